This is an optimization exercise on Yosys and OpenROAD, whose aim is small area and a short achievable clock period, not a production implementation.
At most, simulation tests tie the RTL to the original design; equivalence was not proved.
The runs stand in the order in which they began. Some may have run side by side, so a run need not build on the results above it, and the first need not be the original design.
Some runs may be left out. An edit can pass the tests and still lose a function that they never use.
The RTL of runs 2 to 6, 8 to 17, 22 to 25, 41, 42, 46, 47 and 51 was laid out without a check of its function.
No activity file was given, so power comes from the tool's default toggle rates.

$ cat design/flow/run.sh
#!/bin/bash
# synth_recipe.tcl (not shown) runs the flow's synth.tcl, then flattens the netlist and writes it again
# the make line also repeats each setting of config.mk as NAME=value (left out here)
make -C /OpenROAD-flow-scripts/flow DESIGN_CONFIG=/design/flow/config.mk WORK_HOME=/design/flow/orfs CLKGATE_MAP_FILE= SYNTH_SCRIPT=/design/flow/synth_recipe.tcl finish
$ cat design/flow/config.mk
export PLATFORM = sky130hd
export DESIGN_NAME = norm_rnd
export DESIGN_NICKNAME = norm_rnd
export VERILOG_FILES = /design/flow/design.v
export SDC_FILE = /design/flow/constraint.sdc
export NUM_CORES = 4
export LEC_CHECK = 0
export CAP_MARGIN = 20
export CORE_MARGIN = 2
export CORE_UTILIZATION = 30
export SLEW_MARGIN = 20
$ cat design/flow/constraint.sdc
create_clock -name core_clock -period 14.0 [get_ports {clk}]
set_input_delay 2.8000 -clock core_clock [delete_from_list [all_inputs] [get_ports {clk}]]
set_output_delay 2.8000 -clock core_clock [all_outputs]
set_load 0.01 [all_outputs]
$ cat design/flow/design.v
`timescale 1ns/1ps
`default_nettype none
module lead_zero_count
(
    input  wire  [105:0] fract,
    output logic [6:0]   count
);
    localparam int RAW_W = 106;   
    always_comb
    begin
        count = 7'(RAW_W);   
        for (int i = 0; i < RAW_W; i++)
        begin
            if (fract[i])
                count = 7'(RAW_W - 1 - i);
        end
    end
endmodule
`default_nettype wire
`timescale 1ns/1ps
`default_nettype none
module normalizer
(
    input  wire  [105:0] fract_in,
    input  wire  [10:0]  exp_in,
    output logic [105:0] fract_out,    
    output logic [10:0]  exp_out,
    output logic         denorm_out,
    output logic         exp_ovf_out   
);
    localparam logic [10:0] EXP_MAX = 11'h7FE;   
    logic [6:0]  lz;
    logic [10:0] lz_exp;     
    logic [10:0] shift_l;    
    logic        limited;    
    lead_zero_count u_lzc
    (
        .fract (fract_in),
        .count (lz)
    );
    assign lz_exp  = {4'b0, lz};
    assign limited = lz_exp > exp_in;
    assign shift_l = limited ? exp_in - 1'b1 : lz_exp - 1'b1;
    always_comb
    begin
        denorm_out = 1'b0;
        if (lz == 7'd0)
        begin
            fract_out = fract_in >> 1;
            exp_out   = exp_in + 1'b1;
        end
        else if (lz == 7'd1)
        begin
            fract_out = fract_in;
            exp_out   = exp_in;
        end
        else if (limited)
        begin
            fract_out  = fract_in << shift_l;
            exp_out    = 11'd1;
            denorm_out = 1'b1;
        end
        else
        begin
            fract_out = fract_in << shift_l;
            exp_out   = exp_in - shift_l;
        end
    end
    assign exp_ovf_out = (lz == 7'd0) && (exp_in >= EXP_MAX);
endmodule
`default_nettype wire
`timescale 1ns/1ps
`default_nettype none
module rounder
(
    input  wire          clk,
    input  wire          reset,
    input  wire          sign,
    input  wire  [1:0]   r_mode,
    input  wire  [105:0] in_fract,
    input  wire  [10:0]  in_exp,
    input  wire          in_denorm,
    input  wire          in_exp_ovf,
    output logic [52:0]  fract_out,
    output logic [10:0]  exp_out,
    output logic         dn_out,
    output logic         ine_out,
    output logic         overflow_out,
    output logic         infinite_out
);
    localparam logic [10:0] EXP_INF = 11'h7FF;
    localparam logic [10:0] EXP_MAX = 11'h7FE;   
    localparam logic [1:0] ROUND_NEAREST = 2'd0;   
    localparam logic [1:0] ROUND_ZERO    = 2'd1;
    localparam logic [1:0] ROUND_UP      = 2'd2;   
    localparam logic [1:0] ROUND_DOWN    = 2'd3;   
    logic [52:0] fract_trunc;
    logic [52:0] fract_inc;
    logic        carry;        
    logic        guard;
    logic        sticky;
    logic        inexact;
    logic        round_inc;
    logic [52:0] fract_rnd;
    logic [10:0] exp_rnd;
    logic        overflow;
    logic        to_inf;
    logic [52:0] fract_next;
    logic [10:0] exp_next;
    assign fract_trunc = in_fract[104:52];
    assign guard       = in_fract[51];
    assign sticky      = |in_fract[50:0];
    assign inexact     = guard | sticky;
    always_comb
    begin
        case (r_mode)
            ROUND_NEAREST: round_inc = guard & (sticky | fract_trunc[0]);
            ROUND_ZERO:    round_inc = 1'b0;
            ROUND_UP:      round_inc = inexact & ~sign;
            default:       round_inc = inexact & sign;    
        endcase
    end
    assign {carry, fract_inc} = {1'b0, fract_trunc} + 1'b1;
    always_comb
    begin
        fract_rnd = fract_trunc;
        exp_rnd   = in_exp;
        if (round_inc)
        begin
            fract_rnd = carry ? {carry, fract_inc[52:1]} : fract_inc;
            exp_rnd   = in_exp + {10'b0, carry};
        end
    end
    assign overflow = in_exp_ovf | (round_inc & carry & (in_exp >= EXP_MAX));
    assign to_inf = overflow &
                    ((r_mode == ROUND_NEAREST) |
                     ((r_mode == ROUND_UP) & ~sign) |
                     ((r_mode == ROUND_DOWN) & sign));
    always_comb
    begin
        if (to_inf)
        begin
            fract_next = '0;
            exp_next   = EXP_INF;
        end
        else if (overflow)
        begin
            fract_next = '1;        
            exp_next   = EXP_MAX;
        end
        else
        begin
            fract_next = fract_rnd;
            exp_next   = exp_rnd;
        end
    end
    always_ff @(posedge clk)
    begin
        if (reset)
        begin
            fract_out    <= '0;
            exp_out      <= '0;
            dn_out       <= 1'b0;
            ine_out      <= 1'b0;
            overflow_out <= 1'b0;
            infinite_out <= 1'b0;
        end
        else
        begin
            fract_out    <= fract_next;
            exp_out      <= exp_next;
            dn_out       <= in_denorm;
            ine_out      <= inexact | overflow;
            overflow_out <= overflow;
            infinite_out <= to_inf;
        end
    end
endmodule
`default_nettype wire
`timescale 1ns/1ps
`default_nettype none
module norm_rnd
(
    input  wire          clk,
    input  wire          reset,
    input  wire  [105:0] fract_in,
    input  wire  [10:0]  exp_in,
    input  wire          sign,
    input  wire  [1:0]   r_mode,
    output logic [52:0]  fract_out,
    output logic [10:0]  exp_out,
    output logic         dn_out,
    output logic         ine_out,
    output logic         overflow_out,
    output logic         infinite_out
);
    logic [105:0] nb_fract;
    logic [10:0]  nb_exp;
    logic         nb_denorm;
    logic         nb_exp_ovf;
    normalizer u_normalizer
    (
        .fract_in    (fract_in),
        .exp_in      (exp_in),
        .fract_out   (nb_fract),
        .exp_out     (nb_exp),
        .denorm_out  (nb_denorm),
        .exp_ovf_out (nb_exp_ovf)
    );
    rounder u_rounder
    (
        .clk          (clk),
        .reset        (reset),
        .sign         (sign),
        .r_mode       (r_mode),
        .in_fract     (nb_fract),
        .in_exp       (nb_exp),
        .in_denorm    (nb_denorm),
        .in_exp_ovf   (nb_exp_ovf),
        .fract_out    (fract_out),
        .exp_out      (exp_out),
        .dn_out       (dn_out),
        .ine_out      (ine_out),
        .overflow_out (overflow_out),
        .infinite_out (infinite_out)
    );
endmodule
`default_nettype wire
==> notes.md, run 1 <==
- Outcome: no timing/DRC/antenna violations
- Crit. End Element: flip-flop
- Synth async-reset ratio: 0%
- Sequential cell area fraction in the yosys report: 7.37%
- All-Layer GR Usage: 40.8%
- Number of pins exceeding their max-slew limit in the final report: 0
- Floorplan core area: 60600 µm²
- Startpoint Class: input pin
- FMAX: 76.8 MHz
- Post-synthesis area per instance: 6.62 µm²
- Area share of the leading cell type in the synthesized netlist: 7.64%
- Count of distinct cell types in the synthesized netlist: 116
- Dominant synthesized flop cell: dfxtp_1
- First-pass GRT wire length: 189 mm
- Crit path kind: input pin to flip-flop
- Antenna violations before repair: 6
- Static Leakage: 8.04 nW
- Int Pwr: 0.902 mW
- Number of CTS-inserted buffers: 9
- Most area-consuming cells after synthesis: mux2i_1, dfxtp_1, a21oi_1, nor2_1, nand2_1
- Total wire length after detailed routing: around 140 mm
- Net Switching: 1.29 mW
- # port buffers: 189
- Synth-to-Final Area Change: 20.6%
- DRT antenna net count: 0
- Die height: 252 µm
- Number of instances resized during post-cts repair: 0
- CP Data Arrival Time: roughly 13000 ps
- Total vias in the final route: ~27000
- Clock-pin slew on the worst setup and hold paths: 60 ps
- Total iterations of the first detailed-routing run: 7
- Number of setup buffers added after CTS: 0
- Clock root buffer: clkbuf_16
- Setup Slack @ Placement: between 1000 and 1500 ps
- Number of hold-repair buffers added at the cts stage: 0
- Worst slew pin tran: 1300 ps
- Horizontal die dimension: ~250 µm
- Count of synthesis-stage warnings from yosys: 3
- Clock Tree Buf Depth: 2
- Crit path time final: 13020 ps
- Seq cells post-synth: 68
- Power share of the clock group: 9.9%
- Final count of negative-setup-slack endpoints: 0
- Detailed-route wire length per cell: 36.3 µm
- Post-route DRC violation count: 0
- Required time of the critical path: 14210 ps
- Syn_nets: 2939
- DRC violation total after the first TritonRoute iteration: 4517
- RSZ-0062 raised after global routing: false
- Number of maximum-capacitance violations: 0
- Most frequently used cell type in the post-synthesis netlist: nor2_1
- Headroom to the max-slew limit: 10.9%
- Instance count of the mapped netlist: around 2800
- Worst hold slack after final layout: between 3000 and 4000 ps
- Layout cell share with drive strength beyond 1: 13.9%
- H-tree lvl count: 3
- Sinks on the clock net: 68
- Peak ir drop on the vdd network: 65.4 µV
- Post-synth top cells: nor2_1, nand2_1, a21oi_1, o21ai_0, mux2i_1
- CTS tree: done
- Hpwl dp: approximately 100 mm
- Initial standard-cell utilization of the core: just over 30%
- Part of the total power dissipated in combinational logic: 79.6%
- Number of nets in the final layout: roughly 3000
- Final period utilization: between 90% and 100%
- Aggregate negative setup slack: 0 ps
- Die area: 63600 µm²
- PwrDens: approximately 99 nW/µm²
- Synth Cell Area: roughly 18000 µm²
- Post-synth top area cell: mux2i_1
- Switching part of the total: 58.9%
- Grt ovf: 0
- Number of enable-type register cells in the synthesized netlist: 0
- Largest net degree at the start of global routing: 95
- I/O pin cnt: 190
- Final weighted congestion in routability-driven placement: 1.12
- Setup slack of the critical path after layout: around 1000 ps
- Via count of the first global-routing pass: 24800
- Sequential share of power: 10.5%
- Per-cell via count in the routed design: 7.17
- Hold Path Class: input pin to flip-flop
- Highest net fanout along the worst path: 19
- Row cnt: 90
- Final Total Pwr: 2.20 mW
- Hold Vio Cnt, Final: 0
metrics by stage:
step | std cells | utilization [%] | area [µm²]
final | 3728 | 36.8 | 22300
after global placement | 3709 | 36.3 | 22000
after global routing | 3726 | 36.8 | 22300
after CTS | 3725 | 36.7 | 22300
after detailed placement | 3709 | 36.3 | 22000
after floorplan | 2790 | - | 18500
worst max-delay path: stages:
cell and delay, ps:
clkdlybuf4s50_1 730, or4_1 670, nor4b_2 550, nand3_1 260, nor3_2 450, ha_1 340
a2111oi_0 740, a21oi_2 210, mux2i_4 940, buf_4 390, mux2_2 370, o21ai_0 480
mux2i_1 400, mux2i_1 550, a21boi_0 240, o32a_1 220, nor2_1 130, o22ai_1 500
a41oi_1 480, o311ai_2 410, and2_1 590, nor3_1 130, a31oi_2 300, buf_12 190
a31oi_1 100
cells in the final DEF, fill, tap and decap left out, drive strengths merged, types with 27 or more instances in the layout:
master / n
buf: 225
or4: 27
mux2: 65
a221oi: 40
o221ai: 29
or3: 28
o21ai: 190
inv: 61
nor3: 123
nand2: 244
o22ai: 53
nand4: 42
mux2i: 141
dfxtp: 68
a31oi: 76
o211ai: 42
nand3: 118
nor4: 61
and3: 27
a22oi: 42
o31ai: 31
a21oi: 221
a211oi: 49
clkdlybuf4s50: 189
nor2: 260
power groups by stage:
stage | combinational, mW | sequential, mW | clock [mW]
finish | 1.75 | 0.230 | 0.218
global route | 1.77 | 0.232 | 0.232
CTS | 1.64 | 0.230 | 0.221
detailed placement | 1.63 | 0.234 | 0
global placement | 1.65 | 0.235 | 0
floorplan | 0.892 | 0.247 | 0
registers in the layout (all words and copies together) (netlist names):
name / count
u_rounder.ine_out: 1
u_rounder.exp_out: 11
u_rounder.infinite_out: 1
u_rounder.dn_out: 1
u_rounder.fract_out: 53
u_rounder.overflow_out: 1
path summary, 6_finish.rpt:
check	slack (ps)	endpoint	depth (start not counted)	startpoint
worst max-delay path	980	u_rounder.fract_out[18]$_SDFF_PP0_	25	fract_in[105]
worst min-delay path	3430	u_rounder.overflow_out$_SDFF_PP0_	2	reset
routing by layer:
| layer | share of wire (%) | vias to the layer above | routed length, µm | track usage (%) |
|---|---|---|---|---|
| li1 | - | 11100 | - | - |
| met1 | 38 | 12800 | 51800 | 51.3 |
| met2 | 41 | 2230 | 55000 | 59.4 |
| met3 | 13 | 555 | 17500 | 13.4 |
| met4 | 8.0 | 4 | 10800 | 26.4 |
| met5 | 0.038 | - | 52 | 0.154 |
cell families (layout without fill, tap and decap cells):
logic type	Yosys count	count (layout)	synth area share, %
AOI/OAI and AO/OA	1038	1038	39.1
xor gates and xnor gates	40	40	1.90
adders and majority gates	27	27	1.87
buffers and inverters	335	489	8.40
DFF	68	68	7.37
muxes	206	206	11.6
other	0	2	0
and+or+nand+nor	1076	1076	29.8
layout make-up:
type                            instances  area [µm²]
Fill cell                            6587       38300
Multi-Input combinational cell       2387       15700
Timing Repair Buffer                  414        3770
Sequential cell                        68        1360
Tap cell                              782         978
Clock buffer                           10         239
Inverter                               59         224
Clock inverter                          6        47.5
Antenna cell                            2        5.00
--- run 2: outline of the changes from run 1 ---
design/flow/design.v: 228 -> 267 lines; modules unchanged: 0
  lead_zero_count: edited, 16 -> 48 lines
  normalizer: edited, 49 -> 66 lines, shown in part
  rounder: edited, 105 -> 83 lines, not shown
  norm_rnd: edited, 46 -> 58 lines, not shown
==> module lead_zero_count as of run 2 <==
module lead_zero_count
(
    input  wire  [105:0] fract,
    output logic [6:0]   count
);
    logic [127:0] x;
    logic [63:0]  v1;  logic [63:0]  c1;    
    logic [31:0]  v2;  logic [63:0]  c2;    
    logic [15:0]  v3;  logic [47:0]  c3;    
    logic [7:0]   v4;  logic [31:0]  c4;    
    logic [3:0]   v5;  logic [19:0]  c5;    
    logic [1:0]   v6;  logic [11:0]  c6;    
    assign x = {fract, 1'b1, 21'b0};
    always_comb
    begin
        for (int i = 0; i < 64; i++)
        begin
            v1[i] = x[2*i+1] | x[2*i];
            c1[i] = ~x[2*i+1];
        end
        for (int i = 0; i < 32; i++)
        begin
            v2[i] = v1[2*i+1] | v1[2*i];
            c2[2*i+:2] = v1[2*i+1] ? {1'b0, c1[2*i+1]} : {1'b1, c1[2*i]};
        end
        for (int i = 0; i < 16; i++)
        begin
            v3[i] = v2[2*i+1] | v2[2*i];
            c3[3*i+:3] = v2[2*i+1] ? {1'b0, c2[2*(2*i+1)+:2]} : {1'b1, c2[2*(2*i)+:2]};
        end
        for (int i = 0; i < 8; i++)
        begin
            v4[i] = v3[2*i+1] | v3[2*i];
            c4[4*i+:4] = v3[2*i+1] ? {1'b0, c3[3*(2*i+1)+:3]} : {1'b1, c3[3*(2*i)+:3]};
        end
        for (int i = 0; i < 4; i++)
        begin
            v5[i] = v4[2*i+1] | v4[2*i];
            c5[5*i+:5] = v4[2*i+1] ? {1'b0, c4[4*(2*i+1)+:4]} : {1'b1, c4[4*(2*i)+:4]};
        end
        for (int i = 0; i < 2; i++)
        begin
            v6[i] = v5[2*i+1] | v5[2*i];
            c6[6*i+:6] = v5[2*i+1] ? {1'b0, c5[5*(2*i+1)+:5]} : {1'b1, c5[5*(2*i)+:5]};
        end
        count = v6[1] ? {1'b0, c6[11:6]} : {1'b1, c6[5:0]};
    end
endmodule
==> module normalizer, changes in run 2, first 53 of 99 lines <==
@@ -2,48 +2,65 @@
 (
     input  wire  [105:0] fract_in,
     input  wire  [10:0]  exp_in,
-    output logic [105:0] fract_out,    
-    output logic [10:0]  exp_out,
+    output logic [52:0]  trunc_out,    
+    output logic         guard_out,    
+    output logic         sticky_out,   
+    output logic [10:0]  exp_out,      
+    output logic [10:0]  exp_inc_out,  
     output logic         denorm_out,
+    output logic         kill_out,     
     output logic         exp_ovf_out   
 );
-    localparam logic [10:0] EXP_MAX = 11'h7FE;   
-    logic [6:0]  lz;
-    logic [10:0] lz_exp;     
-    logic [10:0] shift_l;    
-    logic        limited;    
+    logic [10:0]  e1;        
+    logic [105:0] stop;      
+    logic [6:0]   sh;        
+    logic         fzero;
+    assign e1 = {exp_in[10:1], exp_in[0] | ~|exp_in[10:1]};
+    always_comb
+    begin
+        for (int i = 0; i < 106; i++)
+            stop[i] = ~|e1[10:7] & (e1[6:0] == 7'(105 - i));
+    end
     lead_zero_count u_lzc
     (
-        .fract (fract_in),
-        .count (lz)
+        .fract (fract_in | stop),
+        .count (sh)
     );
-    assign lz_exp  = {4'b0, lz};
-    assign limited = lz_exp > exp_in;
-    assign shift_l = limited ? exp_in - 1'b1 : lz_exp - 1'b1;
+    logic [105:0] p6, p5, p4, p3, p2, p1, p0;
+    logic [5:0]   drop;
     always_comb
     begin
-        denorm_out = 1'b0;
-        if (lz == 7'd0)
+        for (int i = 0; i < 106; i++)
         begin
-            fract_out = fract_in >> 1;
-            exp_out   = exp_in + 1'b1;
+            p6[i] = (i >= 64) ? (fract_in[i] | (sh[6] & fract_in[i-64])) :
+                    (i >= 42) ? fract_in[i] : (fract_in[i] & ~sh[6]);
+            p5[i] = (i >= 74) ? (p6[i] | (sh[5] & p6[i-32])) :
--- a/design/flow/config.mk
+++ b/design/flow/config.mk
@@ -5,6 +5,7 @@
 export SDC_FILE = /design/flow/constraint.sdc
 export NUM_CORES = 4
 export LEC_CHECK = 0
+export ABC_AREA = 1
 export CAP_MARGIN = 20
 export CORE_MARGIN = 2
 export CORE_UTILIZATION = 30
==> notes.md, run 2 <==
- Outcome: no timing/DRC/antenna violations
- Leading cell types in the layout, fill and taps excluded: nand2_1, nand3_1, nor2_1, inv_1, clkdlybuf4s50_1
- Detailed-route wire length per cell: 20.7 µm (-43%)
- Switching part of the total: 42.9% (-16 points)
- Hold Path Class: input pin to flip-flop
- Number of placed instances with taps included: 3371 (-9.1%)
- Hpwl dp: 57.4 mm (-45%)
- DRT antenna net count: 0 (unchanged)
- Antenna diodes: 0 (-2)
- Total iterations of the first detailed-routing run: 6 (-1)
- Sequential cell area fraction in the yosys report: 9.99% (+2.6 points)
- Synth-to-Final Area Change: 16.8%
- CP Data Arrival Time: 12100 ps (-1130 ps)
- Most common cell after layout, fill and taps aside: nand2_1
- Number of fillers in the final layout: 5278 (-20%)
- Largest net degree at the start of global routing: 84 (-12%)
- Final count of negative-setup-slack endpoints: 0 (unchanged)
- Post-synth top area cell: nand3_1
- Via count of the first global-routing pass: 17500 (-29%)
- Worst slew pin tran: 1090 ps (-210 ps)
- H-tree lvl count: 3 (unchanged)
- Die area: 47100 µm² (-26%)
- Number of flip-flops in the largest register: 53 (unchanged)
- Final design utilization: 35.3% (-1.5 points)
- Dominant synthesized flop cell: dfxtp_1
- Horizontal die dimension: 217 µm (-14%)
- Post-synth top cells: nand2_1, nand3_1, nor2_1, inv_1, buf_2
- Headroom to the max-slew limit: 27.1% (+16 points)
- Sequential share of power: 23.9% (+13 points)
- Number of pins exceeding their max-slew limit in the final report: 0 (unchanged)
- RSZ-0062 raised after global routing: false
- Power share of the clock group: 24.2% (+14 points)
- Setup Slack @ Placement: 2230 ps (+1050 ps)
- Clock Tree Buf Depth: 2 (unchanged)
- Startpoint Class: input pin
- Floorplan core area: 45100 µm² (-26%)
- Required time of the critical path: 14180 ps (-30 ps)
- Area share of the leading cell type in the synthesized netlist: 24.6% (+17 points)
- Register with the most flip-flops: u_rounder.fract_out
- Final period utilization: 85.2% (-7.8 points)
- # port buffers: 189 (unchanged)
- Post-synthesis area per instance: 5.05 µm² (-24%)
- Syn_nets: 2848 (-3.1%)
- Row cnt: 78 (-13%)
- Part of the total power dissipated in combinational logic: 51.9% (-28 points)
- Aggregate negative setup slack: 0 ps (unchanged)
- Number of CTS-inserted buffers: 9 (unchanged)
- Final weighted congestion in routability-driven placement: 1.05 (-5.6%)
- Post-route cell area: 15900 µm² (-29%)
- Highest net fanout along the worst path: 79 (+60)
- Crit path kind: input pin to flip-flop
- Antenna violations before repair: 0 (-6)
- Slowest cell on the critical path: clkdlybuf4s50_1
- Die height: 217 µm (-14%)
- Worst hold slack after final layout: 3250 ps (-183 ps)
- Post-route DRC violation count: 0 (unchanged)
- Seq cells post-synth: 68 (unchanged)
- Crit path time final: 11920 ps (-1090 ps)
- Most area-consuming cells after synthesis: nand3_1, nand2_1, nor2_1, dfxtp_1, inv_1
- Crit. End Element: flip-flop
- Synth async-reset ratio: 0% (unchanged)
- FMAX: 83.9 MHz (+9.2%)
- Grt ovf: 0 (unchanged)
- Setup slack of the critical path after layout: 2080 ps (+1090 ps)
- Count of non-filler cells in the finished layout: 3386 (-9.2%)
- Per-cell via count in the routed design: 5.59 (-22%)
- Initial standard-cell utilization of the core: 30.2% (-0.28 points)
- Number of setup buffers added after CTS: 0 (unchanged)
- Count of synthesis-stage warnings from yosys: 3 (unchanged)
- Clock-pin slew on the worst setup and hold paths: 50 ps (about the same)
- All-Layer GR Usage: 29.2% (-12 points)
- Count of distinct cell types in the synthesized netlist: 46 (-60%)
- Hold Vio Cnt, Final: 0 (unchanged)
- Number of hold-repair buffers added at the cts stage: 0 (unchanged)
- Clock root buffer: clkbuf_16
- Final Total Pwr: 0.918 mW (-58%)
- PwrDens: 57.7 nW/µm² (-41%)
- Instance count of the mapped netlist: 2698 (-3.3%)
- Number of instances resized during post-cts repair: 0 (unchanged)
- CTS tree: done
- Sinks on the clock net: 68 (unchanged)
- Layout cell share with drive strength beyond 1: 3.88% (-10 points)
- Static Leakage: 7.34 nW (-8.8%)
- Synth Cell Area: 13600 µm² (-26%)
- Most repeated library cell on the critical path: nand2_1
- Number of nets in the final layout: 2932 (-5.1%)
- Total vias in the final route: 18900 (-29%)
- Number of enable-type register cells in the synthesized netlist: 0 (unchanged)
- Largest registers: u_rounder.fract_out x53, u_rounder.exp_out x11
- Number of maximum-capacitance violations: 0 (unchanged)
- Crit-path max cell delay: 1190 ps (+250 ps)
- Most frequently used cell type in the post-synthesis netlist: nand2_1
- First-pass GRT wire length: 105 mm (-44%)
- I/O pin cnt: 190 (unchanged)
- Int Pwr: 0.524 mW (-42%)
- Net Switching: 0.394 mW (-70%)
- Total wire length after detailed routing: 70.1 mm (-48%)
- Peak ir drop on the vdd network: 48.5 µV (-26%)
- Placed standard-cell area: 15600 µm² (-29%)
- DRC violation total after the first TritonRoute iteration: 2878 (-36%)
-- run 2: critical path, delay by kind of cell --
kind                   cells  cell delay, ps
AO/OA/AOI/OAI              1             340
buffers and inverters      4            2930
AND/OR/NAND/NOR           28            5850
-- run 2: cell type report --
type,instances,area [µm²],area share (%)
Tap cell,600,751,4.72
Clock inverter,4,50.0,0.314
Sequential cell,68,1360,8.55
Multi-Input combinational cell,2282,10700,67.2
Clock buffer,11,243,1.52
Timing Repair Buffer,203,2000,12.5
Inverter,218,821,5.16
-- run 2: metal layers --
layer	wire length (µm)	vias to the layer above	global-route usage, %
met5	0	-	0
met2	30400	1143	46.6
li1	-	9026	-
met4	3430	0	12.4
met3	7220	173	4.79
met1	29100	8580	38.9
-- run 2: power groups by stage --
stage / clock [mW] / sequential (mW) / combinational [mW]
6_report: 0.222 / 0.220 / 0.476
2_1_floorplan: 0 / 0.234 / 0.264
3_5_place_dp: 0 / 0.224 / 0.464
5_1_grt: 0.237 / 0.221 / 0.520
3_3_place_gp: 0 / 0.224 / 0.467
4_1_cts: 0.229 / 0.220 / 0.466
-- run 2: cells by family after synthesis --
kind of cell | Yosys count | share of synthesized area (%)
flip-flops | 68 | 9.99
AND/OR/NAND/NOR | 2041 | 65.6
XOR/XNOR | 56 | 3.60
buffers and inverters | 348 | 11.6
AO/OA/AOI/OAI | 157 | 6.48
adder cells (fa/ha/maj) | 28 | 2.68
-- run 2: final timing paths --
check  cells after the start  slack (ps)  startpoint                                 end
max                       33        2080   exp_in[1]  u_rounder.fract_out[19]$_SDFF_PP0_
min                        5        3250        sign   u_rounder.infinite_out$_SDFF_PP0_
==> inputs of run 3 (changes only) <==
--- a/design/flow/design.v
+++ b/design/flow/design.v
@@ -62,7 +62,8 @@
     output logic [10:0]  exp_inc_out,  
     output logic         denorm_out,
     output logic         kill_out,     
-    output logic         exp_ovf_out   
+    output logic         exp_ovf_out,  
+    output logic         exp_top_out   
 );
     logic [10:0]  e1;        
     logic [105:0] stop;      
@@ -116,6 +117,10 @@
     assign exp_inc_out = exp_in + 11'd2 - {4'b0, sh};
     assign kill_out    = ~|exp_in & ~fract_in[105] & ~fract_in[104];
     assign exp_ovf_out = fract_in[105] & (&exp_in[10:1]);
+    assign exp_top_out = (&exp_in[10:2]) &
+                         ((fract_in[105] & (exp_in[1:0] == 2'd1 | exp_in[1:0] == 2'd2)) |
+                          (~fract_in[105] & fract_in[104] & exp_in[1]) |
+                          (fract_in[105:103] == 3'b001 & exp_in[1:0] == 2'd3));
 endmodule
 `default_nettype wire
 `timescale 1ns/1ps
@@ -134,6 +139,7 @@
     input  wire          in_denorm,
     input  wire          in_kill,
     input  wire          in_exp_ovf,
+    input  wire          in_exp_top,   
     output logic [52:0]  fract_out,
     output logic [10:0]  exp_out,
     output logic         dn_out,
@@ -161,7 +167,7 @@
     end
     assign carry     = round_inc & (&in_trunc);
     assign fract_rnd = (in_trunc + {52'b0, round_inc}) | {carry, 52'b0};
-    assign overflow = in_exp_ovf | (carry & (&in_exp[10:1]));
+    assign overflow = in_exp_ovf | (carry & in_exp_top);
     assign to_inf   = overflow & ((r_mode == 2'd0) | ((r_mode == 2'd2) & ~sign) |
                                   ((r_mode == 2'd3) & sign));
     always_comb
@@ -229,6 +235,7 @@
     logic        nb_denorm;
     logic        nb_kill;
     logic        nb_exp_ovf;
+    logic        nb_exp_top;
     normalizer u_normalizer
     (
         .fract_in    (fract_in),
@@ -240,7 +247,8 @@
         .exp_inc_out (nb_exp_inc),
         .denorm_out  (nb_denorm),
         .kill_out    (nb_kill),
-        .exp_ovf_out (nb_exp_ovf)
+        .exp_ovf_out (nb_exp_ovf),
+        .exp_top_out (nb_exp_top)
     );
     rounder u_rounder
     (
@@ -256,6 +264,7 @@
         .in_denorm    (nb_denorm),
         .in_kill      (nb_kill),
         .in_exp_ovf   (nb_exp_ovf),
+        .in_exp_top   (nb_exp_top),
         .fract_out    (fract_out),
         .exp_out      (exp_out),
         .dn_out       (dn_out),
--- a/design/flow/config.mk
+++ b/design/flow/config.mk
@@ -9,4 +9,6 @@
 export CAP_MARGIN = 20
 export CORE_MARGIN = 2
 export CORE_UTILIZATION = 30
+export SETUP_SLACK_MARGIN = 5
 export SLEW_MARGIN = 20
+export TNS_END_PERCENT = 100
==> notes.md, run 3 <==
- Crit path kind: input pin to flip-flop
- Number of pins exceeding their max-slew limit in the final report: 0 (unchanged)
- Crit path time final: 8880 ps (-3040 ps)
- Detailed-route wire length per cell: 21.5 µm (+4.0%)
- Slowest cell on the critical path: clkdlybuf4s50_1
- Row cnt: 77 (-1.3%)
- Clock root buffer: clkbuf_16
- Dominant synthesized flop cell: dfxtp_1
- Per-cell via count in the routed design: 5.65 (+1.2%)
- Kind of cell with the highest combined delay on the critical path: simple AND/OR/NAND/NOR gates
- Leading cell types in the layout, fill and taps excluded: nand2_1, nand3_1, nor2_1, clkdlybuf4s50_1, inv_1
- Post-synthesis area per instance: 5.03 µm² (-0.47%)
- Highest net fanout along the worst path: 34 (-57%)
- Worst Hold Launch: reset
- Number of CTS-inserted buffers: 9 (unchanged)
- Aggregate negative setup slack: 0 ps (unchanged)
- Total wire length after detailed routing: 72.4 mm (+3.2%)
- Synthesized-area fraction occupied by ao, oa, aoi and oai cells: 7.50% (+1.0 points)
- Count of distinct cell types in the synthesized netlist: 45 (-2.2%)
- Post-synthesis share of cell area spent on and, or, nand and nor gates: 65.1% (-0.56 points)
- Die area: 45900 µm² (-2.6%)
- Count of non-filler cells in the finished layout: 3361 (-0.74%)
- Multiplexer fraction of the synthesized cell area: 0% (unchanged)
- Number of placed instances with taps included: 3321 (-1.5%)
- Clock Tree Buf Depth: 2 (unchanged)
- Worst slew pin tran: 866 ps (-224 ps)
- Final count of negative-setup-slack endpoints: 0 (unchanged)
- Number of maximum-capacitance violations: 0 (unchanged)
- # port buffers: 189 (unchanged)
- Static Leakage: 7.48 nW (+1.9%)
- Horizontal die dimension: 214 µm (-1.3%)
- Die height: 214 µm (-1.3%)
- All-Layer GR Usage: 29.9% (+0.65 points)
- Number of flip-flops in the largest register: 53 (unchanged)
- Largest net degree at the start of global routing: 78 (-7.1%)
- Number of enable-type register cells in the synthesized netlist: 0 (unchanged)
- RSZ-0062 raised after global routing: true
- Min-Delay Endpoint: u_rounder.dn_out$_SDFF_PP0_
- Area share of the leading cell type in the synthesized netlist: 24.8% (+0.18 points)
- CP Data Arrival Time: 9110 ps (-2990 ps)
- Synth async-reset ratio: 0% (unchanged)
- Most frequently used cell type in the post-synthesis netlist: nand2_1
- Antenna violations before repair: 2 (+2)
- Count of cells along the worst hold path: 2 (-3)
- Most area-consuming cells after synthesis: nand3_1, nand2_1, nor2_1, dfxtp_1, inv_1
- Final period utilization: 63.4% (-22 points)
- Number of nets in the final layout: 2917 (-0.51%)
- Largest registers: u_rounder.fract_out x53, u_rounder.exp_out x11
- Final weighted congestion in routability-driven placement: 1.11 (+5.5%)
- Area share of fa/ha/maj cells after synthesis: 3.04% (+0.36 points)
- Largest family of logic cells by synthesized area: simple AND/OR/NAND/NOR gates
- H-tree lvl count: 3 (unchanged)
- Crit-path max cell delay: 540 ps (-650 ps)
- Synth Cell Area: 13300 µm² (-2.6%)
- Required time of the critical path: 14230 ps (+50 ps)
- Via count of the first global-routing pass: 17500 (-0.35%)
- Total iterations of the first detailed-routing run: 7 (+1)
- Clock-pin slew on the worst setup and hold paths: 60 ps (about the same)
- Syn_nets: 2792 (-2.0%)
- Hold Path Class: input pin to flip-flop
- DRT antenna net count: 0 (unchanged)
- DRC violation total after the first TritonRoute iteration: 2772 (-3.7%)
- FMAX: 113 MHz (+34%)
- Hold Vio Cnt, Final: 0 (unchanged)
- Layout cell share with drive strength beyond 1: 5.16% (+1.3 points)
- Outcome: no timing/DRC/antenna violations
- Most common cell after layout, fill and taps aside: nand2_1
- Hpwl dp: 57.8 mm (+0.58%)
- Share of the synthesized netlist area taken by xor and xnor gates: 3.57% (-0.034 points)
- Register with the most flip-flops: u_rounder.fract_out
- Instance count of the mapped netlist: 2639 (-2.2%)
- I/O pin cnt: 190 (unchanged)
- Antenna diodes: 0 (unchanged)
- Count of synthesis-stage warnings from yosys: 3 (unchanged)
- First-pass GRT wire length: 105 mm (about the same)
- Crit. End Element: flip-flop
- Headroom to the max-slew limit: 42.2% (+15 points)
- Post-route DRC violation count: 0 (unchanged)
- Synth-to-Final Area Change: 23.4%
- CTS tree: done
- Count of buffer and inverter cells on the critical path: 9 (+5)
- Total vias in the final route: 19000 (+0.43%)
- Startpoint Class: input pin
- Final design utilization: 37.2% (+1.9 points)
- Post-synth top cells: nand2_1, nand3_1, nor2_1, inv_1, dfxtp_1
- Sequential cell area fraction in the yosys report: 10.3% (+0.27 points)
- Initial standard-cell utilization of the core: 30.2% (about the same)
- Floorplan core area: 43900 µm² (-2.6%)
- PwrDens: 57.2 nW/µm² (-0.82%)
- Sinks on the clock net: 68 (unchanged)
- Most repeated library cell on the critical path: nand2_1
- Seq cells post-synth: 68 (unchanged)
- Post-synth top area cell: nand3_1
- Grt ovf: 0 (unchanged)
- Peak ir drop on the vdd network: 53.2 µV (+9.6%)
==> run 3: cell types whose count changed in the layout (fill, tap and decap cells not counted), moves of 12 or more <==
| cell | before | now |
|---|---|---|
| a21oi_1 | 47 | 63 |
| inv_1 | 189 | 167 |
| nand2_1 | 820 | 853 |
| nand3_1 | 668 | 654 |
| nand4_1 | 68 | 42 |
| nor2_1 | 402 | 362 |
| nor2_4 | 6 | 18 |
==> run 3: cells by family after synthesis <==
group / Yosys count
compound gates: 177
xor+xnor: 54
fa+ha+maj: 31
buf+inv: 308
flops: 68
simple gates: 2001
==> run 3: area by class of cell <==
class,count,area (µm²)
Timing Repair Buffer,224,2390
Tap cell,592,741
Inverter,192,739
Clock buffer,9,225
Clock inverter,7,81.3
Multi-Input combinational cell,2269,10800
Sequential cell,68,1360
Fill cell,5115,27600
==> run 3: report_power, final <==
part,switching [mW],internal (mW),leakage (nW)
combinational,0.309,0.172,6.76
sequential,0.00650,0.214,0.566
clock,0.0938,0.140,0.147
total,0.409,0.526,7.48
==> run 3: worst max path at each step <==
stage	slack, ps	endpoint	cells after the start	startpoint
6_report	5120	u_rounder.fract_out[50]$_SDFF_PP0_	38	exp_in[7]
5_1_grt	4950	u_rounder.fract_out[40]$_SDFF_PP0_	39	exp_in[7]
4_1_cts	4930	u_rounder.fract_out[40]$_SDFF_PP0_	39	exp_in[7]
3_5_place_dp	3140	u_rounder.fract_out[32]$_SDFF_PP0_	37	exp_in[0]
3_3_place_gp	3070	u_rounder.fract_out[32]$_SDFF_PP0_	37	exp_in[0]
2_1_floorplan	6980	u_rounder.fract_out[32]$_SDFF_PP0_	37	exp_in[7]
==> run 3: layer usage <==
layer  track usage, %  share of wire, %  vias up
li1                 -                 -     8957
met1             40.0                41     8648
met2             46.4                42     1191
met3             6.24                11      205
met4             12.6               5.2        2
met5                0             0.018        -
==> run 3: timing repair <==
item,in CTS,in global routing
setup buffers,2,10
gates cloned,3,9
pin swaps,2,14
setup endpoints to repair,67,67
hold buffers,0,0
resized for setup,44,48
hold endpoints to repair,0,0
==> run 3: stage by stage <==
| step | area, µm² | setup slack [ps] | power [mW] | hold WS [ps] |
|---|---|---|---|---|
| after global placement | 15400 | 3070 | 0.688 | 3540 |
| after floorplan | 13300 | 6980 | 0.494 | 2880 |
| after detailed placement | 15400 | 3140 | 0.683 | 3530 |
| after CTS | 15900 | 4930 | 0.921 | 3170 |
| after global routing | 16400 | 4950 | 0.991 | 3200 |
| final | 16400 | 5120 | 0.936 | 3200 |
==> inputs of run 4 (changes only) <==
--- a/design/flow/design.v
+++ b/design/flow/design.v
@@ -66,20 +66,30 @@
     output logic         exp_top_out   
 );
     logic [10:0]  e1;        
-    logic [105:0] stop;      
+    logic [6:0]   lz;
     logic [6:0]   sh;        
-    logic         fzero;
+    logic [7:0]   eq;        
+    logic [7:0]   gt;        
+    logic [7:0]   lt;        
     assign e1 = {exp_in[10:1], exp_in[0] | ~|exp_in[10:1]};
-    always_comb
-    begin
-        for (int i = 0; i < 106; i++)
-            stop[i] = ~|e1[10:7] & (e1[6:0] == 7'(105 - i));
-    end
     lead_zero_count u_lzc
     (
-        .fract (fract_in | stop),
-        .count (sh)
+        .fract (fract_in),
+        .count (lz)
     );
+    always_comb
+    begin
+        eq[7] = ~|e1[10:7];
+        gt[7] = 1'b0;
+        lt[7] = |e1[10:7];
+        for (int k = 6; k >= 0; k--)
+        begin
+            sh[k]  = lt[k+1] ? lz[k] : gt[k+1] ? e1[k] : (lz[k] & e1[k]);
+            gt[k]  = gt[k+1] | (eq[k+1] & lz[k] & ~e1[k]);
+            lt[k]  = lt[k+1] | (eq[k+1] & ~lz[k] & e1[k]);
+            eq[k]  = eq[k+1] & (lz[k] == e1[k]);
+        end
+    end
     logic [105:0] p6, p5, p4, p3, p2, p1, p0;
     logic [5:0]   drop;
     always_comb
@@ -111,8 +121,7 @@
     assign trunc_out   = p0[105:53];
     assign guard_out   = p0[52];
     assign sticky_out  = |drop;
-    assign fzero       = ~|fract_in;
-    assign denorm_out  = ~p0[105] & ~(fzero & (|e1[10:7] | (e1[6:0] >= 7'd106)));
+    assign denorm_out  = gt[0];
     assign exp_out     = exp_in + 11'd1 - {4'b0, sh};
     assign exp_inc_out = exp_in + 11'd2 - {4'b0, sh};
     assign kill_out    = ~|exp_in & ~fract_in[105] & ~fract_in[104];
==> design/flow/flow/run.sh (new file) <==
#!/bin/bash
# The standard layout, with plain buf_1 cells as the port buffers instead of
# the delay cells buffer_ports picks by default. Every port still gets its
# own buffer.
set -euo pipefail
export BUFFER_PORTS_ARGS="-buffer_cell sky130_fd_sc_hd__buf_1"
bash standard.sh > standard_flow.log 2>&1
==> design/flow/standard.sh (new file) <==
#!/bin/bash
# synth_recipe.tcl (not shown) runs the flow's synth.tcl, then flattens the netlist and writes it again
# the make line also repeats each setting of config.mk as NAME=value (left out here)
make -C /OpenROAD-flow-scripts/flow DESIGN_CONFIG=/design/flow/config.mk WORK_HOME=/design/flow/orfs CLKGATE_MAP_FILE= SYNTH_SCRIPT=/design/flow/synth_recipe.tcl "${@:-finish}"
removed: design/flow/run.sh
==> notes.md, run 4 <==
- Met2 track demand over resource: 42.7% (-3.8 points)
- Number of nets in the final layout: 2695 (-7.6%)
- DRC violation total after the first TritonRoute iteration: 1818 (-34%)
- Net Switching: 0.411 mW (+0.36%)
- Final count of negative-setup-slack endpoints: 0 (unchanged)
- Total vias in the final route: 16500 (-13%)
- Met2 wirelength from detailed routing: 25.6 mm (-16%)
- Number of enable-type register cells in the synthesized netlist: 0 (unchanged)
- Slowest cell on the critical path: buf_4
- Die area: 43400 µm² (-5.6%)
- Number of fillers in the final layout: 4903 (-4.1%)
- Horizontal die dimension: 208 µm (-2.8%)
- Row cnt: 74 (-3.9%)
- Count of synthesis-stage warnings from yosys: 3 (unchanged)
- Most repeated library cell on the critical path: nand2_1
- Hold Vio Cnt, Final: 0 (unchanged)
- Leading cell types in the layout, fill and taps excluded: nand2_1, nand3_1, nor2_1, buf_1, inv_1
- DRT antenna net count: 0 (unchanged)
- Total wire length after detailed routing: 55.4 mm (-24%)
- Instance count of the mapped netlist: 2431 (-7.9%)
- RSZ-0062 raised after global routing: true
- Antenna violations before repair: 0 (-2)
- Most congested layer reported by global routing: met2
- Power share of the clock group: 26.4% (+1.4 points)
- Number of CTS-inserted buffers: 9 (unchanged)
- Crit path kind: input pin to flip-flop
- Antenna diodes: 0 (unchanged)
- Setup Slack @ Placement: 4370 ps (+1230 ps)
- Final weighted congestion in routability-driven placement: 1.04 (-6.3%)
- Detailed-route wire length per cell: 18.0 µm (-16%)
- Static Leakage: 6.59 nW (-12%)
- Hpwl dp: 45.4 mm (-21%)
- Required time of the critical path: 14220 ps (about the same)
- Seq cells post-synth: 68 (unchanged)
- Number of flip-flops in the largest register: 53 (unchanged)
- Post-route cell area: 13800 µm² (-16%)
- Sinks on the clock net: 68 (unchanged)
- Headroom to the max-slew limit: 41.2% (-1.1 points)
- Startpoint Class: input pin
- First-pass GRT wire length: 86.0 mm (-18%)
- Dominant synthesized flop cell: dfxtp_1
- Placed standard-cell area: 13300 µm² (-13%)
- # port buffers: 189 (unchanged)
- Worst hold slack after final layout: 2910 ps (-297 ps)
- Layout cell share with drive strength beyond 1: 4.29% (-0.87 points)
- Sequential cell area fraction in the yosys report: 10.9% (+0.62 points)
- Synth-to-Final Area Change: 9.94%
- Int Pwr: 0.488 mW (-7.2%)
- Setup slack of the critical path after layout: 5520 ps (+397 ps)
- Number of maximum-capacitance violations: 0 (unchanged)
- Switching part of the total: 45.7% (+1.9 points)
- Die height: 208 µm (-2.8%)
- Top layer reached by signal wires: met4
- Sequential share of power: 24.8% (+1.2 points)
- WL met1: 23.2 mm (-22%)
- Crit-path max cell delay: 530 ps (about the same)
- CTS tree: done
- Hold Path Class: input pin to flip-flop
- Outcome: no timing/DRC/antenna violations
- Critical Path Source: fract_in[81]
- Syn_nets: 2590 (-7.2%)
- Aggregate negative setup slack: 0 ps (unchanged)
- I/O pin cnt: 190 (unchanged)
- Largest registers: u_rounder.fract_out x53, u_rounder.exp_out x11
- Critical Path End: u_rounder.fract_out[30]$_SDFF_PP0_
- Synth Cell Area: 12500 µm² (-5.7%)
- Post-synth top area cell: nand2_1
- Floorplan core area: 41000 µm² (-6.6%)
- Post-synth top cells: nand2_1, nand3_1, nor2_1, inv_1, a21oi_1
- All-Layer GR Usage: 25.1% (-4.8 points)
- Via count of the first global-routing pass: 15500 (-11%)
- Crit path time final: 8480 ps (-397 ps)
- Area share of the leading cell type in the synthesized netlist: 24.1% (-0.63 points)
- Per-cell via count in the routed design: 5.37 (-5.1%)
- Final period utilization: 60.6% (-2.8 points)
- Clock-pin slew on the worst setup and hold paths: 60 ps (about the same)
- Count of distinct cell types in the synthesized netlist: 46 (+2.2%)
- Highest net fanout along the worst path: 66 (+94%)
- Clock root buffer: clkbuf_16
- Register with the most flip-flops: u_rounder.fract_out
- Clock Tree Buf Depth: 2 (unchanged)
- Post-synthesis area per instance: 5.15 µm² (+2.4%)
- Number of pins exceeding their max-slew limit in the final report: 0 (unchanged)
- CP Data Arrival Time: 8700 ps (-410 ps)
- Most area-consuming cells after synthesis: nand2_1, nand3_1, dfxtp_1, nor2_1, inv_1
- H-tree lvl count: 3 (unchanged)
- Initial standard-cell utilization of the core: 30.5% (+0.31 points)
- Grt ovf: 0 (unchanged)
- Part of the total power dissipated in combinational logic: 48.8% (-2.6 points)
- Number of hold-repair buffers added at the cts stage: 0 (unchanged)
- WL met3: 4.03 mm (-51%)
- Total iterations of the first detailed-routing run: 8 (+1)
- Met1 demand-to-capacity share in global routing: 31.5% (-8.5 points)
- Post-route DRC violation count: 0 (unchanged)
- Worst slew pin tran: 875 ps (+8.28 ps)
- Peak ir drop on the vdd network: 63.1 µV (+19%)
- Most common cell after layout, fill and taps aside: nand2_1
- PwrDens: 65.3 nW/µm² (+14%)
- Synth async-reset ratio: 0% (unchanged)
- FMAX: 118 MHz (+4.7%)
- Final Total Pwr: 0.899 mW (-3.9%)
- Crit. End Element: flip-flop
- Global-route track usage on met3: 3.61% (-2.6 points)
- Largest net degree at the start of global routing: 74 (-5.1%)
- Most frequently used cell type in the post-synthesis netlist: nand2_1
## run 4: cell count changes after synthesis, moves of 7 or more
cell and delta:
nand4_1 -7, xor2_1 +11, o21ai_0 -23, nand2_1 -57, nand3b_1 +12, nor2_1 -35
inv_2 -14, o22ai_1 -8, a21oi_1 +23, buf_2 -11, nand3_1 -112, xnor2_1 -18
## run 4: worst min path at each step
stage,start,to,cells past startpoint
3_3_place_gp,u_rounder.fract_out[29]$_SDFF_PP0_,fract_out[29],1
6_report,reset,u_rounder.exp_out[0]$_SDFF_PP0_,4
5_1_grt,reset,u_rounder.exp_out[0]$_SDFF_PP0_,4
3_5_place_dp,u_rounder.fract_out[38]$_SDFF_PP0_,fract_out[38],1
4_1_cts,reset,u_rounder.exp_out[0]$_SDFF_PP0_,4
2_1_floorplan,reset,u_rounder.dn_out$_SDFF_PP0_,3
## run 4: kinds of logic (layout without fill, tap and decap cells)
family                     after synthesis  after routing  share of synthesized area, %
and+or+nand+nor                       1819           1819                          63.3
buffers and inverters                  292            402                          11.1
adders and majority gates               37             37                          3.82
AOI/OAI and AO/OA                      168            168                          7.56
xor gates and xnor gates                47             47                          3.29
DFF                                     68             68                          10.9
## run 4: final cells by class
type,count,area [µm²],share of cell area (%)
repair buffers,204,882,6.41
multi-input cells,2071,9840,71.5
well taps,532,666,4.84
clock inverters,7,80.1,0.582
inverters,182,701,5.09
clock buffers,9,225,1.64
flip-flops and latches,68,1360,9.90
## run 4: power groups by stage
stage | logic (mW) | clock network (mW) | registers, mW
finish | 0.439 | 0.237 | 0.223
global route | 0.488 | 0.250 | 0.225
CTS | 0.430 | 0.242 | 0.223
global placement | 0.429 | 0 | 0.228
floorplan | 0.282 | 0 | 0.237
detailed placement | 0.428 | 0 | 0.227
## run 4: timing repair
item | 4_1_cts | 5_1_grt
setup buffers | 0 | 3
pin swaps | 0 | 1
gates resized for setup | 5 | 34
gates cloned | 0 | 0
setup endpoints to repair | 55 | 67
## run 4: critical path: cells and delay by family
| kind | cells | cell delay [ps] |
|---|---|---|
| fa+ha+maj | 2 | 480 |
| simple gates | 28 | 4050 |
| buf+inv | 5 | 1130 |
| xor+xnor | 1 | 160 |
## run 4: per-stage QoR
| stage | utilization [%] | std cells |
|---|---|---|
| final | 33.5 | 3073 |
| after global routing | 33.5 | 3073 |
| after CTS | 33.2 | 3070 |
| after detailed placement | 32.4 | 3054 |
| after global placement | 32.4 | 3054 |
| after floorplan | - | 2431 |
==> inputs of run 5 (changes only) <==
--- a/design/flow/design.v
+++ b/design/flow/design.v
@@ -90,32 +90,39 @@
             eq[k]  = eq[k+1] & (lz[k] == e1[k]);
         end
     end
-    logic [105:0] p6, p5, p4, p3, p2, p1, p0;
-    logic [5:0]   drop;
-    always_comb
-    begin
+    logic [105:0] p5, p3, p1, p0;
+    logic [3:0]   d5, d3, d1;
+    logic [3:0]   drop;
+    always_comb
+    begin
+        for (int j = 0; j < 4; j++)
+        begin
+            d5[j] = sh[6:5] == 2'(j);
+            d3[j] = sh[4:3] == 2'(j);
+            d1[j] = sh[2:1] == 2'(j);
+        end
         for (int i = 0; i < 106; i++)
         begin
-            p6[i] = (i >= 64) ? (fract_in[i] | (sh[6] & fract_in[i-64])) :
-                    (i >= 42) ? fract_in[i] : (fract_in[i] & ~sh[6]);
-            p5[i] = (i >= 74) ? (p6[i] | (sh[5] & p6[i-32])) :
-                    (i >= 32) ? (sh[5] ? p6[i-32] : p6[i]) : (p6[i] & ~sh[5]);
-            p4[i] = (i >= 90) ? (p5[i] | (sh[4] & p5[i-16])) :
-                    (i >= 16) ? (sh[4] ? p5[i-16] : p5[i]) : (p5[i] & ~sh[4]);
-            p3[i] = (i >= 98) ? (p4[i] | (sh[3] & p4[i-8])) :
-                    (i >= 8)  ? (sh[3] ? p4[i-8] : p4[i]) : (p4[i] & ~sh[3]);
-            p2[i] = (i >= 102) ? (p3[i] | (sh[2] & p3[i-4])) :
-                    (i >= 4)   ? (sh[2] ? p3[i-4] : p3[i]) : (p3[i] & ~sh[2]);
-            p1[i] = (i >= 104) ? (p2[i] | (sh[1] & p2[i-2])) :
-                    (i >= 2)   ? (sh[1] ? p2[i-2] : p2[i]) : (p2[i] & ~sh[1]);
+            p5[i] = ((i >= 74) ? fract_in[i] : (d5[0] & fract_in[i])) |
+                    ((i >= 32) ? (d5[1] & fract_in[i-32]) : 1'b0) |
+                    ((i >= 64) ? (d5[2] & fract_in[i-64]) : 1'b0) |
+                    ((i >= 96) ? (d5[3] & fract_in[i-96]) : 1'b0);
+            p3[i] = ((i >= 98) ? p5[i] : (d3[0] & p5[i])) |
+                    ((i >= 8)  ? (d3[1] & p5[i-8])  : 1'b0) |
+                    ((i >= 16) ? (d3[2] & p5[i-16]) : 1'b0) |
+                    ((i >= 24) ? (d3[3] & p5[i-24]) : 1'b0);
+            p1[i] = ((i >= 104) ? p3[i] : (d1[0] & p3[i])) |
+                    ((i >= 2) ? (d1[1] & p3[i-2]) : 1'b0) |
+                    ((i >= 4) ? (d1[2] & p3[i-4]) : 1'b0) |
+                    ((i >= 6) ? (d1[3] & p3[i-6]) : 1'b0);
             p0[i] = (i >= 105) ? (p1[i] | (sh[0] & p1[i-1])) :
                     (i >= 1)   ? (sh[0] ? p1[i-1] : p1[i]) : (p1[i] & ~sh[0]);
         end
-        drop[5] = ~sh[5] & (|p6[20:1] | (p6[0] & |sh[4:0]));
-        drop[4] = ~sh[4] & |p5[36:21];
-        drop[3] = ~sh[3] & |p4[44:37];
-        drop[2] = ~sh[2] & |p3[48:45];
-        drop[1] = ~sh[1] & |p2[50:49];
+        drop[3] = d5[0] & (|fract_in[20:1] | (fract_in[0] & |sh[4:0]));
+        drop[2] = (~d3[3] & |p5[28:21]) | ((d3[0] | d3[1]) & |p5[36:29]) |
+                  (d3[0] & |p5[44:37]);
+        drop[1] = (~d1[3] & |p3[46:45]) | ((d1[0] | d1[1]) & |p3[48:47]) |
+                  (d1[0] & |p3[50:49]);
         drop[0] = ~sh[0] & p1[51];
     end
     assign trunc_out   = p0[105:53];
==> notes.md, run 5 <==
- Largest family of logic cells by synthesized area: simple AND/OR/NAND/NOR gates
- Sinks on the clock net: 68 (unchanged)
- Crit-path max cell delay: 690 ps (+160 ps)
- Area share of the leading cell type in the synthesized netlist: 25.0% (+0.85 points)
- FMAX: 116 MHz (-1.8%)
- Via count of the first global-routing pass: 16900 (+9.1%)
- Total vias in the final route: 19000 (+15%)
- Share of the synthesized netlist area taken by xor and xnor gates: 2.99% (-0.30 points)
- Worst hold slack after final layout: 2740 ps (-164 ps)
- Detailed-route wire length per cell: 18.1 µm (+0.40%)
- Post-route cell area: 15500 µm² (+12%)
- Min-Delay Endpoint: u_rounder.infinite_out$_SDFF_PP0_
- Leading cell types in the layout, fill and taps excluded: nand2_1, nor2_1, nand3_1, buf_1, inv_1
- Final count of negative-setup-slack endpoints: 0 (unchanged)
- Post-synthesis area per instance: 4.87 µm² (-5.5%)
- Count of distinct cell types in the synthesized netlist: 48 (+4.3%)
- Floorplan core area: 45400 µm² (+11%)
- I/O pin cnt: 190 (unchanged)
- Synth Cell Area: 13800 µm² (+10%)
- Syn_nets: 2989 (+15%)
- Synth async-reset ratio: 0% (unchanged)
- Post-synthesis share of cell area spent on and, or, nand and nor gates: 67.3% (+3.9 points)
- DRC violation total after the first TritonRoute iteration: 2171 (+19%)
- Most common cell after layout, fill and taps aside: nand2_1
- Post-synth top cells: nand2_1, nor2_1, nand3_1, inv_1, dfxtp_1
- Count of non-filler cells in the finished layout: 3545 (+15%)
- Number of enable-type register cells in the synthesized netlist: 0 (unchanged)
- Setup Slack @ Placement: 4160 ps (-217 ps)
- Largest registers: u_rounder.fract_out x53, u_rounder.exp_out x11
- Layout cell share with drive strength beyond 1: 5.43% (+1.1 points)
- Headroom to the max-slew limit: 35.7% (-5.4 points)
- Final Total Pwr: 0.944 mW (+5.0%)
- Multiplexer fraction of the synthesized cell area: 0% (unchanged)
- Post-route DRC violation count: 0 (unchanged)
- Number of pins exceeding their max-slew limit in the final report: 0 (unchanged)
- H-tree lvl count: 3 (unchanged)
- Antenna diodes: 0 (unchanged)
- Largest net degree at the start of global routing: 93 (+26%)
- Synthesized-area fraction occupied by ao, oa, aoi and oai cells: 6.21% (-1.4 points)
- Per-cell via count in the routed design: 5.36 (-0.18%)
- Final weighted congestion in routability-driven placement: 1.11 (+7.0%)
- Count of cells along the worst hold path: 3 (-1)
- Instance count of the mapped netlist: 2830 (+16%)
- Clock root buffer: clkbuf_16
- Synth-to-Final Area Change: 12.3%
- CP Data Arrival Time: 8850 ps (+150 ps)
- Sequential cell area fraction in the yosys report: 9.89% (-0.99 points)
- DRT antenna net count: 0 (unchanged)
- Register with the most flip-flops: u_rounder.fract_out
- Slowest cell on the critical path: buf_4
- Number of maximum-capacitance violations: 0 (unchanged)
- Most area-consuming cells after synthesis: nand2_1, nor2_1, nand3_1, dfxtp_1, inv_1
- Placed standard-cell area: 14700 µm² (+10%)
- Post-synth top area cell: nand2_1
- Hold Vio Cnt, Final: 0 (unchanged)
- Horizontal die dimension: 218 µm (+4.8%)
- Seq cells post-synth: 68 (unchanged)
- Total wire length after detailed routing: 64.1 mm (+16%)
- Most frequently used cell type in the post-synthesis netlist: nand2_1
- Total iterations of the first detailed-routing run: 6 (-2)
- Number of nets in the final layout: 3099 (+15%)
- Most repeated library cell on the critical path: nand2_1
- Number of fillers in the final layout: 5274 (+7.6%)
- Crit. End Element: flip-flop
- # port buffers: 189 (unchanged)
- Initial standard-cell utilization of the core: 30.3% (-0.17 points)
- CTS tree: done
- Startpoint Class: input pin
- Clock Tree Buf Depth: 2 (unchanged)
- Number of CTS-inserted buffers: 9 (unchanged)
- Crit path kind: input pin to flip-flop
- Dominant synthesized flop cell: dfxtp_1
- First-pass GRT wire length: 95.5 mm (+11%)
- Final design utilization: 34.1% (+0.52 points)
- Number of placed instances with taps included: 3510 (+15%)
- Die height: 218 µm (+4.8%)
- Worst slew pin tran: 955 ps (+80.6 ps)
- Hpwl dp: 49.9 mm (+9.9%)
- Number of flip-flops in the largest register: 53 (unchanged)
- Required time of the critical path: 14220 ps (about the same)
- Outcome: no timing/DRC/antenna violations
- Highest net fanout along the worst path: 76 (+15%)
- Count of synthesis-stage warnings from yosys: 3 (unchanged)
- Final period utilization: 61.7% (+1.1 points)
- Worst Hold Launch: sign
- Die area: 47600 µm² (+9.8%)
- Crit path time final: 8640 ps (+154 ps)
- Number of hold-repair buffers added at the cts stage: 0 (unchanged)
- Aggregate negative setup slack: 0 ps (unchanged)
- Grt ovf: 0 (unchanged)
- Peak ir drop on the vdd network: 60.3 µV (-4.4%)
- RSZ-0062 raised after global routing: true
- Clock-pin slew on the worst setup and hold paths: 60 ps (about the same)
- PwrDens: 61.0 nW/µm² (-6.6%)
- Area share of fa/ha/maj cells after synthesis: 3.47% (-0.35 points)
- All-Layer GR Usage: 25.8% (+0.70 points)
- Static Leakage: 7.60 nW (+15%)
- Setup slack of the critical path after layout: 5360 ps (-154 ps)
- Antenna violations before repair: 1 (+1)
- Hold Path Class: input pin to flip-flop
- Row cnt: 78 (+5.4%)
-- run 5: cell types whose count changed after synthesis, sizes merged, moves of 4 or more --
cell / previous run / this run
nand3b: 17 / 2
nand4: 36 / 52
a21oi: 87 / 54
nand2: 823 / 944
clkbuf: 7 / 16
nor3: 15 / 9
nand3: 548 / 382
inv: 180 / 200
o211ai: 15 / 11
nor2: 368 / 807
o21ai: 47 / 65
-- run 5: critical path, delay by kind of cell --
family	cells	cell delay [ps]
AOI/OAI and AO/OA	2	690
xor gates and xnor gates	1	170
adders and majority gates	3	800
buffers and inverters	6	1500
and+or+nand+nor	25	2820
-- run 5: timing repair --
item                                    4_1_cts  5_1_grt
resized for setup                            13       44
pin swaps                                     4        8
setup buffers                                 7        2
endpoints found under the setup margin       54       67
gates cloned                                  3        7
-- run 5: worst max-delay path by stage --
| stage | from | to | depth (start not counted) |
|---|---|---|---|
| 2_1_floorplan | fract_in[69] | u_rounder.fract_out[32]$_SDFF_PP0_ | 44 |
| 3_5_place_dp | fract_in[105] | u_rounder.fract_out[48]$_SDFF_PP0_ | 43 |
| 5_1_grt | fract_in[56] | u_rounder.fract_out[48]$_SDFF_PP0_ | 43 |
| 3_3_place_gp | fract_in[105] | u_rounder.fract_out[48]$_SDFF_PP0_ | 43 |
| 6_report | fract_in[56] | u_rounder.fract_out[32]$_SDFF_PP0_ | 37 |
| 4_1_cts | fract_in[57] | u_rounder.fract_out[48]$_SDFF_PP0_ | 45 |
-- run 5: final cells by class --
cell class                      count  area (µm²)  area share [%]
Clock buffer                       10         239            1.55
Clock inverter                      6        95.1           0.615
Inverter                          200         757            4.90
Multi-Input combinational cell   2451       11300            72.9
Sequential cell                    68        1360            8.81
Tap cell                          600         751            4.86
Timing Repair Buffer              209         977            6.32
Timing Repair inverter              1        5.00          0.0324
-- run 5: metal layers --
metal	wire [µm]	part of all wire [%]	GRT usage [%]	vias to the layer above
met1	25000	39	32.3	8438
met2	28100	44	41.4	1130
met3	7250	11	5.23	226
met5	12	0.019	0	-
met4	3770	5.9	13.8	2
li1	-	-	-	9191
-- run 5: logic make-up (layout without fill, tap and decap cells) --
kind of cell,count (synthesis),count (layout)
buffers and inverters,318,426
AND/OR/NAND/NOR,2210,2216
adder cells (fa/ha/maj),37,37
XOR/XNOR,47,47
flip-flops,68,68
AO/OA/AOI/OAI,150,151
-- run 5: power by group --
part / switching, mW / internal [mW] / leakage [nW]
Sequential: 0.00671 / 0.214 / 0.565
Clock: 0.0896 / 0.162 / 0.163
Combinational: 0.336 / 0.135 / 6.87
Total: 0.432 / 0.512 / 7.60
==> inputs of run 6 (changes only) <==
--- a/design/flow/design.v
+++ b/design/flow/design.v
@@ -90,39 +90,32 @@
             eq[k]  = eq[k+1] & (lz[k] == e1[k]);
         end
     end
-    logic [105:0] p5, p3, p1, p0;
-    logic [3:0]   d5, d3, d1;
-    logic [3:0]   drop;
-    always_comb
-    begin
-        for (int j = 0; j < 4; j++)
-        begin
-            d5[j] = sh[6:5] == 2'(j);
-            d3[j] = sh[4:3] == 2'(j);
-            d1[j] = sh[2:1] == 2'(j);
-        end
+    logic [105:0] p6, p5, p4, p3, p2, p1, p0;
+    logic [5:0]   drop;
+    always_comb
+    begin
         for (int i = 0; i < 106; i++)
         begin
-            p5[i] = ((i >= 74) ? fract_in[i] : (d5[0] & fract_in[i])) |
-                    ((i >= 32) ? (d5[1] & fract_in[i-32]) : 1'b0) |
-                    ((i >= 64) ? (d5[2] & fract_in[i-64]) : 1'b0) |
-                    ((i >= 96) ? (d5[3] & fract_in[i-96]) : 1'b0);
-            p3[i] = ((i >= 98) ? p5[i] : (d3[0] & p5[i])) |
-                    ((i >= 8)  ? (d3[1] & p5[i-8])  : 1'b0) |
-                    ((i >= 16) ? (d3[2] & p5[i-16]) : 1'b0) |
-                    ((i >= 24) ? (d3[3] & p5[i-24]) : 1'b0);
-            p1[i] = ((i >= 104) ? p3[i] : (d1[0] & p3[i])) |
-                    ((i >= 2) ? (d1[1] & p3[i-2]) : 1'b0) |
-                    ((i >= 4) ? (d1[2] & p3[i-4]) : 1'b0) |
-                    ((i >= 6) ? (d1[3] & p3[i-6]) : 1'b0);
+            p6[i] = (i >= 64) ? (fract_in[i] | (sh[6] & fract_in[i-64])) :
+                    (i >= 42) ? fract_in[i] : (fract_in[i] & ~sh[6]);
+            p5[i] = (i >= 74) ? (p6[i] | (sh[5] & p6[i-32])) :
+                    (i >= 32) ? (sh[5] ? p6[i-32] : p6[i]) : (p6[i] & ~sh[5]);
+            p4[i] = (i >= 90) ? (p5[i] | (sh[4] & p5[i-16])) :
+                    (i >= 16) ? (sh[4] ? p5[i-16] : p5[i]) : (p5[i] & ~sh[4]);
+            p3[i] = (i >= 98) ? (p4[i] | (sh[3] & p4[i-8])) :
+                    (i >= 8)  ? (sh[3] ? p4[i-8] : p4[i]) : (p4[i] & ~sh[3]);
+            p2[i] = (i >= 102) ? (p3[i] | (sh[2] & p3[i-4])) :
+                    (i >= 4)   ? (sh[2] ? p3[i-4] : p3[i]) : (p3[i] & ~sh[2]);
+            p1[i] = (i >= 104) ? (p2[i] | (sh[1] & p2[i-2])) :
+                    (i >= 2)   ? (sh[1] ? p2[i-2] : p2[i]) : (p2[i] & ~sh[1]);
             p0[i] = (i >= 105) ? (p1[i] | (sh[0] & p1[i-1])) :
                     (i >= 1)   ? (sh[0] ? p1[i-1] : p1[i]) : (p1[i] & ~sh[0]);
         end
-        drop[3] = d5[0] & (|fract_in[20:1] | (fract_in[0] & |sh[4:0]));
-        drop[2] = (~d3[3] & |p5[28:21]) | ((d3[0] | d3[1]) & |p5[36:29]) |
-                  (d3[0] & |p5[44:37]);
-        drop[1] = (~d1[3] & |p3[46:45]) | ((d1[0] | d1[1]) & |p3[48:47]) |
-                  (d1[0] & |p3[50:49]);
+        drop[5] = ~sh[5] & (|p6[20:1] | (p6[0] & |sh[4:0]));
+        drop[4] = ~sh[4] & |p5[36:21];
+        drop[3] = ~sh[3] & |p4[44:37];
+        drop[2] = ~sh[2] & |p3[48:45];
+        drop[1] = ~sh[1] & |p2[50:49];
         drop[0] = ~sh[0] & p1[51];
     end
     assign trunc_out   = p0[105:53];
@@ -181,8 +174,21 @@
             default: round_inc = inexact & sign;
         endcase
     end
-    assign carry     = round_inc & (&in_trunc);
-    assign fract_rnd = (in_trunc + {52'b0, round_inc}) | {carry, 52'b0};
+    logic [6:0][52:0] pre;
+    logic [52:0]      all;
+    always_comb
+    begin
+        pre[0] = in_trunc;
+        for (int l = 1; l < 7; l++)
+            for (int i = 0; i < 53; i++)
+                if (i[l-1])
+                    pre[l][i] = pre[l-1][i] & pre[l-1][((i >> (l - 1)) << (l - 1)) - 1];
+                else
+                    pre[l][i] = pre[l-1][i];
+        all = pre[6];
+    end
+    assign carry     = round_inc & all[52];
+    assign fract_rnd = (in_trunc ^ ({53{round_inc}} & {all[51:0], 1'b1})) | {carry, 52'b0};
     assign overflow = in_exp_ovf | (carry & in_exp_top);
     assign to_inf   = overflow & ((r_mode == 2'd0) | ((r_mode == 2'd2) & ~sign) |
                                   ((r_mode == 2'd3) & sign));
==> notes.md, run 6 <==
- Number of nets in the final layout: 2554 (-18%)
- Most area-consuming cells after synthesis: nand2_1, nand3_1, dfxtp_1, nor2_1, inv_1
- Total vias in the final route: 15400 (-19%)
- Most common cell after layout, fill and taps aside: nand2_1
- Via count of the first global-routing pass: 14300 (-16%)
- Final count of negative-setup-slack endpoints: 0 (unchanged)
- Largest registers: u_rounder.fract_out x53, u_rounder.exp_out x11
- Count of distinct cell types in the synthesized netlist: 49 (+2.1%)
- Instance count of the mapped netlist: 2295 (-19%)
- Row cnt: 73 (-6.4%)
- Headroom to the max-slew limit: -8.30% (-44 points)
- Hpwl dp: 39.4 mm (-21%)
- Post-synth top cells: nand2_1, nand3_1, nor2_1, inv_1, a21oi_1
- DRC violation total after the first TritonRoute iteration: 1589 (-27%)
- CTS tree: done
- Crit. End Element: flip-flop
- Static Leakage: 6.46 nW (-15%)
- Register area: 1360 µm² (unchanged)
- CP Data Arrival Time: 8640 ps (-210 ps)
- Hold Path Class: input pin to flip-flop
- Clock-pin slew on the worst setup and hold paths: 60 ps (about the same)
- Setup slack of the critical path after layout: 5580 ps (+223 ps)
- Highest net fanout along the worst path: 68 (-11%)
- Grt ovf: 0 (unchanged)
- Number of flip-flops in the largest register: 53 (unchanged)
- Setup Slack @ Placement: 3610 ps (-543 ps)
- Syn_nets: 2453 (-18%)
- # port buffers: 189 (unchanged)
- H-tree lvl count: 3 (unchanged)
- Count of cells along the worst hold path: 4 (+1)
- Synth Cell Area: 11900 µm² (-13%)
- Number of hold-repair buffers added at the cts stage: 0 (unchanged)
- Number of CTS-inserted buffers: 9 (unchanged)
- Worst slew pin tran: 1620 ps (+663 ps)
- Total wire length after detailed routing: 49.8 mm (-22%)
- Crit path kind: input pin to flip-flop
- Final design utilization: 33.4% (-0.64 points)
- Area share of the leading cell type in the synthesized netlist: 23.5% (-1.4 points)
- Final weighted congestion in routability-driven placement: 1.02 (-8.4%)
- Sequential cell area fraction in the yosys report: 11.4% (+1.5 points)
- Area of combinational cells with multiple inputs: 9230 µm² (-18%)
- Number of fillers in the final layout: 4683 (-11%)
- Outcome: complete, but fails checks
- Hold Vio Cnt, Final: 0 (unchanged)
- Post-route DRC violation count: 0 (unchanged)
- Peak ir drop on the vdd network: 81.2 µV (+35%)
- Most frequently used cell type in the post-synthesis netlist: nand2_1
- Register with the most flip-flops: u_rounder.fract_out
- Post-synth top area cell: nand2_1
- Post-synthesis area per instance: 5.20 µm² (+6.8%)
- Largest net degree at the start of global routing: 81 (-13%)
- Antenna violations before repair: 0 (-1)
- Dominant synthesized flop cell: dfxtp_1
- Number of maximum-capacitance violations: 1 (+1)
- Crit path time final: 8420 ps (-223 ps)
- Slowest cell on the critical path: nand2_8
- Antenna diodes: 0 (unchanged)
- RSZ-0062 raised after global routing: false
- Startpoint Class: input pin
- Number of enable-type register cells in the synthesized netlist: 0 (unchanged)
- Leading cell types in the layout, fill and taps excluded: nand2_1, nand3_1, nor2_1, buf_1, inv_1
- Final period utilization: 60.1% (-1.6 points)
- Clock root buffer: clkbuf_16
- PwrDens: 65.4 nW/µm² (+7.2%)
- Horizontal die dimension: 203 µm (-6.8%)
- Die area: 41400 µm² (-13%)
- Most repeated library cell on the critical path: nand2_1
- Aggregate negative setup slack: 0 ps (unchanged)
- Layout check faults: max-capacitance violations, max-slew violations
- All-Layer GR Usage: 23.4% (-2.4 points)
- Die height: 203 µm (-6.8%)
- Total iterations of the first detailed-routing run: 10 (+4)
- Clock Tree Buf Depth: 2 (unchanged)
- Final Total Pwr: 0.863 mW (-8.6%)
- DRT antenna net count: 0 (unchanged)
- Worst Hold Launch: reset
- Required time of the critical path: 14230 ps (about the same)
- Detailed-route wire length per cell: 17.0 µm (-5.9%)
- I/O pin cnt: 190 (unchanged)
- Count of synthesis-stage warnings from yosys: 3 (unchanged)
- Min-Delay Endpoint: u_rounder.exp_out[0]$_SDFF_PP0_
- Synth-to-Final Area Change: 10.6%
- Layout cell share with drive strength beyond 1: 4.41% (-1.0 points)
- Seq cells post-synth: 68 (unchanged)
- Floorplan core area: 39500 µm² (-13%)
- FMAX: 119 MHz (+2.6%)
- Crit-path max cell delay: 380 ps (-310 ps)
- Synth async-reset ratio: 0% (unchanged)
- Sinks on the clock net: 68 (unchanged)
- Initial standard-cell utilization of the core: 30.2% (-0.13 points)
- Number of pins exceeding their max-slew limit in the final report: 15 (+15)
- Per-cell via count in the routed design: 5.27 (-1.7%)
- First-pass GRT wire length: 77.0 mm (-19%)
==> run 6: changes by cell type in the layout (fill, tap and decap cells not counted), moves of 9 or more <==
| cell | change |
|---|---|
| nor2_1 | -467 |
| nand2_1 | -171 |
| nand3_1 | +128 |
| a21oi_1 | +47 |
| nor2_2 | -20 |
| xor2_1 | -20 |
| o21ai_0 | -15 |
| xnor2_1 | +13 |
| inv_1 | -9 |
| nor2_4 | -9 |
==> run 6: cells by family after synthesis <==
| group | synth area share [%] |
|---|---|
| AOI/OAI and AO/OA | 8.46 |
| xor gates and xnor gates | 2.94 |
| adders and majority gates | 3.90 |
| buffers and inverters | 12.0 |
| DFF | 11.4 |
| and+or+nand+nor | 61.3 |
==> run 6: final cells by class <==
class	instances	area share, %
clock buffers	10	1.81
well taps	525	4.98
flip-flops and latches	68	10.3
repair buffers	205	6.57
inverters	188	5.58
clock inverters	6	0.721
multi-input cells	1924	70.0
==> run 6: how the worst max path moves through the flow <==
stage	from	endpoint	slack [ps]
final	fract_in[57]	u_rounder.fract_out[21]$_SDFF_PP0_	5580
after global routing	fract_in[81]	u_rounder.fract_out[19]$_SDFF_PP0_	5020
after CTS	fract_in[104]	u_rounder.fract_out[10]$_SDFF_PP0_	5050
after detailed placement	fract_in[104]	u_rounder.fract_out[10]$_SDFF_PP0_	3610
after global placement	fract_in[104]	u_rounder.fract_out[13]$_SDFF_PP0_	3670
after floorplan	fract_in[71]	u_rounder.exp_out[9]$_SDFF_PP0_	6870
==> run 6: where the power goes <==
part	internal [mW]	total, mW	leakage, nW	switching (mW)
clock network	0.162	0.250	0.164	0.0880
logic	0.122	0.392	5.73	0.270
registers	0.215	0.221	0.566	0.00568
==> run 6: metal layers <==
layer	share of wire (%)	wire length, µm	track usage [%]	vias to the layer above
met4	4.9	2420	10.6	0
met5	0	0	0	-
met3	7.5	3720	3.48	130
met1	42	20800	29.1	6930
li1	-	-	-	7707
met2	46	22900	39.7	640
==> run 6: per-stage QoR <==
step	hold WS, ps	cell area [µm²]	cells
final	2800	13200	2926
after global routing	2800	13200	2926
after CTS	2770	13000	2915
after detailed placement	3130	12700	2899
after global placement	3140	12700	2899
after floorplan	2950	11900	2295
==> run 6: repair_timing <==
item	in CTS	in global routing
resized for setup	9	20
setup buffers	0	6
pin swaps	0	3
gates cloned	0	5
endpoints found under the setup margin	67	67
==> run 6: critical path, delay by kind of cell <==
kind	cells	cell delay, ps
buf+inv	5	810
fa+ha+maj	1	220
simple gates	30	4730
==> inputs of run 7 (changes only) <==
--- a/design/flow/design.v
+++ b/design/flow/design.v
@@ -68,9 +68,9 @@
     logic [10:0]  e1;        
     logic [6:0]   lz;
     logic [6:0]   sh;        
-    logic [7:0]   eq;        
-    logic [7:0]   gt;        
-    logic [7:0]   lt;        
+    logic [6:0]   bit_gt;    
+    logic [6:0]   bit_eq;    
+    logic         limited;   
     assign e1 = {exp_in[10:1], exp_in[0] | ~|exp_in[10:1]};
     lead_zero_count u_lzc
     (
@@ -79,17 +79,23 @@
     );
     always_comb
     begin
-        eq[7] = ~|e1[10:7];
-        gt[7] = 1'b0;
-        lt[7] = |e1[10:7];
-        for (int k = 6; k >= 0; k--)
+        for (int k = 0; k < 7; k++)
         begin
-            sh[k]  = lt[k+1] ? lz[k] : gt[k+1] ? e1[k] : (lz[k] & e1[k]);
-            gt[k]  = gt[k+1] | (eq[k+1] & lz[k] & ~e1[k]);
-            lt[k]  = lt[k+1] | (eq[k+1] & ~lz[k] & e1[k]);
-            eq[k]  = eq[k+1] & (lz[k] == e1[k]);
+            bit_gt[k] = lz[k] & ~e1[k];
+            bit_eq[k] = lz[k] ~^ e1[k];
         end
+        limited = 1'b0;
+        for (int k = 0; k < 7; k++)
+        begin
+            logic above_eq;
+            above_eq = 1'b1;
+            for (int j = k + 1; j < 7; j++)
+                above_eq = above_eq & bit_eq[j];
+            limited = limited | (bit_gt[k] & above_eq);
+        end
+        limited = limited & ~|e1[10:7];
     end
+    assign sh = limited ? e1[6:0] : lz;
     logic [105:0] p6, p5, p4, p3, p2, p1, p0;
     logic [5:0]   drop;
     always_comb
@@ -121,9 +127,9 @@
     assign trunc_out   = p0[105:53];
     assign guard_out   = p0[52];
     assign sticky_out  = |drop;
-    assign denorm_out  = gt[0];
-    assign exp_out     = exp_in + 11'd1 - {4'b0, sh};
-    assign exp_inc_out = exp_in + 11'd2 - {4'b0, sh};
+    assign denorm_out  = limited;
+    assign exp_out     = limited ? 11'd1 : exp_in + 11'd1 - {4'b0, lz};
+    assign exp_inc_out = limited ? 11'd2 : exp_in + 11'd2 - {4'b0, lz};
     assign kill_out    = ~|exp_in & ~fract_in[105] & ~fract_in[104];
     assign exp_ovf_out = fract_in[105] & (&exp_in[10:1]);
     assign exp_top_out = (&exp_in[10:2]) &
==> notes.md, run 7 <==
- Clock root buffer: clkbuf_16
- Most frequently used cell type in the post-synthesis netlist: nand3_1
- Row cnt: 71 (-2.7%)
- Final count of negative-setup-slack endpoints: 0 (unchanged)
- Startpoint Class: input pin
- Clock-pin slew on the worst setup and hold paths: 50 ps (about the same)
- Synth Cell Area: 11300 µm² (-4.9%)
- Antenna diodes: 0 (unchanged)
- Hold Vio Cnt, Final: 0 (unchanged)
- Number of maximum-capacitance violations: 0 (-1)
- Die area: 39400 µm² (-4.8%)
- Post-route DRC violation count: 0 (unchanged)
- Setup slack of the critical path after layout: 5320 ps (-260 ps)
- CP Data Arrival Time: 8910 ps (+270 ps)
- Post-synth top area cell: nand3_1
- Setup Slack @ Placement: 3020 ps (-589 ps)
- Number of flip-flops in the largest register: 53 (unchanged)
- Number of nets in the final layout: 2447 (-4.2%)
- Critical Path End: u_rounder.exp_out[0]$_SDFF_PP0_
- Headroom to the max-slew limit: 28.0% (+36 points)
- Outcome: no timing/DRC/antenna violations
- Crit-path max cell delay: 330 ps (-50 ps)
- Aggregate negative setup slack: 0 ps (unchanged)
- Post-synthesis area per instance: 5.25 µm² (+1.0%)
- Grt ovf: 0 (unchanged)
- Placed standard-cell area: 12200 µm² (-3.6%)
- Sinks on the clock net: 68 (unchanged)
- Register with the most flip-flops: u_rounder.fract_out
- Crit path time final: 8680 ps (+260 ps)
- Largest registers: u_rounder.fract_out x53, u_rounder.exp_out x11
- Count of buffer and inverter cells on the critical path: 5 (unchanged)
- Total vias in the final route: 15600 (+1.1%)
- Post-synth top cells: nand3_1, nand2_1, nor2_1, inv_1, a21oi_1
- Final period utilization: 62.0% (+1.9 points)
- Hold Path Class: input pin to flip-flop
- Number of CTS-inserted buffers: 9 (unchanged)
- Total wire length after detailed routing: 55.3 mm (+11%)
- Layout cell share with drive strength beyond 1: 5.37% (+0.95 points)
- Required time of the critical path: 14240 ps (about the same)
- RSZ-0062 raised after global routing: true
- Total iterations of the first detailed-routing run: 6 (-4)
- Slowest cell on the critical path: ha_2
- Synth-to-Final Area Change: 14.9%
- Static Leakage: 6.11 nW (-5.4%)
- Syn_nets: 2318 (-5.5%)
- Register area: 1360 µm² (unchanged)
- Count of distinct cell types in the synthesized netlist: 46 (-6.1%)
- Seq cells post-synth: 68 (unchanged)
- All-Layer GR Usage: 28.0% (+4.6 points)
- Highest net fanout along the worst path: 38 (-44%)
- Area of combinational cells with multiple inputs: 9000 µm² (-2.5%)
- I/O pin cnt: 190 (unchanged)
- FMAX: 115 MHz (-3.0%)
- Most common cell after layout, fill and taps aside: nand3_1
- Number of hold-repair buffers added at the cts stage: 0 (unchanged)
- Total number of cells along the worst setup path: 39 (+8.3%)
- Crit path kind: input pin to flip-flop
- Horizontal die dimension: 198 µm (-2.4%)
- Dominant synthesized flop cell: dfxtp_1
- Peak ir drop on the vdd network: 56.0 µV (-31%)
- Sequential cell area fraction in the yosys report: 12.0% (+0.59 points)
- Instance count of the mapped netlist: 2160 (-5.9%)
- Kind of cell with the highest combined delay on the critical path: simple AND/OR/NAND/NOR gates
- Most area-consuming cells after synthesis: nand3_1, nand2_1, dfxtp_1, nor2_1, inv_1
- Crit. End Element: flip-flop
- Per-cell via count in the routed design: 5.56 (+5.5%)
- PwrDens: 58.1 nW/µm² (-11%)
- Floorplan core area: 37400 µm² (-5.2%)
- Critical Path Source: fract_in[105]
- First-pass GRT wire length: 84.2 mm (+9.4%)
- DRC violation total after the first TritonRoute iteration: 1579 (-0.63%)
- Via count of the first global-routing pass: 14700 (+2.6%)
- Worst slew pin tran: 1070 ps (-552 ps)
- Number of fillers in the final layout: 4280 (-8.6%)
- Detailed-route wire length per cell: 19.7 µm (+16%)
- Initial standard-cell utilization of the core: 30.3% (+0.097 points)
- # port buffers: 189 (unchanged)
- Antenna violations before repair: 1 (+1)
- Clock Tree Buf Depth: 2 (unchanged)
- Area share of the leading cell type in the synthesized netlist: 27.8% (+4.2 points)
- Number of pins exceeding their max-slew limit in the final report: 0 (-15)
- Count of synthesis-stage warnings from yosys: 3 (unchanged)
- Most repeated library cell on the critical path: nand2_1
- Post-route cell area: 13000 µm² (-1.2%)
- Hpwl dp: 42.6 mm (+8.2%)
- Number of enable-type register cells in the synthesized netlist: 0 (unchanged)
- H-tree lvl count: 3 (unchanged)
- Largest net degree at the start of global routing: 79 (-2.5%)
- Leading cell types in the layout, fill and taps excluded: nand3_1, nand2_1, nor2_1, buf_1, inv_1
- CTS tree: done
- Final weighted congestion in routability-driven placement: 1.03 (+0.69%)
- Die height: 198 µm (-2.4%)
- DRT antenna net count: 0 (unchanged)
- Synth async-reset ratio: 0% (unchanged)
==> run 7: repair_timing <==
action	in CTS	in global routing
setup buffers	5	10
gates resized for setup	44	30
pin swaps	4	7
cloned	9	2
endpoints found under the setup margin	67	67
==> run 7: cell families after synthesis <==
kind of cell,share of synthesized area [%]
AO/OA/AOI/OAI,9.24
XOR/XNOR,2.24
adder cells (fa/ha/maj),4.11
buffers and inverters,11.5
flip-flops,12.0
AND/OR/NAND/NOR,60.9
==> run 7: cell type report <==
| type | count | share of cell area [%] |
|---|---|---|
| tap | 511 | 4.91 |
| multi-input combinational | 1804 | 69.1 |
| timing repair buffer | 216 | 7.77 |
| clock buffer | 11 | 1.86 |
| sequential | 68 | 10.4 |
| inverter | 189 | 5.75 |
| clock inverter | 3 | 0.115 |
| timing repair inverter | 1 | 0.0672 |
==> run 7: report_power, final <==
part / internal [mW] / switching (mW) / leakage [nW]
logic: 0.104 / 0.235 / 5.42
registers: 0.213 / 0.00557 / 0.566
clock network: 0.121 / 0.0788 / 0.131
total: 0.438 / 0.320 / 6.11
==> run 7: worst min path at each step <==
stage	startpoint	to	slack, ps	cells past startpoint
5_1_grt	reset	u_rounder.dn_out$_SDFF_PP0_	2900	2
3_5_place_dp	u_rounder.fract_out[44]$_SDFF_PP0_	fract_out[44]	3190	1
2_1_floorplan	reset	u_rounder.dn_out$_SDFF_PP0_	2870	1
4_1_cts	reset	u_rounder.exp_out[0]$_SDFF_PP0_	2880	4
6_report	reset	u_rounder.exp_out[0]$_SDFF_PP0_	2890	4
3_3_place_gp	u_rounder.fract_out[30]$_SDFF_PP0_	fract_out[30]	3190	1
==> run 7: routing by layer <==
| metal | global-route usage, % | vias up | wire, µm |
|---|---|---|---|
| met5 | 0 | - | 13 |
| met4 | 12.0 | 2 | 2490 |
| met3 | 7.04 | 142 | 5200 |
| met2 | 46.0 | 777 | 25100 |
| met1 | 34.7 | 7195 | 22500 |
| li1 | - | 7462 | - |
==> run 7: stage by stage <==
stage | total power, mW | utilization, % | hold WS, ps | cells
floorplan | 0.438 | - | 2870 | 2160
global placement | 0.547 | 32.6 | 3190 | 2762
detailed placement | 0.548 | 32.6 | 3190 | 2762
CTS | 0.759 | 34.2 | 2880 | 2790
global route | 0.814 | 34.8 | 2900 | 2803
finish | 0.758 | 34.8 | 2890 | 2803
==> inputs of run 8 (changes only) <==
--- a/design/flow/design.v
+++ b/design/flow/design.v
@@ -66,57 +66,53 @@
     output logic         exp_top_out   
 );
     logic [10:0]  e1;        
-    logic [6:0]   lz;
+    logic         e1_big;    
+    logic [6:0]   e2;        
     logic [6:0]   sh;        
-    logic [6:0]   bit_gt;    
-    logic [6:0]   bit_eq;    
-    logic         limited;   
-    assign e1 = {exp_in[10:1], exp_in[0] | ~|exp_in[10:1]};
-    lead_zero_count u_lzc
-    (
-        .fract (fract_in),
-        .count (lz)
-    );
-    always_comb
-    begin
-        for (int k = 0; k < 7; k++)
-        begin
-            bit_gt[k] = lz[k] & ~e1[k];
-            bit_eq[k] = lz[k] ~^ e1[k];
-        end
-        limited = 1'b0;
-        for (int k = 0; k < 7; k++)
-        begin
-            logic above_eq;
-            above_eq = 1'b1;
-            for (int j = k + 1; j < 7; j++)
-                above_eq = above_eq & bit_eq[j];
-            limited = limited | (bit_gt[k] & above_eq);
-        end
-        limited = limited & ~|e1[10:7];
-    end
-    assign sh = limited ? e1[6:0] : lz;
+    logic [7:0]   at_e1;     
+    assign e1     = {exp_in[10:1], exp_in[0] | ~|exp_in[10:1]};
+    assign e1_big = |e1[10:7] | (e1[6:0] >= 7'd106);
+    assign e2     = e1_big ? 7'd106 : e1[6:0];
     logic [105:0] p6, p5, p4, p3, p2, p1, p0;
     logic [5:0]   drop;
     always_comb
     begin
+        at_e1[7] = 1'b1;
+        sh[6]    = ~|fract_in[105:42] & (~at_e1[7] | e2[6]);
+        at_e1[6] = at_e1[7] & (sh[6] == e2[6]);
         for (int i = 0; i < 106; i++)
-        begin
             p6[i] = (i >= 64) ? (fract_in[i] | (sh[6] & fract_in[i-64])) :
                     (i >= 42) ? fract_in[i] : (fract_in[i] & ~sh[6]);
+        sh[5]    = ~|p6[105:74] & (~at_e1[6] | e2[5]);
+        at_e1[5] = at_e1[6] & (sh[5] == e2[5]);
+        for (int i = 0; i < 106; i++)
             p5[i] = (i >= 74) ? (p6[i] | (sh[5] & p6[i-32])) :
                     (i >= 32) ? (sh[5] ? p6[i-32] : p6[i]) : (p6[i] & ~sh[5]);
+        sh[4]    = ~|p5[105:90] & (~at_e1[5] | e2[4]);
+        at_e1[4] = at_e1[5] & (sh[4] == e2[4]);
+        for (int i = 0; i < 106; i++)
             p4[i] = (i >= 90) ? (p5[i] | (sh[4] & p5[i-16])) :
                     (i >= 16) ? (sh[4] ? p5[i-16] : p5[i]) : (p5[i] & ~sh[4]);
+        sh[3]    = ~|p4[105:98] & (~at_e1[4] | e2[3]);
+        at_e1[3] = at_e1[4] & (sh[3] == e2[3]);
+        for (int i = 0; i < 106; i++)
             p3[i] = (i >= 98) ? (p4[i] | (sh[3] & p4[i-8])) :
                     (i >= 8)  ? (sh[3] ? p4[i-8] : p4[i]) : (p4[i] & ~sh[3]);
+        sh[2]    = ~|p3[105:102] & (~at_e1[3] | e2[2]);
+        at_e1[2] = at_e1[3] & (sh[2] == e2[2]);
+        for (int i = 0; i < 106; i++)
             p2[i] = (i >= 102) ? (p3[i] | (sh[2] & p3[i-4])) :
                     (i >= 4)   ? (sh[2] ? p3[i-4] : p3[i]) : (p3[i] & ~sh[2]);
+        sh[1]    = ~|p2[105:104] & (~at_e1[2] | e2[1]);
+        at_e1[1] = at_e1[2] & (sh[1] == e2[1]);
+        for (int i = 0; i < 106; i++)
             p1[i] = (i >= 104) ? (p2[i] | (sh[1] & p2[i-2])) :
                     (i >= 2)   ? (sh[1] ? p2[i-2] : p2[i]) : (p2[i] & ~sh[1]);
+        sh[0]    = ~p1[105] & (~at_e1[1] | e2[0]);
+        at_e1[0] = at_e1[1] & (sh[0] == e2[0]);
+        for (int i = 0; i < 106; i++)
             p0[i] = (i >= 105) ? (p1[i] | (sh[0] & p1[i-1])) :
                     (i >= 1)   ? (sh[0] ? p1[i-1] : p1[i]) : (p1[i] & ~sh[0]);
-        end
         drop[5] = ~sh[5] & (|p6[20:1] | (p6[0] & |sh[4:0]));
         drop[4] = ~sh[4] & |p5[36:21];
         drop[3] = ~sh[3] & |p4[44:37];
@@ -127,9 +123,9 @@
     assign trunc_out   = p0[105:53];
     assign guard_out   = p0[52];
     assign sticky_out  = |drop;
-    assign denorm_out  = limited;
-    assign exp_out     = limited ? 11'd1 : exp_in + 11'd1 - {4'b0, lz};
-    assign exp_inc_out = limited ? 11'd2 : exp_in + 11'd2 - {4'b0, lz};
+    assign denorm_out  = ~p0[105] & ~(~|fract_in & e1_big);
+    assign exp_out     = exp_in + 11'd1 - {4'b0, sh};
+    assign exp_inc_out = exp_in + 11'd2 - {4'b0, sh};
     assign kill_out    = ~|exp_in & ~fract_in[105] & ~fract_in[104];
     assign exp_ovf_out = fract_in[105] & (&exp_in[10:1]);
     assign exp_top_out = (&exp_in[10:2]) &
@@ -180,18 +176,19 @@
             default: round_inc = inexact & sign;
         endcase
     end
-    logic [6:0][52:0] pre;
-    logic [52:0]      all;
+    logic [7*53-1:0] pre;
+    logic [52:0]     all;
     always_comb
     begin
-        pre[0] = in_trunc;
+        pre[52:0] = in_trunc;
         for (int l = 1; l < 7; l++)
             for (int i = 0; i < 53; i++)
-                if (i[l-1])
-                    pre[l][i] = pre[l-1][i] & pre[l-1][((i >> (l - 1)) << (l - 1)) - 1];
+                if (((i >> (l - 1)) & 1) == 1)
+                    pre[53*l + i] = pre[53*(l-1) + i] &
+                                    pre[53*(l-1) + ((i >> (l - 1)) << (l - 1)) - 1];
                 else
-                    pre[l][i] = pre[l-1][i];
-        all = pre[6];
+                    pre[53*l + i] = pre[53*(l-1) + i];
+        all = pre[7*53-1:6*53];
     end
     assign carry     = round_inc & all[52];
     assign fract_rnd = (in_trunc ^ ({53{round_inc}} & {all[51:0], 1'b1})) | {carry, 52'b0};
==> notes.md, run 8 <==
- Initial standard-cell utilization of the core: 30.4% (+0.045 points)
- RSZ-0062 raised after global routing: false
- Synth Cell Area: 11400 µm² (+0.39%)
- Antenna violations before repair: 0 (-1)
- H-tree lvl count: 3 (unchanged)
- Antenna diodes: 0 (unchanged)
- Detailed-route wire length per cell: 18.8 µm (-4.5%)
- Number of enable-type register cells in the synthesized netlist: 0 (unchanged)
- Number of nets in the final layout: 2501 (+2.2%)
- Peak ir drop on the vdd network: 59.6 µV (+6.4%)
- Number of pins exceeding their max-slew limit in the final report: 0 (unchanged)
- Part of the total power dissipated in combinational logic: 44.9% (+0.2 points)
- Post-route DRC violation count: 0 (unchanged)
- Count of distinct cell types in the synthesized netlist: 49 (+6.5%)
- Post-synth top cells: nand2_1, inv_1, nor2_1, nand3_1, o21ai_0
- Clock Tree Buf Depth: 2 (unchanged)
- Leading cell types in the layout, fill and taps excluded: nand2_1, inv_1, nor2_1, nand3_1, buf_1
- Clock root buffer: clkbuf_16
- Number of hold-repair buffers added at the cts stage: 0 (unchanged)
- Final weighted congestion in routability-driven placement: 1.01 (-1.4%)
- Required time of the critical path: 14260 ps (+20 ps)
- Final period utilization: 63.0% (+1.0 points)
- Register with the most flip-flops: u_rounder.fract_out
- Synth-to-Final Area Change: 24.9%
- Via count of the first global-routing pass: 13000 (-11%)
- DRT antenna net count: 0 (unchanged)
- Number of CTS-inserted buffers: 9 (unchanged)
- Floorplan core area: 37500 µm² (+0.24%)
- Most frequently used cell type in the post-synthesis netlist: nand2_1
- Total wire length after detailed routing: 54.0 mm (-2.4%)
- Count of synthesis-stage warnings from yosys: 2 (-1)
- Static Leakage: 7.33 nW (+20%)
- Die area: 39500 µm² (+0.38%)
- Die height: 199 µm (+0.19%)
- Dominant synthesized flop cell: dfxtp_1
- Horizontal die dimension: 199 µm (+0.19%)
- PwrDens: 59.7 nW/µm² (+2.8%)
- Layout cell share with drive strength beyond 1: 12.4% (+7.0 points)
- Slowest cell on the critical path: fa_2
- First-pass GRT wire length: 75.1 mm (-11%)
- Int Pwr: 0.503 mW (+15%)
- Crit-path max cell delay: 400 ps (+70 ps)
- Seq cells post-synth: 68 (unchanged)
- CTS tree: done
- Worst slew pin tran: 909 ps (-158 ps)
- Power share of the clock group: 29.4% (+3.0 points)
- Syn_nets: 2316 (-0.086%)
- Crit path kind: input pin to flip-flop
- Most common cell after layout, fill and taps aside: nand2_1
- Startpoint Class: input pin
- Instance count of the mapped netlist: 2164 (+0.19%)
- All-Layer GR Usage: 24.8% (-3.2 points)
- Grt ovf: 0 (unchanged)
- Sinks on the clock net: 68 (unchanged)
- Aggregate negative setup slack: 0 ps (unchanged)
- CP Data Arrival Time: 9080 ps (+170 ps)
- Crit path time final: 8820 ps (+143 ps)
- Clock-pin slew on the worst setup and hold paths: 60 ps (about the same)
- Number of flip-flops in the largest register: 53 (unchanged)
- Most area-consuming cells after synthesis: nand2_1, dfxtp_1, inv_1, nand3_1, nor2_1
- Per-cell via count in the routed design: 5.16 (-7.1%)
- Total iterations of the first detailed-routing run: 6 (unchanged)
- I/O pin cnt: 190 (unchanged)
- Headroom to the max-slew limit: 38.6% (+11 points)
- Number of maximum-capacitance violations: 0 (unchanged)
- Hold Path Class: input pin to flip-flop
- Outcome: no timing/DRC/antenna violations
- Most repeated library cell on the critical path: nand2_1
- Synth async-reset ratio: 0% (unchanged)
- Worst Hold Launch: reset
- Hold Vio Cnt, Final: 0 (unchanged)
- Largest registers: u_rounder.fract_out x53, u_rounder.exp_out x11
- Number of fillers in the final layout: 4325 (+1.1%)
- Largest net degree at the start of global routing: 111 (+41%)
- Highest net fanout along the worst path: 15 (-61%)
- Net Switching: 0.346 mW (+8.2%)
- Sequential cell area fraction in the yosys report: 12.0% (-0.046 points)
- Area share of the leading cell type in the synthesized netlist: 22.6% (-5.2 points)
- Hpwl dp: 39.1 mm (-8.2%)
- Final Total Pwr: 0.849 mW (+12%)
- Crit. End Element: flip-flop
- Row cnt: 71 (unchanged)
- Post-synth top area cell: nand2_1
- Final count of negative-setup-slack endpoints: 0 (unchanged)
- Total vias in the final route: 14800 (-5.0%)
- Critical Path Source: fract_in[59]
- # port buffers: 189 (unchanged)
- DRC violation total after the first TritonRoute iteration: 1305 (-17%)
- FMAX: 113 MHz (-1.6%)
- Post-synthesis area per instance: 5.26 µm² (+0.20%)
- Sequential share of power: 25.7% (-3.1 points)
- Switching part of the total: 40.7% (-1.4 points)
-- run 8: worst paths after layout --
check,slack (ps),end,cells past startpoint
hold / removal,2980,u_rounder.exp_out[5]$_SDFF_PP0_,2
setup / recovery,5180,u_rounder.exp_out[9]$_SDFF_PP0_,51
-- run 8: stage by stage --
| stage | hold slack [ps] | instances | worst slack, ps | utilization, % | area, µm² |
|---|---|---|---|---|---|
| 2_1_floorplan | 2870 | 2164 | 6000 | - | 11400 |
| 3_3_place_gp | 3190 | 2754 | 2580 | 32.3 | 12100 |
| 3_5_place_dp | 3190 | 2754 | 2420 | 32.3 | 12100 |
| 4_1_cts | 2950 | 2797 | 5000 | 34.8 | 13000 |
| 5_1_grt | 2990 | 2865 | 4830 | 37.9 | 14200 |
| 6_report | 2980 | 2865 | 5180 | 37.9 | 14200 |
-- run 8: kinds of logic after synthesis --
family / synth area share [%]
AND/OR/NAND/NOR: 49.7
buffers and inverters: 16.0
AO/OA/AOI/OAI: 14.3
flip-flops: 12.0
XOR/XNOR: 4.54
adder cells (fa/ha/maj): 3.43
multiplexers: 0.0880
-- run 8: worst max-delay path, delay by kind of cell --
kind                       cells  cell delay [ps]
AOI/OAI and AO/OA              2              350
and+or+nand+nor               36             3680
adders and majority gates      3              750
buffers and inverters          9             1280
xor gates and xnor gates       1              180
-- run 8: layout make-up --
type / count / area, µm² / share of cell area [%]
well taps: 511 / 639 / 4.50
inverters: 291 / 1110 / 7.79
multi-input cells: 1705 / 8940 / 62.9
clock buffers: 11 / 253 / 1.78
flip-flops and latches: 68 / 1360 / 9.58
repair buffers: 273 / 1830 / 12.8
repair inverters: 1 / 5.00 / 0.0352
clock inverters: 5 / 81.3 / 0.572
-- run 8: what timing repair did --
| action | 4_1_cts | 5_1_grt |
|---|---|---|
| cloned | 17 | 21 |
| gates resized for setup | 62 | 105 |
| pin swaps | 11 | 62 |
| endpoints found under the setup margin | 68 | 67 |
| setup buffers | 10 | 46 |
-- run 8: power by group through the flow --
| stage | registers, mW | logic, mW | clock network [mW] |
|---|---|---|---|
| after detailed placement | 0.223 | 0.339 | 0 |
| after floorplan | 0.232 | 0.223 | 0 |
| after CTS | 0.219 | 0.353 | 0.256 |
| final | 0.218 | 0.381 | 0.250 |
| after global placement | 0.223 | 0.339 | 0 |
| after global routing | 0.220 | 0.422 | 0.263 |
-- run 8: routing by layer --
| metal | part of all wire (%) | GRT usage, % |
|---|---|---|
| met5 | 0 | 0 |
| met4 | 4.4 | 8.62 |
| met2 | 46 | 41.7 |
| met3 | 5.6 | 2.07 |
| met1 | 44 | 33.1 |
==> inputs of run 9 (changes only) <==
--- a/design/flow/config.mk
+++ b/design/flow/config.mk
@@ -5,7 +5,7 @@
 export SDC_FILE = /design/flow/constraint.sdc
 export NUM_CORES = 4
 export LEC_CHECK = 0
-export ABC_AREA = 1
+export ABC_AREA = 0
 export CAP_MARGIN = 20
 export CORE_MARGIN = 2
 export CORE_UTILIZATION = 30
==> notes.md, run 9 <==
- Outcome: no timing/DRC/antenna violations
- Synth-to-Final Area Change: 40.7%
- Per-cell via count in the routed design: 6.41 (+24%)
- Via count of the first global-routing pass: 13500 (+3.7%)
- Largest net degree at the start of global routing: 60 (-46%)
- Instance count of the mapped netlist: 1505 (-30%)
- Critical Path Source: fract_in[42]
- PwrDens: 59.1 nW/µm² (-1.1%)
- Row cnt: 68 (-4.2%)
- Number of nets in the final layout: 1920 (-23%)
- Hold Path Class: input pin to flip-flop
- Peak ir drop on the vdd network: 56.9 µV (-4.5%)
- Setup slack of the critical path after layout: 4760 ps (-422 ps)
- Final weighted congestion in routability-driven placement: 1.05 (+3.6%)
- Number of flip-flops in the largest register: 53 (unchanged)
- Grt ovf: 0 (unchanged)
- Highest net fanout along the worst path: 8 (-7)
- Die height: 192 µm (-3.4%)
- Horizontal die dimension: 192 µm (-3.4%)
- Post-synth top cells: nor2_1, a21oi_1, nand2_1, mux2i_1, o21ai_0
- Leading cell types in the layout, fill and taps excluded: buf_1, nor2_1, nand2_1, buf_4, a21oi_1
- H-tree lvl count: 3 (unchanged)
- Most frequently used cell type in the post-synthesis netlist: nor2_1
- Hpwl dp: 38.2 mm (-2.4%)
- Clock root buffer: clkbuf_16
- Register with the most flip-flops: u_rounder.fract_out
- Die area: 36800 µm² (-6.7%)
- Clock-pin slew on the worst setup and hold paths: 60 ps (about the same)
- Number of maximum-capacitance violations: 0 (unchanged)
- CP Data Arrival Time: 9540 ps (+460 ps)
- Synth async-reset ratio: 0% (unchanged)
- Most area-consuming cells after synthesis: dfxtp_1, mux2i_1, a21oi_1, nor2_1, nand2_1
- Number of pins exceeding their max-slew limit in the final report: 0 (unchanged)
- Post-synth top area cell: dfxtp_1
- Seq cells post-synth: 68 (unchanged)
- Detailed-route wire length per cell: 25.5 µm (+36%)
- Dominant synthesized flop cell: dfxtp_1
- Total vias in the final route: 14300 (-3.5%)
- Largest registers: u_rounder.fract_out x53, u_rounder.exp_out x11
- DRC violation total after the first TritonRoute iteration: 1903 (+46%)
- Final design utilization: 43.1% (+5.2 points)
- Count of non-filler cells in the finished layout: 2228 (-22%)
- Most repeated library cell on the critical path: buf_4
- Synth Cell Area: 10600 µm² (-6.9%)
- Hold Vio Cnt, Final: 0 (unchanged)
- Sinks on the clock net: 68 (unchanged)
- FMAX: 108 MHz (-4.6%)
- # port buffers: 189 (unchanged)
- Count of distinct cell types in the synthesized netlist: 104 (+110%)
- Crit-path max cell delay: 630 ps (+230 ps)
- Post-route DRC violation count: 0 (unchanged)
- First-pass GRT wire length: 81.0 mm (+7.8%)
- Floorplan core area: 34600 µm² (-7.6%)
- Count of synthesis-stage warnings from yosys: 2 (unchanged)
- Startpoint Class: input pin
- Aggregate negative setup slack: 0 ps (unchanged)
- Static Leakage: 5.72 nW (-22%)
- Placed standard-cell area: 11500 µm² (-5.1%)
- Final Total Pwr: 0.881 mW (+3.7%)
- Crit. End Element: flip-flop
- Sequential cell area fraction in the yosys report: 12.8% (+0.88 points)
- Required time of the critical path: 14300 ps (+40 ps)
- Most common cell after layout, fill and taps aside: buf_1
- Slowest cell on the critical path: or4_4
- Critical Path End: u_rounder.exp_out[9]$_SDFF_PP0_
- Number of enable-type register cells in the synthesized netlist: 0 (unchanged)
- CTS tree: done
- Layout cell share with drive strength beyond 1: 26.8% (+14 points)
- Number of placed instances with taps included: 2056 (-25%)
- Total iterations of the first detailed-routing run: 6 (unchanged)
- Setup Slack @ Placement: 1520 ps (-898 ps)
- Initial standard-cell utilization of the core: 30.6% (+0.25 points)
- Post-route cell area: 14900 µm² (+4.9%)
- Worst slew pin tran: 1190 ps (+279 ps)
- Number of CTS-inserted buffers: 9 (unchanged)
- Crit path time final: 9240 ps (+422 ps)
- DRT antenna net count: 0 (unchanged)
- Antenna diodes: 0 (unchanged)
- RSZ-0062 raised after global routing: true
- Area share of the leading cell type in the synthesized netlist: 12.8% (-9.7 points)
- Number of fillers in the final layout: 3445 (-20%)
- Clock Tree Buf Depth: 2 (unchanged)
- I/O pin cnt: 190 (unchanged)
- Antenna violations before repair: 1 (+1)
- Syn_nets: 1657 (-28%)
- Final period utilization: 66.0% (+3.0 points)
- All-Layer GR Usage: 28.8% (+4.0 points)
- Total wire length after detailed routing: 56.9 mm (+5.5%)
- Final count of negative-setup-slack endpoints: 0 (unchanged)
- Worst hold slack after final layout: 2810 ps (-167 ps)
- Post-synthesis area per instance: 7.04 µm² (+34%)
- Crit path kind: input pin to flip-flop
- Headroom to the max-slew limit: 20.8% (-18 points)
-- run 9: changes by cell type in the layout (fill, tap and decap cells not counted), moves of 72 or more --
cell / previous run / this run
inv_1: 266 / 30
mux2i_1: 1 / 96
nand2_1: 652 / 145
nand3_1: 196 / 37
nor2_1: 235 / 146
o21ai_0: 148 / 76
-- run 9: worst min-delay path by stage --
stage / from / to / slack, ps / cells after the start
floorplan: reset / u_rounder.exp_out[0]$_SDFF_PP0_ / 2870 / 1
global placement: reset / u_rounder.exp_out[0]$_SDFF_PP0_ / 3140 / 2
detailed placement: reset / u_rounder.exp_out[0]$_SDFF_PP0_ / 3130 / 2
CTS: reset / u_rounder.exp_out[0]$_SDFF_PP0_ / 2760 / 2
global route: reset / u_rounder.exp_out[0]$_SDFF_PP0_ / 2820 / 2
finish: reset / u_rounder.exp_out[0]$_SDFF_PP0_ / 2810 / 2
-- run 9: timing repair --
| action | CTS | global route |
|---|---|---|
| gates cloned | 20 | 12 |
| hold buffers | 0 | 0 |
| setup buffers | 76 | 48 |
| pin swaps | 47 | 57 |
| setup endpoints to repair | 67 | 67 |
| resized for setup | 170 | 171 |
-- run 9: cell families (layout without fill, tap and decap cells) --
family / count (synthesis) / in the layout / share of synthesized area [%]
buffers and inverters: 145 / 403 / 6.40
flip-flops: 68 / 68 / 12.8
multiplexers: 138 / 138 / 13.6
adder cells (fa/ha/maj): 30 / 30 / 3.68
AND/OR/NAND/NOR: 566 / 573 / 26.5
AO/OA/AOI/OAI: 528 / 531 / 34.4
XOR/XNOR: 30 / 30 / 2.48
-- run 9: area by class of cell --
cell class                      count  area [µm²]  area share (%)
Multi-Input combinational cell   1302        9860            66.1
Inverter                           36         214            1.43
Tap cell                          455         569            3.82
Sequential cell                    68        1360            9.13
Timing Repair inverter              5        51.3           0.344
Clock buffer                       11         253            1.69
Clock inverter                      5        83.8           0.562
Timing Repair Buffer              346        2520            16.9
-- run 9: layer usage --
metal	wire [µm]	global-route usage [%]	vias to the layer above	share of wire, %
li1	-	-	6327	-
met1	22200	35.6	6847	39
met2	26100	47.3	894	46
met3	5460	5.68	203	9.6
met4	3160	15.1	0	5.6
met5	0	0	-	0
-- run 9: report_power, final --
part	leakage (nW)	internal (mW)	switching [mW]	total, mW
logic	5.00	0.155	0.252	0.407
clock network	0.158	0.166	0.0880	0.254
registers	0.566	0.215	0.00569	0.220
total	5.72	0.535	0.346	0.881
-- run 9: critical path: cells and delay by family --
kind | cells | cell delay (ps)
buf+inv | 9 | 1460
simple gates | 7 | 2190
mux | 2 | 660
compound gates | 9 | 2440
==> inputs of run 10 (changes only) <==
--- a/design/flow/design.v
+++ b/design/flow/design.v
@@ -66,53 +66,57 @@
     output logic         exp_top_out   
 );
     logic [10:0]  e1;        
-    logic         e1_big;    
-    logic [6:0]   e2;        
+    logic [6:0]   lz;
     logic [6:0]   sh;        
-    logic [7:0]   at_e1;     
-    assign e1     = {exp_in[10:1], exp_in[0] | ~|exp_in[10:1]};
-    assign e1_big = |e1[10:7] | (e1[6:0] >= 7'd106);
-    assign e2     = e1_big ? 7'd106 : e1[6:0];
+    logic [6:0]   bit_gt;    
+    logic [6:0]   bit_eq;    
+    logic         limited;   
+    assign e1 = {exp_in[10:1], exp_in[0] | ~|exp_in[10:1]};
+    lead_zero_count u_lzc
+    (
+        .fract (fract_in),
+        .count (lz)
+    );
+    always_comb
+    begin
+        for (int k = 0; k < 7; k++)
+        begin
+            bit_gt[k] = lz[k] & ~e1[k];
+            bit_eq[k] = lz[k] ~^ e1[k];
+        end
+        limited = 1'b0;
+        for (int k = 0; k < 7; k++)
+        begin
+            logic above_eq;
+            above_eq = 1'b1;
+            for (int j = k + 1; j < 7; j++)
+                above_eq = above_eq & bit_eq[j];
+            limited = limited | (bit_gt[k] & above_eq);
+        end
+        limited = limited & ~|e1[10:7];
+    end
+    assign sh = limited ? e1[6:0] : lz;
     logic [105:0] p6, p5, p4, p3, p2, p1, p0;
     logic [5:0]   drop;
     always_comb
     begin
-        at_e1[7] = 1'b1;
-        sh[6]    = ~|fract_in[105:42] & (~at_e1[7] | e2[6]);
-        at_e1[6] = at_e1[7] & (sh[6] == e2[6]);
         for (int i = 0; i < 106; i++)
+        begin
             p6[i] = (i >= 64) ? (fract_in[i] | (sh[6] & fract_in[i-64])) :
                     (i >= 42) ? fract_in[i] : (fract_in[i] & ~sh[6]);
-        sh[5]    = ~|p6[105:74] & (~at_e1[6] | e2[5]);
-        at_e1[5] = at_e1[6] & (sh[5] == e2[5]);
-        for (int i = 0; i < 106; i++)
             p5[i] = (i >= 74) ? (p6[i] | (sh[5] & p6[i-32])) :
                     (i >= 32) ? (sh[5] ? p6[i-32] : p6[i]) : (p6[i] & ~sh[5]);
-        sh[4]    = ~|p5[105:90] & (~at_e1[5] | e2[4]);
-        at_e1[4] = at_e1[5] & (sh[4] == e2[4]);
-        for (int i = 0; i < 106; i++)
             p4[i] = (i >= 90) ? (p5[i] | (sh[4] & p5[i-16])) :
                     (i >= 16) ? (sh[4] ? p5[i-16] : p5[i]) : (p5[i] & ~sh[4]);
-        sh[3]    = ~|p4[105:98] & (~at_e1[4] | e2[3]);
-        at_e1[3] = at_e1[4] & (sh[3] == e2[3]);
-        for (int i = 0; i < 106; i++)
             p3[i] = (i >= 98) ? (p4[i] | (sh[3] & p4[i-8])) :
                     (i >= 8)  ? (sh[3] ? p4[i-8] : p4[i]) : (p4[i] & ~sh[3]);
-        sh[2]    = ~|p3[105:102] & (~at_e1[3] | e2[2]);
-        at_e1[2] = at_e1[3] & (sh[2] == e2[2]);
-        for (int i = 0; i < 106; i++)
             p2[i] = (i >= 102) ? (p3[i] | (sh[2] & p3[i-4])) :
                     (i >= 4)   ? (sh[2] ? p3[i-4] : p3[i]) : (p3[i] & ~sh[2]);
-        sh[1]    = ~|p2[105:104] & (~at_e1[2] | e2[1]);
-        at_e1[1] = at_e1[2] & (sh[1] == e2[1]);
-        for (int i = 0; i < 106; i++)
             p1[i] = (i >= 104) ? (p2[i] | (sh[1] & p2[i-2])) :
                     (i >= 2)   ? (sh[1] ? p2[i-2] : p2[i]) : (p2[i] & ~sh[1]);
-        sh[0]    = ~p1[105] & (~at_e1[1] | e2[0]);
-        at_e1[0] = at_e1[1] & (sh[0] == e2[0]);
-        for (int i = 0; i < 106; i++)
             p0[i] = (i >= 105) ? (p1[i] | (sh[0] & p1[i-1])) :
                     (i >= 1)   ? (sh[0] ? p1[i-1] : p1[i]) : (p1[i] & ~sh[0]);
+        end
         drop[5] = ~sh[5] & (|p6[20:1] | (p6[0] & |sh[4:0]));
         drop[4] = ~sh[4] & |p5[36:21];
         drop[3] = ~sh[3] & |p4[44:37];
@@ -123,9 +127,9 @@
     assign trunc_out   = p0[105:53];
     assign guard_out   = p0[52];
     assign sticky_out  = |drop;
-    assign denorm_out  = ~p0[105] & ~(~|fract_in & e1_big);
-    assign exp_out     = exp_in + 11'd1 - {4'b0, sh};
-    assign exp_inc_out = exp_in + 11'd2 - {4'b0, sh};
+    assign denorm_out  = limited;
+    assign exp_out     = limited ? 11'd1 : exp_in + 11'd1 - {4'b0, lz};
+    assign exp_inc_out = limited ? 11'd2 : exp_in + 11'd2 - {4'b0, lz};
     assign kill_out    = ~|exp_in & ~fract_in[105] & ~fract_in[104];
     assign exp_ovf_out = fract_in[105] & (&exp_in[10:1]);
     assign exp_top_out = (&exp_in[10:2]) &
--- a/design/flow/flow/run.sh
+++ b/design/flow/flow/run.sh
@@ -4,4 +4,5 @@
 # own buffer.
 set -euo pipefail
 export BUFFER_PORTS_ARGS="-buffer_cell sky130_fd_sc_hd__buf_1"
+export SETUP_SLACK_MARGIN=4
 bash standard.sh > standard_flow.log 2>&1
--- a/design/flow/config.mk
+++ b/design/flow/config.mk
@@ -5,10 +5,9 @@
 export SDC_FILE = /design/flow/constraint.sdc
 export NUM_CORES = 4
 export LEC_CHECK = 0
-export ABC_AREA = 0
+export ABC_AREA = 1
 export CAP_MARGIN = 20
 export CORE_MARGIN = 2
 export CORE_UTILIZATION = 30
-export SETUP_SLACK_MARGIN = 5
 export SLEW_MARGIN = 20
 export TNS_END_PERCENT = 100
==> notes.md, run 10 <==
- Hold Vio Cnt, Final: 0 (unchanged)
- Detailed-route wire length per cell: 19.4 µm (-24%)
- Final Total Pwr: 0.753 mW (-15%)
- Row cnt: 71 (+4.4%)
- Slowest cell on the critical path: ha_1
- Per-cell via count in the routed design: 5.54 (-14%)
- Clock Tree Buf Depth: 2 (unchanged)
- Number of fillers in the final layout: 4294 (+25%)
- Antenna violations before repair: 1 (unchanged)
- Post-synth top cells: nand3_1, nand2_1, nor2_1, inv_1, a21oi_1
- Static Leakage: 5.94 nW (+3.8%)
- Via count of the first global-routing pass: 14300 (+6.2%)
- # port buffers: 189 (unchanged)
- Most frequently used cell type in the post-synthesis netlist: nand3_1
- Leading cell types in the layout, fill and taps excluded: nand3_1, nand2_1, nor2_1, buf_1, inv_1
- Crit-path max cell delay: 390 ps (-240 ps)
- Floorplan core area: 37400 µm² (+8.0%)
- Final design utilization: 33.9% (-9.2 points)
- Number of CTS-inserted buffers: 9 (unchanged)
- Count of synthesis-stage warnings from yosys: 3 (+1)
- Synth-to-Final Area Change: 11.7%
- Most area-consuming cells after synthesis: nand3_1, nand2_1, dfxtp_1, nor2_1, inv_1
- DRC violation total after the first TritonRoute iteration: 1772 (-6.9%)
- Area share of the leading cell type in the synthesized netlist: 27.8% (+15 points)
- Number of maximum-capacitance violations: 0 (unchanged)
- Hold Path Class: input pin to flip-flop
- Final period utilization: 68.0% (+2.0 points)
- Layout cell share with drive strength beyond 1: 4.05% (-23 points)
- Register area: 1360 µm² (unchanged)
- Total vias in the final route: 15400 (+7.9%)
- DRT antenna net count: 0 (unchanged)
- Count of distinct cell types in the synthesized netlist: 46 (-56%)
- Count of non-filler cells in the finished layout: 2781 (+25%)
- Total iterations of the first detailed-routing run: 5 (-1)
- Number of enable-type register cells in the synthesized netlist: 0 (unchanged)
- Met1 demand-to-capacity share in global routing: 32.9% (-2.6 points)
- Placed standard-cell area: 12200 µm² (+6.0%)
- Required time of the critical path: 14210 ps (-90 ps)
- Most common cell after layout, fill and taps aside: nand3_1
- Post-synth top area cell: nand3_1
- Worst slew pin tran: 1050 ps (-136 ps)
- Die area: 39400 µm² (+6.8%)
- Final weighted congestion in routability-driven placement: 1.03 (-2.0%)
- Headroom to the max-slew limit: 29.0% (+8.3 points)
- Seq cells post-synth: 68 (unchanged)
- Setup Slack @ Placement: 3020 ps (+1500 ps)
- Number of hold-repair buffers added at the cts stage: 0 (unchanged)
- Synth Cell Area: 11300 µm² (+7.0%)
- Setup slack of the critical path after layout: 4480 ps (-276 ps)
- Register with the most flip-flops: u_rounder.fract_out
- Post-route cell area: 12700 µm² (-15%)
- Synth async-reset ratio: 0% (unchanged)
- CTS tree: done
- Crit. End Element: flip-flop
- I/O pin cnt: 190 (unchanged)
- Number of nets in the final layout: 2425 (+26%)
- Die height: 198 µm (+3.4%)
- Startpoint Class: input pin
- Crit path kind: input pin to flip-flop
- Total wire length after detailed routing: 53.8 mm (-5.4%)
- Post-route DRC violation count: 0 (unchanged)
- Number of pins exceeding their max-slew limit in the final report: 0 (unchanged)
- Antenna diodes: 0 (unchanged)
- Final count of negative-setup-slack endpoints: 0 (unchanged)
- Syn_nets: 2318 (+40%)
- Post-synthesis area per instance: 5.25 µm² (-25%)
- Most repeated library cell on the critical path: nand2_1
- Crit path time final: 9520 ps (+276 ps)
- RSZ-0062 raised after global routing: false
- Largest net degree at the start of global routing: 79 (+32%)
- PwrDens: 59.4 nW/µm² (+0.62%)
- Number of flip-flops in the largest register: 53 (unchanged)
- Sequential cell area fraction in the yosys report: 12.0% (-0.84 points)
- Area of combinational cells with multiple inputs: 8840 µm² (-10%)
- Largest registers: u_rounder.fract_out x53, u_rounder.exp_out x11
- Global-route track usage on met3: 6.38% (+0.69 points)
- Sinks on the clock net: 68 (unchanged)
- FMAX: 105 MHz (-2.9%)
- All-Layer GR Usage: 26.6% (-2.2 points)
- Instance count of the mapped netlist: 2160 (+44%)
- Grt ovf: 0 (unchanged)
- Outcome: no timing/DRC/antenna violations
- Hpwl dp: 42.6 mm (+12%)
- Horizontal die dimension: 198 µm (+3.4%)
- Clock root buffer: clkbuf_16
- Peak ir drop on the vdd network: 55.5 µV (-2.5%)
- Most congested layer reported by global routing: met2
- Aggregate negative setup slack: 0 ps (unchanged)
- Number of placed instances with taps included: 2762 (+34%)
- Highest net fanout along the worst path: 38 (+30)
- First-pass GRT wire length: 80.5 mm (-0.63%)
- Clock-pin slew on the worst setup and hold paths: 50 ps (about the same)
- Worst hold slack after final layout: 2890 ps (+81.3 ps)
- H-tree lvl count: 3 (unchanged)
- Met2 track demand over resource: 44.3% (-3.0 points)
- CP Data Arrival Time: 9730 ps (+190 ps)
- Initial standard-cell utilization of the core: 30.3% (-0.29 points)
- Dominant synthesized flop cell: dfxtp_1
[run 10: final cells by class]
class                           count  area share [%]
Multi-Input combinational cell   1799            69.8
Timing Repair Buffer              200            6.53
Tap cell                          511            5.05
Clock buffer                       11            1.92
Clock inverter                      3           0.119
Inverter                          189            5.80
Sequential cell                    68            10.7
[run 10: worst paths after layout]
path              slack (ps)           from                                 to  depth (start not counted)
hold / removal          2890          reset        u_rounder.dn_out$_SDFF_PP0_                          2
setup / recovery        4480  fract_in[105]  u_rounder.fract_out[4]$_SDFF_PP0_                         38
[run 10: cell families after synthesis]
family,synth area share (%)
simple gates,60.9
buf+inv,11.5
compound gates,9.24
flops,12.0
fa+ha+maj,4.11
xor+xnor,2.24
[run 10: repair_timing]
item | 4_1_cts | 5_1_grt
endpoints found under the setup margin | 63 | 67
resized for setup | 9 | 24
cloned | 0 | 4
setup buffers | 0 | 1
pin swaps | 0 | 2
[run 10: metal layers]
metal  vias to the layer above  wire [µm]
met1                      7083      22100
li1                       7404          -
met5                         -         13
met2                       768      24500
met4                         2       2300
met3                       141       4930
[run 10: power by group]
part | switching (mW) | total (mW) | leakage, nW | internal [mW]
Combinational | 0.232 | 0.334 | 5.25 | 0.102
Clock | 0.0784 | 0.200 | 0.131 | 0.121
Sequential | 0.00557 | 0.219 | 0.566 | 0.213
Total | 0.316 | 0.753 | 5.94 | 0.436
[run 10: critical path, delay by kind of cell]
kind                     cells  cell delay [ps]
buffers and inverters        4              680
AND/OR/NAND/NOR             28             4830
adder cells (fa/ha/maj)      1              390
AO/OA/AOI/OAI                5              980
==> inputs of run 11 (changes only) <==
--- a/design/flow/flow/run.sh
+++ b/design/flow/flow/run.sh
@@ -4,5 +4,5 @@
 # own buffer.
 set -euo pipefail
 export BUFFER_PORTS_ARGS="-buffer_cell sky130_fd_sc_hd__buf_1"
-export SETUP_SLACK_MARGIN=4
+export SETUP_SLACK_MARGIN=6
 bash standard.sh > standard_flow.log 2>&1
==> notes.md, run 11 <==
- Power share of the clock group: 24.1% (-2.4 points)
- Dominant synthesized flop cell: dfxtp_1
- Number of maximum-capacitance violations: 0 (unchanged)
- DRC violation total after the first TritonRoute iteration: 2060 (+16%)
- Static Leakage: 7.56 nW (+27%)
- Most frequently used cell type in the post-synthesis netlist: nand3_1
- Register with the most flip-flops: u_rounder.fract_out
- Crit-path max cell delay: 280 ps (-110 ps)
- Number of nets in the final layout: 2556 (+5.4%)
- Peak ir drop on the vdd network: 56.5 µV (+1.9%)
- Headroom to the max-slew limit: 20.0% (-9.0 points)
- Count of synthesis-stage warnings from yosys: 3 (unchanged)
- Outcome: no timing/DRC/antenna violations
- Most common cell after layout, fill and taps aside: nand2_1
- Grt ovf: 0 (unchanged)
- CTS tree: done
- Final count of negative-setup-slack endpoints: 0 (unchanged)
- Number of enable-type register cells in the synthesized netlist: 0 (unchanged)
- Aggregate negative setup slack: 0 ps (unchanged)
- Syn_nets: 2318 (unchanged)
- Clock-pin slew on the worst setup and hold paths: 50 ps (about the same)
- Synth-to-Final Area Change: 45.9%
- Die height: 198 µm (unchanged)
- Horizontal die dimension: 198 µm (unchanged)
- Total iterations of the first detailed-routing run: 7 (+2)
- Final design utilization: 44.2% (+10 points)
- Leading cell types in the layout, fill and taps excluded: nand2_1, nand3_1, nand3_2, nor2_1, inv_1
- Sequential cell area fraction in the yosys report: 12.0% (unchanged)
- Total wire length after detailed routing: 62.8 mm (+17%)
- All-Layer GR Usage: 28.8% (+2.2 points)
- Row cnt: 71 (unchanged)
- Initial standard-cell utilization of the core: 30.3% (unchanged)
- # port buffers: 189 (unchanged)
- Net Switching: 0.360 mW (+14%)
- Hold Path Class: input pin to flip-flop
- Number of pins exceeding their max-slew limit in the final report: 0 (unchanged)
- Highest net fanout along the worst path: 9 (-76%)
- Post-route DRC violation count: 0 (unchanged)
- Crit path time final: 8000 ps (-1510 ps)
- Int Pwr: 0.473 mW (+8.5%)
- Crit. End Element: flip-flop
- Startpoint Class: input pin
- FMAX: 125 MHz (+19%)
- Clock Tree Buf Depth: 2 (unchanged)
- Final weighted congestion in routability-driven placement: 1.03 (unchanged)
- Post-synth top cells: nand3_1, nand2_1, nor2_1, inv_1, a21oi_1
- Largest registers: u_rounder.fract_out x53, u_rounder.exp_out x11
- Crit path kind: input pin to flip-flop
- Synth Cell Area: 11300 µm² (unchanged)
- Kind of cell with the highest combined delay on the critical path: simple AND/OR/NAND/NOR gates
- CP Data Arrival Time: 8230 ps (-1500 ps)
- Number of fillers in the final layout: 3925 (-8.6%)
- RSZ-0062 raised after global routing: false
- Switching part of the total: 43.2% (+1.1 points)
- Count of distinct cell types in the synthesized netlist: 46 (unchanged)
- PwrDens: 50.4 nW/µm² (-15%)
- Slowest cell on the critical path: ha_4
- Register area: 1360 µm² (unchanged)
- Die area: 39400 µm² (unchanged)
- Number of flip-flops in the largest register: 53 (unchanged)
- Post-synth top area cell: nand3_1
- H-tree lvl count: 3 (unchanged)
- Area of combinational cells with multiple inputs: 11100 µm² (+25%)
- Most area-consuming cells after synthesis: nand3_1, nand2_1, dfxtp_1, nor2_1, inv_1
- Area share of the leading cell type in the synthesized netlist: 27.8% (unchanged)
- Instance count of the mapped netlist: 2160 (unchanged)
- Floorplan core area: 37400 µm² (unchanged)
- Number of CTS-inserted buffers: 9 (unchanged)
- Count of buffer and inverter cells on the critical path: 6 (+2)
- Count of non-filler cells in the finished layout: 2912 (+4.7%)
- Worst hold slack after final layout: 2900 ps (+6.98 ps)
- Final period utilization: 57.2% (-11 points)
- Sequential share of power: 26.2% (-2.8 points)
- Via count of the first global-routing pass: 15100 (+5.3%)
- Antenna diodes: 0 (unchanged)
- Largest net degree at the start of global routing: 79 (unchanged)
- Part of the total power dissipated in combinational logic: 49.7% (+5.3 points)
- Synth async-reset ratio: 0% (unchanged)
- DRT antenna net count: 0 (unchanged)
- Antenna violations before repair: 1 (unchanged)
- Number of placed instances with taps included: 2762 (unchanged)
- Hpwl dp: 42.6 mm (unchanged)
- Layout cell share with drive strength beyond 1: 26.9% (+23 points)
- Clock root buffer: clkbuf_16
- Detailed-route wire length per cell: 21.6 µm (+11%)
- Seq cells post-synth: 68 (unchanged)
- Worst slew pin tran: 1200 ps (+146 ps)
- Most repeated library cell on the critical path: nand2_4
- Post-synthesis area per instance: 5.25 µm² (unchanged)
- Total vias in the final route: 17000 (+10%)
- Sinks on the clock net: 68 (unchanged)
- Required time of the critical path: 14230 ps (+20 ps)
- Per-cell via count in the routed design: 5.84 (+5.4%)
- Hold Vio Cnt, Final: 0 (unchanged)
- I/O pin cnt: 190 (unchanged)
- First-pass GRT wire length: 86.6 mm (+7.6%)
-- run 11: cell count changes in the layout (fill, tap and decap cells not counted), moves of 16 or more --
| cell | previous run | this run |
|---|---|---|
| clkbuf_16 | 9 | 25 |
| buf_12 | 1 | 17 |
| buf_4 | 5 | 84 |
| nand2_2 | 10 | 92 |
| nand3_2 | 1 | 221 |
| nor2_1 | 245 | 207 |
| nand3_1 | 628 | 387 |
| clkbuf_2 | 0 | 19 |
| nand3_4 | 7 | 33 |
| buf_1 | 189 | 166 |
| nand2_1 | 572 | 475 |
| nor2_2 | 13 | 33 |
| nor2_4 | 9 | 27 |
-- run 11: area by class of cell --
type	instances	share of cell area [%]
inverter	189	4.78
multi-input combinational	1808	67.1
sequential	68	8.23
clock buffer	11	1.47
clock inverter	3	0.0908
timing repair inverter	3	0.257
timing repair buffer	319	14.2
tap	511	3.87
-- run 11: final timing paths --
check	start	endpoint	slack [ps]	depth (start not counted)
worst min-delay path	reset	u_rounder.exp_out[0]$_SDFF_PP0_	2900	4
worst max-delay path	fract_in[103]	u_rounder.fract_out[14]$_SDFF_PP0_	6000	38
-- run 11: metal layers --
metal | global-route usage (%) | vias up | part of all wire, %
li1 | - | 7728 | -
met1 | 35.3 | 7868 | 38
met2 | 47.1 | 1106 | 44
met3 | 7.24 | 292 | 11
met4 | 13.7 | 2 | 6.1
met5 | 0 | - | 0.022
-- run 11: logic make-up after synthesis --
group	after synthesis	share of synthesized area, %
DFF	68	12.0
and+or+nand+nor	1547	60.9
adders and majority gates	36	4.11
xor gates and xnor gates	29	2.24
AOI/OAI and AO/OA	183	9.24
buffers and inverters	297	11.5
-- run 11: power groups by stage --
stage	Clock, mW	Sequential [mW]	Combinational, mW
4_1_cts	0.208	0.219	0.339
5_1_grt	0.215	0.221	0.449
2_1_floorplan	0	0.232	0.207
3_3_place_gp	0	0.224	0.323
6_report	0.201	0.219	0.414
3_5_place_dp	0	0.223	0.324
-- run 11: metrics by stage --
stage                     cell area, µm²  worst slack (ps)  power, mW
after floorplan                    11300              6780      0.438
after global placement             12200              3010      0.547
after detailed placement           12200              3020      0.548
after CTS                          13600              6000      0.766
after global routing               16500              5810      0.885
final                              16500              6000      0.833
-- run 11: what timing repair did --
| action | 4_1_cts | 5_1_grt |
|---|---|---|
| hold buffers | 0 | 0 |
| pin swaps | 25 | 110 |
| cloned | 17 | 23 |
| endpoints found under the setup margin | 67 | 67 |
| gates resized for setup | 141 | 456 |
| setup buffers | 29 | 66 |
==> inputs of run 12 (changes only) <==
--- a/design/flow/design.v
+++ b/design/flow/design.v
@@ -66,36 +66,20 @@
     output logic         exp_top_out   
 );
     logic [10:0]  e1;        
-    logic [6:0]   lz;
+    logic [105:0] stop;      
     logic [6:0]   sh;        
-    logic [6:0]   bit_gt;    
-    logic [6:0]   bit_eq;    
-    logic         limited;   
+    logic         fzero;
     assign e1 = {exp_in[10:1], exp_in[0] | ~|exp_in[10:1]};
+    always_comb
+    begin
+        for (int i = 0; i < 106; i++)
+            stop[i] = ~|e1[10:7] & (e1[6:0] == 7'(105 - i));
+    end
     lead_zero_count u_lzc
     (
-        .fract (fract_in),
-        .count (lz)
+        .fract (fract_in | stop),
+        .count (sh)
     );
-    always_comb
-    begin
-        for (int k = 0; k < 7; k++)
-        begin
-            bit_gt[k] = lz[k] & ~e1[k];
-            bit_eq[k] = lz[k] ~^ e1[k];
-        end
-        limited = 1'b0;
-        for (int k = 0; k < 7; k++)
-        begin
-            logic above_eq;
-            above_eq = 1'b1;
-            for (int j = k + 1; j < 7; j++)
-                above_eq = above_eq & bit_eq[j];
-            limited = limited | (bit_gt[k] & above_eq);
-        end
-        limited = limited & ~|e1[10:7];
-    end
-    assign sh = limited ? e1[6:0] : lz;
     logic [105:0] p6, p5, p4, p3, p2, p1, p0;
     logic [5:0]   drop;
     always_comb
@@ -127,9 +111,10 @@
     assign trunc_out   = p0[105:53];
     assign guard_out   = p0[52];
     assign sticky_out  = |drop;
-    assign denorm_out  = limited;
-    assign exp_out     = limited ? 11'd1 : exp_in + 11'd1 - {4'b0, lz};
-    assign exp_inc_out = limited ? 11'd2 : exp_in + 11'd2 - {4'b0, lz};
+    assign fzero       = ~|fract_in;
+    assign denorm_out  = ~p0[105] & ~(fzero & (|e1[10:7] | (e1[6:0] >= 7'd106)));
+    assign exp_out     = exp_in + 11'd1 - {4'b0, sh};
+    assign exp_inc_out = exp_in + 11'd2 - {4'b0, sh};
     assign kill_out    = ~|exp_in & ~fract_in[105] & ~fract_in[104];
     assign exp_ovf_out = fract_in[105] & (&exp_in[10:1]);
     assign exp_top_out = (&exp_in[10:2]) &
--- a/design/flow/flow/run.sh
+++ b/design/flow/flow/run.sh
@@ -4,5 +4,4 @@
 # own buffer.
 set -euo pipefail
 export BUFFER_PORTS_ARGS="-buffer_cell sky130_fd_sc_hd__buf_1"
-export SETUP_SLACK_MARGIN=6
 bash standard.sh > standard_flow.log 2>&1
--- a/design/flow/config.mk
+++ b/design/flow/config.mk
@@ -9,5 +9,6 @@
 export CAP_MARGIN = 20
 export CORE_MARGIN = 2
 export CORE_UTILIZATION = 30
+export SETUP_SLACK_MARGIN = 5
 export SLEW_MARGIN = 20
 export TNS_END_PERCENT = 100
==> notes.md, run 12 <==
- Clock Tree Buf Depth: 2 (unchanged)
- Antenna violations before repair: 0 (-1)
- Largest net degree at the start of global routing: 76 (-3.8%)
- RSZ-0062 raised after global routing: false
- Placed standard-cell area: 13300 µm² (+9.4%)
- Net Switching: 0.349 mW (-3.0%)
- Post-route DRC violation count: 0 (unchanged)
- FMAX: 115 MHz (-7.7%)
- Crit. End Element: flip-flop
- Aggregate negative setup slack: 0 ps (unchanged)
- Per-cell via count in the routed design: 5.51 (-5.5%)
- Crit path time final: 8670 ps (+663 ps)
- Leading cell types in the layout, fill and taps excluded: nand2_1, nand3_1, nor2_1, inv_1, buf_1
- P_seq: 0.221 mW (about the same)
- Worst hold slack after final layout: 2780 ps (-123 ps)
- Most frequently used cell type in the post-synthesis netlist: nand2_1
- Part of the total power dissipated in combinational logic: 45.9% (-3.8 points)
- Floorplan core area: 41900 µm² (+12%)
- Final weighted congestion in routability-driven placement: 1.05 (+2.1%)
- Die area: 44000 µm² (+12%)
- DRC violation total after the first TritonRoute iteration: 2138 (+3.8%)
- Number of enable-type register cells in the synthesized netlist: 0 (unchanged)
- Number of placed instances with taps included: 3011 (+9.0%)
- Most common cell after layout, fill and taps aside: nand2_1
- Grt ovf: 0 (unchanged)
- Count of distinct cell types in the synthesized netlist: 57 (+24%)
- Total vias in the final route: 16800 (-1.3%)
- Clock-pin slew on the worst setup and hold paths: 50 ps (about the same)
- First-pass GRT wire length: 92.2 mm (+6.5%)
- Sinks on the clock net: 68 (unchanged)
- Seq cells post-synth: 68 (unchanged)
- Number of fillers in the final layout: 4895 (+25%)
- Leading power group: combinational logic
- Most area-consuming cells after synthesis: nand2_1, nand3_1, dfxtp_1, nor2_1, inv_1
- Hold Vio Cnt, Final: 0 (unchanged)
- Row cnt: 75 (+5.6%)
- Startpoint Class: input pin
- Horizontal die dimension: 210 µm (+5.7%)
- Post-route cell area: 14000 µm² (-15%)
- Total iterations of the first detailed-routing run: 6 (-1)
- Worst slew pin tran: 1190 ps (-2.18 ps)
- Post-synthesis area per instance: 5.30 µm² (+1.0%)
- Number of CTS-inserted buffers: 9 (unchanged)
- Reported clock group power: 0.216 mW (+7%)
- Peak ir drop on the vdd network: 61.5 µV (+8.8%)
- Final period utilization: 61.9% (+4.7 points)
- Slowest cell on the critical path: nor2_4
- Required time of the critical path: 14220 ps (about the same)
- CP Data Arrival Time: 8880 ps (+650 ps)
- Total wire length after detailed routing: 61.5 mm (-2.0%)
- Number of pins exceeding their max-slew limit in the final report: 0 (unchanged)
- Die height: 210 µm (+5.7%)
- Via count of the first global-routing pass: 15600 (+3.8%)
- Dominant synthesized flop cell: dfxtp_1
- Number of nets in the final layout: 2649 (+3.6%)
- Static Leakage: 6.42 nW (-15%)
- Post-synth top area cell: nand2_1
- DRT antenna net count: 0 (unchanged)
- Hpwl dp: 49.1 mm (+15%)
- Synth async-reset ratio: 0% (unchanged)
- Sequential share of power: 27.3% (+1.1 points)
- Instance count of the mapped netlist: 2394 (+11%)
- Register with the most flip-flops: u_rounder.fract_out
- PwrDens: 57.7 nW/µm² (+15%)
- Sequential cell area fraction in the yosys report: 10.7% (-1.3 points)
- Int Pwr: 0.458 mW (-3.3%)
- Outcome: no timing/DRC/antenna violations
- # port buffers: 189 (unchanged)
- All-Layer GR Usage: 27.3% (-1.5 points)
- I/O pin cnt: 190 (unchanged)
- Headroom to the max-slew limit: 20.1% (+0.089 points)
- Critical Path End: u_rounder.fract_out[44]$_SDFF_PP0_
- Syn_nets: 2546 (+9.8%)
- Number of flip-flops in the largest register: 53 (unchanged)
- Highest net fanout along the worst path: 58 (+49)
- Area share of the leading cell type in the synthesized netlist: 20.9% (-6.9 points)
- H-tree lvl count: 3 (unchanged)
- Clock root buffer: clkbuf_16
- Switching part of the total: 43.3% (+0.080 points)
- Critical Path Source: exp_in[7]
- Crit path kind: input pin to flip-flop
- Synth-to-Final Area Change: 10.1%
- Crit-path max cell delay: 320 ps (+40 ps)
- Largest registers: u_rounder.fract_out x53, u_rounder.exp_out x11
- Detailed-route wire length per cell: 20.2 µm (-6.2%)
- CTS tree: done
- Final count of negative-setup-slack endpoints: 0 (unchanged)
- Most repeated library cell on the critical path: nand2_1
- Hold Path Class: input pin to flip-flop
- Count of non-filler cells in the finished layout: 3042 (+4.5%)
- Initial standard-cell utilization of the core: 30.3% (about the same)
- Post-synth top cells: nand2_1, nand3_1, nor2_1, inv_1, o21ai_0
- Layout cell share with drive strength beyond 1: 6.52% (-20 points)
- Number of maximum-capacitance violations: 0 (unchanged)
- Count of synthesis-stage warnings from yosys: 3 (unchanged)
- Synth Cell Area: 12700 µm² (+12%)
- Power attributed to combinational cells: 0.371 mW (-10%)
- Number of hold-repair buffers added at the cts stage: 0 (unchanged)
- Power share of the clock group: 26.7% (+2.6 points)
run 12: cell count changes in the layout (fill, tap and decap cells not counted), moves of 52 or more:
cell | previous run | this run
nand3_1 | 387 | 506
nand3_2 | 221 | 6
nand2_2 | 92 | 10
nor2_1 | 207 | 259
buf_4 | 84 | 12
nand2_1 | 475 | 704
run 12: critical path, delay by kind of cell:
kind            cells  cell delay, ps
simple gates       25            3800
fa+ha+maj           1             230
buf+inv             7            1560
compound gates      2             410
run 12: worst min-delay path by stage:
stage               startpoint                         endpoint  slack, ps  depth (start not counted)
floorplan                reset  u_rounder.exp_out[0]$_SDFF_PP0_       2950                          3
global placement         reset  u_rounder.exp_out[0]$_SDFF_PP0_       3120                          4
detailed placement       reset  u_rounder.exp_out[0]$_SDFF_PP0_       3120                          4
CTS                      reset  u_rounder.exp_out[0]$_SDFF_PP0_       2760                          4
global route             reset  u_rounder.exp_out[0]$_SDFF_PP0_       2810                          4
finish                   reset  u_rounder.exp_out[0]$_SDFF_PP0_       2780                          4
run 12: cells by family (layout without fill, tap and decap cells):
logic type,after synthesis,in the layout,share of synthesized area [%]
flip-flops,68,68,10.7
adder cells (fa/ha/maj),30,30,3.08
AO/OA/AOI/OAI,251,252,11.2
buffers and inverters,346,448,13.2
AND/OR/NAND/NOR,1661,1665,59.2
XOR/XNOR,38,38,2.62
other,0,2,0
run 12: layout make-up:
cell class	instances	area (µm²)	share of cell area (%)
Sequential cell	68	1360	9.74
Antenna cell	2	5.00	0.0358
Inverter	224	886	6.34
Clock buffer	10	229	1.64
Tap cell	539	674	4.82
Clock inverter	5	53.8	0.385
Timing Repair Buffer	209	937	6.70
Multi-Input combinational cell	1985	9830	70.3
run 12: per-stage QoR:
stage,utilization [%],setup WS (ps),power (mW)
5_1_grt,33.4,5040,0.863
3_3_place_gp,31.9,2850,0.585
2_1_floorplan,-,7200,0.461
3_5_place_dp,31.9,2680,0.582
6_report,33.4,5330,0.807
4_1_cts,32.8,5010,0.803
run 12: per-layer routing:
metal  wire [µm]  track usage, %  vias to the layer above  part of all wire [%]
met5           0               0                        -                     0
met4        3670            12.5                        0                   6.0
met3        5880            5.99                      223                   9.6
met2       27200            44.7                      894                    44
met1       24800            34.3                     7550                    40
li1            -               -                     8109                     -
run 12: repair_timing:
| action | CTS | global route |
|---|---|---|
| resized for setup | 23 | 36 |
| pin swaps | 1 | 5 |
| setup buffers | 0 | 9 |
| gates cloned | 2 | 3 |
| setup endpoints to repair | 67 | 67 |
==> inputs of run 13 (changes only) <==
--- a/design/flow/design.v
+++ b/design/flow/design.v
@@ -66,20 +66,36 @@
     output logic         exp_top_out   
 );
     logic [10:0]  e1;        
-    logic [105:0] stop;      
+    logic [6:0]   lz;
     logic [6:0]   sh;        
-    logic         fzero;
+    logic [6:0]   bit_gt;    
+    logic [6:0]   bit_eq;    
+    logic         limited;   
     assign e1 = {exp_in[10:1], exp_in[0] | ~|exp_in[10:1]};
-    always_comb
-    begin
-        for (int i = 0; i < 106; i++)
-            stop[i] = ~|e1[10:7] & (e1[6:0] == 7'(105 - i));
-    end
     lead_zero_count u_lzc
     (
-        .fract (fract_in | stop),
-        .count (sh)
+        .fract (fract_in),
+        .count (lz)
     );
+    always_comb
+    begin
+        for (int k = 0; k < 7; k++)
+        begin
+            bit_gt[k] = lz[k] & ~e1[k];
+            bit_eq[k] = lz[k] ~^ e1[k];
+        end
+        limited = 1'b0;
+        for (int k = 0; k < 7; k++)
+        begin
+            logic above_eq;
+            above_eq = 1'b1;
+            for (int j = k + 1; j < 7; j++)
+                above_eq = above_eq & bit_eq[j];
+            limited = limited | (bit_gt[k] & above_eq);
+        end
+        limited = limited & ~|e1[10:7];
+    end
+    assign sh = limited ? e1[6:0] : lz;
     logic [105:0] p6, p5, p4, p3, p2, p1, p0;
     logic [5:0]   drop;
     always_comb
@@ -111,10 +127,9 @@
     assign trunc_out   = p0[105:53];
     assign guard_out   = p0[52];
     assign sticky_out  = |drop;
-    assign fzero       = ~|fract_in;
-    assign denorm_out  = ~p0[105] & ~(fzero & (|e1[10:7] | (e1[6:0] >= 7'd106)));
-    assign exp_out     = exp_in + 11'd1 - {4'b0, sh};
-    assign exp_inc_out = exp_in + 11'd2 - {4'b0, sh};
+    assign denorm_out  = limited;
+    assign exp_out     = limited ? 11'd1 : exp_in + 11'd1 - {4'b0, lz};
+    assign exp_inc_out = limited ? 11'd2 : exp_in + 11'd2 - {4'b0, lz};
     assign kill_out    = ~|exp_in & ~fract_in[105] & ~fract_in[104];
     assign exp_ovf_out = fract_in[105] & (&exp_in[10:1]);
     assign exp_top_out = (&exp_in[10:2]) &
--- a/design/flow/config.mk
+++ b/design/flow/config.mk
@@ -9,6 +9,7 @@
 export CAP_MARGIN = 20
 export CORE_MARGIN = 2
 export CORE_UTILIZATION = 30
+export PLACE_DENSITY = 0.8
 export SETUP_SLACK_MARGIN = 5
 export SLEW_MARGIN = 20
 export TNS_END_PERCENT = 100
==> notes.md, run 13 <==
- Area share of the leading cell type in the synthesized netlist: 27.8% (+6.9 points)
- Synth async-reset ratio: 0% (unchanged)
- Most area-consuming cells after synthesis: nand3_1, nand2_1, dfxtp_1, nor2_1, inv_1
- Leading cell types in the layout, fill and taps excluded: nand3_1, nand2_1, nor2_1, buf_1, inv_1
- Synth Cell Area: 11300 µm² (-11%)
- Total iterations of the first detailed-routing run: 7 (+1)
- Count of synthesis-stage warnings from yosys: 3 (unchanged)
- Sequential share of power: 28.2% (+0.9 points)
- Switching part of the total: 41.8% (-1.5 points)
- Largest registers: u_rounder.fract_out x53, u_rounder.exp_out x11
- Post-synthesis area per instance: 5.25 µm² (-1.0%)
- Count of cells along the worst hold path: 2 (-2)
- Outcome: no timing/DRC/antenna violations
- Post-synth top area cell: nand3_1
- Instance count of the mapped netlist: 2160 (-9.8%)
- Layout cell share with drive strength beyond 1: 4.91% (-1.6 points)
- Area of combinational cells with multiple inputs: 8940 µm² (-9.1%)
- Horizontal die dimension: 198 µm (-5.4%)
- Final Total Pwr: 0.783 mW (-2.9%)
- Sequential cell area fraction in the yosys report: 12.0% (+1.3 points)
- Clock Tree Buf Depth: 2 (unchanged)
- Hold Vio Cnt, Final: 0 (unchanged)
- Slowest cell on the critical path: nor2_1
- Clock-pin slew on the worst setup and hold paths: 60 ps (about the same)
- Die area: 39400 µm² (-10%)
- Min-Delay Endpoint: u_rounder.dn_out$_SDFF_PP0_
- Peak ir drop on the vdd network: 64.7 µV (+5.1%)
- Hpwl dp: 38.4 mm (-22%)
- Required time of the critical path: 14220 ps (about the same)
- Part of the total power dissipated in combinational logic: 42.3% (-3.6 points)
- Number of enable-type register cells in the synthesized netlist: 0 (unchanged)
- Int Pwr: 0.456 mW (-0.43%)
- DRT antenna net count: 0 (unchanged)
- Headroom to the max-slew limit: 30.4% (+10 points)
- Initial standard-cell utilization of the core: 30.3% (about the same)
- Number of nets in the final layout: 2434 (-8.1%)
- Final weighted congestion in routability-driven placement: 1.05 (-0.31%)
- Detailed-route wire length per cell: 17.6 µm (-13%)
- I/O pin cnt: 190 (unchanged)
- Number of maximum-capacitance violations: 0 (unchanged)
- Aggregate negative setup slack: 0 ps (unchanged)
- Highest net fanout along the worst path: 72 (+24%)
- Register area: 1360 µm² (unchanged)
- Seq cells post-synth: 68 (unchanged)
- Syn_nets: 2318 (-9.0%)
- Largest net degree at the start of global routing: 79 (+3.9%)
- Clock root buffer: clkbuf_16
- Static Leakage: 6.04 nW (-6.0%)
- Count of distinct cell types in the synthesized netlist: 46 (-19%)
- Worst slew pin tran: 1040 ps (-159 ps)
- CP Data Arrival Time: 8800 ps (-80 ps)
- Floorplan core area: 37400 µm² (-11%)
- Die height: 198 µm (-5.4%)
- Sinks on the clock net: 68 (unchanged)
- CTS tree: done
- Antenna diodes: 0 (-2)
- Worst Hold Launch: reset
- Synth-to-Final Area Change: 13.9%
- Net Switching: 0.327 mW (-6.2%)
- Number of pins exceeding their max-slew limit in the final report: 0 (unchanged)
- Post-route DRC violation count: 0 (unchanged)
- Number of CTS-inserted buffers: 9 (unchanged)
- First-pass GRT wire length: 73.9 mm (-20%)
- Most common cell after layout, fill and taps aside: nand3_1
- Dominant synthesized flop cell: dfxtp_1
- Most repeated library cell on the critical path: nand2_1
- Crit-path max cell delay: 480 ps (+160 ps)
- Number of hold-repair buffers added at the cts stage: 0 (unchanged)
- Hold Path Class: input pin to flip-flop
- Startpoint Class: input pin
- Post-synth top cells: nand3_1, nand2_1, nor2_1, inv_1, a21oi_1
- Power share of the clock group: 29.5% (+2.8 points)
- DRC violation total after the first TritonRoute iteration: 2337 (+9.3%)
- Per-cell via count in the routed design: 5.62 (+1.9%)
- Number of fillers in the final layout: 4191 (-14%)
- H-tree lvl count: 3 (unchanged)
- Register with the most flip-flops: u_rounder.fract_out
- Most frequently used cell type in the post-synthesis netlist: nand3_1
- Crit path kind: input pin to flip-flop
- Grt ovf: 0 (unchanged)
- Crit path time final: 8580 ps (-89.8 ps)
- Total vias in the final route: 15700 (-6.4%)
- Antenna violations before repair: 0 (unchanged)
- Row cnt: 71 (-5.3%)
- All-Layer GR Usage: 24.0% (-3.4 points)
- PwrDens: 60.7 nW/µm² (+5.1%)
- Crit. End Element: flip-flop
- FMAX: 117 MHz (+1.0%)
- Number of flip-flops in the largest register: 53 (unchanged)
- Via count of the first global-routing pass: 13900 (-11%)
- # port buffers: 189 (unchanged)
- Total wire length after detailed routing: 49.3 mm (-20%)
- Final period utilization: 61.3% (-0.64 points)
- RSZ-0062 raised after global routing: false
- Final count of negative-setup-slack endpoints: 0 (unchanged)
-- run 13: kinds of logic after synthesis --
| logic type | after synthesis | synth area share (%) |
|---|---|---|
| AOI/OAI and AO/OA | 183 | 9.24 |
| buffers and inverters | 297 | 11.5 |
| xor gates and xnor gates | 29 | 2.24 |
| DFF | 68 | 12.0 |
| adders and majority gates | 36 | 4.11 |
| and+or+nand+nor | 1547 | 60.9 |
-- run 13: area by class of cell --
type	count	share of cell area [%]
Clock inverter	7	0.620
Timing Repair Buffer	205	7.02
Multi-Input combinational cell	1803	69.3
Sequential cell	68	10.5
Clock buffer	9	1.74
Inverter	189	5.86
Tap cell	511	4.95
-- run 13: worst max-delay path by stage --
stage,start,slack (ps),end,depth (start not counted)
final,fract_in[8],5420,u_rounder.exp_out[0]$_SDFF_PP0_,39
after global routing,fract_in[41],5020,u_rounder.fract_out[20]$_SDFF_PP0_,36
after CTS,fract_in[105],5000,u_rounder.fract_out[14]$_SDFF_PP0_,38
after detailed placement,fract_in[105],3840,u_rounder.fract_out[14]$_SDFF_PP0_,38
after global placement,fract_in[105],3890,u_rounder.fract_out[4]$_SDFF_PP0_,38
after floorplan,fract_in[73],6780,u_rounder.fract_out[1]$_SDFF_PP0_,39
-- run 13: timing repair --
item                       CTS  global route
resized for setup           19            48
setup endpoints to repair   67            67
setup buffers                0             4
cloned                       2             7
pin swaps                    1             5
-- run 13: worst max-delay path: cells and delay by family --
family	cells	cell delay (ps)
AND/OR/NAND/NOR	29	4090
buffers and inverters	5	930
AO/OA/AOI/OAI	4	620
adder cells (fa/ha/maj)	1	280
-- run 13: through the flow --
stage	instances	utilization (%)	instance area, µm²	worst slack (ps)	hold WS [ps]
finish	2792	34.5	12900	5420	2830
CTS	2781	33.7	12600	5000	2810
floorplan	2160	-	11300	6780	2870
global placement	2763	32.6	12200	3890	3190
detailed placement	2763	32.6	12200	3840	3140
global route	2792	34.5	12900	5020	2820
-- run 13: power groups by stage --
stage | logic (mW) | registers [mW] | clock network [mW]
2_1_floorplan | 0.207 | 0.232 | 0
3_3_place_gp | 0.314 | 0.227 | 0
3_5_place_dp | 0.316 | 0.226 | 0
4_1_cts | 0.320 | 0.222 | 0.235
5_1_grt | 0.367 | 0.223 | 0.245
6_report | 0.332 | 0.221 | 0.231
-- run 13: routing by layer --
metal  vias to the layer above  share of wire (%)  GRT usage, %
met3                       214                 10          3.83
met1                      7045                 38          29.4
met5                         -                  0             0
li1                       7440                  -             -
met2                       995                 45          40.2
met4                         0                6.2          12.9
==> inputs of run 14 (changes only) <==
--- a/design/flow/design.v
+++ b/design/flow/design.v
@@ -55,8 +55,8 @@
 (
     input  wire  [105:0] fract_in,
     input  wire  [10:0]  exp_in,
-    output logic [52:0]  trunc_out,    
-    output logic         guard_out,    
+    output logic [52:0]  trunc_n_out,  
+    output logic         guard_n_out,  
     output logic         sticky_out,   
     output logic [10:0]  exp_out,      
     output logic [10:0]  exp_inc_out,  
@@ -96,37 +96,19 @@
         limited = limited & ~|e1[10:7];
     end
     assign sh = limited ? e1[6:0] : lz;
-    logic [105:0] p6, p5, p4, p3, p2, p1, p0;
-    logic [5:0]   drop;
-    always_comb
-    begin
-        for (int i = 0; i < 106; i++)
-        begin
-            p6[i] = (i >= 64) ? (fract_in[i] | (sh[6] & fract_in[i-64])) :
-                    (i >= 42) ? fract_in[i] : (fract_in[i] & ~sh[6]);
-            p5[i] = (i >= 74) ? (p6[i] | (sh[5] & p6[i-32])) :
-                    (i >= 32) ? (sh[5] ? p6[i-32] : p6[i]) : (p6[i] & ~sh[5]);
-            p4[i] = (i >= 90) ? (p5[i] | (sh[4] & p5[i-16])) :
-                    (i >= 16) ? (sh[4] ? p5[i-16] : p5[i]) : (p5[i] & ~sh[4]);
-            p3[i] = (i >= 98) ? (p4[i] | (sh[3] & p4[i-8])) :
-                    (i >= 8)  ? (sh[3] ? p4[i-8] : p4[i]) : (p4[i] & ~sh[3]);
-            p2[i] = (i >= 102) ? (p3[i] | (sh[2] & p3[i-4])) :
-                    (i >= 4)   ? (sh[2] ? p3[i-4] : p3[i]) : (p3[i] & ~sh[2]);
-            p1[i] = (i >= 104) ? (p2[i] | (sh[1] & p2[i-2])) :
-                    (i >= 2)   ? (sh[1] ? p2[i-2] : p2[i]) : (p2[i] & ~sh[1]);
-            p0[i] = (i >= 105) ? (p1[i] | (sh[0] & p1[i-1])) :
-                    (i >= 1)   ? (sh[0] ? p1[i-1] : p1[i]) : (p1[i] & ~sh[0]);
-        end
-        drop[5] = ~sh[5] & (|p6[20:1] | (p6[0] & |sh[4:0]));
-        drop[4] = ~sh[4] & |p5[36:21];
-        drop[3] = ~sh[3] & |p4[44:37];
-        drop[2] = ~sh[2] & |p3[48:45];
-        drop[1] = ~sh[1] & |p2[50:49];
-        drop[0] = ~sh[0] & p1[51];
-    end
-    assign trunc_out   = p0[105:53];
-    assign guard_out   = p0[52];
-    assign sticky_out  = |drop;
+    logic [52:0] trunc_n;
+    logic        guard_n;
+    norm_shift u_shift
+    (
+        .fract     (fract_in),
+        .sh        (sh),
+        .sh_n      (~sh),
+        .trunc_n   (trunc_n),
+        .guard_n   (guard_n),
+        .sticky    (sticky_out)
+    );
+    assign trunc_n_out = trunc_n;
+    assign guard_n_out = guard_n;
     assign denorm_out  = limited;
     assign exp_out     = limited ? 11'd1 : exp_in + 11'd1 - {4'b0, lz};
     assign exp_inc_out = limited ? 11'd2 : exp_in + 11'd2 - {4'b0, lz};
@@ -137,6 +119,64 @@
                           (~fract_in[105] & fract_in[104] & exp_in[1]) |
                           (fract_in[105:103] == 3'b001 & exp_in[1:0] == 2'd3));
 endmodule
+module norm_shift
+(
+    input  wire  [105:0] fract,
+    input  wire  [6:0]   sh,
+    input  wire  [6:0]   sh_n,
+    output logic [52:0]  trunc_n,    
+    output logic         guard_n,    
+    output logic         sticky      
+);
+    function automatic logic [105:0] step(input logic [105:0] d, input logic s,
+                                          input logic s_n, input int k, input int lo,
+                                          input logic pos);
+        logic [105:0] q;
+        q = '0;
+        for (int i = 0; i < 106; i++)
+        begin
+            if (i < lo)
+                q[i] = 1'b0;
+            else if (i >= 106 - k)
+            begin
+                if (i < k)
+                    q[i] = ~d[i];
+                else if (pos)
+                    q[i] = ~(d[i] | (s & d[i-k]));
+                else
+                    q[i] = ~(d[i] & (s_n | d[i-k]));
+            end
+            else if (i >= k)
+                q[i] = ~((d[i-k] | s_n) & (d[i] | s));
+            else if (pos)
+                q[i] = ~(d[i] & s_n);
+            else
+                q[i] = ~(d[i] | s);
+        end
+        step = q;
+    endfunction
+    logic [105:0] q6, q5, q4, q3, q2, q1, q0;    
+    logic [5:0]   drop;
+    always_comb
+    begin
+        q6 = step(fract, sh[6], sh_n[6], 64, 0,  1'b1);
+        q5 = step(q6,    sh[5], sh_n[5], 32, 21, 1'b0);
+        q4 = step(q5,    sh[4], sh_n[4], 16, 37, 1'b1);
+        q3 = step(q4,    sh[3], sh_n[3], 8,  45, 1'b0);
+        q2 = step(q3,    sh[2], sh_n[2], 4,  49, 1'b1);
+        q1 = step(q2,    sh[1], sh_n[1], 2,  51, 1'b0);
+        q0 = step(q1,    sh[0], sh_n[0], 1,  52, 1'b1);
+        drop[5] = sh_n[5] & (~&q6[20:1] | (~q6[0] & |sh[4:0]));
+        drop[4] = sh_n[4] & |q5[36:21];
+        drop[3] = sh_n[3] & ~&q4[44:37];
+        drop[2] = sh_n[2] & |q3[48:45];
+        drop[1] = sh_n[1] & ~&q2[50:49];
+        drop[0] = sh_n[0] & q1[51];
+    end
+    assign trunc_n = q0[105:53];
+    assign guard_n = q0[52];
+    assign sticky  = |drop;
+endmodule
 `default_nettype wire
 `timescale 1ns/1ps
 `default_nettype none
@@ -146,8 +186,8 @@
     input  wire          reset,
     input  wire          sign,
     input  wire  [1:0]   r_mode,
-    input  wire  [52:0]  in_trunc,
-    input  wire          in_guard,
+    input  wire  [52:0]  in_trunc_n,   
+    input  wire          in_guard_n,   
     input  wire          in_sticky,
     input  wire  [10:0]  in_exp,       
     input  wire  [10:0]  in_exp_inc,   
@@ -162,6 +202,8 @@
     output logic         overflow_out,
     output logic         infinite_out
 );
+    logic [52:0] in_trunc;
+    logic        in_guard;
     logic        inexact;
     logic        round_inc;
     logic        carry;
@@ -170,7 +212,9 @@
     logic        to_inf;
     logic [52:0] fract_next;
     logic [10:0] exp_next;
-    assign inexact = in_guard | in_sticky;
+    assign in_trunc = ~in_trunc_n;
+    assign in_guard = ~in_guard_n;
+    assign inexact  = in_guard | in_sticky;
     always_comb
     begin
         case (r_mode)
@@ -256,8 +300,8 @@
     output logic         overflow_out,
     output logic         infinite_out
 );
-    logic [52:0] nb_trunc;
-    logic        nb_guard;
+    logic [52:0] nb_trunc_n;
+    logic        nb_guard_n;
     logic        nb_sticky;
     logic [10:0] nb_exp;
     logic [10:0] nb_exp_inc;
@@ -269,8 +313,8 @@
     (
         .fract_in    (fract_in),
         .exp_in      (exp_in),
-        .trunc_out   (nb_trunc),
-        .guard_out   (nb_guard),
+        .trunc_n_out (nb_trunc_n),
+        .guard_n_out (nb_guard_n),
         .sticky_out  (nb_sticky),
         .exp_out     (nb_exp),
         .exp_inc_out (nb_exp_inc),
@@ -285,8 +329,8 @@
         .reset        (reset),
         .sign         (sign),
         .r_mode       (r_mode),
-        .in_trunc     (nb_trunc),
-        .in_guard     (nb_guard),
+        .in_trunc_n   (nb_trunc_n),
+        .in_guard_n   (nb_guard_n),
         .in_sticky    (nb_sticky),
         .in_exp       (nb_exp),
         .in_exp_inc   (nb_exp_inc),
--- a/design/flow/config.mk
+++ b/design/flow/config.mk
@@ -5,11 +5,12 @@
 export SDC_FILE = /design/flow/constraint.sdc
 export NUM_CORES = 4
 export LEC_CHECK = 0
-export ABC_AREA = 1
+export ABC_AREA = 0
 export CAP_MARGIN = 20
 export CORE_MARGIN = 2
 export CORE_UTILIZATION = 30
-export PLACE_DENSITY = 0.8
 export SETUP_SLACK_MARGIN = 5
 export SLEW_MARGIN = 20
+export SYNTH_HIERARCHICAL = 1
+export SYNTH_MINIMUM_KEEP_SIZE = 0
 export TNS_END_PERCENT = 100
==> notes.md, run 14 <==
- Outcome: no timing/DRC/antenna violations
- Instance count of the mapped netlist: 1306 (-40%)
- DRC violation total after the first TritonRoute iteration: 1910 (-18%)
- Final count of negative-setup-slack endpoints: 0 (unchanged)
- Total vias in the final route: 13300 (-15%)
- Per-cell via count in the routed design: 6.69 (+19%)
- Clock-pin slew on the worst setup and hold paths: 50 ps (about the same)
- Number of maximum-capacitance violations: 0 (unchanged)
- Number of pins exceeding their max-slew limit in the final report: 0 (unchanged)
- Horizontal die dimension: 181 µm (-8.9%)
- Dominant synthesized flop cell: dfxtp_1
- Initial standard-cell utilization of the core: 30.6% (+0.28 points)
- Hpwl dp: 34.0 mm (-11%)
- Clock root buffer: clkbuf_16
- Sinks on the clock net: 68 (unchanged)
- Required time of the critical path: 14240 ps (+20 ps)
- CP Data Arrival Time: 9640 ps (+840 ps)
- Slowest cell on the critical path: or4_4
- Largest registers: u_rounder.fract_out x53, u_rounder.exp_out x11
- Number of flip-flops in the largest register: 53 (unchanged)
- Count of synthesis-stage warnings from yosys: 10 (+7)
- Most frequently used cell type in the post-synthesis netlist: o22ai_1
- Count of distinct cell types in the synthesized netlist: 92 (+100%)
- Placed standard-cell area: 10400 µm² (-15%)
- Floorplan core area: 30700 µm² (-18%)
- Synth Cell Area: 9380 µm² (-17%)
- # port buffers: 189 (unchanged)
- Final period utilization: 67.2% (+5.9 points)
- Crit path kind: input pin to flip-flop
- Post-synth top area cell: dfxtp_1
- First-pass GRT wire length: 72.3 mm (-2.2%)
- Grt ovf: 0 (unchanged)
- Final weighted congestion in routability-driven placement: 1.03 (-1.1%)
- Aggregate negative setup slack: 0 ps (unchanged)
- Die area: 32700 µm² (-17%)
- Final design utilization: 48.7% (+14 points)
- Post-synthesis area per instance: 7.18 µm² (+37%)
- Detailed-route wire length per cell: 25.6 µm (+45%)
- Count of non-filler cells in the finished layout: 1986 (-29%)
- Highest net fanout along the worst path: 8 (-89%)
- Clock Tree Buf Depth: 2 (unchanged)
- RSZ-0062 raised after global routing: true
- Hold Path Class: input pin to flip-flop
- Antenna violations before repair: 0 (unchanged)
- Area share of the leading cell type in the synthesized netlist: 14.5% (-13 points)
- Layout cell share with drive strength beyond 1: 37.0% (+32 points)
- All-Layer GR Usage: 27.8% (+3.8 points)
- Number of nets in the final layout: 1742 (-28%)
- Hold Vio Cnt, Final: 0 (unchanged)
- Syn_nets: 1463 (-37%)
- Most repeated library cell on the critical path: o22ai_2
- Startpoint Class: input pin
- Number of CTS-inserted buffers: 9 (unchanged)
- Register with the most flip-flops: u_rounder.fract_out
- Number of enable-type register cells in the synthesized netlist: 0 (unchanged)
- Worst slew pin tran: 951 ps (-84.1 ps)
- Crit-path max cell delay: 590 ps (+110 ps)
- Leading cell types in the layout, fill and taps excluded: buf_1, buf_4, o22ai_2, a21oi_1, dfxtp_1
- Headroom to the max-slew limit: 36.6% (+6.2 points)
- PwrDens: 59.4 nW/µm² (-2.0%)
- H-tree lvl count: 3 (unchanged)
- Static Leakage: 5.46 nW (-9.6%)
- Post-route DRC violation count: 0 (unchanged)
- Via count of the first global-routing pass: 11900 (-14%)
- Synth-to-Final Area Change: 59.1%
- Crit path time final: 9400 ps (+827 ps)
- Total iterations of the first detailed-routing run: 6 (-1)
- Total wire length after detailed routing: 50.8 mm (+3.2%)
- Post-synth top cells: o22ai_1, a21oi_1, o21ai_0, nor2_1
- Most common cell after layout, fill and taps aside: buf_1
- Synth async-reset ratio: 0% (unchanged)
- Row cnt: 64 (-9.9%)
- Crit. End Element: flip-flop
- Largest net degree at the start of global routing: 65 (-18%)
- FMAX: 106 MHz (-8.8%)
- Peak ir drop on the vdd network: 61.9 µV (-4.4%)
- CTS tree: done
- Antenna diodes: 0 (unchanged)
- Most area-consuming cells after synthesis: dfxtp_1, o22ai_1, a21oi_1, ha_1, o21ai_0
- I/O pin cnt: 190 (unchanged)
- Sequential cell area fraction in the yosys report: 14.5% (+2.5 points)
- DRT antenna net count: 0 (unchanged)
- Post-route cell area: 14900 µm² (+16%)
- Die height: 181 µm (-8.9%)
- Number of placed instances with taps included: 1799 (-35%)
- Seq cells post-synth: 68 (unchanged)
==> run 14: cell count changes in the layout (fill, tap and decap cells not counted), sizes merged, moves of 131 or more <==
cell   change
o22ai    +178
inv      -131
nand2    -542
nor2     -198
nand3    -614
buf      +143
==> run 14: path summary, 6_finish.rpt <==
check	startpoint	endpoint	slack, ps	cells past startpoint
min	reset	u_rounder.dn_out$_SDFF_PP0_	2810	2
max	fract_in[25]	u_rounder.fract_out[50]$_SDFF_PP0_	4600	32
==> run 14: worst max-delay path, delay by kind of cell <==
family                     cells  cell delay (ps)
buffers and inverters          9             1150
and+or+nand+nor                9             2130
muxes                          2              530
AOI/OAI and AO/OA             11             2700
adders and majority gates      1              290
==> run 14: layer usage <==
metal  part of all wire [%]  track usage, %
met1                     39            36.2
met2                     43            43.3
met3                     10            4.58
met4                    7.3            16.0
met5                      0               0
==> run 14: power breakdown <==
group / leakage [nW] / internal (mW) / total (mW) / switching [mW]
Combinational: 4.73 / 0.166 / 0.427 / 0.261
Clock: 0.156 / 0.157 / 0.241 / 0.0842
Sequential: 0.567 / 0.213 / 0.219 / 0.00578
==> run 14: stage by stage <==
step           hold slack, ps  worst slack, ps  power (mW)
2_1_floorplan            2870             5010       0.420
3_3_place_gp             3130             1700       0.530
3_5_place_dp             3120             1680       0.531
4_1_cts                  2790             4910       0.831
5_1_grt                  2810             4490       0.923
6_report                 2810             4600       0.887
==> run 14: final cells by class <==
cell class              count  area, µm²
clock buffers               9        225
clock inverters             7       98.8
fillers                  2843      15700
inverters                  58        256
multi-input cells        1083       9870
flip-flops and latches     68       1360
well taps                 396        495
repair buffers            362       2590
repair inverters            3       28.8
==> run 14: cell families after synthesis <==
group           Yosys count  share of synthesized area [%]
compound gates          628                           46.0
xor+xnor                 34                           3.17
fa+ha+maj                35                           4.83
buf+inv                 167                           7.40
flops                    68                           14.5
mux                      27                           2.96
simple gates            347                           21.1
==> run 14: modules after synthesis (local to each module, per instance), a selection <==
module           flops+latches  cell area [µm²]  times used
norm_shift                   0             3590           1
rounder                     68             3090           1
normalizer                   0             1490           1
lead_zero_count              0             1210           1
==> run 14: timing repair <==
| item | CTS | global route |
|---|---|---|
| pin swaps | 122 | 50 |
| setup buffers | 102 | 42 |
| setup endpoints to repair | 67 | 67 |
| gates resized for setup | 348 | 168 |
| hold buffers | 0 | 0 |
| cloned | 20 | 7 |
==> inputs of run 15 (changes only) <==
--- a/design/flow/config.mk
+++ b/design/flow/config.mk
@@ -5,7 +5,7 @@
 export SDC_FILE = /design/flow/constraint.sdc
 export NUM_CORES = 4
 export LEC_CHECK = 0
-export ABC_AREA = 0
+export ABC_AREA = 1
 export CAP_MARGIN = 20
 export CORE_MARGIN = 2
 export CORE_UTILIZATION = 30
==> notes.md, run 15 <==
- Number of nets in the final layout: 2470 (+42%)
- Count of synthesis-stage warnings from yosys: 10 (unchanged)
- Headroom to the max-slew limit: 37.2% (+0.55 points)
- Sinks on the clock net: 68 (unchanged)
- Post-synth top area cell: nand3_1
- Row cnt: 72 (+13%)
- PwrDens: 63.1 nW/µm² (+6.2%)
- Required time of the critical path: 14240 ps (about the same)
- Final period utilization: 61.5% (-5.6 points)
- Most repeated library cell on the critical path: nand3_1
- Sequential share of power: 26.1% (+1.4 points)
- Startpoint Class: input pin
- Seq cells post-synth: 68 (unchanged)
- Total wire length after detailed routing: 54.0 mm (+6.3%)
- Aggregate negative setup slack: 0 ps (unchanged)
- Count of buffer and inverter cells on the critical path: 6 (-3)
- Initial standard-cell utilization of the core: 30.4% (-0.20 points)
- FMAX: 116 MHz (+9.2%)
- Crit-path max cell delay: 380 ps (-210 ps)
- Worst hold slack after final layout: 2760 ps (-47.4 ps)
- Most area-consuming cells after synthesis: nand3_1, nand2_1, dfxtp_1, nor2_1, inv_1
- Area share of the leading cell type in the synthesized netlist: 26.0% (+11 points)
- Sequential cell area fraction in the yosys report: 11.6% (-2.9 points)
- Peak ir drop on the vdd network: 53.6 µV (-13%)
- Register with the most flip-flops: u_rounder.fract_out
- Detailed-route wire length per cell: 19.1 µm (-26%)
- Final weighted congestion in routability-driven placement: 1.03 (-0.20%)
- Hold Path Class: input pin to flip-flop
- Synth Cell Area: 11800 µm² (+26%)
- Most common cell after layout, fill and taps aside: nand3_1
- Syn_nets: 2353 (+61%)
- Die area: 40800 µm² (+25%)
- Largest net degree at the start of global routing: 75 (+15%)
- Worst slew pin tran: 934 ps (-16.9 ps)
- DRC violation total after the first TritonRoute iteration: 1869 (-2.1%)
- First-pass GRT wire length: 82.4 mm (+14%)
- Die height: 202 µm (+12%)
- Power share of the clock group: 29.7% (+2.6 points)
- Int Pwr: 0.494 mW (-7.9%)
- Antenna violations before repair: 0 (unchanged)
- Leading cell types in the layout, fill and taps excluded: nand3_1, nand2_1, nor2_1, inv_1, buf_1
- Antenna diodes: 0 (unchanged)
- Clock root buffer: clkbuf_16
- Most frequently used cell type in the post-synthesis netlist: nand3_1
- Horizontal die dimension: 202 µm (+12%)
- Per-cell via count in the routed design: 5.46 (-18%)
- # port buffers: 189 (unchanged)
- Post-synth top cells: nand3_1, nand2_1, nor2_1, inv_1, dfxtp_1
- Area of combinational cells with multiple inputs: 9090 µm² (-7.9%)
- Net Switching: 0.346 mW (-1.6%)
- Total iterations of the first detailed-routing run: 6 (unchanged)
- Switching part of the total: 41.2% (+1.6 points)
- Number of maximum-capacitance violations: 0 (unchanged)
- H-tree lvl count: 3 (unchanged)
- CTS tree: done
- Count of cells along the worst hold path: 2 (unchanged)
- Count of distinct cell types in the synthesized netlist: 47 (-49%)
- Via count of the first global-routing pass: 14400 (+21%)
- Number of enable-type register cells in the synthesized netlist: 0 (unchanged)
- Largest registers: u_rounder.fract_out x53, u_rounder.exp_out x11
- Clock Tree Buf Depth: 2 (unchanged)
- Kind of cell with the highest combined delay on the critical path: simple AND/OR/NAND/NOR gates
- Hpwl dp: 43.0 mm (+26%)
- Total number of cells along the worst setup path: 35 (+9.4%)
- DRT antenna net count: 0 (unchanged)
- Layout cell share with drive strength beyond 1: 7.12% (-30 points)
- RSZ-0062 raised after global routing: true
- Grt ovf: 0 (unchanged)
- Highest net fanout along the worst path: 32 (+24)
- Crit. End Element: flip-flop
- Static Leakage: 6.31 nW (+16%)
- CP Data Arrival Time: 8850 ps (-790 ps)
- Number of hold-repair buffers added at the cts stage: 0 (unchanged)
- Register area: 1360 µm² (unchanged)
- Dominant synthesized flop cell: dfxtp_1
- Synth-to-Final Area Change: 13.0%
- Number of flip-flops in the largest register: 53 (unchanged)
- Number of pins exceeding their max-slew limit in the final report: 0 (unchanged)
- Part of the total power dissipated in combinational logic: 44.2% (-4.0 points)
- Final count of negative-setup-slack endpoints: 0 (unchanged)
- Total vias in the final route: 15500 (+17%)
- Slowest cell on the critical path: ha_1
- Outcome: no timing/DRC/antenna violations
- Clock-pin slew on the worst setup and hold paths: 50 ps (about the same)
- All-Layer GR Usage: 25.8% (-2.0 points)
- I/O pin cnt: 190 (unchanged)
- Synth async-reset ratio: 0% (unchanged)
- Post-route DRC violation count: 0 (unchanged)
- Crit path time final: 8610 ps (-791 ps)
- Number of CTS-inserted buffers: 9 (unchanged)
- Floorplan core area: 38700 µm² (+26%)
- Crit path kind: input pin to flip-flop
- Post-synthesis area per instance: 5.36 µm² (-25%)
- Number of fillers in the final layout: 4446 (+56%)
- Hold Vio Cnt, Final: 0 (unchanged)
- Instance count of the mapped netlist: 2196 (+68%)
## run 15: path summary, 6_finish.rpt
| path | from | endpoint | slack (ps) |
|---|---|---|---|
| min | reset | u_rounder.dn_out$_SDFF_PP0_ | 2760 |
| max | fract_in[24] | u_rounder.fract_out[31]$_SDFF_PP0_ | 5390 |
## run 15: per-module statistics from Yosys (local to each module, per instance), a selection
module,cells,cell area [µm²],copies in the design,flip-flops and latches
normalizer,247,1510,1,0
rounder,591,3760,1,68
lead_zero_count,358,1650,1,0
norm_shift,1000,4850,1,0
## run 15: what timing repair did
item | CTS | global route
pin swaps | 2 | 8
gates cloned | 3 | 3
setup buffers | 3 | 10
gates resized for setup | 17 | 43
endpoints found under the setup margin | 67 | 67
## run 15: power by group through the flow
stage	combinational, mW	sequential, mW	clock, mW
floorplan	0.224	0.234	0
global placement	0.353	0.224	0
detailed placement	0.355	0.224	0
CTS	0.359	0.220	0.255
global route	0.412	0.221	0.263
finish	0.371	0.219	0.249
## run 15: final cells by class
cell class                 instances  area share, %
multi-input combinational       1791           68.4
tap                              518           4.87
clock inverter                     3          0.517
sequential                        68           10.2
inverter                         230           6.75
timing repair buffer             213           7.30
clock buffer                      13           1.96
## run 15: through the flow
stage          power [mW]  cell area [µm²]  util, %  std cells  worst slack (ps)
2_1_floorplan       0.458            11800        -       2196              6660
3_3_place_gp        0.577            12600     32.4       2800              3580
3_5_place_dp        0.579            12600     32.4       2800              3370
4_1_cts             0.834            13000     33.6       2822              5040
5_1_grt             0.897            13300     34.3       2836              4970
6_report            0.839            13300     34.3       2836              5390
## run 15: cells by family (layout without fill, tap and decap cells)
| group | Yosys count | after routing | synth area share, % |
|---|---|---|---|
| DFF | 68 | 68 | 11.6 |
| and+or+nand+nor | 1524 | 1529 | 59.4 |
| buffers and inverters | 342 | 459 | 12.8 |
| AOI/OAI and AO/OA | 195 | 195 | 9.99 |
| adders and majority gates | 35 | 35 | 3.85 |
| xor gates and xnor gates | 32 | 32 | 2.38 |
## run 15: layer usage
| layer | wire length, µm | vias to the layer above | global-route usage, % | part of all wire (%) |
|---|---|---|---|---|
| met1 | 23600 | 7120 | 34.8 | 44 |
| met3 | 4320 | 109 | 3.27 | 8.0 |
| met2 | 23800 | 759 | 41.3 | 44 |
| met4 | 2300 | 0 | 10.9 | 4.3 |
| met5 | 0 | - | 0 | 0 |
| li1 | - | 7504 | - | - |
==> inputs of run 16 (changes only) <==
--- a/design/flow/flow/run.sh
+++ b/design/flow/flow/run.sh
@@ -4,4 +4,5 @@
 # own buffer.
 set -euo pipefail
 export BUFFER_PORTS_ARGS="-buffer_cell sky130_fd_sc_hd__buf_1"
+export SETUP_SLACK_MARGIN=0
 bash standard.sh > standard_flow.log 2>&1
--- a/design/flow/config.mk
+++ b/design/flow/config.mk
@@ -5,11 +5,10 @@
 export SDC_FILE = /design/flow/constraint.sdc
 export NUM_CORES = 4
 export LEC_CHECK = 0
-export ABC_AREA = 1
+export ABC_AREA = 0
 export CAP_MARGIN = 20
 export CORE_MARGIN = 2
 export CORE_UTILIZATION = 30
-export SETUP_SLACK_MARGIN = 5
 export SLEW_MARGIN = 20
 export SYNTH_HIERARCHICAL = 1
 export SYNTH_MINIMUM_KEEP_SIZE = 0
==> notes.md, run 16 <==
- Most repeated library cell on the critical path: buf_4
- Crit path kind: input pin to flip-flop
- Die height: 181 µm (-11%)
- Number of flip-flops in the largest register: 53 (unchanged)
- Sequential share of power: 28.4% (+2.3 points)
- DRT antenna net count: 0 (unchanged)
- Final count of negative-setup-slack endpoints: 0 (unchanged)
- Number of instances resized during post-cts repair: 0 (-17)
- Final period utilization: 87.9% (+26 points)
- Syn_nets: 1463 (-38%)
- Number of hold-repair buffers added at the cts stage: 0 (unchanged)
- RSZ-0062 raised after global routing: false
- Crit path time final: 12300 ps (+3690 ps)
- First-pass GRT wire length: 62.8 mm (-24%)
- PwrDens: 72.0 nW/µm² (+14%)
- Die area: 32700 µm² (-20%)
- Horizontal die dimension: 181 µm (-11%)
- Count of synthesis-stage warnings from yosys: 10 (unchanged)
- Number of maximum-capacitance violations: 0 (unchanged)
- FMAX: 81.3 MHz (-30%)
- DRC violation total after the first TritonRoute iteration: 1423 (-24%)
- Antenna diodes: 0 (unchanged)
- Worst slew pin tran: 960 ps (+26.2 ps)
- Switching part of the total: 37.1% (-4.1 points)
- Hpwl dp: 33.9 mm (-21%)
- Number of pins exceeding their max-slew limit in the final report: 0 (unchanged)
- Crit. End Element: flip-flop
- Number of CTS-inserted buffers: 9 (unchanged)
- Outcome: no timing/DRC/antenna violations
- Crit-path max cell delay: 770 ps (+390 ps)
- Required time of the critical path: 14220 ps (-20 ps)
- Most area-consuming cells after synthesis: dfxtp_1, o22ai_1, a21oi_1, ha_1, o21ai_0
- Worst hold slack after final layout: 2820 ps (+59.8 ps)
- Power share of the clock group: 30.5% (+0.8 points)
- Per-cell via count in the routed design: 6.31 (+15%)
- Sequential cell area fraction in the yosys report: 14.5% (+2.9 points)
- Row cnt: 64 (-11%)
- Final design utilization: 34.9% (+0.55 points)
- Peak ir drop on the vdd network: 55.7 µV (+3.9%)
- Final weighted congestion in routability-driven placement: 1.01 (-2.1%)
- All-Layer GR Usage: 24.0% (-1.8 points)
- Count of buffer and inverter cells on the critical path: 5 (-1)
- Layout cell share with drive strength beyond 1: 6.69% (-0.43 points)
- CTS tree: done
- Initial standard-cell utilization of the core: 30.6% (+0.20 points)
- Detailed-route wire length per cell: 22.9 µm (+20%)
- Largest registers: u_rounder.fract_out x53, u_rounder.exp_out x11
- Synth-to-Final Area Change: 14.0%
- Number of setup buffers added after CTS: 0 (-3)
- Grt ovf: 0 (unchanged)
- Number of nets in the final layout: 1574 (-36%)
- Floorplan core area: 30700 µm² (-21%)
- Synth async-reset ratio: 0% (unchanged)
- Net Switching: 0.286 mW (-17%)
- Aggregate negative setup slack: 0 ps (unchanged)
- Startpoint Class: input pin
- CP Data Arrival Time: 12520 ps (+3670 ps)
- # port buffers: 189 (unchanged)
- Clock Tree Buf Depth: 2 (unchanged)
- Hold Path Class: input pin to flip-flop
- Clock root buffer: clkbuf_16
- Sinks on the clock net: 68 (unchanged)
- Headroom to the max-slew limit: 35.5% (-1.7 points)
- Dominant synthesized flop cell: dfxtp_1
- Leading cell types in the layout, fill and taps excluded: buf_1, o22ai_1, a21oi_1, o21ai_0, nor2_1
- Total iterations of the first detailed-routing run: 7 (+1)
- H-tree lvl count: 3 (unchanged)
- I/O pin cnt: 190 (unchanged)
- Instance count of the mapped netlist: 1306 (-41%)
- Kind of cell with the highest combined delay on the critical path: simple AND/OR/NAND/NOR gates
- Most common cell after layout, fill and taps aside: buf_1
- Area share of the leading cell type in the synthesized netlist: 14.5% (-11 points)
- Slowest cell on the critical path: a2111oi_2
- Highest net fanout along the worst path: 35 (+9.4%)
- Count of distinct cell types in the synthesized netlist: 92 (+96%)
- Antenna violations before repair: 0 (unchanged)
- Total wire length after detailed routing: 41.6 mm (-23%)
- Hold Vio Cnt, Final: 0 (unchanged)
- Static Leakage: 3.70 nW (-41%)
- Via count of the first global-routing pass: 10500 (-27%)
- Seq cells post-synth: 68 (unchanged)
- Clock-pin slew on the worst setup and hold paths: 50 ps (about the same)
- Int Pwr: 0.485 mW (-1.9%)
- Post-synth top area cell: dfxtp_1
- Number of enable-type register cells in the synthesized netlist: 0 (unchanged)
- Most frequently used cell type in the post-synthesis netlist: o22ai_1
- Post-synth top cells: o22ai_1, a21oi_1, o21ai_0, nor2_1
- Register with the most flip-flops: u_rounder.fract_out
- Largest net degree at the start of global routing: 65 (-13%)
- Post-synthesis area per instance: 7.18 µm² (+34%)
- Total vias in the final route: 11500 (-26%)
- Synth Cell Area: 9380 µm² (-20%)
- Part of the total power dissipated in combinational logic: 41.1% (-3.1 points)
- Post-route DRC violation count: 0 (unchanged)
## run 16: power groups by stage
stage,Clock (mW),Combinational [mW],Sequential [mW]
6_report,0.235,0.317,0.219
5_1_grt,0.248,0.342,0.221
4_1_cts,0.240,0.310,0.219
3_5_place_dp,0,0.308,0.223
3_3_place_gp,0,0.307,0.223
2_1_floorplan,0,0.186,0.233
## run 16: per-module statistics from Yosys (local to each module, per instance), a selection
module / cell area, µm² / cells inside / flip-flops and latches / copies in the design
norm_shift: 3590 / 553 / 0 / 1
rounder: 3090 / 352 / 68 / 1
normalizer: 1490 / 198 / 0 / 1
lead_zero_count: 1210 / 203 / 0 / 1
## run 16: worst paths after layout
kind | slack, ps | depth (start not counted) | start | end
max | 1700 | 30 | fract_in[25] | u_rounder.fract_out[15]$_SDFF_PP0_
min | 2820 | 2 | reset | u_rounder.dn_out$_SDFF_PP0_
## run 16: area by class of cell
class | instances | area [µm²]
fill | 3373 | 20000
multi-input combinational | 1071 | 7450
sequential | 68 | 1360
timing repair buffer | 209 | 860
tap | 396 | 495
clock buffer | 11 | 243
inverter | 58 | 218
clock inverter | 4 | 73.8
## run 16: kinds of logic after synthesis
kind of cell               after synthesis  synth area share, %
DFF                                     68                 14.5
AOI/OAI and AO/OA                      628                 46.0
muxes                                   27                 2.96
and+or+nand+nor                        347                 21.1
adders and majority gates               35                 4.83
xor gates and xnor gates                34                 3.17
buffers and inverters                  167                 7.40
## run 16: layer usage
layer	vias up	global-route usage, %	share of wire (%)
met5	-	0	0
met4	0	9.10	3.8
met3	85	2.74	8.4
met2	679	37.2	43
met1	5331	34.0	44
li1	5369	-	-
## run 16: stage by stage
| step | power (mW) | cell area, µm² | setup slack (ps) | instances |
|---|---|---|---|---|
| after floorplan | 0.419 | 9380 | 4740 | 1306 |
| after global placement | 0.530 | 10400 | 1790 | 1802 |
| after detailed placement | 0.531 | 10400 | 1670 | 1802 |
| after CTS | 0.768 | 10700 | 1990 | 1817 |
| after global routing | 0.811 | 10700 | 1030 | 1817 |
| final | 0.771 | 10700 | 1700 | 1817 |
==> inputs of run 17 (changes only) <==
--- a/design/flow/flow/run.sh
+++ b/design/flow/flow/run.sh
@@ -4,5 +4,5 @@
 # own buffer.
 set -euo pipefail
 export BUFFER_PORTS_ARGS="-buffer_cell sky130_fd_sc_hd__buf_1"
-export SETUP_SLACK_MARGIN=0
+export SETUP_SLACK_MARGIN=3.5
 bash standard.sh > standard_flow.log 2>&1
==> notes.md, run 17 <==
- Worst Hold Launch: reset
- Post-synthesis share of cell area spent on and, or, nand and nor gates: 21.1% (unchanged)
- Instance count of the mapped netlist: 1306 (unchanged)
- Outcome: no timing/DRC/antenna violations
- Per-cell via count in the routed design: 6.35 (+0.60%)
- Crit path time final: 10260 ps (-2040 ps)
- Number of maximum-capacitance violations: 0 (unchanged)
- Synth-to-Final Area Change: 18.0%
- Share of the synthesized netlist area taken by xor and xnor gates: 3.17% (unchanged)
- Initial standard-cell utilization of the core: 30.6% (unchanged)
- Slowest cell on the critical path: or4_4
- Aggregate negative setup slack: 0 ps (unchanged)
- Required time of the critical path: 14220 ps (about the same)
- Number of flip-flops in the largest register: 53 (unchanged)
- Most frequently used cell type in the post-synthesis netlist: o22ai_1
- Post-route cell area: 11100 µm² (+3.4%)
- Leading cell types in the layout, fill and taps excluded: buf_1, o22ai_1, a21oi_1, o21ai_0
- Horizontal die dimension: 181 µm (unchanged)
- Die area: 32700 µm² (unchanged)
- Critical Path Source: fract_in[25]
- Count of non-filler cells in the finished layout: 1838 (+1.2%)
- Placed standard-cell area: 10400 µm² (unchanged)
- Antenna violations before repair: 0 (unchanged)
- Largest family of logic cells by synthesized area: compound AO/OA/AOI/OAI gates
- Total number of cells along the worst setup path: 31 (+3.3%)
- Clock Tree Buf Depth: 2 (unchanged)
- Post-synthesis area per instance: 7.18 µm² (unchanged)
- Count of synthesis-stage warnings from yosys: 10 (unchanged)
- Final period utilization: 73.3% (-15 points)
- Sinks on the clock net: 68 (unchanged)
- DRC violation total after the first TritonRoute iteration: 1578 (+11%)
- Number of enable-type register cells in the synthesized netlist: 0 (unchanged)
- CTS tree: done
- Post-synth top area cell: dfxtp_1
- Peak ir drop on the vdd network: 55.3 µV (-0.65%)
- Multiplexer fraction of the synthesized cell area: 2.96% (unchanged)
- Post-synth top cells: o22ai_1, a21oi_1, o21ai_0, nor2_1
- Grt ovf: 0 (unchanged)
- Final count of negative-setup-slack endpoints: 0 (unchanged)
- Total iterations of the first detailed-routing run: 8 (+1)
- Synthesized-area fraction occupied by ao, oa, aoi and oai cells: 46.0% (unchanged)
- Area share of fa/ha/maj cells after synthesis: 4.83% (unchanged)
- Detailed-route wire length per cell: 23.1 µm (+0.80%)
- Headroom to the max-slew limit: 36.7% (+1.2 points)
- Final weighted congestion in routability-driven placement: 1.01 (unchanged)
- Layout cell share with drive strength beyond 1: 9.57% (+2.9 points)
- Count of buffer and inverter cells on the critical path: 6 (+1)
- Number of nets in the final layout: 1595 (+1.3%)
- Highest net fanout along the worst path: 35 (unchanged)
- Synth async-reset ratio: 0% (unchanged)
- DRT antenna net count: 0 (unchanged)
- Synth Cell Area: 9380 µm² (unchanged)
- Final Total Pwr: 0.777 mW (+0.78%)
- Hpwl dp: 33.9 mm (unchanged)
- Floorplan core area: 30700 µm² (unchanged)
- Static Leakage: 3.85 nW (+3.9%)
- Total vias in the final route: 11700 (+1.8%)
- Clock root buffer: clkbuf_16
- Sequential cell area fraction in the yosys report: 14.5% (unchanged)
- Row cnt: 64 (unchanged)
- Number of CTS-inserted buffers: 9 (unchanged)
- Syn_nets: 1463 (unchanged)
- Number of pins exceeding their max-slew limit in the final report: 0 (unchanged)
- Most repeated library cell on the critical path: buf_4
- Final design utilization: 36.1% (+1.2 points)
- Setup slack of the critical path after layout: 3740 ps (+2040 ps)
- Worst slew pin tran: 943 ps (-17.3 ps)
- Most area-consuming cells after synthesis: dfxtp_1, o22ai_1, a21oi_1, ha_1, o21ai_0
- Die height: 181 µm (unchanged)
- Crit-path max cell delay: 620 ps (-150 ps)
- Seq cells post-synth: 68 (unchanged)
- H-tree lvl count: 3 (unchanged)
- Number of placed instances with taps included: 1802 (unchanged)
- Most common cell after layout, fill and taps aside: buf_1
- Crit path kind: input pin to flip-flop
- Worst hold slack after final layout: 2820 ps (-1.80 ps)
- FMAX: 97.5 MHz (+20%)
- Largest registers: u_rounder.fract_out x53, u_rounder.exp_out x11
- First-pass GRT wire length: 63.2 mm (+0.63%)
- Kind of cell with the highest combined delay on the critical path: simple AND/OR/NAND/NOR gates
- Post-route DRC violation count: 0 (unchanged)
- PwrDens: 70.2 nW/µm² (-2.6%)
- # port buffers: 189 (unchanged)
- Critical Path End: u_rounder.fract_out[15]$_SDFF_PP0_
- CP Data Arrival Time: 10480 ps (-2040 ps)
- Crit. End Element: flip-flop
- Largest net degree at the start of global routing: 65 (unchanged)
- Startpoint Class: input pin
- Dominant synthesized flop cell: dfxtp_1
- Hold Vio Cnt, Final: 0 (unchanged)
- Area share of the leading cell type in the synthesized netlist: 14.5% (unchanged)
- Hold Path Class: input pin to flip-flop
- Count of distinct cell types in the synthesized netlist: 92 (unchanged)
- All-Layer GR Usage: 24.2% (+0.14 points)
- Total wire length after detailed routing: 42.4 mm (+2.0%)
- Antenna diodes: 0 (unchanged)
- Via count of the first global-routing pass: 10600 (+0.71%)
- Clock-pin slew on the worst setup and hold paths: 50 ps (about the same)
- Register with the most flip-flops: u_rounder.fract_out
- I/O pin cnt: 190 (unchanged)
- RSZ-0062 raised after global routing: true
- Setup Slack @ Placement: 1670 ps (unchanged)
==> run 17: cell counts after synthesis <==
No cell type changed its count.
==> run 17: report_power, final <==
| part | internal, mW | total, mW | leakage, nW | switching, mW |
|---|---|---|---|---|
| Combinational | 0.114 | 0.323 | 3.13 | 0.209 |
| Clock | 0.160 | 0.235 | 0.156 | 0.0751 |
| Sequential | 0.213 | 0.219 | 0.567 | 0.00535 |
| Total | 0.487 | 0.777 | 3.85 | 0.290 |
==> run 17: modules after synthesis (local to each module, per instance), a selection <==
| module | cells inside | cell area, µm² | times used |
|---|---|---|---|
| lead_zero_count | 203 | 1210 | 1 |
| norm_shift | 553 | 3590 | 1 |
| rounder | 352 | 3090 | 1 |
| normalizer | 198 | 1490 | 1 |
==> run 17: timing repair <==
action / in CTS / in global routing
pin swaps: 4 / 5
setup endpoints to repair: 67 / 67
gates resized for setup: 11 / 30
hold buffers: 0 / 0
setup buffers: 6 / 12
cloned: 1 / 2
endpoints found under the hold margin: 0 / 0
==> run 17: kinds of logic (layout without fill, tap and decap cells) <==
group                      count (synthesis)  after routing
adders and majority gates                 35             35
buffers and inverters                    167            300
AOI/OAI and AO/OA                        628            628
muxes                                     27             29
DFF                                       68             68
and+or+nand+nor                          347            348
xor gates and xnor gates                  34             34
==> run 17: worst min-delay path by stage <==
stage / endpoint / slack (ps) / cells after the start
final: u_rounder.dn_out$_SDFF_PP0_ / 2820 / 2
after global routing: u_rounder.dn_out$_SDFF_PP0_ / 2880 / 2
after CTS: u_rounder.dn_out$_SDFF_PP0_ / 2820 / 2
after detailed placement: u_rounder.dn_out$_SDFF_PP0_ / 3150 / 2
after global placement: u_rounder.dn_out$_SDFF_PP0_ / 3150 / 2
after floorplan: u_rounder.ine_out$_SDFF_PP0_ / 2870 / 1
==> run 17: layout make-up <==
class	count	area (µm²)
fillers	3329	19600
multi-input cells	1074	7660
flip-flops and latches	68	1360
repair buffers	227	1010
well taps	396	495
clock buffers	11	243
inverters	58	225
clock inverters	4	73.8
==> run 17: layer usage <==
layer,vias up,global-route usage (%),wire [µm]
met2,675,37.6,18300
li1,5420,-,-
met1,5450,33.8,18900
met4,0,9.48,1850
met5,-,0,0
met3,121,3.02,3280
==> inputs of run 18 (changes only) <==
--- a/design/flow/design.v
+++ b/design/flow/design.v
@@ -77,6 +77,8 @@
         .fract (fract_in),
         .count (lz)
     );
+    logic [7:0] gt_above;    
+    logic [7:0] lt_above;
     always_comb
     begin
         for (int k = 0; k < 7; k++)
@@ -84,18 +86,24 @@
             bit_gt[k] = lz[k] & ~e1[k];
             bit_eq[k] = lz[k] ~^ e1[k];
         end
-        limited = 1'b0;
-        for (int k = 0; k < 7; k++)
+        for (int k = 0; k <= 7; k++)
         begin
-            logic above_eq;
-            above_eq = 1'b1;
-            for (int j = k + 1; j < 7; j++)
-                above_eq = above_eq & bit_eq[j];
-            limited = limited | (bit_gt[k] & above_eq);
+            gt_above[k] = 1'b0;
+            lt_above[k] = |e1[10:7];
+            for (int j = k; j < 7; j++)
+            begin
+                logic above_eq;
+                above_eq = 1'b1;
+                for (int i = j + 1; i < 7; i++)
+                    above_eq = above_eq & bit_eq[i];
+                gt_above[k] = gt_above[k] | (~|e1[10:7] & bit_gt[j] & above_eq);
+                lt_above[k] = lt_above[k] | (~lz[j] & e1[j] & above_eq);
+            end
         end
-        limited = limited & ~|e1[10:7];
+        for (int k = 0; k < 7; k++)
+            sh[k] = lt_above[k+1] ? lz[k] : gt_above[k+1] ? e1[k] : (lz[k] & e1[k]);
+        limited = gt_above[0];
     end
-    assign sh = limited ? e1[6:0] : lz;
     logic [52:0] trunc_n;
     logic        guard_n;
     norm_shift u_shift
--- a/design/flow/flow/run.sh
+++ b/design/flow/flow/run.sh
@@ -4,5 +4,5 @@
 # own buffer.
 set -euo pipefail
 export BUFFER_PORTS_ARGS="-buffer_cell sky130_fd_sc_hd__buf_1"
-export SETUP_SLACK_MARGIN=3.5
+export SETUP_SLACK_MARGIN=4
 bash standard.sh > standard_flow.log 2>&1
==> notes.md, run 18 <==
- Largest registers: u_rounder.fract_out x53, u_rounder.exp_out x11
- Crit-path max cell delay: 550 ps (-70 ps)
- PwrDens: 72.7 nW/µm² (+3.6%)
- Worst slew pin tran: 981 ps (+37.7 ps)
- Number of flip-flops in the largest register: 53 (unchanged)
- Final design utilization: 34.7% (-1.4 points)
- Initial standard-cell utilization of the core: 30.3% (-0.33 points)
- All-Layer GR Usage: 23.6% (-0.59 points)
- Crit. End Element: flip-flop
- H-tree lvl count: 3 (unchanged)
- Most common cell after layout, fill and taps aside: buf_1
- Synth async-reset ratio: 0% (unchanged)
- Clock root buffer: clkbuf_16
- Post-route DRC violation count: 0 (unchanged)
- Outcome: no timing/DRC/antenna violations
- Row cnt: 65 (+1.6%)
- Count of buffer and inverter cells on the critical path: 5 (-1)
- Sequential cell area fraction in the yosys report: 14.3% (-0.18 points)
- Part of the total power dissipated in combinational logic: 42.4% (+0.8 points)
- Crit path kind: input pin to flip-flop
- Startpoint Class: input pin
- Power share of the clock group: 29.8% (-0.4 points)
- CP Data Arrival Time: 9730 ps (-750 ps)
- I/O pin cnt: 190 (unchanged)
- Floorplan core area: 31400 µm² (+2.4%)
- Synth Cell Area: 9500 µm² (+1.2%)
- Peak ir drop on the vdd network: 73.2 µV (+32%)
- Antenna diodes: 0 (unchanged)
- DRT antenna net count: 0 (unchanged)
- Total vias in the final route: 11700 (+0.21%)
- Register with the most flip-flops: u_rounder.fract_out
- Area share of the leading cell type in the synthesized netlist: 14.3% (-0.18 points)
- Total wire length after detailed routing: 41.0 mm (-3.2%)
- Final period utilization: 67.5% (-5.8 points)
- Sequential share of power: 27.8% (-0.4 points)
- Hold Path Class: input pin to flip-flop
- Dominant synthesized flop cell: dfxtp_1
- Number of pins exceeding their max-slew limit in the final report: 0 (unchanged)
- Static Leakage: 3.83 nW (-0.50%)
- Setup slack of the critical path after layout: 4540 ps (+805 ps)
- Clock-pin slew on the worst setup and hold paths: 60 ps (about the same)
- Required time of the critical path: 14270 ps (+50 ps)
- Die height: 182 µm (+0.61%)
- Via count of the first global-routing pass: 10500 (-0.72%)
- Most frequently used cell type in the post-synthesis netlist: o22ai_1
- FMAX: 106 MHz (+8.5%)
- Final weighted congestion in routability-driven placement: 1.07 (+5.6%)
- Switching part of the total: 38.3% (+1.1 points)
- CTS tree: done
- Syn_nets: 1504 (+2.8%)
- Leading cell types in the layout, fill and taps excluded: buf_1, o22ai_1, a21oi_1, nor2_1, o21ai_0
- Kind of cell with the highest combined delay on the critical path: simple AND/OR/NAND/NOR gates
- Slowest cell on the critical path: nor4_1
- Clock Tree Buf Depth: 2 (unchanged)
- DRC violation total after the first TritonRoute iteration: 1092 (-31%)
- Net Switching: 0.303 mW (+4.8%)
- Hpwl dp: 33.4 mm (-1.7%)
- Number of enable-type register cells in the synthesized netlist: 0 (unchanged)
- Per-cell via count in the routed design: 6.27 (-1.2%)
- Post-synth top area cell: dfxtp_1
- Grt ovf: 0 (unchanged)
- Post-synthesis area per instance: 7.09 µm² (-1.3%)
- Die area: 33100 µm² (+1.2%)
- Total iterations of the first detailed-routing run: 8 (unchanged)
- RSZ-0062 raised after global routing: false
- Count of distinct cell types in the synthesized netlist: 89 (-3.3%)
- Crit path time final: 9460 ps (-805 ps)
- Sinks on the clock net: 68 (unchanged)
- Number of CTS-inserted buffers: 9 (unchanged)
- Most area-consuming cells after synthesis: dfxtp_1, o22ai_1, a21oi_1, ha_1, o21ai_0
- Largest net degree at the start of global routing: 65 (unchanged)
- Most repeated library cell on the critical path: o22ai_1
- Antenna violations before repair: 0 (unchanged)
- Instance count of the mapped netlist: 1339 (+2.5%)
- Post-synth top cells: o22ai_1, a21oi_1, nor2_1, o21ai_0, dfxtp_1
- Number of maximum-capacitance violations: 0 (unchanged)
- Headroom to the max-slew limit: 34.6% (-2.0 points)
- Setup Slack @ Placement: 3200 ps (+1530 ps)
- Horizontal die dimension: 182 µm (+0.61%)
- Layout cell share with drive strength beyond 1: 7.66% (-1.9 points)
- # port buffers: 189 (unchanged)
- Int Pwr: 0.488 mW (+0.15%)
- Seq cells post-synth: 68 (unchanged)
- Synth-to-Final Area Change: 14.6%
- Detailed-route wire length per cell: 22.0 µm (-4.5%)
- Count of synthesis-stage warnings from yosys: 10 (unchanged)
- First-pass GRT wire length: 62.0 mm (-1.9%)
- Final count of negative-setup-slack endpoints: 0 (unchanged)
- Hold Vio Cnt, Final: 0 (unchanged)
- Highest net fanout along the worst path: 20 (-43%)
- Number of nets in the final layout: 1623 (+1.8%)
- Aggregate negative setup slack: 0 ps (unchanged)
run 18: changes by cell type after synthesis, moves of 4 or more:
cell	delta
inv_1	+6
ha_1	+8
and2_1	-4
nor2_1	+18
mux2i_1	-9
a21oi_1	+12
xnor2_1	+4
xor2_1	-4
nand2_1	+5
run 18: modules after synthesis, one instance, submodules excluded, a selection:
module / flops+latches / cells
normalizer: 0 / 231
rounder: 68 / 352
lead_zero_count: 0 / 203
norm_shift: 0 / 553
run 18: area by class of cell:
| class | count | area (µm²) |
|---|---|---|
| clock inverter | 6 | 90.1 |
| sequential | 68 | 1360 |
| clock buffer | 9 | 225 |
| multi-input combinational | 1103 | 7550 |
| timing repair buffer | 212 | 908 |
| inverter | 63 | 244 |
| tap | 402 | 503 |
| fill | 3474 | 20500 |
| timing repair inverter | 1 | 7.51 |
run 18: worst paths after layout:
kind                    startpoint                                 end  slack (ps)  depth (start not counted)
worst max-delay path  fract_in[56]  u_rounder.fract_out[47]$_SDFF_PP0_        4540                         25
worst min-delay path         reset        u_rounder.ine_out$_SDFF_PP0_        2770                          2
run 18: power by group through the flow:
| stage | logic [mW] | clock network [mW] | registers [mW] |
|---|---|---|---|
| global placement | 0.322 | 0 | 0.225 |
| floorplan | 0.198 | 0 | 0.234 |
| global route | 0.365 | 0.248 | 0.222 |
| CTS | 0.326 | 0.239 | 0.220 |
| finish | 0.336 | 0.236 | 0.220 |
| detailed placement | 0.324 | 0 | 0.225 |
run 18: repair_timing:
action / in CTS / in global routing
hold buffers: 0 / 0
pin swaps: 0 / 2
endpoints found under the setup margin: 20 / 66
gates cloned: 0 / 1
setup buffers: 0 / 5
gates resized for setup: 3 / 18
run 18: metal layers:
metal / share of wire (%) / up-vias / track usage, %
met5: 0 / - / 0
met4: 4.2 / 0 / 9.13
met3: 8.9 / 98 / 3.29
met2: 42 / 658 / 36.0
met1: 45 / 5443 / 33.4
li1: - / 5491 / -
run 18: kinds of logic (layout without fill, tap and decap cells):
family / after synthesis / count (layout) / share of synthesized area (%)
fa+ha+maj: 43 / 43 / 5.82
flops: 68 / 68 / 14.3
simple gates: 374 / 374 / 22.2
xor+xnor: 34 / 34 / 3.14
mux: 19 / 19 / 2.09
compound gates: 633 / 633 / 45.1
buf+inv: 168 / 291 / 7.30
run 18: metrics by stage:
step	total power [mW]	std cells	hold WS (ps)	area [µm²]
after global routing	0.835	1864	2800	10900
after global placement	0.546	1843	3080	10400
after CTS	0.785	1858	2770	10800
final	0.791	1864	2770	10900
after floorplan	0.432	1339	2870	9500
after detailed placement	0.548	1843	3080	10400
==> inputs of run 19 (changes only) <==
--- a/design/flow/flow/run.sh
+++ b/design/flow/flow/run.sh
@@ -4,5 +4,5 @@
 # own buffer.
 set -euo pipefail
 export BUFFER_PORTS_ARGS="-buffer_cell sky130_fd_sc_hd__buf_1"
-export SETUP_SLACK_MARGIN=4
+export SETUP_SLACK_MARGIN=4.5
 bash standard.sh > standard_flow.log 2>&1
==> notes.md, run 19 <==
- Count of synthesis-stage warnings from yosys: 10 (unchanged)
- Post-synth top area cell: dfxtp_1
- First-pass GRT wire length: 62.3 mm (+0.39%)
- Final weighted congestion in routability-driven placement: 1.07 (unchanged)
- Top layer reached by signal wires: met4
- Instance count of the mapped netlist: 1339 (unchanged)
- WL met3: 3.71 mm (+1.4%)
- Final period utilization: 65.4% (-2.1 points)
- Headroom to the max-slew limit: 34.1% (-0.50 points)
- Grt ovf: 0 (unchanged)
- RSZ-0062 raised after global routing: true
- Largest net degree at the start of global routing: 65 (unchanged)
- Peak ir drop on the vdd network: 73.1 µV (-0.15%)
- Most frequently used cell type in the post-synthesis netlist: o22ai_1
- Area of combinational cells with multiple inputs: 7610 µm² (+0.85%)
- DRT antenna net count: 0 (unchanged)
- CP Data Arrival Time: 9410 ps (-320 ps)
- Total wire length after detailed routing: 41.1 mm (about the same)
- Number of pins exceeding their max-slew limit in the final report: 0 (unchanged)
- Outcome: no timing/DRC/antenna violations
- Seq cells post-synth: 68 (unchanged)
- Sequential share of power: 27.8% (about the same)
- Most area-consuming cells after synthesis: dfxtp_1, o22ai_1, a21oi_1, ha_1, o21ai_0
- Static Leakage: 3.89 nW (+1.5%)
- Horizontal die dimension: 182 µm (unchanged)
- Number of nets in the final layout: 1629 (+0.37%)
- Post-synth top cells: o22ai_1, a21oi_1, nor2_1, o21ai_0, dfxtp_1
- Detailed-route wire length per cell: 22.0 µm (-0.23%)
- Most repeated library cell on the critical path: o22ai_1
- Die height: 182 µm (unchanged)
- Post-route cell area: 11000 µm² (+1.3%)
- Count of buffer and inverter cells on the critical path: 7 (+2)
- Post-route DRC violation count: 0 (unchanged)
- Met2 wirelength from detailed routing: 17.2 mm (about the same)
- Crit-path max cell delay: 560 ps (about the same)
- I/O pin cnt: 190 (unchanged)
- Register with the most flip-flops: u_rounder.fract_out
- Switching part of the total: 38.4% (about the same)
- Worst hold slack after final layout: 2780 ps (+4.63 ps)
- Clock-pin slew on the worst setup and hold paths: 50 ps (about the same)
- Hold Path Class: input pin to flip-flop
- Kind of cell with the highest combined delay on the critical path: simple AND/OR/NAND/NOR gates
- Final Total Pwr: 0.792 mW (about the same)
- DRC violation total after the first TritonRoute iteration: 1255 (+15%)
- # port buffers: 189 (unchanged)
- Most common cell after layout, fill and taps aside: buf_1
- Per-cell via count in the routed design: 6.26 (-0.18%)
- Number of placed instances with taps included: 1843 (unchanged)
- Synth async-reset ratio: 0% (unchanged)
- Synth-to-Final Area Change: 16.1%
- Worst slew pin tran: 988 ps (+7.49 ps)
- Total iterations of the first detailed-routing run: 6 (-2)
- Slowest cell on the critical path: nor4_1
- Post-synthesis area per instance: 7.09 µm² (unchanged)
- Final design utilization: 35.1% (+0.43 points)
- Sinks on the clock net: 68 (unchanged)
- Placed standard-cell area: 10400 µm² (unchanged)
- Clock Tree Buf Depth: 2 (unchanged)
- WL met1: 18.5 mm (-0.29%)
- Required time of the critical path: 14250 ps (-20 ps)
- Total vias in the final route: 11700 (+0.14%)
- Setup Slack @ Placement: 3200 ps (unchanged)
- Syn_nets: 1504 (unchanged)
- Number of maximum-capacitance violations: 0 (unchanged)
- Number of flip-flops in the largest register: 53 (unchanged)
- Leading cell types in the layout, fill and taps excluded: buf_1, o22ai_1, a21oi_1, nor2_1, o21ai_0
- Worst Hold Launch: reset
- Number of fillers in the final layout: 3470 (-0.12%)
- Number of enable-type register cells in the synthesized netlist: 0 (unchanged)
- Hpwl dp: 33.4 mm (unchanged)
- Dominant synthesized flop cell: dfxtp_1
- Sequential cell area fraction in the yosys report: 14.3% (unchanged)
- Row cnt: 65 (unchanged)
- Count of non-filler cells in the finished layout: 1870 (+0.32%)
- Startpoint Class: input pin
- Power share of the clock group: 29.8% (about the same)
- FMAX: 109 MHz (+3.2%)
- Initial standard-cell utilization of the core: 30.3% (unchanged)
- Final count of negative-setup-slack endpoints: 0 (unchanged)
- Via count of the first global-routing pass: 10500 (+0.32%)
- Die area: 33100 µm² (unchanged)
- Crit path kind: input pin to flip-flop
- Area share of the leading cell type in the synthesized netlist: 14.3% (unchanged)
- Int Pwr: 0.488 mW (about the same)
- H-tree lvl count: 3 (unchanged)
- Floorplan core area: 31400 µm² (unchanged)
- Part of the total power dissipated in combinational logic: 42.4% (about the same)
- Crit path time final: 9160 ps (-294 ps)
- Synth Cell Area: 9500 µm² (unchanged)
- Largest registers: u_rounder.fract_out x53, u_rounder.exp_out x11
- Antenna violations before repair: 0 (unchanged)
- Clock root buffer: clkbuf_16
- Hold Vio Cnt, Final: 0 (unchanged)
- Net Switching: 0.304 mW (+0.18%)
- Setup slack of the critical path after layout: 4840 ps (+294 ps)
- Min-Delay Endpoint: u_rounder.dn_out$_SDFF_PP0_
- Antenna diodes: 0 (unchanged)
- All-Layer GR Usage: 23.6% (+0.085 points)
- Layout cell share with drive strength beyond 1: 8.65% (+0.99 points)
- PwrDens: 71.8 nW/µm² (-1.1%)
- Crit. End Element: flip-flop
- Count of distinct cell types in the synthesized netlist: 89 (unchanged)
- Number of CTS-inserted buffers: 9 (unchanged)
- Aggregate negative setup slack: 0 ps (unchanged)
- CTS tree: done
- Count of cells along the worst hold path: 2 (unchanged)
- Register area: 1360 µm² (unchanged)
- Highest net fanout along the worst path: 15 (-25%)
-- run 19: cell count changes in the layout (fill, tap and decap cells not counted), sizes merged --
cell / before / now
buf: 211 / 217
-- run 19: power groups by stage --
stage,Sequential [mW],Combinational [mW],Clock [mW]
2_1_floorplan,0.234,0.198,0
3_3_place_gp,0.225,0.322,0
3_5_place_dp,0.225,0.324,0
4_1_cts,0.220,0.326,0.239
5_1_grt,0.222,0.365,0.248
6_report,0.220,0.336,0.236
-- run 19: layout make-up --
type,instances,share of cell area [%]
multi-input cells,1103,69.0
clock inverters,6,0.817
repair inverters,1,0.0681
flip-flops and latches,68,12.3
repair buffers,218,8.89
clock buffers,9,2.04
inverters,63,2.22
well taps,402,4.56
-- run 19: logic make-up after synthesis --
family,Yosys count,share of synthesized area [%]
AOI/OAI and AO/OA,633,45.1
muxes,19,2.09
buffers and inverters,168,7.30
adders and majority gates,43,5.82
and+or+nand+nor,374,22.2
xor gates and xnor gates,34,3.14
DFF,68,14.3
-- run 19: repair_timing --
action                                  4_1_cts  5_1_grt
endpoints found under the setup margin       66       67
setup buffers                                 2        9
pin swaps                                     2        1
gates resized for setup                      17       22
cloned                                        1        0
hold buffers                                  0        0
-- run 19: worst max-delay path by stage --
stage | start | to | slack [ps] | cells past startpoint
floorplan | fract_in[100] | u_rounder.fract_out[43]$_SDFF_PP0_ | 5460 | 27
detailed placement | fract_in[104] | u_rounder.exp_out[8]$_SDFF_PP0_ | 3200 | 24
global route | fract_in[24] | u_rounder.fract_out[26]$_SDFF_PP0_ | 4370 | 28
CTS | fract_in[105] | u_rounder.fract_out[47]$_SDFF_PP0_ | 4540 | 24
global placement | fract_in[92] | u_rounder.exp_out[0]$_SDFF_PP0_ | 2860 | 24
finish | fract_in[52] | u_rounder.fract_out[52]$_SDFF_PP0_ | 4840 | 28
-- run 19: Yosys stat by module (local to each module, per instance), a selection --
module           cells inside  area (µm²)  times used
norm_shift                553        3590           1
rounder                   352        3090           1
lead_zero_count           203        1210           1
normalizer                231        1610           1
-- run 19: per-layer routing --
metal,vias to the layer above,global-route usage [%]
met2,673,36.1
met1,5439,33.5
met3,92,3.13
met5,-,0
li1,5502,-
met4,0,9.39
==> inputs of run 20 (changes only) <==
--- a/design/flow/flow/run.sh
+++ b/design/flow/flow/run.sh
@@ -4,5 +4,5 @@
 # own buffer.
 set -euo pipefail
 export BUFFER_PORTS_ARGS="-buffer_cell sky130_fd_sc_hd__buf_1"
-export SETUP_SLACK_MARGIN=4.5
+export SETUP_SLACK_MARGIN=5
 bash standard.sh > standard_flow.log 2>&1
==> notes.md, run 20 <==
- Highest net fanout along the worst path: 13 (-2)
- Seq cells post-synth: 68 (unchanged)
- Number of nets in the final layout: 1673 (+2.7%)
- Area share of the leading cell type in the synthesized netlist: 14.3% (unchanged)
- Post-synthesis area per instance: 7.09 µm² (unchanged)
- Number of CTS-inserted buffers: 9 (unchanged)
- Via count of the first global-routing pass: 10600 (+0.37%)
- Die area: 33100 µm² (unchanged)
- Initial standard-cell utilization of the core: 30.3% (unchanged)
- Worst slew pin tran: 986 ps (-1.77 ps)
- Synth async-reset ratio: 0% (unchanged)
- Number of flip-flops in the largest register: 53 (unchanged)
- Crit. End Element: flip-flop
- Largest net degree at the start of global routing: 65 (unchanged)
- CP Data Arrival Time: 9070 ps (-340 ps)
- DRT antenna net count: 0 (unchanged)
- Number of hold-repair buffers added at the cts stage: 0 (unchanged)
- Slowest cell on the critical path: or4_4
- Leading cell types in the layout, fill and taps excluded: buf_1, o22ai_1, a21oi_1, nor2_1, o21ai_0
- Most common cell after layout, fill and taps aside: buf_1
- Per-cell via count in the routed design: 6.33 (+1.1%)
- H-tree lvl count: 3 (unchanged)
- RSZ-0062 raised after global routing: false
- Sinks on the clock net: 68 (unchanged)
- Sequential cell area fraction in the yosys report: 14.3% (unchanged)
- Total wire length after detailed routing: 42.6 mm (+3.8%)
- Instance count of the mapped netlist: 1339 (unchanged)
- Final period utilization: 63.3% (-2.2 points)
- Crit-path max cell delay: 550 ps (about the same)
- Most area-consuming cells after synthesis: dfxtp_1, o22ai_1, a21oi_1, ha_1, o21ai_0
- Headroom to the max-slew limit: 34.2% (+0.12 points)
- Clock Tree Buf Depth: 2 (unchanged)
- CTS tree: done
- Antenna diodes: 0 (unchanged)
- Die height: 182 µm (unchanged)
- Required time of the critical path: 14210 ps (-40 ps)
- Placed standard-cell area: 10400 µm² (unchanged)
- Number of pins exceeding their max-slew limit in the final report: 0 (unchanged)
- Aggregate negative setup slack: 0 ps (unchanged)
- Kind of cell with the highest combined delay on the critical path: simple AND/OR/NAND/NOR gates
- Synth Cell Area: 9500 µm² (unchanged)
- I/O pin cnt: 190 (unchanged)
- Synth-to-Final Area Change: 25.6%
- First-pass GRT wire length: 62.6 mm (+0.52%)
- Crit path time final: 8860 ps (-306 ps)
- Number of maximum-capacitance violations: 0 (unchanged)
- Startpoint Class: input pin
- Number of enable-type register cells in the synthesized netlist: 0 (unchanged)
- Count of buffer and inverter cells on the critical path: 8 (+1)
- Detailed-route wire length per cell: 22.3 µm (+1.4%)
- Most frequently used cell type in the post-synthesis netlist: o22ai_1
- Hpwl dp: 33.4 mm (unchanged)
- Antenna violations before repair: 0 (unchanged)
- Grt ovf: 0 (unchanged)
- Register with the most flip-flops: u_rounder.fract_out
- Clock root buffer: clkbuf_16
- Largest registers: u_rounder.fract_out x53, u_rounder.exp_out x11
- Clock-pin slew on the worst setup and hold paths: 60 ps (about the same)
- Outcome: no timing/DRC/antenna violations
- Layout cell share with drive strength beyond 1: 15.6% (+7.0 points)
- Hold Path Class: input pin to flip-flop
- # port buffers: 189 (unchanged)
- FMAX: 113 MHz (+3.5%)
- Number of fillers in the final layout: 3378 (-2.7%)
- Crit path kind: input pin to flip-flop
- Post-route DRC violation count: 0 (unchanged)
- Most repeated library cell on the critical path: buf_4
- Floorplan core area: 31400 µm² (unchanged)
- Row cnt: 65 (unchanged)
- PwrDens: 67.9 nW/µm² (-5.4%)
- Post-route cell area: 11900 µm² (+8.2%)
- Total vias in the final route: 12100 (+3.5%)
- Count of synthesis-stage warnings from yosys: 10 (unchanged)
- Count of distinct cell types in the synthesized netlist: 89 (unchanged)
- Horizontal die dimension: 182 µm (unchanged)
- Total iterations of the first detailed-routing run: 6 (unchanged)
- Dominant synthesized flop cell: dfxtp_1
- Post-synth top area cell: dfxtp_1
- All-Layer GR Usage: 23.7% (+0.098 points)
- DRC violation total after the first TritonRoute iteration: 1243 (-0.96%)
- Post-synth top cells: o22ai_1, a21oi_1, nor2_1, o21ai_0, dfxtp_1
- Final count of negative-setup-slack endpoints: 0 (unchanged)
- Hold Vio Cnt, Final: 0 (unchanged)
- Final weighted congestion in routability-driven placement: 1.07 (unchanged)
- Worst hold slack after final layout: 2780 ps (-1.37 ps)
- Static Leakage: 4.29 nW (+10%)
- Syn_nets: 1504 (unchanged)
- Peak ir drop on the vdd network: 73.6 µV (+0.62%)
==> run 20: cell counts after synthesis <==
No cell type changed its count.
==> run 20: what timing repair did <==
item,4_1_cts,5_1_grt
pin swaps,3,23
gates cloned,1,5
setup buffers,7,43
resized for setup,43,103
endpoints found under the setup margin,67,67
endpoints found under the hold margin,0,0
==> run 20: layer usage <==
| metal | wire length [µm] | global-route usage, % | share of wire (%) | vias to the layer above |
|---|---|---|---|---|
| li1 | - | - | - | 5589 |
| met5 | 0 | 0 | 0 | - |
| met1 | 18900 | 33.5 | 44 | 5695 |
| met2 | 18200 | 36.6 | 43 | 723 |
| met3 | 3810 | 3.21 | 8.9 | 108 |
| met4 | 1780 | 9.00 | 4.2 | 0 |
==> run 20: final cells by class <==
| type | count | area (µm²) | area share, % |
|---|---|---|---|
| timing repair buffer | 262 | 1470 | 12.3 |
| inverter | 63 | 248 | 2.08 |
| multi-input combinational | 1103 | 8020 | 67.3 |
| clock buffer | 9 | 225 | 1.89 |
| tap | 402 | 503 | 4.22 |
| clock inverter | 6 | 90.1 | 0.755 |
| timing repair inverter | 1 | 7.51 | 0.0630 |
| sequential | 68 | 1360 | 11.4 |
==> run 20: metrics by stage <==
step	util, %	worst slack [ps]	total power, mW	cells
finish	38.0	5140	0.810	1914
global route	38.0	4930	0.852	1914
global placement	33.2	2860	0.546	1843
detailed placement	33.3	3200	0.548	1843
floorplan	-	5460	0.432	1339
CTS	35.0	4990	0.788	1866
==> run 20: per-module statistics from Yosys, one instance, submodules excluded, a selection <==
module           times used  cell area (µm²)
lead_zero_count           1             1210
norm_shift                1             3590
normalizer                1             1610
rounder                   1             3090
==> run 20: report_power, final <==
group	total [mW]	internal [mW]	switching (mW)
logic	0.354	0.128	0.226
clock network	0.236	0.155	0.0811
registers	0.220	0.214	0.00577
==> run 20: final timing paths <==
check,start,endpoint,slack (ps),cells past startpoint
hold / removal,reset,u_rounder.ine_out$_SDFF_PP0_,2780,2
setup / recovery,fract_in[88],u_rounder.fract_out[51]$_SDFF_PP0_,5140,29
==> run 20: cell families (layout without fill, tap and decap cells) <==
| kind of cell | Yosys count | in the layout | share of synthesized area (%) |
|---|---|---|---|
| AO/OA/AOI/OAI | 633 | 633 | 45.1 |
| AND/OR/NAND/NOR | 374 | 374 | 22.2 |
| buffers and inverters | 168 | 341 | 7.30 |
| flip-flops | 68 | 68 | 14.3 |
| adder cells (fa/ha/maj) | 43 | 43 | 5.82 |
| XOR/XNOR | 34 | 34 | 3.14 |
| multiplexers | 19 | 19 | 2.09 |
==> inputs of run 21 (changes only) <==
--- a/design/flow/flow/run.sh
+++ b/design/flow/flow/run.sh
@@ -4,5 +4,5 @@
 # own buffer.
 set -euo pipefail
 export BUFFER_PORTS_ARGS="-buffer_cell sky130_fd_sc_hd__buf_1"
-export SETUP_SLACK_MARGIN=5
+export SETUP_SLACK_MARGIN=4.5
 bash standard.sh > standard_flow.log 2>&1
--- a/design/flow/config.mk
+++ b/design/flow/config.mk
@@ -9,6 +9,7 @@
 export CAP_MARGIN = 20
 export CORE_MARGIN = 2
 export CORE_UTILIZATION = 30
+export PLACE_DENSITY = 0.8
 export SLEW_MARGIN = 20
 export SYNTH_HIERARCHICAL = 1
 export SYNTH_MINIMUM_KEEP_SIZE = 0
==> notes.md, run 21 <==
- Net Switching: 0.307 mW (-2.2%)
- Total iterations of the first detailed-routing run: 6 (unchanged)
- CTS tree: done
- Number of hold-repair buffers added at the cts stage: 0 (unchanged)
- Number of pins exceeding their max-slew limit in the final report: 0 (unchanged)
- Sequential share of power: 29.0% (+1.9 points)
- Worst hold slack after final layout: 2790 ps (+10.5 ps)
- Final period utilization: 65.8% (+2.6 points)
- # port buffers: 189 (unchanged)
- Most congested layer reported by global routing: met2
- First-pass GRT wire length: 64.2 mm (+2.5%)
- Number of CTS-inserted buffers: 9 (unchanged)
- DRT antenna net count: 0 (unchanged)
- Final count of negative-setup-slack endpoints: 0 (unchanged)
- Count of synthesis-stage warnings from yosys: 10 (unchanged)
- Setup slack of the critical path after layout: 4790 ps (-358 ps)
- Post-synth top cells: o22ai_1, a21oi_1, nor2_1, o21ai_0, dfxtp_1
- Int Pwr: 0.452 mW (-9.0%)
- Number of placed instances with taps included: 1841 (-0.11%)
- Die area: 33100 µm² (unchanged)
- Most frequently used cell type in the post-synthesis netlist: o22ai_1
- Aggregate negative setup slack: 0 ps (unchanged)
- Met1 demand-to-capacity share in global routing: 34.4% (+0.83 points)
- Crit path time final: 9210 ps (+358 ps)
- H-tree lvl count: 3 (unchanged)
- Horizontal die dimension: 182 µm (unchanged)
- Startpoint Class: input pin
- Crit path kind: input pin to flip-flop
- Post-synthesis area per instance: 7.09 µm² (unchanged)
- Seq cells post-synth: 68 (unchanged)
- Number of enable-type register cells in the synthesized netlist: 0 (unchanged)
- Total wire length after detailed routing: 42.8 mm (+0.50%)
- Number of nets in the final layout: 1627 (-2.7%)
- Most common cell after layout, fill and taps aside: buf_1
- WL met3: 4.30 mm (+13%)
- Worst slew pin tran: 992 ps (+5.94 ps)
- All-Layer GR Usage: 24.5% (+0.73 points)
- Dominant synthesized flop cell: dfxtp_1
- Total vias in the final route: 12000 (-0.72%)
- DRC violation total after the first TritonRoute iteration: 1511 (+22%)
- Largest net degree at the start of global routing: 65 (unchanged)
- Via count of the first global-routing pass: 10800 (+2.0%)
- Hpwl dp: 34.1 mm (+2.3%)
- Final design utilization: 35.2% (-2.8 points)
- WL met1: 18.5 mm (-2.2%)
- Post-route DRC violation count: 0 (unchanged)
- Clock Tree Buf Depth: 2 (unchanged)
- Hold Path Class: input pin to flip-flop
- Headroom to the max-slew limit: 33.5% (-0.69 points)
- Antenna diodes: 0 (unchanged)
- Syn_nets: 1504 (unchanged)
- Part of the total power dissipated in combinational logic: 45.1% (+1.4 points)
- FMAX: 109 MHz (-3.9%)
- I/O pin cnt: 190 (unchanged)
- Layout cell share with drive strength beyond 1: 9.00% (-6.6 points)
- Clock-pin slew on the worst setup and hold paths: 50 ps (about the same)
- Sinks on the clock net: 68 (unchanged)
- Count of non-filler cells in the finished layout: 1868 (-2.4%)
- Post-synth top area cell: dfxtp_1
- CP Data Arrival Time: 9470 ps (+400 ps)
- Largest registers: u_rounder.fract_out x53, u_rounder.exp_out x11
- Crit-path max cell delay: 620 ps (+70 ps)
- Power share of the clock group: 25.9% (-3.2 points)
- Initial standard-cell utilization of the core: 30.3% (unchanged)
- Number of fillers in the final layout: 3444 (+2.0%)
- Static Leakage: 3.89 nW (-9.4%)
- Setup Slack @ Placement: 2960 ps (-245 ps)
- Antenna violations before repair: 0 (unchanged)
- Area share of the leading cell type in the synthesized netlist: 14.3% (unchanged)
- Register with the most flip-flops: u_rounder.fract_out
- Crit. End Element: flip-flop
- Slowest cell on the critical path: or4_4
- Highest net fanout along the worst path: 36 (+23)
- Floorplan core area: 31400 µm² (unchanged)
- Most repeated library cell on the critical path: o22ai_1
- Row cnt: 65 (unchanged)
- Top layer reached by signal wires: met4
- Peak ir drop on the vdd network: 69.1 µV (-6.0%)
- Instance count of the mapped netlist: 1339 (unchanged)
- Count of distinct cell types in the synthesized netlist: 89 (unchanged)
- Clock root buffer: clkbuf_16
- Detailed-route wire length per cell: 22.9 µm (+3.0%)
- Synth async-reset ratio: 0% (unchanged)
- Grt ovf: 0 (unchanged)
- Number of flip-flops in the largest register: 53 (unchanged)
- PwrDens: 68.7 nW/µm² (+1.1%)
- Met2 wirelength from detailed routing: 18.2 mm (about the same)
- Final weighted congestion in routability-driven placement: 1.05 (-2.0%)
- Global-route track usage on met3: 3.57% (+0.36 points)
- Number of maximum-capacitance violations: 0 (unchanged)
- Synth-to-Final Area Change: 16.3%
- RSZ-0062 raised after global routing: false
- Switching part of the total: 40.4% (+1.7 points)
- Hold Vio Cnt, Final: 0 (unchanged)
- Die height: 182 µm (unchanged)
- Outcome: no timing/DRC/antenna violations
- Per-cell via count in the routed design: 6.44 (+1.7%)
- Met2 track demand over resource: 37.2% (+0.57 points)
- Leading cell types in the layout, fill and taps excluded: buf_1, o22ai_1, a21oi_1, nor2_1, o21ai_0
- Synth Cell Area: 9500 µm² (unchanged)
- Required time of the critical path: 14260 ps (+50 ps)
- Sequential cell area fraction in the yosys report: 14.3% (unchanged)
- Most area-consuming cells after synthesis: dfxtp_1, o22ai_1, a21oi_1, ha_1, o21ai_0
-- run 21: cell counts after synthesis --
Identical to the previous run, type by type.
-- run 21: layout make-up --
cell class              count  area (µm²)  area share (%)
multi-input cells        1106        7700            69.7
flip-flops and latches     68        1360            12.3
repair buffers            213         968            8.77
well taps                 402         503            4.55
inverters                  63         241            2.19
clock buffers               9         225            2.04
clock inverters             6        41.3           0.374
repair inverters            1        7.51          0.0680
-- run 21: kinds of logic after synthesis --
kind of cell / after synthesis / share of synthesized area (%)
AOI/OAI and AO/OA: 633 / 45.1
xor gates and xnor gates: 34 / 3.14
adders and majority gates: 43 / 5.82
buffers and inverters: 168 / 7.30
DFF: 68 / 14.3
muxes: 19 / 2.09
and+or+nand+nor: 374 / 22.2
-- run 21: final timing paths --
path | end | depth (start not counted) | from | slack [ps]
worst min-delay path | u_rounder.dn_out$_SDFF_PP0_ | 2 | reset | 2790
worst max-delay path | u_rounder.fract_out[46]$_SDFF_PP0_ | 26 | fract_in[105] | 4790
-- run 21: power groups by stage --
| stage | clock, mW | sequential (mW) | combinational, mW |
|---|---|---|---|
| finish | 0.196 | 0.220 | 0.342 |
| floorplan | 0 | 0.234 | 0.198 |
| global placement | 0 | 0.224 | 0.322 |
| global route | 0.208 | 0.222 | 0.368 |
| detailed placement | 0 | 0.225 | 0.325 |
| CTS | 0.200 | 0.221 | 0.327 |
-- run 21: what timing repair did --
item	4_1_cts	5_1_grt
gates resized for setup	19	38
cloned	2	2
endpoints found under the hold margin	0	0
pin swaps	2	4
setup buffers	2	5
setup endpoints to repair	67	67
-- run 21: per-module statistics from Yosys, one instance, submodules excluded, excerpt --
module,copies in the design,cells,flip-flops and latches,cell area [µm²]
lead_zero_count,1,203,0,1210
normalizer,1,231,0,1610
norm_shift,1,553,0,3590
rounder,1,352,68,3090
-- run 21: metrics by stage --
| step | total power [mW] | area, µm² |
|---|---|---|
| 2_1_floorplan | 0.432 | 9500 |
| 6_report | 0.759 | 11000 |
| 5_1_grt | 0.797 | 11000 |
| 3_5_place_dp | 0.549 | 10400 |
| 4_1_cts | 0.748 | 10800 |
| 3_3_place_gp | 0.546 | 10400 |
-- run 21: worst max-delay path, delay by kind of cell --
family / cells / cell delay [ps]
AOI/OAI and AO/OA: 9 / 1810
adders and majority gates: 1 / 250
buffers and inverters: 6 / 1160
muxes: 1 / 340
and+or+nand+nor: 9 / 3110
==> inputs of run 22 (changes only) <==
--- a/design/flow/design.v
+++ b/design/flow/design.v
@@ -84,7 +84,7 @@
         for (int k = 0; k < 7; k++)
         begin
             bit_gt[k] = lz[k] & ~e1[k];
-            bit_eq[k] = lz[k] ~^ e1[k];
+            bit_eq[k] = ~(bit_gt[k] | (~lz[k] & e1[k]));
         end
         for (int k = 0; k <= 7; k++)
         begin
--- a/design/flow/config.mk
+++ b/design/flow/config.mk
@@ -9,7 +9,6 @@
 export CAP_MARGIN = 20
 export CORE_MARGIN = 2
 export CORE_UTILIZATION = 30
-export PLACE_DENSITY = 0.8
 export SLEW_MARGIN = 20
 export SYNTH_HIERARCHICAL = 1
 export SYNTH_MINIMUM_KEEP_SIZE = 0
==> notes.md, run 22 <==
- Outcome: no timing/DRC/antenna violations
- Per-cell via count in the routed design: 6.35 (-1.4%)
- PwrDens: 70.7 nW/µm² (+2.9%)
- Count of cells along the worst hold path: 2 (unchanged)
- Count of buffer and inverter cells on the critical path: 8 (+2)
- Row cnt: 65 (unchanged)
- Switching part of the total: 38.7% (-1.7 points)
- Most repeated library cell on the critical path: buf_4
- Grt ovf: 0 (unchanged)
- Total wire length after detailed routing: 43.1 mm (+0.66%)
- Total iterations of the first detailed-routing run: 6 (unchanged)
- Most congested layer reported by global routing: met2
- Count of distinct cell types in the synthesized netlist: 92 (+3.4%)
- Horizontal die dimension: 182 µm (+0.13%)
- Synth-to-Final Area Change: 19.4%
- Post-route DRC violation count: 0 (unchanged)
- Worst slew pin tran: 1040 ps (+44.5 ps)
- Most area-consuming cells after synthesis: dfxtp_1, o22ai_1, a21oi_1, ha_1, o21ai_0
- Hold Vio Cnt, Final: 0 (unchanged)
- Die height: 182 µm (+0.13%)
- Headroom to the max-slew limit: 29.5% (-4.0 points)
- Placed standard-cell area: 10500 µm² (+0.50%)
- Syn_nets: 1502 (-0.13%)
- Number of hold-repair buffers added at the cts stage: 0 (unchanged)
- Hold Path Class: input pin to flip-flop
- Met1 demand-to-capacity share in global routing: 33.6% (-0.72 points)
- Met2 track demand over resource: 38.2% (+1.1 points)
- Leading cell types in the layout, fill and taps excluded: buf_1, o22ai_1, a21oi_1, nor2_1, o21ai_0
- Min-Delay Endpoint: u_rounder.dn_out$_SDFF_PP0_
- Floorplan core area: 31400 µm² (unchanged)
- Largest registers: u_rounder.fract_out x53, u_rounder.exp_out x11
- First-pass GRT wire length: 64.0 mm (-0.17%)
- Sinks on the clock net: 68 (unchanged)
- Crit path time final: 9270 ps (+58.4 ps)
- Initial standard-cell utilization of the core: 30.3% (+0.080 points)
- Startpoint Class: input pin
- Clock root buffer: clkbuf_16
- Setup Slack @ Placement: 2840 ps (-116 ps)
- Setup slack of the critical path after layout: 4730 ps (-58.4 ps)
- Required time of the critical path: 14170 ps (-90 ps)
- Most common cell after layout, fill and taps aside: buf_1
- Post-synth top area cell: dfxtp_1
- CP Data Arrival Time: 9450 ps (-20 ps)
- DRT antenna net count: 0 (unchanged)
- Number of nets in the final layout: 1646 (+1.2%)
- Number of placed instances with taps included: 1842 (+0.054%)
- Power share of the clock group: 29.9% (+4.0 points)
- Met2 wirelength from detailed routing: 18.8 mm (+3.2%)
- Worst Hold Launch: reset
- Number of fillers in the final layout: 3417 (-0.78%)
- Register with the most flip-flops: u_rounder.fract_out
- Final weighted congestion in routability-driven placement: 1.02 (-2.4%)
- WL met1: 18.6 mm (+0.66%)
- Seq cells post-synth: 68 (unchanged)
- RSZ-0062 raised after global routing: true
- Aggregate negative setup slack: 0 ps (unchanged)
- Largest net degree at the start of global routing: 58 (-11%)
- Post-synth top cells: o22ai_1, a21oi_1, nor2_1, o21ai_0
- Hpwl dp: 34.4 mm (+0.65%)
- Final period utilization: 66.2% (+0.42 points)
- Static Leakage: 4.06 nW (+4.3%)
- Detailed-route wire length per cell: 22.8 µm (-0.41%)
- Kind of cell with the highest combined delay on the critical path: simple AND/OR/NAND/NOR gates
- FMAX: 108 MHz (-0.63%)
- CTS tree: done
- Clock Tree Buf Depth: 2 (unchanged)
- Final count of negative-setup-slack endpoints: 0 (unchanged)
- Crit. End Element: flip-flop
- Antenna violations before repair: 0 (unchanged)
- Net Switching: 0.311 mW (+1.5%)
- Layout cell share with drive strength beyond 1: 11.2% (+2.2 points)
- I/O pin cnt: 190 (unchanged)
- Post-synthesis area per instance: 7.12 µm² (+0.41%)
- Instance count of the mapped netlist: 1337 (-0.15%)
- Die area: 33200 µm² (+0.26%)
- Clock-pin slew on the worst setup and hold paths: 50 ps (about the same)
- Number of maximum-capacitance violations: 0 (unchanged)
- Highest net fanout along the worst path: 29 (-19%)
- Part of the total power dissipated in combinational logic: 42.8% (-2.3 points)
- Most frequently used cell type in the post-synthesis netlist: o22ai_1
- Count of non-filler cells in the finished layout: 1888 (+1.1%)
- Synth async-reset ratio: 0% (unchanged)
- Count of synthesis-stage warnings from yosys: 10 (unchanged)
- Via count of the first global-routing pass: 10800 (-0.074%)
- Number of pins exceeding their max-slew limit in the final report: 0 (unchanged)
- Antenna diodes: 0 (unchanged)
- H-tree lvl count: 3 (unchanged)
- Global-route track usage on met3: 3.43% (-0.14 points)
- Dominant synthesized flop cell: dfxtp_1
- Synth Cell Area: 9520 µm² (+0.26%)
- WL met3: 3.94 mm (-8.5%)
- All-Layer GR Usage: 24.4% (-0.094 points)
- # port buffers: 189 (unchanged)
- Top layer reached by signal wires: met4
- Total vias in the final route: 12000 (-0.33%)
- Number of flip-flops in the largest register: 53 (unchanged)
- Sequential cell area fraction in the yosys report: 14.3% (-0.038 points)
- Crit-path max cell delay: 580 ps (-40 ps)
- Sequential share of power: 27.3% (-1.7 points)
- DRC violation total after the first TritonRoute iteration: 1145 (-24%)
- Int Pwr: 0.492 mW (+8.9%)
- Crit path kind: input pin to flip-flop
==> run 22: changes by cell type in the layout (fill, tap and decap cells not counted), moves of 4 or more <==
| cell | delta |
|---|---|
| nor2_1 | -4 |
| buf_1 | -6 |
| buf_4 | +23 |
| nor4_1 | +5 |
| nor2b_1 | -4 |
| o21a_1 | -4 |
| o21ai_0 | -5 |
| inv_1 | +5 |
==> run 22: worst max-delay path by stage <==
stage / from / to / slack (ps) / cells after the start
finish: fract_in[104] / u_rounder.exp_out[3]$_SDFF_PP0_ / 4730 / 29
CTS: fract_in[105] / u_rounder.exp_out[3]$_SDFF_PP0_ / 4510 / 28
global placement: fract_in[25] / u_rounder.fract_out[27]$_SDFF_PP0_ / 2900 / 28
global route: fract_in[104] / u_rounder.exp_out[3]$_SDFF_PP0_ / 4360 / 29
floorplan: fract_in[20] / u_rounder.fract_out[43]$_SDFF_PP0_ / 5460 / 26
detailed placement: fract_in[25] / u_rounder.fract_out[27]$_SDFF_PP0_ / 2840 / 28
==> run 22: stage by stage <==
stage,hold WS [ps],total power [mW]
floorplan,2870,0.434
global placement,3080,0.550
detailed placement,3100,0.551
CTS,2770,0.794
global route,2780,0.846
finish,2770,0.803
==> run 22: power by group through the flow <==
stage | combinational (mW) | sequential [mW] | clock [mW]
after global placement | 0.326 | 0.224 | 0
after floorplan | 0.200 | 0.234 | 0
after CTS | 0.330 | 0.220 | 0.245
after detailed placement | 0.327 | 0.224 | 0
final | 0.344 | 0.220 | 0.240
after global routing | 0.371 | 0.221 | 0.254
==> run 22: kinds of logic after synthesis <==
logic type               Yosys count  share of synthesized area, %
AO/OA/AOI/OAI                    627                          45.2
AND/OR/NAND/NOR                  368                          21.5
buffers and inverters            174                          7.57
flip-flops                        68                          14.3
adder cells (fa/ha/maj)           43                          5.81
XOR/XNOR                          36                          3.31
multiplexers                      21                          2.31
==> run 22: cell type report <==
cell class                      count  area (µm²)  share of cell area, %
Multi-Input combinational cell   1097        7720                   67.9
Tap cell                          402         503                   4.42
Inverter                           68         264                   2.32
Timing Repair Buffer              236        1190                   10.4
Timing Repair inverter              1        7.51                 0.0660
Clock inverter                      7        98.8                  0.869
Clock buffer                        9         225                   1.98
Sequential cell                    68        1360                   12.0
==> run 22: timing repair <==
item / in CTS / in global routing
pin swaps: 4 / 8
hold endpoints to repair: 0 / 0
endpoints found under the setup margin: 67 / 67
setup buffers: 12 / 12
resized for setup: 26 / 48
gates cloned: 2 / 3
==> inputs of run 23 (changes only) <==
--- a/design/flow/design.v
+++ b/design/flow/design.v
@@ -84,7 +84,7 @@
         for (int k = 0; k < 7; k++)
         begin
             bit_gt[k] = lz[k] & ~e1[k];
-            bit_eq[k] = ~(bit_gt[k] | (~lz[k] & e1[k]));
+            bit_eq[k] = lz[k] ~^ e1[k];
         end
         for (int k = 0; k <= 7; k++)
         begin
@@ -136,44 +136,17 @@
     output logic         guard_n,    
     output logic         sticky      
 );
-    function automatic logic [105:0] step(input logic [105:0] d, input logic s,
-                                          input logic s_n, input int k, input int lo,
-                                          input logic pos);
-        logic [105:0] q;
-        q = '0;
-        for (int i = 0; i < 106; i++)
-        begin
-            if (i < lo)
-                q[i] = 1'b0;
-            else if (i >= 106 - k)
-            begin
-                if (i < k)
-                    q[i] = ~d[i];
-                else if (pos)
-                    q[i] = ~(d[i] | (s & d[i-k]));
-                else
-                    q[i] = ~(d[i] & (s_n | d[i-k]));
-            end
-            else if (i >= k)
-                q[i] = ~((d[i-k] | s_n) & (d[i] | s));
-            else if (pos)
-                q[i] = ~(d[i] & s_n);
-            else
-                q[i] = ~(d[i] | s);
-        end
-        step = q;
-    endfunction
     logic [105:0] q6, q5, q4, q3, q2, q1, q0;    
     logic [5:0]   drop;
+    shift_step #(.K(64), .LO(0),  .POS(1)) u_s6 (.d(fract), .s(sh[6]), .s_n(sh_n[6]), .q(q6));
+    shift_step #(.K(32), .LO(21), .POS(0)) u_s5 (.d(q6),    .s(sh[5]), .s_n(sh_n[5]), .q(q5));
+    shift_step #(.K(16), .LO(37), .POS(1)) u_s4 (.d(q5),    .s(sh[4]), .s_n(sh_n[4]), .q(q4));
+    shift_step #(.K(8),  .LO(45), .POS(0)) u_s3 (.d(q4),    .s(sh[3]), .s_n(sh_n[3]), .q(q3));
+    shift_step #(.K(4),  .LO(49), .POS(1)) u_s2 (.d(q3),    .s(sh[2]), .s_n(sh_n[2]), .q(q2));
+    shift_step #(.K(2),  .LO(51), .POS(0)) u_s1 (.d(q2),    .s(sh[1]), .s_n(sh_n[1]), .q(q1));
+    shift_step #(.K(1),  .LO(52), .POS(1)) u_s0 (.d(q1),    .s(sh[0]), .s_n(sh_n[0]), .q(q0));
     always_comb
     begin
-        q6 = step(fract, sh[6], sh_n[6], 64, 0,  1'b1);
-        q5 = step(q6,    sh[5], sh_n[5], 32, 21, 1'b0);
-        q4 = step(q5,    sh[4], sh_n[4], 16, 37, 1'b1);
-        q3 = step(q4,    sh[3], sh_n[3], 8,  45, 1'b0);
-        q2 = step(q3,    sh[2], sh_n[2], 4,  49, 1'b1);
-        q1 = step(q2,    sh[1], sh_n[1], 2,  51, 1'b0);
-        q0 = step(q1,    sh[0], sh_n[0], 1,  52, 1'b1);
         drop[5] = sh_n[5] & (~&q6[20:1] | (~q6[0] & |sh[4:0]));
         drop[4] = sh_n[4] & |q5[36:21];
         drop[3] = sh_n[3] & ~&q4[44:37];
@@ -185,6 +158,42 @@
     assign guard_n = q0[52];
     assign sticky  = |drop;
 endmodule
+module shift_step
+#(
+    parameter int K   = 1,
+    parameter int LO  = 0,
+    parameter bit POS = 1'b1
+)
+(
+    input  wire  [105:0] d,
+    input  wire          s,
+    input  wire          s_n,
+    output logic [105:0] q
+);
+    always_comb
+    begin
+        for (int i = 0; i < 106; i++)
+        begin
+            if (i < LO)
+                q[i] = 1'b0;
+            else if (i >= 106 - K)
+            begin
+                if (i < K)
+                    q[i] = ~d[i];
+                else if (POS)
+                    q[i] = ~(d[i] | (s & d[i-K]));
+                else
+                    q[i] = ~(d[i] & (s_n | d[i-K]));
+            end
+            else if (i >= K)
+                q[i] = ~((d[i-K] | s_n) & (d[i] | s));
+            else if (POS)
+                q[i] = ~(d[i] & s_n);
+            else
+                q[i] = ~(d[i] | s);
+        end
+    end
+endmodule
 `default_nettype wire
 `timescale 1ns/1ps
 `default_nettype none
==> notes.md, run 23 <==
- Worst slew pin tran: 914 ps (-123 ps)
- Post-synthesis area per instance: 7.17 µm² (+0.65%)
- Crit. End Element: flip-flop
- Number of flip-flops in the largest register: 53 (unchanged)
- Horizontal die dimension: 185 µm (+1.8%)
- H-tree lvl count: 3 (unchanged)
- All-Layer GR Usage: 22.4% (-2.0 points)
- I/O pin cnt: 190 (unchanged)
- Switching part of the total: 38.1% (-0.62 points)
- Via count of the first global-routing pass: 10400 (-3.8%)
- CTS tree: done
- Number of hold-repair buffers added at the cts stage: 0 (unchanged)
- Antenna diodes: 0 (unchanged)
- Most common cell after layout, fill and taps aside: o22ai_1
- Total number of cells along the worst setup path: 28 (-3.4%)
- Initial standard-cell utilization of the core: 30.4% (+0.10 points)
- Final weighted congestion in routability-driven placement: 1.05 (+3.0%)
- Count of cells along the worst hold path: 2 (unchanged)
- Net Switching: 0.298 mW (-4.1%)
- Total vias in the final route: 11500 (-3.8%)
- Number of pins exceeding their max-slew limit in the final report: 0 (unchanged)
- Aggregate negative setup slack: 0 ps (unchanged)
- Crit path kind: input pin to flip-flop
- Register with the most flip-flops: u_rounder.fract_out
- Crit path time final: 9220 ps (-48.1 ps)
- Number of maximum-capacitance violations: 0 (unchanged)
- Synth-to-Final Area Change: 13.3%
- Count of non-filler cells in the finished layout: 1940 (+2.8%)
- Clock Tree Buf Depth: 2 (unchanged)
- Final Total Pwr: 0.783 mW (-2.6%)
- Hold Path Class: input pin to flip-flop
- Crit-path max cell delay: 640 ps (+60 ps)
- Final period utilization: 65.9% (-0.34 points)
- CP Data Arrival Time: 9500 ps (+50 ps)
- Number of CTS-inserted buffers: 9
- Per-cell via count in the routed design: 5.94 (-6.4%)
- Startpoint Class: input pin
- Leading cell types in the layout, fill and taps excluded: o22ai_1, buf_1, a21oi_1, nand2_1, nor2_1
- First-pass GRT wire length: 59.9 mm (-6.5%)
- Required time of the critical path: 14280 ps (+110 ps)
- RSZ-0062 raised after global routing: true
- Number of placed instances with taps included: 1913 (+3.9%)
- Antenna violations before repair: 0 (unchanged)
- Number of nets in the final layout: 1658 (+0.73%)
- Power share of the clock group: 30.2% (+0.3 points)
- Count of synthesis-stage warnings from yosys: 17 (+7)
- Sinks on the clock net: 68 (unchanged)
- Final count of negative-setup-slack endpoints: 0 (unchanged)
- Highest net fanout along the worst path: 38 (+31%)
- FMAX: 108 MHz (+0.52%)
- Total wire length after detailed routing: 40.5 mm (-6.1%)
- Layout cell share with drive strength beyond 1: 12.5% (+1.2 points)
- Int Pwr: 0.484 mW (-1.6%)
- Peak ir drop on the vdd network: 56.7 µV
- Slowest cell on the critical path: or4_4
- Post-route cell area: 11200 µm²
- Count of buffer and inverter cells on the critical path: 7 (-1)
- DRT antenna net count: 0 (unchanged)
- # port buffers: 189 (unchanged)
- Instance count of the mapped netlist: 1378 (+3.1%)
- Die area: 34400 µm² (+3.7%)
- Part of the total power dissipated in combinational logic: 41.8% (-1.0 points)
- Critical Path End: u_rounder.fract_out[29]$_SDFF_PP0_
- Largest registers: u_rounder.fract_out x53, u_rounder.exp_out x11
- Clock-pin slew on the worst setup and hold paths: 50 ps (about the same)
- Hpwl dp: 33.1 mm (-3.6%)
- DRC violation total after the first TritonRoute iteration: 891 (-22%)
- PwrDens: 69.9 nW/µm² (-1.1%)
- Kind of cell with the highest combined delay on the critical path: simple AND/OR/NAND/NOR gates
- Clock root buffer: clkbuf_16
- Placed standard-cell area: 10400 µm² (-0.53%)
- Most repeated library cell on the critical path: o22ai_1
- Sequential share of power: 27.9% (+0.6 points)
- Detailed-route wire length per cell: 20.9 µm (-8.6%)
- Syn_nets: 1543 (+2.7%)
- Static Leakage: 3.98 nW (-1.8%)
- Number of fillers in the final layout: 3671 (+7.4%)
- Post-route DRC violation count: 0 (unchanged)
- Setup slack of the critical path after layout: 4780 ps (+48.1 ps)
- Total iterations of the first detailed-routing run: 7 (+1)
- Grt ovf: 0 (unchanged)
- Headroom to the max-slew limit: 37.5% (+8.0 points)
- Die height: 185 µm (+1.8%)
- Synth Cell Area: 9880 µm² (+3.7%)
- Floorplan core area: 32500 µm² (+3.4%)
- Outcome: no timing/DRC/antenna violations
- Row cnt: 66 (+1.5%)
- Hold Vio Cnt, Final: 0 (unchanged)
- Largest net degree at the start of global routing: 78 (+34%)
- Setup Slack @ Placement: 3230 ps (+386 ps)
- Critical Path Source: fract_in[104]
run 23: worst min-delay path by stage:
stage | slack (ps) | start | end
after detailed placement | 3110 | reset | u_rounder.ine_out$_SDFF_PP0_
after global routing | 2800 | reset | u_rounder.ine_out$_SDFF_PP0_
final | 2790 | reset | u_rounder.ine_out$_SDFF_PP0_
after floorplan | 2870 | reset | u_rounder.ine_out$_SDFF_PP0_
after CTS | 2760 | reset | u_rounder.ine_out$_SDFF_PP0_
after global placement | 3110 | reset | u_rounder.ine_out$_SDFF_PP0_
run 23: area by class of cell:
type                       instances  area (µm²)  share of cell area [%]
clock buffer                       9         225                    2.01
timing repair buffer             218        1080                    9.69
sequential                        68        1360                    12.2
inverter                          78         294                    2.63
clock inverter                     7        91.3                   0.816
tap                              442         553                    4.94
multi-input combinational       1118        7590                    67.8
run 23: through the flow:
stage | hold slack [ps] | util (%)
after floorplan | 2870 | -
final | 2790 | 34.5
after detailed placement | 3110 | 32.1
after CTS | 2760 | 33.5
after global routing | 2800 | 34.5
after global placement | 3110 | 32.1
run 23: what timing repair did:
item                       in CTS  in global routing
cloned                          0                  3
setup endpoints to repair      67                 66
setup buffers                   3                  5
pin swaps                       1                  4
gates resized for setup        24                 43
run 23: power groups by stage:
| stage | combinational, mW | clock, mW | sequential (mW) |
|---|---|---|---|
| after floorplan | 0.205 | 0 | 0.234 |
| after global placement | 0.314 | 0 | 0.223 |
| after detailed placement | 0.314 | 0 | 0.223 |
| after CTS | 0.317 | 0.243 | 0.219 |
| after global routing | 0.358 | 0.250 | 0.221 |
| final | 0.328 | 0.236 | 0.219 |
run 23: layer usage:
layer	wire length [µm]	global-route usage (%)
met5	0	0
met4	1720	9.65
met3	2200	2.03
met2	17500	35.0
met1	19100	31.3
==> inputs of run 24 (changes only) <==
--- a/design/flow/design.v
+++ b/design/flow/design.v
@@ -72,11 +72,17 @@
     logic [6:0]   bit_eq;    
     logic         limited;   
     assign e1 = {exp_in[10:1], exp_in[0] | ~|exp_in[10:1]};
+    logic [6:0] lz_full;
     lead_zero_count u_lzc
     (
         .fract (fract_in),
-        .count (lz)
+        .count (lz_full)
     );
+    logic zero_hi64, zero_hi32, zero_mid32;
+    assign zero_hi64  = ~|fract_in[105:42];
+    assign zero_hi32  = ~|fract_in[105:74];
+    assign zero_mid32 = ~|fract_in[41:10];
+    assign lz = {zero_hi64, zero_hi64 ? zero_mid32 : zero_hi32, lz_full[4:0]};
     logic [7:0] gt_above;    
     logic [7:0] lt_above;
     always_comb
@@ -136,17 +142,44 @@
     output logic         guard_n,    
     output logic         sticky      
 );
+    function automatic logic [105:0] step(input logic [105:0] d, input logic s,
+                                          input logic s_n, input int k, input int lo,
+                                          input logic pos);
+        logic [105:0] q;
+        q = '0;
+        for (int i = 0; i < 106; i++)
+        begin
+            if (i < lo)
+                q[i] = 1'b0;
+            else if (i >= 106 - k)
+            begin
+                if (i < k)
+                    q[i] = ~d[i];
+                else if (pos)
+                    q[i] = ~(d[i] | (s & d[i-k]));
+                else
+                    q[i] = ~(d[i] & (s_n | d[i-k]));
+            end
+            else if (i >= k)
+                q[i] = ~((d[i-k] | s_n) & (d[i] | s));
+            else if (pos)
+                q[i] = ~(d[i] & s_n);
+            else
+                q[i] = ~(d[i] | s);
+        end
+        step = q;
+    endfunction
     logic [105:0] q6, q5, q4, q3, q2, q1, q0;    
     logic [5:0]   drop;
-    shift_step #(.K(64), .LO(0),  .POS(1)) u_s6 (.d(fract), .s(sh[6]), .s_n(sh_n[6]), .q(q6));
-    shift_step #(.K(32), .LO(21), .POS(0)) u_s5 (.d(q6),    .s(sh[5]), .s_n(sh_n[5]), .q(q5));
-    shift_step #(.K(16), .LO(37), .POS(1)) u_s4 (.d(q5),    .s(sh[4]), .s_n(sh_n[4]), .q(q4));
-    shift_step #(.K(8),  .LO(45), .POS(0)) u_s3 (.d(q4),    .s(sh[3]), .s_n(sh_n[3]), .q(q3));
-    shift_step #(.K(4),  .LO(49), .POS(1)) u_s2 (.d(q3),    .s(sh[2]), .s_n(sh_n[2]), .q(q2));
-    shift_step #(.K(2),  .LO(51), .POS(0)) u_s1 (.d(q2),    .s(sh[1]), .s_n(sh_n[1]), .q(q1));
-    shift_step #(.K(1),  .LO(52), .POS(1)) u_s0 (.d(q1),    .s(sh[0]), .s_n(sh_n[0]), .q(q0));
     always_comb
     begin
+        q6 = step(fract, sh[6], sh_n[6], 64, 0,  1'b1);
+        q5 = step(q6,    sh[5], sh_n[5], 32, 21, 1'b0);
+        q4 = step(q5,    sh[4], sh_n[4], 16, 37, 1'b1);
+        q3 = step(q4,    sh[3], sh_n[3], 8,  45, 1'b0);
+        q2 = step(q3,    sh[2], sh_n[2], 4,  49, 1'b1);
+        q1 = step(q2,    sh[1], sh_n[1], 2,  51, 1'b0);
+        q0 = step(q1,    sh[0], sh_n[0], 1,  52, 1'b1);
         drop[5] = sh_n[5] & (~&q6[20:1] | (~q6[0] & |sh[4:0]));
         drop[4] = sh_n[4] & |q5[36:21];
         drop[3] = sh_n[3] & ~&q4[44:37];
@@ -158,42 +191,6 @@
     assign guard_n = q0[52];
     assign sticky  = |drop;
 endmodule
-module shift_step
-#(
-    parameter int K   = 1,
-    parameter int LO  = 0,
-    parameter bit POS = 1'b1
-)
-(
-    input  wire  [105:0] d,
-    input  wire          s,
-    input  wire          s_n,
-    output logic [105:0] q
-);
-    always_comb
-    begin
-        for (int i = 0; i < 106; i++)
-        begin
-            if (i < LO)
-                q[i] = 1'b0;
-            else if (i >= 106 - K)
-            begin
-                if (i < K)
-                    q[i] = ~d[i];
-                else if (POS)
-                    q[i] = ~(d[i] | (s & d[i-K]));
-                else
-                    q[i] = ~(d[i] & (s_n | d[i-K]));
-            end
-            else if (i >= K)
-                q[i] = ~((d[i-K] | s_n) & (d[i] | s));
-            else if (POS)
-                q[i] = ~(d[i] & s_n);
-            else
-                q[i] = ~(d[i] | s);
-        end
-    end
-endmodule
 `default_nettype wire
 `timescale 1ns/1ps
 `default_nettype none
==> notes.md, run 24 <==
- PwrDens: 68.7 nW/µm² (-1.7%)
- Crit-path max cell delay: 620 ps (-20 ps)
- Largest registers: u_rounder.fract_out x53, u_rounder.exp_out x11
- Static Leakage: 3.88 nW (-2.7%)
- Net Switching: 0.304 mW (+2.0%)
- Number of flip-flops in the largest register: 53 (unchanged)
- Setup slack of the critical path after layout: 4710 ps (-64.7 ps)
- Via count of the first global-routing pass: 11200 (+8.3%)
- Final period utilization: 66.3% (+0.46 points)
- Setup Slack @ Placement: 3170 ps (-56.1 ps)
- Sequential share of power: 28.0% (about the same)
- # port buffers: 189 (unchanged)
- Clock root buffer: clkbuf_16
- I/O pin cnt: 190 (unchanged)
- Power share of the clock group: 28.7% (-1.5 points)
- Placed standard-cell area: 10800 µm² (+3.4%)
- Synth-to-Final Area Change: 16.2%
- Post-synthesis area per instance: 7.15 µm² (-0.33%)
- Horizontal die dimension: 185 µm (-0.37%)
- Crit path kind: input pin to flip-flop
- Sinks on the clock net: 68 (unchanged)
- CTS tree: done
- Antenna violations before repair: 1 (+1)
- Peak ir drop on the vdd network: 72.8 µV (+28%)
- Floorplan core area: 32400 µm² (-0.25%)
- Slowest cell on the critical path: o21a_1
- Leading cell types in the layout, fill and taps excluded: buf_1, o22ai_1, a21oi_1, o21ai_0, dfxtp_1
- Most congested layer reported by global routing: met2
- Number of placed instances with taps included: 1910 (-0.16%)
- Aggregate negative setup slack: 0 ps (unchanged)
- FMAX: 108 MHz (-0.70%)
- H-tree lvl count: 3 (unchanged)
- First-pass GRT wire length: 67.8 mm (+13%)
- Register with the most flip-flops: u_rounder.fract_out
- Startpoint Class: input pin
- Clock-pin slew on the worst setup and hold paths: 50 ps (about the same)
- Layout cell share with drive strength beyond 1: 9.02% (-3.5 points)
- Die height: 185 µm (-0.37%)
- Final count of negative-setup-slack endpoints: 0 (unchanged)
- Crit path time final: 9290 ps (+64.7 ps)
- Number of maximum-capacitance violations: 0 (unchanged)
- Outcome: no timing/DRC/antenna violations
- Required time of the critical path: 14240 ps (-40 ps)
- Crit. End Element: flip-flop
- DRT antenna net count: 0 (unchanged)
- Hold Vio Cnt, Final: 0 (unchanged)
- RSZ-0062 raised after global routing: true
- Die area: 34100 µm² (-0.74%)
- Detailed-route wire length per cell: 23.5 µm (+13%)
- Met1 demand-to-capacity share in global routing: 35.4% (+4.1 points)
- Highest net fanout along the worst path: 37 (-2.6%)
- Count of synthesis-stage warnings from yosys: 10 (-7)
- Final weighted congestion in routability-driven placement: 1.02 (-3.3%)
- Grt ovf: 0 (unchanged)
- Initial standard-cell utilization of the core: 30.3% (-0.15 points)
- All-Layer GR Usage: 25.5% (+3.1 points)
- Met2 track demand over resource: 39.4% (+4.4 points)
- Global-route track usage on met3: 4.11% (+2.1 points)
- Largest net degree at the start of global routing: 65 (-17%)
- Total vias in the final route: 12500 (+8.6%)
- Switching part of the total: 38.9% (+0.80 points)
- Int Pwr: 0.478 mW (-1.3%)
- Headroom to the max-slew limit: 46.1% (+8.6 points)
- Total iterations of the first detailed-routing run: 5 (-2)
- DRC violation total after the first TritonRoute iteration: 1664 (+87%)
- Instance count of the mapped netlist: 1372 (-0.44%)
- Post-route DRC violation count: 0 (unchanged)
- Row cnt: 66 (unchanged)
- Syn_nets: 1537 (-0.39%)
- Hpwl dp: 36.1 mm (+8.9%)
- Number of nets in the final layout: 1656 (-0.12%)
- Per-cell via count in the routed design: 6.46 (+8.7%)
- Synth Cell Area: 9800 µm² (-0.76%)
- Most common cell after layout, fill and taps aside: buf_1
- Number of CTS-inserted buffers: 9 (unchanged)
- Hold Path Class: input pin to flip-flop
- Worst slew pin tran: 809 ps (-105 ps)
- Count of non-filler cells in the finished layout: 1939 (-0.052%)
- Post-route cell area: 11400 µm² (+1.7%)
- Final design utilization: 35.2% (+0.68 points)
- Total wire length after detailed routing: 45.6 mm (+13%)
- Critical-path cell list: buf_1 > nor4_1 > nand4_1 > a211oi_2 > nor3_1 > ha_1 > mux2_2 > nand2_1 > o21a_1 > inv_2 > a221oi_1 > o211ai_1 > a221oi_1 > o2bb2ai_1 > o22ai_1 > o22ai_1 > or3_1 > or3_1 > nor4_1 > a31oi_2 > buf_12 > or3b_1 > a21oi_1
- CP Data Arrival Time: 9530 ps (+30 ps)
- Number of pins exceeding their max-slew limit in the final report: 0 (unchanged)
- Part of the total power dissipated in combinational logic: 43.3% (+1.5 points)
- Clock Tree Buf Depth: 2 (unchanged)
-- run 24: cell count changes in the layout (fill, tap and decap cells not counted), sizes merged, moves of 23 or more --
cell   previous run  this run
nor2b            15        40
a21oi           148       105
nor4             33        65
nor2             88        61
a22o              0        31
nand2            88        56
o22ai           307       179
inv              77        54
-- run 24: area by class of cell --
cell class,count,area [µm²]
inverters,56,214
clock buffers,11,253
fillers,3584,21000
repair buffers,215,931
clock inverters,5,58.8
well taps,442,553
diodes,1,2.50
flip-flops and latches,68,1360
multi-input cells,1141,8010
-- run 24: repair_timing --
action	4_1_cts	5_1_grt
setup buffers	1	9
endpoints found under the setup margin	67	67
cloned	1	1
endpoints found under the hold margin	0	0
pin swaps	2	1
resized for setup	17	35
hold buffers	0	0
-- run 24: final timing paths --
| path | from | end | slack [ps] | cells after the start |
|---|---|---|---|---|
| min | reset | u_rounder.dn_out$_SDFF_PP0_ | 2760 | 2 |
| max | fract_in[53] | u_rounder.fract_out[26]$_SDFF_PP0_ | 4710 | 23 |
-- run 24: metrics by stage --
step                      hold WS, ps  power, mW
after global placement           3090      0.546
after floorplan                  2870      0.427
after detailed placement         3090      0.546
after CTS                        2760      0.774
final                            2760      0.782
after global routing             2780      0.826
-- run 24: critical path: cells and delay by family --
kind | cells | cell delay, ps
adders and majority gates | 1 | 190
buffers and inverters | 3 | 970
and+or+nand+nor | 8 | 1840
muxes | 1 | 250
AOI/OAI and AO/OA | 10 | 3460
-- run 24: power by group through the flow --
stage | clock (mW) | combinational, mW | sequential [mW]
global placement | 0 | 0.322 | 0.223
detailed placement | 0 | 0.323 | 0.223
CTS | 0.229 | 0.326 | 0.219
global route | 0.240 | 0.366 | 0.221
floorplan | 0 | 0.194 | 0.233
finish | 0.224 | 0.339 | 0.219
-- run 24: per-layer routing --
metal	part of all wire, %	vias up
li1	-	5733
met1	44	5899
met2	43	794
met3	9.1	104
met4	3.9	0
met5	0	-
==> inputs of run 25 (changes only) <==
--- a/design/flow/flow/run.sh
+++ b/design/flow/flow/run.sh
@@ -4,5 +4,5 @@
 # own buffer.
 set -euo pipefail
 export BUFFER_PORTS_ARGS="-buffer_cell sky130_fd_sc_hd__buf_1"
-export SETUP_SLACK_MARGIN=4.5
+export SETUP_SLACK_MARGIN=5
 bash standard.sh > standard_flow.log 2>&1
==> notes.md, run 25 <==
- Outcome: no timing/DRC/antenna violations
- Sequential share of power: 27.5% (-0.5 points)
- Crit. End Element: flip-flop
- Worst hold slack after final layout: 2770 ps (+6.62 ps)
- Syn_nets: 1537 (unchanged)
- Switching part of the total: 39.2% (+0.28 points)
- Hpwl dp: 36.1 mm (unchanged)
- Layout cell share with drive strength beyond 1: 13.7% (+4.7 points)
- Post-route DRC violation count: 0 (unchanged)
- Number of hold-repair buffers added at the cts stage: 0 (unchanged)
- FMAX: 112 MHz (+3.9%)
- Net Switching: 0.312 mW (+2.6%)
- Final period utilization: 63.8% (-2.5 points)
- Slowest cell on the critical path: or4_4
- Leading cell types in the layout, fill and taps excluded: o22ai_1, buf_1, a21oi_1, o21ai_0, dfxtp_1
- # port buffers: 189 (unchanged)
- Total iterations of the first detailed-routing run: 6 (+1)
- Required time of the critical path: 14250 ps (about the same)
- Hold Vio Cnt, Final: 0 (unchanged)
- Setup Slack @ Placement: 3170 ps (unchanged)
- Aggregate negative setup slack: 0 ps (unchanged)
- Count of cells along the worst hold path: 2 (unchanged)
- Setup slack of the critical path after layout: 5060 ps (+352 ps)
- DRT antenna net count: 0 (unchanged)
- Power share of the clock group: 28.2% (-0.5 points)
- Highest net fanout along the worst path: 39 (+5.4%)
- H-tree lvl count: 3 (unchanged)
- Top layer reached by signal wires: met4
- Number of flip-flops in the largest register: 53 (unchanged)
- Placed standard-cell area: 10800 µm² (unchanged)
- Grt ovf: 0 (unchanged)
- Instance count of the mapped netlist: 1372 (unchanged)
- WL met1: 20.2 mm (+0.78%)
- Sinks on the clock net: 68 (unchanged)
- Static Leakage: 4.13 nW (+6.6%)
- First-pass GRT wire length: 68.6 mm (+1.2%)
- I/O pin cnt: 190 (unchanged)
- Int Pwr: 0.485 mW (+1.4%)
- Number of maximum-capacitance violations: 0 (unchanged)
- Antenna violations before repair: 1 (unchanged)
- Number of pins exceeding their max-slew limit in the final report: 0 (unchanged)
- DRC violation total after the first TritonRoute iteration: 1887 (+13%)
- Synth-to-Final Area Change: 22.5%
- Count of non-filler cells in the finished layout: 1968 (+1.5%)
- Startpoint Class: input pin
- Register with the most flip-flops: u_rounder.fract_out
- PwrDens: 66.4 nW/µm² (-3.4%)
- Min-Delay Endpoint: u_rounder.dn_out$_SDFF_PP0_
- RSZ-0062 raised after global routing: false
- Hold Path Class: input pin to flip-flop
- All-Layer GR Usage: 25.8% (+0.33 points)
- CP Data Arrival Time: 9190 ps (-340 ps)
- Detailed-route wire length per cell: 24.0 µm (+2.1%)
- CTS tree: done
- Final design utilization: 37.1% (+1.9 points)
- Part of the total power dissipated in combinational logic: 44.3% (+1.0 points)
- Number of placed instances with taps included: 1910 (unchanged)
- Worst slew pin tran: 814 ps (+5.43 ps)
- Total wire length after detailed routing: 47.3 mm (+3.6%)
- Post-route cell area: 12000 µm² (+5.4%)
- Synth Cell Area: 9800 µm² (unchanged)
- Headroom to the max-slew limit: 45.7% (-0.36 points)
- Met2 wirelength from detailed routing: 20.4 mm (+3.9%)
- Die area: 34100 µm² (unchanged)
- Worst Hold Launch: reset
- Largest net degree at the start of global routing: 65 (unchanged)
- Peak ir drop on the vdd network: 73.8 µV (+1.4%)
- Number of nets in the final layout: 1685 (+1.8%)
- Final Total Pwr: 0.797 mW (+1.9%)
- Crit-path max cell delay: 590 ps (-30 ps)
- Post-synthesis area per instance: 7.15 µm² (unchanged)
- Via count of the first global-routing pass: 11400 (+1.3%)
- Clock root buffer: clkbuf_16
- Clock Tree Buf Depth: 2 (unchanged)
- Final count of negative-setup-slack endpoints: 0 (unchanged)
- Per-cell via count in the routed design: 6.55 (+1.4%)
- Row cnt: 66 (unchanged)
- Horizontal die dimension: 185 µm (unchanged)
- Final weighted congestion in routability-driven placement: 1.02 (unchanged)
- Count of synthesis-stage warnings from yosys: 10 (unchanged)
- Initial standard-cell utilization of the core: 30.3% (unchanged)
- Total vias in the final route: 12900 (+2.9%)
- Die height: 185 µm (unchanged)
- Clock-pin slew on the worst setup and hold paths: 50 ps (about the same)
- Crit path kind: input pin to flip-flop
- WL met3: 4.48 mm (+8.3%)
- Number of CTS-inserted buffers: 9 (unchanged)
- Crit path time final: 8940 ps (-352 ps)
- Most common cell after layout, fill and taps aside: o22ai_1
- Floorplan core area: 32400 µm² (unchanged)
- Largest registers: u_rounder.fract_out x53, u_rounder.exp_out x11
run 25: worst max path at each step:
stage	start	cells after the start	slack, ps	end
floorplan	fract_in[20]	24	5660	u_rounder.fract_out[43]$_SDFF_PP0_
global placement	fract_in[104]	27	3310	u_rounder.exp_out[7]$_SDFF_PP0_
detailed placement	fract_in[104]	24	3170	u_rounder.exp_out[10]$_SDFF_PP0_
CTS	fract_in[104]	24	5020	u_rounder.fract_out[26]$_SDFF_PP0_
global route	fract_in[105]	27	4960	u_rounder.fract_out[26]$_SDFF_PP0_
finish	fract_in[105]	27	5060	u_rounder.fract_out[26]$_SDFF_PP0_
run 25: layout make-up:
class                           count  area, µm²
Antenna cell                        1       2.50
Clock buffer                       11        253
Clock inverter                      5       58.8
Fill cell                        3515      20400
Inverter                           56        215
Multi-Input combinational cell   1143       8310
Sequential cell                    68       1360
Tap cell                          442        553
Timing Repair Buffer              242       1250
run 25: layer usage:
layer	global-route usage, %	vias up
met2	39.9	857
met5	0	-
met1	35.6	6098
met4	11.3	0
met3	3.81	155
li1	-	5786
run 25: power by group through the flow:
stage,Sequential [mW],Clock (mW),Combinational [mW]
after floorplan,0.233,0,0.194
after global placement,0.223,0,0.322
after detailed placement,0.223,0,0.323
after CTS,0.219,0.229,0.331
after global routing,0.221,0.240,0.379
final,0.219,0.225,0.353
run 25: repair_timing:
action | CTS | global route
setup buffers | 8 | 26
gates resized for setup | 49 | 82
setup endpoints to repair | 67 | 67
pin swaps | 6 | 20
cloned | 4 | 3
run 25: worst max-delay path, delay by kind of cell:
| family | cells | cell delay [ps] |
|---|---|---|
| buffers and inverters | 4 | 710 |
| and+or+nand+nor | 13 | 3240 |
| AOI/OAI and AO/OA | 9 | 2170 |
| adders and majority gates | 1 | 240 |
==> inputs of run 26 (changes only) <==
--- a/design/flow/design.v
+++ b/design/flow/design.v
@@ -72,17 +72,11 @@
     logic [6:0]   bit_eq;    
     logic         limited;   
     assign e1 = {exp_in[10:1], exp_in[0] | ~|exp_in[10:1]};
-    logic [6:0] lz_full;
     lead_zero_count u_lzc
     (
         .fract (fract_in),
-        .count (lz_full)
+        .count (lz)
     );
-    logic zero_hi64, zero_hi32, zero_mid32;
-    assign zero_hi64  = ~|fract_in[105:42];
-    assign zero_hi32  = ~|fract_in[105:74];
-    assign zero_mid32 = ~|fract_in[41:10];
-    assign lz = {zero_hi64, zero_hi64 ? zero_mid32 : zero_hi32, lz_full[4:0]};
     logic [7:0] gt_above;    
     logic [7:0] lt_above;
     always_comb
--- a/design/flow/flow/run.sh
+++ b/design/flow/flow/run.sh
@@ -4,5 +4,5 @@
 # own buffer.
 set -euo pipefail
 export BUFFER_PORTS_ARGS="-buffer_cell sky130_fd_sc_hd__buf_1"
-export SETUP_SLACK_MARGIN=5
+export SETUP_SLACK_MARGIN=4.5
 bash standard.sh > standard_flow.log 2>&1
--- a/design/flow/config.mk
+++ b/design/flow/config.mk
@@ -8,7 +8,7 @@
 export ABC_AREA = 0
 export CAP_MARGIN = 20
 export CORE_MARGIN = 2
-export CORE_UTILIZATION = 30
+export CORE_UTILIZATION = 40
 export SLEW_MARGIN = 20
 export SYNTH_HIERARCHICAL = 1
 export SYNTH_MINIMUM_KEEP_SIZE = 0
==> notes.md, run 26 <==
- Clock root buffer: clkbuf_16
- Layout cell share with drive strength beyond 1: 9.18% (-4.5 points)
- DRC violation total after the first TritonRoute iteration: 1201 (-36%)
- # port buffers: 189 (unchanged)
- Number of CTS-inserted buffers: 9 (unchanged)
- Seq cells post-synth: 68
- Total vias in the final route: 11700 (-8.9%)
- Synthesized-area fraction occupied by ao, oa, aoi and oai cells: 45.1%
- DRT antenna net count: 0 (unchanged)
- Count of distinct cell types in the synthesized netlist: between 80 and 90
- Sequential cell area fraction in the yosys report: 14.3%
- Clock-pin slew on the worst setup and hold paths: 60 ps (about the same)
- Final period utilization: 66.0% (+2.1 points)
- Grt ovf: 0 (unchanged)
- Most frequently used cell type in the post-synthesis netlist: o22ai_1
- H-tree lvl count: 3 (unchanged)
- Antenna violations before repair: 0 (-1)
- Leading cell types in the layout, fill and taps excluded: buf_1, o22ai_1, a21oi_1, nor2_1, o21ai_0
- Syn_nets: 1504 (-2.1%)
- Per-cell via count in the routed design: 6.57 (+0.22%)
- All-Layer GR Usage: 32.5% (+6.7 points)
- Initial standard-cell utilization of the core: 40.6% (+10 points)
- Startpoint Class: input pin
- Dominant synthesized flop cell: dfxtp_1
- Setup slack of the critical path after layout: 4770 ps (-297 ps)
- Number of fillers in the final layout: 2509 (-29%)
- Number of flip-flops in the largest register: 53 (unchanged)
- Synth async-reset ratio: 0%
- Most area-consuming cells after synthesis: dfxtp_1, o22ai_1, a21oi_1, ha_1, o21ai_0
- Number of enable-type register cells in the synthesized netlist: 0
- Instance count of the mapped netlist: 1339 (-2.4%)
- Crit-path max cell delay: 650 ps (+60 ps)
- Highest net fanout along the worst path: 16 (-59%)
- Final weighted congestion in routability-driven placement: 1.03 (+1.6%)
- Post-synth top cells: o22ai_1, a21oi_1, nor2_1, o21ai_0, dfxtp_1
- Die area: 25000 µm² (-27%)
- Via count of the first global-routing pass: 10500 (-8.0%)
- Total wire length after detailed routing: 42.2 mm (-11%)
- PwrDens: 70.9 nW/µm² (+6.8%)
- Detailed-route wire length per cell: 23.6 µm (-1.8%)
- Row cnt: 56 (-15%)
- Required time of the critical path: 14250 ps (about the same)
- Slowest cell on the critical path: or4_4
- Number of nets in the final layout: 1630 (-3.3%)
- Synth-to-Final Area Change: 15.8%
- Register with the most flip-flops: u_rounder.fract_out
- Antenna diodes: 0 (-1)
- I/O pin cnt: 190 (unchanged)
- Count of buffer and inverter cells on the critical path: 6 (+2)
- CTS tree: done
- Headroom to the max-slew limit: 33.9% (-12 points)
- Largest net degree at the start of global routing: 65 (unchanged)
- Placed standard-cell area: 10300 µm² (-4.1%)
- Share of the synthesized netlist area taken by xor and xnor gates: 3.14%
- Crit path time final: 9230 ps (+297 ps)
- Post-synthesis share of cell area spent on and, or, nand and nor gates: 22.2%
- Post-route cell area: 11000 µm² (-8.4%)
- First-pass GRT wire length: 62.3 mm (-9.3%)
- Final count of negative-setup-slack endpoints: 0 (unchanged)
- Post-synth top area cell: dfxtp_1
- Final Total Pwr: 0.780 mW (-2.2%)
- Horizontal die dimension: 158 µm (-14%)
- Peak ir drop on the vdd network: 66.4 µV (-10%)
- FMAX: 108 MHz (-3.2%)
- Most common cell after layout, fill and taps aside: buf_1
- Multiplexer fraction of the synthesized cell area: around 2.1%
- Area share of fa/ha/maj cells after synthesis: 5.82%
- Setup Slack @ Placement: 3080 ps (-88.5 ps)
- RSZ-0062 raised after global routing: true
- Total iterations of the first detailed-routing run: 6 (unchanged)
- Post-synthesis area per instance: 7.09 µm² (-0.73%)
- CP Data Arrival Time: 9490 ps (+300 ps)
- Kind of cell with the highest combined delay on the critical path: simple AND/OR/NAND/NOR gates
- Crit. End Element: flip-flop
- Aggregate negative setup slack: 0 ps (unchanged)
- Number of maximum-capacitance violations: 0 (unchanged)
- Crit path kind: input pin to flip-flop
- Number of pins exceeding their max-slew limit in the final report: 0 (unchanged)
- Hold Path Class: input pin to flip-flop
- Static Leakage: 3.92 nW (-5.2%)
- Worst slew pin tran: 992 ps (+178 ps)
- Synth Cell Area: 9500 µm² (-3.1%)
- Hpwl dp: 33.2 mm (-7.9%)
- Die height: 158 µm (-14%)
- Outcome: no timing/DRC/antenna violations
- Floorplan core area: 23400 µm² (-28%)
- Largest family of logic cells by synthesized area: compound AO/OA/AOI/OAI gates
- Hold Vio Cnt, Final: 0 (unchanged)
- Number of hold-repair buffers added at the cts stage: 0 (unchanged)
- Post-route DRC violation count: 0 (unchanged)
- Sinks on the clock net: 68 (unchanged)
- Area share of the leading cell type in the synthesized netlist: between 10 and 15%
- Clock Tree Buf Depth: 2 (unchanged)
- Largest registers: u_rounder.fract_out x53, u_rounder.exp_out x11
- Count of synthesis-stage warnings from yosys: 10 (unchanged)
run 26: per-module statistics from Yosys, one instance, submodules excluded, excerpt:
module           cells inside  times used
norm_shift                553           1
lead_zero_count           203           1
rounder                   352           1
normalizer                231           1
run 26: final timing paths:
kind                      start                            endpoint  slack [ps]  cells after the start
setup / recovery  fract_in[105]  u_rounder.fract_out[19]$_SDFF_PP0_        4770                     28
hold / removal            reset        u_rounder.ine_out$_SDFF_PP0_        2780                      2
run 26: per-layer routing:
layer	track usage [%]	wire length, µm	part of all wire, %	vias up
met5	0	0	0	-
li1	-	-	-	5522
met2	50.3	18300	43	657
met1	42.7	18200	43	5432
met4	20.2	2780	6.6	0
met3	4.35	2990	7.1	138
run 26: kinds of logic after synthesis:
family / Yosys count
buffers and inverters: 168
DFF: 68
adders and majority gates: 43
and+or+nand+nor: 374
xor gates and xnor gates: 34
AOI/OAI and AO/OA: 633
muxes: 19
run 26: layout make-up:
| class | instances | area (µm²) | share of cell area (%) |
|---|---|---|---|
| Clock buffer | 12 | 256 | 2.33 |
| Tap cell | 319 | 399 | 3.63 |
| Multi-Input combinational cell | 1106 | 7720 | 70.2 |
| Clock inverter | 4 | 47.5 | 0.432 |
| Timing Repair Buffer | 216 | 953 | 8.67 |
| Timing Repair inverter | 1 | 7.51 | 0.0683 |
| Inverter | 63 | 246 | 2.24 |
| Sequential cell | 68 | 1360 | 12.4 |
run 26: what timing repair did:
action                     4_1_cts  5_1_grt
resized for setup               20       35
pin swaps                        1        4
cloned                           2        2
setup endpoints to repair       67       66
setup buffers                    4        6
run 26: report_power, final:
group | total (mW) | switching (mW) | internal, mW
sequential | 0.219 | 0.00492 | 0.214
combinational | 0.336 | 0.216 | 0.120
clock | 0.224 | 0.0773 | 0.147
run 26: stage by stage:
step,utilization [%],hold WS [ps],cells
floorplan,-,2870,1339
global placement,44.1,3100,1758
detailed placement,44.1,3110,1759
CTS,46.0,2770,1781
global route,47.0,2790,1789
finish,47.0,2780,1789
==> inputs of run 27 (changes only) <==
--- a/design/flow/config.mk
+++ b/design/flow/config.mk
@@ -8,7 +8,8 @@
 export ABC_AREA = 0
 export CAP_MARGIN = 20
 export CORE_MARGIN = 2
-export CORE_UTILIZATION = 40
+export CORE_UTILIZATION = 30
+export GPL_ROUTABILITY_DRIVEN = 0
 export SLEW_MARGIN = 20
 export SYNTH_HIERARCHICAL = 1
 export SYNTH_MINIMUM_KEEP_SIZE = 0
==> notes.md, run 27 <==
- Antenna violations before repair: 0 (unchanged)
- Synth Cell Area: 9500 µm² (unchanged)
- Number of hold-repair buffers added at the cts stage: 0 (unchanged)
- Number of enable-type register cells in the synthesized netlist: 0 (unchanged)
- Area of combinational cells with multiple inputs: 7720 µm² (about the same)
- Worst slew pin tran: 1220 ps (+226 ps)
- Clock root buffer: clkbuf_16
- Hpwl dp: 31.0 mm (-6.5%)
- Crit path time final: 9250 ps (+14.3 ps)
- Count of synthesis-stage warnings from yosys: 10 (unchanged)
- Leading cell types in the layout, fill and taps excluded: buf_1, o22ai_1, a21oi_1, nor2_1, o21ai_0
- Count of non-filler cells in the finished layout: 1878 (+5.0%)
- Outcome: no timing/DRC/antenna violations
- Grt ovf: 0 (unchanged)
- Seq cells post-synth: 68 (unchanged)
- Most frequently used cell type in the post-synthesis netlist: o22ai_1
- Aggregate negative setup slack: 0 ps (unchanged)
- Required time of the critical path: 14210 ps (-40 ps)
- Headroom to the max-slew limit: 16.7% (-17 points)
- Syn_nets: 1504 (unchanged)
- Peak ir drop on the vdd network: 58.9 µV (-11%)
- First-pass GRT wire length: 59.6 mm (-4.4%)
- Post-synthesis area per instance: 7.09 µm² (unchanged)
- Hold Vio Cnt, Final: 0 (unchanged)
- Total wire length after detailed routing: 39.2 mm (-7.1%)
- Number of CTS-inserted buffers: 9 (unchanged)
- Clock-pin slew on the worst setup and hold paths: 50 ps (about the same)
- Post-synth top area cell: dfxtp_1
- DRT antenna net count: 0 (unchanged)
- Area share of the leading cell type in the synthesized netlist: 14.3% (unchanged)
- Total vias in the final route: 11900 (+1.1%)
- Register area: 1360 µm² (unchanged)
- Highest net fanout along the worst path: 39 (+23)
- H-tree lvl count: 3 (unchanged)
- I/O pin cnt: 190 (unchanged)
- Sinks on the clock net: 68 (unchanged)
- Number of nets in the final layout: 1636 (+0.37%)
- Startpoint Class: input pin
- Detailed-route wire length per cell: 20.9 µm (-11%)
- Most area-consuming cells after synthesis: dfxtp_1, o22ai_1, a21oi_1, ha_1, o21ai_0
- Largest net degree at the start of global routing: 65 (unchanged)
- # port buffers: 189 (unchanged)
- Count of buffer and inverter cells on the critical path: 5 (-1)
- Die height: 182 µm (+15%)
- PwrDens: 68.2 nW/µm² (-3.8%)
- Dominant synthesized flop cell: dfxtp_1
- Instance count of the mapped netlist: 1339 (unchanged)
- Per-cell via count in the routed design: 6.32 (-3.7%)
- Crit-path max cell delay: 640 ps (about the same)
- Sequential cell area fraction in the yosys report: 14.3% (unchanged)
- Synth async-reset ratio: 0% (unchanged)
- Post-route DRC violation count: 0 (unchanged)
- Via count of the first global-routing pass: 10500 (+0.12%)
- Antenna diodes: 0 (unchanged)
- Horizontal die dimension: 182 µm (+15%)
- Number of placed instances with taps included: 1839 (+4.5%)
- Row cnt: 65 (+16%)
- Final count of negative-setup-slack endpoints: 0 (unchanged)
- Crit path kind: input pin to flip-flop
- Register with the most flip-flops: u_rounder.fract_out
- FMAX: 108 MHz (-0.15%)
- RSZ-0062 raised after global routing: false
- Number of pins exceeding their max-slew limit in the final report: 0 (unchanged)
- Die area: 33100 µm² (+32%)
- Number of maximum-capacitance violations: 0 (unchanged)
- Hold Path Class: input pin to flip-flop
- Number of flip-flops in the largest register: 53 (unchanged)
- Floorplan core area: 31400 µm² (+34%)
- Total iterations of the first detailed-routing run: 7 (+1)
- Static Leakage: 3.92 nW (+0.12%)
- Final period utilization: 66.1% (+0.10 points)
- Count of distinct cell types in the synthesized netlist: 89 (unchanged)
- Synth-to-Final Area Change: 17.2%
- CP Data Arrival Time: 9460 ps (-30 ps)
- Final Total Pwr: 0.759 mW (-2.6%)
- Post-synth top cells: o22ai_1, a21oi_1, nor2_1, o21ai_0, dfxtp_1
- Number of fillers in the final layout: 3407 (+36%)
- Slowest cell on the critical path: nor4_1
- All-Layer GR Usage: 22.3% (-10 points)
- Crit. End Element: flip-flop
- DRC violation total after the first TritonRoute iteration: 1674 (+39%)
- Clock Tree Buf Depth: 2 (unchanged)
- CTS tree: done
- Most common cell after layout, fill and taps aside: buf_1
- Final design utilization: 35.5% (-12 points)
- Largest registers: u_rounder.fract_out x53, u_rounder.exp_out x11
- Layout cell share with drive strength beyond 1: 10.6% (+1.5 points)
- Initial standard-cell utilization of the core: 30.3% (-10 points)
- Kind of cell with the highest combined delay on the critical path: simple AND/OR/NAND/NOR gates
## run 27: changes by cell type in the layout (fill, tap and decap cells not counted), sizes merged
cell | previous run | this run
nor2b | 40 | 39
bufinv | 1 | 0
nand2b | 20 | 19
a21oi | 109 | 110
buf | 216 | 218
a21o | 18 | 17
or2 | 12 | 13
inv | 60 | 59
clkbuf | 12 | 15
clkinv | 3 | 7
## run 27: repair_timing
action | CTS | global route
setup buffers | 9 | 11
cloned | 3 | 0
resized for setup | 17 | 49
pin swaps | 5 | 8
setup endpoints to repair | 67 | 66
## run 27: logic make-up after synthesis
kind of cell | count (synthesis) | synth area share, %
compound gates | 633 | 45.1
simple gates | 374 | 22.2
buf+inv | 168 | 7.30
flops | 68 | 14.3
fa+ha+maj | 43 | 5.82
xor+xnor | 34 | 3.14
mux | 19 | 2.09
## run 27: Yosys stat by module (local to each module, per instance), excerpt
module | cells inside | flops+latches | cell area, µm² | copies in the design
norm_shift | 553 | 0 | 3590 | 1
rounder | 352 | 68 | 3090 | 1
normalizer | 231 | 0 | 1610 | 1
lead_zero_count | 203 | 0 | 1210 | 1
## run 27: metal layers
metal	share of wire (%)	vias up	GRT usage, %
met5	0	-	0
met3	11	134	4.25
met2	39	817	31.7
met4	4.9	0	11.4
li1	-	5518	-
met1	44	5405	31.9
## run 27: area by class of cell
class,count,area share (%)
well taps,402,4.52
repair buffers,223,9.16
flip-flops and latches,68,12.2
multi-input cells,1105,69.3
clock buffers,10,2.15
repair inverters,1,0.0674
clock inverters,6,0.360
inverters,63,2.19
## run 27: final timing paths
kind | from | to | cells after the start
min | reset | u_rounder.dn_out$_SDFF_PP0_ | 2
max | fract_in[41] | u_rounder.fract_out[45]$_SDFF_PP0_ | 30
## run 27: metrics by stage
stage | instance area, µm² | setup slack (ps) | hold WS, ps
after floorplan | 9500 | 5460 | 2870
after global placement | 10400 | 2670 | 3080
after detailed placement | 10400 | 2620 | 3090
after CTS | 10900 | 4500 | 2750
after global routing | 11100 | 4420 | 2790
final | 11100 | 4750 | 2770
## run 27: report_power, final
part	leakage (nW)	switching [mW]	internal, mW	total, mW
clock	0.138	0.0790	0.124	0.203
combinational	3.22	0.217	0.120	0.337
sequential	0.566	0.00554	0.214	0.220
total	3.92	0.301	0.458	0.759
==> inputs of run 28 (changes only) <==
--- a/design/flow/config.mk
+++ b/design/flow/config.mk
@@ -9,8 +9,7 @@
 export CAP_MARGIN = 20
 export CORE_MARGIN = 2
 export CORE_UTILIZATION = 30
-export GPL_ROUTABILITY_DRIVEN = 0
 export SLEW_MARGIN = 20
 export SYNTH_HIERARCHICAL = 1
-export SYNTH_MINIMUM_KEEP_SIZE = 0
+export SYNTH_MINIMUM_KEEP_SIZE = 1000
 export TNS_END_PERCENT = 100
==> notes.md, run 28 <==
- Outcome: no timing/DRC/antenna violations
- Worst slew pin tran: 854 ps (-364 ps)
- RSZ-0062 raised after global routing: false
- Count of distinct cell types in the synthesized netlist: 83 (-6.7%)
- Final design utilization: 38.5% (+3.0 points)
- WL met1: 17.7 mm (+1.8%)
- Dominant synthesized flop cell: dfxtp_1
- Via count of the first global-routing pass: 10500 (-0.15%)
- CP Data Arrival Time: 9520 ps (+60 ps)
- CTS tree: done
- All-Layer GR Usage: 24.6% (+2.2 points)
- Headroom to the max-slew limit: 43.1% (+26 points)
- Final period utilization: 66.2% (+0.17 points)
- Number of flip-flops in the largest register: 53 (unchanged)
- Seq cells post-synth: 68 (unchanged)
- Crit. End Element: flip-flop
- Die area: 31100 µm² (-6.0%)
- Synth Cell Area: 8920 µm² (-6.1%)
- Antenna violations before repair: 0 (unchanged)
- Initial standard-cell utilization of the core: 30.3% (about the same)
- Clock Tree Buf Depth: 2 (unchanged)
- Horizontal die dimension: 176 µm (-3.0%)
- Area share of the leading cell type in the synthesized netlist: 15.3% (+0.93 points)
- Number of hold-repair buffers added at the cts stage: 0 (unchanged)
- Number of fillers in the final layout: 3205 (-5.9%)
- Number of nets in the final layout: 1589 (-2.9%)
- Syn_nets: 1420 (-5.6%)
- Grt ovf: 0 (unchanged)
- Most congested layer reported by global routing: met2
- Post-synthesis area per instance: 7.11 µm² (+0.20%)
- Clock-pin slew on the worst setup and hold paths: 60 ps (about the same)
- I/O pin cnt: 190 (unchanged)
- WL met3: 4.07 mm (-8.4%)
- Number of CTS-inserted buffers: 9 (unchanged)
- Register area: 1360 µm² (unchanged)
- Slowest cell on the critical path: or4_1
- Count of synthesis-stage warnings from yosys: 10 (unchanged)
- Die height: 176 µm (-3.0%)
- Floorplan core area: 29500 µm² (-6.1%)
- Clock root buffer: clkbuf_16
- Sequential cell area fraction in the yosys report: 15.3% (+0.93 points)
- Number of placed instances with taps included: 1758 (-4.4%)
- Met1 demand-to-capacity share in global routing: 34.6% (+2.7 points)
- DRC violation total after the first TritonRoute iteration: 1468 (-12%)
- Most frequently used cell type in the post-synthesis netlist: o22ai_1
- Static Leakage: 4.16 nW (+6.0%)
- Count of non-filler cells in the finished layout: 1818 (-3.2%)
- Total vias in the final route: 11500 (-3.0%)
- Hpwl dp: 31.1 mm (+0.33%)
- Top layer reached by signal wires: met4
- Most area-consuming cells after synthesis: dfxtp_1, o22ai_1, a21oi_1, ha_1, o21ai_0
- Antenna diodes: 0 (unchanged)
- Number of enable-type register cells in the synthesized netlist: 0 (unchanged)
- Largest registers: u_rounder.fract_out x53, u_rounder.exp_out x11
- Count of cells along the worst hold path: 2 (unchanged)
- Aggregate negative setup slack: 0 ps (unchanged)
- Final count of negative-setup-slack endpoints: 0 (unchanged)
- Register with the most flip-flops: u_rounder.fract_out
- H-tree lvl count: 3 (unchanged)
- DRT antenna net count: 0 (unchanged)
- Global-route track usage on met3: 3.73% (-0.53 points)
- Post-route cell area: 11300 µm² (+1.9%)
- Worst hold slack after final layout: 2740 ps (-34.2 ps)
- Total iterations of the first detailed-routing run: 8 (+1)
- Total wire length after detailed routing: 40.9 mm (+4.2%)
- Leading cell types in the layout, fill and taps excluded: buf_1, o22ai_1, a21oi_1, o21ai_0, dfxtp_1
- Highest net fanout along the worst path: 46 (+18%)
- # port buffers: 189 (unchanged)
- Crit path time final: 9270 ps (+24.2 ps)
- Startpoint Class: input pin
- Crit-path max cell delay: 490 ps (-150 ps)
- Post-route DRC violation count: 0 (unchanged)
- Placed standard-cell area: 9920 µm² (-4.7%)
- Most common cell after layout, fill and taps aside: buf_1
- Instance count of the mapped netlist: 1255 (-6.3%)
- Peak ir drop on the vdd network: 49.0 µV (-17%)
- First-pass GRT wire length: 60.5 mm (+1.6%)
- Layout cell share with drive strength beyond 1: 13.9% (+3.3 points)
- Final weighted congestion in routability-driven placement: 1.05
- Min-Delay Endpoint: u_rounder.dn_out$_SDFF_PP0_
- Crit path kind: input pin to flip-flop
- Synth async-reset ratio: 0% (unchanged)
- Hold Vio Cnt, Final: 0 (unchanged)
- Required time of the critical path: 14250 ps (+40 ps)
- Number of maximum-capacitance violations: 0 (unchanged)
- Area of combinational cells with multiple inputs: 7620 µm² (-1.3%)
- PwrDens: 68.0 nW/µm² (-0.39%)
- Post-synth top cells: o22ai_1, a21oi_1, o21ai_0, dfxtp_1, nor2_1
- Hold Path Class: input pin to flip-flop
- Sinks on the clock net: 68 (unchanged)
- FMAX: 108 MHz (-0.26%)
- Met2 track demand over resource: 36.6% (+4.9 points)
- Number of pins exceeding their max-slew limit in the final report: 0 (unchanged)
- Largest net degree at the start of global routing: 65 (unchanged)
- Critical Path Source: fract_in[4]
- Per-cell via count in the routed design: 6.33 (+0.15%)
- Post-synth top area cell: dfxtp_1
- Detailed-route wire length per cell: 22.5 µm (+7.6%)
- Worst Hold Launch: reset
- Row cnt: 63 (-3.1%)
- Met2 wirelength from detailed routing: 17.1 mm (+11%)
- Synth-to-Final Area Change: 27.1%
==> run 28: changes by cell type after synthesis, moves of 8 or more <==
cell	delta
clkbuf_1	-12
nor2b_1	+8
mux2i_1	-9
nor2_1	-25
o31ai_1	-9
nand3b_1	-11
or2_2	-9
xor2_1	+11
o21ai_1	-11
==> run 28: critical path, delay by kind of cell <==
family,cells,cell delay (ps)
simple gates,10,2100
compound gates,15,2630
mux,2,420
fa+ha+maj,1,310
buf+inv,6,1220
==> run 28: final cells by class <==
type                            instances  share of cell area, %
Clock buffer                            9                   1.99
Clock inverter                          6                  0.364
Inverter                               65                   2.32
Multi-Input combinational cell       1035                   67.2
Sequential cell                        68                   12.0
Tap cell                              390                   4.30
Timing Repair Buffer                  244                   11.8
Timing Repair inverter                  1                 0.0441
==> run 28: worst max-delay path by stage <==
stage	slack [ps]	end	depth (start not counted)
after floorplan	4860	u_rounder.exp_out[10]$_SDFF_PP0_	29
after global placement	1900	u_rounder.fract_out[7]$_SDFF_PP0_	31
after detailed placement	1950	u_rounder.fract_out[16]$_SDFF_PP0_	32
after CTS	4510	u_rounder.fract_out[16]$_SDFF_PP0_	32
after global routing	4480	u_rounder.exp_out[10]$_SDFF_PP0_	32
final	4730	u_rounder.fract_out[16]$_SDFF_PP0_	34
==> run 28: kinds of logic after synthesis <==
group                    share of synthesized area, %
AO/OA/AOI/OAI                                    46.0
XOR/XNOR                                         4.52
adder cells (fa/ha/maj)                          6.20
buffers and inverters                            7.10
flip-flops                                       15.3
multiplexers                                    0.926
AND/OR/NAND/NOR                                  20.0
==> run 28: what timing repair did <==
| item | 4_1_cts | 5_1_grt |
|---|---|---|
| gates cloned | 6 | 4 |
| pin swaps | 14 | 24 |
| resized for setup | 63 | 93 |
| endpoints found under the hold margin | 0 | 0 |
| setup buffers | 17 | 18 |
| endpoints found under the setup margin | 67 | 67 |
==> run 28: per-stage QoR <==
stage	power [mW]	worst slack (ps)
2_1_floorplan	0.423	4860
3_3_place_gp	0.534	1900
3_5_place_dp	0.535	1950
4_1_cts	0.749	4510
5_1_grt	0.811	4480
6_report	0.771	4730
==> run 28: per-module statistics from Yosys (local to each module, per instance) <==
module,times used,area (µm²),flops+latches,cells
norm_rnd,1,5330,68,702
norm_shift,1,3590,0,553
==> run 28: where the power goes <==
part / leakage (nW) / internal, mW / switching, mW
registers: 0.567 / 0.215 / 0.00555
clock network: 0.124 / 0.119 / 0.0860
logic: 3.47 / 0.124 / 0.222
==> inputs of run 29 (changes only) <==
--- a/design/flow/flow/run.sh
+++ b/design/flow/flow/run.sh
@@ -4,5 +4,5 @@
 # own buffer.
 set -euo pipefail
 export BUFFER_PORTS_ARGS="-buffer_cell sky130_fd_sc_hd__buf_1"
-export SETUP_SLACK_MARGIN=4.5
+export SETUP_SLACK_MARGIN=4
 bash standard.sh > standard_flow.log 2>&1
==> notes.md, run 29 <==
- Outcome: no timing/DRC/antenna violations
- Hold Vio Cnt, Final: 0 (unchanged)
- Number of pins exceeding their max-slew limit in the final report: 0 (unchanged)
- Placed standard-cell area: 9920 µm² (unchanged)
- DRC violation total after the first TritonRoute iteration: 1256 (-14%)
- Slowest cell on the critical path: or4_1
- Number of enable-type register cells in the synthesized netlist: 0 (unchanged)
- Instance count of the mapped netlist: 1255 (unchanged)
- Via count of the first global-routing pass: 10300 (-1.7%)
- Register with the most flip-flops: u_rounder.fract_out
- Most area-consuming cells after synthesis: dfxtp_1, o22ai_1, a21oi_1, ha_1, o21ai_0
- Synth Cell Area: 8920 µm² (unchanged)
- Number of fillers in the final layout: 3261 (+1.7%)
- Synth-to-Final Area Change: 20.2%
- Leading cell types in the layout, fill and taps excluded: buf_1, o22ai_1, a21oi_1, o21ai_0, dfxtp_1
- Floorplan core area: 29500 µm² (unchanged)
- Post-synthesis area per instance: 7.11 µm² (unchanged)
- Static Leakage: 3.94 nW (-5.3%)
- Count of distinct cell types in the synthesized netlist: 83 (unchanged)
- Sequential cell area fraction in the yosys report: 15.3% (unchanged)
- Final weighted congestion in routability-driven placement: 1.05 (unchanged)
- Dominant synthesized flop cell: dfxtp_1
- Post-synth top cells: o22ai_1, a21oi_1, o21ai_0, dfxtp_1, nor2_1
- RSZ-0062 raised after global routing: false
- Register area: 1360 µm² (unchanged)
- Crit-path max cell delay: 580 ps (+90 ps)
- Headroom to the max-slew limit: 41.4% (-1.7 points)
- Startpoint Class: input pin
- Number of CTS-inserted buffers: 9 (unchanged)
- Layout cell share with drive strength beyond 1: 8.96% (-5.0 points)
- Seq cells post-synth: 68 (unchanged)
- Post-synth top area cell: dfxtp_1
- Area share of the leading cell type in the synthesized netlist: 15.3% (unchanged)
- Syn_nets: 1420 (unchanged)
- Most frequently used cell type in the post-synthesis netlist: o22ai_1
- # port buffers: 189 (unchanged)
- Antenna diodes: 0 (unchanged)
- Initial standard-cell utilization of the core: 30.3% (unchanged)
- Clock Tree Buf Depth: 2 (unchanged)
- Detailed-route wire length per cell: 22.1 µm (-1.7%)
- Number of hold-repair buffers added at the cts stage: 0 (unchanged)
- Crit path time final: 9760 ps (+485 ps)
- All-Layer GR Usage: 24.2% (-0.35 points)
- FMAX: 102 MHz (-5.0%)
- Die height: 176 µm (unchanged)
- Count of cells along the worst hold path: 2 (unchanged)
- H-tree lvl count: 3 (unchanged)
- Largest registers: u_rounder.fract_out x53, u_rounder.exp_out x11
- Setup slack of the critical path after layout: 4240 ps (-485 ps)
- Clock root buffer: clkbuf_16
- Total iterations of the first detailed-routing run: 6 (-2)
- Setup Slack @ Placement: 1950 ps (unchanged)
- Crit. End Element: flip-flop
- Die area: 31100 µm² (unchanged)
- Row cnt: 63 (unchanged)
- Per-cell via count in the routed design: 6.33 (about the same)
- Highest net fanout along the worst path: 31 (-33%)
- Post-route cell area: 10700 µm² (-5.5%)
- Largest net degree at the start of global routing: 65 (unchanged)
- Peak ir drop on the vdd network: 48.9 µV (-0.19%)
- Required time of the critical path: 14200 ps (-50 ps)
- PwrDens: 70.3 nW/µm² (+3.5%)
- Antenna violations before repair: 0 (unchanged)
- Number of nets in the final layout: 1568 (-1.3%)
- Synth async-reset ratio: 0% (unchanged)
- Grt ovf: 0 (unchanged)
- CP Data Arrival Time: 9960 ps (+440 ps)
- Aggregate negative setup slack: 0 ps (unchanged)
- First-pass GRT wire length: 59.7 mm (-1.4%)
- Final count of negative-setup-slack endpoints: 0 (unchanged)
- Total wire length after detailed routing: 39.7 mm (-2.8%)
- Hold Path Class: input pin to flip-flop
- CTS tree: done
- Final design utilization: 36.4% (-2.1 points)
- Number of flip-flops in the largest register: 53 (unchanged)
- Total vias in the final route: 11400 (-1.2%)
- Most common cell after layout, fill and taps aside: buf_1
- Final period utilization: 69.7% (+3.5 points)
- Crit path kind: input pin to flip-flop
- Count of synthesis-stage warnings from yosys: 10 (unchanged)
- Worst slew pin tran: 879 ps (+25.3 ps)
- Sinks on the clock net: 68 (unchanged)
- Horizontal die dimension: 176 µm (unchanged)
- I/O pin cnt: 190 (unchanged)
- Number of maximum-capacitance violations: 0 (unchanged)
- DRT antenna net count: 0 (unchanged)
- Area of combinational cells with multiple inputs: 7280 µm² (-4.5%)
- Hpwl dp: 31.1 mm (unchanged)
- Count of non-filler cells in the finished layout: 1797 (-1.2%)
- Clock-pin slew on the worst setup and hold paths: 50 ps (about the same)
- Number of placed instances with taps included: 1758 (unchanged)
- Post-route DRC violation count: 0 (unchanged)
==> run 29: cell counts after synthesis <==
Identical to the previous run, type by type.
==> run 29: metal layers <==
metal / wire length [µm] / global-route usage, %
met4: 1800 / 11.8
met1: 17300 / 34.6
met5: 0 / 0
met2: 16500 / 35.4
met3: 4090 / 3.51
==> run 29: layout make-up <==
cell class	instances	share of cell area (%)
clock inverter	6	0.385
clock buffer	9	2.10
multi-input combinational	1035	67.9
tap	390	4.55
inverter	65	2.45
timing repair inverter	1	0.0467
sequential	68	12.7
timing repair buffer	223	9.90
==> run 29: kinds of logic after synthesis <==
group	share of synthesized area [%]
compound gates	46.0
simple gates	20.0
buf+inv	7.10
flops	15.3
xor+xnor	4.52
fa+ha+maj	6.20
mux	0.926
==> run 29: Yosys stat by module (local to each module, per instance) <==
module | cell area, µm² | cells inside | copies in the design
norm_rnd | 5330 | 702 | 1
norm_shift | 3590 | 553 | 1
==> run 29: power by group <==
part           leakage (nW)  switching, mW  internal (mW)
Combinational          3.25          0.214          0.116
Sequential            0.567        0.00549          0.215
Clock                 0.124         0.0848          0.119
==> run 29: timing repair <==
action / 4_1_cts / 5_1_grt
gates cloned: 4 / 2
setup buffers: 7 / 11
pin swaps: 2 / 6
endpoints found under the setup margin: 67 / 67
resized for setup: 24 / 47
==> run 29: worst paths after layout <==
path | start | to | slack, ps
min | reset | u_rounder.dn_out$_SDFF_PP0_ | 2730
max | fract_in[84] | u_rounder.fract_out[47]$_SDFF_PP0_ | 4240
==> run 29: through the flow <==
step	power [mW]	hold WS, ps
final	0.754	2730
after global routing	0.796	2780
after CTS	0.744	2730
after detailed placement	0.535	3060
after global placement	0.534	3040
after floorplan	0.423	2870
==> run 29: worst max-delay path, delay by kind of cell <==
family	cells	cell delay (ps)
and+or+nand+nor	13	3200
AOI/OAI and AO/OA	10	2380
buffers and inverters	7	1260
muxes	1	90
adders and majority gates	1	220
==> inputs of run 30 (changes only) <==
--- a/design/flow/flow/run.sh
+++ b/design/flow/flow/run.sh
@@ -4,5 +4,6 @@
 # own buffer.
 set -euo pipefail
 export BUFFER_PORTS_ARGS="-buffer_cell sky130_fd_sc_hd__buf_1"
-export SETUP_SLACK_MARGIN=4
+export SETUP_SLACK_MARGIN=5
+export SETUP_MOVE_SEQUENCE=unbuffer,sizeup,swap
 bash standard.sh > standard_flow.log 2>&1
--- a/design/flow/config.mk
+++ b/design/flow/config.mk
@@ -11,5 +11,5 @@
 export CORE_UTILIZATION = 30
 export SLEW_MARGIN = 20
 export SYNTH_HIERARCHICAL = 1
-export SYNTH_MINIMUM_KEEP_SIZE = 1000
+export SYNTH_MINIMUM_KEEP_SIZE = 0
 export TNS_END_PERCENT = 100
==> notes.md, run 30 <==
- Sequential cell area fraction in the yosys report: 14.3% (-0.93 points)
- Critical Path Source: fract_in[82]
- Horizontal die dimension: 182 µm (+3.1%)
- Per-cell via count in the routed design: 6.31 (-0.37%)
- Number of nets in the final layout: 1617 (+3.1%)
- Multiplexer fraction of the synthesized cell area: 2.09% (+1.2 points)
- Register with the most flip-flops: u_rounder.fract_out
- Detailed-route wire length per cell: 22.5 µm (+1.8%)
- Synth Cell Area: 9500 µm² (+6.5%)
- Min-Delay Endpoint: u_rounder.ine_out$_SDFF_PP0_
- Worst Hold Launch: reset
- Switching part of the total: 38.9% (-1.4 points)
- Highest net fanout along the worst path: 30 (-3.2%)
- Share of the synthesized netlist area taken by xor and xnor gates: 3.14% (-1.4 points)
- Global-route track usage on met3: 3.21% (-0.30 points)
- All-Layer GR Usage: 24.1% (-0.14 points)
- Die area: 33100 µm² (+6.3%)
- Final period utilization: 67.8% (-1.9 points)
- Syn_nets: 1504 (+5.9%)
- Total wire length after detailed routing: 41.8 mm (+5.2%)
- PwrDens: 68.4 nW/µm² (-2.7%)
- Synth-to-Final Area Change: 27.7%
- DRT antenna net count: 0 (unchanged)
- Number of fillers in the final layout: 3342 (+2.5%)
- Aggregate negative setup slack: 0 ps (unchanged)
- Clock-pin slew on the worst setup and hold paths: 50 ps (about the same)
- Final Total Pwr: 0.829 mW (+10%)
- RSZ-0062 raised after global routing: true
- CTS tree: done
- Synth async-reset ratio: 0% (unchanged)
- Synthesized-area fraction occupied by ao, oa, aoi and oai cells: 45.1% (-0.90 points)
- Post-synth top area cell: dfxtp_1
- Initial standard-cell utilization of the core: 30.3% (about the same)
- Power share of the clock group: 28.5% (+1.5 points)
- Hold Path Class: input pin to flip-flop
- Total iterations of the first detailed-routing run: 5 (-1)
- Area share of the leading cell type in the synthesized netlist: 14.3% (-0.93 points)
- Number of setup buffers added after CTS: 0 (-7)
- Layout cell share with drive strength beyond 1: 18.5% (+9.6 points)
- Worst slew pin tran: 993 ps (+114 ps)
- Critical Path End: u_rounder.exp_out[1]$_SDFF_PP0_
- Number of pins exceeding their max-slew limit in the final report: 0 (unchanged)
- Total vias in the final route: 11700 (+3.0%)
- Most common cell after layout, fill and taps aside: buf_1
- Static Leakage: 4.15 nW (+5.2%)
- Most frequently used cell type in the post-synthesis netlist: o22ai_1
- Largest net degree at the start of global routing: 65 (unchanged)
- H-tree lvl count: 3 (unchanged)
- Post-route DRC violation count: 0 (unchanged)
- Peak ir drop on the vdd network: 72.7 µV (+49%)
- Number of hold-repair buffers added at the cts stage: 0 (unchanged)
- Required time of the critical path: 14180 ps (-20 ps)
- Via count of the first global-routing pass: 10700 (+4.4%)
- Most area-consuming cells after synthesis: dfxtp_1, o22ai_1, a21oi_1, ha_1, o21ai_0
- Grt ovf: 0 (unchanged)
- Count of distinct cell types in the synthesized netlist: 89 (+7.2%)
- Part of the total power dissipated in combinational logic: 45.0% (+1.2 points)
- Met2 track demand over resource: 37.1% (+1.7 points)
- Die height: 182 µm (+3.1%)
- Number of flip-flops in the largest register: 53 (unchanged)
- Sequential share of power: 26.5% (-2.7 points)
- Leading cell types in the layout, fill and taps excluded: buf_1, o22ai_1, a21oi_1, nor2_1, dfxtp_1
- Largest registers: u_rounder.fract_out x53, u_rounder.exp_out x11
- Sinks on the clock net: 68 (unchanged)
- Number of maximum-capacitance violations: 0 (unchanged)
- Dominant synthesized flop cell: dfxtp_1
- Final count of negative-setup-slack endpoints: 0 (unchanged)
- Startpoint Class: input pin
- Headroom to the max-slew limit: 33.6% (-7.8 points)
- Hpwl dp: 33.4 mm (+7.1%)
- Antenna violations before repair: 0 (unchanged)
- Row cnt: 65 (+3.2%)
- Most congested layer reported by global routing: met2
- Post-synth top cells: o22ai_1, a21oi_1, nor2_1, o21ai_0, dfxtp_1
- FMAX: 105 MHz (+2.7%)
- Post-synthesis area per instance: 7.09 µm² (-0.20%)
- Seq cells post-synth: 68 (unchanged)
- Final weighted congestion in routability-driven placement: 1.07 (+1.3%)
- DRC violation total after the first TritonRoute iteration: 991 (-21%)
- Count of synthesis-stage warnings from yosys: 10 (unchanged)
- Crit. End Element: flip-flop
- Hold Vio Cnt, Final: 0 (unchanged)
- Post-synthesis share of cell area spent on and, or, nand and nor gates: 22.2% (+2.2 points)
- Outcome: no timing/DRC/antenna violations
- # port buffers: 189 (unchanged)
- I/O pin cnt: 190 (unchanged)
- Crit path time final: 9500 ps (-259 ps)
- Number of CTS-inserted buffers: 9 (unchanged)
- Count of cells along the worst hold path: 2 (unchanged)
- Instance count of the mapped netlist: 1339 (+6.7%)
- Int Pwr: 0.507 mW (+13%)
- Clock root buffer: clkbuf_16
- Antenna diodes: 0 (unchanged)
- Met1 demand-to-capacity share in global routing: 33.9% (-0.64 points)
- Crit path kind: input pin to flip-flop
- First-pass GRT wire length: 63.6 mm (+6.6%)
- Net Switching: 0.323 mW (+6.2%)
- Number of enable-type register cells in the synthesized netlist: 0 (unchanged)
- Area share of fa/ha/maj cells after synthesis: 5.82% (-0.38 points)
- Floorplan core area: 31400 µm² (+6.5%)
- CP Data Arrival Time: 9680 ps (-280 ps)
- Largest family of logic cells by synthesized area: compound AO/OA/AOI/OAI gates
-- run 30: cell count changes after synthesis, sizes merged, moves of 8 or more --
cell    delta
o21ai     +20
or2       +10
nor2      +25
clkbuf    +14
xor2      -11
nand3b    +11
nor2b      -8
mux2i      +9
o31ai      +8
-- run 30: area by class of cell --
class / instances / area, µm² / area share [%]
clock buffer: 9 / 225 / 1.86
tap: 402 / 503 / 4.15
inverter: 63 / 249 / 2.05
sequential: 68 / 1360 / 11.2
multi-input combinational: 1103 / 8780 / 72.4
clock inverter: 6 / 90.1 / 0.743
timing repair buffer: 207 / 921 / 7.59
-- run 30: worst max-delay path, stage by stage --
cell and delay, ps:
buf_6 90, or4_4 530, and4bb_4 450, nand2b_4 100, nor3_4 450, ha_4 230
mux2_4 310, a21oi_4 150, buf_12 170, clkinvlp_4 780, inv_8 460, a22o_4 210
o22ai_2 100, o22ai_2 260, o22ai_2 130, o22ai_2 240, o22ai_4 140, nor4_4 420
nand4b_1 320, nor4b_2 330, nand3_2 220, nor2_4 410, mux2i_1 260, o21ai_1 70
-- run 30: modules after synthesis (local to each module, per instance), a selection --
| module | cell area, µm² | cells inside | flip-flops and latches |
|---|---|---|---|
| lead_zero_count | 1210 | 203 | 0 |
| normalizer | 1610 | 231 | 0 |
| rounder | 3090 | 352 | 68 |
| norm_shift | 3590 | 553 | 0 |
-- run 30: layer usage --
layer | wire length [µm] | up-vias
met1 | 18800 | 5523
met3 | 3540 | 86
met5 | 0 | -
met2 | 17800 | 629
li1 | - | 5480
met4 | 1620 | 0
-- run 30: power groups by stage --
stage / registers (mW) / clock network, mW / logic [mW]
2_1_floorplan: 0.234 / 0 / 0.198
3_3_place_gp: 0.225 / 0 / 0.322
3_5_place_dp: 0.225 / 0 / 0.324
4_1_cts: 0.220 / 0.239 / 0.351
5_1_grt: 0.222 / 0.248 / 0.403
6_report: 0.220 / 0.236 / 0.373
-- run 30: repair_timing --
| item | CTS | global route |
|---|---|---|
| setup endpoints to repair | 67 | 67 |
| resized for setup | 171 | 88 |
| pin swaps | 21 | 18 |
-- run 30: stage by stage --
stage | util, % | std cells | worst slack, ps | hold slack, ps | area (µm²)
after floorplan | - | 1339 | 5460 | 2870 | 9500
after global routing | 38.6 | 1858 | 4130 | 2790 | 12100
after CTS | 37.3 | 1858 | 4670 | 2780 | 11700
final | 38.6 | 1858 | 4500 | 2770 | 12100
after detailed placement | 33.3 | 1843 | 3200 | 3080 | 10400
after global placement | 33.2 | 1843 | 2860 | 3080 | 10400
==> inputs of run 31 (changes only) <==
--- a/design/flow/flow/run.sh
+++ b/design/flow/flow/run.sh
@@ -5,5 +5,5 @@
 set -euo pipefail
 export BUFFER_PORTS_ARGS="-buffer_cell sky130_fd_sc_hd__buf_1"
 export SETUP_SLACK_MARGIN=5
-export SETUP_MOVE_SEQUENCE=unbuffer,sizeup,swap
+export SKIP_GATE_CLONING=1
 bash standard.sh > standard_flow.log 2>&1
==> notes.md, run 31 <==
- Outcome: no timing/DRC/antenna violations
- Number of fillers in the final layout: 3429 (+2.6%)
- Total iterations of the first detailed-routing run: 6 (+1)
- Peak ir drop on the vdd network: 73.2 µV (+0.66%)
- Number of nets in the final layout: 1649 (+2.0%)
- Clock Tree Buf Depth: 2
- Dominant synthesized flop cell: dfxtp_1
- Number of enable-type register cells in the synthesized netlist: 0 (unchanged)
- Post-synthesis area per instance: 7.09 µm² (unchanged)
- Sequential cell area fraction in the yosys report: 14.3% (unchanged)
- Most area-consuming cells after synthesis: dfxtp_1, o22ai_1, a21oi_1, ha_1, o21ai_0
- Post-route DRC violation count: 0 (unchanged)
- Number of pins exceeding their max-slew limit in the final report: 0 (unchanged)
- Relative area of clock buffers and inverters in the final design: 2.72% (+0.12 points)
- Via count of the first global-routing pass: 10600 (-1.6%)
- Hold Vio Cnt, Final: 0 (unchanged)
- Most repeated library cell on the critical path: nor2_1
- CTS tree: done
- Seq cells post-synth: 68 (unchanged)
- Synth async-reset ratio: 0% (unchanged)
- Setup slack of the critical path after layout: 5190 ps (+685 ps)
- Tapcells inserted: 402 (unchanged)
- Multi-Input Combinational: 1103 (unchanged)
- DRC violation total after the first TritonRoute iteration: 1138 (+15%)
- Final period utilization: 62.9% (-4.9 points)
- Final count of negative-setup-slack endpoints: 0 (unchanged)
- Fraction of area in multi-input gates: 68.6% (-3.8 points)
- Synth Cell Area: 9500 µm² (unchanged)
- Die area: 33100 µm² (unchanged)
- WL met3: 3.96 mm (+12%)
- Floorplan core area: 31400 µm² (unchanged)
- Highest net fanout along the worst path: 15 (-50%)
- Startpoint Class: input pin
- Largest registers: u_rounder.fract_out x53, u_rounder.exp_out x11
- Total vias in the final route: 12000 (+2.4%)
- Worst Hold Launch: reset
- Per-cell via count in the routed design: 6.35 (+0.71%)
- Most common cell after layout, fill and taps aside: buf_1
- RSZ-0062 raised after global routing: false
- Syn_nets: 1504 (unchanged)
- Area of combinational cells with multiple inputs: 7960 µm² (-9.4%)
- Antenna violations before repair: 0 (unchanged)
- All-Layer GR Usage: 23.7% (-0.35 points)
- Crit. End Element: flip-flop
- Hpwl dp: 33.4 mm (unchanged)
- Row cnt: 65 (unchanged)
- Most frequently used cell type in the post-synthesis netlist: o22ai_1
- Worst slew pin tran: 985 ps (-8.07 ps)
- Clock root buffer: clkbuf_16
- Fraction of standard cell area that is sequential: 11.7% (+0.51 points)
- First-pass GRT wire length: 62.5 mm (-1.8%)
- Sinks on the clock net: 68 (unchanged)
- Die height: 182 µm (unchanged)
- Grt ovf: 0 (unchanged)
- Hold Path Class: input pin to flip-flop
- Min-Delay Endpoint: u_rounder.ine_out$_SDFF_PP0_
- Clock-pin slew on the worst setup and hold paths: 60 ps (about the same)
- Count of distinct cell types in the synthesized netlist: 89 (unchanged)
- Non-clock buffer area fraction after layout: 10.5% (+2.9 points)
- CP Data Arrival Time: 9030 ps (-650 ps)
- Detailed-route wire length per cell: 22.2 µm (-1.1%)
- Setup Slack @ Placement: 3200 ps (unchanged)
- Number of hold-repair buffers added at the cts stage: 0 (unchanged)
- Crit path time final: 8810 ps (-685 ps)
- Leading cell types in the layout, fill and taps excluded: buf_1, o22ai_1, a21oi_1, nor2_1, o21ai_0
- Post-synth top cells: o22ai_1, a21oi_1, nor2_1, o21ai_0, dfxtp_1
- Met2 wirelength from detailed routing: 17.8 mm (-0.10%)
- Register area: 1360 µm² (unchanged)
- Total wire length after detailed routing: 42.0 mm (+0.62%)
- Post-synth top area cell: dfxtp_1
- Largest cell class: multi-input gates
- Static Leakage: 4.12 nW (-0.74%)
- Count of non-CTS buffers in the layout: 239 (+15%)
- Count of buffer and inverter cells on the critical path: 7 (+3)
- Final Total Pwr: 0.803 mW (-3.2%)
- Final weighted congestion in routability-driven placement: 1.07 (unchanged)
- Area share of the leading cell type in the synthesized netlist: 14.3% (unchanged)
- # port buffers: 189 (unchanged)
- Number of CTS-inserted buffers: 9 (unchanged)
- Number of clock buffer instances in the layout: 9 (unchanged)
- Kind of cell with the highest combined delay on the critical path: simple AND/OR/NAND/NOR gates
- PwrDens: 69.2 nW/µm² (+1.2%)
- Antenna diodes: 0 (unchanged)
- Largest net degree at the start of global routing: 65 (unchanged)
- Layout cell share with drive strength beyond 1: 13.7% (-4.8 points)
- DRT antenna net count: 0 (unchanged)
- Crit-path max cell delay: 550 ps (-230 ps)
- FMAX: 113 MHz (+7.8%)
- Signal inverters: 63 (unchanged)
- Synth-to-Final Area Change: 22.1%
- Headroom to the max-slew limit: 34.3% (+0.67 points)
- Aggregate negative setup slack: 0 ps (unchanged)
- Slowest cell on the critical path: or4_4
- Crit path kind: input pin to flip-flop
- Number of sequential storage elements: 68 (unchanged)
- Count of cells along the worst hold path: 2 (unchanged)
- WL met1: 18.5 mm (-1.4%)
- Instance count of the mapped netlist: 1339 (unchanged)
- Number of flip-flops in the largest register: 53 (unchanged)
- Count of synthesis-stage warnings from yosys: 10 (unchanged)
- I/O pin cnt: 190 (unchanged)
- Top layer reached by signal wires: met4
- Register with the most flip-flops: u_rounder.fract_out
- Initial standard-cell utilization of the core: 30.3% (unchanged)
- Number of maximum-capacitance violations: 0 (unchanged)
- Required time of the critical path: 14220 ps (+40 ps)
- Horizontal die dimension: 182 µm (unchanged)
- H-tree lvl count: 3 (unchanged)
[run 31: cell count changes in the layout (fill, tap and decap cells not counted), moves of 8 or more]
cell and delta:
a22o_1 +13, o22ai_1 +58, o21ai_1 -9, o22ai_2 -50, o22ai_4 -8, buf_4 +20
o2bb2ai_4 -10, o21ai_0 +13, a22o_4 -13
[run 31: modules after synthesis, one instance, submodules excluded, a selection]
module | flops+latches | cells | area [µm²]
lead_zero_count | 0 | 203 | 1210
norm_shift | 0 | 553 | 3590
normalizer | 0 | 231 | 1610
rounder | 68 | 352 | 3090
[run 31: what timing repair did]
item,4_1_cts,5_1_grt
pin swaps,3,15
setup endpoints to repair,67,67
setup buffers,5,27
resized for setup,34,95
[run 31: how the worst max path moves through the flow]
stage | end | startpoint | slack (ps) | cells after the start
final | u_rounder.fract_out[51]$_SDFF_PP0_ | fract_in[105] | 5190 | 28
after global routing | u_rounder.fract_out[51]$_SDFF_PP0_ | fract_in[105] | 4900 | 29
after CTS | u_rounder.fract_out[47]$_SDFF_PP0_ | fract_in[105] | 4930 | 27
after detailed placement | u_rounder.exp_out[8]$_SDFF_PP0_ | fract_in[104] | 3200 | 24
after global placement | u_rounder.exp_out[0]$_SDFF_PP0_ | fract_in[92] | 2860 | 24
after floorplan | u_rounder.fract_out[43]$_SDFF_PP0_ | fract_in[100] | 5460 | 27
[run 31: metrics by stage]
stage	util, %	area [µm²]	instances	hold WS, ps
after floorplan	-	9500	1339	2870
after global placement	33.2	10400	1843	3080
after detailed placement	33.3	10400	1843	3080
after CTS	34.9	11000	1863	2770
after global routing	36.9	11600	1890	2800
final	36.9	11600	1890	2780
[run 31: cell families (layout without fill, tap and decap cells)]
group	count (synthesis)	in the layout	share of synthesized area [%]
buffers and inverters	168	317	7.30
xor gates and xnor gates	34	34	3.14
DFF	68	68	14.3
adders and majority gates	43	43	5.82
muxes	19	19	2.09
and+or+nand+nor	374	374	22.2
AOI/OAI and AO/OA	633	633	45.1
[run 31: power by group]
part | switching (mW) | internal, mW | total (mW) | leakage (nW)
registers | 0.00573 | 0.214 | 0.220 | 0.566
logic | 0.223 | 0.124 | 0.347 | 3.40
clock network | 0.0811 | 0.155 | 0.236 | 0.151
total | 0.309 | 0.493 | 0.803 | 4.12
[run 31: per-layer routing]
metal  vias to the layer above  track usage, %
met5                         -               0
met4                         0            9.45
met3                       108            3.35
met2                       740            36.5
met1                      5610            33.3
li1                       5547               -
==> inputs of run 32 (changes only) <==
--- a/design/flow/flow/run.sh
+++ b/design/flow/flow/run.sh
@@ -4,6 +4,6 @@
 # own buffer.
 set -euo pipefail
 export BUFFER_PORTS_ARGS="-buffer_cell sky130_fd_sc_hd__buf_1"
-export SETUP_SLACK_MARGIN=5
+export SETUP_SLACK_MARGIN=5.5
 export SKIP_GATE_CLONING=1
 bash standard.sh > standard_flow.log 2>&1
==> notes.md, run 32 <==
- Kind of cell with the highest combined delay on the critical path: compound AO/OA/AOI/OAI gates
- DRT antenna net count: 0 (unchanged)
- Synth async-reset ratio: 0% (unchanged)
- Sinks on the clock net: 68 (unchanged)
- Number of flip-flops in the largest register: 53 (unchanged)
- Total iterations of the first detailed-routing run: 5 (-1)
- Synth Cell Area: 9500 µm² (unchanged)
- Die area: 33100 µm² (unchanged)
- Clock-pin slew on the worst setup and hold paths: 60 ps (about the same)
- Largest registers: u_rounder.fract_out x53, u_rounder.exp_out x11
- Antenna diodes: 0 (unchanged)
- Count of non-filler cells in the finished layout: 1975 (+4.5%)
- Most area-consuming cells after synthesis: dfxtp_1, o22ai_1, a21oi_1, ha_1, o21ai_0
- Die height: 182 µm (unchanged)
- Largest net degree at the start of global routing: 65 (unchanged)
- Number of nets in the final layout: 1733 (+5.1%)
- Startpoint Class: input pin
- Seq cells post-synth: 68 (unchanged)
- Count of distinct cell types in the synthesized netlist: 89 (unchanged)
- RSZ-0062 raised after global routing: true
- Synth-to-Final Area Change: 41.2%
- Total wire length after detailed routing: 45.6 mm (+8.5%)
- Static Leakage: 4.86 nW (+18%)
- Horizontal die dimension: 182 µm (unchanged)
- DRC violation total after the first TritonRoute iteration: 1463 (+29%)
- Area share of fa/ha/maj cells after synthesis: 5.82% (unchanged)
- Hpwl dp: 32.5 mm (-2.7%)
- Largest family of logic cells by synthesized area: compound AO/OA/AOI/OAI gates
- Crit path time final: 8610 ps (-202 ps)
- FMAX: 116 MHz (+2.3%)
- Post-synth top area cell: dfxtp_1
- Highest net fanout along the worst path: 11 (-4)
- Antenna violations before repair: 0 (unchanged)
- PwrDens: 61.8 nW/µm² (-11%)
- Multiplexer fraction of the synthesized cell area: 2.09% (unchanged)
- Number of CTS-inserted buffers: 9 (unchanged)
- Final weighted congestion in routability-driven placement: 1.08 (+1.2%)
- Via count of the first global-routing pass: 10900 (+3.1%)
- Worst hold slack after final layout: 2780 ps (+0.310 ps)
- Clock Tree Buf Depth: 2 (unchanged)
- Placed standard-cell area: 10400 µm² (about the same)
- Crit path kind: input pin to flip-flop
- Crit-path max cell delay: 860 ps (+310 ps)
- Final count of negative-setup-slack endpoints: 0 (unchanged)
- # port buffers: 189 (unchanged)
- Number of fillers in the final layout: 3194 (-6.9%)
- Floorplan core area: 31400 µm² (unchanged)
- Area share of the leading cell type in the synthesized netlist: 14.3% (unchanged)
- Row cnt: 65 (unchanged)
- Initial standard-cell utilization of the core: 30.3% (unchanged)
- Synthesized-area fraction occupied by ao, oa, aoi and oai cells: 45.1% (unchanged)
- Most common cell after layout, fill and taps aside: buf_1
- H-tree lvl count: 3 (unchanged)
- I/O pin cnt: 190 (unchanged)
- Final period utilization: 61.5% (-1.4 points)
- Hold Path Class: input pin to flip-flop
- Syn_nets: 1504 (unchanged)
- Outcome: no timing/DRC/antenna violations
- CP Data Arrival Time: 8820 ps (-210 ps)
- Number of enable-type register cells in the synthesized netlist: 0 (unchanged)
- Clock root buffer: clkbuf_16
- All-Layer GR Usage: 24.3% (+0.54 points)
- Area of combinational cells with multiple inputs: 8850 µm² (+11%)
- Share of the synthesized netlist area taken by xor and xnor gates: 3.14% (unchanged)
- Number of pins exceeding their max-slew limit in the final report: 0 (unchanged)
- Detailed-route wire length per cell: 23.1 µm (+3.9%)
- Peak ir drop on the vdd network: 59.5 µV (-19%)
- Count of synthesis-stage warnings from yosys: 10 (unchanged)
- Post-synth top cells: o22ai_1, a21oi_1, nor2_1, o21ai_0, dfxtp_1
- Worst slew pin tran: 1040 ps (+54.0 ps)
- Number of maximum-capacitance violations: 0 (unchanged)
- Headroom to the max-slew limit: 30.7% (-3.6 points)
- Crit. End Element: flip-flop
- Instance count of the mapped netlist: 1339 (unchanged)
- Required time of the critical path: 14210 ps (about the same)
- Post-synthesis area per instance: 7.09 µm² (unchanged)
- Count of buffer and inverter cells on the critical path: 7 (unchanged)
- Hold Vio Cnt, Final: 0 (unchanged)
- Register area: 1360 µm² (unchanged)
- Register with the most flip-flops: u_rounder.fract_out
- Layout cell share with drive strength beyond 1: 27.3% (+14 points)
- First-pass GRT wire length: 64.0 mm (+2.4%)
- Dominant synthesized flop cell: dfxtp_1
- Total vias in the final route: 12700 (+5.5%)
- Grt ovf: 0 (unchanged)
- Slowest cell on the critical path: a221oi_1
- Per-cell via count in the routed design: 6.41 (+0.96%)
- CTS tree: done
- Number of placed instances with taps included: 1842 (-0.054%)
- Post-route DRC violation count: 0 (unchanged)
- Post-route cell area: 13400 µm² (+16%)
- Sequential cell area fraction in the yosys report: 14.3% (unchanged)
- Most frequently used cell type in the post-synthesis netlist: o22ai_1
- Aggregate negative setup slack: 0 ps (unchanged)
- Post-synthesis share of cell area spent on and, or, nand and nor gates: 22.2% (unchanged)
- Leading cell types in the layout, fill and taps excluded: buf_1, a21oi_1, o22ai_2, buf_4, o22ai_1
==> run 32: changes by cell type in the layout (fill, tap and decap cells not counted), sizes merged <==
cell      before  now
buf          234  322
bufinv         2    0
clkbuf        14   12
clkinv         6    4
clkinvlp       3    4
inv           58   60
==> run 32: path summary, 6_finish.rpt <==
check | from | to | slack (ps) | cells past startpoint
worst max-delay path | fract_in[88] | u_rounder.fract_out[44]$_SDFF_PP0_ | 5390 | 28
worst min-delay path | reset | u_rounder.dn_out$_SDFF_PP0_ | 2780 | 2
==> run 32: per-module statistics from Yosys, one instance, submodules excluded, a selection <==
| module | area [µm²] | cells inside | copies in the design |
|---|---|---|---|
| norm_shift | 3590 | 553 | 1 |
| rounder | 3090 | 352 | 1 |
| normalizer | 1610 | 231 | 1 |
| lead_zero_count | 1210 | 203 | 1 |
==> run 32: cell families (layout without fill, tap and decap cells) <==
family / after synthesis / count (layout)
AO/OA/AOI/OAI: 633 / 633
AND/OR/NAND/NOR: 374 / 374
buffers and inverters: 168 / 402
flip-flops: 68 / 68
adder cells (fa/ha/maj): 43 / 43
XOR/XNOR: 34 / 34
multiplexers: 19 / 19
==> run 32: layout make-up <==
type / instances / area share, %
clock buffers: 11 / 1.81
clock inverters: 5 / 0.280
inverters: 63 / 1.93
multi-input cells: 1103 / 66.0
flip-flops and latches: 68 / 10.2
well taps: 402 / 3.75
repair buffers: 323 / 16.0
==> run 32: through the flow <==
stage | utilization (%) | setup slack (ps) | power [mW]
finish | 42.7 | 5390 | 0.829
global route | 42.7 | 5190 | 0.871
CTS | 36.9 | 5470 | 0.766
detailed placement | 33.2 | 3120 | 0.545
global placement | 33.2 | 2930 | 0.543
floorplan | - | 5520 | 0.432
==> run 32: what timing repair did <==
| action | 4_1_cts | 5_1_grt |
|---|---|---|
| setup buffers | 46 | 71 |
| resized for setup | 112 | 255 |
| setup endpoints to repair | 67 | 67 |
| pin swaps | 31 | 79 |
| hold buffers | 0 | 0 |
==> run 32: per-layer routing <==
metal / part of all wire [%] / up-vias / GRT usage, %
met5: 0 / - / 0
met3: 9.3 / 147 / 2.35
met1: 43 / 5923 / 35.0
met4: 5.5 / 0 / 12.0
met2: 42 / 886 / 35.9
li1: - / 5709 / -
==> run 32: power breakdown <==
| group | switching (mW) | internal (mW) |
|---|---|---|
| logic | 0.250 | 0.156 |
| registers | 0.00517 | 0.214 |
| clock network | 0.0798 | 0.125 |
==> inputs of run 33 (changes only) <==
--- a/design/flow/flow/run.sh
+++ b/design/flow/flow/run.sh
@@ -4,6 +4,6 @@
 # own buffer.
 set -euo pipefail
 export BUFFER_PORTS_ARGS="-buffer_cell sky130_fd_sc_hd__buf_1"
-export SETUP_SLACK_MARGIN=5.5
+export SETUP_SLACK_MARGIN=4.5
 export SKIP_GATE_CLONING=1
 bash standard.sh > standard_flow.log 2>&1
==> notes.md, run 33 <==
- Outcome: no timing/DRC/antenna violations
- Die height: 182 µm (unchanged)
- Worst slew pin tran: 978 ps (-61.3 ps)
- Syn_nets: 1504 (unchanged)
- Synth async-reset ratio: 0% (unchanged)
- Floorplan core area: 31400 µm² (unchanged)
- Largest registers: u_rounder.fract_out x53, u_rounder.exp_out x11
- Clock root buffer: clkbuf_16
- Critical Path Source: fract_in[56]
- Synth-to-Final Area Change: 15.9%
- Sequential cell area fraction in the yosys report: 14.3% (unchanged)
- Crit path kind: input pin to flip-flop
- Headroom to the max-slew limit: 34.8% (+4.1 points)
- Number of placed instances with taps included: 1843 (+0.054%)
- # port buffers: 189 (unchanged)
- Clock Tree Buf Depth: 2 (unchanged)
- Hold Path Class: input pin to flip-flop
- Post-synth top area cell: dfxtp_1
- RSZ-0062 raised after global routing: true
- Row cnt: 65 (unchanged)
- Number of flip-flops in the largest register: 53 (unchanged)
- Peak ir drop on the vdd network: 73.2 µV (+23%)
- Horizontal die dimension: 182 µm (unchanged)
- Via count of the first global-routing pass: 10500 (-3.1%)
- Number of maximum-capacitance violations: 0 (unchanged)
- Grt ovf: 0 (unchanged)
- Count of non-filler cells in the finished layout: 1867 (-5.5%)
- Number of pins exceeding their max-slew limit in the final report: 0 (unchanged)
- Most frequently used cell type in the post-synthesis netlist: o22ai_1
- Total vias in the final route: 11800 (-7.2%)
- Startpoint Class: input pin
- Antenna violations before repair: 0 (unchanged)
- Number of enable-type register cells in the synthesized netlist: 0 (unchanged)
- Synth Cell Area: 9500 µm² (unchanged)
- Slowest cell on the critical path: nor4_1
- Highest net fanout along the worst path: 39 (+28)
- Number of CTS-inserted buffers: 9 (unchanged)
- Post-route cell area: 11000 µm² (-18%)
- Hold Vio Cnt, Final: 0 (unchanged)
- Most common cell after layout, fill and taps aside: buf_1
- CP Data Arrival Time: 9410 ps (+590 ps)
- Post-synthesis area per instance: 7.09 µm² (unchanged)
- Area share of the leading cell type in the synthesized netlist: 14.3% (unchanged)
- Crit path time final: 9170 ps (+557 ps)
- Total wire length after detailed routing: 41.2 mm (-9.7%)
- Final design utilization: 35.1% (-7.7 points)
- FMAX: 109 MHz (-6.1%)
- Layout cell share with drive strength beyond 1: 8.46% (-19 points)
- Initial standard-cell utilization of the core: 30.3% (unchanged)
- Required time of the critical path: 14240 ps (+30 ps)
- Final period utilization: 65.5% (+4.0 points)
- Crit. End Element: flip-flop
- Post-synth top cells: o22ai_1, a21oi_1, nor2_1, o21ai_0, dfxtp_1
- Worst hold slack after final layout: 2780 ps (+5.79 ps)
- Total iterations of the first detailed-routing run: 6 (+1)
- Number of hold-repair buffers added at the cts stage: 0 (unchanged)
- Number of fillers in the final layout: 3467 (+8.5%)
- Per-cell via count in the routed design: 6.30 (-1.8%)
- Largest net degree at the start of global routing: 65 (unchanged)
- PwrDens: 72.0 nW/µm² (+16%)
- All-Layer GR Usage: 23.7% (-0.61 points)
- Final count of negative-setup-slack endpoints: 0 (unchanged)
- Setup slack of the critical path after layout: 4830 ps (-557 ps)
- Leading cell types in the layout, fill and taps excluded: buf_1, o22ai_1, a21oi_1, nor2_1, o21ai_0
- DRT antenna net count: 0 (unchanged)
- Detailed-route wire length per cell: 22.1 µm (-4.5%)
- H-tree lvl count: 3 (unchanged)
- Die area: 33100 µm² (unchanged)
- Number of nets in the final layout: 1626 (-6.2%)
- Final weighted congestion in routability-driven placement: 1.07 (-1.2%)
- Count of cells along the worst hold path: 2 (unchanged)
- Placed standard-cell area: 10400 µm² (about the same)
- Static Leakage: 3.88 nW (-20%)
- Seq cells post-synth: 68 (unchanged)
- Crit-path max cell delay: 550 ps (-310 ps)
- I/O pin cnt: 190 (unchanged)
- Hpwl dp: 33.4 mm (+2.7%)
- Aggregate negative setup slack: 0 ps (unchanged)
- First-pass GRT wire length: 62.3 mm (-2.6%)
- Count of synthesis-stage warnings from yosys: 10 (unchanged)
- Most area-consuming cells after synthesis: dfxtp_1, o22ai_1, a21oi_1, ha_1, o21ai_0
- Final Total Pwr: 0.792 mW (-4.4%)
- Critical Path End: u_rounder.fract_out[26]$_SDFF_PP0_
- Count of distinct cell types in the synthesized netlist: 89 (unchanged)
- Antenna diodes: 0 (unchanged)
- CTS tree: done
- Instance count of the mapped netlist: 1339 (unchanged)
- Dominant synthesized flop cell: dfxtp_1
- Post-route DRC violation count: 0 (unchanged)
- Sinks on the clock net: 68 (unchanged)
- Setup Slack @ Placement: 3200 ps (+86.0 ps)
- DRC violation total after the first TritonRoute iteration: 1148 (-22%)
- Clock-pin slew on the worst setup and hold paths: 50 ps (about the same)
- Register with the most flip-flops: u_rounder.fract_out
[run 33: kinds of logic after synthesis]
| kind of cell | Yosys count | synth area share [%] |
|---|---|---|
| mux | 19 | 2.09 |
| fa+ha+maj | 43 | 5.82 |
| flops | 68 | 14.3 |
| xor+xnor | 34 | 3.14 |
| buf+inv | 168 | 7.30 |
| compound gates | 633 | 45.1 |
| simple gates | 374 | 22.2 |
[run 33: worst min-delay path by stage]
stage | start | end | slack (ps)
after floorplan | reset | u_rounder.ine_out$_SDFF_PP0_ | 2870
after global placement | reset | u_rounder.dn_out$_SDFF_PP0_ | 3080
after detailed placement | reset | u_rounder.dn_out$_SDFF_PP0_ | 3080
after CTS | reset | u_rounder.ine_out$_SDFF_PP0_ | 2770
after global routing | reset | u_rounder.ine_out$_SDFF_PP0_ | 2800
final | reset | u_rounder.dn_out$_SDFF_PP0_ | 2780
[run 33: area by class of cell]
type | count | area, µm² | area share, %
multi-input combinational | 1103 | 7610 | 69.2
sequential | 68 | 1360 | 12.4
timing repair buffer | 216 | 968 | 8.80
tap | 402 | 503 | 4.57
inverter | 63 | 245 | 2.23
clock buffer | 9 | 225 | 2.05
clock inverter | 6 | 90.1 | 0.819
[run 33: power breakdown]
part           total, mW  switching, mW  internal (mW)
clock              0.236         0.0808          0.155
sequential         0.220        0.00578          0.214
combinational      0.337          0.218          0.119
total              0.792          0.304          0.488
[run 33: critical path: cells and delay by family]
kind | cells | cell delay [ps]
compound gates | 11 | 2220
fa+ha+maj | 1 | 380
buf+inv | 4 | 860
mux | 1 | 180
simple gates | 11 | 2950
[run 33: routing by layer]
| layer | global-route usage [%] | up-vias | routed length, µm | part of all wire [%] |
|---|---|---|---|---|
| met2 | 36.1 | 686 | 17000 | 41 |
| met4 | 9.52 | 0 | 1830 | 4.4 |
| met3 | 3.27 | 109 | 3800 | 9.2 |
| li1 | - | 5487 | - | - |
| met1 | 33.5 | 5476 | 18500 | 45 |
| met5 | 0 | - | 0 | 0 |
[run 33: modules after synthesis (local to each module, per instance), excerpt]
module	flops+latches	cells inside	copies in the design	area [µm²]
rounder	68	352	1	3090
lead_zero_count	0	203	1	1210
norm_shift	0	553	1	3590
normalizer	0	231	1	1610
[run 33: what timing repair did]
| action | CTS | global route |
|---|---|---|
| endpoints found under the hold margin | 0 | 0 |
| cloned | 0 | 0 |
| endpoints found under the setup margin | 66 | 67 |
| pin swaps | 2 | 1 |
| setup buffers | 4 | 5 |
| gates resized for setup | 16 | 22 |
==> inputs of run 34 (changes only) <==
--- a/design/flow/flow/run.sh
+++ b/design/flow/flow/run.sh
@@ -4,6 +4,6 @@
 # own buffer.
 set -euo pipefail
 export BUFFER_PORTS_ARGS="-buffer_cell sky130_fd_sc_hd__buf_1"
-export SETUP_SLACK_MARGIN=4.5
+export SETUP_SLACK_MARGIN=5
 export SKIP_GATE_CLONING=1
 bash standard.sh > standard_flow.log 2>&1
--- a/design/flow/config.mk
+++ b/design/flow/config.mk
@@ -12,4 +12,4 @@
 export SLEW_MARGIN = 20
 export SYNTH_HIERARCHICAL = 1
 export SYNTH_MINIMUM_KEEP_SIZE = 0
-export TNS_END_PERCENT = 100
+export TNS_END_PERCENT = 20
==> notes.md, run 34 <==
- Final weighted congestion in routability-driven placement: 1.07 (unchanged)
- DRT antenna net count: 0 (unchanged)
- Detailed-route wire length per cell: 22.3 µm (+0.92%)
- Per-cell via count in the routed design: 6.30 (about the same)
- Dominant synthesized flop cell: dfxtp_1
- Post-synth top area cell: dfxtp_1
- PwrDens: 69.1 nW/µm² (-4.0%)
- H-tree lvl count: 3 (unchanged)
- Count of synthesis-stage warnings from yosys: 10 (unchanged)
- Clock Tree Buf Depth: 2 (unchanged)
- Startpoint Class: input pin
- Clock-pin slew on the worst setup and hold paths: 60 ps (about the same)
- CP Data Arrival Time: 9090 ps (-320 ps)
- Leading cell types in the layout, fill and taps excluded: buf_1, o22ai_1, a21oi_1, nor2_1, o21ai_0
- Antenna violations before repair: 0 (unchanged)
- Count of buffer and inverter cells on the critical path: 7 (+3)
- Post-synth top cells: o22ai_1, a21oi_1, nor2_1, o21ai_0, dfxtp_1
- Horizontal die dimension: 182 µm (unchanged)
- Post-synthesis area per instance: 7.09 µm² (unchanged)
- Post-route DRC violation count: 0 (unchanged)
- Number of pins exceeding their max-slew limit in the final report: 0 (unchanged)
- Worst hold slack after final layout: 2780 ps (-7.55 ps)
- Count of distinct cell types in the synthesized netlist: 89 (unchanged)
- Initial standard-cell utilization of the core: 30.3% (unchanged)
- Crit. End Element: flip-flop
- Layout cell share with drive strength beyond 1: 13.9% (+5.4 points)
- Most area-consuming cells after synthesis: dfxtp_1, o22ai_1, a21oi_1, ha_1, o21ai_0
- Die height: 182 µm (unchanged)
- Number of fillers in the final layout: 3423 (-1.3%)
- Synth async-reset ratio: 0% (unchanged)
- Number of nets in the final layout: 1649 (+1.4%)
- Slowest cell on the critical path: or4_4
- Seq cells post-synth: 68 (unchanged)
- Number of flip-flops in the largest register: 53 (unchanged)
- Antenna diodes: 0 (unchanged)
- RSZ-0062 raised after global routing: false
- CTS tree: done
- Largest registers: u_rounder.fract_out x53, u_rounder.exp_out x11
- Highest net fanout along the worst path: 15 (-62%)
- Most common cell after layout, fill and taps aside: buf_1
- Die area: 33100 µm² (unchanged)
- Sequential cell area fraction in the yosys report: 14.3% (unchanged)
- Static Leakage: 4.14 nW (+6.8%)
- Number of enable-type register cells in the synthesized netlist: 0 (unchanged)
- Crit path time final: 8880 ps (-292 ps)
- Hpwl dp: 33.4 mm (unchanged)
- Register with the most flip-flops: u_rounder.fract_out
- Instance count of the mapped netlist: 1339 (unchanged)
- Headroom to the max-slew limit: 33.9% (-0.86 points)
- Number of placed instances with taps included: 1843 (unchanged)
- Required time of the critical path: 14220 ps (-20 ps)
- Kind of cell with the highest combined delay on the critical path: simple AND/OR/NAND/NOR gates
- Final count of negative-setup-slack endpoints: 0 (unchanged)
- Peak ir drop on the vdd network: 73.1 µV (about the same)
- Most frequently used cell type in the post-synthesis netlist: o22ai_1
- Crit-path max cell delay: 550 ps (about the same)
- Via count of the first global-routing pass: 10500 (+0.057%)
- FMAX: 113 MHz (+3.3%)
- Worst slew pin tran: 991 ps (+12.9 ps)
- Count of non-filler cells in the finished layout: 1890 (+1.2%)
- Number of CTS-inserted buffers: 9 (unchanged)
- Largest net degree at the start of global routing: 65 (unchanged)
- Final Total Pwr: 0.804 mW (+1.5%)
- Total wire length after detailed routing: 42.1 mm (+2.2%)
- First-pass GRT wire length: 62.4 mm (+0.18%)
- Total vias in the final route: 11900 (+1.2%)
- Synth Cell Area: 9500 µm² (unchanged)
- Most repeated library cell on the critical path: nor2_1
- Aggregate negative setup slack: 0 ps (unchanged)
- All-Layer GR Usage: 23.7% (+0.060 points)
- Area share of the leading cell type in the synthesized netlist: 14.3% (unchanged)
- Synth-to-Final Area Change: 22.5%
- Number of maximum-capacitance violations: 0 (unchanged)
- Placed standard-cell area: 10400 µm² (unchanged)
- Outcome: no timing/DRC/antenna violations
- Grt ovf: 0 (unchanged)
- Clock root buffer: clkbuf_16
- DRC violation total after the first TritonRoute iteration: 1087 (-5.3%)
- Hold Path Class: input pin to flip-flop
- Hold Vio Cnt, Final: 0 (unchanged)
- Crit path kind: input pin to flip-flop
- # port buffers: 189 (unchanged)
- Row cnt: 65 (unchanged)
- Floorplan core area: 31400 µm² (unchanged)
- Syn_nets: 1504 (unchanged)
- Sinks on the clock net: 68 (unchanged)
- Total iterations of the first detailed-routing run: 6 (unchanged)
- Post-route cell area: 11600 µm² (+5.7%)
- I/O pin cnt: 190 (unchanged)
- Number of hold-repair buffers added at the cts stage: 0 (unchanged)
- Final period utilization: 63.4% (-2.1 points)
## run 34: cell families (layout without fill, tap and decap cells)
kind of cell | after synthesis | after routing | synth area share [%]
adder cells (fa/ha/maj) | 43 | 43 | 5.82
AND/OR/NAND/NOR | 374 | 374 | 22.2
XOR/XNOR | 34 | 34 | 3.14
multiplexers | 19 | 19 | 2.09
buffers and inverters | 168 | 317 | 7.30
flip-flops | 68 | 68 | 14.3
AO/OA/AOI/OAI | 633 | 633 | 45.1
## run 34: through the flow
stage,worst slack (ps),utilization [%]
after global routing,4890,37.1
after CTS,4910,34.9
after detailed placement,3200,33.3
after floorplan,5460,-
after global placement,2860,33.2
final,5120,37.1
## run 34: layer usage
layer / global-route usage (%) / wire [µm] / share of wire [%]
met5: 0 / 0 / 0
met2: 36.4 / 17800 / 42
met4: 9.39 / 1750 / 4.2
met3: 3.35 / 3640 / 8.7
met1: 33.4 / 18800 / 45
## run 34: cell type report
cell class / instances / area, µm² / share of cell area [%]
Clock buffer: 9 / 225 / 1.94
Clock inverter: 6 / 90.1 / 0.774
Sequential cell: 68 / 1360 / 11.7
Inverter: 63 / 246 / 2.12
Multi-Input combinational cell: 1103 / 7990 / 68.7
Tap cell: 402 / 503 / 4.32
Timing Repair Buffer: 239 / 1220 / 10.5
## run 34: modules after synthesis, one instance, submodules excluded, a selection
module | flip-flops and latches | times used | area [µm²]
rounder | 68 | 1 | 3090
norm_shift | 0 | 1 | 3590
normalizer | 0 | 1 | 1610
lead_zero_count | 0 | 1 | 1210
## run 34: what timing repair did
item	4_1_cts	5_1_grt
setup buffers	5	27
gates cloned	0	0
pin swaps	3	15
endpoints found under the setup margin	67	67
gates resized for setup	31	102
## run 34: path summary, 6_finish.rpt
path | startpoint | endpoint | slack (ps) | cells after the start
worst max-delay path | fract_in[105] | u_rounder.fract_out[51]$_SDFF_PP0_ | 5120 | 28
worst min-delay path | reset | u_rounder.ine_out$_SDFF_PP0_ | 2780 | 2
## run 34: where the power goes
part           total, mW  switching (mW)  internal, mW
sequential         0.220         0.00584         0.214
combinational      0.347           0.223         0.124
clock              0.237          0.0818         0.155
total              0.804           0.311         0.494
==> inputs of run 35 (changes only) <==
--- a/design/flow/design.v
+++ b/design/flow/design.v
@@ -69,7 +69,6 @@
     logic [6:0]   lz;
     logic [6:0]   sh;        
     logic [6:0]   bit_gt;    
-    logic [6:0]   bit_eq;    
     logic         limited;   
     assign e1 = {exp_in[10:1], exp_in[0] | ~|exp_in[10:1]};
     lead_zero_count u_lzc
@@ -77,6 +76,7 @@
         .fract (fract_in),
         .count (lz)
     );
+    logic [6:0] bit_lt;      
     logic [7:0] gt_above;    
     logic [7:0] lt_above;
     always_comb
@@ -84,7 +84,7 @@
         for (int k = 0; k < 7; k++)
         begin
             bit_gt[k] = lz[k] & ~e1[k];
-            bit_eq[k] = lz[k] ~^ e1[k];
+            bit_lt[k] = ~lz[k] & e1[k];
         end
         for (int k = 0; k <= 7; k++)
         begin
@@ -92,12 +92,16 @@
             lt_above[k] = |e1[10:7];
             for (int j = k; j < 7; j++)
             begin
-                logic above_eq;
-                above_eq = 1'b1;
+                logic no_lt, no_gt;
+                no_lt = 1'b1;
+                no_gt = 1'b1;
                 for (int i = j + 1; i < 7; i++)
-                    above_eq = above_eq & bit_eq[i];
-                gt_above[k] = gt_above[k] | (~|e1[10:7] & bit_gt[j] & above_eq);
-                lt_above[k] = lt_above[k] | (~lz[j] & e1[j] & above_eq);
+                begin
+                    no_lt = no_lt & ~bit_lt[i];
+                    no_gt = no_gt & ~bit_gt[i];
+                end
+                gt_above[k] = gt_above[k] | (~|e1[10:7] & bit_gt[j] & no_lt);
+                lt_above[k] = lt_above[k] | (bit_lt[j] & no_gt);
             end
         end
         for (int k = 0; k < 7; k++)
@@ -118,8 +122,8 @@
     assign trunc_n_out = trunc_n;
     assign guard_n_out = guard_n;
     assign denorm_out  = limited;
-    assign exp_out     = limited ? 11'd1 : exp_in + 11'd1 - {4'b0, lz};
-    assign exp_inc_out = limited ? 11'd2 : exp_in + 11'd2 - {4'b0, lz};
+    assign exp_out     = exp_in + 11'd1 - {4'b0, sh};
+    assign exp_inc_out = exp_in + 11'd2 - {4'b0, sh};
     assign kill_out    = ~|exp_in & ~fract_in[105] & ~fract_in[104];
     assign exp_ovf_out = fract_in[105] & (&exp_in[10:1]);
     assign exp_top_out = (&exp_in[10:2]) &
--- a/design/flow/flow/run.sh
+++ b/design/flow/flow/run.sh
@@ -4,6 +4,6 @@
 # own buffer.
 set -euo pipefail
 export BUFFER_PORTS_ARGS="-buffer_cell sky130_fd_sc_hd__buf_1"
-export SETUP_SLACK_MARGIN=5
+export SETUP_SLACK_MARGIN=4.5
 export SKIP_GATE_CLONING=1
 bash standard.sh > standard_flow.log 2>&1
--- a/design/flow/config.mk
+++ b/design/flow/config.mk
@@ -12,4 +12,4 @@
 export SLEW_MARGIN = 20
 export SYNTH_HIERARCHICAL = 1
 export SYNTH_MINIMUM_KEEP_SIZE = 0
-export TNS_END_PERCENT = 20
+export TNS_END_PERCENT = 100
==> notes.md, run 35 <==
- RSZ-0062 raised after global routing: false
- Synth-to-Final Area Change: 18.2%
- Grt ovf: 0 (unchanged)
- Number of nets in the final layout: 1576 (-4.4%)
- Count of synthesis-stage warnings from yosys: 10 (unchanged)
- Horizontal die dimension: 179 µm (-1.5%)
- Layout cell share with drive strength beyond 1: 9.15% (-4.8 points)
- Sequential cell area fraction in the yosys report: 14.8% (+0.44 points)
- Post-synthesis area per instance: 7.13 µm² (+0.47%)
- Setup slack of the critical path after layout: 4720 ps (-405 ps)
- Setup Slack @ Placement: 2640 ps (-561 ps)
- Detailed-route wire length per cell: 23.2 µm (+4.1%)
- Antenna violations before repair: 1 (+1)
- Area share of the leading cell type in the synthesized netlist: 14.8% (+0.44 points)
- Number of placed instances with taps included: 1790 (-2.9%)
- Post-route cell area: 10900 µm² (-6.4%)
- Post-route DRC violation count: 0 (unchanged)
- Syn_nets: 1443 (-4.1%)
- Final count of negative-setup-slack endpoints: 0 (unchanged)
- Instance count of the mapped netlist: 1293 (-3.4%)
- Kind of cell with the highest combined delay on the critical path: simple AND/OR/NAND/NOR gates
- Clock root buffer: clkbuf_16
- Placed standard-cell area: 10200 µm² (-2.5%)
- Count of non-filler cells in the finished layout: 1827 (-3.3%)
- Crit path time final: 9280 ps (+405 ps)
- First-pass GRT wire length: 62.8 mm (+0.55%)
- All-Layer GR Usage: 25.3% (+1.5 points)
- Final Total Pwr: 0.768 mW (-4.5%)
- Antenna diodes: 0 (unchanged)
- Total number of cells along the worst setup path: 28 (unchanged)
- Crit path kind: input pin to flip-flop
- PwrDens: 70.6 nW/µm² (+2.1%)
- Sinks on the clock net: 68 (unchanged)
- Floorplan core area: 30400 µm² (-3.1%)
- Number of hold-repair buffers added at the cts stage: 0 (unchanged)
- Worst slew pin tran: 881 ps (-110 ps)
- Per-cell via count in the routed design: 6.36 (+1.0%)
- Slowest cell on the critical path: or4_4
- Largest registers: u_rounder.fract_out x53, u_rounder.exp_out x11
- Critical Path End: u_rounder.fract_out[48]$_SDFF_PP0_
- DRT antenna net count: 0 (unchanged)
- # port buffers: 189 (unchanged)
- Synth async-reset ratio: 0% (unchanged)
- CP Data Arrival Time: 9550 ps (+460 ps)
- Register with the most flip-flops: u_rounder.fract_out
- Hpwl dp: 33.2 mm (-0.40%)
- Leading cell types in the layout, fill and taps excluded: buf_1, o22ai_1, a21oi_1, o21ai_0, dfxtp_1
- Aggregate negative setup slack: 0 ps (unchanged)
- Total vias in the final route: 11600 (-2.3%)
- Most area-consuming cells after synthesis: dfxtp_1, o22ai_1, a21oi_1, o21ai_0, ha_1
- Final period utilization: 66.3% (+2.9 points)
- Outcome: no timing/DRC/antenna violations
- Dominant synthesized flop cell: dfxtp_1
- Count of buffer and inverter cells on the critical path: 5 (-2)
- FMAX: 108 MHz (-4.4%)
- Final design utilization: 35.8% (-1.3 points)
- Hold Vio Cnt, Final: 0 (unchanged)
- Number of CTS-inserted buffers: 9 (unchanged)
- Crit-path max cell delay: 570 ps (+20 ps)
- Startpoint Class: input pin
- DRC violation total after the first TritonRoute iteration: 1679 (+54%)
- Most common cell after layout, fill and taps aside: buf_1
- Post-synth top cells: o22ai_1, a21oi_1, o21ai_0, dfxtp_1, nor2_1
- Count of distinct cell types in the synthesized netlist: 90 (+1.1%)
- Number of maximum-capacitance violations: 0 (unchanged)
- Number of enable-type register cells in the synthesized netlist: 0 (unchanged)
- I/O pin cnt: 190 (unchanged)
- Required time of the critical path: 14270 ps (+50 ps)
- CTS tree: done
- Row cnt: 64 (-1.5%)
- Headroom to the max-slew limit: 40.8% (+6.8 points)
- Synth Cell Area: 9220 µm² (-3.0%)
- Highest net fanout along the worst path: 55 (+40)
- Number of flip-flops in the largest register: 53 (unchanged)
- Total iterations of the first detailed-routing run: 8 (+2)
- Seq cells post-synth: 68 (unchanged)
- Crit. End Element: flip-flop
- Die area: 32100 µm² (-2.9%)
- Post-synth top area cell: dfxtp_1
- Worst hold slack after final layout: 2790 ps (+12.3 ps)
- Number of pins exceeding their max-slew limit in the final report: 0 (unchanged)
- Peak ir drop on the vdd network: 50.6 µV (-31%)
- Clock Tree Buf Depth: 2 (unchanged)
- Critical Path Source: fract_in[30]
- Static Leakage: 3.77 nW (-8.9%)
- Most frequently used cell type in the post-synthesis netlist: o22ai_1
- H-tree lvl count: 3 (unchanged)
- Largest net degree at the start of global routing: 66 (+1.5%)
- Hold Path Class: input pin to flip-flop
- Via count of the first global-routing pass: 10700 (+1.4%)
- Die height: 179 µm (-1.5%)
- Initial standard-cell utilization of the core: 30.3% (about the same)
- Clock-pin slew on the worst setup and hold paths: 60 ps (about the same)
- Total wire length after detailed routing: 42.4 mm (+0.66%)
- Final weighted congestion in routability-driven placement: 0.997 (-6.5%)
## run 35: changes by cell type after synthesis, sizes merged, moves of 5 or more
| cell | delta |
|---|---|
| ha | -15 |
| inv | -11 |
| mux2i | -5 |
| nor2 | -19 |
## run 35: worst min-delay path by stage
stage          startpoint  slack, ps                      endpoint  cells after the start
3_5_place_dp        reset       3130   u_rounder.dn_out$_SDFF_PP0_                      2
6_report            reset       2790   u_rounder.dn_out$_SDFF_PP0_                      2
3_3_place_gp        reset       3140   u_rounder.dn_out$_SDFF_PP0_                      2
4_1_cts             reset       2780   u_rounder.dn_out$_SDFF_PP0_                      2
2_1_floorplan       reset       2870  u_rounder.ine_out$_SDFF_PP0_                      1
5_1_grt             reset       2790   u_rounder.dn_out$_SDFF_PP0_                      2
## run 35: per-layer routing
metal / track usage, % / wire (µm) / up-vias / part of all wire, %
met5: 0 / 13 / - / 0.031
met4: 8.37 / 1550 / 2 / 3.7
met3: 3.84 / 3420 / 106 / 8.1
met2: 41.3 / 19400 / 615 / 46
met1: 33.8 / 18000 / 5505 / 43
li1: - / - / 5394 / -
## run 35: area by class of cell
type	count	area (µm²)
multi-input cells	1069	7450
clock inverters	4	55.1
well taps	396	495
flip-flops and latches	68	1360
inverters	52	205
repair buffers	226	1060
clock buffers	12	267
fillers	3344	19500
## run 35: logic make-up (layout without fill, tap and decap cells)
| logic type | after synthesis | in the layout | synth area share, % |
|---|---|---|---|
| AOI/OAI and AO/OA | 640 | 640 | 47.6 |
| muxes | 11 | 11 | 1.25 |
| and+or+nand+nor | 351 | 351 | 21.7 |
| buffers and inverters | 156 | 294 | 7.01 |
| xor gates and xnor gates | 38 | 38 | 3.61 |
| adders and majority gates | 29 | 29 | 4.07 |
| DFF | 68 | 68 | 14.8 |
## run 35: power by group
group | total [mW] | internal (mW) | switching [mW]
Combinational | 0.311 | 0.110 | 0.201
Sequential | 0.218 | 0.213 | 0.00514
Clock | 0.239 | 0.153 | 0.0857
Total | 0.768 | 0.477 | 0.292
## run 35: timing repair
item	in CTS	in global routing
setup buffers	7	14
setup endpoints to repair	67	66
pin swaps	3	4
gates resized for setup	22	25
## run 35: modules after synthesis (local to each module, per instance), a selection
module           cells  area, µm²  times used  flops+latches
lead_zero_count    203       1210           1              0
rounder            352       3090           1             68
norm_shift         553       3590           1              0
normalizer         185       1320           1              0
==> inputs of run 36 (changes only) <==
--- a/design/flow/flow/run.sh
+++ b/design/flow/flow/run.sh
@@ -4,6 +4,6 @@
 # own buffer.
 set -euo pipefail
 export BUFFER_PORTS_ARGS="-buffer_cell sky130_fd_sc_hd__buf_1"
-export SETUP_SLACK_MARGIN=4.5
+export SETUP_SLACK_MARGIN=4.75
 export SKIP_GATE_CLONING=1
 bash standard.sh > standard_flow.log 2>&1
==> notes.md, run 36 <==
- Synth Cell Area: 9220 µm² (unchanged)
- FMAX: 109 MHz (+1.1%)
- Number of maximum-capacitance violations: 0 (unchanged)
- # port buffers: 189 (unchanged)
- H-tree lvl count: 3 (unchanged)
- Largest net degree at the start of global routing: 66 (unchanged)
- Sequential cell area fraction in the yosys report: 14.8% (unchanged)
- Post-route cell area: 11000 µm² (+1.3%)
- PwrDens: 69.9 nW/µm² (-0.95%)
- Count of buffer and inverter cells on the critical path: 4 (-1)
- Die area: 32100 µm² (unchanged)
- Final count of negative-setup-slack endpoints: 0 (unchanged)
- Synth-to-Final Area Change: 19.7%
- Number of nets in the final layout: 1582 (+0.38%)
- Worst slew pin tran: 824 ps (-56.6 ps)
- Post-synth top cells: o22ai_1, a21oi_1, o21ai_0, dfxtp_1, nor2_1
- Synthesized-area fraction occupied by ao, oa, aoi and oai cells: 47.6% (unchanged)
- DRC violation total after the first TritonRoute iteration: 1668 (-0.66%)
- Multiplexer fraction of the synthesized cell area: 1.25% (unchanged)
- Highest net fanout along the worst path: 55 (unchanged)
- Register with the most flip-flops: u_rounder.fract_out
- Required time of the critical path: 14270 ps (about the same)
- Post-synthesis area per instance: 7.13 µm² (unchanged)
- Area share of fa/ha/maj cells after synthesis: 4.07% (unchanged)
- Hpwl dp: 33.2 mm (unchanged)
- Layout cell share with drive strength beyond 1: 10.5% (+1.4 points)
- Most frequently used cell type in the post-synthesis netlist: o22ai_1
- Number of enable-type register cells in the synthesized netlist: 0 (unchanged)
- Worst Hold Launch: reset
- Post-synth top area cell: dfxtp_1
- Number of pins exceeding their max-slew limit in the final report: 0 (unchanged)
- Row cnt: 64 (unchanged)
- Antenna diodes: 0 (unchanged)
- Crit. End Element: flip-flop
- Kind of cell with the highest combined delay on the critical path: simple AND/OR/NAND/NOR gates
- DRT antenna net count: 0 (unchanged)
- Die height: 179 µm (unchanged)
- Total vias in the final route: 11700 (+0.51%)
- All-Layer GR Usage: 25.4% (+0.10 points)
- Total iterations of the first detailed-routing run: 7 (-1)
- Static Leakage: 3.83 nW (+1.5%)
- Setup Slack @ Placement: 2640 ps (unchanged)
- CTS tree: done
- Antenna violations before repair: 1 (unchanged)
- First-pass GRT wire length: 63.0 mm (+0.42%)
- Most common cell after layout, fill and taps aside: buf_1
- Total wire length after detailed routing: 42.9 mm (+1.2%)
- Seq cells post-synth: 68 (unchanged)
- Leading cell types in the layout, fill and taps excluded: buf_1, o22ai_1, a21oi_1, o21ai_0, dfxtp_1
- Initial standard-cell utilization of the core: 30.3% (unchanged)
- Via count of the first global-routing pass: 10700 (+0.38%)
- Dominant synthesized flop cell: dfxtp_1
- Area share of the leading cell type in the synthesized netlist: 14.8% (unchanged)
- Crit path time final: 9180 ps (-102 ps)
- Largest family of logic cells by synthesized area: compound AO/OA/AOI/OAI gates
- Share of the synthesized netlist area taken by xor and xnor gates: 3.61% (unchanged)
- Per-cell via count in the routed design: 6.37 (+0.18%)
- Outcome: no timing/DRC/antenna violations
- CP Data Arrival Time: 9450 ps (-100 ps)
- Sinks on the clock net: 68 (unchanged)
- Number of hold-repair buffers added at the cts stage: 0 (unchanged)
- Setup slack of the critical path after layout: 4820 ps (+102 ps)
- Crit path kind: input pin to flip-flop
- Number of fillers in the final layout: 3327 (-0.51%)
- Placed standard-cell area: 10200 µm² (unchanged)
- Clock-pin slew on the worst setup and hold paths: 60 ps (about the same)
- Peak ir drop on the vdd network: 51.2 µV (+1.3%)
- Final period utilization: 65.6% (-0.73 points)
- Register area: 1360 µm² (unchanged)
- Post-synthesis share of cell area spent on and, or, nand and nor gates: 21.7% (unchanged)
- Detailed-route wire length per cell: 23.4 µm (+0.84%)
- Area of combinational cells with multiple inputs: 7500 µm² (+0.76%)
- Count of synthesis-stage warnings from yosys: 10 (unchanged)
- Final weighted congestion in routability-driven placement: 0.997 (unchanged)
- Number of CTS-inserted buffers: 9 (unchanged)
- Number of flip-flops in the largest register: 53 (unchanged)
- Startpoint Class: input pin
- Headroom to the max-slew limit: 44.9% (+4.2 points)
- Count of distinct cell types in the synthesized netlist: 90 (unchanged)
- Floorplan core area: 30400 µm² (unchanged)
- Post-route DRC violation count: 0 (unchanged)
- Slowest cell on the critical path: or4_4
- I/O pin cnt: 190 (unchanged)
- Crit-path max cell delay: 580 ps (about the same)
- Clock root buffer: clkbuf_16
- Count of cells along the worst hold path: 2 (unchanged)
- Synth async-reset ratio: 0% (unchanged)
- Hold Path Class: input pin to flip-flop
- Most repeated library cell on the critical path: o22ai_1
- RSZ-0062 raised after global routing: false
- Instance count of the mapped netlist: 1293 (unchanged)
- Horizontal die dimension: 179 µm (unchanged)
- Min-Delay Endpoint: u_rounder.dn_out$_SDFF_PP0_
- Hold Vio Cnt, Final: 0 (unchanged)
- Grt ovf: 0 (unchanged)
- Clock Tree Buf Depth: 2 (unchanged)
- Syn_nets: 1443 (unchanged)
- Aggregate negative setup slack: 0 ps (unchanged)
- Largest registers: u_rounder.fract_out x53, u_rounder.exp_out x11
- Most area-consuming cells after synthesis: dfxtp_1, o22ai_1, a21oi_1, o21ai_0, ha_1
==> run 36: cell counts after synthesis <==
Identical to the previous run, type by type.
==> run 36: cell families (layout without fill, tap and decap cells) <==
kind of cell / count (synthesis) / after routing
AOI/OAI and AO/OA: 640 / 640
xor gates and xnor gates: 38 / 38
adders and majority gates: 29 / 29
buffers and inverters: 156 / 300
DFF: 68 / 68
muxes: 11 / 11
and+or+nand+nor: 351 / 351
==> run 36: area by class of cell <==
cell class | instances | share of cell area, %
inverter | 52 | 1.87
sequential | 68 | 12.3
tap | 396 | 4.49
multi-input combinational | 1069 | 68.0
clock buffer | 12 | 2.42
clock inverter | 4 | 0.499
timing repair buffer | 232 | 10.4
==> run 36: timing repair <==
item	4_1_cts	5_1_grt
setup buffers	9	18
setup endpoints to repair	67	66
resized for setup	29	38
pin swaps	5	7
==> run 36: power by group <==
| group | total (mW) | internal [mW] | switching, mW | leakage [nW] |
|---|---|---|---|---|
| logic | 0.313 | 0.111 | 0.202 | 3.11 |
| registers | 0.218 | 0.213 | 0.00514 | 0.567 |
| clock network | 0.239 | 0.153 | 0.0859 | 0.155 |
==> run 36: stage by stage <==
| stage | power (mW) | hold WS, ps | util (%) | instances |
|---|---|---|---|---|
| final | 0.771 | 2790 | 36.3 | 1833 |
| after global routing | 0.811 | 2790 | 36.3 | 1833 |
| after CTS | 0.764 | 2780 | 35.1 | 1815 |
| after detailed placement | 0.521 | 3130 | 33.4 | 1790 |
| after global placement | 0.521 | 3140 | 33.4 | 1790 |
| after floorplan | 0.411 | 2870 | - | 1293 |
==> run 36: per-layer routing <==
metal | global-route usage [%] | part of all wire [%] | up-vias
met5 | 0 | 0.030 | -
met1 | 33.9 | 43 | 5545
li1 | - | - | 5407
met4 | 8.64 | 3.6 | 2
met2 | 41.4 | 46 | 622
met3 | 3.80 | 7.6 | 105
==> run 36: worst max path at each step <==
stage / start / to / slack [ps] / cells past startpoint
floorplan: fract_in[20] / u_rounder.fract_out[43]$_SDFF_PP0_ / 5630 / 26
global placement: fract_in[25] / u_rounder.fract_out[35]$_SDFF_PP0_ / 2850 / 27
detailed placement: fract_in[25] / u_rounder.fract_out[39]$_SDFF_PP0_ / 2640 / 27
CTS: fract_in[105] / u_rounder.exp_out[10]$_SDFF_PP0_ / 4750 / 26
global route: fract_in[30] / u_rounder.fract_out[49]$_SDFF_PP0_ / 4640 / 28
finish: fract_in[30] / u_rounder.fract_out[48]$_SDFF_PP0_ / 4820 / 27
==> inputs of run 37 (changes only) <==
--- a/design/flow/flow/run.sh
+++ b/design/flow/flow/run.sh
@@ -4,6 +4,6 @@
 # own buffer.
 set -euo pipefail
 export BUFFER_PORTS_ARGS="-buffer_cell sky130_fd_sc_hd__buf_1"
-export SETUP_SLACK_MARGIN=4.75
+export SETUP_SLACK_MARGIN=5.25
 export SKIP_GATE_CLONING=1
 bash standard.sh > standard_flow.log 2>&1
==> notes.md, run 37 <==
- Most area-consuming cells after synthesis: dfxtp_1, o22ai_1, a21oi_1, o21ai_0, ha_1
- Crit path time final: 8660 ps (-521 ps)
- Via count of the first global-routing pass: 11000 (+2.5%)
- Syn_nets: 1443 (unchanged)
- FMAX: 116 MHz (+6.0%)
- Area share of the leading cell type in the synthesized netlist: 14.8% (unchanged)
- Clock-pin slew on the worst setup and hold paths: 50 ps (about the same)
- Int Pwr: 0.488 mW (+2.2%)
- Largest net degree at the start of global routing: 66 (unchanged)
- Aggregate negative setup slack: 0 ps (unchanged)
- Number of pins exceeding their max-slew limit in the final report: 0 (unchanged)
- Grt ovf: 0 (unchanged)
- Most common cell after layout, fill and taps aside: buf_1
- Number of hold-repair buffers added at the cts stage: 0 (unchanged)
- Setup Slack @ Placement: 2640 ps (unchanged)
- Area of combinational cells with multiple inputs: 7800 µm² (+4.0%)
- Post-route DRC violation count: 0 (unchanged)
- Highest net fanout along the worst path: 56 (+1.8%)
- CTS tree: done
- Initial standard-cell utilization of the core: 30.3% (unchanged)
- I/O pin cnt: 190 (unchanged)
- Floorplan core area: 30400 µm² (unchanged)
- Required time of the critical path: 14220 ps (-50 ps)
- Setup slack of the critical path after layout: 5340 ps (+521 ps)
- Sequential share of power: 27.7% (-0.6 points)
- Post-route cell area: 11800 µm² (+7.0%)
- Number of nets in the final layout: 1621 (+2.5%)
- Hold Vio Cnt, Final: 0 (unchanged)
- Crit-path max cell delay: 570 ps (about the same)
- Count of synthesis-stage warnings from yosys: 10 (unchanged)
- Horizontal die dimension: 179 µm (unchanged)
- Post-synth top cells: o22ai_1, a21oi_1, o21ai_0, dfxtp_1, nor2_1
- Synth-to-Final Area Change: 28.1%
- Power share of the clock group: 30.3% (-0.7 points)
- Synthesized-area fraction occupied by ao, oa, aoi and oai cells: 47.6% (unchanged)
- Number of flip-flops in the largest register: 53 (unchanged)
- Hpwl dp: 33.2 mm (unchanged)
- Switching part of the total: 38.2% (+0.16 points)
- Placed standard-cell area: 10200 µm² (unchanged)
- Net Switching: 0.302 mW (+2.9%)
- Peak ir drop on the vdd network: 53.4 µV (+4.2%)
- Multiplexer fraction of the synthesized cell area: 1.25% (unchanged)
- Final weighted congestion in routability-driven placement: 0.997 (unchanged)
- Number of enable-type register cells in the synthesized netlist: 0 (unchanged)
- Post-synthesis share of cell area spent on and, or, nand and nor gates: 21.7% (unchanged)
- Clock Tree Buf Depth: 2 (unchanged)
- Largest family of logic cells by synthesized area: compound AO/OA/AOI/OAI gates
- Register with the most flip-flops: u_rounder.fract_out
- Startpoint Class: input pin
- DRT antenna net count: 0 (unchanged)
- Most repeated library cell on the critical path: buf_12
- Final count of negative-setup-slack endpoints: 0 (unchanged)
- Crit path kind: input pin to flip-flop
- Clock root buffer: clkbuf_16
- Sequential cell area fraction in the yosys report: 14.8% (unchanged)
- Die height: 179 µm (unchanged)
- Count of distinct cell types in the synthesized netlist: 90 (unchanged)
- PwrDens: 66.9 nW/µm² (-4.3%)
- Per-cell via count in the routed design: 6.49 (+1.8%)
- Number of CTS-inserted buffers: 9 (unchanged)
- RSZ-0062 raised after global routing: false
- Leading cell types in the layout, fill and taps excluded: buf_1, o22ai_1, a21oi_1, o21ai_0, dfxtp_1
- Detailed-route wire length per cell: 23.6 µm (+1.0%)
- DRC violation total after the first TritonRoute iteration: 1764 (+5.8%)
- Instance count of the mapped netlist: 1293 (unchanged)
- Largest registers: u_rounder.fract_out x53, u_rounder.exp_out x11
- Synth Cell Area: 9220 µm² (unchanged)
- CP Data Arrival Time: 8880 ps (-570 ps)
- Crit. End Element: flip-flop
- Part of the total power dissipated in combinational logic: 42.1% (+1.5 points)
- Total vias in the final route: 12200 (+4.1%)
- Post-synthesis area per instance: 7.13 µm² (unchanged)
- Antenna violations before repair: 1 (unchanged)
- Final period utilization: 61.8% (-3.7 points)
- Worst slew pin tran: 901 ps (+77.4 ps)
- Number of maximum-capacitance violations: 0 (unchanged)
- Most frequently used cell type in the post-synthesis netlist: o22ai_1
- Hold Path Class: input pin to flip-flop
- Headroom to the max-slew limit: 39.8% (-5.2 points)
- Dominant synthesized flop cell: dfxtp_1
- Slowest cell on the critical path: or4_4
- Synth async-reset ratio: 0% (unchanged)
- Total wire length after detailed routing: 44.2 mm (+3.2%)
- Sinks on the clock net: 68 (unchanged)
- Total iterations of the first detailed-routing run: 6 (-1)
- Outcome: no timing/DRC/antenna violations
- Seq cells post-synth: 68 (unchanged)
- Register area: 1360 µm² (unchanged)
- Number of fillers in the final layout: 3274 (-1.6%)
- H-tree lvl count: 3 (unchanged)
- Share of the synthesized netlist area taken by xor and xnor gates: 3.61% (unchanged)
- Die area: 32100 µm² (unchanged)
- # port buffers: 189 (unchanged)
- Layout cell share with drive strength beyond 1: 16.7% (+6.2 points)
- Row cnt: 64 (unchanged)
- Post-synth top area cell: dfxtp_1
- Static Leakage: 4.21 nW (+9.9%)
- Area share of fa/ha/maj cells after synthesis: 4.07% (unchanged)
- All-Layer GR Usage: 26.0% (+0.63 points)
- First-pass GRT wire length: 64.5 mm (+2.4%)
==> run 37: changes by cell type in the layout (fill, tap and decap cells not counted), sizes merged <==
cell | before | now
buf | 227 | 260
clkbuf | 17 | 23
clkinv | 3 | 5
clkinvlp | 3 | 2
diode | 0 | 1
inv | 49 | 48
==> run 37: worst paths after layout <==
path / startpoint / end / slack [ps] / cells past startpoint
hold / removal: reset / u_rounder.dn_out$_SDFF_PP0_ / 2790 / 2
setup / recovery: fract_in[87] / u_rounder.exp_out[0]$_SDFF_PP0_ / 5340 / 27
==> run 37: per-layer routing <==
layer	part of all wire [%]	wire length, µm	GRT usage (%)	vias to the layer above
met5	0	0	0	-
met4	4.3	1900	10.0	0
met3	8.8	3880	3.94	121
met2	46	20200	42.1	745
met1	41	18300	34.6	5802
li1	-	-	-	5488
==> run 37: per-stage QoR <==
step / total power [mW] / cells / hold slack, ps / util [%]
4_1_cts: 0.768 / 1827 / 2780 / 36.1
2_1_floorplan: 0.411 / 1293 / 2870 / -
5_1_grt: 0.830 / 1872 / 2790 / 38.8
6_report: 0.790 / 1873 / 2790 / 38.8
3_5_place_dp: 0.521 / 1790 / 3130 / 33.4
3_3_place_gp: 0.521 / 1790 / 3140 / 33.4
==> run 37: repair_timing <==
item                       4_1_cts  5_1_grt
setup buffers                   21       45
setup endpoints to repair       67       67
gates resized for setup         70      116
pin swaps                       10       34
==> run 37: cells by family after synthesis <==
group	count (synthesis)
xor+xnor	38
buf+inv	156
compound gates	640
simple gates	351
fa+ha+maj	29
mux	11
flops	68
==> run 37: cell type report <==
type,count,area share (%)
antenna,1,0.0212
clock buffer,12,2.26
clock inverter,4,0.466
inverter,52,1.74
multi-input combinational,1069,66.1
sequential,68,11.5
tap,396,4.20
timing repair buffer,271,13.7
==> run 37: worst max-delay path: cells and delay by family <==
kind	cells	cell delay [ps]
buf+inv	9	1310
simple gates	11	2530
fa+ha+maj	1	380
compound gates	6	1820
==> run 37: per-module statistics from Yosys (local to each module, per instance), a selection <==
module           cells  area (µm²)  copies in the design  flops+latches
lead_zero_count    203        1210                     1              0
norm_shift         553        3590                     1              0
normalizer         185        1320                     1              0
rounder            352        3090                     1             68
==> run 37: power by group through the flow <==
stage	clock [mW]	sequential (mW)	combinational, mW
after floorplan	0	0.233	0.179
after global placement	0	0.223	0.298
after detailed placement	0	0.223	0.298
after CTS	0.244	0.219	0.306
after global routing	0.253	0.220	0.356
final	0.239	0.218	0.332
==> inputs of run 38 (changes only) <==
--- a/design/flow/flow/run.sh
+++ b/design/flow/flow/run.sh
@@ -4,6 +4,6 @@
 # own buffer.
 set -euo pipefail
 export BUFFER_PORTS_ARGS="-buffer_cell sky130_fd_sc_hd__buf_1"
-export SETUP_SLACK_MARGIN=5.25
+export SETUP_SLACK_MARGIN=5
 export SKIP_GATE_CLONING=1
 bash standard.sh > standard_flow.log 2>&1
==> notes.md, run 38 <==
- Outcome: no timing/DRC/antenna violations
- # port buffers: 189 (unchanged)
- Share of the synthesized netlist area taken by xor and xnor gates: 3.61% (unchanged)
- H-tree lvl count: 3 (unchanged)
- All-Layer GR Usage: 25.6% (-0.38 points)
- Clock root buffer: clkbuf_16
- Multi-Input Combinational: 1069 (unchanged)
- Die height: 179 µm (unchanged)
- Seq cells post-synth: 68 (unchanged)
- Headroom to the max-slew limit: 43.8% (+4.1 points)
- Final period utilization: 63.3% (+1.4 points)
- Horizontal die dimension: 179 µm (unchanged)
- Non-clock buffer area fraction after layout: 10.9% (-2.8 points)
- Number of flip-flops in the largest register: 53 (unchanged)
- Largest cell class: multi-input gates
- Static Leakage: 3.91 nW (-7.2%)
- Peak ir drop on the vdd network: 51.9 µV (-2.7%)
- Largest family of logic cells by synthesized area: compound AO/OA/AOI/OAI gates
- Multiplexer fraction of the synthesized cell area: 1.25% (unchanged)
- Most area-consuming cells after synthesis: dfxtp_1, o22ai_1, a21oi_1, o21ai_0, ha_1
- Number of nets in the final layout: 1589 (-2.0%)
- Startpoint Class: input pin
- Final weighted congestion in routability-driven placement: 0.997 (unchanged)
- I/O pin cnt: 190 (unchanged)
- Number of sequential storage elements: 68 (unchanged)
- Number of fillers in the final layout: 3333 (+1.8%)
- Row cnt: 64 (unchanged)
- Signal inverters: 52 (unchanged)
- Number of hold-repair buffers added at the cts stage: 0 (unchanged)
- Hold Path Class: input pin to flip-flop
- Number of enable-type register cells in the synthesized netlist: 0 (unchanged)
- Synth async-reset ratio: 0% (unchanged)
- Synthesized-area fraction occupied by ao, oa, aoi and oai cells: 47.6% (unchanged)
- Per-cell via count in the routed design: 6.44 (-0.84%)
- Sequential cell area fraction in the yosys report: 14.8% (unchanged)
- Post-synthesis share of cell area spent on and, or, nand and nor gates: 21.7% (unchanged)
- Area share of the leading cell type in the synthesized netlist: 14.8% (unchanged)
- DRT antenna net count: 0 (unchanged)
- Worst slew pin tran: 840 ps (-61.2 ps)
- Register area: 1360 µm² (unchanged)
- Clock Tree Buf Depth: 2 (unchanged)
- Detailed-route wire length per cell: 23.5 µm (-0.54%)
- Tapcells inserted: 396 (unchanged)
- Synth Cell Area: 9220 µm² (unchanged)
- Required time of the critical path: 14200 ps (-20 ps)
- Post-synth top cells: o22ai_1, a21oi_1, o21ai_0, dfxtp_1, nor2_1
- Count of synthesis-stage warnings from yosys: 10 (unchanged)
- Antenna diodes: 0 (-1)
- Sinks on the clock net: 68 (unchanged)
- Floorplan core area: 30400 µm² (unchanged)
- Min-Delay Endpoint: u_rounder.dn_out$_SDFF_PP0_
- Initial standard-cell utilization of the core: 30.3% (unchanged)
- Highest net fanout along the worst path: 39 (-30%)
- Worst Hold Launch: reset
- Layout cell share with drive strength beyond 1: 12.5% (-4.2 points)
- Via count of the first global-routing pass: 10800 (-1.4%)
- Total vias in the final route: 11800 (-2.6%)
- PwrDens: 69.2 nW/µm² (+3.5%)
- Number of CTS-inserted buffers: 9 (unchanged)
- Count of distinct cell types in the synthesized netlist: 90 (unchanged)
- Number of placed instances with taps included: 1790 (unchanged)
- Aggregate negative setup slack: 0 ps (unchanged)
- Count of cells along the worst hold path: 2 (unchanged)
- Area share of fa/ha/maj cells after synthesis: 4.07% (unchanged)
- Crit path time final: 8860 ps (+202 ps)
- Total iterations of the first detailed-routing run: 6 (unchanged)
- Die area: 32100 µm² (unchanged)
- Most common cell after layout, fill and taps aside: buf_1
- Number of maximum-capacitance violations: 0 (unchanged)
- Crit. End Element: flip-flop
- Relative area of clock buffers and inverters in the final design: 2.87% (+0.14 points)
- RSZ-0062 raised after global routing: false
- CTS tree: done
- Antenna violations before repair: 1 (unchanged)
- Number of pins exceeding their max-slew limit in the final report: 0 (unchanged)
- Post-synth top area cell: dfxtp_1
- Post-synthesis area per instance: 7.13 µm² (unchanged)
- DRC violation total after the first TritonRoute iteration: 1659 (-6.0%)
- Hold Vio Cnt, Final: 0 (unchanged)
- Crit-path max cell delay: 610 ps (+40 ps)
- Post-route DRC violation count: 0 (unchanged)
- Number of clock buffer instances in the layout: 12 (unchanged)
- Largest net degree at the start of global routing: 66 (unchanged)
- Total wire length after detailed routing: 43.2 mm (-2.3%)
- Synth-to-Final Area Change: 21.8%
- First-pass GRT wire length: 63.6 mm (-1.4%)
- Fraction of area in multi-input gates: 67.9% (+1.8 points)
- Most frequently used cell type in the post-synthesis netlist: o22ai_1
- Dominant synthesized flop cell: dfxtp_1
- FMAX: 113 MHz (-2.3%)
- Syn_nets: 1443 (unchanged)
- Fraction of standard cell area that is sequential: 12.1% (+0.60 points)
- Hpwl dp: 33.2 mm (unchanged)
- Leading cell types in the layout, fill and taps excluded: buf_1, o22ai_1, a21oi_1, o21ai_0, dfxtp_1
- Crit path kind: input pin to flip-flop
- Register with the most flip-flops: u_rounder.fract_out
- Largest registers: u_rounder.fract_out x53, u_rounder.exp_out x11
- Area of combinational cells with multiple inputs: 7620 µm² (-2.4%)
- Slowest cell on the critical path: or4_4
- Instance count of the mapped netlist: 1293 (unchanged)
- Grt ovf: 0 (unchanged)
- Count of non-CTS buffers in the layout: 239 (-12%)
==> run 38: cell counts after synthesis <==
No cell type changed its count.
==> run 38: where the power goes <==
group	internal, mW	switching, mW
logic	0.114	0.205
clock network	0.153	0.0853
registers	0.213	0.00511
==> run 38: stage by stage <==
step | power [mW] | worst slack [ps] | util [%] | hold WS [ps] | instance area [µm²]
after detailed placement | 0.521 | 2640 | 33.4 | 3130 | 10200
final | 0.776 | 5140 | 36.9 | 2790 | 11200
after global placement | 0.521 | 2850 | 33.4 | 3140 | 10200
after floorplan | 0.411 | 5630 | - | 2870 | 9220
after CTS | 0.765 | 5010 | 35.5 | 2780 | 10800
after global routing | 0.817 | 4900 | 36.9 | 2790 | 11200
==> run 38: logic make-up after synthesis <==
group | after synthesis
AOI/OAI and AO/OA | 640
and+or+nand+nor | 351
buffers and inverters | 156
DFF | 68
xor gates and xnor gates | 38
adders and majority gates | 29
muxes | 11
==> run 38: worst max path at each step <==
| stage | start | to | slack (ps) | cells past startpoint |
|---|---|---|---|---|
| after floorplan | fract_in[20] | u_rounder.fract_out[43]$_SDFF_PP0_ | 5630 | 26 |
| after global placement | fract_in[25] | u_rounder.fract_out[35]$_SDFF_PP0_ | 2850 | 27 |
| after detailed placement | fract_in[25] | u_rounder.fract_out[39]$_SDFF_PP0_ | 2640 | 27 |
| after CTS | fract_in[25] | u_rounder.fract_out[49]$_SDFF_PP0_ | 5010 | 28 |
| after global routing | fract_in[25] | u_rounder.fract_out[18]$_SDFF_PP0_ | 4900 | 27 |
| final | fract_in[25] | u_rounder.fract_out[15]$_SDFF_PP0_ | 5140 | 27 |
==> run 38: repair_timing <==
| action | CTS | global route |
|---|---|---|
| pin swaps | 7 | 16 |
| endpoints found under the setup margin | 67 | 67 |
| gates resized for setup | 48 | 58 |
| setup buffers | 13 | 21 |
==> run 38: metal layers <==
layer	track usage (%)	routed length (µm)	up-vias
met1	34.2	18000	5618
met3	3.77	3710	120
met4	8.57	1570	2
met5	0	13	-
li1	-	-	5418
met2	42.0	19900	683
==> run 38: per-module statistics from Yosys, one instance, submodules excluded, excerpt <==
module / flip-flops and latches / times used / cells
normalizer: 0 / 1 / 185
rounder: 68 / 1 / 352
norm_shift: 0 / 1 / 553
lead_zero_count: 0 / 1 / 203
==> run 38: critical path: cells and delay by family <==
| family | cells | cell delay, ps |
|---|---|---|
| simple gates | 13 | 2960 |
| compound gates | 10 | 2610 |
| buf+inv | 4 | 680 |
==> inputs of run 39 (changes only) <==
--- a/design/flow/design.v
+++ b/design/flow/design.v
@@ -140,44 +140,17 @@
     output logic         guard_n,    
     output logic         sticky      
 );
-    function automatic logic [105:0] step(input logic [105:0] d, input logic s,
-                                          input logic s_n, input int k, input int lo,
-                                          input logic pos);
-        logic [105:0] q;
-        q = '0;
-        for (int i = 0; i < 106; i++)
-        begin
-            if (i < lo)
-                q[i] = 1'b0;
-            else if (i >= 106 - k)
-            begin
-                if (i < k)
-                    q[i] = ~d[i];
-                else if (pos)
-                    q[i] = ~(d[i] | (s & d[i-k]));
-                else
-                    q[i] = ~(d[i] & (s_n | d[i-k]));
-            end
-            else if (i >= k)
-                q[i] = ~((d[i-k] | s_n) & (d[i] | s));
-            else if (pos)
-                q[i] = ~(d[i] & s_n);
-            else
-                q[i] = ~(d[i] | s);
-        end
-        step = q;
-    endfunction
     logic [105:0] q6, q5, q4, q3, q2, q1, q0;    
     logic [5:0]   drop;
+    shift_step #(.K(64), .LO(0),  .POS(1)) u_s6 (.d(fract), .s(sh[6]), .s_n(sh_n[6]), .q(q6));
+    shift_step #(.K(32), .LO(21), .POS(0)) u_s5 (.d(q6),    .s(sh[5]), .s_n(sh_n[5]), .q(q5));
+    shift_step #(.K(16), .LO(37), .POS(1)) u_s4 (.d(q5),    .s(sh[4]), .s_n(sh_n[4]), .q(q4));
+    shift_step #(.K(8),  .LO(45), .POS(0)) u_s3 (.d(q4),    .s(sh[3]), .s_n(sh_n[3]), .q(q3));
+    shift_step #(.K(4),  .LO(49), .POS(1)) u_s2 (.d(q3),    .s(sh[2]), .s_n(sh_n[2]), .q(q2));
+    shift_step #(.K(2),  .LO(51), .POS(0)) u_s1 (.d(q2),    .s(sh[1]), .s_n(sh_n[1]), .q(q1));
+    shift_step #(.K(1),  .LO(52), .POS(1)) u_s0 (.d(q1),    .s(sh[0]), .s_n(sh_n[0]), .q(q0));
     always_comb
     begin
-        q6 = step(fract, sh[6], sh_n[6], 64, 0,  1'b1);
-        q5 = step(q6,    sh[5], sh_n[5], 32, 21, 1'b0);
-        q4 = step(q5,    sh[4], sh_n[4], 16, 37, 1'b1);
-        q3 = step(q4,    sh[3], sh_n[3], 8,  45, 1'b0);
-        q2 = step(q3,    sh[2], sh_n[2], 4,  49, 1'b1);
-        q1 = step(q2,    sh[1], sh_n[1], 2,  51, 1'b0);
-        q0 = step(q1,    sh[0], sh_n[0], 1,  52, 1'b1);
         drop[5] = sh_n[5] & (~&q6[20:1] | (~q6[0] & |sh[4:0]));
         drop[4] = sh_n[4] & |q5[36:21];
         drop[3] = sh_n[3] & ~&q4[44:37];
@@ -189,6 +162,42 @@
     assign guard_n = q0[52];
     assign sticky  = |drop;
 endmodule
+module shift_step
+#(
+    parameter int K   = 1,
+    parameter int LO  = 0,
+    parameter bit POS = 1'b1
+)
+(
+    input  wire  [105:0] d,
+    input  wire          s,
+    input  wire          s_n,
+    output logic [105:0] q
+);
+    always_comb
+    begin
+        for (int i = 0; i < 106; i++)
+        begin
+            if (i < LO)
+                q[i] = 1'b0;
+            else if (i >= 106 - K)
+            begin
+                if (i < K)
+                    q[i] = ~d[i];
+                else if (POS)
+                    q[i] = ~(d[i] | (s & d[i-K]));
+                else
+                    q[i] = ~(d[i] & (s_n | d[i-K]));
+            end
+            else if (i >= K)
+                q[i] = ~((d[i-K] | s_n) & (d[i] | s));
+            else if (POS)
+                q[i] = ~(d[i] & s_n);
+            else
+                q[i] = ~(d[i] | s);
+        end
+    end
+endmodule
 `default_nettype wire
 `timescale 1ns/1ps
 `default_nettype none
==> notes.md, run 39 <==
- Final weighted congestion in routability-driven placement: 1.01 (+0.88%)
- Setup slack of the critical path after layout: 5190 ps (+47.2 ps)
- Synth-to-Final Area Change: 14.3%
- PwrDens: 70.4 nW/µm² (+1.8%)
- RSZ-0062 raised after global routing: true
- Number of hold-repair buffers added at the cts stage: 0 (unchanged)
- Met1 demand-to-capacity share in global routing: 30.6% (-3.6 points)
- Count of synthesis-stage warnings from yosys: 17 (+7)
- Number of nets in the final layout: 1615 (+1.6%)
- Syn_nets: 1488 (+3.1%)
- Outcome: no timing/DRC/antenna violations
- Slowest cell on the critical path: or4_4
- Layout cell share with drive strength beyond 1: 13.7% (+1.2 points)
- Post-route DRC violation count: 0 (unchanged)
- Crit-path max cell delay: 610 ps (about the same)
- Hold Vio Cnt, Final: 0 (unchanged)
- Synth Cell Area: 9580 µm² (+4.0%)
- Final count of negative-setup-slack endpoints: 0
- Aggregate negative setup slack: 0 ps (unchanged)
- H-tree lvl count: 3 (unchanged)
- DRC violation total after the first TritonRoute iteration: 1136 (-32%)
- Setup Slack @ Placement: 2970 ps (+328 ps)
- # port buffers: 189 (unchanged)
- Largest registers: u_rounder.fract_out x53, u_rounder.exp_out x11
- Int Pwr: 0.488 mW (+1.5%)
- Floorplan core area: 31500 µm² (+3.4%)
- Headroom to the max-slew limit: 37.6% (-6.2 points)
- Sequential share of power: 28.4% (+0.3 points)
- Part of the total power dissipated in combinational logic: 39.8% (-1.3 points)
- Initial standard-cell utilization of the core: 30.4% (+0.16 points)
- All-Layer GR Usage: 23.0% (-2.7 points)
- Static Leakage: 3.83 nW (-1.9%)
- Per-cell via count in the routed design: 6.20 (-3.7%)
- Clock Tree Buf Depth: 2 (unchanged)
- Count of buffer and inverter cells on the critical path: 6 (+2)
- Kind of cell with the highest combined delay on the critical path: simple AND/OR/NAND/NOR gates
- Hold Path Class: input pin to flip-flop
- Hpwl dp: 32.0 mm (-3.7%)
- CP Data Arrival Time: 9010 ps
- I/O pin cnt: 190 (unchanged)
- Final period utilization: 62.9% (-0.34 points)
- Clock root buffer: clkbuf_16
- Crit path kind: input pin to flip-flop
- Crit. End Element: flip-flop
- Grt ovf: 0 (unchanged)
- Total wire length after detailed routing: 40.3 mm (-6.7%)
- Highest net fanout along the worst path: 43 (+10%)
- Met2 track demand over resource: 39.1% (-2.9 points)
- First-pass GRT wire length: 60.8 mm (-4.5%)
- Number of maximum-capacitance violations: 0 (unchanged)
- Number of CTS-inserted buffers: 9 (unchanged)
- Most common cell after layout, fill and taps aside: o22ai_1
- FMAX: 113 MHz (+0.54%)
- Antenna diodes: 0 (unchanged)
- Sinks on the clock net: 68 (unchanged)
- Horizontal die dimension: 183 µm (+1.9%)
- Global-route track usage on met3: 2.71% (-1.1 points)
- Die area: 33400 µm² (+3.9%)
- Antenna violations before repair: 0 (-1)
- Total iterations of the first detailed-routing run: 5 (-1)
- Post-synthesis area per instance: 7.16 µm² (+0.49%)
- Switching part of the total: 36.8% (-1.3 points)
- Power share of the clock group: 31.8% (+1.1 points)
- Instance count of the mapped netlist: 1338 (+3.5%)
- Leading cell types in the layout, fill and taps excluded: o22ai_1, buf_1, a21oi_1, nand2_1, nor2_1
- Largest net degree at the start of global routing: 78 (+18%)
- Worst slew pin tran: 912 ps (+71.8 ps)
- Total vias in the final route: 11600 (-2.0%)
- Die height: 183 µm (+1.9%)
- Via count of the first global-routing pass: 10600 (-2.4%)
- Most congested layer reported by global routing: met2
- Row cnt: 65 (+1.6%)
- Startpoint Class: input pin
- Detailed-route wire length per cell: 21.5 µm (-8.3%)
- Final Total Pwr: 0.771 mW (-0.67%)
- Net Switching: 0.284 mW (-4.2%)
- Peak ir drop on the vdd network: 54.5 µV (+5.0%)
- DRT antenna net count: 0 (unchanged)
- Clock-pin slew on the worst setup and hold paths: 50 ps
- Most repeated library cell on the critical path: o22ai_1
- Number of flip-flops in the largest register: 53 (unchanged)
- Number of fillers in the final layout: 3443 (+3.3%)
- Number of pins exceeding their max-slew limit in the final report: 0 (unchanged)
- CTS tree: done
- Crit path time final: 8810 ps (-47.2 ps)
- Required time of the critical path: 14200 ps (about the same)
- Register with the most flip-flops: u_rounder.fract_out
## run 39: what timing repair did
item,CTS,global route
setup buffers,5,17
pin swaps,1,5
resized for setup,46,36
setup endpoints to repair,67,66
## run 39: final cells by class
cell class / count / area, µm² / share of cell area, %
inverters: 66 / 256 / 2.34
multi-input cells: 1092 / 7380 / 67.4
repair buffers: 228 / 1120 / 10.2
clock inverters: 3 / 68.8 / 0.628
well taps: 402 / 503 / 4.59
clock buffers: 13 / 260 / 2.38
flip-flops and latches: 68 / 1360 / 12.4
## run 39: power by group through the flow
stage	Sequential [mW]	Clock (mW)	Combinational, mW
final	0.219	0.245	0.307
after global routing	0.221	0.261	0.336
after CTS	0.220	0.252	0.299
after detailed placement	0.224	0	0.294
after global placement	0.224	0	0.293
after floorplan	0.233	0	0.190
## run 39: worst paths after layout
check                          from                               end  cells past startpoint
worst max-delay path  fract_in[104]  u_rounder.exp_out[10]$_SDFF_PP0_                     25
worst min-delay path          reset      u_rounder.ine_out$_SDFF_PP0_                      2
## run 39: layer usage
metal | part of all wire, % | vias to the layer above
met5 | 0 | -
met4 | 2.5 | 0
met3 | 7.0 | 69
met2 | 48 | 536
met1 | 43 | 5554
li1 | - | 5443
## run 39: through the flow
stage | instances | hold WS [ps] | area, µm² | util [%]
6_report | 1872 | 2830 | 11000 | 34.8
4_1_cts | 1855 | 2840 | 10600 | 33.8
2_1_floorplan | 1338 | 2870 | 9580 | -
5_1_grt | 1872 | 2850 | 11000 | 34.8
3_5_place_dp | 1834 | 3190 | 10100 | 32.0
3_3_place_gp | 1834 | 3190 | 10100 | 32.0
==> inputs of run 40 (changes only) <==
--- a/design/flow/flow/run.sh
+++ b/design/flow/flow/run.sh
@@ -4,6 +4,6 @@
 # own buffer.
 set -euo pipefail
 export BUFFER_PORTS_ARGS="-buffer_cell sky130_fd_sc_hd__buf_1"
-export SETUP_SLACK_MARGIN=5
+export SETUP_SLACK_MARGIN=5.5
 export SKIP_GATE_CLONING=1
 bash standard.sh > standard_flow.log 2>&1
==> notes.md, run 40 <==
- DRT antenna net count: 0 (unchanged)
- Hold Vio Cnt, Final: 0 (unchanged)
- Leading cell types in the layout, fill and taps excluded: o22ai_1, buf_1, a21oi_1, nand2_1, o22ai_2
- Via count of the first global-routing pass: 10900 (+3.1%)
- PwrDens: 65.8 nW/µm² (-6.6%)
- Per-cell via count in the routed design: 6.24 (+0.62%)
- Grt ovf: 0 (unchanged)
- Total vias in the final route: 11900 (+2.9%)
- I/O pin cnt: 190 (unchanged)
- Syn_nets: 1488 (unchanged)
- Register with the most flip-flops: u_rounder.fract_out
- Slowest cell on the critical path: or4_4
- Number of maximum-capacitance violations: 0 (unchanged)
- Worst slew pin tran: 939 ps (+27.4 ps)
- Count of non-filler cells in the finished layout: 1915 (+2.3%)
- Number of hold-repair buffers added at the cts stage: 0 (unchanged)
- Setup Slack @ Placement: 2970 ps (unchanged)
- Peak ir drop on the vdd network: 56.0 µV (+2.7%)
- Die area: 33400 µm² (unchanged)
- Required time of the critical path: 14220 ps (+20 ps)
- Net Switching: 0.298 mW (+5.2%)
- Count of synthesis-stage warnings from yosys: 17 (unchanged)
- Hold Path Class: input pin to flip-flop
- Sequential share of power: 27.4% (-1.0 points)
- Largest net degree at the start of global routing: 78 (unchanged)
- Detailed-route wire length per cell: 22.3 µm (+3.7%)
- Floorplan core area: 31500 µm² (unchanged)
- Clock-pin slew on the worst setup and hold paths: 50 ps (about the same)
- Die height: 183 µm (unchanged)
- Clock root buffer: clkbuf_16
- Instance count of the mapped netlist: 1338 (unchanged)
- Final Total Pwr: 0.800 mW (+3.7%)
- Horizontal die dimension: 183 µm (unchanged)
- Crit-path max cell delay: 550 ps (-60 ps)
- Final count of negative-setup-slack endpoints: 0 (unchanged)
- Area of combinational cells with multiple inputs: 8090 µm² (+9.6%)
- Worst hold slack after final layout: 2830 ps (+1.78 ps)
- Post-route DRC violation count: 0 (unchanged)
- FMAX: 120 MHz (+5.5%)
- Headroom to the max-slew limit: 37.1% (-0.48 points)
- Most repeated library cell on the critical path: o22ai_1
- Number of placed instances with taps included: 1834 (unchanged)
- Register area: 1360 µm² (unchanged)
- Part of the total power dissipated in combinational logic: 41.8% (+2.0 points)
- Post-route cell area: 12200 µm² (+11%)
- Startpoint Class: input pin
- Worst Hold Launch: reset
- Layout cell share with drive strength beyond 1: 23.7% (+10 points)
- Outcome: no timing/DRC/antenna violations
- Crit path time final: 8350 ps (-462 ps)
- Synth-to-Final Area Change: 26.9%
- Sinks on the clock net: 68 (unchanged)
- Synth Cell Area: 9580 µm² (unchanged)
- All-Layer GR Usage: 23.6% (+0.69 points)
- Int Pwr: 0.501 mW (+2.8%)
- Post-synthesis area per instance: 7.16 µm² (unchanged)
- Final period utilization: 59.6% (-3.3 points)
- CTS tree: done
- Critical Path Source: fract_in[87]
- # port buffers: 189 (unchanged)
- Number of pins exceeding their max-slew limit in the final report: 0 (unchanged)
- Clock Tree Buf Depth: 2 (unchanged)
- Final weighted congestion in routability-driven placement: 1.01 (unchanged)
- Hpwl dp: 32.0 mm (unchanged)
- Power share of the clock group: 30.8% (-1.0 points)
- Number of fillers in the final layout: 3342 (-2.9%)
- Total iterations of the first detailed-routing run: 5 (unchanged)
- Number of CTS-inserted buffers: 9 (unchanged)
- Switching part of the total: 37.3% (+0.53 points)
- Most common cell after layout, fill and taps aside: o22ai_1
- Largest registers: u_rounder.fract_out x53, u_rounder.exp_out x11
- Crit. End Element: flip-flop
- Crit path kind: input pin to flip-flop
- H-tree lvl count: 3 (unchanged)
- Row cnt: 65 (unchanged)
- Highest net fanout along the worst path: 19 (-56%)
- Final design utilization: 38.6% (+3.8 points)
- Initial standard-cell utilization of the core: 30.4% (unchanged)
- Static Leakage: 4.30 nW (+12%)
- Total wire length after detailed routing: 42.7 mm (+6.0%)
- Setup slack of the critical path after layout: 5650 ps (+462 ps)
- First-pass GRT wire length: 62.6 mm (+3.0%)
- Antenna violations before repair: 0 (unchanged)
- Number of nets in the final layout: 1657 (+2.6%)
- Aggregate negative setup slack: 0 ps (unchanged)
- Number of flip-flops in the largest register: 53 (unchanged)
- DRC violation total after the first TritonRoute iteration: 1259 (+11%)
- CP Data Arrival Time: 8570 ps (-440 ps)
- RSZ-0062 raised after global routing: true
- Placed standard-cell area: 10100 µm² (unchanged)
==> run 40: timing repair <==
| item | 4_1_cts | 5_1_grt |
|---|---|---|
| endpoints found under the setup margin | 67 | 67 |
| cloned | 0 | 0 |
| setup buffers | 20 | 44 |
| pin swaps | 7 | 26 |
| gates resized for setup | 93 | 153 |
| hold endpoints to repair | 0 | 0 |
==> run 40: worst max-delay path: cells and delay by family <==
kind                     cells  cell delay [ps]
AND/OR/NAND/NOR             11             2280
AO/OA/AOI/OAI                6             1600
buffers and inverters       12             1530
adder cells (fa/ha/maj)      1              320
==> run 40: cell type report <==
cell class	count	area share (%)
clock inverter	3	0.566
antenna	1	0.0206
timing repair buffer	270	13.2
tap	402	4.14
multi-input combinational	1092	66.6
clock buffer	13	2.14
sequential	68	11.2
inverter	66	2.17
==> run 40: worst paths after layout <==
kind / end / slack [ps] / depth (start not counted)
worst max-delay path: u_rounder.exp_out[0]$_SDFF_PP0_ / 5650 / 30
worst min-delay path: u_rounder.ine_out$_SDFF_PP0_ / 2830 / 2
==> run 40: metal layers <==
layer	track usage, %	part of all wire (%)	up-vias
met3	3.09	6.5	100
met5	0	0	-
li1	-	-	5533
met1	31.1	43	5766
met4	6.58	3.1	0
met2	40.4	47	543
==> run 40: power groups by stage <==
stage	clock (mW)	sequential, mW	combinational (mW)
2_1_floorplan	0	0.233	0.190
3_5_place_dp	0	0.224	0.294
6_report	0.246	0.219	0.335
3_3_place_gp	0	0.224	0.293
4_1_cts	0.252	0.220	0.305
5_1_grt	0.261	0.221	0.362
==> inputs of run 41 (changes only) <==
--- a/design/flow/design.v
+++ b/design/flow/design.v
@@ -245,22 +245,16 @@
             default: round_inc = inexact & sign;
         endcase
     end
-    logic [7*53-1:0] pre;
-    logic [52:0]     all;
-    always_comb
-    begin
-        pre[52:0] = in_trunc;
-        for (int l = 1; l < 7; l++)
-            for (int i = 0; i < 53; i++)
-                if (((i >> (l - 1)) & 1) == 1)
-                    pre[53*l + i] = pre[53*(l-1) + i] &
-                                    pre[53*(l-1) + ((i >> (l - 1)) << (l - 1)) - 1];
-                else
-                    pre[53*l + i] = pre[53*(l-1) + i];
-        all = pre[7*53-1:6*53];
-    end
-    assign carry     = round_inc & all[52];
-    assign fract_rnd = (in_trunc ^ ({53{round_inc}} & {all[51:0], 1'b1})) | {carry, 52'b0};
+    logic [52:0] trunc_up;    
+    logic        all_ones;    
+    incr53 u_incr
+    (
+        .a        (in_trunc),
+        .sum      (trunc_up),
+        .all_ones (all_ones)
+    );
+    assign carry     = round_inc & all_ones;
+    assign fract_rnd = round_inc ? (trunc_up | {all_ones, 52'b0}) : in_trunc;
     assign overflow = in_exp_ovf | (carry & in_exp_top);
     assign to_inf   = overflow & ((r_mode == 2'd0) | ((r_mode == 2'd2) & ~sign) |
                                   ((r_mode == 2'd3) & sign));
@@ -303,6 +297,29 @@
         end
     end
 endmodule
+module incr53
+(
+    input  wire  [52:0] a,
+    output logic [52:0] sum,
+    output logic        all_ones
+);
+    logic [7*53-1:0] pre;
+    logic [52:0]     all;
+    always_comb
+    begin
+        pre[52:0] = a;
+        for (int l = 1; l < 7; l++)
+            for (int i = 0; i < 53; i++)
+                if (((i >> (l - 1)) & 1) == 1)
+                    pre[53*l + i] = pre[53*(l-1) + i] &
+                                    pre[53*(l-1) + ((i >> (l - 1)) << (l - 1)) - 1];
+                else
+                    pre[53*l + i] = pre[53*(l-1) + i];
+        all = pre[7*53-1:6*53];
+    end
+    assign sum      = a ^ {all[51:0], 1'b1};
+    assign all_ones = all[52];
+endmodule
 `default_nettype wire
 `timescale 1ns/1ps
 `default_nettype none
--- a/design/flow/flow/run.sh
+++ b/design/flow/flow/run.sh
@@ -4,6 +4,6 @@
 # own buffer.
 set -euo pipefail
 export BUFFER_PORTS_ARGS="-buffer_cell sky130_fd_sc_hd__buf_1"
-export SETUP_SLACK_MARGIN=5.5
+export SETUP_SLACK_MARGIN=5
 export SKIP_GATE_CLONING=1
 bash standard.sh > standard_flow.log 2>&1
==> notes.md, run 41 <==
- Total wire length after detailed routing: 45.7 mm (+6.9%)
- Highest net fanout along the worst path: 54 (+35)
- Final weighted congestion in routability-driven placement: 1.02 (+1.5%)
- Crit. End Element: flip-flop
- Area of combinational cells with multiple inputs: 8670 µm² (+7.2%)
- I/O pin cnt: 190 (unchanged)
- Register area: 1360 µm² (unchanged)
- H-tree lvl count: 3 (unchanged)
- Synth Cell Area: 10500 µm² (+9.5%)
- PwrDens: 66.8 nW/µm² (+1.6%)
- Number of placed instances with taps included: 2033 (+11%)
- Post-synthesis area per instance: 7.02 µm² (-2.0%)
- Largest net degree at the start of global routing: 78 (unchanged)
- Die area: 36500 µm² (+9.3%)
- Largest registers: u_rounder.fract_out x53, u_rounder.exp_out x11
- First-pass GRT wire length: 67.1 mm (+7.3%)
- Via count of the first global-routing pass: 11800 (+8.2%)
- Horizontal die dimension: 191 µm (+4.5%)
- Die height: 191 µm (+4.5%)
- Antenna diodes: 0 (-1)
- FMAX: 113 MHz (-5.9%)
- Clock root buffer: clkbuf_16
- Detailed-route wire length per cell: 21.9 µm (-1.9%)
- Number of flip-flops in the largest register: 53 (unchanged)
- DRT antenna net count: 0 (unchanged)
- Post-route cell area: 12900 µm² (+5.7%)
- Static Leakage: 4.63 nW (+7.6%)
- Count of non-filler cells in the finished layout: 2087 (+9.0%)
- Headroom to the max-slew limit: 44.9% (+7.8 points)
- Antenna violations before repair: 0 (unchanged)
- # port buffers: 189 (unchanged)
- Most common cell after layout, fill and taps aside: a21oi_1
- Final period utilization: 63.4% (+3.7 points)
- Number of hold-repair buffers added at the cts stage: 0 (unchanged)
- Leading cell types in the layout, fill and taps excluded: a21oi_1, o22ai_1, buf_1, inv_1, o22ai_2
- Number of CTS-inserted buffers: 9 (unchanged)
- Post-route DRC violation count: 0 (unchanged)
- Outcome: no timing/DRC/antenna violations
- Clock Tree Buf Depth: 2 (unchanged)
- CTS tree: done
- CP Data Arrival Time: 9070 ps (+500 ps)
- Crit path time final: 8870 ps (+524 ps)
- Number of maximum-capacitance violations: 0 (unchanged)
- RSZ-0062 raised after global routing: true
- Initial standard-cell utilization of the core: 30.5% (about the same)
- Crit-path max cell delay: 620 ps (+70 ps)
- Placed standard-cell area: 11000 µm² (+9.6%)
- Syn_nets: 1646 (+11%)
- Number of fillers in the final layout: 3671 (+9.8%)
- Slowest cell on the critical path: or4_4
- Grt ovf: 0 (unchanged)
- Sinks on the clock net: 68 (unchanged)
- Row cnt: 68 (+4.6%)
- Synth-to-Final Area Change: 22.5%
- Instance count of the mapped netlist: 1495 (+12%)
- Peak ir drop on the vdd network: 58.8 µV (+5.0%)
- All-Layer GR Usage: 23.2% (-0.44 points)
- Total vias in the final route: 13000 (+8.8%)
- Total iterations of the first detailed-routing run: 6 (+1)
- Per-cell via count in the routed design: 6.23 (-0.15%)
- DRC violation total after the first TritonRoute iteration: 1302 (+3.4%)
- Number of pins exceeding their max-slew limit in the final report: 0 (unchanged)
- Aggregate negative setup slack: 0 ps (unchanged)
- Startpoint Class: input pin
- Clock-pin slew on the worst setup and hold paths: 50 ps (about the same)
- Hold Path Class: input pin to flip-flop
- Final count of negative-setup-slack endpoints: 0 (unchanged)
- Floorplan core area: 34500 µm² (+9.5%)
- Most repeated library cell on the critical path: o22ai_1
- Required time of the critical path: 14200 ps (-20 ps)
- Register with the most flip-flops: u_rounder.fract_out
- Number of nets in the final layout: 1778 (+7.3%)
- Layout cell share with drive strength beyond 1: 19.4% (-4.4 points)
- Hold Vio Cnt, Final: 0 (unchanged)
- Hpwl dp: 34.1 mm (+6.6%)
- Crit path kind: input pin to flip-flop
- Worst slew pin tran: 820 ps (-120 ps)
- Count of synthesis-stage warnings from yosys: 18 (+1)
-- run 41: cell count changes in the layout (fill, tap and decap cells not counted), moves of 10 or more --
cell	delta
a21oi_1	+127
buf_4	-24
inv_1	+49
nand3b_1	-11
nand4_1	+13
nor2_1	-10
o21ai_0	-15
o21ai_1	-11
o21ai_2	-10
xnor2_1	+28
-- run 41: worst max-delay path: cells and delay by family --
family | cells | cell delay [ps]
AND/OR/NAND/NOR | 10 | 2710
AO/OA/AOI/OAI | 12 | 2530
buffers and inverters | 5 | 980
-- run 41: stage by stage --
step	power (mW)	util, %	setup WS [ps]	hold slack [ps]
after floorplan	0.484	-	5500	2990
after global placement	0.600	32.0	2510	3190
after detailed placement	0.600	32.0	2370	3190
after CTS	0.841	34.7	5000	2870
after global routing	0.912	37.3	4930	2930
final	0.859	37.3	5130	2890
-- run 41: cell type report --
cell class                 count  share of cell area, %
clock buffer                  12                   1.92
clock inverter                 4                  0.380
inverter                     120                   3.59
multi-input combinational   1179                   67.5
sequential                    68                   10.6
tap                          455                   4.43
timing repair buffer         249                   11.6
-- run 41: timing repair --
action | in CTS | in global routing
pin swaps | 6 | 21
setup endpoints to repair | 67 | 67
cloned | 0 | 0
setup buffers | 16 | 22
gates resized for setup | 86 | 132
-- run 41: report_power, final --
part	internal (mW)	switching [mW]
registers	0.218	0.00745
clock network	0.142	0.0838
logic	0.145	0.263
-- run 41: layer usage --
| metal | GRT usage (%) | wire [µm] | vias to the layer above |
|---|---|---|---|
| met3 | 4.39 | 3430 | 112 |
| met2 | 39.3 | 21400 | 607 |
| met4 | 7.01 | 1360 | 0 |
| met1 | 29.7 | 19500 | 6304 |
| li1 | - | - | 5972 |
| met5 | 0 | 0 | - |
-- run 41: final timing paths --
path / slack (ps) / startpoint / cells after the start / to
max: 5130 / fract_in[32] / 27 / u_rounder.fract_out[52]$_SDFF_PP0_
min: 2890 / reset / 3 / u_rounder.exp_out[0]$_SDFF_PP0_
==> inputs of run 42 (changes only) <==
--- a/design/flow/design.v
+++ b/design/flow/design.v
@@ -68,7 +68,6 @@
     logic [10:0]  e1;        
     logic [6:0]   lz;
     logic [6:0]   sh;        
-    logic [6:0]   bit_gt;    
     logic         limited;   
     assign e1 = {exp_in[10:1], exp_in[0] | ~|exp_in[10:1]};
     lead_zero_count u_lzc
@@ -76,6 +75,47 @@
         .fract (fract_in),
         .count (lz)
     );
+    logic [6:0] sh_n;
+    shift_amount u_amount
+    (
+        .lz      (lz),
+        .e1      (e1),
+        .sh      (sh),
+        .sh_n    (sh_n),
+        .limited (limited)
+    );
+    logic [52:0] trunc_n;
+    logic        guard_n;
+    norm_shift u_shift
+    (
+        .fract     (fract_in),
+        .sh        (sh),
+        .sh_n      (sh_n),
+        .trunc_n   (trunc_n),
+        .guard_n   (guard_n),
+        .sticky    (sticky_out)
+    );
+    assign trunc_n_out = trunc_n;
+    assign guard_n_out = guard_n;
+    assign denorm_out  = limited;
+    assign exp_out     = exp_in + 11'd1 - {4'b0, sh};
+    assign exp_inc_out = exp_in + 11'd2 - {4'b0, sh};
+    assign kill_out    = ~|exp_in & ~fract_in[105] & ~fract_in[104];
+    assign exp_ovf_out = fract_in[105] & (&exp_in[10:1]);
+    assign exp_top_out = (&exp_in[10:2]) &
+                         ((fract_in[105] & (exp_in[1:0] == 2'd1 | exp_in[1:0] == 2'd2)) |
+                          (~fract_in[105] & fract_in[104] & exp_in[1]) |
+                          (fract_in[105:103] == 3'b001 & exp_in[1:0] == 2'd3));
+endmodule
+module shift_amount
+(
+    input  wire  [6:0]  lz,
+    input  wire  [10:0] e1,
+    output logic [6:0]  sh,
+    output logic [6:0]  sh_n,
+    output logic        limited
+);
+    logic [6:0] bit_gt;      
     logic [6:0] bit_lt;      
     logic [7:0] gt_above;    
     logic [7:0] lt_above;
@@ -108,28 +148,7 @@
             sh[k] = lt_above[k+1] ? lz[k] : gt_above[k+1] ? e1[k] : (lz[k] & e1[k]);
         limited = gt_above[0];
     end
-    logic [52:0] trunc_n;
-    logic        guard_n;
-    norm_shift u_shift
-    (
-        .fract     (fract_in),
-        .sh        (sh),
-        .sh_n      (~sh),
-        .trunc_n   (trunc_n),
-        .guard_n   (guard_n),
-        .sticky    (sticky_out)
-    );
-    assign trunc_n_out = trunc_n;
-    assign guard_n_out = guard_n;
-    assign denorm_out  = limited;
-    assign exp_out     = exp_in + 11'd1 - {4'b0, sh};
-    assign exp_inc_out = exp_in + 11'd2 - {4'b0, sh};
-    assign kill_out    = ~|exp_in & ~fract_in[105] & ~fract_in[104];
-    assign exp_ovf_out = fract_in[105] & (&exp_in[10:1]);
-    assign exp_top_out = (&exp_in[10:2]) &
-                         ((fract_in[105] & (exp_in[1:0] == 2'd1 | exp_in[1:0] == 2'd2)) |
-                          (~fract_in[105] & fract_in[104] & exp_in[1]) |
-                          (fract_in[105:103] == 3'b001 & exp_in[1:0] == 2'd3));
+    assign sh_n = ~sh;
 endmodule
 module norm_shift
 (
@@ -245,16 +264,22 @@
             default: round_inc = inexact & sign;
         endcase
     end
-    logic [52:0] trunc_up;    
-    logic        all_ones;    
-    incr53 u_incr
-    (
-        .a        (in_trunc),
-        .sum      (trunc_up),
-        .all_ones (all_ones)
-    );
-    assign carry     = round_inc & all_ones;
-    assign fract_rnd = round_inc ? (trunc_up | {all_ones, 52'b0}) : in_trunc;
+    logic [7*53-1:0] pre;
+    logic [52:0]     all;
+    always_comb
+    begin
+        pre[52:0] = in_trunc;
+        for (int l = 1; l < 7; l++)
+            for (int i = 0; i < 53; i++)
+                if (((i >> (l - 1)) & 1) == 1)
+                    pre[53*l + i] = pre[53*(l-1) + i] &
+                                    pre[53*(l-1) + ((i >> (l - 1)) << (l - 1)) - 1];
+                else
+                    pre[53*l + i] = pre[53*(l-1) + i];
+        all = pre[7*53-1:6*53];
+    end
+    assign carry     = round_inc & all[52];
+    assign fract_rnd = (in_trunc ^ ({53{round_inc}} & {all[51:0], 1'b1})) | {carry, 52'b0};
     assign overflow = in_exp_ovf | (carry & in_exp_top);
     assign to_inf   = overflow & ((r_mode == 2'd0) | ((r_mode == 2'd2) & ~sign) |
                                   ((r_mode == 2'd3) & sign));
@@ -297,29 +322,6 @@
         end
     end
 endmodule
-module incr53
-(
-    input  wire  [52:0] a,
-    output logic [52:0] sum,
-    output logic        all_ones
-);
-    logic [7*53-1:0] pre;
-    logic [52:0]     all;
-    always_comb
-    begin
-        pre[52:0] = a;
-        for (int l = 1; l < 7; l++)
-            for (int i = 0; i < 53; i++)
-                if (((i >> (l - 1)) & 1) == 1)
-                    pre[53*l + i] = pre[53*(l-1) + i] &
-                                    pre[53*(l-1) + ((i >> (l - 1)) << (l - 1)) - 1];
-                else
-                    pre[53*l + i] = pre[53*(l-1) + i];
-        all = pre[7*53-1:6*53];
-    end
-    assign sum      = a ^ {all[51:0], 1'b1};
-    assign all_ones = all[52];
-endmodule
 `default_nettype wire
 `timescale 1ns/1ps
 `default_nettype none
==> notes.md, run 42 <==
- Outcome: no timing/DRC/antenna violations
- PwrDens: 60.4 nW/µm² (-9.6%)
- Peak ir drop on the vdd network: 60.9 µV (+3.5%)
- Number of flip-flops in the largest register: 53 (unchanged)
- Total number of cells along the worst setup path: 25 (-7.4%)
- Worst Hold Launch: reset
- Part of the total power dissipated in combinational logic: 43.1% (-4.4 points)
- Setup slack of the critical path after layout: 5130 ps (+0.390 ps)
- I/O pin cnt: 190 (unchanged)
- Count of synthesis-stage warnings from yosys: 17 (-1)
- DRT antenna net count: 0 (unchanged)
- Placed standard-cell area: 10100 µm² (-8.2%)
- Clock-pin slew on the worst setup and hold paths: 50 ps (about the same)
- Detailed-route wire length per cell: 22.2 µm (+1.4%)
- Count of non-filler cells in the finished layout: 1926 (-7.7%)
- Crit path time final: 8870 ps (-0.390 ps)
- Final weighted congestion in routability-driven placement: 1.07 (+4.7%)
- Total iterations of the first detailed-routing run: 5 (-1)
- Register with the most flip-flops: u_rounder.fract_out
- Number of CTS-inserted buffers: 9 (unchanged)
- Count of buffer and inverter cells on the critical path: 4 (-1)
- RSZ-0062 raised after global routing: false
- Syn_nets: 1499 (-8.9%)
- Headroom to the max-slew limit: 43.6% (-1.4 points)
- Slowest cell on the critical path: or4_4
- Final Total Pwr: 0.747 mW (-13%)
- Synth-to-Final Area Change: 27.4%
- Number of fillers in the final layout: 3337 (-9.1%)
- Leading cell types in the layout, fill and taps excluded: o22ai_1, buf_1, a21oi_1, inv_1, nand2_1
- CP Data Arrival Time: 9110 ps (+40 ps)
- Power share of the clock group: 27.9% (+1.6 points)
- Die area: 33800 µm² (-7.4%)
- Highest net fanout along the worst path: 54 (unchanged)
- Critical Path Source: fract_in[25]
- Grt ovf: 0 (unchanged)
- First-pass GRT wire length: 60.7 mm (-9.6%)
- Crit path kind: input pin to flip-flop
- Critical Path End: u_rounder.fract_out[48]$_SDFF_PP0_
- Total wire length after detailed routing: 42.8 mm (-6.4%)
- Total vias in the final route: 12000 (-7.7%)
- Layout cell share with drive strength beyond 1: 23.4% (+4.1 points)
- All-Layer GR Usage: 22.8% (-0.42 points)
- Per-cell via count in the routed design: 6.22 (about the same)
- FMAX: 113 MHz (about the same)
- Die height: 184 µm (-3.8%)
- Hold Path Class: input pin to flip-flop
- CTS tree: done
- H-tree lvl count: 3 (unchanged)
- Aggregate negative setup slack: 0 ps (unchanged)
- Hpwl dp: 31.6 mm (-7.3%)
- Post-route cell area: 12400 µm² (-3.8%)
- Final period utilization: 63.4% (about the same)
- Sequential share of power: 29.1% (+2.9 points)
- Floorplan core area: 31700 µm² (-8.0%)
- Switching part of the total: 39.4% (-1.8 points)
- Largest registers: u_rounder.fract_out x53, u_rounder.exp_out x11
- Synth Cell Area: 9700 µm² (-7.5%)
- Clock root buffer: clkbuf_16
- Sinks on the clock net: 68 (unchanged)
- Post-route DRC violation count: 0 (unchanged)
- Antenna diodes: 0 (unchanged)
- Crit-path max cell delay: 560 ps (-60 ps)
- Number of hold-repair buffers added at the cts stage: 0 (unchanged)
- Initial standard-cell utilization of the core: 30.6% (+0.13 points)
- # port buffers: 189 (unchanged)
- Static Leakage: 4.39 nW (-5.1%)
- Number of nets in the final layout: 1671 (-6.0%)
- Required time of the critical path: 14240 ps (+40 ps)
- Largest net degree at the start of global routing: 76 (-2.6%)
- Hold Vio Cnt, Final: 0 (unchanged)
- Via count of the first global-routing pass: 10800 (-8.3%)
- Horizontal die dimension: 184 µm (-3.8%)
- Number of pins exceeding their max-slew limit in the final report: 0 (unchanged)
- Int Pwr: 0.453 mW (-10%)
- Post-synthesis area per instance: 7.20 µm² (+2.6%)
- Number of placed instances with taps included: 1840 (-9.5%)
- Instance count of the mapped netlist: 1347 (-9.9%)
- Final count of negative-setup-slack endpoints: 0 (unchanged)
- DRC violation total after the first TritonRoute iteration: 1054 (-19%)
- Crit. End Element: flip-flop
- Net Switching: 0.294 mW (-17%)
- Worst slew pin tran: 825 ps (+5.53 ps)
- Antenna violations before repair: 1 (+1)
- Count of cells along the worst hold path: 2 (-1)
- Startpoint Class: input pin
- Setup Slack @ Placement: 2870 ps (+501 ps)
- Number of maximum-capacitance violations: 0 (unchanged)
- Kind of cell with the highest combined delay on the critical path: simple AND/OR/NAND/NOR gates
- Clock Tree Buf Depth: 2 (unchanged)
- Row cnt: 65 (-4.4%)
- Most common cell after layout, fill and taps aside: o22ai_1
==> run 42: power by group through the flow <==
stage	logic, mW	clock network, mW	registers, mW
floorplan	0.174	0	0.230
global placement	0.277	0	0.222
detailed placement	0.277	0	0.222
CTS	0.287	0.212	0.218
global route	0.346	0.223	0.219
finish	0.322	0.208	0.217
==> run 42: worst min-delay path by stage <==
stage,end,slack [ps]
after floorplan,u_rounder.ine_out$_SDFF_PP0_,2870
after global placement,fract_out[2],3190
after detailed placement,exp_out[9],3190
after CTS,u_rounder.exp_out[0]$_SDFF_PP0_,2910
after global routing,u_rounder.ine_out$_SDFF_PP0_,2930
final,u_rounder.ine_out$_SDFF_PP0_,2910
==> run 42: final cells by class <==
type                       instances  area [µm²]  area share, %
inverter                          81         335           2.71
multi-input combinational       1083        8160           66.0
tap                              402         503           4.07
timing repair buffer             276        1720           13.9
clock inverter                     6        38.8          0.314
sequential                        68        1360           11.0
clock buffer                      10         239           1.93
==> run 42: timing repair <==
| action | 4_1_cts | 5_1_grt |
|---|---|---|
| setup buffers | 14 | 56 |
| hold endpoints to repair | 0 | 0 |
| resized for setup | 99 | 147 |
| gates cloned | 0 | 0 |
| setup endpoints to repair | 67 | 67 |
| pin swaps | 10 | 46 |
==> run 42: metal layers <==
| metal | part of all wire [%] | global-route usage (%) |
|---|---|---|
| met1 | 41 | 28.8 |
| met4 | 3.4 | 6.02 |
| met5 | 0.035 | 0 |
| met2 | 48 | 39.2 |
| met3 | 7.8 | 4.73 |
==> run 42: stage by stage <==
step	util (%)	hold slack (ps)
floorplan	-	2870
global placement	31.9	3190
detailed placement	31.9	3190
CTS	34.7	2910
global route	39.0	2930
finish	39.0	2910
==> inputs of run 43 (changes only) <==
==> design/flow/design.v: back to that of run 39 <==
--- a/design/flow/flow/run.sh
+++ b/design/flow/flow/run.sh
@@ -4,6 +4,6 @@
 # own buffer.
 set -euo pipefail
 export BUFFER_PORTS_ARGS="-buffer_cell sky130_fd_sc_hd__buf_1"
-export SETUP_SLACK_MARGIN=5
+export SETUP_SLACK_MARGIN=4.75
 export SKIP_GATE_CLONING=1
 bash standard.sh > standard_flow.log 2>&1
==> notes.md, run 43 <==
- Outcome: no timing/DRC/antenna violations
- CP Data Arrival Time: 9180 ps (+70 ps)
- Grt ovf: 0 (unchanged)
- Number of CTS-inserted buffers: 9 (unchanged)
- Via count of the first global-routing pass: 10500 (-2.8%)
- Final period utilization: 63.8% (+0.47 points)
- Min-Delay Endpoint: u_rounder.ine_out$_SDFF_PP0_
- Startpoint Class: input pin
- Register area: 1360 µm² (unchanged)
- Total wire length after detailed routing: 40.0 mm (-6.5%)
- Setup slack of the critical path after layout: 5060 ps (-65.9 ps)
- DRC violation total after the first TritonRoute iteration: 1154 (+9.5%)
- Floorplan core area: 31500 µm² (-0.77%)
- Layout cell share with drive strength beyond 1: 12.8% (-11 points)
- Clock root buffer: clkbuf_16
- Largest net degree at the start of global routing: 78 (+2.6%)
- Final weighted congestion in routability-driven placement: 1.01 (-5.9%)
- All-Layer GR Usage: 22.8% (+0.038 points)
- Horizontal die dimension: 183 µm (-0.60%)
- Number of nets in the final layout: 1608 (-3.8%)
- Clock-pin slew on the worst setup and hold paths: 50 ps (about the same)
- Detailed-route wire length per cell: 21.4 µm (-3.4%)
- Number of flip-flops in the largest register: 53 (unchanged)
- Antenna diodes: 0 (unchanged)
- Total iterations of the first detailed-routing run: 5 (unchanged)
- Placed standard-cell area: 10100 µm² (-0.60%)
- Synth-to-Final Area Change: 13.0%
- Final count of negative-setup-slack endpoints: 0 (unchanged)
- Hpwl dp: 32.0 mm (+1.2%)
- Hold Path Class: input pin to flip-flop
- Syn_nets: 1488 (-0.73%)
- Area of combinational cells with multiple inputs: 7340 µm² (-10%)
- Largest registers: u_rounder.fract_out x53, u_rounder.exp_out x11
- Instance count of the mapped netlist: 1338 (-0.67%)
- FMAX: 112 MHz (-0.74%)
- Die height: 183 µm (-0.60%)
- DRT antenna net count: 0 (unchanged)
- Total vias in the final route: 11600 (-3.4%)
- Post-route cell area: 10800 µm² (-12%)
- Number of pins exceeding their max-slew limit in the final report: 0 (unchanged)
- Initial standard-cell utilization of the core: 30.4% (-0.14 points)
- Register with the most flip-flops: u_rounder.fract_out
- Peak ir drop on the vdd network: 54.3 µV (-11%)
- Aggregate negative setup slack: 0 ps (unchanged)
- Highest net fanout along the worst path: 55 (+1.9%)
- Final Total Pwr: 0.770 mW (+3.1%)
- Number of fillers in the final layout: 3443 (+3.2%)
- Required time of the critical path: 14240 ps (about the same)
- Count of cells along the worst hold path: 2 (unchanged)
- Hold Vio Cnt, Final: 0 (unchanged)
- Number of maximum-capacitance violations: 0 (unchanged)
- Setup Slack @ Placement: 2970 ps (+98.7 ps)
- Crit path kind: input pin to flip-flop
- Clock Tree Buf Depth: 2 (unchanged)
- Post-route DRC violation count: 0 (unchanged)
- H-tree lvl count: 3 (unchanged)
- Worst slew pin tran: 909 ps (+83.8 ps)
- Crit. End Element: flip-flop
- Post-synthesis area per instance: 7.16 µm² (-0.56%)
- Antenna violations before repair: 0 (-1)
- Sinks on the clock net: 68 (unchanged)
- Headroom to the max-slew limit: 37.8% (-5.7 points)
- Count of synthesis-stage warnings from yosys: 17 (unchanged)
- Synth Cell Area: 9580 µm² (-1.2%)
- CTS tree: done
- Crit path time final: 8940 ps (+65.8 ps)
- Per-cell via count in the routed design: 6.21 (-0.20%)
- Static Leakage: 3.78 nW (-14%)
- Final design utilization: 34.4% (-4.6 points)
- Die area: 33400 µm² (-1.2%)
- First-pass GRT wire length: 60.4 mm (-0.56%)
- Leading cell types in the layout, fill and taps excluded: o22ai_1, buf_1, a21oi_1, nand2_1, nor2_1
- # port buffers: 189 (unchanged)
- Worst Hold Launch: reset
- I/O pin cnt: 190 (unchanged)
- Number of hold-repair buffers added at the cts stage: 0 (unchanged)
- Most common cell after layout, fill and taps aside: o22ai_1
- Row cnt: 65 (unchanged)
- PwrDens: 71.1 nW/µm² (+18%)
- RSZ-0062 raised after global routing: true
[run 43: cell count changes in the layout (fill, tap and decap cells not counted), moves of 8 or more]
cell	previous run	this run
a21oi_1	113	105
o22ai_2	75	29
inv_1	79	63
o22ai_4	20	0
o22ai_1	217	280
nand2_1	76	85
o21ai_1	26	43
o21ai_4	8	0
nor3_1	20	29
buf_4	54	21
[run 43: worst max-delay path by stage]
| stage | start | to | slack, ps | depth (start not counted) |
|---|---|---|---|---|
| after floorplan | fract_in[100] | u_rounder.fract_out[9]$_SDFF_PP0_ | 5900 | 25 |
| after global placement | fract_in[20] | u_rounder.fract_out[43]$_SDFF_PP0_ | 3120 | 26 |
| after detailed placement | fract_in[20] | u_rounder.fract_out[39]$_SDFF_PP0_ | 2970 | 26 |
| after CTS | fract_in[104] | u_rounder.fract_out[39]$_SDFF_PP0_ | 4760 | 26 |
| after global routing | fract_in[104] | u_rounder.exp_out[10]$_SDFF_PP0_ | 4710 | 26 |
| final | fract_in[104] | u_rounder.fract_out[39]$_SDFF_PP0_ | 5060 | 25 |
[run 43: power by group]
group	switching, mW	internal (mW)
registers	0.00552	0.213
clock network	0.0794	0.166
logic	0.198	0.108
total	0.283	0.487
[run 43: cell type report]
cell class	instances	share of cell area, %
multi-input combinational	1092	67.8
sequential	68	12.6
inverter	66	2.37
timing repair buffer	221	9.57
clock buffer	13	2.40
tap	402	4.64
clock inverter	3	0.635
[run 43: stage by stage]
step,hold slack (ps),cells
after floorplan,2870,1338
after global placement,3190,1834
after detailed placement,3190,1834
after CTS,2840,1853
after global routing,2850,1865
final,2820,1865
[run 43: timing repair]
action / CTS / global route
gates resized for setup: 28 / 38
pin swaps: 1 / 2
setup buffers: 3 / 12
endpoints found under the setup margin: 67 / 66
[run 43: metal layers]
metal	up-vias	global-route usage, %	share of wire [%]
met3	75	2.69	6.9
met4	0	6.16	2.7
met2	517	38.9	47
met1	5559	30.4	43
met5	-	0	0
li1	5435	-	-
[run 43: worst max-delay path, cell delays in order]
cell       delay (ps)
buf_1             210
or4_4             650
nand4bb_4         280
nand2b_4          210
nor3_4            110
buf_4             180
buf_4             150
a21boi_0          350
nor4_4            130
nor2b_1           180
a211oi_1          300
or2_1             170
a21oi_1           120
o32a_1            360
buf_4             280
o22ai_1           260
o22ai_1           190
or3_1             450
or3_1             390
nor4_2            290
a31oi_2           130
buf_6             230
nand2b_4          230
or2_4             340
o21ai_0           120
==> inputs of run 44 (changes only) <==
--- a/design/flow/flow/run.sh
+++ b/design/flow/flow/run.sh
@@ -4,6 +4,6 @@
 # own buffer.
 set -euo pipefail
 export BUFFER_PORTS_ARGS="-buffer_cell sky130_fd_sc_hd__buf_1"
-export SETUP_SLACK_MARGIN=4.75
+export SETUP_SLACK_MARGIN=5
 export SKIP_GATE_CLONING=1
 bash standard.sh > standard_flow.log 2>&1
--- a/design/flow/config.mk
+++ b/design/flow/config.mk
@@ -5,7 +5,7 @@
 export SDC_FILE = /design/flow/constraint.sdc
 export NUM_CORES = 4
 export LEC_CHECK = 0
-export ABC_AREA = 0
+export ABC_AREA = 1
 export CAP_MARGIN = 20
 export CORE_MARGIN = 2
 export CORE_UTILIZATION = 30
==> notes.md, run 44 <==
- Peak ir drop on the vdd network: 47.1 µV (-13%)
- Post-synthesis area per instance: 4.91 µm² (-31%)
- Count of synthesis-stage warnings from yosys: 17 (unchanged)
- Per-cell via count in the routed design: 4.39 (-29%)
- Detailed-route wire length per cell: 13.1 µm (-39%)
- Number of flip-flops in the largest register: 53 (unchanged)
- Floorplan core area: 45200 µm² (+44%)
- Largest registers: u_rounder.fract_out x53, u_rounder.exp_out x11
- Final Total Pwr: 0.840 mW (+9.1%)
- Area of combinational cells with multiple inputs: 9200 µm² (+25%)
- Horizontal die dimension: 217 µm (+19%)
- Required time of the critical path: 14210 ps (-30 ps)
- Number of hold-repair buffers added at the cts stage: 0 (unchanged)
- Instance count of the mapped netlist: 2784 (+110%)
- Antenna diodes: 0 (unchanged)
- Hold Vio Cnt, Final: 0 (unchanged)
- Min-Delay Endpoint: u_rounder.dn_out$_SDFF_PP0_
- Slowest cell on the critical path: nand2_1
- Crit path time final: 8300 ps (-638 ps)
- DRC violation total after the first TritonRoute iteration: 1134 (-1.7%)
- Final period utilization: 59.3% (-4.6 points)
- Via count of the first global-routing pass: 13900 (+32%)
- Die area: 47300 µm² (+42%)
- Clock Tree Buf Depth: 2 (unchanged)
- Clock-pin slew on the worst setup and hold paths: 60 ps (about the same)
- Number of fillers in the final layout: 5433 (+58%)
- Final weighted congestion in routability-driven placement: 1.01 (+0.37%)
- Grt ovf: 0 (unchanged)
- RSZ-0062 raised after global routing: false
- Outcome: no timing/DRC/antenna violations
- Layout cell share with drive strength beyond 1: 7.55% (-5.2 points)
- Count of cells along the worst hold path: 2 (unchanged)
- # port buffers: 189 (unchanged)
- Row cnt: 78 (+20%)
- Initial standard-cell utilization of the core: 30.3% (-0.19 points)
- Clock root buffer: clkbuf_16
- Post-route DRC violation count: 0 (unchanged)
- Headroom to the max-slew limit: 29.5% (-8.3 points)
- Crit path kind: input pin to flip-flop
- Static Leakage: 9.26 nW (+150%)
- FMAX: 120 MHz (+7.7%)
- CTS tree: done
- Highest net fanout along the worst path: 55 (unchanged)
- Register with the most flip-flops: u_rounder.fract_out
- Startpoint Class: input pin
- Sinks on the clock net: 68 (unchanged)
- Aggregate negative setup slack: 0 ps (unchanged)
- Most repeated library cell on the critical path: nand2_1
- Number of nets in the final layout: 3047 (+89%)
- Number of maximum-capacitance violations: 0 (unchanged)
- Synth-to-Final Area Change: 8.03%
- Worst Hold Launch: reset
- Register area: 1360 µm² (unchanged)
- I/O pin cnt: 190 (unchanged)
- Crit-path max cell delay: 500 ps (-150 ps)
- All-Layer GR Usage: 19.2% (-3.6 points)
- Number of pins exceeding their max-slew limit in the final report: 0 (unchanged)
- Worst slew pin tran: 1050 ps (+138 ps)
- DRT antenna net count: 0 (unchanged)
- Total iterations of the first detailed-routing run: 7 (+2)
- First-pass GRT wire length: 73.2 mm (+21%)
- Number of CTS-inserted buffers: 9 (unchanged)
- Antenna violations before repair: 0 (unchanged)
- Hold Path Class: input pin to flip-flop
- Leading cell types in the layout, fill and taps excluded: nand2_1, inv_1, nor2_1, buf_1, nand3_1
- Largest net degree at the start of global routing: 57 (-27%)
- Synth Cell Area: 13700 µm² (+43%)
- Die height: 217 µm (+19%)
- Total vias in the final route: 15400 (+33%)
- Most common cell after layout, fill and taps aside: nand2_1
- Total wire length after detailed routing: 45.8 mm (+15%)
- Syn_nets: 2934 (+97%)
- PwrDens: 56.9 nW/µm² (-20%)
- Hpwl dp: 38.7 mm (+21%)
- CP Data Arrival Time: 8510 ps (-670 ps)
- Final count of negative-setup-slack endpoints: 0 (unchanged)
- Crit. End Element: flip-flop
- H-tree lvl count: 3 (unchanged)
==> run 44: cell count changes in the layout (fill, tap and decap cells not counted), moves of 20 or more <==
cell,delta
nand2_1,+1142
inv_1,+517
o22ai_1,-276
nor2_1,+192
nand3_1,+73
nand2_2,+67
a21oi_1,-50
o21ai_1,-32
o22ai_2,-28
o21ai_0,+25
nor4_1,-24
nor3_1,-23
nand4_1,+20
==> run 44: timing repair <==
action,in CTS,in global routing
gates resized for setup,5,10
pin swaps,1,1
endpoints found under the setup margin,67,67
setup buffers,1,7
==> run 44: cell type report <==
cell class                      count  area share, %
Inverter                          602           15.5
Clock buffer                       10           1.62
Tap cell                          600           5.08
Multi-Input combinational cell   2014           62.3
Timing Repair Buffer              202           5.65
Clock inverter                      6          0.584
Sequential cell                    68           9.22
==> run 44: worst max-delay path by stage <==
stage	startpoint	endpoint	slack, ps	cells past startpoint
after CTS	fract_in[76]	u_rounder.fract_out[41]$_SDFF_PP0_	5270	41
after floorplan	fract_in[50]	u_rounder.fract_out[9]$_SDFF_PP0_	7210	46
after global placement	fract_in[104]	u_rounder.fract_out[21]$_SDFF_PP0_	3600	47
after global routing	fract_in[20]	u_rounder.fract_out[41]$_SDFF_PP0_	5040	45
final	fract_in[105]	u_rounder.fract_out[52]$_SDFF_PP0_	5700	46
after detailed placement	fract_in[105]	u_rounder.fract_out[41]$_SDFF_PP0_	3450	47
==> run 44: per-layer routing <==
layer	up-vias	GRT usage [%]	part of all wire (%)
li1	8318	-	-
met5	-	0	0
met3	41	1.97	5.2
met2	396	30.9	44
met1	6609	27.3	49
met4	0	4.75	2.2
==> run 44: through the flow <==
step	cell area [µm²]	util (%)	cells	hold slack [ps]	setup slack, ps
4_1_cts	14700	32.5	3495	2760	5270
3_3_place_gp	14300	31.7	3478	3130	3600
6_report	14800	32.7	3502	2780	5700
2_1_floorplan	13700	-	2784	2870	7210
5_1_grt	14800	32.7	3502	2800	5040
3_5_place_dp	14300	31.7	3478	3120	3450
==> run 44: critical path, delay by kind of cell <==
family / cells / cell delay [ps]
AND/OR/NAND/NOR: 31 / 3390
AO/OA/AOI/OAI: 2 / 210
buffers and inverters: 13 / 1980
==> run 44: where the power goes <==
part	internal, mW	switching [mW]
clock	0.161	0.0873
combinational	0.114	0.260
sequential	0.213	0.00490
==> inputs of run 45 (changes only) <==
--- a/design/flow/config.mk
+++ b/design/flow/config.mk
@@ -5,10 +5,11 @@
 export SDC_FILE = /design/flow/constraint.sdc
 export NUM_CORES = 4
 export LEC_CHECK = 0
-export ABC_AREA = 1
+export ABC_AREA = 0
 export CAP_MARGIN = 20
 export CORE_MARGIN = 2
 export CORE_UTILIZATION = 30
+export PLACE_DENSITY = 0.8
 export SLEW_MARGIN = 20
 export SYNTH_HIERARCHICAL = 1
 export SYNTH_MINIMUM_KEEP_SIZE = 0
==> notes.md, run 45 <==
- Outcome: no timing/DRC/antenna violations
- Setup Slack @ Placement: 3030 ps (-419 ps)
- Number of maximum-capacitance violations: 0 (unchanged)
- Number of pins exceeding their max-slew limit in the final report: 0 (unchanged)
- I/O pin cnt: 190 (unchanged)
- Highest net fanout along the worst path: 38 (-31%)
- CTS tree: done
- Horizontal die dimension: 183 µm (-16%)
- H-tree lvl count: 3 (unchanged)
- Crit path time final: 8740 ps (+435 ps)
- Post-synthesis area per instance: 7.16 µm² (+46%)
- Count of buffer and inverter cells on the critical path: 5 (-8)
- Total iterations of the first detailed-routing run: 6 (-1)
- Slowest cell on the critical path: or4_4
- Layout cell share with drive strength beyond 1: 14.6% (+7.0 points)
- Startpoint Class: input pin
- Clock-pin slew on the worst setup and hold paths: 60 ps (about the same)
- Hold Path Class: input pin to flip-flop
- Post-route DRC violation count: 0 (unchanged)
- Peak ir drop on the vdd network: 53.4 µV (+14%)
- DRC violation total after the first TritonRoute iteration: 1263 (+11%)
- Syn_nets: 1488 (-49%)
- Largest registers: u_rounder.fract_out x53, u_rounder.exp_out x11
- Crit. End Element: flip-flop
- Aggregate negative setup slack: 0 ps (unchanged)
- # port buffers: 189 (unchanged)
- Total vias in the final route: 11800 (-23%)
- Kind of cell with the highest combined delay on the critical path: simple AND/OR/NAND/NOR gates
- All-Layer GR Usage: 23.0% (+3.8 points)
- Synth-to-Final Area Change: 15.5%
- Number of hold-repair buffers added at the cts stage: 0 (unchanged)
- Via count of the first global-routing pass: 10800 (-22%)
- Count of non-filler cells in the finished layout: 1875 (-46%)
- Row cnt: 65 (-17%)
- Detailed-route wire length per cell: 21.8 µm (+67%)
- Floorplan core area: 31500 µm² (-30%)
- Synth Cell Area: 9580 µm² (-30%)
- Headroom to the max-slew limit: 32.2% (+2.6 points)
- Number of nets in the final layout: 1618 (-47%)
- Sinks on the clock net: 68 (unchanged)
- Setup slack of the critical path after layout: 5260 ps (-435 ps)
- Crit-path max cell delay: 620 ps (+120 ps)
- Instance count of the mapped netlist: 1338 (-52%)
- RSZ-0062 raised after global routing: false
- Clock root buffer: clkbuf_16
- Register with the most flip-flops: u_rounder.fract_out
- Initial standard-cell utilization of the core: 30.4% (+0.19 points)
- Number of placed instances with taps included: 1838 (-47%)
- PwrDens: 69.1 nW/µm² (+22%)
- Final weighted congestion in routability-driven placement: 0.997 (-1.2%)
- Hold Vio Cnt, Final: 0 (unchanged)
- Total wire length after detailed routing: 40.9 mm (-11%)
- Number of CTS-inserted buffers: 9 (unchanged)
- DRT antenna net count: 0 (unchanged)
- Required time of the critical path: 14250 ps (+40 ps)
- Worst slew pin tran: 1010 ps (-37.6 ps)
- Worst Hold Launch: reset
- Final period utilization: 62.4% (+3.1 points)
- Grt ovf: 0 (unchanged)
- Static Leakage: 3.86 nW (-58%)
- Leading cell types in the layout, fill and taps excluded: o22ai_1, buf_1, a21oi_1, nand2_1, nor2_1
- Final count of negative-setup-slack endpoints: 0 (unchanged)
- Antenna diodes: 0 (unchanged)
- Die area: 33400 µm² (-29%)
- Antenna violations before repair: 0 (unchanged)
- Final design utilization: 35.2% (+2.5 points)
- First-pass GRT wire length: 60.9 mm (-17%)
- Clock Tree Buf Depth: 2 (unchanged)
- Per-cell via count in the routed design: 6.27 (+43%)
- Hpwl dp: 32.0 mm (-17%)
- Crit path kind: input pin to flip-flop
- Critical Path Source: fract_in[105]
- Number of flip-flops in the largest register: 53 (unchanged)
- Most common cell after layout, fill and taps aside: o22ai_1
- Most repeated library cell on the critical path: o22ai_1
- Largest net degree at the start of global routing: 78 (+37%)
- Count of cells along the worst hold path: 2 (unchanged)
- FMAX: 114 MHz (-5.0%)
- Min-Delay Endpoint: u_rounder.dn_out$_SDFF_PP0_
- Count of synthesis-stage warnings from yosys: 17 (unchanged)
- Die height: 183 µm (-16%)
- CP Data Arrival Time: 8980 ps (+470 ps)
[run 45: cell count changes in the layout (fill, tap and decap cells not counted), sizes merged, moves of 28 or more]
cell and delta:
nand2 -1213, inv -537, nand3 -80, nor2 -227, a21oi +48, o22ai +304
nor4 +32, buf +28
[run 45: where the power goes]
group / internal, mW / total (mW) / switching [mW]
clock: 0.148 / 0.232 / 0.0848
sequential: 0.213 / 0.219 / 0.00564
combinational: 0.111 / 0.314 / 0.203
total: 0.472 / 0.765 / 0.294
[run 45: cell type report]
class | instances | area [µm²]
Inverter | 66 | 253
Timing Repair Buffer | 231 | 1190
Clock inverter | 5 | 58.8
Fill cell | 3382 | 20400
Sequential cell | 68 | 1360
Tap cell | 402 | 503
Multi-Input combinational cell | 1092 | 7450
Clock buffer | 11 | 253
[run 45: through the flow]
step	cell area (µm²)	hold WS, ps	total power [mW]
final	11100	2840	0.765
after global routing	11100	2850	0.807
after CTS	10600	2830	0.756
after detailed placement	10100	3170	0.519
after global placement	10100	3150	0.517
after floorplan	9580	2870	0.422
[run 45: what timing repair did]
action / CTS / global route
gates resized for setup: 32 / 68
setup buffers: 8 / 13
pin swaps: 1 / 8
setup endpoints to repair: 67 / 66
[run 45: worst max-delay path by stage]
stage | cells past startpoint | endpoint | slack [ps]
floorplan | 25 | u_rounder.fract_out[9]$_SDFF_PP0_ | 5900
detailed placement | 27 | u_rounder.fract_out[39]$_SDFF_PP0_ | 3030
global route | 26 | u_rounder.fract_out[39]$_SDFF_PP0_ | 4970
finish | 26 | u_rounder.fract_out[38]$_SDFF_PP0_ | 5260
global placement | 27 | u_rounder.fract_out[35]$_SDFF_PP0_ | 3290
CTS | 26 | u_rounder.exp_out[10]$_SDFF_PP0_ | 5040
[run 45: metal layers]
layer  track usage [%]  vias up  share of wire (%)
met2              39.3      569                 47
met5                 0        -                  0
met4              7.84        0                3.8
met3              3.33      100                6.4
met1              29.5     5621                 43
li1                  -     5470                  -
==> inputs of run 46 (changes only) <==
--- a/design/flow/design.v
+++ b/design/flow/design.v
@@ -59,7 +59,6 @@
     output logic         guard_n_out,  
     output logic         sticky_out,   
     output logic [10:0]  exp_out,      
-    output logic [10:0]  exp_inc_out,  
     output logic         denorm_out,
     output logic         kill_out,     
     output logic         exp_ovf_out,  
@@ -123,7 +122,6 @@
     assign guard_n_out = guard_n;
     assign denorm_out  = limited;
     assign exp_out     = exp_in + 11'd1 - {4'b0, sh};
-    assign exp_inc_out = exp_in + 11'd2 - {4'b0, sh};
     assign kill_out    = ~|exp_in & ~fract_in[105] & ~fract_in[104];
     assign exp_ovf_out = fract_in[105] & (&exp_in[10:1]);
     assign exp_top_out = (&exp_in[10:2]) &
@@ -211,7 +209,6 @@
     input  wire          in_guard_n,   
     input  wire          in_sticky,
     input  wire  [10:0]  in_exp,       
-    input  wire  [10:0]  in_exp_inc,   
     input  wire          in_denorm,
     input  wire          in_kill,
     input  wire          in_exp_ovf,
@@ -279,7 +276,7 @@
         else if (in_kill)
             exp_next = 11'd1;
         else
-            exp_next = carry ? in_exp_inc : in_exp;
+            exp_next = carry ? in_exp + 11'd1 : in_exp;
     end
     always_ff @(posedge clk)
     begin
@@ -325,7 +322,6 @@
     logic        nb_guard_n;
     logic        nb_sticky;
     logic [10:0] nb_exp;
-    logic [10:0] nb_exp_inc;
     logic        nb_denorm;
     logic        nb_kill;
     logic        nb_exp_ovf;
@@ -338,7 +334,6 @@
         .guard_n_out (nb_guard_n),
         .sticky_out  (nb_sticky),
         .exp_out     (nb_exp),
-        .exp_inc_out (nb_exp_inc),
         .denorm_out  (nb_denorm),
         .kill_out    (nb_kill),
         .exp_ovf_out (nb_exp_ovf),
@@ -354,7 +349,6 @@
         .in_guard_n   (nb_guard_n),
         .in_sticky    (nb_sticky),
         .in_exp       (nb_exp),
-        .in_exp_inc   (nb_exp_inc),
         .in_denorm    (nb_denorm),
         .in_kill      (nb_kill),
         .in_exp_ovf   (nb_exp_ovf),
--- a/design/flow/config.mk
+++ b/design/flow/config.mk
@@ -9,7 +9,6 @@
 export CAP_MARGIN = 20
 export CORE_MARGIN = 2
 export CORE_UTILIZATION = 30
-export PLACE_DENSITY = 0.8
 export SLEW_MARGIN = 20
 export SYNTH_HIERARCHICAL = 1
 export SYNTH_MINIMUM_KEEP_SIZE = 0
==> notes.md, run 46 <==
- Headroom to the max-slew limit: 39.6% (+7.4 points)
- Met2 track demand over resource: 40.8% (+1.4 points)
- FMAX: 113 MHz (-1.4%)
- Part of the total power dissipated in combinational logic: 44.0% (+3.0 points)
- Final period utilization: 63.3% (+0.91 points)
- First-pass GRT wire length: 61.5 mm (+1.1%)
- Outcome: no timing/DRC/antenna violations
- Met1 demand-to-capacity share in global routing: 29.7% (+0.20 points)
- Per-cell via count in the routed design: 6.18 (-1.5%)
- RSZ-0062 raised after global routing: false
- H-tree lvl count: 3 (unchanged)
- DRT antenna net count: 0 (unchanged)
- Clock Tree Buf Depth: 2 (unchanged)
- Syn_nets: 1488 (unchanged)
- Post-route DRC violation count: 0 (unchanged)
- I/O pin cnt: 190 (unchanged)
- Setup slack of the critical path after layout: 5140 ps (-128 ps)
- Largest registers: u_rounder.fract_out x53, u_rounder.exp_out x11
- # port buffers: 189 (unchanged)
- Clock root buffer: clkbuf_16
- Peak ir drop on the vdd network: 62.6 µV (+17%)
- Hold Path Class: input pin to flip-flop
- Crit. End Element: flip-flop
- Final count of negative-setup-slack endpoints: 0 (unchanged)
- Instance count of the mapped netlist: 1339 (+0.075%)
- Most common cell after layout, fill and taps aside: o22ai_1
- Die area: 33300 µm² (-0.38%)
- CTS tree: done
- Antenna diodes: 0 (unchanged)
- Number of maximum-capacitance violations: 0 (unchanged)
- Post-synthesis area per instance: 7.13 µm² (-0.47%)
- Number of flip-flops in the largest register: 53 (unchanged)
- Leading cell types in the layout, fill and taps excluded: o22ai_1, buf_1, a21oi_1, nor2_1, nand2_1
- Worst slew pin tran: 884 ps (-126 ps)
- Row cnt: 65 (unchanged)
- All-Layer GR Usage: 23.2% (+0.22 points)
- Required time of the critical path: 14250 ps (about the same)
- Count of synthesis-stage warnings from yosys: 17 (unchanged)
- Crit path time final: 8860 ps (+128 ps)
- Sinks on the clock net: 68 (unchanged)
- Number of hold-repair buffers added at the cts stage: 0 (unchanged)
- Crit path kind: input pin to flip-flop
- Hpwl dp: 31.6 mm (-1.2%)
- Layout cell share with drive strength beyond 1: 19.1% (+4.5 points)
- Number of nets in the final layout: 1640 (+1.4%)
- PwrDens: 64.3 nW/µm² (-7.1%)
- Static Leakage: 3.96 nW (+2.6%)
- Switching part of the total: 39.3% (+0.94 points)
- Highest net fanout along the worst path: 12 (-68%)
- Net Switching: 0.296 mW (+0.85%)
- Detailed-route wire length per cell: 21.9 µm (+0.28%)
- Final design utilization: 37.3% (+2.1 points)
- Aggregate negative setup slack: 0 ps (unchanged)
- Die height: 182 µm (-0.19%)
- Largest net degree at the start of global routing: 78 (unchanged)
- Number of pins exceeding their max-slew limit in the final report: 0 (unchanged)
- Floorplan core area: 31500 µm² (unchanged)
- CP Data Arrival Time: 9110 ps (+130 ps)
- Number of CTS-inserted buffers: 9 (unchanged)
- Synth-to-Final Area Change: 22.8%
- Antenna violations before repair: 0 (unchanged)
- Final weighted congestion in routability-driven placement: 0.987 (-1.1%)
- Clock-pin slew on the worst setup and hold paths: 60 ps (about the same)
- Sequential share of power: 29.2% (+0.6 points)
- Setup Slack @ Placement: 3320 ps (+285 ps)
- Total iterations of the first detailed-routing run: 7 (+1)
- Initial standard-cell utilization of the core: 30.3% (-0.12 points)
- Int Pwr: 0.457 mW (-3.1%)
- Register with the most flip-flops: u_rounder.fract_out
- DRC violation total after the first TritonRoute iteration: 981 (-22%)
- Power share of the clock group: 26.9% (-3.5 points)
- Horizontal die dimension: 182 µm (-0.19%)
- Total vias in the final route: 11700 (-0.28%)
- Via count of the first global-routing pass: 11000 (+1.9%)
- Total wire length after detailed routing: 41.5 mm (+1.5%)
- Most congested layer reported by global routing: met2
- Startpoint Class: input pin
- Synth Cell Area: 9550 µm² (-0.39%)
- Global-route track usage on met3: 3.37% (+0.040 points)
- Grt ovf: 0 (unchanged)
- Hold Vio Cnt, Final: 0 (unchanged)
-- run 46: power by group through the flow --
stage | registers, mW | logic, mW | clock network [mW]
after floorplan | 0.233 | 0.190 | 0
after CTS | 0.220 | 0.309 | 0.208
after global placement | 0.224 | 0.297 | 0
after global routing | 0.222 | 0.358 | 0.218
after detailed placement | 0.224 | 0.297 | 0
final | 0.220 | 0.331 | 0.202
-- run 46: path summary, 6_finish.rpt --
path,from,to,slack (ps),cells past startpoint
max,fract_in[100],u_rounder.fract_out[27]$_SDFF_PP0_,5140,25
min,reset,u_rounder.dn_out$_SDFF_PP0_,2810,2
-- run 46: through the flow --
| step | area (µm²) | power (mW) | hold slack, ps | cells |
|---|---|---|---|---|
| after floorplan | 9550 | 0.423 | 2870 | 1339 |
| after global placement | 10000 | 0.521 | 3140 | 1838 |
| after detailed placement | 10000 | 0.521 | 3120 | 1838 |
| after CTS | 11000 | 0.737 | 2800 | 1870 |
| after global routing | 11700 | 0.798 | 2830 | 1898 |
| final | 11700 | 0.753 | 2810 | 1898 |
-- run 46: area by class of cell --
cell class / instances / area (µm²)
Clock buffer: 12 / 246
Multi-Input combinational cell: 1097 / 7880
Inverter: 62 / 244
Fill cell: 3317 / 19700
Tap cell: 402 / 503
Timing Repair Buffer: 253 / 1470
Sequential cell: 68 / 1360
Clock inverter: 4 / 25.0
-- run 46: worst max-delay path, cell delays in order --
cell and delay (ps):
buf_1 150, or4_4 610, nand4bb_4 280, nand2b_4 210, nor3_4 120, buf_6 150, o311ai_1 110, o32a_2 460
nand2b_1 170, maj3_1 350, or3_1 320, o21ai_2 100, o32a_1 230, buf_12 160, o22ai_1 90, or4_4 570
or4_4 530, or4_4 570, nor3_4 190, buf_6 150, a21oi_4 80, buf_12 190, nand2b_4 170, buf_6 180
a21oi_1 120
-- run 46: repair_timing --
item	4_1_cts	5_1_grt
resized for setup	98	92
setup endpoints to repair	67	67
setup buffers	16	28
pin swaps	5	27
-- run 46: per-layer routing --
layer	wire length [µm]	share of wire, %
met5	0	0
met4	1130	2.7
met3	2530	6.1
met2	20000	48
met1	17900	43
==> inputs of run 47 (changes only) <==
--- a/design/flow/design.v
+++ b/design/flow/design.v
@@ -59,6 +59,7 @@
     output logic         guard_n_out,  
     output logic         sticky_out,   
     output logic [10:0]  exp_out,      
+    output logic [10:0]  exp_inc_out,  
     output logic         denorm_out,
     output logic         kill_out,     
     output logic         exp_ovf_out,  
@@ -122,6 +123,7 @@
     assign guard_n_out = guard_n;
     assign denorm_out  = limited;
     assign exp_out     = exp_in + 11'd1 - {4'b0, sh};
+    assign exp_inc_out = exp_in + 11'd2 - {4'b0, sh};
     assign kill_out    = ~|exp_in & ~fract_in[105] & ~fract_in[104];
     assign exp_ovf_out = fract_in[105] & (&exp_in[10:1]);
     assign exp_top_out = (&exp_in[10:2]) &
@@ -209,6 +211,7 @@
     input  wire          in_guard_n,   
     input  wire          in_sticky,
     input  wire  [10:0]  in_exp,       
+    input  wire  [10:0]  in_exp_inc,   
     input  wire          in_denorm,
     input  wire          in_kill,
     input  wire          in_exp_ovf,
@@ -224,8 +227,13 @@
     logic        in_guard;
     logic        inexact;
     logic        round_inc;
-    logic        carry;
-    logic [52:0] fract_rnd;
+    logic        away;
+    logic        mode_inf;
+    logic        ovf_up;
+    logic [52:0] fract_hold;
+    logic [52:0] fract_up;
+    logic [10:0] exp_hold;
+    logic [10:0] exp_up;
     logic        overflow;
     logic        to_inf;
     logic [52:0] fract_next;
@@ -233,15 +241,10 @@
     assign in_trunc = ~in_trunc_n;
     assign in_guard = ~in_guard_n;
     assign inexact  = in_guard | in_sticky;
-    always_comb
-    begin
-        case (r_mode)
-            2'd0:    round_inc = in_guard & (in_sticky | in_trunc[0]);
-            2'd1:    round_inc = 1'b0;
-            2'd2:    round_inc = inexact & ~sign;
-            default: round_inc = inexact & sign;
-        endcase
-    end
+    assign away     = ((r_mode == 2'd2) & ~sign) | ((r_mode == 2'd3) & sign);
+    assign mode_inf = (r_mode == 2'd0) | away;
+    assign round_inc = ((r_mode == 2'd0) & in_guard & (in_sticky | in_trunc[0])) |
+                       (away & inexact);
     logic [7*53-1:0] pre;
     logic [52:0]     all;
     always_comb
@@ -256,28 +259,16 @@
                     pre[53*l + i] = pre[53*(l-1) + i];
         all = pre[7*53-1:6*53];
     end
-    assign carry     = round_inc & all[52];
-    assign fract_rnd = (in_trunc ^ ({53{round_inc}} & {all[51:0], 1'b1})) | {carry, 52'b0};
-    assign overflow = in_exp_ovf | (carry & in_exp_top);
-    assign to_inf   = overflow & ((r_mode == 2'd0) | ((r_mode == 2'd2) & ~sign) |
-                                  ((r_mode == 2'd3) & sign));
-    always_comb
-    begin
-        if (to_inf | in_kill)
-            fract_next = '0;
-        else if (overflow)
-            fract_next = '1;
-        else
-            fract_next = fract_rnd;
-        if (to_inf)
-            exp_next = 11'h7FF;
-        else if (overflow)
-            exp_next = 11'h7FE;
-        else if (in_kill)
-            exp_next = 11'd1;
-        else
-            exp_next = carry ? in_exp + 11'd1 : in_exp;
-    end
+    assign ovf_up     = in_exp_ovf | (all[52] & in_exp_top);
+    assign fract_hold = in_exp_ovf ? {53{~mode_inf}} : in_trunc;
+    assign fract_up   = ovf_up ? {53{~mode_inf}} :
+                        ((in_trunc ^ {all[51:0], 1'b1}) | {all[52], 52'b0});
+    assign exp_hold   = in_exp_ovf ? {10'h3FF, mode_inf} : in_exp;
+    assign exp_up     = ovf_up ? {10'h3FF, mode_inf} : (all[52] ? in_exp_inc : in_exp);
+    assign overflow   = round_inc ? ovf_up : in_exp_ovf;
+    assign to_inf     = overflow & mode_inf;
+    assign fract_next = in_kill ? '0 : round_inc ? fract_up : fract_hold;
+    assign exp_next   = in_kill ? 11'd1 : round_inc ? exp_up : exp_hold;
     always_ff @(posedge clk)
     begin
         if (reset)
@@ -322,6 +313,7 @@
     logic        nb_guard_n;
     logic        nb_sticky;
     logic [10:0] nb_exp;
+    logic [10:0] nb_exp_inc;
     logic        nb_denorm;
     logic        nb_kill;
     logic        nb_exp_ovf;
@@ -334,6 +326,7 @@
         .guard_n_out (nb_guard_n),
         .sticky_out  (nb_sticky),
         .exp_out     (nb_exp),
+        .exp_inc_out (nb_exp_inc),
         .denorm_out  (nb_denorm),
         .kill_out    (nb_kill),
         .exp_ovf_out (nb_exp_ovf),
@@ -349,6 +342,7 @@
         .in_guard_n   (nb_guard_n),
         .in_sticky    (nb_sticky),
         .in_exp       (nb_exp),
+        .in_exp_inc   (nb_exp_inc),
         .in_denorm    (nb_denorm),
         .in_kill      (nb_kill),
         .in_exp_ovf   (nb_exp_ovf),
==> notes.md, run 47 <==
- Hold Vio Cnt, Final: 0 (unchanged)
- Synth Cell Area: 10100 µm² (+5.7%)
- Syn_nets: 1570 (+5.5%)
- Total wire length after detailed routing: 43.5 mm (+4.7%)
- Crit. End Element: flip-flop
- Register with the most flip-flops: u_rounder.fract_out
- # port buffers: 189 (unchanged)
- Worst slew pin tran: 894 ps (+10.6 ps)
- Antenna violations before repair: 0 (unchanged)
- Post-route DRC violation count: 0 (unchanged)
- Hpwl dp: 34.3 mm (+8.5%)
- Instance count of the mapped netlist: 1419 (+6.0%)
- Sinks on the clock net: 68 (unchanged)
- Placed standard-cell area: 10700 µm² (+6.1%)
- Floorplan core area: 33300 µm² (+5.7%)
- Clock Tree Buf Depth: 2 (unchanged)
- Number of hold-repair buffers added at the cts stage: 0 (unchanged)
- Crit path time final: 8820 ps (-38.8 ps)
- Aggregate negative setup slack: 0 ps (unchanged)
- RSZ-0062 raised after global routing: true
- Layout cell share with drive strength beyond 1: 13.2% (-5.9 points)
- CP Data Arrival Time: 9070 ps (-40 ps)
- Per-cell via count in the routed design: 6.33 (+2.4%)
- Initial standard-cell utilization of the core: 30.3% (about the same)
- DRT antenna net count: 0 (unchanged)
- Most congested layer reported by global routing: met2
- Met2 track demand over resource: 38.8% (-2.0 points)
- Number of fillers in the final layout: 3678 (+11%)
- Hold Path Class: input pin to flip-flop
- PwrDens: 71.4 nW/µm² (+11%)
- First-pass GRT wire length: 65.8 mm (+6.9%)
- Required time of the critical path: 14250 ps (about the same)
- Largest registers: u_rounder.fract_out x53, u_rounder.exp_out x11
- Leading cell types in the layout, fill and taps excluded: o22ai_1, buf_1, nor2_1, a21oi_1, nand2_1
- Grt ovf: 0 (unchanged)
- Row cnt: 67 (+3.1%)
- DRC violation total after the first TritonRoute iteration: 1555 (+59%)
- Outcome: no timing/DRC/antenna violations
- Headroom to the max-slew limit: 38.8% (-0.73 points)
- Synth-to-Final Area Change: 14.2%
- Crit path kind: input pin to flip-flop
- Clock root buffer: clkbuf_16
- Number of maximum-capacitance violations: 0 (unchanged)
- H-tree lvl count: 3 (unchanged)
- Horizontal die dimension: 187 µm (+2.7%)
- I/O pin cnt: 190 (unchanged)
- Clock-pin slew on the worst setup and hold paths: 50 ps (about the same)
- Highest net fanout along the worst path: 61 (+49)
- Global-route track usage on met3: 3.26% (-0.11 points)
- Number of CTS-inserted buffers: 9 (unchanged)
- Detailed-route wire length per cell: 21.9 µm (about the same)
- Die area: 35100 µm² (+5.5%)
- Met1 demand-to-capacity share in global routing: 31.2% (+1.4 points)
- Peak ir drop on the vdd network: 62.7 µV (+0.19%)
- Most common cell after layout, fill and taps aside: o22ai_1
- Post-route cell area: 11500 µm² (-1.8%)
- Via count of the first global-routing pass: 11300 (+2.7%)
- Number of pins exceeding their max-slew limit in the final report: 0 (unchanged)
- Number of nets in the final layout: 1687 (+2.9%)
- Startpoint Class: input pin
- Count of synthesis-stage warnings from yosys: 17 (unchanged)
- Static Leakage: 3.89 nW (-1.8%)
- Number of flip-flops in the largest register: 53 (unchanged)
- Largest net degree at the start of global routing: 71 (-9.0%)
- CTS tree: done
- Total iterations of the first detailed-routing run: 6 (-1)
- Final count of negative-setup-slack endpoints: 0 (unchanged)
- Die height: 187 µm (+2.7%)
- Final period utilization: 63.0% (-0.28 points)
- FMAX: 113 MHz (+0.44%)
- Antenna diodes: 0 (unchanged)
- Post-synthesis area per instance: 7.11 µm² (-0.29%)
- Final weighted congestion in routability-driven placement: 1.06 (+7.5%)
- All-Layer GR Usage: 23.4% (+0.16 points)
- Total vias in the final route: 12600 (+7.4%)
-- run 47: report_power, final --
| part | switching [mW] | internal, mW | total (mW) |
|---|---|---|---|
| Sequential | 0.00555 | 0.215 | 0.220 |
| Clock | 0.0838 | 0.166 | 0.250 |
| Combinational | 0.231 | 0.121 | 0.352 |
| Total | 0.321 | 0.501 | 0.822 |
-- run 47: final cells by class --
class	instances	area [µm²]	share of cell area [%]
well taps	448	561	4.87
clock buffers	13	260	2.26
inverters	66	256	2.23
multi-input cells	1167	7920	68.8
repair buffers	224	1090	9.46
clock inverters	3	68.8	0.598
flip-flops and latches	68	1360	11.8
-- run 47: final timing paths --
kind | from | end | cells past startpoint
worst max-delay path | fract_in[104] | u_rounder.infinite_out$_SDFF_PP0_ | 24
worst min-delay path | reset | u_rounder.dn_out$_SDFF_PP0_ | 2
-- run 47: what timing repair did --
| item | CTS | global route |
|---|---|---|
| setup buffers | 6 | 8 |
| pin swaps | 6 | 6 |
| endpoints found under the setup margin | 67 | 61 |
| gates resized for setup | 24 | 61 |
| gates cloned | 0 | 0 |
-- run 47: through the flow --
| stage | cells | power, mW | setup slack (ps) | util, % | hold slack (ps) |
|---|---|---|---|---|---|
| 6_report | 1989 | 0.822 | 5180 | 34.6 | 2900 |
| 5_1_grt | 1989 | 0.865 | 4950 | 34.6 | 2910 |
| 4_1_cts | 1981 | 0.813 | 5000 | 33.5 | 2900 |
| 3_5_place_dp | 1959 | 0.557 | 3190 | 32.0 | 3190 |
| 3_3_place_gp | 1959 | 0.556 | 3170 | 32.0 | 3190 |
| 2_1_floorplan | 1419 | 0.447 | 5690 | - | 2870 |
-- run 47: layer usage --
metal	vias to the layer above	wire length, µm
met5	-	0
li1	5794	-
met3	107	3540
met4	0	1440
met2	708	20200
met1	5981	18300
-- run 47: worst max-delay path, cell delays in order --
cell and delay [ps]:
buf_1 210, or4_4 640, nand4bb_4 280, nand2b_4 220
nor3_4 110, buf_4 190, nor2b_2 260, nor2b_4 200
o21ai_1 70, and2_4 240, buf_12 230, o22ai_1 460
o22ai_1 200, o22ai_1 310, o22ai_1 170, o22ai_1 220
o22ai_1 240, nor4_1 390, buf_4 240, nand4_1 170
nor2_4 350, a21oi_4 200, or3_1 460, nor3_1 190
==> inputs of run 48 (changes only) <==
==> design/flow/design.v: back to that of run 39 <==
==> design/flow/flow/run.sh (replaced) <==
#!/bin/bash
# The standard layout (standard.sh, synthesis through finish), with three
# ORFS settings passed through the environment:
# - every port still gets its own buffer, but a plain buf_1 instead of the
#   delay cell that buffer_ports picks by default;
# - timing repair aims for 5 ns of setup slack (a 9 ns period);
# - timing repair does not clone gates.
# standard.sh's output goes to standard_flow.log here; ORFS keeps each step's
# own log under orfs/logs.
set -euo pipefail
export BUFFER_PORTS_ARGS="-buffer_cell sky130_fd_sc_hd__buf_1"
export SETUP_SLACK_MARGIN=5
export SKIP_GATE_CLONING=1
bash standard.sh > standard_flow.log 2>&1
==> notes.md, run 48 <==
- Post-route DRC violation count: 0 (unchanged)
- Row cnt: 65 (-3.0%)
- Clock Tree Buf Depth: 2 (unchanged)
- Setup slack of the critical path after layout: 5190 ps (+12.9 ps)
- Floorplan core area: 31500 µm² (-5.4%)
- Required time of the critical path: 14200 ps (-50 ps)
- Power share of the clock group: 31.8% (+1.4 points)
- Setup Slack @ Placement: 2970 ps (-216 ps)
- Largest registers: u_rounder.fract_out x53, u_rounder.exp_out x11
- Final period utilization: 62.9% (-0.092 points)
- Outcome: no timing/DRC/antenna violations
- Global-route track usage on met3: 2.71% (-0.55 points)
- Total iterations of the first detailed-routing run: 5 (-1)
- Count of cells along the worst hold path: 2 (unchanged)
- Peak ir drop on the vdd network: 54.5 µV (-13%)
- Crit path time final: 8810 ps (-12.9 ps)
- Switching part of the total: 36.8% (-2.2 points)
- Number of placed instances with taps included: 1834 (-6.4%)
- Layout cell share with drive strength beyond 1: 13.7% (+0.57 points)
- Initial standard-cell utilization of the core: 30.4% (+0.14 points)
- Post-route cell area: 11000 µm² (-4.9%)
- Sinks on the clock net: 68 (unchanged)
- Startpoint Class: input pin
- Count of non-filler cells in the finished layout: 1872 (-5.9%)
- Static Leakage: 3.83 nW (-1.5%)
- Detailed-route wire length per cell: 21.5 µm (-1.5%)
- Hpwl dp: 32.0 mm (-6.9%)
- Number of fillers in the final layout: 3443 (-6.4%)
- Int Pwr: 0.488 mW (-2.7%)
- Final count of negative-setup-slack endpoints: 0 (unchanged)
- Count of synthesis-stage warnings from yosys: 17 (unchanged)
- Largest net degree at the start of global routing: 78 (+9.9%)
- Final design utilization: 34.8% (+0.19 points)
- RSZ-0062 raised after global routing: true
- Number of pins exceeding their max-slew limit in the final report: 0 (unchanged)
- Total wire length after detailed routing: 40.3 mm (-7.3%)
- Synth-to-Final Area Change: 14.3% (about the same)
- First-pass GRT wire length: 60.8 mm (-7.6%)
- PwrDens: 70.4 nW/µm² (-1.3%)
- Final weighted congestion in routability-driven placement: 1.01 (-5.1%)
- Via count of the first global-routing pass: 10600 (-6.7%)
- Per-cell via count in the routed design: 6.20 (-2.1%)
- Total vias in the final route: 11600 (-7.8%)
- Die height: 183 µm (-2.5%)
- Headroom to the max-slew limit: 37.6% (-1.2 points)
- # port buffers: 189 (unchanged)
- DRC violation total after the first TritonRoute iteration: 1136 (-27%)
- Antenna violations before repair: 0 (unchanged)
- DRT antenna net count: 0 (unchanged)
- CP Data Arrival Time: 9010 ps (-60 ps)
- Clock root buffer: clkbuf_16
- Net Switching: 0.284 mW (-12%)
- Hold Path Class: input pin to flip-flop
- Min-Delay Endpoint: u_rounder.ine_out$_SDFF_PP0_
- I/O pin cnt: 190 (unchanged)
- FMAX: 113 MHz (+0.15%)
- Number of flip-flops in the largest register: 53 (unchanged)
- H-tree lvl count: 3 (unchanged)
- Number of maximum-capacitance violations: 0 (unchanged)
- CTS tree: done
- Instance count of the mapped netlist: 1338 (-5.7%)
- Met2 track demand over resource: 39.1% (+0.31 points)
- Placed standard-cell area: 10100 µm² (-5.5%)
- Die area: 33400 µm² (-4.9%)
- Sequential share of power: 28.4% (+1.6 points)
- Horizontal die dimension: 183 µm (-2.5%)
- Part of the total power dissipated in combinational logic: 39.8% (-3.0 points)
- Worst Hold Launch: reset
- Most common cell after layout, fill and taps aside: o22ai_1
- Number of hold-repair buffers added at the cts stage: 0 (unchanged)
- Leading cell types in the layout, fill and taps excluded: o22ai_1, buf_1, a21oi_1, nand2_1, nor2_1
- Synth Cell Area: 9580 µm² (-5.0%)
- Post-synthesis area per instance: 7.16 µm² (+0.76%)
- Met1 demand-to-capacity share in global routing: 30.6% (-0.52 points)
- Worst slew pin tran: 912 ps (+17.7 ps)
- Antenna diodes: 0 (unchanged)
- Aggregate negative setup slack: 0 ps (unchanged)
- Number of nets in the final layout: 1615 (-4.3%)
- Most congested layer reported by global routing: met2
- All-Layer GR Usage: 23.0% (-0.42 points)
- Crit path kind: input pin to flip-flop
- Syn_nets: 1488 (-5.2%)
- Number of CTS-inserted buffers: 9 (unchanged)
- Clock-pin slew on the worst setup and hold paths: 50 ps (about the same)
- Crit. End Element: flip-flop
- Register with the most flip-flops: u_rounder.fract_out
- Highest net fanout along the worst path: 43 (-30%)
- Grt ovf: 0 (unchanged)
- Hold Vio Cnt, Final: 0 (unchanged)
-- run 48: cell count changes in the layout (fill, tap and decap cells not counted), sizes merged, moves of 7 or more --
cell	before	now
nand3b	5	12
a31oi	25	4
nand4	21	11
a211oi	15	5
nor2	109	79
or3	16	9
nor4	44	34
xnor2	12	21
nand2	75	87
-- run 48: worst max-delay path, stage by stage --
cell	delay, ps
buf_2	160
or4_4	610
nand4bb_4	280
nand2b_4	210
nor3_4	110
buf_4	180
buf_4	140
o21ai_2	50
buf_4	270
inv_6	430
a21oi_2	150
o22ai_1	350
o22ai_1	240
o22ai_1	270
o22ai_1	150
o22ai_1	240
o22ai_1	180
nor4_2	410
nand4b_1	270
nor4b_2	380
nand3_2	260
nor2_1	160
buf_4	270
mux2i_1	290
o21ai_1	90
-- run 48: through the flow --
stage / power (mW) / hold WS, ps
after floorplan: 0.422 / 2870
after global placement: 0.517 / 3190
after detailed placement: 0.518 / 3190
after CTS: 0.771 / 2840
after global routing: 0.817 / 2850
final: 0.771 / 2830
-- run 48: power groups by stage --
stage	Clock, mW	Sequential, mW	Combinational, mW
global placement	0	0.224	0.293
detailed placement	0	0.224	0.294
global route	0.261	0.221	0.336
CTS	0.252	0.220	0.299
floorplan	0	0.233	0.190
finish	0.245	0.219	0.307
-- run 48: worst max path at each step --
stage,to,from,cells past startpoint,slack [ps]
after floorplan,u_rounder.fract_out[9]$_SDFF_PP0_,fract_in[100],25,5900
after global placement,u_rounder.fract_out[43]$_SDFF_PP0_,fract_in[20],26,3120
after detailed placement,u_rounder.fract_out[39]$_SDFF_PP0_,fract_in[20],26,2970
after CTS,u_rounder.exp_out[10]$_SDFF_PP0_,fract_in[101],25,5030
after global routing,u_rounder.exp_out[10]$_SDFF_PP0_,fract_in[20],27,4920
final,u_rounder.exp_out[10]$_SDFF_PP0_,fract_in[104],25,5190
-- run 48: final cells by class --
class | count | area [µm²] | share of cell area [%]
inverter | 66 | 256 | 2.34
clock inverter | 3 | 68.8 | 0.628
clock buffer | 13 | 260 | 2.38
tap | 402 | 503 | 4.59
sequential | 68 | 1360 | 12.4
multi-input combinational | 1092 | 7380 | 67.4
timing repair buffer | 228 | 1120 | 10.2
-- run 48: per-layer routing --
metal / share of wire, % / vias to the layer above
met4: 2.5 / 0
met3: 7.0 / 69
met5: 0 / -
li1: - / 5443
met2: 48 / 536
met1: 43 / 5554
-- run 48: repair_timing --
item                                    CTS  global route
pin swaps                                 1             5
setup buffers                             5            17
resized for setup                        46            36
endpoints found under the setup margin   67            66
==> inputs of run 49 (changes only) <==
==> design/flow/flow/run.sh (replaced) <==
#!/bin/bash
# The standard layout, with plain buf_1 cells as the port buffers instead of
# the delay cells buffer_ports picks by default. Every port still gets its
# own buffer.
set -euo pipefail
export BUFFER_PORTS_ARGS="-buffer_cell sky130_fd_sc_hd__buf_1"
export SETUP_SLACK_MARGIN=5
export SKIP_GATE_CLONING=1
bash standard.sh > standard_flow.log 2>&1
--- a/design/flow/config.mk
+++ b/design/flow/config.mk
@@ -8,7 +8,7 @@
 export ABC_AREA = 0
 export CAP_MARGIN = 20
 export CORE_MARGIN = 2
-export CORE_UTILIZATION = 30
+export CORE_UTILIZATION = 40
 export SLEW_MARGIN = 20
 export SYNTH_HIERARCHICAL = 1
 export SYNTH_MINIMUM_KEEP_SIZE = 0
==> notes.md, run 49 <==
- Largest net degree at the start of global routing: 78 (unchanged)
- Number of nets in the final layout: 1612 (-0.19%)
- FMAX: 114 MHz (+0.10%)
- Final period utilization: 62.9% (-0.065 points)
- All-Layer GR Usage: 29.4% (+6.4 points)
- DRC violation total after the first TritonRoute iteration: 1238 (+9.0%)
- Initial standard-cell utilization of the core: 40.8% (+10 points)
- Layout cell share with drive strength beyond 1: 13.7% (-0.040 points)
- Crit path kind: input pin to flip-flop
- Slowest cell on the critical path: or4_4
- Highest net fanout along the worst path: 53 (+23%)
- Clock Tree Buf Depth: 2 (unchanged)
- Synth-to-Final Area Change: 13.4%
- H-tree lvl count: 3 (unchanged)
- # port buffers: 189 (unchanged)
- Total iterations of the first detailed-routing run: 6 (+1)
- Crit. End Element: flip-flop
- Switching part of the total: 37.9% (+1.1 points)
- Outcome: no timing/DRC/antenna violations
- CP Data Arrival Time: 9050 ps (+40 ps)
- Sequential share of power: 28.6% (+0.2 points)
- Register with the most flip-flops: u_rounder.fract_out
- Crit-path max cell delay: 610 ps (about the same)
- Count of buffer and inverter cells on the critical path: 5 (-1)
- Floorplan core area: 23500 µm² (-25%)
- Row cnt: 56 (-14%)
- Post-synthesis area per instance: 7.16 µm² (unchanged)
- Total vias in the final route: 11700 (+1.2%)
- Count of non-filler cells in the finished layout: 1786 (-4.6%)
- Kind of cell with the highest combined delay on the critical path: simple AND/OR/NAND/NOR gates
- Instance count of the mapped netlist: 1338 (unchanged)
- Required time of the critical path: 14240 ps (+40 ps)
- Count of cells along the worst hold path: 2 (unchanged)
- Final count of negative-setup-slack endpoints: 0 (unchanged)
- Most repeated library cell on the critical path: o22ai_1
- Number of CTS-inserted buffers: 9 (unchanged)
- Worst Hold Launch: reset
- Number of flip-flops in the largest register: 53 (unchanged)
- PwrDens: 69.9 nW/µm² (-0.76%)
- Power share of the clock group: 30.5% (-1.3 points)
- Largest registers: u_rounder.fract_out x53, u_rounder.exp_out x11
- First-pass GRT wire length: 59.7 mm (-1.9%)
- Grt ovf: 0 (unchanged)
- Hold Vio Cnt, Final: 0 (unchanged)
- CTS tree: done
- Sinks on the clock net: 68 (unchanged)
- Leading cell types in the layout, fill and taps excluded: o22ai_1, buf_1, a21oi_1, nand2_1, nor2_1
- Final weighted congestion in routability-driven placement: 0.994 (-1.1%)
- Clock-pin slew on the worst setup and hold paths: 50 ps (about the same)
- Horizontal die dimension: 159 µm (-13%)
- Final design utilization: 46.3% (+11 points)
- Post-route DRC violation count: 0 (unchanged)
- Peak ir drop on the vdd network: 48.0 µV (-12%)
- Static Leakage: 3.85 nW (+0.38%)
- RSZ-0062 raised after global routing: false
- Net Switching: 0.288 mW (+1.5%)
- Total wire length after detailed routing: 39.5 mm (-1.9%)
- Startpoint Class: input pin
- Crit path time final: 8800 ps (-9.06 ps)
- Die area: 25200 µm² (-24%)
- Headroom to the max-slew limit: 47.5% (+9.8 points)
- DRT antenna net count: 0 (unchanged)
- Min-Delay Endpoint: u_rounder.dn_out$_SDFF_PP0_
- Syn_nets: 1488 (unchanged)
- Part of the total power dissipated in combinational logic: 40.8% (+1.0 points)
- I/O pin cnt: 190 (unchanged)
- Worst slew pin tran: 782 ps (-130 ps)
- Count of synthesis-stage warnings from yosys: 17 (unchanged)
- Antenna diodes: 0 (unchanged)
- Hold Path Class: input pin to flip-flop
- Die height: 159 µm (-13%)
- Aggregate negative setup slack: 0 ps (unchanged)
- Via count of the first global-routing pass: 10700 (+0.72%)
- Hpwl dp: 30.9 mm (-3.3%)
- Most common cell after layout, fill and taps aside: o22ai_1
- Detailed-route wire length per cell: 22.1 µm (+2.8%)
- Number of placed instances with taps included: 1755 (-4.3%)
- Number of maximum-capacitance violations: 0 (unchanged)
- Synth Cell Area: 9580 µm² (unchanged)
- Clock root buffer: clkbuf_16
- Number of pins exceeding their max-slew limit in the final report: 0 (unchanged)
- Int Pwr: 0.472 mW (-3.3%)
- Per-cell via count in the routed design: 6.57 (+6.0%)
- Antenna violations before repair: 0 (unchanged)
[run 49: cell count changes in the layout (fill, tap and decap cells not counted), sizes merged]
cell      previous run  this run
buf                228       223
bufinv               2         1
clkinv               1         2
clkinvlp             1         2
inv                 65        66
[run 49: cell type report]
class	count	area, µm²
timing repair buffer	225	1170
tap	319	399
clock buffer	11	253
clock inverter	5	58.8
fill	2490	12600
sequential	68	1360
multi-input combinational	1092	7380
inverter	66	248
[run 49: how the worst max path moves through the flow]
stage	startpoint	end	depth (start not counted)
floorplan	fract_in[100]	u_rounder.fract_out[9]$_SDFF_PP0_	25
global placement	fract_in[88]	u_rounder.exp_out[10]$_SDFF_PP0_	26
detailed placement	fract_in[88]	u_rounder.exp_out[10]$_SDFF_PP0_	26
CTS	fract_in[104]	u_rounder.fract_out[29]$_SDFF_PP0_	29
global route	fract_in[52]	u_rounder.fract_out[47]$_SDFF_PP0_	28
finish	fract_in[88]	u_rounder.fract_out[43]$_SDFF_PP0_	26
[run 49: through the flow]
stage          setup WS [ps]  power [mW]  hold slack, ps  area, µm²
5_1_grt                 4970       0.802            2810      10900
3_3_place_gp            3800       0.517            3120      10000
3_5_place_dp            3940       0.515            3110      10000
4_1_cts                 5020       0.750            2770      10500
6_report                5200       0.759            2770      10900
2_1_floorplan           5900       0.422            2870       9580
[run 49: repair_timing]
item,in CTS,in global routing
resized for setup,23,75
setup buffers,8,7
hold buffers,0,0
pin swaps,4,6
endpoints found under the setup margin,66,66
[run 49: power by group through the flow]
| stage | clock network [mW] | registers, mW | logic [mW] |
|---|---|---|---|
| floorplan | 0 | 0.233 | 0.190 |
| global placement | 0 | 0.222 | 0.294 |
| detailed placement | 0 | 0.222 | 0.293 |
| CTS | 0.237 | 0.218 | 0.296 |
| global route | 0.247 | 0.219 | 0.336 |
| finish | 0.232 | 0.217 | 0.310 |
[run 49: metal layers]
layer	up-vias	wire length, µm	GRT usage [%]	part of all wire [%]
met5	-	0	0	0
met4	0	1110	8.88	2.8
met3	71	3240	4.78	8.2
met2	575	18100	48.1	46
met1	5644	17100	39.5	43
li1	5446	-	-	-
==> inputs of run 50 (changes only) <==
--- a/design/flow/design.v
+++ b/design/flow/design.v
@@ -90,18 +90,24 @@
         begin
             gt_above[k] = 1'b0;
             lt_above[k] = |e1[10:7];
-            for (int j = k; j < 7; j++)
+            for (int j = 0; j < 7; j++)
             begin
                 logic no_lt, no_gt;
                 no_lt = 1'b1;
                 no_gt = 1'b1;
-                for (int i = j + 1; i < 7; i++)
+                for (int i = 0; i < 7; i++)
                 begin
-                    no_lt = no_lt & ~bit_lt[i];
-                    no_gt = no_gt & ~bit_gt[i];
+                    if (i > j)
+                    begin
+                        no_lt = no_lt & ~bit_lt[i];
+                        no_gt = no_gt & ~bit_gt[i];
+                    end
+                end
+                if (j >= k)
+                begin
+                    gt_above[k] = gt_above[k] | (~|e1[10:7] & bit_gt[j] & no_lt);
+                    lt_above[k] = lt_above[k] | (bit_lt[j] & no_gt);
                 end
-                gt_above[k] = gt_above[k] | (~|e1[10:7] & bit_gt[j] & no_lt);
-                lt_above[k] = lt_above[k] | (bit_lt[j] & no_gt);
             end
         end
         for (int k = 0; k < 7; k++)
@@ -245,19 +251,21 @@
             default: round_inc = inexact & sign;
         endcase
     end
-    logic [7*53-1:0] pre;
-    logic [52:0]     all;
+    logic [52:0] pre1, pre2, pre3, pre4, pre5, all;
     always_comb
     begin
-        pre[52:0] = in_trunc;
-        for (int l = 1; l < 7; l++)
-            for (int i = 0; i < 53; i++)
-                if (((i >> (l - 1)) & 1) == 1)
-                    pre[53*l + i] = pre[53*(l-1) + i] &
-                                    pre[53*(l-1) + ((i >> (l - 1)) << (l - 1)) - 1];
-                else
-                    pre[53*l + i] = pre[53*(l-1) + i];
-        all = pre[7*53-1:6*53];
+        for (int i = 0; i < 53; i++)
+            pre1[i] = (((i >> 0) & 1) == 1) ? in_trunc[i] & in_trunc[((i >> 0) << 0) - 1] : in_trunc[i];
+        for (int i = 0; i < 53; i++)
+            pre2[i] = (((i >> 1) & 1) == 1) ? pre1[i] & pre1[((i >> 1) << 1) - 1] : pre1[i];
+        for (int i = 0; i < 53; i++)
+            pre3[i] = (((i >> 2) & 1) == 1) ? pre2[i] & pre2[((i >> 2) << 2) - 1] : pre2[i];
+        for (int i = 0; i < 53; i++)
+            pre4[i] = (((i >> 3) & 1) == 1) ? pre3[i] & pre3[((i >> 3) << 3) - 1] : pre3[i];
+        for (int i = 0; i < 53; i++)
+            pre5[i] = (((i >> 4) & 1) == 1) ? pre4[i] & pre4[((i >> 4) << 4) - 1] : pre4[i];
+        for (int i = 0; i < 53; i++)
+            all[i]  = (((i >> 5) & 1) == 1) ? pre5[i] & pre5[((i >> 5) << 5) - 1] : pre5[i];
     end
     assign carry     = round_inc & all[52];
     assign fract_rnd = (in_trunc ^ ({53{round_inc}} & {all[51:0], 1'b1})) | {carry, 52'b0};
==> design/flow/flow/run.sh (replaced) <==
#!/bin/bash
# The standard layout (standard.sh, synthesis through finish), with three
# ORFS settings passed through the environment:
# - every port still gets its own buffer, but a plain buf_1 instead of the
#   delay cell that buffer_ports picks by default;
# - timing repair aims for 5 ns of setup slack (a 9 ns period);
# - timing repair does not clone gates.
# standard.sh's output goes to standard_flow.log here; ORFS keeps each step's
# own log under orfs/logs.
set -euo pipefail
export BUFFER_PORTS_ARGS="-buffer_cell sky130_fd_sc_hd__buf_1"
export SETUP_SLACK_MARGIN=5
export SKIP_GATE_CLONING=1
bash standard.sh > standard_flow.log 2>&1
--- a/design/flow/config.mk
+++ b/design/flow/config.mk
@@ -8,7 +8,7 @@
 export ABC_AREA = 0
 export CAP_MARGIN = 20
 export CORE_MARGIN = 2
-export CORE_UTILIZATION = 40
+export CORE_UTILIZATION = 30
 export SLEW_MARGIN = 20
 export SYNTH_HIERARCHICAL = 1
 export SYNTH_MINIMUM_KEEP_SIZE = 0
==> notes.md, run 50 <==
- # port buffers: 189 (unchanged)
- Worst slew pin tran: 1020 ps (+234 ps)
- Aggregate negative setup slack: 0 ps (unchanged)
- Layout cell share with drive strength beyond 1: 21.4% (+7.7 points)
- Register area: 1360 µm² (unchanged)
- Per-cell via count in the routed design: 6.24 (-5.0%)
- Row cnt: 65 (+16%)
- Startpoint Class: input pin
- Switching part of the total: 40.0% (+2.1 points)
- Post-synthesis area per instance: 7.17 µm² (+0.16%)
- Headroom to the max-slew limit: 30.5% (-17 points)
- Via count of the first global-routing pass: 11100 (+3.7%)
- Highest net fanout along the worst path: 77 (+45%)
- Crit path time final: 8890 ps (+86.1 ps)
- Post-route DRC violation count: 0 (unchanged)
- DRT antenna net count: 0 (unchanged)
- Die height: 183 µm (+15%)
- Syn_nets: 1489 (+0.067%)
- Kind of cell with the highest combined delay on the critical path: simple AND/OR/NAND/NOR gates
- Total iterations of the first detailed-routing run: 6 (unchanged)
- Final count of negative-setup-slack endpoints: 0 (unchanged)
- Clock Tree Buf Depth: 2 (unchanged)
- Floorplan core area: 31600 µm² (+34%)
- Hold Path Class: input pin to flip-flop
- RSZ-0062 raised after global routing: false
- Number of pins exceeding their max-slew limit in the final report: 0 (unchanged)
- FMAX: 113 MHz (-0.97%)
- H-tree lvl count: 3 (unchanged)
- Count of buffer and inverter cells on the critical path: 6 (+1)
- Clock-pin slew on the worst setup and hold paths: 60 ps (about the same)
- All-Layer GR Usage: 23.6% (-5.8 points)
- Crit. End Element: flip-flop
- Synth Cell Area: 9610 µm² (+0.24%)
- Most common cell after layout, fill and taps aside: o22ai_1
- CTS tree: done
- Outcome: no timing/DRC/antenna violations
- Count of cells along the worst hold path: 2 (unchanged)
- Clock root buffer: clkbuf_16
- Crit-path max cell delay: 570 ps (-40 ps)
- Number of fillers in the final layout: 3403 (+37%)
- Final period utilization: 63.5% (+0.61 points)
- Count of synthesis-stage warnings from yosys: 17 (unchanged)
- Crit path kind: input pin to flip-flop
- Part of the total power dissipated in combinational logic: 44.5% (+3.7 points)
- Sinks on the clock net: 68 (unchanged)
- Leading cell types in the layout, fill and taps excluded: o22ai_1, buf_1, a21oi_1, nor2_1, nand2_1
- Slowest cell on the critical path: or4_4
- Power share of the clock group: 26.5% (-4.0 points)
- Hold Vio Cnt, Final: 0 (unchanged)
- Int Pwr: 0.454 mW (-3.7%)
- Hpwl dp: 32.1 mm (+3.7%)
- Number of maximum-capacitance violations: 0 (unchanged)
- Antenna violations before repair: 0 (unchanged)
- Sequential share of power: 28.9% (+0.3 points)
- Setup Slack @ Placement: 2750 ps (-1200 ps)
- Die area: 33500 µm² (+33%)
- First-pass GRT wire length: 62.4 mm (+4.6%)
- PwrDens: 62.6 nW/µm² (-11%)
- Detailed-route wire length per cell: 22.3 µm (+0.94%)
- Horizontal die dimension: 183 µm (+15%)
- Number of hold-repair buffers added at the cts stage: 0 (unchanged)
- DRC violation total after the first TritonRoute iteration: 1080 (-13%)
- Total vias in the final route: 12000 (+1.9%)
- Initial standard-cell utilization of the core: 30.4% (-10 points)
- I/O pin cnt: 190 (unchanged)
- Peak ir drop on the vdd network: 51.4 µV (+7.1%)
- Largest net degree at the start of global routing: 78 (unchanged)
- Static Leakage: 4.30 nW (+12%)
- Required time of the critical path: 14240 ps (about the same)
- Number of flip-flops in the largest register: 53 (unchanged)
- Setup slack of the critical path after layout: 5110 ps (-86.1 ps)
- Number of CTS-inserted buffers: 9 (unchanged)
- Number of nets in the final layout: 1659 (+2.9%)
- Instance count of the mapped netlist: 1339 (+0.075%)
- Area of combinational cells with multiple inputs: 7980 µm² (+8.2%)
- Antenna diodes: 0 (unchanged)
- Grt ovf: 0 (unchanged)
- Final weighted congestion in routability-driven placement: 1.01 (+1.1%)
- Critical Path Source: fract_in[88]
- CP Data Arrival Time: 9130 ps (+80 ps)
- Critical Path End: u_rounder.fract_out[6]$_SDFF_PP0_
- Total number of cells along the worst setup path: 27 (+3.8%)
- Total wire length after detailed routing: 42.8 mm (+8.2%)
- Largest registers: u_rounder.fract_out x53, u_rounder.exp_out x11
- Synth-to-Final Area Change: 26.0%
- Net Switching: 0.303 mW (+5.3%)
- Register with the most flip-flops: u_rounder.fract_out
==> run 50: timing repair <==
action	4_1_cts	5_1_grt
resized for setup	95	131
cloned	0	0
pin swaps	8	30
setup endpoints to repair	67	67
setup buffers	20	45
==> run 50: worst min path at each step <==
stage / endpoint / start
final: u_rounder.dn_out$_SDFF_PP0_ / reset
after global routing: u_rounder.dn_out$_SDFF_PP0_ / reset
after CTS: u_rounder.dn_out$_SDFF_PP0_ / reset
after detailed placement: u_rounder.dn_out$_SDFF_PP0_ / reset
after global placement: u_rounder.dn_out$_SDFF_PP0_ / reset
after floorplan: u_rounder.ine_out$_SDFF_PP0_ / reset
==> run 50: layout make-up <==
class                   instances  area share, %
clock inverters                 6          0.351
multi-input cells            1088           66.0
clock buffers                   9           1.86
well taps                     402           4.16
repair buffers                273           14.0
inverters                      69           2.45
flip-flops and latches         68           11.2
==> run 50: power groups by stage <==
stage / registers, mW / clock network [mW] / logic (mW)
2_1_floorplan: 0.233 / 0 / 0.188
3_3_place_gp: 0.223 / 0 / 0.295
3_5_place_dp: 0.223 / 0 / 0.295
4_1_cts: 0.220 / 0.205 / 0.306
5_1_grt: 0.221 / 0.217 / 0.364
6_report: 0.219 / 0.201 / 0.337
==> run 50: through the flow <==
step / util [%] / hold slack [ps] / power (mW) / cell area (µm²) / instances
2_1_floorplan: - / 2870 / 0.421 / 9610 / 1339
3_3_place_gp: 31.9 / 3140 / 0.519 / 10100 / 1835
4_1_cts: 34.8 / 2810 / 0.730 / 11000 / 1870
5_1_grt: 38.4 / 2840 / 0.802 / 12100 / 1915
3_5_place_dp: 31.9 / 3150 / 0.519 / 10100 / 1835
6_report: 38.4 / 2810 / 0.757 / 12100 / 1915
==> run 50: routing by layer <==
layer  GRT usage [%]  vias up  part of all wire [%]  wire length (µm)
li1                -     5555                     -                 -
met1            29.7     5763                    42             17900
met2            40.5      549                    48             20400
met3            4.73       87                   7.3              3110
met4            7.10        0                   3.2              1360
met5               0        -                     0                 0
==> inputs of run 51 (changes only) <==
--- a/design/flow/design.v
+++ b/design/flow/design.v
@@ -3,8 +3,17 @@
 module lead_zero_count
 (
     input  wire  [105:0] fract,
-    output logic [6:0]   count
+    input  wire  [10:0]  max_count,
+    output logic [6:0]   shift,
+    output logic         limited
 );
+    logic [6:0]   count;
+    logic [6:0]   lz;
+    logic [10:0]  e1;
+    logic [6:0]   sh;
+    logic [6:0]   bit_gt;    
+    assign lz = count;
+    assign e1 = max_count;
     logic [127:0] x;
     logic [63:0]  v1;  logic [63:0]  c1;    
     logic [31:0]  v2;  logic [63:0]  c2;    
@@ -47,35 +56,6 @@
         end
         count = v6[1] ? {1'b0, c6[11:6]} : {1'b1, c6[5:0]};
     end
-endmodule
-`default_nettype wire
-`timescale 1ns/1ps
-`default_nettype none
-module normalizer
-(
-    input  wire  [105:0] fract_in,
-    input  wire  [10:0]  exp_in,
-    output logic [52:0]  trunc_n_out,  
-    output logic         guard_n_out,  
-    output logic         sticky_out,   
-    output logic [10:0]  exp_out,      
-    output logic [10:0]  exp_inc_out,  
-    output logic         denorm_out,
-    output logic         kill_out,     
-    output logic         exp_ovf_out,  
-    output logic         exp_top_out   
-);
-    logic [10:0]  e1;        
-    logic [6:0]   lz;
-    logic [6:0]   sh;        
-    logic [6:0]   bit_gt;    
-    logic         limited;   
-    assign e1 = {exp_in[10:1], exp_in[0] | ~|exp_in[10:1]};
-    lead_zero_count u_lzc
-    (
-        .fract (fract_in),
-        .count (lz)
-    );
     logic [6:0] bit_lt;      
     logic [7:0] gt_above;    
     logic [7:0] lt_above;
@@ -114,6 +94,36 @@
             sh[k] = lt_above[k+1] ? lz[k] : gt_above[k+1] ? e1[k] : (lz[k] & e1[k]);
         limited = gt_above[0];
     end
+    assign shift = sh;
+endmodule
+`default_nettype wire
+`timescale 1ns/1ps
+`default_nettype none
+module normalizer
+(
+    input  wire  [105:0] fract_in,
+    input  wire  [10:0]  exp_in,
+    output logic [52:0]  trunc_n_out,  
+    output logic         guard_n_out,  
+    output logic         sticky_out,   
+    output logic [10:0]  exp_out,      
+    output logic [10:0]  exp_inc_out,  
+    output logic         denorm_out,
+    output logic         kill_out,     
+    output logic         exp_ovf_out,  
+    output logic         exp_top_out   
+);
+    logic [10:0]  e1;        
+    logic [6:0]   sh;        
+    logic         limited;   
+    assign e1 = {exp_in[10:1], exp_in[0] | ~|exp_in[10:1]};
+    lead_zero_count u_lzc
+    (
+        .fract     (fract_in),
+        .max_count (e1),
+        .shift     (sh),
+        .limited   (limited)
+    );
     logic [52:0] trunc_n;
     logic        guard_n;
     norm_shift u_shift
==> notes.md, run 51 <==
- Clock root buffer: clkbuf_16
- Initial standard-cell utilization of the core: 30.5% (+0.048 points)
- All-Layer GR Usage: 24.0% (+0.43 points)
- Most repeated library cell on the critical path: o22ai_1
- Number of maximum-capacitance violations: 0 (unchanged)
- Post-route DRC violation count: 0 (unchanged)
- Number of flip-flops in the largest register: 53 (unchanged)
- Sinks on the clock net: 68 (unchanged)
- Largest net degree at the start of global routing: 78 (unchanged)
- Crit path kind: input pin to flip-flop
- Clock-pin slew on the worst setup and hold paths: 60 ps (about the same)
- CP Data Arrival Time: 9010 ps (-120 ps)
- Number of fillers in the final layout: 3427 (+0.71%)
- Peak ir drop on the vdd network: 44.2 µV (-14%)
- H-tree lvl count: 3 (unchanged)
- Final period utilization: 62.6% (-0.88 points)
- Total wire length after detailed routing: 43.3 mm (+1.3%)
- Final count of negative-setup-slack endpoints: 0 (unchanged)
- Grt ovf: 0 (unchanged)
- Crit-path max cell delay: 570 ps (about the same)
- Worst slew pin tran: 852 ps (-165 ps)
- Hpwl dp: 33.5 mm (+4.4%)
- FMAX: 114 MHz (+1.4%)
- Horizontal die dimension: 183 µm (+0.20%)
- RSZ-0062 raised after global routing: false
- DRC violation total after the first TritonRoute iteration: 1424 (+32%)
- Crit. End Element: flip-flop
- Die area: 33600 µm² (+0.41%)
- Clock Tree Buf Depth: 2 (unchanged)
- Hold Path Class: input pin to flip-flop
- Layout cell share with drive strength beyond 1: 16.4% (-5.0 points)
- Number of pins exceeding their max-slew limit in the final report: 0 (unchanged)
- Die height: 183 µm (+0.20%)
- Register with the most flip-flops: u_rounder.fract_out
- Crit path time final: 8770 ps (-123 ps)
- Kind of cell with the highest combined delay on the critical path: simple AND/OR/NAND/NOR gates
- Slowest cell on the critical path: or4_4
- DRT antenna net count: 0 (unchanged)
- Setup Slack @ Placement: 2640 ps (-103 ps)
- Antenna violations before repair: 0 (unchanged)
- Syn_nets: 1498 (+0.60%)
- Static Leakage: 3.99 nW (-7.3%)
- Highest net fanout along the worst path: 77 (unchanged)
- First-pass GRT wire length: 62.8 mm (+0.55%)
- Leading cell types in the layout, fill and taps excluded: o22ai_1, buf_1, a21oi_1, nor2_1, nand2_1
- Aggregate negative setup slack: 0 ps (unchanged)
- Startpoint Class: input pin
- Largest registers: u_rounder.fract_out x53, u_rounder.exp_out x11
- Count of buffer and inverter cells on the critical path: 6 (unchanged)
- PwrDens: 68.9 nW/µm² (+10%)
- Post-synthesis area per instance: 7.17 µm² (-0.11%)
- Synth-to-Final Area Change: 18.6%
- Total vias in the final route: 11900 (-0.69%)
- Instance count of the mapped netlist: 1346 (+0.52%)
- Outcome: no timing/DRC/antenna violations
- Hold Vio Cnt, Final: 0 (unchanged)
- Headroom to the max-slew limit: 42.8% (+12 points)
- Via count of the first global-routing pass: 10600 (-4.4%)
- Count of synthesis-stage warnings from yosys: 16 (-1)
- Antenna diodes: 0 (unchanged)
- Number of CTS-inserted buffers: 9 (unchanged)
- Detailed-route wire length per cell: 23.0 µm (+2.8%)
- Total iterations of the first detailed-routing run: 8 (+2)
- Required time of the critical path: 14250 ps (about the same)
- Most common cell after layout, fill and taps aside: o22ai_1
- Number of nets in the final layout: 1634 (-1.5%)
- I/O pin cnt: 190 (unchanged)
- Per-cell via count in the routed design: 6.29 (+0.73%)
- # port buffers: 189 (unchanged)
- Synth Cell Area: 9650 µm² (+0.42%)
- Setup slack of the critical path after layout: 5230 ps (+123 ps)
- CTS tree: done
- Final weighted congestion in routability-driven placement: 0.971 (-3.4%)
- Critical-path cell list: buf_1 > nor4_1 > nand4_1 > nor2_1 > o21ai_0 > nor2_4 > buf_12 > inv_2 > buf_12 > o21ai_0 > o22ai_1 > o22ai_4 > o22ai_1 > o22ai_1 > o22ai_1 > or4_4 > or4_4 > nor4_2 > nand4_1 > buf_4 > o31a_4 > nand2b_4 > buf_12 > a21oi_1
- Floorplan core area: 31600 µm² (+0.26%)
- Row cnt: 65 (unchanged)
==> run 51: worst paths after layout <==
| check | startpoint | end | cells past startpoint |
|---|---|---|---|
| setup / recovery | fract_in[84] | u_rounder.fract_out[10]$_SDFF_PP0_ | 24 |
| hold / removal | reset | u_rounder.dn_out$_SDFF_PP0_ | 2 |
==> run 51: report_power, final <==
part           internal (mW)  switching, mW  total (mW)
logic                  0.116          0.214       0.330
registers              0.214        0.00516       0.219
clock network          0.160         0.0801       0.240
total                  0.489          0.299       0.788
==> run 51: through the flow <==
stage | util, % | hold slack (ps) | total power, mW | area, µm² | cells
6_report | 36.2 | 2750 | 0.788 | 11400 | 1888
5_1_grt | 36.2 | 2750 | 0.831 | 11400 | 1888
4_1_cts | 34.2 | 2730 | 0.774 | 10800 | 1873
3_5_place_dp | 31.8 | 3070 | 0.525 | 10100 | 1840
2_1_floorplan | - | 2870 | 0.427 | 9650 | 1346
3_3_place_gp | 31.8 | 3070 | 0.525 | 10100 | 1840
==> run 51: repair_timing <==
item / in CTS / in global routing
setup buffers: 18 / 15
pin swaps: 9 / 6
gates cloned: 0 / 0
setup endpoints to repair: 67 / 67
hold buffers: 0 / 0
resized for setup: 54 / 82
==> run 51: layout make-up <==
| cell class | count | area (µm²) | share of cell area, % |
|---|---|---|---|
| inverter | 78 | 300 | 2.63 |
| sequential | 68 | 1360 | 11.9 |
| multi-input combinational | 1085 | 7560 | 66.1 |
| clock buffer | 11 | 243 | 2.12 |
| tap | 402 | 503 | 4.40 |
| timing repair buffer | 240 | 1400 | 12.2 |
| clock inverter | 4 | 73.8 | 0.645 |
==> run 51: layer usage <==
layer	global-route usage [%]	part of all wire (%)	up-vias
li1	-	-	5530
met1	32.9	44	5595
met2	38.2	44	635
met3	3.75	8.0	111
met4	8.32	3.8	0
met5	0	0	-

[what the ideal ports hide]
The results above use ideal ports. As a check the final layouts listed here were re-extracted and re-timed, cells and wires unchanged. Step 1 assumes that a clkbuf_16 drives the clock port and a buf_2 every other input. Step 2, shift: input delay + t, output delay - t, t = (earliest + latest rising clock arrival at the registers) / 2. This alone moves slack from input paths to output paths. a / b / c = ideal / step 1 / step 2; a / b = the first two.
run | t (ns) | setup slack, ns | hold WS [ns] | worst setup path at the end | worst register clock-pin slew, ns
run 1 | 0.369 | 0.984 / 0.997 / 0.628 | 3.431 / 3.418 / 3.555 | input to register | 0.06 / 0.06
run 2 | 0.376 | 2.079 / 2.096 / 1.720 | 3.248 / 3.230 / 3.551 | input to register | 0.06 / 0.06
run 3 | 0.386 | 5.119 / 5.140 / 4.754 | 3.204 / 3.189 / 3.554 | input to register | 0.06 / 0.06
run 4 | 0.389 | 5.515 / 5.546 / 5.158 | 2.907 / 2.883 / 3.199 | input to register | 0.07 / 0.07
run 5 | 0.385 | 5.361 / 5.389 / 5.004 | 2.743 / 2.715 / 3.100 | input to register | 0.06 / 0.06
run 6 | 0.374 | 5.584 / 5.606 / 5.232 | 2.796 / 2.804 / 3.178 | input to register | 0.06 / 0.06
run 7 | 0.392 | 5.324 / 5.352 / 4.960 | 2.895 / 2.870 / 3.203 | input to register | 0.05 / 0.05
run 8 | 0.380 | 5.181 / 5.195 / 4.815 | 2.978 / 2.954 / 3.201 | input to register | 0.06 / 0.06
run 9 | 0.393 | 4.760 / 4.774 / 4.382 | 2.811 / 2.797 / 3.190 | input to register | 0.06 / 0.06
run 10 | 0.389 | 4.484 / 4.512 / 4.123 | 2.893 / 2.868 / 3.203 | input to register | 0.05 / 0.05
run 11 | 0.395 | 5.997 / 6.018 / 5.623 | 2.900 / 2.873 / 3.203 | input to register | 0.05 / 0.05
run 12 | 0.382 | 5.334 / 5.348 / 4.966 | 2.777 / 2.767 / 3.149 | input to register | 0.06 / 0.06
run 13 | 0.364 | 5.424 / 5.437 / 5.073 | 2.828 / 2.821 / 3.185 | input to register | 0.06 / 0.06
run 14 | 0.362 | 4.597 / 4.586 / 4.224 | 2.810 / 2.805 / 3.167 | input to register | 0.06 / 0.06
run 15 | 0.389 | 5.388 / 5.412 / 5.024 | 2.763 / 2.750 / 3.138 | input to register | 0.05 / 0.05
run 16 | 0.355 | 1.699 / 1.715 / 1.359 | 2.822 / 2.819 / 3.174 | input to register | 0.05 / 0.05
run 17 | 0.354 | 3.740 / 3.755 / 3.401 | 2.820 / 2.817 / 3.171 | input to register | 0.05 / 0.05
run 18 | 0.356 | 4.545 / 4.558 / 4.202 | 2.773 / 2.780 / 3.136 | input to register | 0.06 / 0.06
run 19 | 0.357 | 4.838 / 4.849 / 4.491 | 2.777 / 2.781 / 3.139 | input to register | 0.06 / 0.06
run 20 | 0.357 | 5.145 / 5.160 / 4.803 | 2.776 / 2.781 / 3.138 | input to register | 0.06 / 0.06
run 21 | 0.362 | 4.787 / 4.801 / 4.439 | 2.786 / 2.787 / 3.149 | input to register | 0.05 / 0.05
run 22 | 0.365 | 4.729 / 4.751 / 4.385 | 2.771 / 2.768 / 3.133 | input to register | 0.06 / 0.06
run 23 | 0.376 | 4.777 / 4.800 / 4.424 | 2.788 / 2.779 / 3.155 | input to register | 0.06 / 0.06
run 24 | 0.358 | 4.712 / 4.725 / 4.367 | 2.759 / 2.748 / 3.106 | input to register | 0.05 / 0.05
run 25 | 0.360 | 5.064 / 5.073 / 4.713 | 2.766 / 2.754 / 3.114 | input to register | 0.05 / 0.05
run 26 | 0.367 | 4.767 / 4.787 / 4.420 | 2.783 / 2.764 / 3.131 | input to register | 0.06 / 0.06
run 27 | 0.360 | 4.753 / 4.771 / 4.410 | 2.770 / 2.767 / 3.128 | input to register | 0.06 / 0.06
run 28 | 0.363 | 4.729 / 4.740 / 4.377 | 2.736 / 2.730 / 3.094 | input to register | 0.06 / 0.06
run 29 | 0.360 | 4.243 / 4.260 / 3.899 | 2.734 / 2.728 / 3.089 | input to register | 0.06 / 0.06
run 30 | 0.357 | 4.503 / 4.507 / 4.150 | 2.773 / 2.777 / 3.134 | input to register | 0.06 / 0.06
run 31 | 0.357 | 5.187 / 5.205 / 4.848 | 2.777 / 2.782 / 3.139 | input to register | 0.06 / 0.06
run 32 | 0.355 | 5.389 / 5.406 / 5.051 | 2.778 / 2.770 / 3.125 | input to register | 0.06 / 0.06
run 33 | 0.357 | 4.833 / 4.847 / 4.489 | 2.784 / 2.787 / 3.144 | input to register | 0.06 / 0.06
run 34 | 0.358 | 5.124 / 5.142 / 4.784 | 2.776 / 2.781 / 3.139 | input to register | 0.06 / 0.06
run 35 | 0.377 | 4.720 / 4.742 / 4.366 | 2.788 / 2.771 / 3.148 | input to register | 0.06 / 0.06
run 36 | 0.377 | 4.821 / 4.846 / 4.469 | 2.785 / 2.769 / 3.146 | input to register | 0.06 / 0.06
run 37 | 0.379 | 5.343 / 5.364 / 4.986 | 2.795 / 2.778 / 3.156 | input to register | 0.06 / 0.06
run 38 | 0.377 | 5.141 / 5.162 / 4.785 | 2.788 / 2.771 / 3.148 | input to register | 0.06 / 0.06
run 39 | 0.375 | 5.188 / 5.214 / 4.839 | 2.827 / 2.815 / 3.190 | input to register | 0.06 / 0.06
run 40 | 0.380 | 5.651 / 5.669 / 5.289 | 2.829 / 2.815 / 3.195 | input to register | 0.06 / 0.06
run 41 | 0.385 | 5.127 / 5.152 / 4.768 | 2.893 / 2.868 / 3.202 | input to register | 0.06 / 0.06
run 42 | 0.361 | 5.127 / 5.143 / 4.782 | 2.906 / 2.888 / 3.200 | input to register | 0.06 / 0.06
run 43 | 0.375 | 5.061 / 5.086 / 4.711 | 2.825 / 2.812 / 3.187 | input to register | 0.06 / 0.06
run 44 | 0.380 | 5.699 / 5.725 / 5.345 | 2.779 / 2.766 / 3.146 | input to register | 0.06 / 0.06
run 45 | 0.376 | 5.264 / 5.291 / 4.916 | 2.841 / 2.820 / 3.195 | input to register | 0.06 / 0.06
run 46 | 0.353 | 5.136 / 5.152 / 4.799 | 2.806 / 2.791 / 3.144 | input to register | 0.06 / 0.06
run 47 | 0.386 | 5.175 / 5.203 / 4.817 | 2.904 / 2.891 / 3.201 | input to register | 0.06 / 0.06
run 48 | 0.375 | 5.188 / 5.214 / 4.839 | 2.827 / 2.815 / 3.190 | input to register | 0.06 / 0.06
run 49 | 0.387 | 5.197 / 5.225 / 4.839 | 2.771 / 2.741 / 3.128 | input to register | 0.06 / 0.06
run 50 | 0.365 | 5.111 / 5.133 / 4.767 | 2.809 / 2.802 / 3.167 | input to register | 0.06 / 0.06
run 51 | 0.370 | 5.234 / 5.255 / 4.885 | 2.750 / 2.743 / 3.114 | input to register | 0.06 / 0.06
For run 9, which loses most, drivers alone change the setup slack by +0.014 ns; drivers and shift together by -0.378 ns.
